Source: an optimization exercise on an open RTL-to-GDS flow (aim: small area, a short achievable clock period and few clock cycles per item). Production flows keep margins and buffers that such runs may drop.
RTL that was checked went through simulation tests only; none was proved equivalent to the original.
Runs are listed by start time; runs that overlapped did not see each other's results, and the first one shown may already differ from the original design.
Some runs may be left out. An edit can pass the tests and still lose a function that they never use.
Only the layout flow was run in runs 5 to 8, 12, 13, 18 to 22, 26, 27, 30, 33 and 34; the RTL was not checked for function there.
No activity file was given, so power comes from the tool's default toggle rates.

**flow/design.v**
```verilog
`timescale 1ns/1ps
`default_nettype none
module mmacc_fifo #(
  parameter int DEPTH = 2,
  parameter int WIDTH = 1
) (
  input  wire logic             clk,
  input  wire logic             s_rst_n,
  input  wire logic             push_i,
  input  wire logic [WIDTH-1:0] data_i,
  input  wire logic             pop_i,
  output logic      [WIDTH-1:0] data_o,
  output logic                  not_empty_o,
  output logic                  ovf_o
);
  localparam int PTR_W = (DEPTH > 1) ? $clog2(DEPTH) : 1;
  localparam int CNT_W = $clog2(DEPTH + 1);
  logic [WIDTH-1:0] mem [DEPTH];
  logic [PTR_W-1:0] wr_ptr;
  logic [PTR_W-1:0] rd_ptr;
  logic [CNT_W-1:0] count;
  logic             full;
  logic             wr_en;
  logic             rd_en;
  assign full        = (count == CNT_W'(DEPTH));
  assign not_empty_o = (count != '0);
  assign wr_en       = push_i & (~full | pop_i);
  assign rd_en       = pop_i & not_empty_o;
  assign ovf_o       = push_i & ~wr_en;
  assign data_o      = mem[rd_ptr];
  always_ff @(posedge clk) begin
    if (wr_en) begin
      mem[wr_ptr] <= data_i;
    end
  end
  always_ff @(posedge clk) begin
    if (!s_rst_n) begin
      wr_ptr <= '0;
      rd_ptr <= '0;
      count  <= '0;
    end else begin
      if (wr_en) begin
        wr_ptr <= (wr_ptr == PTR_W'(DEPTH - 1)) ? '0 : wr_ptr + 1'b1;
      end
      if (rd_en) begin
        rd_ptr <= (rd_ptr == PTR_W'(DEPTH - 1)) ? '0 : rd_ptr + 1'b1;
      end
      case ({wr_en, rd_en})
        2'b10:   count <= count + 1'b1;
        2'b01:   count <= count - 1'b1;
        default: count <= count;
      endcase
    end
  end
endmodule
`default_nettype wire
`timescale 1ns/1ps
`default_nettype none
module mmacc_gram (
  input  wire logic        clk,
  input  wire logic        s_rst_n,
  input  wire logic        ld_en_i,
  input  wire logic [4:0]  ld_add_i,
  input  wire logic [15:0] ld_data_i,
  input  wire logic        acc_wr_en_i,
  input  wire logic [4:0]  acc_wr_add_i,
  input  wire logic [15:0] acc_wr_data_i,
  input  wire logic        feed_req_i,
  input  wire logic        acc_req_i,
  input  wire logic        sxt_req_i,
  input  wire logic [4:0]  feed_add_i,
  input  wire logic [4:0]  acc_add_i,
  input  wire logic [4:0]  sxt_add_i,
  output logic             feed_gnt_o,
  output logic             acc_gnt_o,
  output logic             sxt_gnt_o,
  output logic             feed_rvld_o,
  output logic             acc_rvld_o,
  output logic             sxt_rvld_o,
  output logic [15:0]      rd_data_o
);
  logic [15:0] mem [32];
  logic        wr_en;
  logic [4:0]  wr_add;
  logic [15:0] wr_data;
  logic [4:0]  rd_add;
  logic        rd_en;
  assign wr_en   = acc_wr_en_i | ld_en_i;
  assign wr_add  = acc_wr_en_i ? acc_wr_add_i  : ld_add_i;
  assign wr_data = acc_wr_en_i ? acc_wr_data_i : ld_data_i;
  always_ff @(posedge clk) begin
    if (wr_en) begin
      mem[wr_add] <= wr_data;
    end
  end
  assign acc_gnt_o  = acc_req_i;
  assign sxt_gnt_o  = sxt_req_i & ~acc_req_i;
  assign feed_gnt_o = feed_req_i & ~acc_req_i & ~sxt_req_i;
  assign rd_en      = acc_gnt_o | sxt_gnt_o | feed_gnt_o;
  always_comb begin
    if (acc_gnt_o) begin
      rd_add = acc_add_i;
    end else if (sxt_gnt_o) begin
      rd_add = sxt_add_i;
    end else begin
      rd_add = feed_add_i;
    end
  end
  always_ff @(posedge clk) begin
    if (rd_en) begin
      rd_data_o <= mem[rd_add];
    end
  end
  always_ff @(posedge clk) begin
    if (!s_rst_n) begin
      feed_rvld_o <= 1'b0;
      acc_rvld_o  <= 1'b0;
      sxt_rvld_o  <= 1'b0;
    end else begin
      feed_rvld_o <= feed_gnt_o;
      acc_rvld_o  <= acc_gnt_o;
      sxt_rvld_o  <= sxt_gnt_o;
    end
  end
endmodule
`default_nettype wire
`timescale 1ns/1ps
`default_nettype none
module mmacc_feed #(
  parameter int ENQ_DELAY = 8
) (
  input  wire logic        clk,
  input  wire logic        s_rst_n,
  input  wire logic [1:0]  cmd_slot_i,
  input  wire logic [2:0]  cmd_rot_i,
  input  wire logic        cmd_ne_i,
  output logic             cmd_pop_o,
  input  wire logic        gnt_i,
  input  wire logic        rvld_i,
  input  wire logic [15:0] rd_data_i,
  output logic             req_o,
  output logic [4:0]       add_o,
  output logic             afifo_push_o,
  output logic [1:0]       afifo_data_o,
  output logic             feed_vld_o,
  output logic [15:0]      feed_data_o,
  output logic             feed_sop_o,
  output logic             feed_eop_o,
  output logic             cmd_enquiry_o
);
  localparam logic [2:0] LAST_IDX = 3'd7;
  logic                 busy;
  logic [2:0]           j;
  logic [1:0]           slot_q;
  logic [2:0]           rot_q;
  logic                 pend_neg;
  logic                 pend_sop;
  logic                 pend_eop;
  logic [ENQ_DELAY-1:0] enq_sr;
  assign cmd_pop_o    = ~busy & cmd_ne_i;
  assign afifo_push_o = cmd_pop_o;
  assign afifo_data_o = cmd_slot_i;
  assign req_o = busy;
  assign add_o = {slot_q, 3'(j - rot_q)};
  always_ff @(posedge clk) begin
    if (!s_rst_n) begin
      busy <= 1'b0;
      j    <= '0;
    end else if (cmd_pop_o) begin
      busy <= 1'b1;
      j    <= '0;
    end else if (gnt_i) begin
      busy <= (j != LAST_IDX);
      j    <= j + 1'b1;
    end
  end
  always_ff @(posedge clk) begin
    if (cmd_pop_o) begin
      slot_q <= cmd_slot_i;
      rot_q  <= cmd_rot_i;
    end
  end
  always_ff @(posedge clk) begin
    if (gnt_i) begin
      pend_neg <= (j < rot_q);
      pend_sop <= (j == '0);
      pend_eop <= (j == LAST_IDX);
    end
  end
  always_ff @(posedge clk) begin
    if (!s_rst_n) begin
      feed_vld_o  <= 1'b0;
      feed_data_o <= '0;
      feed_sop_o  <= 1'b0;
      feed_eop_o  <= 1'b0;
    end else begin
      feed_vld_o  <= rvld_i;
      feed_data_o <= pend_neg ? -rd_data_i : rd_data_i;
      feed_sop_o  <= rvld_i & pend_sop;
      feed_eop_o  <= rvld_i & pend_eop;
    end
  end
  always_ff @(posedge clk) begin
    if (!s_rst_n) begin
      enq_sr        <= ENQ_DELAY'(1);
      cmd_enquiry_o <= 1'b0;
    end else begin
      enq_sr        <= enq_sr << 1;
      cmd_enquiry_o <= enq_sr[ENQ_DELAY-1] | cmd_pop_o;
    end
  end
endmodule
`default_nettype wire
`timescale 1ns/1ps
`default_nettype none
module mmacc_acc (
  input  wire logic        clk,
  input  wire logic        s_rst_n,
  input  wire logic [1:0]  afifo_i,
  input  wire logic        afifo_ne_i,
  output logic             afifo_pop_o,
  input  wire logic [15:0] res_i,
  input  wire logic        res_ne_i,
  output logic             res_pop_o,
  input  wire logic        gnt_i,
  input  wire logic        rvld_i,
  input  wire logic [15:0] rd_data_i,
  output logic             req_o,
  output logic [4:0]       add_o,
  output logic             wr_en_o,
  output logic [4:0]       wr_add_o,
  output logic [15:0]      wr_data_o,
  output logic             sfifo_push_o,
  output logic [1:0]       sfifo_data_o
);
  localparam logic [2:0] LAST_IDX = 3'd7;
  logic       busy;
  logic       rd_pend;
  logic [1:0] slot_q;
  logic [2:0] j;
  logic       wr_last;
  assign afifo_pop_o = ~busy & afifo_ne_i;
  assign req_o = busy & ~rd_pend & res_ne_i;
  assign add_o = {slot_q, j};
  assign res_pop_o = rvld_i;
  always_ff @(posedge clk) begin
    if (!s_rst_n) begin
      busy    <= 1'b0;
      rd_pend <= 1'b0;
      j       <= '0;
    end else if (afifo_pop_o) begin
      busy <= 1'b1;
      j    <= '0;
    end else begin
      if (gnt_i) begin
        rd_pend <= 1'b1;
      end
      if (rvld_i) begin
        rd_pend <= 1'b0;
        busy    <= (j != LAST_IDX);
        j       <= j + 1'b1;
      end
    end
  end
  always_ff @(posedge clk) begin
    if (afifo_pop_o) begin
      slot_q <= afifo_i;
    end
  end
  always_ff @(posedge clk) begin
    if (!s_rst_n) begin
      wr_en_o      <= 1'b0;
      wr_add_o     <= '0;
      wr_data_o    <= '0;
      wr_last      <= 1'b0;
      sfifo_push_o <= 1'b0;
      sfifo_data_o <= '0;
    end else begin
      wr_en_o      <= rvld_i;
      wr_add_o     <= add_o;
      wr_data_o    <= rd_data_i + res_i;
      wr_last      <= rvld_i & (j == LAST_IDX);
      sfifo_push_o <= wr_last;
      sfifo_data_o <= wr_add_o[4:3];
    end
  end
endmodule
`default_nettype wire
`timescale 1ns/1ps
`default_nettype none
module mmacc_sxt (
  input  wire logic        clk,
  input  wire logic        s_rst_n,
  input  wire logic [1:0]  sfifo_i,
  input  wire logic        sfifo_ne_i,
  output logic             sfifo_pop_o,
  input  wire logic        gnt_i,
  input  wire logic        rvld_i,
  input  wire logic [15:0] rd_data_i,
  output logic             req_o,
  output logic [4:0]       add_o,
  output logic             sxt_vld_o,
  output logic [15:0]      sxt_data_o,
  output logic             sxt_last_o,
  output logic [1:0]       sxt_slot_o,
  output logic             done_o,
  output logic [1:0]       done_slot_o
);
  localparam logic [2:0] LAST_IDX = 3'd7;
  logic       busy;
  logic [1:0] slot_q;
  logic [2:0] j;
  logic       pend_neg;
  logic       pend_last;
  assign sfifo_pop_o = ~busy & sfifo_ne_i;
  assign req_o       = busy;
  assign add_o       = {slot_q, 3'(-j)};
  always_ff @(posedge clk) begin
    if (!s_rst_n) begin
      busy <= 1'b0;
      j    <= '0;
    end else if (sfifo_pop_o) begin
      busy <= 1'b1;
      j    <= '0;
    end else if (gnt_i) begin
      busy <= (j != LAST_IDX);
      j    <= j + 1'b1;
    end
  end
  always_ff @(posedge clk) begin
    if (sfifo_pop_o) begin
      slot_q <= sfifo_i;
    end
    if (gnt_i) begin
      pend_neg  <= (j != '0);
      pend_last <= (j == LAST_IDX);
    end
  end
  always_ff @(posedge clk) begin
    if (!s_rst_n) begin
      sxt_vld_o   <= 1'b0;
      sxt_data_o  <= '0;
      sxt_last_o  <= 1'b0;
      sxt_slot_o  <= '0;
      done_o      <= 1'b0;
      done_slot_o <= '0;
    end else begin
      sxt_vld_o   <= rvld_i;
      sxt_data_o  <= pend_neg ? -rd_data_i : rd_data_i;
      sxt_last_o  <= rvld_i & pend_last;
      sxt_slot_o  <= slot_q;
      done_o      <= rvld_i & pend_last;
      done_slot_o <= slot_q;
    end
  end
endmodule
`default_nettype wire
`timescale 1ns/1ps
`default_nettype none
module mmacc_main #(
  parameter int CMD_FIFO_DEPTH = 2,
  parameter int ACC_FIFO_DEPTH = 4,
  parameter int RES_FIFO_DEPTH = 16,
  parameter int ENQ_DELAY      = 8
) (
  input  wire logic        clk,
  input  wire logic        s_rst_n,
  input  wire logic        ld_en_i,
  input  wire logic [4:0]  ld_add_i,
  input  wire logic [15:0] ld_data_i,
  input  wire logic        cmd_avail_i,
  input  wire logic [1:0]  cmd_slot_i,
  input  wire logic [2:0]  cmd_rot_i,
  input  wire logic        res_avail_i,
  input  wire logic [15:0] res_i,
  output logic             cmd_enquiry_o,
  output logic             feed_vld_o,
  output logic [15:0]      feed_data_o,
  output logic             feed_sop_o,
  output logic             feed_eop_o,
  output logic             sxt_vld_o,
  output logic [15:0]      sxt_data_o,
  output logic             sxt_last_o,
  output logic [1:0]       sxt_slot_o,
  output logic             done_o,
  output logic [1:0]       done_slot_o,
  output logic [3:0]       error_o
);
  logic [4:0]  cfifo_data;
  logic        cfifo_ne, cfifo_pop, cfifo_ovf;
  logic [1:0]  afifo_in, afifo_out;
  logic        afifo_push, afifo_ne, afifo_pop, afifo_ovf;
  logic [1:0]  sfifo_in, sfifo_out;
  logic        sfifo_push, sfifo_ne, sfifo_pop, sfifo_ovf;
  logic [15:0] rfifo_data;
  logic        rfifo_ne, rfifo_pop, rfifo_ovf;
  mmacc_fifo #(.DEPTH(CMD_FIFO_DEPTH), .WIDTH(5)) u_cmd_fifo (
    .clk(clk), .s_rst_n(s_rst_n), .push_i(cmd_avail_i), .data_i({cmd_slot_i, cmd_rot_i}),
    .pop_i(cfifo_pop), .data_o(cfifo_data), .not_empty_o(cfifo_ne), .ovf_o(cfifo_ovf)
  );
  mmacc_fifo #(.DEPTH(ACC_FIFO_DEPTH), .WIDTH(2)) u_acc_fifo (
    .clk(clk), .s_rst_n(s_rst_n), .push_i(afifo_push), .data_i(afifo_in),
    .pop_i(afifo_pop), .data_o(afifo_out), .not_empty_o(afifo_ne), .ovf_o(afifo_ovf)
  );
  mmacc_fifo #(.DEPTH(ACC_FIFO_DEPTH), .WIDTH(2)) u_sxt_fifo (
    .clk(clk), .s_rst_n(s_rst_n), .push_i(sfifo_push), .data_i(sfifo_in),
    .pop_i(sfifo_pop), .data_o(sfifo_out), .not_empty_o(sfifo_ne), .ovf_o(sfifo_ovf)
  );
  mmacc_fifo #(.DEPTH(RES_FIFO_DEPTH), .WIDTH(16)) u_res_fifo (
    .clk(clk), .s_rst_n(s_rst_n), .push_i(res_avail_i), .data_i(res_i),
    .pop_i(rfifo_pop), .data_o(rfifo_data), .not_empty_o(rfifo_ne), .ovf_o(rfifo_ovf)
  );
  logic        acc_wr_en;
  logic [4:0]  acc_wr_add;
  logic [15:0] acc_wr_data;
  logic [4:0]  feed_add, acc_add, sxt_add;
  logic        feed_req, acc_req, sxt_req;
  logic        feed_gnt, acc_gnt, sxt_gnt;
  logic        feed_rvld, acc_rvld, sxt_rvld;
  logic [15:0] rd_data;
  mmacc_gram u_gram (
    .clk(clk), .s_rst_n(s_rst_n),
    .ld_en_i(ld_en_i), .ld_add_i(ld_add_i), .ld_data_i(ld_data_i),
    .acc_wr_en_i(acc_wr_en), .acc_wr_add_i(acc_wr_add), .acc_wr_data_i(acc_wr_data),
    .feed_req_i(feed_req), .acc_req_i(acc_req), .sxt_req_i(sxt_req),
    .feed_add_i(feed_add), .acc_add_i(acc_add), .sxt_add_i(sxt_add),
    .feed_gnt_o(feed_gnt), .acc_gnt_o(acc_gnt), .sxt_gnt_o(sxt_gnt),
    .feed_rvld_o(feed_rvld), .acc_rvld_o(acc_rvld), .sxt_rvld_o(sxt_rvld),
    .rd_data_o(rd_data)
  );
  mmacc_feed #(.ENQ_DELAY(ENQ_DELAY)) u_feed (
    .clk(clk), .s_rst_n(s_rst_n),
    .cmd_slot_i(cfifo_data[4:3]), .cmd_rot_i(cfifo_data[2:0]),
    .cmd_ne_i(cfifo_ne), .cmd_pop_o(cfifo_pop),
    .gnt_i(feed_gnt), .rvld_i(feed_rvld), .rd_data_i(rd_data),
    .req_o(feed_req), .add_o(feed_add),
    .afifo_push_o(afifo_push), .afifo_data_o(afifo_in),
    .feed_vld_o(feed_vld_o), .feed_data_o(feed_data_o),
    .feed_sop_o(feed_sop_o), .feed_eop_o(feed_eop_o),
    .cmd_enquiry_o(cmd_enquiry_o)
  );
  mmacc_acc u_acc (
    .clk(clk), .s_rst_n(s_rst_n),
    .afifo_i(afifo_out), .afifo_ne_i(afifo_ne), .afifo_pop_o(afifo_pop),
    .res_i(rfifo_data), .res_ne_i(rfifo_ne), .res_pop_o(rfifo_pop),
    .gnt_i(acc_gnt), .rvld_i(acc_rvld), .rd_data_i(rd_data),
    .req_o(acc_req), .add_o(acc_add),
    .wr_en_o(acc_wr_en), .wr_add_o(acc_wr_add), .wr_data_o(acc_wr_data),
    .sfifo_push_o(sfifo_push), .sfifo_data_o(sfifo_in)
  );
  mmacc_sxt u_sxt (
    .clk(clk), .s_rst_n(s_rst_n),
    .sfifo_i(sfifo_out), .sfifo_ne_i(sfifo_ne), .sfifo_pop_o(sfifo_pop),
    .gnt_i(sxt_gnt), .rvld_i(sxt_rvld), .rd_data_i(rd_data),
    .req_o(sxt_req), .add_o(sxt_add),
    .sxt_vld_o(sxt_vld_o), .sxt_data_o(sxt_data_o), .sxt_last_o(sxt_last_o),
    .sxt_slot_o(sxt_slot_o), .done_o(done_o), .done_slot_o(done_slot_o)
  );
  always_ff @(posedge clk) begin
    if (!s_rst_n) begin
      error_o <= '0;
    end else begin
      error_o <= error_o | {cfifo_ovf, afifo_ovf, rfifo_ovf, sfifo_ovf};
    end
  end
endmodule
`default_nettype wire
```
**flow/run.sh**
```bash
#!/bin/bash
# synth_recipe.tcl (not shown) runs the flow's synth.tcl, then flattens the netlist and writes it again
# the make line also repeats each setting of config.mk as NAME=value (left out here)
make -C /OpenROAD-flow-scripts/flow DESIGN_CONFIG=/design/flow/config.mk WORK_HOME=/design/flow/orfs CLKGATE_MAP_FILE= SYNTH_SCRIPT=/design/flow/synth_recipe.tcl finish
```
**flow/config.mk**
```make
export PLATFORM = sky130hd
export DESIGN_NAME = mmacc_main
export DESIGN_NICKNAME = mmacc_main
export VERILOG_FILES = /design/flow/design.v
export SDC_FILE = /design/flow/constraint.sdc
export NUM_CORES = 4
export LEC_CHECK = 0
export CAP_MARGIN = 20
export CORE_MARGIN = 2
export CORE_UTILIZATION = 40
export SLEW_MARGIN = 20
```
**flow/constraint.sdc**
```tcl
create_clock -name core_clock -period 5.0 [get_ports {clk}]
set_input_delay 1.0000 -clock core_clock [delete_from_list [all_inputs] [get_ports {clk}]]
set_output_delay 1.0000 -clock core_clock [all_outputs]
set_load 0.01 [all_outputs]
```
==> results.txt, run 1 <==
outcome timing/DRC/antenna clean; critical path fanouts, max 15; TritonCTS buffer count 98; kind of launch point of the worst setup path flop; count of warnings emitted by yosys 8; IO Pins 94; Die Wd 314 um; global-route usage over all layers 19.4%; Gate power share 33.2%; minimum clock period 3930 ps; type of destination of the critical path flop; via count of the first global-routing pass 21611; Syn Inst Count 2435; Req. time, crit path 5400 ps; setup TNS 0 ps; TritonCTS clock tree done; proportion of power drawn by the clock network 28.8%; drt pass-1 iters 6; number of synthesized register bits 953; worst ir drop on vdd 550 uV; sum of net half-perimeters after detailed placement 57800 um; commonest register cell after synthesis edfxtp_1; count of buffers inserted at the top-level ports 93; Internal 17100 uW; number of antenna violations at the first check in global routing 4; PD cells 583 nW/um^2; initial core utilization 40.5%; signed area change from the synthesized netlist to the final layout 15.4%; transition time at the pin with the least slew margin 1140 ps; maximum clock frequency 255 MHz; Routability Congestion 0.812; grt total ovfl 0; wirelength, routed 95300 um; Clk Tree Root Cell clkbuf_16; first-pass GRT wire length 141000 um; worst-case headroom to the max-slew limit 23.5%; post-synthesis instance area 38500 um^2; area of the placeable core 95200 um^2; DRT antenna net count 0; CP arrival 4330 ps; NetSw 8810 uW; maximum number of pins on one net before global-route repair 142; via-per-instance ratio 5.48; sequential cell area fraction in the yosys report 70.9%; Rows 113; Hold-fix buffers, CTS 0; worst skew pair latency 670 ps; die outline area 98800 um^2; fraction of final layout cells sized beyond drive strength 1 14.3%; clock-pin slew on the worst setup and hold paths 60 ps; max-slew violation count 0; setup violation total in the final timing report 0; number of instances resized during post-cts repair 0; min-delay worst type flop to flop; routed via count 21462; fraction of power consumed by sequential logic 38.0%; number of enable-type register cells in the synthesized netlist 824; static leakage 0.0154 uW; Maximum Capacitance Violations 0; Initial DRC Count 2120; mean routed wirelength per cell 24.4 um; placed cell count 3734; Sink Count 953; maximum number of buffers from clock root to sink 3; number of different library cells in the post-synthesis netlist 58; hold violation count in the final report 0; Remaining DRCs 0; RSZ-0062 raised after global routing no; switching share of total power 34.0%; final layout net count 2671; Setup CP Type flop to flop; Final Instance Count excl. Fillers 3915; die span in y 314 um; worst-case clock skew 31.3 ps; Mean Syn Cell Area 15.8 um^2; final period utilization 78.5%; post-synthesis async set-or-reset flop share 0%; H-tree levels 3; Post-CTS Repair Setup Buffers 0; antenna fix cells 0
-- layout make-up --
| type | instances | area (um^2) |
|---|---|---|
| clock buffers | 126 | 2670 |
| clock inverters | 55 | 624 |
| fillers | 8123 | 50700 |
| inverters | 107 | 402 |
| multi-input cells | 1240 | 10200 |
| flip-flops and latches | 953 | 27300 |
| well taps | 1265 | 1580 |
| repair buffers | 169 | 1600 |
-- sequential cells by signal (all words and copies together) (netlist names), 5 cells and up, named ones only --
register            count
u_acc.wr_add_o          5
u_acc.wr_data_o        16
u_acc_fifo.mem          8
u_cmd_fifo.mem         10
u_feed.enq_sr           8
u_feed.feed_data_o     15
u_gram.mem            512
u_gram.rd_data_o       16
u_res_fifo.count        5
u_res_fifo.mem        256
u_sxt.sxt_data_o       16
u_sxt_fifo.mem          8
-- cell usage in the layout (no fill, tap or decap), types with 68 or more instances in the layout --
| cell | count |
|---|---|
| mux2i_1 | 169 |
| mux4_2 | 84 |
| edfxtp_1 | 824 |
| nor2_1 | 164 |
| dfxtp_1 | 126 |
| clkdlybuf4s50_1 | 93 |
| nand2_1 | 144 |
| inv_1 | 105 |
| a211oi_1 | 152 |
| clkbuf_16 | 103 |
| buf_4 | 68 |
-- routing by layer --
| metal | track usage, % | vias up | share of wire (%) |
|---|---|---|---|
| met1 | 25.9 | 10977 | 42 |
| met4 | 6.48 | 4 | 3.3 |
| met5 | 0 | - | 0.024 |
| li1 | - | 9626 | - |
| met3 | 4.05 | 176 | 6.7 |
| met2 | 31.5 | 679 | 48 |
-- Yosys cell counts (5+ instances only) --
master    count  area, um^2
mux2i_1     170        1700
nand3_1      22         110
buf_1        11        41.3
inv_1       105         394
nor3_1       14        70.1
o22ai_1      15        93.8
a211o_1      60         526
o31ai_1       5        37.5
and3_1       40         250
o21ai_0      18        90.1
xnor2_1      14         123
a21o_1        8        60.1
fa_1          5         100
mux2_2       58         653
a21oi_1      46         230
o211ai_1      5        37.5
ha_1         50         626
or4_1        16         120
buf_4        13        97.6
nand2b_1      5        31.3
nor2_1      164         616
dfxtp_1     129        2580
clkbuf_1     65         244
or3_1        12        75.1
mux4_2       84        1890
edfxtp_1    824       24700
nand2_1     144         541
buf_2        42         210
a211oi_1    152        1140
nand4_1      27         169
xor2_1       44         385
nor2b_1       6        37.5
and2_1       23         144
-- critical path, cell delays in order, from the launching register on --
cell and delay, ps:
dfxtp_1 370, nor4_4 490, a21o_2 440, mux2_1 490, nand3_1 830, a211o_1 180, nand4_1 280, or4_1 570
-- power groups by stage --
stage | sequential, uW | combinational (uW) | clock (uW)
after floorplan | 9740 | 6050 | 0
after global placement | 10000 | 8430 | 0
after detailed placement | 10000 | 8570 | 0
after CTS | 9870 | 8600 | 7610
after global routing | 9900 | 9290 | 7910
final | 9860 | 8600 | 7460
-- cells by family (layout without fill, tap and decap cells) --
group | Yosys count | count (layout) | share of synthesized area [%]
flops | 953 | 953 | 70.9
simple gates | 482 | 482 | 5.83
compound gates | 332 | 332 | 6.27
mux | 313 | 313 | 11.1
buf+inv | 242 | 457 | 2.70
xor+xnor | 58 | 58 | 1.32
fa+ha+maj | 55 | 55 | 1.88
-- path summary, 6_finish.rpt --
kind / from / to / slack [ps] / depth (start not counted)
worst max-delay path: u_res_fifo.count[0] / u_gram.rd_data_o[4] / 1070 / 7
worst max register to register: u_res_fifo.count[0] / u_gram.rd_data_o[4] / 1070 / 7
worst min-delay path: u_feed.enq_sr[5] / u_feed.enq_sr[6] / 440 / 1
worst min register to register: u_feed.enq_sr[5] / u_feed.enq_sr[6] / 440 / 1
-- stage by stage --
stage | area, um^2 | worst slack [ps] | power [uW] | util [%] | hold slack (ps)
finish | 44400 | 1070 | 25900 | 46.7 | 435
global route | 44400 | 834 | 27100 | 46.7 | 456
CTS | 44400 | 1100 | 26100 | 46.7 | 436
detailed placement | 41100 | 1110 | 18600 | 43.2 | 422
global placement | 41100 | 1090 | 18400 | 43.2 | 415
floorplan | 38500 | 1150 | 15800 | - | 412
Testbench counts, summed over its fixed seeds: cycles 6,847, items 256.
==> run 2: changes to the inputs <==
==> flow/design.v (replaced) <==
`timescale 1ns/1ps
`default_nettype none
module mmacc_main (
  input  wire logic        clk,
  input  wire logic        s_rst_n,
  input  wire logic        ld_en_i,
  input  wire logic [4:0]  ld_add_i,
  input  wire logic [15:0] ld_data_i,
  input  wire logic        cmd_avail_i,
  input  wire logic [1:0]  cmd_slot_i,
  input  wire logic [2:0]  cmd_rot_i,
  input  wire logic        res_avail_i,
  input  wire logic [15:0] res_i,
  output logic             cmd_enquiry_o,
  output logic             feed_vld_o,
  output logic [15:0]      feed_data_o,
  output logic             feed_sop_o,
  output logic             feed_eop_o,
  output logic             sxt_vld_o,
  output logic [15:0]      sxt_data_o,
  output logic             sxt_last_o,
  output logic [1:0]       sxt_slot_o,
  output logic             done_o,
  output logic [1:0]       done_slot_o,
  output logic [3:0]       error_o
);
  logic [1:0] t_slot [4];
  logic [2:0] t_rot  [4];
  logic [2:0] wr_ptr;                
  logic [2:0] dn_ptr;                
  logic       tab_full;
  logic       cmd_take;
  assign tab_full = (wr_ptr - dn_ptr) == 3'd4;
  assign cmd_take = cmd_avail_i & ~tab_full;
  always_ff @(posedge clk) begin
    if (!s_rst_n) wr_ptr <= '0;
    else          wr_ptr <= wr_ptr + 3'(cmd_take);
  end
  always_ff @(posedge clk) begin
    if (cmd_take) begin
      t_slot[wr_ptr[1:0]] <= cmd_slot_i;
      t_rot[wr_ptr[1:0]]  <= cmd_rot_i;
    end
  end
  logic [31:0][15:0] w;              
  logic [3:0][7:0]   sel_q;          
  logic [3:0][15:0]  rd;             
  always_comb begin
    for (int s = 0; s < 4; s++) begin
      rd[s] = '0;
      for (int i = 0; i < 8; i++) begin
        rd[s] = rd[s] | (w[s*8+i] & {16{sel_q[s][i]}});
      end
    end
  end
  logic       fr_v;
  logic [2:0] fr_j;
  logic [2:0] fr_rot;
  logic [1:0] fr_slot;
  logic       fr_neg;
  logic [3:0] pf_oh;
  logic [2:0] f_ptr;                 
  logic [2:0] fd_ptr;                
  logic       f_fin, f_free, f_tab, f_start;
  logic [1:0] fs_slot;
  logic [2:0] fs_rot;
  logic       fn_v;
  logic [1:0] fn_slot;
  logic [2:0] fn_rot, fn_j, fn_idx;
  assign f_fin   = fr_v & (fr_j == 3'd7);
  assign f_free  = ~fr_v | f_fin;
  assign f_tab   = (f_ptr != wr_ptr);
  assign f_start = f_free & (f_tab | cmd_take);
  assign fs_slot = f_tab ? t_slot[f_ptr[1:0]] : cmd_slot_i;
  assign fs_rot  = f_tab ? t_rot[f_ptr[1:0]]  : cmd_rot_i;
  assign fn_v    = f_start | (fr_v & ~f_fin);
  assign fn_slot = f_start ? fs_slot : fr_slot;
  assign fn_rot  = f_start ? fs_rot  : fr_rot;
  assign fn_j    = f_start ? 3'd0    : fr_j + 3'd1;
  assign fn_idx  = fn_j - fn_rot;
  logic [15:0] pf;
  always_comb begin
    pf = '0;
    for (int s = 0; s < 4; s++) pf = pf | (rd[s] & {16{pf_oh[s]}});
  end
  always_ff @(posedge clk) begin
    if (!s_rst_n) begin
      fr_v   <= 1'b0;
      f_ptr  <= '0;
      fd_ptr <= '0;
    end else begin
      fr_v   <= fn_v;
      f_ptr  <= f_ptr + 3'(f_start);
      fd_ptr <= fd_ptr + 3'(f_fin);
    end
  end
  always_ff @(posedge clk) begin
    fr_j    <= fn_j;
    fr_rot  <= fn_rot;
    fr_slot <= fn_slot;
    fr_neg  <= fn_j < fn_rot;
  end
  always_ff @(posedge clk) begin
    if (!s_rst_n) begin
      feed_vld_o <= 1'b0;
      feed_sop_o <= 1'b0;
      feed_eop_o <= 1'b0;
    end else begin
      feed_vld_o <= fr_v;
      feed_sop_o <= fr_v & (fr_j == 3'd0);
      feed_eop_o <= f_fin;
    end
  end
  always_ff @(posedge clk) begin
    feed_data_o <= fr_neg ? -pf : pf;
  end
  logic        rq_v;
  logic [15:0] res_q;
  logic [5:0]  in_pos;               
  logic [5:0]  sm_pos;               
  logic [15:0] a_q;
  logic [15:0] sum;
  logic [5:0]  tg_pos;               
  logic        an_v;
  logic [1:0]  an_slot;
  logic [3:0]  pa_oh;
  logic        a_rd;
  logic [1:0]  sm_slot;
  assign sum     = a_q + res_q;
  assign tg_pos  = in_pos + 6'(res_avail_i);
  assign an_v    = (tg_pos[5:3] != fd_ptr) | f_fin;
  assign an_slot = t_slot[tg_pos[4:3]];
  assign sm_slot = t_slot[sm_pos[4:3]];
  logic [15:0] pa;
  always_comb begin
    pa = '0;
    for (int s = 0; s < 4; s++) pa = pa | (rd[s] & {16{pa_oh[s]}});
  end
  always_ff @(posedge clk) begin
    if (!s_rst_n) begin
      rq_v   <= 1'b0;
      in_pos <= '0;
      sm_pos <= '0;
      a_rd   <= 1'b0;
    end else begin
      rq_v   <= res_avail_i;
      in_pos <= tg_pos;
      sm_pos <= sm_pos + 6'(rq_v);
      a_rd   <= an_v;
    end
  end
  always_ff @(posedge clk) begin
    res_q <= res_i;
    if (a_rd) a_q <= pa;
  end
  logic [15:0] wbus;
  logic [4:0]  sm_add;
  assign wbus   = ld_en_i ? ld_data_i : sum;
  assign sm_add = {sm_slot, sm_pos[2:0]};
  always_ff @(posedge clk) begin
    for (int a = 0; a < 32; a++) begin
      if ((ld_en_i && ld_add_i == 5'(a)) || (rq_v && sm_add == 5'(a))) begin
        w[a] <= wbus;
      end
    end
  end
  logic       x_go;
  logic [2:0] xb;                    
  logic [1:0] x_slot;
  logic [3:0] px_oh;
  logic       xn_v;
  logic [1:0] in_slot;
  logic [15:0] w0, px;
  assign in_slot = t_slot[in_pos[4:3]];
  assign x_go    = res_avail_i & (in_pos[2:0] == 3'd7);
  assign xn_v    = (xb != 3'd0) & (xb != 3'd7);
  assign w0      = w[{in_slot, 3'd0}];
  always_comb begin
    px = '0;
    for (int s = 0; s < 4; s++) px = px | (rd[s] & {16{px_oh[s]}});
  end
  always_ff @(posedge clk) begin
    if (!s_rst_n) begin
      xb         <= '0;
      sxt_vld_o  <= 1'b0;
      sxt_last_o <= 1'b0;
      dn_ptr     <= '0;
    end else begin
      xb         <= x_go ? 3'd1 : xn_v ? xb + 3'd1 : 3'd0;
      sxt_vld_o  <= x_go | (xb != 3'd0);
      sxt_last_o <= (xb == 3'd7);
      dn_ptr     <= dn_ptr + 3'(xb == 3'd7);
    end
  end
  always_ff @(posedge clk) begin
    if (x_go) x_slot <= in_slot;
    sxt_data_o <= x_go ? w0 : (xb == 3'd1) ? -sum : -px;
  end
  assign sxt_slot_o  = x_slot;
  assign done_o      = sxt_last_o;
  assign done_slot_o = x_slot;
  logic [2:0] xn_idx;
  assign xn_idx = 3'd7 - xb;
  always_ff @(posedge clk) begin
    for (int s = 0; s < 4; s++) begin
      for (int i = 0; i < 8; i++) begin
        sel_q[s][i] <= (fn_v && fn_slot == 2'(s) && fn_idx == 3'(i))
                     | (an_v && an_slot == 2'(s) && tg_pos[2:0] == 3'(i))
                     | (xn_v && x_slot == 2'(s) && xn_idx == 3'(i));
      end
      pf_oh[s] <= fn_v && fn_slot == 2'(s);
      pa_oh[s] <= an_v && an_slot == 2'(s);
      px_oh[s] <= xn_v && x_slot == 2'(s);
    end
  end
  logic [2:0] enq_cnt;
  always_ff @(posedge clk) begin
    if (!s_rst_n) begin
      enq_cnt       <= 3'd4;
      cmd_enquiry_o <= 1'b0;
    end else begin
      enq_cnt       <= enq_cnt - 3'(enq_cnt != 3'd0);
      cmd_enquiry_o <= (enq_cnt != 3'd0) | (xb == 3'd7);
    end
  end
  logic err_cmd, err_res;
  always_ff @(posedge clk) begin
    if (!s_rst_n) begin
      err_cmd <= 1'b0;
      err_res <= 1'b0;
    end else begin
      err_cmd <= err_cmd | (cmd_avail_i & tab_full);
      err_res <= err_res | (res_avail_i & (in_pos[5:3] == fd_ptr));
    end
  end
  assign error_o = {err_cmd, 1'b0, err_res, 1'b0};
endmodule
`default_nettype wire
==> run 2 against run 1 <==
Net effect: combinational power decreased by 31%; clock skew is 9.4 ps lower; flip-flop and latch count down 262; critical path type unchanged; die area fell by 26%; clock-buffer cell count shrank 25; utilization rose by 0.23 points; total power shrank 27%; first-iteration DRC count up 22%; maximum frequency increased by 2.4%; critical endpoint is now sel_q[6]; register-to-register slack better by 90 ps; clock power down 28%.
==> results.txt, run 2 <==
outcome timing/DRC/antenna clean; setup violation total in the final timing report 0 (unchanged); Req. time, crit path 5510 ps (+110 ps); proportion of power drawn by the clock network 28.5% (-0.3 points); count of buffers inserted at the top-level ports 91 (-2.2%); most common cell after layout, fill and taps aside edfxtp_1; via count of the first global-routing pass 18373 (-15%); R2R depth 17 (+10); Routability Congestion 0.995 (+23%); clock-pin slew on the worst setup and hold paths 60 ps (about the same); fin worst setup slack 1160 ps (+90.4 ps); sum of net half-perimeters after detailed placement 65500 um (+13%); worst-case clock skew 21.9 ps (-9.42 ps); signed area change from the synthesized netlist to the final layout 16.4%; static leakage 0.0107 uW (-30%); H-tree levels 3 (unchanged); critical path fanouts, max 10 (-5); post-synthesis instance area 28200 um^2 (-27%); Most flops, register w; hold violation count in the final report 0 (unchanged); most frequent cells in the layout edfxtp_1, a22oi_1, dfxtp_1; fraction of final layout cells sized beyond drive strength 1 11.8% (-2.5 points); IO Pins 94 (unchanged); global-route usage over all layers 26.1% (+6.7 points); maximum number of pins on one net before global-route repair 39 (-73%); DRT antenna net count 0 (unchanged); top cell type by total area after synthesis edfxtp_1; count of cells along the worst hold path 1 (unchanged); Hold-fix buffers, CTS 0 (unchanged); max-slew violation count 0 (unchanged); number of instances resized during post-cts repair 0 (unchanged); fraction of power consumed by sequential logic 40.0% (+2.0 points); area of the placeable core 70000 um^2 (-26%); via-per-instance ratio 6.21 (+13%); commonest register cell after synthesis edfxtp_1; type of destination of the critical path flop; worst slack, placed 991 ps (-123 ps); synth top area cells edfxtp_1, dfxtp_1, a22oi_1; min-delay worst type flop to flop; TritonCTS buffer count 75 (-23%); Die Wd 270 um (-14%); Internal 11800 uW (-31%); area share of the largest cell type after synthesis 58.5% (-5.8 points); sequential cell area fraction in the yosys report 68.5% (-2.5 points); RSZ-0062 raised after global routing no; kind of launch point of the worst setup path flop; storage element area 19300 um^2 (-29%); die span in y 270 um (-14%); maximum clock frequency 261 MHz (+2.4%); number of flip-flops under the largest register name 512 (unchanged); worst ir drop on vdd 520 uV (-5.4%); TritonCTS clock tree done; final layout net count 2172 (-19%); routed via count 19123 (-11%); PD cells 576 nW/um^2 (-1.3%); drt pass-1 iters 6 (unchanged); dpl cell area 30500 um^2 (-26%); Rows 97 (-14%); Post-CTS Repair Setup Buffers 0 (unchanged); maximum number of buffers from clock root to sink 3 (unchanged); wirelength, routed 96200 um (+0.87%); Mean Syn Cell Area 14.3 um^2 (-9.6%); Remaining DRCs 0 (unchanged); Sink Count 691 (-27%); first-pass GRT wire length 137000 um (-3.3%); Clk Tree Root Cell clkbuf_16; post-synthesis async set-or-reset flop share 0% (unchanged); Gate power share 31.5% (-1.7 points); global routing met2 resource utilization 40.1% (+8.6 points); registers with the most flip-flops w: 512 flops, sel_q: 32 flops; minimum clock period 3840 ps (-90.4 ps); most repeated cell in the gate-level netlist after synthesis edfxtp_1; grt total ovfl 0 (unchanged); leading post-synthesis cells by instance count edfxtp_1, a22oi_1, dfxtp_1; met3 routing resource usage after global routing 5.62% (+1.6 points); number of antenna violations at the first check in global routing 5 (+1); number of enable-type register cells in the synthesized netlist 550 (-33%); mean routed wirelength per cell 31.2 um (+28%); count of warnings emitted by yosys 1 (-7); area taken by multi-input logic gates 8470 um^2 (-17%); worst skew pair latency 630 ps (-40 ps); initial core utilization 40.3% (-0.15 points); switching share of total power 37.5% (+3.5 points); number of synthesized register bits 691 (-27%); Setup CP Type flop to flop; NetSw 7100 uW (-19%); CP arrival 4340 ps (about the same); Syn Inst Count 1976 (-19%); final period utilization 76.7% (-1.8 points); GR Layer Usage met1 35.3% (+9.4 points); fill cell total of the finished layout 6082 (-25%); transition time at the pin with the least slew margin 1200 ps (+56.5 ps); routing layer with the top usage in global route met2; Initial DRC Count 2584 (+22%); die outline area 72700 um^2 (-26%); area of all placed cells without fillers 32900 um^2 (-26%); Maximum Capacitance Violations 0 (unchanged); worst-case headroom to the max-slew limit 19.9% (-3.6 points); setup TNS 0 ps (unchanged); number of different library cells in the post-synthesis netlist 72 (+24%)
[run 2: final timing paths]
check	start	to	slack (ps)
setup / recovery	wr_ptr[0]	sel_q[6]	1160
hold reg to reg	err_res	err_res	480
setup reg to reg	wr_ptr[0]	sel_q[6]	1160
hold / removal	err_res	err_res	480
[run 2: power by group through the flow]
stage               Combinational [uW]  Clock (uW)  Sequential [uW]
floorplan                         3840           0             6930
global placement                  5760           0             7670
detailed placement                5850           0             7660
CTS                               5870        5460             7550
global route                      6290        5680             7580
finish                            5960        5390             7570
[run 2: cells by family (layout without fill, tap and decap cells)]
group	Yosys count	after routing	synth area share (%)
xor+xnor	76	76	2.38
fa+ha+maj	48	48	2.18
buf+inv	167	327	2.37
simple gates	384	384	7.17
compound gates	561	561	14.6
flops	691	691	68.5
other cells	1	5	0.0133
mux	48	48	2.79
[run 2: cell type report]
| type | instances | share of cell area, % |
|---|---|---|
| diodes | 3 | 0.0228 |
| clock buffers | 101 | 6.23 |
| clock inverters | 36 | 1.02 |
| inverters | 46 | 0.525 |
| multi-input cells | 1119 | 25.8 |
| flip-flops and latches | 691 | 58.9 |
| well taps | 940 | 3.58 |
| repair buffers | 144 | 4.01 |
[run 2: metrics by stage]
stage / std cells / power (uW) / hold WS, ps / util, %
4_1_cts: 3077 / 18900 / 482 / 46.9
2_1_floorplan: 1977 / 10800 / 441 / -
6_report: 3080 / 18900 / 478 / 46.9
3_3_place_gp: 2939 / 13400 / 458 / 43.5
3_5_place_dp: 2940 / 13500 / 467 / 43.5
5_1_grt: 3078 / 19600 / 497 / 46.9
[run 2: metal layers]
layer / share of wire (%) / routed length, um
met5: 0.015 / 14
met2: 45 / 43400
met1: 41 / 39000
met3: 9.4 / 9050
met4: 4.9 / 4720
[run 2: worst max-delay path, cell delays in order, from the launching register on]
cell and delay, ps:
dfxtp_1 410, inv_1 100, ha_1 190, nor2b_1 130, xnor2_1 110, and3_1 190
nand2b_1 170, inv_1 120, nor2_1 80, a21oi_2 420, nor2_1 80, a21oi_1 190
ha_1 180, inv_1 60, fa_1 440, xor2_1 360, nand3_1 190, o21ai_0 290
Testbench counts for the RTL of run 2, summed over its fixed seeds: cycles 2,958, items 256.
==> run 3: changes to the inputs <==
--- a/flow/config.mk
+++ b/flow/config.mk
@@ -10,2 +10,3 @@
 export CORE_UTILIZATION = 40
+export SETUP_SLACK_MARGIN = 2.8
 export SLEW_MARGIN = 20
==> run 3 against run 2 <==
Net effect: combinational power rose by 81%; clock skew up 11 ps; maximum frequency is 19% higher; flip-flop and latch count is the same; clock power is 5.9% higher; cell count is 9.4% higher; register-to-register slack improved by 610 ps; clock-buffer cell count increased by 2; largest cell class unchanged.
==> results.txt, run 3 <==
count of buffers inserted at the top-level ports 91 (unchanged); grt total ovfl 0 (unchanged); Die Wd 270 um (unchanged); critical path fanouts, max 4 (-6); registers with the most flip-flops w: 512 flops, sel_q: 32 flops; Initial DRC Count 3492 (+35%); routing layer with the top usage in global route met2; Critical-path top delay cell or4_4; post-synthesis instance area 28200 um^2 (unchanged); minimum clock period 3220 ps (-612 ps); final period utilization 64.5% (-12 points); Internal 14800 uW (+25%); area share of the largest cell type after synthesis 58.5% (unchanged); post-synthesis adder-cell area fraction 2.18% (unchanged); count of warnings emitted by yosys 1 (unchanged); PD cells 610 nW/um^2 (+6.0%); met3 routing resource usage after global routing 8.58% (+3.0 points); static leakage 0.0134 uW (+25%); clock-pin slew on the worst setup and hold paths 60 ps (about the same); worst hold margin 461 ps (-16.9 ps); setup TNS 0 ps (unchanged); number of synthesized register bits 691 (unchanged); Maximum Capacitance Violations 0 (unchanged); kind of launch point of the worst setup path flop; RSZ-0062 raised after global routing yes; global-route usage over all layers 29.6% (+3.6 points); leading post-synthesis cells by instance count edfxtp_1, a22oi_1, dfxtp_1; proportion of power drawn by the clock network 23.8% (-4.7 points); switching share of total power 38.5% (+0.95 points); GR Layer Usage met1 37.8% (+2.5 points); storage element area 19500 um^2 (+0.71%); via-per-instance ratio 6.55 (+5.5%); worst-case headroom to the max-slew limit 16.5% (-3.4 points); number of enable-type register cells in the synthesized netlist 550 (unchanged); Clk Tree Root Cell clkbuf_16; synth top area cells edfxtp_1, dfxtp_1, a22oi_1; via count of the first global-routing pass 20075 (+9.3%); min-delay worst type flop to flop; die span in y 270 um (unchanged); global routing met2 resource utilization 44.8% (+4.8 points); setup violation total in the final timing report 0 (unchanged); Req. time, crit path 5530 ps (+20 ps); maximum cell stage delay along the critical path 460 ps (+20 ps); number of flip-flops under the largest register name 512 (unchanged); TritonCTS clock tree done; max-slew violation count 0 (unchanged); Setup CP Type flop to flop; H-tree levels 3 (unchanged); placed cell count 2911 (-0.99%); commonest register cell after synthesis edfxtp_1; worst ir drop on vdd 770 uV (+48%); area of the placeable core 70000 um^2 (unchanged); transition time at the pin with the least slew margin 1250 ps (+50.6 ps); most common cell after layout, fill and taps aside edfxtp_1; signed area change from the synthesized netlist to the final layout 39.5%; Sink Count 691 (unchanged); post-synthesis async set-or-reset flop share 0% (unchanged); xor-xnor portion of the synthesized cell area 2.38% (unchanged); worst-case clock skew 33.0 ps (+11.1 ps); initial core utilization 40.3% (unchanged); outcome timing/DRC/antenna clean; worst slack, placed 1120 ps (+132 ps); Remaining DRCs 0 (unchanged); largest family of logic cells by synthesized area compound AO/OA/AOI/OAI gates; die outline area 72700 um^2 (unchanged); TritonCTS buffer count 76 (+1.3%); CP Cell Sequence ha_2 -> inv_2 -> fa_2 -> nor2b_4 -> o2111a_2 -> or4_4 -> a2111oi_4 -> nand3_2 -> nor3_4 -> buf_4 -> nand4_1 -> xnor2_2 -> a221oi_2; type of destination of the critical path flop; Gate power share 44.9% (+13 points); simple-gate share of the synthesized area 7.17% (unchanged); number of antenna violations at the first check in global routing 10 (+5); routed via count 22052 (+15%); Rows 97 (unchanged); Post-Route Utilization 56.3% (+9.3 points); mux cell area share after synthesis 2.79% (unchanged); area taken by multi-input logic gates 11400 um^2 (+35%); maximum number of pins on one net before global-route repair 39 (unchanged); fraction of power consumed by sequential logic 31.3% (-8.7 points); sequential cell area fraction in the yosys report 68.5% (unchanged); Routability Congestion 1.01 (+1.1%); Hold-fix buffers, CTS 0 (unchanged); IO Pins 94 (unchanged); number of different library cells in the post-synthesis netlist 72 (unchanged); CP arrival 3760 ps (-580 ps); fin worst setup slack 1780 ps (+612 ps); wirelength, routed 118000 um (+23%); Final Instance Count excl. Fillers 3368 (+9.4%); sum of net half-perimeters after detailed placement 66200 um (+1.1%); first-pass GRT wire length 153000 um (+12%); Most flops, register w; drt pass-1 iters 9 (+3); most frequent cells in the layout edfxtp_1, a22oi_1, buf_4; DRT antenna net count 0 (unchanged); mean routed wirelength per cell 35.1 um (+12%); maximum clock frequency 310 MHz (+19%); Syn Inst Count 1976 (unchanged); NetSw 9250 uW (+30%); maximum number of buffers from clock root to sink 3 (unchanged); hold violation count in the final report 0 (unchanged); most repeated cell in the gate-level netlist after synthesis edfxtp_1; fill cell total of the finished layout 5339 (-12%); synthesized-area fraction occupied by ao, oa, aoi and oai cells 14.6% (unchanged); Mean Syn Cell Area 14.3 um^2 (unchanged); worst skew pair latency 650 ps (+20 ps); final layout net count 2458 (+13%); fraction of final layout cells sized beyond drive strength 1 39.7% (+28 points); top cell type by total area after synthesis edfxtp_1
run 3: cell counts after synthesis:
No cell type changed its count.
run 3: path summary, 6_finish.rpt:
path | startpoint | end | slack [ps] | cells after the start
max | a_q[0] | sxt_data_o[15] | 1780 | 13
min | err_res | err_res | 460 | 1
max reg2reg | a_q[0] | sxt_data_o[15] | 1780 | 13
min reg2reg | err_res | err_res | 460 | 1
run 3: cell type report:
class	count	share of cell area (%)
diodes	4	0.0254
clock buffers	103	5.58
clock inverters	36	0.889
inverters	46	0.464
multi-input cells	1143	29.0
flip-flops and latches	691	49.4
well taps	940	2.99
repair buffers	405	11.6
run 3: routing by layer:
layer	vias to the layer above	part of all wire [%]
li1	8756	-
met1	11045	36
met2	1762	43
met3	479	13
met4	10	8.0
met5	-	0.055
run 3: repair_timing:
item | 4_1_cts | 5_1_grt
setup buffers | 188 | 90
pin swaps | 133 | 87
gates cloned | 17 | 19
gates resized for setup | 522 | 215
endpoints found under the setup margin | 1152 | 953
run 3: cells by family (layout without fill, tap and decap cells):
group                      after synthesis  after routing
adders and majority gates               48             48
and+or+nand+nor                        384            386
DFF                                    691            691
buffers and inverters                  167            590
other                                    1              6
AOI/OAI and AO/OA                      561            567
muxes                                   48             64
xor gates and xnor gates                76             76
run 3: through the flow:
step | area, um^2 | total power (uW)
CTS | 37300 | 22100
detailed placement | 31000 | 13800
floorplan | 29500 | 11200
global route | 39400 | 24600
global placement | 31000 | 13700
finish | 39400 | 24000
run 3: power groups by stage:
stage | sequential [uW] | clock (uW) | combinational [uW]
6_report | 7520 | 5710 | 10800
5_1_grt | 7520 | 5970 | 11100
4_1_cts | 7470 | 5740 | 8930
3_5_place_dp | 7510 | 0 | 6270
3_3_place_gp | 7500 | 0 | 6210
2_1_floorplan | 6930 | 0 | 4270
run 3: critical path: cells and delay by family (launching register included):
| family | cells | cell delay, ps |
|---|---|---|
| flip-flops | 1 | 370 |
| adder cells (fa/ha/maj) | 2 | 420 |
| XOR/XNOR | 1 | 180 |
| AO/OA/AOI/OAI | 3 | 880 |
| AND/OR/NAND/NOR | 5 | 1040 |
| buffers and inverters | 2 | 230 |
==> run 4: changes to the inputs <==
--- a/flow/config.mk
+++ b/flow/config.mk
@@ -10,3 +10,3 @@
 export CORE_UTILIZATION = 40
-export SETUP_SLACK_MARGIN = 2.8
+export SETUP_SLACK_MARGIN = 2.0
 export SLEW_MARGIN = 20
==> run 4 against run 3 <==
Net effect: register-to-register slack improved by 30 ps; wire length down 15%; maximum frequency rose by 0.94%; global-route usage decreased by 3.1 points; setup slack improved by 30 ps; synthesized area unchanged; critical path depth increased by 5; first-iteration DRC count is 16% lower; sequential power decreased by 1%.
==> results.txt, run 4 <==
outcome timing/DRC/antenna clean; CP Cell Sequence inv_2 -> ha_2 -> nor2b_4 -> xnor2_1 -> and3_1 -> nand2b_4 -> inv_4 -> nor2_4 -> a21oi_4 -> nor2_4 -> a21oi_4 -> ha_2 -> inv_2 -> fa_2 -> xnor2_4 -> buf_6 -> nand2_8 -> o21ai_4; fraction of power consumed by sequential logic 34.8% (+3.5 points); sum of net half-perimeters after detailed placement 65300 um (-1.4%); maximum clock frequency 313 MHz (+0.94%); signed area change from the synthesized netlist to the final layout 24.9%; Rows 97 (unchanged); commonest register cell after synthesis edfxtp_1; worst skew pair latency 640 ps (about the same); Internal 13200 uW (-11%); maximum number of buffers from clock root to sink 3 (unchanged); launching instance or port of the critical path wr_ptr[0]; maximum cell stage delay along the critical path 430 ps (-30 ps); transition time at the pin with the least slew margin 1070 ps (-179 ps); Gate power share 39.4% (-5.5 points); Maximum Capacitance Violations 0 (unchanged); count of cell instances traversed by the critical path 18 (+5); setup violation total in the final timing report 0 (unchanged); proportion of power drawn by the clock network 25.8% (+2.0 points); post-synthesis async set-or-reset flop share 0% (unchanged); count of cells along the worst hold path 1 (unchanged); via count of the first global-routing pass 19143 (-4.6%); setup TNS 0 ps (unchanged); Critical-path top delay cell fa_2; count of warnings emitted by yosys 1 (unchanged); Die Wd 270 um (unchanged); number of enable-type register cells in the synthesized netlist 550 (unchanged); Syn Inst Count 1976 (unchanged); Setup CP Type flop to flop; post-synthesis instance area 28200 um^2 (unchanged); IO Pins 94 (unchanged); most frequent cells in the layout edfxtp_1, a22oi_1, buf_4; minimum clock period 3190 ps (-30.0 ps); via-per-instance ratio 6.20 (-5.3%); global-route usage over all layers 26.6% (-3.1 points); max-slew violation count 0 (unchanged); hold violation count in the final report 0 (unchanged); Clk Tree Root Cell clkbuf_16; wirelength, routed 100000 um (-15%); worst-case clock skew 26.0 ps (-7.01 ps); mean routed wirelength per cell 31.2 um (-11%); Sink Count 691 (unchanged); sequential cell area fraction in the yosys report 68.5% (unchanged); number of flip-flops under the largest register name 512 (unchanged); TritonCTS clock tree done; final period utilization 63.9% (-0.60 points); number of antenna violations at the first check in global routing 7 (-3); top cell type by total area after synthesis edfxtp_1; Mean Syn Cell Area 14.3 um^2 (unchanged); fraction of final layout cells sized beyond drive strength 1 25.8% (-14 points); Initial DRC Count 2932 (-16%); kind of launch point of the worst setup path flop; start point of the worst min-delay path err_res; grt total ovfl 0 (unchanged); fin worst setup slack 1810 ps (+30.0 ps); type of destination of the critical path flop; CP arrival 3700 ps (-60 ps); Most flops, register w; switching share of total power 38.2% (-0.25 points); die outline area 72700 um^2 (unchanged); origin of the critical flop-to-flop path wr_ptr[0]; number of different library cells in the post-synthesis netlist 72 (unchanged); final layout net count 2295 (-6.6%); worst-case headroom to the max-slew limit 28.6% (+12 points); fill cell total of the finished layout 5803 (+8.7%); clock-pin slew on the worst setup and hold paths 60 ps (about the same); most repeated cell in the gate-level netlist after synthesis edfxtp_1; delay-heaviest family, CP adder cells; first-pass GRT wire length 140000 um (-8.8%); drt pass-1 iters 11 (+2); worst slack, placed 964 ps (-159 ps); Routability Congestion 1.00 (-0.36%); worst ir drop on vdd 538 uV (-30%); critical path fanouts, max 5 (+1); Hold-fix buffers, CTS 0 (unchanged); storage element area 19400 um^2 (-0.33%); die span in y 270 um (unchanged); registers with the most flip-flops w: 512 flops, sel_q: 32 flops; synth top area cells edfxtp_1, dfxtp_1, a22oi_1; NetSw 8140 uW (-12%); initial core utilization 40.3% (unchanged); DRT antenna net count 0 (unchanged); leading post-synthesis cells by instance count edfxtp_1, a22oi_1, dfxtp_1; static leakage 0.0117 uW (-12%); routed via count 19853 (-10%); area share of the largest cell type after synthesis 58.5% (unchanged); number of synthesized register bits 691 (unchanged); maximum number of pins on one net before global-route repair 39 (unchanged); area taken by multi-input logic gates 9760 um^2 (-15%); area of the placeable core 70000 um^2 (unchanged); RSZ-0062 raised after global routing yes; TritonCTS buffer count 73 (-3.9%); most common cell after layout, fill and taps aside edfxtp_1; PD cells 604 nW/um^2 (-1.1%); Req. time, crit path 5510 ps (-20 ps); Remaining DRCs 0 (unchanged); count of buffers inserted at the top-level ports 91 (unchanged); R2R depth 18 (+5); H-tree levels 3 (unchanged); min-delay worst type flop to flop; Worst Path Buf+Inv 4 (+2)
run 4: worst paths after layout:
check | to | slack, ps
worst min register to register | err_res | 470
worst max register to register | sel_q[25] | 1810
worst min-delay path | err_res | 470
worst max-delay path | sel_q[25] | 1810
run 4: layout make-up:
type	instances	area share, %
Multi-Input combinational cell	1123	27.7
Timing Repair Buffer	265	6.61
Inverter	46	0.507
Antenna cell	3	0.0213
Clock buffer	105	5.90
Tap cell	940	3.33
Clock inverter	30	0.957
Sequential cell	691	55.0
run 4: cell families after synthesis:
| logic type | synth area share (%) |
|---|---|
| and+or+nand+nor | 7.17 |
| other | 0.0133 |
| AOI/OAI and AO/OA | 14.6 |
| adders and majority gates | 2.18 |
| xor gates and xnor gates | 2.38 |
| buffers and inverters | 2.37 |
| DFF | 68.5 |
| muxes | 2.79 |
run 4: repair_timing:
action,4_1_cts,5_1_grt
resized for setup,175,138
setup buffers,63,48
endpoints found under the hold margin,0,0
cloned,3,1
pin swaps,56,73
setup endpoints to repair,300,305
run 4: power groups by stage:
stage	logic [uW]	registers (uW)	clock network, uW
floorplan	3880	6930	0
global route	8730	7430	5790
CTS	7120	7390	5570
detailed placement	6100	7470	0
finish	8380	7410	5510
global placement	5980	7450	0
run 4: routing by layer:
metal | part of all wire [%] | GRT usage, % | vias up
met5 | 0.027 | 0 | -
met4 | 5.8 | 13.9 | 4
met3 | 11 | 7.01 | 267
met2 | 44 | 40.3 | 1275
met1 | 39 | 35.1 | 9924
li1 | - | - | 8383
run 4: stage by stage:
stage	utilization, %	std cells	area (um^2)	hold WS, ps	total power (uW)
floorplan	-	1977	28300	441	10800
global placement	43.6	2948	30500	461	13400
detailed placement	43.7	2950	30600	459	13600
CTS	49.0	3151	34300	477	20100
global route	50.4	3203	35300	497	21900
finish	50.4	3203	35300	470	21300
==> run 5: changes to the inputs <==
==> flow/design.v (replaced) <==
`timescale 1ns/1ps
`default_nettype none
module mmacc_main (
  input  wire logic        clk,
  input  wire logic        s_rst_n,
  input  wire logic        ld_en_i,
  input  wire logic [4:0]  ld_add_i,
  input  wire logic [15:0] ld_data_i,
  input  wire logic        cmd_avail_i,
  input  wire logic [1:0]  cmd_slot_i,
  input  wire logic [2:0]  cmd_rot_i,
  input  wire logic        res_avail_i,
  input  wire logic [15:0] res_i,
  output logic             cmd_enquiry_o,
  output logic             feed_vld_o,
  output logic [15:0]      feed_data_o,
  output logic             feed_sop_o,
  output logic             feed_eop_o,
  output logic             sxt_vld_o,
  output logic [15:0]      sxt_data_o,
  output logic             sxt_last_o,
  output logic [1:0]       sxt_slot_o,
  output logic             done_o,
  output logic [1:0]       done_slot_o,
  output logic [3:0]       error_o
);
  logic [1:0] t_slot [4];
  logic [2:0] t_rot  [4];
  logic [1:0] wr_ptr;                
  logic [2:0] ifc;                   
  logic       tab_full;
  logic       cmd_take;
  logic       x_done;                
  assign tab_full = ifc[2];
  assign cmd_take = cmd_avail_i & ~tab_full;
  always_ff @(posedge clk) begin
    if (!s_rst_n) begin
      wr_ptr <= '0;
      ifc    <= '0;
    end else begin
      wr_ptr <= wr_ptr + 2'(cmd_take);
      ifc    <= ifc + 3'(cmd_take) - 3'(x_done);
    end
  end
  always_ff @(posedge clk) begin
    if (cmd_take) begin
      t_slot[wr_ptr] <= cmd_slot_i;
      t_rot[wr_ptr]  <= cmd_rot_i;
    end
  end
  logic [31:0][15:0] w;              
  logic [3:0][7:0]   sel_q;          
  logic [3:0][15:0]  rd;             
  always_comb begin
    for (int s = 0; s < 4; s++) begin
      rd[s] = '0;
      for (int i = 0; i < 8; i++) begin
        rd[s] = rd[s] | (w[s*8+i] & {16{sel_q[s][i]}});
      end
    end
  end
  function automatic logic [31:0] oh32(input logic [1:0] s, input logic [2:0] i);
    oh32 = '0;
    oh32[{s, i}] = 1'b1;
  endfunction
  logic       fr_v, fr_last, fr_neg;
  logic [2:0] fr_j, fr_rot, fr_idx;
  logic [1:0] fr_slot;
  logic [3:0] pf_oh;
  logic [1:0] f_ptr;                 
  logic [2:0] f_cnt;                 
  logic [2:0] fd_ptr;                
  logic       f_free, f_pend, f_start, f_tab;
  logic [1:0] hd_slot, fs_slot;
  logic [2:0] hd_rot, fs_rot, fs_idx;
  assign f_pend  = (f_cnt != 3'd0);
  assign f_free  = ~fr_v | fr_last;
  assign f_start = f_free & (f_pend | cmd_take);
  assign f_tab   = f_pend;
  assign hd_slot = t_slot[f_ptr];
  assign hd_rot  = t_rot[f_ptr];
  assign fs_slot = f_tab ? hd_slot : cmd_slot_i;
  assign fs_rot  = f_tab ? hd_rot  : cmd_rot_i;
  assign fs_idx  = 3'd0 - fs_rot;
  logic        fn_v;
  logic [31:0] fn_sel;
  logic [3:0]  fn_oh;
  assign fn_v   = f_start | (fr_v & ~fr_last);
  assign fn_sel = ~fn_v   ? 32'd0 :
                  f_start ? oh32(fs_slot, fs_idx) : oh32(fr_slot, fr_idx + 3'd1);
  assign fn_oh  = ~fn_v   ? 4'd0 :
                  f_start ? 4'(1) << fs_slot : 4'(1) << fr_slot;
  logic [15:0] pf;
  always_comb begin
    pf = '0;
    for (int s = 0; s < 4; s++) pf = pf | (rd[s] & {16{pf_oh[s]}});
  end
  always_ff @(posedge clk) begin
    if (!s_rst_n) begin
      fr_v   <= 1'b0;
      f_ptr  <= '0;
      f_cnt  <= '0;
      fd_ptr <= '0;
    end else begin
      fr_v   <= fn_v;
      f_ptr  <= f_ptr + 2'(f_start);
      f_cnt  <= f_cnt + 3'(cmd_take) - 3'(f_start);
      fd_ptr <= fd_ptr + 3'(fr_v & fr_last);
    end
  end
  always_ff @(posedge clk) begin
    if (f_start) begin
      fr_j    <= 3'd0;
      fr_last <= 1'b0;
      fr_rot  <= fs_rot;
      fr_slot <= fs_slot;
      fr_idx  <= fs_idx;
      fr_neg  <= (fs_rot != 3'd0);
    end else begin
      fr_j    <= fr_j + 3'd1;
      fr_last <= (fr_j == 3'd6);
      fr_idx  <= fr_idx + 3'd1;
      fr_neg  <= (fr_j + 3'd1) < fr_rot;
    end
  end
  always_ff @(posedge clk) begin
    if (!s_rst_n) begin
      feed_vld_o <= 1'b0;
      feed_sop_o <= 1'b0;
      feed_eop_o <= 1'b0;
    end else begin
      feed_vld_o <= fr_v;
      feed_sop_o <= fr_v & (fr_j == 3'd0);
      feed_eop_o <= fr_v & fr_last;
    end
  end
  always_ff @(posedge clk) begin
    feed_data_o <= fr_neg ? -pf : pf;
  end
  logic [5:0]  in_pos;               
  logic [15:0] a_q;
  logic        a_v;
  logic        r_v, r_adv;           
  logic [3:0]  pa_oh;
  logic [15:0] sum, nsum;
  logic [1:0]  in_slot;
  assign in_slot = t_slot[in_pos[4:3]];
  assign sum     = a_q + res_i;
  assign nsum    = (-a_q) + ~res_i + 16'd1;
  logic [15:0] pa;
  always_comb begin
    pa = '0;
    for (int s = 0; s < 4; s++) pa = pa | (rd[s] & {16{pa_oh[s]}});
  end
  logic a_load;
  assign a_load = r_v & (r_adv ? res_avail_i : ~res_avail_i);
  logic [5:0]  p1, p2;
  logic        av0, av1;             
  logic [5:0]  tg0, tg1;
  logic        rdy0, rdy1;
  logic [1:0]  sl0, sl1;
  assign p1   = in_pos + 6'd1;
  assign p2   = in_pos + 6'd2;
  assign av0  = a_v | (r_v & ~r_adv);
  assign av1  = r_v & r_adv;
  assign tg0  = av0 ? p1 : in_pos;
  assign tg1  = av1 ? p2 : p1;
  assign rdy0 = (tg0[5:3] != fd_ptr) | (fr_v & fr_last);
  assign rdy1 = (tg1[5:3] != fd_ptr) | (fr_v & fr_last);
  assign sl0  = t_slot[tg0[4:3]];
  assign sl1  = t_slot[tg1[4:3]];
  logic [31:0] an_sel0, an_sel1, an_sel;
  logic [3:0]  an_oh0, an_oh1, an_oh;
  assign an_sel0 = rdy0 ? oh32(sl0, tg0[2:0]) : 32'd0;
  assign an_sel1 = rdy1 ? oh32(sl1, tg1[2:0]) : 32'd0;
  assign an_oh0  = rdy0 ? 4'(1) << sl0 : 4'd0;
  assign an_oh1  = rdy1 ? 4'(1) << sl1 : 4'd0;
  assign an_sel  = res_avail_i ? an_sel1 : an_sel0;
  assign an_oh   = res_avail_i ? an_oh1  : an_oh0;
  always_ff @(posedge clk) begin
    if (!s_rst_n) begin
      in_pos <= '0;
      a_v    <= 1'b0;
      r_v    <= 1'b0;
      r_adv  <= 1'b0;
    end else begin
      in_pos <= res_avail_i ? p1 : in_pos;
      a_v    <= res_avail_i ? av1 : av0;
      r_v    <= res_avail_i ? rdy1 : rdy0;
      r_adv  <= res_avail_i ? av1 : av0;
    end
  end
  always_ff @(posedge clk) begin
    if (a_load) a_q <= pa;
  end
  logic [15:0] wbus;
  logic [31:0] we;
  assign wbus = ld_en_i ? ld_data_i : sum;
  assign we   = (ld_en_i ? oh32(ld_add_i[4:3], ld_add_i[2:0]) : 32'd0)
              | (res_avail_i ? oh32(in_slot, in_pos[2:0]) : 32'd0);
  always_ff @(posedge clk) begin
    for (int a = 0; a < 32; a++) begin
      if (we[a]) w[a] <= wbus;
    end
  end
  logic       x_b0, x_b1;
  logic [2:0] xb;                    
  logic [1:0] x_slot;
  logic [3:0] px_oh;
  logic [15:0] w0, px;
  assign x_b0   = res_avail_i & (in_pos[2:0] == 3'd6);
  assign x_b1   = res_avail_i & (in_pos[2:0] == 3'd7);
  assign x_done = (xb == 3'd7);
  always_comb begin
    w0 = '0;
    for (int s = 0; s < 4; s++) w0 = w0 | (w[s*8] & {16{in_slot == 2'(s)}});
    px = '0;
    for (int s = 0; s < 4; s++) px = px | (rd[s] & {16{px_oh[s]}});
  end
  logic        xn_v;
  logic [2:0]  xn_idx;
  logic [31:0] xn_sel;
  assign xn_v   = x_b1 | ((xb != 3'd0) & (xb != 3'd7));
  assign xn_idx = x_b1 ? 3'd6 : 3'd7 - xb;
  assign xn_sel = xn_v ? oh32(x_slot, xn_idx) : 32'd0;
  always_ff @(posedge clk) begin
    if (!s_rst_n) begin
      xb         <= '0;
      sxt_vld_o  <= 1'b0;
      sxt_last_o <= 1'b0;
    end else begin
      xb         <= x_b1 ? 3'd2 : (xb != 3'd0 && xb != 3'd7) ? xb + 3'd1 : 3'd0;
      sxt_vld_o  <= x_b0 | x_b1 | (xb != 3'd0);
      sxt_last_o <= x_done;
    end
  end
  always_ff @(posedge clk) begin
    if (x_b0) x_slot <= in_slot;
    sxt_data_o <= x_b0 ? w0 : x_b1 ? nsum : -px;
  end
  assign sxt_slot_o  = x_slot;
  assign done_o      = sxt_last_o;
  assign done_slot_o = x_slot;
  always_ff @(posedge clk) begin
    sel_q <= fn_sel | an_sel | xn_sel;
    pf_oh <= fn_oh;
    pa_oh <= an_oh;
    px_oh <= xn_v ? 4'(1) << x_slot : 4'd0;
  end
  logic [2:0] enq_cnt;
  always_ff @(posedge clk) begin
    if (!s_rst_n) begin
      enq_cnt       <= 3'd4;
      cmd_enquiry_o <= 1'b0;
    end else begin
      enq_cnt       <= enq_cnt - 3'(enq_cnt != 3'd0);
      cmd_enquiry_o <= (enq_cnt != 3'd0) | x_done;
    end
  end
  logic err_cmd, err_res;
  always_ff @(posedge clk) begin
    if (!s_rst_n) begin
      err_cmd <= 1'b0;
      err_res <= 1'b0;
    end else begin
      err_cmd <= err_cmd | (cmd_avail_i & tab_full);
      err_res <= err_res | (res_avail_i & (in_pos[5:3] == fd_ptr));
    end
  end
  assign error_o = {err_cmd, 1'b0, err_res, 1'b0};
endmodule
`default_nettype wire
==> run 5 against run 4 <==
Net effect: largest power group unchanged; cell count rose by 13%; wire length grew 16%; global-route usage up 2.1 points; still clean; setup slack better by 75 ps; critical path type unchanged; die area up 9.0%; hold slack barely moved; non-clock buffer count up 11; synthesized area grew 9.2%.
==> results.txt, run 5 <==
outcome timing/DRC/antenna clean; kind of launch point of the worst setup path flop; drt pass-1 iters 5 (-6); Routability Congestion 0.974 (-2.8%); area share of the largest cell type after synthesis 54.0% (-4.4 points); setup violation total in the final timing report 0 (unchanged); maximum clock frequency 321 MHz (+2.4%); die outline area 79300 um^2 (+9.0%); origin of the critical flop-to-flop path f_ptr[0]; final period utilization 62.4% (-1.5 points); number of flip-flops under the largest register name 512 (unchanged); fill cell total of the finished layout 6435 (+11%); number of enable-type register cells in the synthesized netlist 555 (+0.91%); most common cell after layout, fill and taps aside edfxtp_1; Remaining DRCs 0 (unchanged); via count of the first global-routing pass 21881 (+14%); first-pass GRT wire length 161000 um (+15%); synth top area cells edfxtp_1, dfxtp_1, a22oi_1; transition time at the pin with the least slew margin 1300 ps (+228 ps); worst skew pair latency 630 ps (about the same); registers with the most flip-flops w: 512 flops, sel_q: 32 flops; placed cell count 3368 (+14%); top cell type by total area after synthesis edfxtp_1; Initial DRC Count 2860 (-2.5%); count of buffers inserted at the top-level ports 91 (unchanged); signed area change from the synthesized netlist to the final layout 25.7%; post-synthesis instance area 30800 um^2 (+9.2%); global-route usage over all layers 28.7% (+2.1 points); wire length on met3 13300 um (+21%); area of the placeable core 76100 um^2 (+8.6%); routed length on met1 43500 um (+12%); Final Instance Count excl. Fillers 3616 (+13%); routed via count 23057 (+16%); IO Pins 94 (unchanged); Clk Tree Root Cell clkbuf_16; post-synthesis async set-or-reset flop share 0% (unchanged); clock-pin slew on the worst setup and hold paths 60 ps (about the same); mean routed wirelength per cell 32.2 um (+3.1%); TritonCTS clock tree done; count of warnings emitted by yosys 1 (unchanged); total met2 wirelength after detailed routing 51700 um (+17%); Req. time, crit path 5570 ps (+60 ps); setup TNS 0 ps (unchanged); maximum number of pins on one net before global-route repair 36 (-7.7%); commonest register cell after synthesis edfxtp_1; worst ir drop on vdd 470 uV (-13%); launching instance or port of the critical path f_ptr[0]; number of antenna violations at the first check in global routing 2 (-5); via-per-instance ratio 6.38 (+2.9%); worst-case headroom to the max-slew limit 13.3% (-15 points); PD cells 534 nW/um^2 (-12%); Mean Syn Cell Area 13.4 um^2 (-5.9%); Setup CP Type flop to flop; final layout net count 2665 (+16%); number of different library cells in the post-synthesis netlist 102 (+42%); fraction of final layout cells sized beyond drive strength 1 27.9% (+2.1 points); CP arrival 3690 ps (about the same); worst-case clock skew 28.0 ps (+1.99 ps); Sink Count 677 (-2.0%); TritonCTS buffer count 74 (+1.4%); initial core utilization 40.5% (+0.20 points); leading post-synthesis cells by instance count edfxtp_1, a22oi_1, nand2_1; max-slew violation count 0 (unchanged); static leakage 0.0130 uW (+11%); minimum clock period 3120 ps (-75.1 ps); most frequent cells in the layout edfxtp_1, a22oi_1, nand2_1; internal reg-to-reg setup slack 1880 ps (+80 ps); wirelength, routed 116000 um (+16%); Maximum Capacitance Violations 0 (unchanged); Die Wd 282 um (+4.4%); DRT antenna net count 0 (unchanged); type of destination of the critical path flop; number of synthesized register bits 677 (-2.0%); sequential cell area fraction in the yosys report 62.0% (-6.5 points); most repeated cell in the gate-level netlist after synthesis edfxtp_1; Rows 101 (+4.1%); start point of the worst min-delay path fr_j[0]; worst hold margin 470 ps (+0.445 ps); highest metal layer used by the detailed router met4; grt total ovfl 0 (unchanged); H-tree levels 3 (unchanged); RSZ-0062 raised after global routing yes; die span in y 282 um (+4.4%); critical path fanouts, max 4 (-1); Syn Inst Count 2293 (+16%); power consumption 20700 uW (-2.9%); Most flops, register w; min-delay worst type flop to flop; maximum number of buffers from clock root to sink 3 (unchanged); hold violation count in the final report 0 (unchanged); sum of net half-perimeters after detailed placement 76100 um (+17%)
[run 5: cell families after synthesis]
logic type	synth area share (%)
other	0.0122
and+or+nand+nor	8.99
adders and majority gates	3.79
DFF	62.0
AOI/OAI and AO/OA	15.5
xor gates and xnor gates	2.91
buffers and inverters	4.08
muxes	2.72
[run 5: metal layers]
metal | up-vias | track usage [%]
met5 | - | 0
met4 | 0 | 17.1
met3 | 328 | 7.68
met2 | 1497 | 43.7
met1 | 11653 | 36.8
li1 | 9579 | -
[run 5: cell type report]
class	instances	area (um^2)	area share, %
repair buffers	276	2720	7.01
clock inverters	41	503	1.30
multi-input cells	1405	12700	32.8
well taps	1030	1290	3.33
clock buffers	91	2010	5.19
flip-flops and latches	677	19200	49.4
inverters	93	370	0.956
diodes	3	7.51	0.0194
[run 5: repair_timing]
item,in CTS,in global routing
setup buffers,68,31
pin swaps,52,58
endpoints found under the setup margin,827,760
hold buffers,0,0
gates cloned,9,5
gates resized for setup,234,194
[run 5: worst paths after layout]
kind	cells past startpoint	end
worst max register to register	12	sel_q[13]
worst min-delay path	1	fr_j[0]
worst min register to register	1	fr_j[0]
worst max-delay path	12	sel_q[13]
[run 5: report_power, final]
part	internal [uW]	total [uW]	switching (uW)
clock	3390	5700	2310
combinational	2860	7770	4910
sequential	6620	7220	595
[run 5: through the flow]
step,worst slack [ps],area (um^2),utilization (%)
floorplan,1560,31300,-
global placement,575,33300,43.8
detailed placement,476,33300,43.8
CTS,1880,37500,49.3
global route,1800,38700,50.9
finish,1880,38800,50.9
[run 5: critical path: stages, from the launching register on]
cell and delay [ps]:
dfxtp_4 380, mux4_2 510, mux2_4 300, inv_2 70, ha_4 130, ha_4 200
or3_4 410, xnor2_4 160, a21oi_4 220, buf_6 150, nand3_4 130, o221ai_1 250
a31o_2 150
==> run 6: changes to the inputs <==
--- a/flow/design.v
+++ b/flow/design.v
@@ -195,7 +195,16 @@
   end
+  logic [15:0] sum_q;
+  logic        wq_v;
+  logic [4:0]  wq_add;
+  always_ff @(posedge clk) begin
+    if (!s_rst_n) wq_v <= 1'b0;
+    else          wq_v <= res_avail_i;
+    sum_q  <= sum;
+    wq_add <= {in_slot, in_pos[2:0]};
+  end
   logic [15:0] wbus;
   logic [31:0] we;
-  assign wbus = ld_en_i ? ld_data_i : sum;
+  assign wbus = ld_en_i ? ld_data_i : sum_q;
   assign we   = (ld_en_i ? oh32(ld_add_i[4:3], ld_add_i[2:0]) : 32'd0)
-              | (res_avail_i ? oh32(in_slot, in_pos[2:0]) : 32'd0);
+              | (wq_v ? oh32(wq_add[4:3], wq_add[2:0]) : 32'd0);
   always_ff @(posedge clk) begin
--- a/flow/config.mk
+++ b/flow/config.mk
@@ -10,3 +10,3 @@
 export CORE_UTILIZATION = 40
-export SETUP_SLACK_MARGIN = 2.0
+export SETUP_SLACK_MARGIN = 2.5
 export SLEW_MARGIN = 20
==> run 6 against run 5 <==
Net effect: clock-buffer cell count rose by 12; still clean on timing, DRC and antenna; total power rose by 3.2%; clock skew rose by 1.1 ps; synthesized cell count rose by 0.78%; maximum frequency rose by 3.8%; global-route usage fell by 1.2 points; flip-flop and latch count rose by 22; sequential power rose by 4.0%; wire length fell by 4.0%.
==> results.txt, run 6 <==
outcome timing/DRC/antenna clean; Sink Count 699 (+3.2%); commonest register cell after synthesis edfxtp_1; worst-case headroom to the max-slew limit 28.5% (+15 points); sum of net half-perimeters after detailed placement 73700 um (-3.2%); number of antenna violations at the first check in global routing 6 (+4); PD cells 526 nW/um^2 (-1.4%); maximum number of pins on one net before global-route repair 37 (+2.8%); end of the worst hold path fr_j[0]; kind of launch point of the worst setup path flop; CP most frequent cell buf_4; RSZ-0062 raised after global routing yes; final period utilization 60.1% (-2.3 points); number of enable-type register cells in the synthesized netlist 555 (unchanged); maximum number of buffers from clock root to sink 3 (unchanged); fraction of final layout cells sized beyond drive strength 1 33.2% (+5.4 points); minimum clock period 3010 ps (-115 ps); internal reg-to-reg setup slack 1990 ps (+110 ps); mean routed wirelength per cell 30.2 um (-6.1%); transition time at the pin with the least slew margin 1070 ps (-227 ps); number of synthesized register bits 699 (+3.2%); Rows 101 (unchanged); CP Cell Sequence buf_12 -> a22oi_2 -> buf_4 -> buf_4 -> a41oi_4 -> or4_4 -> nor2_4 -> nor4b_4 -> nand4b_1 -> o31ai_2 -> xor2_1; count of buffers inserted at the top-level ports 91 (unchanged); TritonCTS clock tree done; final layout net count 2740 (+2.8%); number of flip-flops under the largest register name 512 (unchanged); Syn Inst Count 2311 (+0.78%); Maximum Capacitance Violations 0 (unchanged); CP arrival 3560 ps (-130 ps); TritonCTS buffer count 74 (unchanged); count of cells along the worst hold path 1 (unchanged); Critical-path top delay cell or4_4; Req. time, crit path 5550 ps (-20 ps); clock-pin slew on the worst setup and hold paths 60 ps (about the same); leading post-synthesis cells by instance count edfxtp_1, a22oi_1, nand2_1; area of the placeable core 76100 um^2 (unchanged); most common cell after layout, fill and taps aside edfxtp_1; post-synthesis instance area 30800 um^2 (-0.10%); Die Wd 282 um (about the same); signed area change from the synthesized netlist to the final layout 31.6%; Remaining DRCs 0 (unchanged); DRT antenna net count 0 (unchanged); count of warnings emitted by yosys 1 (unchanged); die outline area 79300 um^2 (about the same); number of different library cells in the post-synthesis netlist 87 (-15%); maximum cell stage delay along the critical path 580 ps (+70 ps); routed via count 23035 (-0.095%); post-synthesis async set-or-reset flop share 0% (unchanged); Clk Tree Root Cell clkbuf_16; destination of the worst register-to-register timing path feed_data_o[15]; origin of the critical flop-to-flop path sel_q[23]; critical path fanouts, max 10 (+6); setup TNS 0 ps (unchanged); worst skew pair latency 640 ps (about the same); most repeated cell in the gate-level netlist after synthesis edfxtp_1; top cell type by total area after synthesis edfxtp_1; first-pass GRT wire length 156000 um (-2.9%); Mean Syn Cell Area 13.3 um^2 (-0.88%); power consumption 21300 uW (+3.2%); Routability Congestion 0.983 (+0.90%); H-tree levels 3 (unchanged); grt total ovfl 0 (unchanged); most frequent cells in the layout edfxtp_1, a22oi_1, buf_4; start point of the worst min-delay path fr_j[0]; global-route usage over all layers 27.5% (-1.2 points); registers with the most flip-flops w: 512 flops, sel_q: 32 flops; area share of the largest cell type after synthesis 54.1% (+0.055 points); maximum clock frequency 333 MHz (+3.8%); hold violation count in the final report 0 (unchanged); dpl cell area 33600 um^2 (+0.98%); worst hold margin 472 ps (+1.46 ps); via count of the first global-routing pass 21962 (+0.37%); worst-case clock skew 29.0 ps (+1.07 ps); wirelength, routed 112000 um (-4.0%); die span in y 282 um (about the same); Initial DRC Count 3033 (+6.0%); sequential cell area fraction in the yosys report 63.5% (+1.5 points); drt pass-1 iters 6 (+1); Most flops, register w; worst ir drop on vdd 510 uV (+8.7%); area of all placed cells without fillers 40600 um^2 (+4.6%); via-per-instance ratio 6.23 (-2.2%); setup violation total in the final timing report 0 (unchanged); R2R depth 11 (-1); static leakage 0.0140 uW (+7.5%); initial core utilization 40.5% (-0.041 points); Hold-fix buffers, CTS 0 (unchanged); min-delay worst type flop to flop; IO Pins 94 (unchanged); max-slew violation count 0 (unchanged); Setup CP Type flop to flop; type of destination of the critical path flop; synth top area cells edfxtp_1, dfxtp_1, a22oi_1
==> run 6: critical path, delay by kind of cell, from the launching register on <==
kind            cells  cell delay, ps
compound gates      3             730
buf+inv             3             430
xor+xnor            1             160
flops               1             330
simple gates        4            1270
==> run 6: through the flow <==
stage                     setup slack, ps  utilization (%)  std cells
after CTS                            1980             51.4       3623
after detailed placement              983             44.2       3326
after floorplan                      1860                -       2312
final                                1990             53.3       3695
after global placement               1060             44.2       3326
after global routing                 1920             53.3       3692
==> run 6: worst max-delay path by stage <==
stage | startpoint | end | depth (start not counted) | slack [ps]
global route | f_ptr[0] | sel_q[22] | 11 | 1920
detailed placement | res_i[0] | sxt_data_o[15] | 14 | 980
floorplan | res_i[1] | sxt_data_o[15] | 13 | 1860
finish | sel_q[23] | feed_data_o[15] | 11 | 1990
global placement | res_i[0] | sxt_data_o[15] | 14 | 1060
CTS | f_ptr[0] | sel_q[22] | 11 | 1980
==> run 6: routing by layer <==
layer	vias to the layer above	GRT usage [%]	share of wire, %
li1	9740	-	-
met1	11533	35.2	37
met2	1433	44.3	46
met3	329	4.57	10
met4	0	15.8	6.8
met5	-	0	0
==> run 6: logic make-up after synthesis <==
| logic type | count (synthesis) | synth area share (%) |
|---|---|---|
| DFF | 699 | 63.5 |
| AOI/OAI and AO/OA | 592 | 14.4 |
| buffers and inverters | 223 | 3.16 |
| other | 1 | 0.0122 |
| muxes | 56 | 2.99 |
| adders and majority gates | 90 | 3.75 |
| and+or+nand+nor | 551 | 9.39 |
| xor gates and xnor gates | 99 | 2.81 |
==> run 6: repair_timing <==
action / CTS / global route
setup buffers: 162 / 67
pin swaps: 138 / 119
cloned: 0 / 2
endpoints found under the setup margin: 657 / 793
gates resized for setup: 391 / 195
==> run 6: layout make-up <==
cell class              instances  area (um^2)
flip-flops and latches        699        19700
well taps                    1030         1290
multi-input cells            1391        13400
clock buffers                 103         2030
diodes                          3         7.51
inverters                      97          399
repair buffers                340         3520
clock inverters                32          272
fillers                      6215        35500
==> run 6: where the power goes <==
group	total, uW	switching, uW	internal [uW]
logic	8520	4940	3580
clock network	5320	2300	3020
registers	7510	735	6780
total	21300	7970	13400
==> run 7: changes to the inputs <==
--- a/flow/design.v
+++ b/flow/design.v
@@ -27,3 +27,3 @@
   logic [1:0] t_slot [4];
-  logic [2:0] t_rot  [4];
+  logic [2:0] t_sidx [4];            
   logic [1:0] wr_ptr;                
@@ -47,3 +47,3 @@
       t_slot[wr_ptr] <= cmd_slot_i;
-      t_rot[wr_ptr]  <= cmd_rot_i;
+      t_sidx[wr_ptr] <= 3'd0 - cmd_rot_i;
     end
@@ -62,7 +62,18 @@
   function automatic logic [31:0] oh32(input logic [1:0] s, input logic [2:0] i);
-    oh32 = '0;
-    oh32[{s, i}] = 1'b1;
+    for (int a = 0; a < 32; a++) oh32[a] = ({s, i} == 5'(a));
+  endfunction
+  function automatic logic [3:0] oh4(input logic [1:0] s);
+    for (int a = 0; a < 4; a++) oh4[a] = (s == 2'(a));
+  endfunction
+  function automatic logic [15:0] cneg(input logic [15:0] x, input logic n);
+    logic [15:0] p;
+    p = x;
+    for (int d = 1; d < 16; d = d * 2) begin
+      for (int i = 15; i >= d; i--) p[i] = p[i] | p[i-d];
+    end
+    cneg[0] = x[0];
+    for (int i = 1; i < 16; i++) cneg[i] = x[i] ^ (n & p[i-1]);
   endfunction
   logic       fr_v, fr_last, fr_neg;
-  logic [2:0] fr_j, fr_rot, fr_idx;
+  logic [2:0] fr_j, fr_idx;
   logic [1:0] fr_slot;
@@ -74,3 +85,3 @@
   logic [1:0] hd_slot, fs_slot;
-  logic [2:0] hd_rot, fs_rot, fs_idx;
+  logic [2:0] hd_sidx, fs_idx;
   assign f_pend  = (f_cnt != 3'd0);
@@ -80,6 +91,5 @@
   assign hd_slot = t_slot[f_ptr];
-  assign hd_rot  = t_rot[f_ptr];
+  assign hd_sidx = t_sidx[f_ptr];
   assign fs_slot = f_tab ? hd_slot : cmd_slot_i;
-  assign fs_rot  = f_tab ? hd_rot  : cmd_rot_i;
-  assign fs_idx  = 3'd0 - fs_rot;
+  assign fs_idx  = f_tab ? hd_sidx : 3'd0 - cmd_rot_i;
   logic        fn_v;
@@ -91,3 +101,3 @@
   assign fn_oh  = ~fn_v   ? 4'd0 :
-                  f_start ? 4'(1) << fs_slot : 4'(1) << fr_slot;
+                  f_start ? oh4(fs_slot) : oh4(fr_slot);
   logic [15:0] pf;
@@ -114,6 +124,5 @@
       fr_last <= 1'b0;
-      fr_rot  <= fs_rot;
       fr_slot <= fs_slot;
       fr_idx  <= fs_idx;
-      fr_neg  <= (fs_rot != 3'd0);
+      fr_neg  <= (fs_idx != 3'd0);
     end else begin
@@ -122,3 +131,3 @@
       fr_idx  <= fr_idx + 3'd1;
-      fr_neg  <= (fr_j + 3'd1) < fr_rot;
+      fr_neg  <= fr_neg & (fr_idx != 3'd7);
     end
@@ -137,3 +146,3 @@
   always_ff @(posedge clk) begin
-    feed_data_o <= fr_neg ? -pf : pf;
+    feed_data_o <= cneg(pf, fr_neg);
   end
@@ -175,4 +184,4 @@
   assign an_sel1 = rdy1 ? oh32(sl1, tg1[2:0]) : 32'd0;
-  assign an_oh0  = rdy0 ? 4'(1) << sl0 : 4'd0;
-  assign an_oh1  = rdy1 ? 4'(1) << sl1 : 4'd0;
+  assign an_oh0  = rdy0 ? oh4(sl0) : 4'd0;
+  assign an_oh1  = rdy1 ? oh4(sl1) : 4'd0;
   assign an_sel  = res_avail_i ? an_sel1 : an_sel0;
@@ -201,3 +210,3 @@
     else          wq_v <= res_avail_i;
-    sum_q  <= sum;
+    if (res_avail_i) sum_q <= sum;
     wq_add <= {in_slot, in_pos[2:0]};
@@ -219,2 +228,3 @@
   logic [15:0] w0, px;
+  logic [15:0] xr;                   
   assign x_b0   = res_avail_i & (in_pos[2:0] == 3'd6);
@@ -231,4 +241,4 @@
   logic [31:0] xn_sel;
-  assign xn_v   = x_b1 | ((xb != 3'd0) & (xb != 3'd7));
-  assign xn_idx = x_b1 ? 3'd6 : 3'd7 - xb;
+  assign xn_v   = x_b1 | ((xb != 3'd0) & (xb < 3'd6));
+  assign xn_idx = x_b1 ? 3'd5 : 3'd6 - xb;
   assign xn_sel = xn_v ? oh32(x_slot, xn_idx) : 32'd0;
@@ -247,3 +257,4 @@
     if (x_b0) x_slot <= in_slot;
-    sxt_data_o <= x_b0 ? w0 : x_b1 ? nsum : -px;
+    xr         <= x_b1 ? sum_q : px;
+    sxt_data_o <= x_b0 ? w0 : x_b1 ? nsum : cneg(xr, 1'b1);
   end
@@ -256,3 +267,3 @@
     pa_oh <= an_oh;
-    px_oh <= xn_v ? 4'(1) << x_slot : 4'd0;
+    px_oh <= xn_v ? oh4(x_slot) : 4'd0;
   end
==> run 7 against run 6 <==
Net effect: still clean on timing, DRC and antenna; setup slack worse by 150 ps; sequential share of layout area up 4.7 points; first-iteration DRC count decreased by 8.6%; critical path depth is 2 lower; highest routed layer is now met5.
==> results.txt, run 7 <==
Final Instance Count excl. Fillers 3449 (-6.7%); post-synthesis instance area 30200 um^2 (-1.9%); worst skew pair latency 640 ps (about the same); Syn Inst Count 2225 (-3.7%); NetSw 6360 uW (-20%); number of synthesized register bits 712 (+1.9%); mux cell area share after synthesis 2.87% (-0.12 points); kind of launch point of the worst setup path flop; TritonCTS clock tree done; outcome timing/DRC/antenna clean; simple-gate share of the synthesized area 7.27% (-2.1 points); via count of the first global-routing pass 20672 (-5.9%); RSZ-0062 raised after global routing yes; commonest register cell after synthesis edfxtp_1; Routability Congestion 0.924 (-6.0%); Rows 100 (-0.99%); maximum clock frequency 317 MHz (-4.7%); internal reg-to-reg setup slack 1850 ps (-150 ps); die span in y 279 um (-0.94%); die outline area 77800 um^2 (-1.9%); Maximum Capacitance Violations 0 (unchanged); Internal 12500 uW (-6.2%); critical path fanouts, max 16 (+6); number of antenna violations at the first check in global routing 1 (-5); worst-case clock skew 46.4 ps (+17.4 ps); wirelength, routed 96900 um (-13%); proportion of power drawn by the clock network 31.3% (+6.4 points); number of enable-type register cells in the synthesized netlist 568 (+2.3%); destination of the worst register-to-register timing path feed_data_o[12]; count of cells along the worst hold path 1 (unchanged); minimum clock period 3150 ps (+147 ps); number of flip-flops under the largest register name 512 (unchanged); fraction of final layout cells sized beyond drive strength 1 26.3% (-7.0 points); Setup CP Type flop to flop; fill cell total of the finished layout 6262 (+0.76%); clock-pin slew on the worst setup and hold paths 60 ps (about the same); leading post-synthesis cells by instance count edfxtp_1, a22oi_1, dfxtp_1; transition time at the pin with the least slew margin 1090 ps (+14.6 ps); first-pass GRT wire length 141000 um (-9.6%); PD cells 502 nW/um^2 (-4.7%); count of buffers inserted at the top-level ports 91 (unchanged); Most flops, register w; setup violation total in the final timing report 0 (unchanged); worst ir drop on vdd 453 uV (-11%); top cell type by total area after synthesis edfxtp_1; final period utilization 63.1% (+2.9 points); Remaining DRCs 0 (unchanged); sequential cell area fraction in the yosys report 66.0% (+2.5 points); Setup crit end feed_data_o[12]; count of warnings emitted by yosys 1 (unchanged); post-synthesis adder-cell area fraction 3.16% (-0.59 points); maximum number of buffers from clock root to sink 3 (unchanged); xor-xnor portion of the synthesized cell area 2.20% (-0.61 points); largest family of logic cells by synthesized area compound AO/OA/AOI/OAI gates; synth top area cells edfxtp_1, dfxtp_1, a22oi_1; static leakage 0.0131 uW (-6.6%); launching instance or port of the critical path sel_q[1]; signed area change from the synthesized netlist to the final layout 24.7%; most common cell after layout, fill and taps aside edfxtp_1; min-delay worst type flop to flop; grt total ovfl 0 (unchanged); global-route usage over all layers 24.5% (-3.0 points); routed via count 21074 (-8.5%); number of different library cells in the post-synthesis netlist 67 (-23%); final layout net count 2539 (-7.3%); R2R depth 9 (-2); Sink Count 712 (+1.9%); antenna fix cells 0 (-3); initial core utilization 40.5% (about the same); max-slew violation count 0 (unchanged); Initial DRC Count 2773 (-8.6%); placed cell count 3187 (-4.2%); post-synthesis async set-or-reset flop share 0% (unchanged); H-tree levels 3 (unchanged); IO Pins 94 (unchanged); Req. time, crit path 5510 ps (-40 ps); maximum number of pins on one net before global-route repair 41 (+11%); DRT antenna net count 0 (unchanged); hold violation count in the final report 0 (unchanged); fraction of power consumed by sequential logic 39.7% (+4.5 points); drt pass-1 iters 6 (unchanged); registers with the most flip-flops w: 512 flops, sel_q: 32 flops; CP arrival 3660 ps (+100 ps); sum of net half-perimeters after detailed placement 64100 um (-13%); area of the placeable core 74600 um^2 (-2.0%); switching share of total power 33.6% (-3.7 points); Die Wd 279 um (-0.94%); type of destination of the critical path flop; synthesized-area fraction occupied by ao, oa, aoi and oai cells 15.6% (+1.1 points); Hold-fix buffers, CTS 0 (unchanged); Clk Tree Root Cell clkbuf_16; most frequent cells in the layout edfxtp_1, a22oi_1, buf_4; Mean Syn Cell Area 13.6 um^2 (+1.9%); area share of the largest cell type after synthesis 56.4% (+2.3 points); setup TNS 0 ps (unchanged); Gate power share 29.1% (-11 points); origin of the critical flop-to-flop path sel_q[1]; mean routed wirelength per cell 28.1 um (-7.1%); via-per-instance ratio 6.11 (-2.0%); TritonCTS buffer count 75 (+1.4%); worst-case headroom to the max-slew limit 27.5% (-0.97 points); most repeated cell in the gate-level netlist after synthesis edfxtp_1; start point of the worst min-delay path fr_j[0]
## run 7: cell types whose count changed after synthesis, moves of 32 or more
| cell | before | now |
|---|---|---|
| clkbuf_1 | 61 | 115 |
| nand2_1 | 155 | 111 |
| a41oi_1 | 50 | 10 |
| nand3_1 | 59 | 26 |
| a31oi_1 | 10 | 42 |
## run 7: kinds of logic after synthesis
kind of cell	after synthesis
XOR/XNOR	76
buffers and inverters	222
AND/OR/NAND/NOR	440
AO/OA/AOI/OAI	647
adder cells (fa/ha/maj)	74
multiplexers	53
flip-flops	712
other	1
## run 7: per-stage QoR
| step | setup WS [ps] | hold WS (ps) | total power, uW | cell area, um^2 | util, % |
|---|---|---|---|---|---|
| 2_1_floorplan | 2070 | 354 | 10100 | 30800 | - |
| 5_1_grt | 1800 | 477 | 19600 | 37700 | 50.5 |
| 3_3_place_gp | 1160 | 429 | 11800 | 32700 | 43.9 |
| 3_5_place_dp | 1040 | 440 | 11900 | 32700 | 43.9 |
| 6_report | 1850 | 453 | 18900 | 37700 | 50.5 |
| 4_1_cts | 1910 | 453 | 18500 | 37000 | 49.6 |
## run 7: worst min-delay path by stage
| stage | endpoint | slack [ps] |
|---|---|---|
| after floorplan | wq_add[0] | 350 |
| after global placement | fr_j[0] | 430 |
| after detailed placement | fr_j[0] | 440 |
| after CTS | fr_j[0] | 450 |
| after global routing | wq_add[2] | 480 |
| final | fr_j[0] | 450 |
## run 7: power groups by stage
stage,Combinational [uW],Sequential [uW],Clock [uW]
final,5490,7500,5910
after global routing,5840,7520,6200
after CTS,5080,7480,5980
after detailed placement,4370,7560,0
after global placement,4300,7550,0
after floorplan,3010,7110,0
## run 7: per-layer routing
metal | wire length [um] | vias up | GRT usage [%] | part of all wire [%]
li1 | - | 9187 | - | -
met1 | 41100 | 10641 | 33.9 | 42
met2 | 44300 | 1078 | 38.3 | 46
met3 | 9420 | 166 | 6.44 | 9.7
met4 | 2160 | 2 | 6.18 | 2.2
met5 | 16 | - | 0 | 0.017
## run 7: worst max-delay path, cell delays in order (launching register included)
cell and delay (ps):
dfxtp_1 310, buf_6 180, a22oi_2 280, a41oi_2 200, or4_4 490, nand4b_4 190, or4_4 510, or4_4 510
o41ai_2 250, xnor2_1 120
## run 7: final cells by class
type	instances	area, um^2	area share, %
Clock buffer	89	2080	5.51
Sequential cell	712	20000	53.2
Tap cell	969	1210	3.22
Timing Repair Buffer	264	2490	6.60
Multi-Input combinational cell	1293	11000	29.2
Inverter	72	288	0.763
Clock inverter	50	571	1.51
## run 7: timing repair
item / CTS / global route
pin swaps: 65 / 50
setup endpoints to repair: 389 / 232
setup buffers: 88 / 31
cloned: 1 / 3
gates resized for setup: 294 / 104
==> run 8: changes to the inputs <==
--- a/flow/design.v
+++ b/flow/design.v
@@ -52,2 +52,3 @@
   logic [3:0][7:0]   sel_q;          
+  logic [3:0][7:0]   sel_e;          
   logic [3:0][15:0]  rd;             
@@ -57,3 +58,3 @@
       for (int i = 0; i < 8; i++) begin
-        rd[s] = rd[s] | (w[s*8+i] & {16{sel_q[s][i]}});
+        rd[s] = rd[s] | (w[s*8+i] & {16{sel_e[s][i]}});
       end
@@ -86,5 +87,27 @@
   logic [2:0] hd_sidx, fs_idx;
+  logic       byp;
+  logic [2:0] in_sidx;
+  logic       cv_v, cv_last, cv_neg;
+  logic [2:0] cv_j, cv_idx;
+  logic [1:0] cv_slot;
+  logic [7:0] byp_ioh;
+  logic [3:0] byp_soh;
   assign f_pend  = (f_cnt != 3'd0);
-  assign f_free  = ~fr_v | fr_last;
-  assign f_start = f_free & (f_pend | cmd_take);
+  assign byp     = cmd_take & ~fr_v & ~f_pend;
+  assign in_sidx = 3'd0 - cmd_rot_i;
+  assign cv_v    = byp | fr_v;
+  assign cv_last = fr_last & ~byp;
+  assign cv_j    = byp ? 3'd0 : fr_j;
+  assign cv_idx  = byp ? in_sidx : fr_idx;
+  assign cv_slot = byp ? cmd_slot_i : fr_slot;
+  assign cv_neg  = byp ? (cmd_rot_i != 3'd0) : fr_neg;
+  for (genvar i = 0; i < 8; i++) begin : g_bi
+    assign byp_ioh[i] = (cmd_rot_i == 3'((8 - i) % 8));
+  end
+  assign byp_soh = byp ? oh4(cmd_slot_i) : 4'd0;
+  always_comb begin
+    for (int t = 0; t < 4; t++) sel_e[t] = sel_q[t] | (byp_ioh & {8{byp_soh[t]}});
+  end
+  assign f_free  = ~cv_v | cv_last;
+  assign f_start = f_free & (f_pend | (cmd_take & ~byp));
   assign f_tab   = f_pend;
@@ -93,3 +116,3 @@
   assign fs_slot = f_tab ? hd_slot : cmd_slot_i;
-  assign fs_idx  = f_tab ? hd_sidx : 3'd0 - cmd_rot_i;
+  assign fs_idx  = f_tab ? hd_sidx : in_sidx;
   logic        fn_v;
@@ -97,7 +120,7 @@
   logic [3:0]  fn_oh;
-  assign fn_v   = f_start | (fr_v & ~fr_last);
+  assign fn_v   = f_start | (cv_v & ~cv_last);
   assign fn_sel = ~fn_v   ? 32'd0 :
-                  f_start ? oh32(fs_slot, fs_idx) : oh32(fr_slot, fr_idx + 3'd1);
+                  f_start ? oh32(fs_slot, fs_idx) : oh32(cv_slot, cv_idx + 3'd1);
   assign fn_oh  = ~fn_v   ? 4'd0 :
-                  f_start ? oh4(fs_slot) : oh4(fr_slot);
+                  f_start ? oh4(fs_slot) : oh4(cv_slot);
   logic [15:0] pf;
@@ -105,3 +128,3 @@
     pf = '0;
-    for (int s = 0; s < 4; s++) pf = pf | (rd[s] & {16{pf_oh[s]}});
+    for (int s = 0; s < 4; s++) pf = pf | (rd[s] & {16{pf_oh[s] | byp_soh[s]}});
   end
@@ -115,4 +138,4 @@
       fr_v   <= fn_v;
-      f_ptr  <= f_ptr + 2'(f_start);
-      f_cnt  <= f_cnt + 3'(cmd_take) - 3'(f_start);
+      f_ptr  <= f_ptr + 2'(f_start | byp);
+      f_cnt  <= f_cnt + 3'(cmd_take & ~byp) - 3'(f_start);
       fd_ptr <= fd_ptr + 3'(fr_v & fr_last);
@@ -128,10 +151,16 @@
     end else begin
-      fr_j    <= fr_j + 3'd1;
-      fr_last <= (fr_j == 3'd6);
-      fr_idx  <= fr_idx + 3'd1;
-      fr_neg  <= fr_neg & (fr_idx != 3'd7);
+      fr_j    <= cv_j + 3'd1;
+      fr_slot <= cv_slot;
+      fr_last <= (cv_j == 3'd6);
+      fr_idx  <= cv_idx + 3'd1;
+      fr_neg  <= cv_neg & (cv_idx != 3'd7);
     end
   end
+  logic        fq_v, fq_sop, fq_eop, fq_neg;
+  logic [15:0] fq;
   always_ff @(posedge clk) begin
     if (!s_rst_n) begin
+      fq_v       <= 1'b0;
+      fq_sop     <= 1'b0;
+      fq_eop     <= 1'b0;
       feed_vld_o <= 1'b0;
@@ -140,5 +169,8 @@
     end else begin
-      feed_vld_o <= fr_v;
-      feed_sop_o <= fr_v & (fr_j == 3'd0);
-      feed_eop_o <= fr_v & fr_last;
+      fq_v       <= cv_v;
+      fq_sop     <= cv_v & (cv_j == 3'd0);
+      fq_eop     <= cv_v & cv_last;
+      feed_vld_o <= fq_v;
+      feed_sop_o <= fq_sop;
+      feed_eop_o <= fq_eop;
     end
@@ -146,3 +178,5 @@
   always_ff @(posedge clk) begin
-    feed_data_o <= cneg(pf, fr_neg);
+    fq          <= pf;
+    fq_neg      <= cv_neg;
+    feed_data_o <= cneg(fq, fq_neg);
   end
==> run 8 against run 7 <==
Net effect: register-to-register slack improved by 330 ps; largest cell class unchanged; clock power up 3.6%; cell count grew 23%; clock-buffer cell count fell by 1; sequential power increased by 1%; maximum frequency rose by 9.5%.
==> results.txt, run 8 <==
RSZ-0062 raised after global routing yes; number of synthesized register bits 732 (+2.8%); Clk Tree Root Cell clkbuf_16; fill cell total of the finished layout 6881 (+9.9%); maximum clock frequency 347 MHz (+9.5%); sum of net half-perimeters after detailed placement 88400 um (+38%); Mean Syn Cell Area 12.7 um^2 (-6.2%); setup TNS 0 ps (unchanged); Maximum Capacitance Violations 0 (unchanged); Worst Path Buf+Inv 7 (+6); static leakage 0.0156 uW (+19%); Initial DRC Count 4446 (+60%); clock-pin slew on the worst setup and hold paths 60 ps (about the same); H-tree levels 3 (unchanged); minimum clock period 2880 ps (-273 ps); IO Pins 94 (unchanged); drt pass-1 iters 10 (+4); fraction of final layout cells sized beyond drive strength 1 32.6% (+6.3 points); delay-heaviest family, CP buffers and inverters; launching instance or port of the critical path cmd_avail_i; CP Cell Sequence buf_8 -> or3b_4 -> buf_6 -> buf_16 -> buf_12 -> buf_6 -> nor4_4 -> buf_6 -> buf_12 -> a222oi_1 -> nand3_1 -> a22oi_1 -> o221ai_1; transition time at the pin with the least slew margin 1270 ps (+182 ps); commonest register cell after synthesis edfxtp_1; mean routed wirelength per cell 32.7 um (+16%); count of buffers inserted at the top-level ports 91 (unchanged); Req. time, crit path 5360 ps (-150 ps); count of warnings emitted by yosys 1 (unchanged); number of enable-type register cells in the synthesized netlist 566 (-0.35%); sequential cell area fraction in the yosys report 60.0% (-6.0 points); top cell type by total area after synthesis edfxtp_1; worst-case clock skew 34.8 ps (-11.6 ps); wirelength, routed 139000 um (+44%); worst-case headroom to the max-slew limit 15.3% (-12 points); CP most frequent cell buf_6; kind of launch point of the worst setup path input port; Most flops, register w; grt total ovfl 0 (unchanged); Hold-fix buffers, CTS 0 (unchanged); Syn Inst Count 2659 (+20%); number of antenna violations at the first check in global routing 6 (+5); via count of the first global-routing pass 27634 (+34%); xor-xnor portion of the synthesized cell area 1.76% (-0.44 points); Rows 106 (+6.0%); DRT antenna net count 0 (unchanged); maximum cell stage delay along the critical path 360 ps (-150 ps); maximum number of buffers from clock root to sink 3 (unchanged); Critical-path top delay cell a222oi_1; origin of the critical flop-to-flop path ifc[2]; final period utilization 57.6% (-5.5 points); Remaining DRCs 0 (unchanged); start point of the worst min-delay path fq[0]; type of destination of the critical path flop; largest family of logic cells by synthesized area compound AO/OA/AOI/OAI gates; leading post-synthesis cells by instance count edfxtp_1, a22oi_1, dfxtp_1; number of different library cells in the post-synthesis netlist 81 (+21%); critical path fanouts, max 7 (-9); maximum number of pins on one net before global-route repair 42 (+2.4%); mux cell area share after synthesis 2.84% (-0.029 points); CP arrival 3240 ps (-420 ps); most frequent cells in the layout edfxtp_1, buf_4, dfxtp_1; via-per-instance ratio 6.68 (+9.3%); area share of the largest cell type after synthesis 50.2% (-6.3 points); simple-gate share of the synthesized area 9.72% (+2.4 points); first-pass GRT wire length 195000 um (+38%); die span in y 295 um (+5.8%); Sink Count 732 (+2.8%); most common cell after layout, fill and taps aside edfxtp_1; Routability Congestion 0.929 (+0.55%); Die Wd 295 um (+5.8%); routed via count 28412 (+35%); final layout net count 3182 (+25%); post-synthesis adder-cell area fraction 3.01% (-0.16 points); signed area change from the synthesized netlist to the final layout 32.0%; outcome timing/DRC/antenna clean; die outline area 87000 um^2 (+12%); worst skew pair latency 640 ps (about the same); synthesized-area fraction occupied by ao, oa, aoi and oai cells 19.4% (+3.8 points); synth top area cells edfxtp_1, dfxtp_1, a22oi_1; Post-Route Utilization 53.3% (+2.8 points); setup violation total in the final timing report 0 (unchanged); worst ir drop on vdd 307 uV (-32%); area of the placeable core 83800 um^2 (+12%); registers with the most flip-flops w: 512 flops, sel_q: 32 flops; Setup CP Type input port to flop; post-synthesis async set-or-reset flop share 0% (unchanged); hold violation count in the final report 0 (unchanged); placed cell count 3824 (+20%); initial core utilization 40.4% (-0.11 points); post-synthesis instance area 33900 um^2 (+12%); min-delay worst type flop to flop; TritonCTS buffer count 79 (+5.3%); Final Instance Count excl. Fillers 4256 (+23%); TritonCTS clock tree done; PD cells 490 nW/um^2 (-2.4%); global-route usage over all layers 31.0% (+6.5 points); most repeated cell in the gate-level netlist after synthesis edfxtp_1; number of flip-flops under the largest register name 512 (unchanged); max-slew violation count 0 (unchanged)
[run 8: timing repair]
action                     CTS  global route
resized for setup          471           184
cloned                      21             3
setup endpoints to repair  411           368
setup buffers              201            59
pin swaps                  176           145
[run 8: cell families (layout without fill, tap and decap cells)]
kind of cell,after synthesis,count (layout)
xor+xnor,68,68
mux,61,63
simple gates,590,593
fa+ha+maj,79,79
flops,732,732
compound gates,872,872
buf+inv,256,711
other cells,1,4
[run 8: report_power, final]
| part | switching, uW | internal, uW | leakage, uW | total [uW] |
|---|---|---|---|---|
| Clock | 2550 | 3570 | 0.00129 | 6120 |
| Combinational | 4770 | 3390 | 0.00777 | 8170 |
| Sequential | 572 | 7030 | 0.00650 | 7600 |
[run 8: final cells by class]
cell class              count  area, um^2  area share [%]
clock inverters            57         648            1.45
repair buffers            482        4750            10.6
flip-flops and latches    732       20300            45.5
clock buffers              88        2030            4.54
inverters                  84         357           0.798
multi-input cells        1677       15200            33.9
diodes                      2        5.00          0.0112
well taps                1134        1420            3.17
[run 8: metrics by stage]
stage               power [uW]  instance area (um^2)  worst slack [ps]  hold WS [ps]
finish                   21900                 44700              2120           400
global route             22500                 44700              2030           402
CTS                      20800                 43400              2140           434
detailed placement       13300                 37100               509           419
global placement         13200                 37100               607           421
floorplan                11000                 34800              1620           354
[run 8: routing by layer]
metal | global-route usage [%] | vias up | share of wire [%]
li1 | - | 11586 | -
met1 | 39.5 | 14136 | 37
met2 | 48.3 | 2164 | 44
met3 | 8.77 | 522 | 12
met4 | 15.9 | 4 | 6.1
met5 | 0 | - | 0.038
[run 8: final timing paths]
check | depth (start not counted) | slack, ps | endpoint
setup / recovery | 13 | 2120 | a_q[14]
hold / removal | 0 | 400 | feed_data_o[0]
setup reg to reg | 12 | 2180 | a_q[14]
hold reg to reg | 0 | 400 | feed_data_o[0]
[run 8: worst register-to-register path: stages, from the launching register on]
cell      delay, ps
dfxtp_1         460
or3b_4          260
buf_6           140
buf_16          110
buf_12          150
buf_6           110
nor4_4           40
buf_6           160
buf_12          140
a222oi_1        370
nand3_1         230
a22oi_1         230
o221ai_1        150
==> run 9: changes to the inputs <==
--- a/flow/design.v
+++ b/flow/design.v
@@ -52,3 +52,2 @@
   logic [3:0][7:0]   sel_q;          
-  logic [3:0][7:0]   sel_e;          
   logic [3:0][15:0]  rd;             
@@ -58,3 +57,3 @@
       for (int i = 0; i < 8; i++) begin
-        rd[s] = rd[s] | (w[s*8+i] & {16{sel_e[s][i]}});
+        rd[s] = rd[s] | (w[s*8+i] & {16{sel_q[s][i]}});
       end
@@ -87,27 +86,5 @@
   logic [2:0] hd_sidx, fs_idx;
-  logic       byp;
-  logic [2:0] in_sidx;
-  logic       cv_v, cv_last, cv_neg;
-  logic [2:0] cv_j, cv_idx;
-  logic [1:0] cv_slot;
-  logic [7:0] byp_ioh;
-  logic [3:0] byp_soh;
   assign f_pend  = (f_cnt != 3'd0);
-  assign byp     = cmd_take & ~fr_v & ~f_pend;
-  assign in_sidx = 3'd0 - cmd_rot_i;
-  assign cv_v    = byp | fr_v;
-  assign cv_last = fr_last & ~byp;
-  assign cv_j    = byp ? 3'd0 : fr_j;
-  assign cv_idx  = byp ? in_sidx : fr_idx;
-  assign cv_slot = byp ? cmd_slot_i : fr_slot;
-  assign cv_neg  = byp ? (cmd_rot_i != 3'd0) : fr_neg;
-  for (genvar i = 0; i < 8; i++) begin : g_bi
-    assign byp_ioh[i] = (cmd_rot_i == 3'((8 - i) % 8));
-  end
-  assign byp_soh = byp ? oh4(cmd_slot_i) : 4'd0;
-  always_comb begin
-    for (int t = 0; t < 4; t++) sel_e[t] = sel_q[t] | (byp_ioh & {8{byp_soh[t]}});
-  end
-  assign f_free  = ~cv_v | cv_last;
-  assign f_start = f_free & (f_pend | (cmd_take & ~byp));
+  assign f_free  = ~fr_v | fr_last;
+  assign f_start = f_free & (f_pend | cmd_take);
   assign f_tab   = f_pend;
@@ -116,3 +93,3 @@
   assign fs_slot = f_tab ? hd_slot : cmd_slot_i;
-  assign fs_idx  = f_tab ? hd_sidx : in_sidx;
+  assign fs_idx  = f_tab ? hd_sidx : 3'd0 - cmd_rot_i;
   logic        fn_v;
@@ -120,7 +97,7 @@
   logic [3:0]  fn_oh;
-  assign fn_v   = f_start | (cv_v & ~cv_last);
+  assign fn_v   = f_start | (fr_v & ~fr_last);
   assign fn_sel = ~fn_v   ? 32'd0 :
-                  f_start ? oh32(fs_slot, fs_idx) : oh32(cv_slot, cv_idx + 3'd1);
+                  f_start ? oh32(fs_slot, fs_idx) : oh32(fr_slot, fr_idx + 3'd1);
   assign fn_oh  = ~fn_v   ? 4'd0 :
-                  f_start ? oh4(fs_slot) : oh4(cv_slot);
+                  f_start ? oh4(fs_slot) : oh4(fr_slot);
   logic [15:0] pf;
@@ -128,3 +105,3 @@
     pf = '0;
-    for (int s = 0; s < 4; s++) pf = pf | (rd[s] & {16{pf_oh[s] | byp_soh[s]}});
+    for (int s = 0; s < 4; s++) pf = pf | (rd[s] & {16{pf_oh[s]}});
   end
@@ -138,4 +115,4 @@
       fr_v   <= fn_v;
-      f_ptr  <= f_ptr + 2'(f_start | byp);
-      f_cnt  <= f_cnt + 3'(cmd_take & ~byp) - 3'(f_start);
+      f_ptr  <= f_ptr + 2'(f_start);
+      f_cnt  <= f_cnt + 3'(cmd_take) - 3'(f_start);
       fd_ptr <= fd_ptr + 3'(fr_v & fr_last);
@@ -151,7 +128,6 @@
     end else begin
-      fr_j    <= cv_j + 3'd1;
-      fr_slot <= cv_slot;
-      fr_last <= (cv_j == 3'd6);
-      fr_idx  <= cv_idx + 3'd1;
-      fr_neg  <= cv_neg & (cv_idx != 3'd7);
+      fr_j    <= fr_j + 3'd1;
+      fr_last <= (fr_j == 3'd6);
+      fr_idx  <= fr_idx + 3'd1;
+      fr_neg  <= fr_neg & (fr_idx != 3'd7);
     end
@@ -169,5 +145,5 @@
     end else begin
-      fq_v       <= cv_v;
-      fq_sop     <= cv_v & (cv_j == 3'd0);
-      fq_eop     <= cv_v & cv_last;
+      fq_v       <= fr_v;
+      fq_sop     <= fr_v & (fr_j == 3'd0);
+      fq_eop     <= fr_v & fr_last;
       feed_vld_o <= fq_v;
@@ -179,3 +155,3 @@
     fq          <= pf;
-    fq_neg      <= cv_neg;
+    fq_neg      <= fr_neg;
     feed_data_o <= cneg(fq, fq_neg);
--- a/flow/config.mk
+++ b/flow/config.mk
@@ -9,3 +9,3 @@
 export CORE_MARGIN = 2
-export CORE_UTILIZATION = 40
+export CORE_UTILIZATION = 60
 export SETUP_SLACK_MARGIN = 2.5
==> run 9 against run 8 <==
Net effect: design area down 19%; combinational power fell by 49%; non-clock buffer count down 281; wire length is 31% lower; die area down 40%; sequential share of layout area increased by 11 points; global-route usage is 5.3 points higher; still clean on timing, DRC and antenna; clock-buffer cell count up 7; clock power shrank 15%; flip-flop and latch count did not move.
==> results.txt, run 9 <==
RSZ-0062 raised after global routing yes; hold violation count in the final report 0 (unchanged); count of cells along the worst hold path 0 (unchanged); Post-Route Utilization 72.5% (+19 points); Most flops, register w; destination of the worst register-to-register timing path sxt_data_o[9]; area of all placed cells without fillers 36300 um^2 (-19%); PD cells 472 nW/um^2 (-3.5%); via count of the first global-routing pass 20185 (-27%); post-synthesis instance area 30400 um^2 (-10%); switching share of total power 33.7% (-2.3 points); Req. time, crit path 5560 ps (+200 ps); signed area change from the synthesized netlist to the final layout 19.5%; routed via count 21055 (-26%); critical path fanouts, max 3 (-4); registers with the most flip-flops w: 512 flops, sel_q: 32 flops; setup TNS 0 ps (unchanged); max-slew violation count 0 (unchanged); Setup CP Type flop to flop; leading post-synthesis cells by instance count edfxtp_1, a22oi_1, dfxtp_1; Rows 82 (-23%); via-per-instance ratio 6.85 (+2.7%); worst skew pair latency 630 ps (about the same); Maximum Capacitance Violations 0 (unchanged); post-synthesis async set-or-reset flop share 0% (unchanged); setup violation total in the final timing report 0 (unchanged); transition time at the pin with the least slew margin 1170 ps (-100 ps); CP arrival 3150 ps (-90 ps); commonest register cell after synthesis edfxtp_1; Routability Congestion 0.933 (+0.44%); Syn Inst Count 2201 (-17%); area taken by multi-input logic gates 10500 um^2 (-30%); most common cell after layout, fill and taps aside edfxtp_1; fraction of power consumed by sequential logic 45.5% (+11 points); grt total ovfl 0 (unchanged); internal reg-to-reg setup slack 2410 ps (+230 ps); synth top area cells edfxtp_1, dfxtp_1, a22oi_1; Mean Syn Cell Area 13.8 um^2 (+8.3%); Die Wd 229 um (-22%); fill cell total of the finished layout 3309 (-52%); count of buffers inserted at the top-level ports 91 (unchanged); origin of the critical flop-to-flop path a_q[1]; final period utilization 51.7% (-5.9 points); worst ir drop on vdd 406 uV (+32%); TritonCTS clock tree done; Gate power share 24.2% (-13 points); first-pass GRT wire length 138000 um (-29%); count of warnings emitted by yosys 1 (unchanged); type of destination of the critical path flop; fraction of final layout cells sized beyond drive strength 1 19.5% (-13 points); start point of the worst min-delay path in_pos[2]; H-tree levels 3 (unchanged); IO Pins 94 (unchanged); Internal 11400 uW (-19%); dpl cell area 32200 um^2 (-13%); initial core utilization 60.6% (+20 points); number of synthesized register bits 732 (unchanged); DRT antenna net count 0 (unchanged); TritonCTS buffer count 72 (-8.9%); maximum clock frequency 387 MHz (+11%); number of flip-flops under the largest register name 512 (unchanged); min-delay worst type flop to flop; most frequent cells in the layout edfxtp_1, a22oi_1, dfxtp_1; sequential cell area fraction in the yosys report 67.0% (+7.0 points); number of enable-type register cells in the synthesized netlist 568 (+0.35%); clock-pin slew on the worst setup and hold paths 60 ps (about the same); wirelength, routed 95600 um (-31%); area share of the largest cell type after synthesis 56.2% (+6.0 points); worst-case clock skew 28.0 ps (-6.79 ps); sum of net half-perimeters after detailed placement 63900 um (-28%); R2R depth 12 (unchanged); NetSw 5780 uW (-27%); minimum clock period 2590 ps (-293 ps); drt pass-1 iters 6 (-4); maximum number of pins on one net before global-route repair 48 (+14%); mean routed wirelength per cell 31.1 um (-4.8%); final layout net count 2462 (-23%); top cell type by total area after synthesis edfxtp_1; area of the placeable core 50100 um^2 (-40%); static leakage 0.0124 uW (-20%); power consumption 17100 uW (-22%); storage element area 20400 um^2 (about the same); worst hold margin 429 ps (+29.4 ps); Sink Count 732 (unchanged); number of different library cells in the post-synthesis netlist 69 (-15%); kind of launch point of the worst setup path flop; maximum number of buffers from clock root to sink 3 (unchanged); proportion of power drawn by the clock network 30.3% (+2.3 points); outcome timing/DRC/antenna clean; Remaining DRCs 0 (unchanged); Initial DRC Count 2960 (-33%); die span in y 229 um (-22%); die outline area 52400 um^2 (-40%); worst-case headroom to the max-slew limit 22.0% (+6.7 points); global-route usage over all layers 36.3% (+5.3 points); number of antenna violations at the first check in global routing 1 (-5); Hold-fix buffers, CTS 0 (unchanged); Clk Tree Root Cell clkbuf_16; end of the worst hold path wq_add[2]; most repeated cell in the gate-level netlist after synthesis edfxtp_1
==> run 9: cell types whose count changed after synthesis, moves of 21 or more <==
| cell | before | now |
|---|---|---|
| a22oi_1 | 187 | 378 |
| a22o_1 | 109 | 0 |
| a221oi_1 | 105 | 1 |
| nand3_1 | 114 | 22 |
| a21oi_1 | 98 | 36 |
| a222oi_1 | 56 | 0 |
| nand4_1 | 18 | 71 |
| o21ai_0 | 85 | 39 |
| buf_2 | 33 | 7 |
| nor2_1 | 109 | 86 |
| nor4_2 | 22 | 0 |
| a2bb2oi_1 | 29 | 8 |
==> run 9: final cells by class <==
cell class | instances | share of cell area [%]
well taps | 672 | 2.32
flip-flops and latches | 732 | 56.1
inverters | 71 | 0.797
multi-input cells | 1263 | 29.0
clock inverters | 36 | 0.783
diodes | 2 | 0.0138
clock buffers | 95 | 5.43
repair buffers | 201 | 5.51
==> run 9: what timing repair did <==
action / CTS / global route
gates resized for setup: 183 / 76
pin swaps: 61 / 41
setup buffers: 62 / 28
cloned: 0 / 2
endpoints found under the setup margin: 520 / 309
==> run 9: kinds of logic after synthesis <==
kind of cell    count (synthesis)  share of synthesized area (%)
flops                         732                           67.0
compound gates                613                           14.6
simple gates                  449                           7.67
buf+inv                       209                           2.70
fa+ha+maj                      74                           3.15
xor+xnor                       71                           2.05
mux                            52                           2.81
other cells                     1                         0.0124
==> run 9: how the worst max path moves through the flow <==
stage	from	to	slack, ps	cells past startpoint
after floorplan	res_i[1]	sxt_data_o[9]	2110	12
after global placement	res_i[0]	sxt_data_o[13]	1300	13
after detailed placement	res_i[1]	sxt_data_o[13]	1310	13
after CTS	fq[2]	feed_data_o[14]	2350	7
after global routing	a_q[1]	sxt_data_o[7]	2380	13
final	a_q[1]	sxt_data_o[9]	2410	12
==> run 9: stage by stage <==
| stage | worst slack (ps) | instances |
|---|---|---|
| floorplan | 2110 | 2202 |
| global placement | 1300 | 2847 |
| detailed placement | 1310 | 2847 |
| CTS | 2350 | 3040 |
| global route | 2380 | 3070 |
| finish | 2410 | 3072 |
==> run 9: routing by layer <==
layer / global-route usage [%] / share of wire, % / vias up / routed length (um)
met5: 0.551 / 0.070 / - / 67
met4: 18.0 / 5.5 / 6 / 5310
met3: 9.69 / 12 / 280 / 11300
met2: 55.2 / 45 / 1387 / 43000
met1: 48.6 / 38 / 10403 / 36000
li1: - / - / 8979 / -
==> run 9: power by group through the flow <==
stage / logic, uW / clock network (uW) / registers, uW
2_1_floorplan: 2390 / 0 / 7300
3_3_place_gp: 3630 / 0 / 7870
3_5_place_dp: 3670 / 0 / 7890
4_1_cts: 3910 / 5230 / 7760
5_1_grt: 4370 / 5460 / 7820
6_report: 4150 / 5200 / 7800
==> run 9: critical path, stage by stage (launching register included) <==
cell	delay (ps)
edfxtp_1	470
ha_4	330
inv_4	30
ha_4	150
inv_2	50
fa_2	220
nor2b_4	50
o31a_1	350
or3_1	330
a31oi_1	200
xnor2_1	150
nand2_1	90
a21oi_2	140
Testbench counts for the RTL of run 9, summed over its fixed seeds: cycles 2,958, items 256.
==> run 10: changes to the inputs <==
--- a/flow/config.mk
+++ b/flow/config.mk
@@ -9,4 +9,4 @@
 export CORE_MARGIN = 2
-export CORE_UTILIZATION = 60
-export SETUP_SLACK_MARGIN = 2.5
+export CORE_UTILIZATION = 40
+export SETUP_SLACK_MARGIN = 2.8
 export SLEW_MARGIN = 20
==> run 10 against run 9 <==
Net effect: global-route usage decreased by 10 points; flip-flop and latch count unchanged; synthesized cell count stayed put; sequential share of layout area decreased by 3.0 points; highest routed layer is now met4.
==> results.txt, run 10 <==
sequential cell area fraction in the yosys report 67.0% (unchanged); number of different library cells in the post-synthesis netlist 69 (unchanged); delay-heaviest family, CP multiplexers; grt total ovfl 0 (unchanged); fraction of final layout cells sized beyond drive strength 1 27.9% (+8.4 points); worst-case clock skew 28.9 ps (+0.895 ps); internal reg-to-reg setup slack 2420 ps (about the same); min-delay worst type flop to flop; setup TNS 0 ps (unchanged); transition time at the pin with the least slew margin 1090 ps (-81.1 ps); number of antenna violations at the first check in global routing 3 (+2); Hold-fix buffers, CTS 0 (unchanged); Worst Path Buf+Inv 3 (+1); outcome timing/DRC/antenna clean; RSZ-0062 raised after global routing yes; maximum number of buffers from clock root to sink 3 (unchanged); number of flip-flops under the largest register name 512 (unchanged); drt pass-1 iters 8 (+2); start point of the worst min-delay path fq_v; end of the worst hold path feed_vld_o; number of enable-type register cells in the synthesized netlist 568 (unchanged); Most flops, register w; CP Cell Sequence buf_12 -> ha_4 -> a21boi_4 -> o21ai_4 -> xor2_4 -> mux4_2 -> buf_4 -> buf_6 -> nand2_4 -> o221ai_1; Sink Count 732 (unchanged); synth top area cells edfxtp_1, dfxtp_1, a22oi_1; commonest register cell after synthesis edfxtp_1; area of the placeable core 75600 um^2 (+51%); initial core utilization 40.2% (-20 points); die outline area 78100 um^2 (+49%); most common cell after layout, fill and taps aside edfxtp_1; H-tree levels 3 (unchanged); minimum clock period 2580 ps (-7.17 ps); first-pass GRT wire length 147000 um (+6.3%); die span in y 280 um (+22%); DRT antenna net count 0 (unchanged); max-slew violation count 0 (unchanged); global-route usage over all layers 25.9% (-10 points); final period utilization 51.6% (-0.14 points); count of buffers inserted at the top-level ports 91 (unchanged); sum of net half-perimeters after detailed placement 66600 um (+4.2%); Final Instance Count excl. Fillers 3440 (+12%); placed cell count 3142 (+10%); origin of the critical flop-to-flop path in_pos[0]; Setup CP Type flop to flop; maximum clock frequency 388 MHz (+0.28%); via-per-instance ratio 6.20 (-9.5%); worst-case headroom to the max-slew limit 27.4% (+5.4 points); Initial DRC Count 2566 (-13%); R2R depth 10 (-2); maximum cell stage delay along the critical path 650 ps (+180 ps); Rows 101 (+23%); kind of launch point of the worst setup path flop; worst hold margin 426 ps (-2.73 ps); top cell type by total area after synthesis edfxtp_1; signed area change from the synthesized netlist to the final layout 26.4%; worst skew pair latency 630 ps (about the same); Die Wd 280 um (+22%); critical path fanouts, max 7 (+4); count of cells along the worst hold path 1 (+1); post-synthesis instance area 30400 um^2 (unchanged); Maximum Capacitance Violations 0 (unchanged); via count of the first global-routing pass 20863 (+3.4%); hold violation count in the final report 0 (unchanged); area share of the largest cell type after synthesis 56.2% (unchanged); setup violation total in the final timing report 0 (unchanged); TritonCTS clock tree done; TritonCTS buffer count 76 (+5.6%); destination of the worst register-to-register timing path sel_q[10]; CP arrival 3040 ps (-110 ps); IO Pins 94 (unchanged); count of warnings emitted by yosys 1 (unchanged); PD cells 470 nW/um^2 (-0.57%); mean routed wirelength per cell 29.8 um (-4.4%); Clk Tree Root Cell clkbuf_16; routed via count 21342 (+1.4%); static leakage 0.0129 uW (+4.2%); most frequent cells in the layout edfxtp_1, a22oi_1, dfxtp_1; number of synthesized register bits 732 (unchanged); final layout net count 2520 (+2.4%); Remaining DRCs 0 (unchanged); type of destination of the critical path flop; Mean Syn Cell Area 13.8 um^2 (unchanged); Req. time, crit path 5460 ps (-100 ps); most repeated cell in the gate-level netlist after synthesis edfxtp_1; post-synthesis async set-or-reset flop share 0% (unchanged); Routability Congestion 0.907 (-2.7%); worst ir drop on vdd 269 uV (-34%); registers with the most flip-flops w: 512 flops, sel_q: 32 flops; wirelength, routed 102000 um (+7.1%); clock-pin slew on the worst setup and hold paths 60 ps (about the same); Post-Route Utilization 50.8% (-22 points); maximum number of pins on one net before global-route repair 33 (-31%); Syn Inst Count 2201 (unchanged); Critical-path top delay cell mux4_2; leading post-synthesis cells by instance count edfxtp_1, a22oi_1, dfxtp_1
## run 10: through the flow
step           instance area [um^2]  worst slack, ps  total power [uW]
2_1_floorplan                 31500             2110              9900
3_3_place_gp                  33000             1320             11800
3_5_place_dp                  33000             1280             11800
4_1_cts                       38000             2380             17900
5_1_grt                       38400             2350             18600
6_report                      38400             2420             18000
## run 10: repair_timing
action                      CTS  global route
gates cloned                  5             0
resized for setup           405            90
setup buffers               128            24
setup endpoints to repair  1173           262
hold endpoints to repair      0             0
pin swaps                   125            60
## run 10: worst max-delay path by stage
stage / startpoint / slack (ps) / end / cells after the start
after floorplan: res_i[1] / 2110 / sxt_data_o[9] / 12
after global placement: res_i[0] / 1320 / sxt_data_o[13] / 13
after detailed placement: ld_en_i / 1280 / w[113] / 5
after CTS: fq[0] / 2380 / feed_data_o[15] / 7
after global routing: in_pos[0] / 2350 / sel_q[19] / 8
final: in_pos[0] / 2420 / sel_q[10] / 10
## run 10: cell families (layout without fill, tap and decap cells)
logic type | count (synthesis) | count (layout) | synth area share, %
flops | 732 | 732 | 67.0
compound gates | 613 | 613 | 14.6
simple gates | 449 | 451 | 7.67
other cells | 1 | 3 | 0.0124
buf+inv | 209 | 466 | 2.70
fa+ha+maj | 74 | 74 | 3.15
xor+xnor | 71 | 71 | 2.05
mux | 52 | 52 | 2.81
## run 10: worst register-to-register path: stages, from the launching register on
cell and delay, ps:
dfxtp_4 350, buf_12 120, ha_4 160, a21boi_4 140, o21ai_4 250, xor2_4 220
mux4_2 650, buf_4 190, buf_6 130, nand2_4 100, o221ai_1 120
## run 10: layer usage
metal,global-route usage [%],vias up,share of wire [%]
met5,0,-,0
met4,10.6,0,4.0
met3,5.27,220,9.8
met2,39.3,1234,45
met1,36.4,10776,42
li1,-,9112,-
## run 10: power by group
group,internal [uW],switching [uW],leakage (uW)
logic,1650,2910,0.00521
registers,7020,796,0.00648
clock network,3260,2390,0.00122
## run 10: cell type report
cell class	count	area [um^2]
diodes	1	2.50
clock buffers	103	2160
clock inverters	37	322
fillers	6198	37200
inverters	71	292
multi-input cells	1263	11300
flip-flops and latches	732	20400
well taps	978	1220
repair buffers	255	2680
==> run 11: changes to the inputs <==
--- a/flow/config.mk
+++ b/flow/config.mk
@@ -10,3 +10,3 @@
 export CORE_UTILIZATION = 40
-export SETUP_SLACK_MARGIN = 2.8
+export SETUP_SLACK_MARGIN = 2.5
 export SLEW_MARGIN = 20
==> run 11 against run 10 <==
Net effect: maximum frequency increased by 2.6%; still clean on timing, DRC and antenna; clock skew decreased by 1.4 ps; non-clock buffer count decreased by 63; design area decreased by 4.8%; critical endpoint is now sxt_data_o[13]; total power decreased by 4.3%; largest cell class unchanged; synthesized cell count unchanged; die area unchanged.
==> results.txt, run 11 <==
most frequent cells in the layout edfxtp_1, a22oi_1, dfxtp_1; sum of net half-perimeters after detailed placement 65300 um (-1.9%); wirelength, routed 98900 um (-3.4%); drt pass-1 iters 6 (-2); power consumption 17300 uW (-4.3%); RSZ-0062 raised after global routing yes; internal reg-to-reg setup slack 2480 ps (+60 ps); synth top area cells edfxtp_1, dfxtp_1, a22oi_1; min-delay worst type flop to flop; via count of the first global-routing pass 20285 (-2.8%); count of buffers inserted at the top-level ports 91 (unchanged); Maximum Capacitance Violations 0 (unchanged); Most flops, register w; most repeated cell in the gate-level netlist after synthesis edfxtp_1; maximum cell stage delay along the critical path 330 ps (-320 ps); number of synthesized register bits 732 (unchanged); count of warnings emitted by yosys 1 (unchanged); first-pass GRT wire length 142000 um (-3.2%); number of enable-type register cells in the synthesized netlist 568 (unchanged); type of destination of the critical path flop; worst slack, placed 1320 ps (+46.3 ps); Rows 101 (unchanged); H-tree levels 3 (unchanged); outcome timing/DRC/antenna clean; count of cells along the worst hold path 1 (unchanged); max-slew violation count 0 (unchanged); critical path fanouts, max 3 (-4); DRT antenna net count 0 (unchanged); TritonCTS clock tree done; area share of the largest cell type after synthesis 56.2% (unchanged); fraction of final layout cells sized beyond drive strength 1 18.6% (-9.3 points); static leakage 0.0124 uW (-4.1%); global routing met2 resource utilization 39.1% (-0.25 points); die outline area 78100 um^2 (unchanged); maximum number of pins on one net before global-route repair 44 (+33%); Final Instance Count excl. Fillers 3372 (-2.0%); maximum number of buffers from clock root to sink 3 (unchanged); final period utilization 50.3% (-1.3 points); number of flip-flops under the largest register name 512 (unchanged); Sink Count 732 (unchanged); global-route usage over all layers 24.9% (-1.0 points); post-synthesis instance area 30400 um^2 (unchanged); signed area change from the synthesized netlist to the final layout 20.3%; Remaining DRCs 0 (unchanged); Hold-fix buffers, CTS 0 (unchanged); TritonCTS buffer count 76 (unchanged); CP Cell Sequence buf_6 -> ha_4 -> inv_4 -> ha_4 -> inv_2 -> fa_2 -> nor2b_4 -> o31a_1 -> o311ai_4 -> a31oi_1 -> xor2_1 -> o21ai_1 -> a21oi_1; hold violation count in the final report 0 (unchanged); registers with the most flip-flops w: 512 flops, sel_q: 32 flops; kind of launch point of the worst setup path input port; Routability Congestion 0.908 (about the same); routed via count 20950 (-1.8%); fin worst setup slack 2480 ps (+64.1 ps); R2R depth 12 (+2); die span in y 280 um (unchanged); Initial DRC Count 2536 (-1.2%); area of the placeable core 75600 um^2 (unchanged); Mean Syn Cell Area 13.8 um^2 (unchanged); met3 routing resource usage after global routing 4.70% (-0.57 points); Req. time, crit path 5500 ps (+40 ps); Syn Inst Count 2201 (unchanged); setup violation total in the final timing report 0 (unchanged); maximum clock frequency 398 MHz (+2.6%); post-synthesis async set-or-reset flop share 0% (unchanged); leading post-synthesis cells by instance count edfxtp_1, a22oi_1, dfxtp_1; worst-case headroom to the max-slew limit 29.9% (+2.4 points); worst-case clock skew 27.5 ps (-1.36 ps); number of different library cells in the post-synthesis netlist 69 (unchanged); sequential cell area fraction in the yosys report 67.0% (unchanged); Clk Tree Root Cell clkbuf_16; Die Wd 280 um (unchanged); worst skew pair latency 620 ps (about the same); top cell type by total area after synthesis edfxtp_1; setup TNS 0 ps (unchanged); most common cell after layout, fill and taps aside edfxtp_1; transition time at the pin with the least slew margin 1050 ps (-36.2 ps); clock-pin slew on the worst setup and hold paths 60 ps (about the same); GR Layer Usage met1 35.0% (-1.4 points); grt total ovfl 0 (unchanged); number of antenna violations at the first check in global routing 1 (-2); CP arrival 3010 ps (-30 ps); mean routed wirelength per cell 29.3 um (-1.5%); Setup CP Type input port to flop; IO Pins 94 (unchanged); via-per-instance ratio 6.21 (+0.14%); placed cell count 3165 (+0.73%); Critical-path top delay cell o31a_1; commonest register cell after synthesis edfxtp_1; PD cells 472 nW/um^2 (+0.55%); minimum clock period 2520 ps (-64.1 ps); worst ir drop on vdd 260 uV (-3.2%); initial core utilization 40.2% (unchanged); final layout net count 2460 (-2.4%); routing layer with the top usage in global route met2; CP most frequent cell ha_4
==> run 11: cell types whose count changed in the layout (fill, tap and decap cells not counted), sizes merged, moves of 2 or more <==
cell           before  now
dlygate4sd2        11   33
inv                75   71
dlymetal6s2s        0    8
nand3              22   24
bufinv              4    2
clkbuf            112  100
clkdlybuf4s15      17    0
bufbuf              3    0
clkdlybuf4s50      23   45
buf               192  104
==> run 11: logic make-up (layout without fill, tap and decap cells) <==
kind of cell / Yosys count / count (layout) / synth area share, %
compound gates: 613 / 613 / 14.6
buf+inv: 209 / 394 / 2.70
other cells: 1 / 4 / 0.0124
flops: 732 / 732 / 67.0
simple gates: 449 / 453 / 7.67
mux: 52 / 53 / 2.81
fa+ha+maj: 74 / 74 / 3.15
xor+xnor: 71 / 71 / 2.05
==> run 11: through the flow <==
step / area, um^2 / util, % / hold slack (ps)
global route: 36500 / 48.3 / 461
finish: 36500 / 48.3 / 430
detailed placement: 32600 / 43.2 / 398
CTS: 36000 / 47.6 / 433
floorplan: 30800 / - / 331
global placement: 32600 / 43.2 / 401
==> run 11: worst paths after layout <==
check,start,end
setup / recovery,res_i[1],sxt_data_o[13]
hold / removal,fq_eop,feed_eop_o
setup reg to reg,a_q[1],sxt_data_o[13]
hold reg to reg,fq_eop,feed_eop_o
==> run 11: what timing repair did <==
action / 4_1_cts / 5_1_grt
endpoints found under the setup margin: 695 / 434
resized for setup: 159 / 101
pin swaps: 44 / 42
setup buffers: 56 / 13
cloned: 1 / 4
==> run 11: routing by layer <==
metal	vias up	wire (um)
li1	8970	-
met1	10624	41600
met2	1185	44600
met3	171	9700
met4	0	2970
met5	-	0
==> run 11: final cells by class <==
cell class | count | area, um^2
sequential | 732 | 20400
tap | 978 | 1220
clock buffer | 98 | 2090
antenna | 2 | 5.00
clock inverter | 33 | 213
fill | 6467 | 39000
timing repair buffer | 192 | 1790
inverter | 71 | 289
multi-input combinational | 1266 | 10600
==> run 11: report_power, final <==
part           internal (uW)  total (uW)  leakage (uW)  switching, uW
sequential              7010        7820       0.00647            806
combinational           1400        4100       0.00479           2690
clock                   3040        5340       0.00112           2300
==> run 11: worst max-delay path, delay by kind of cell <==
kind	cells	cell delay [ps]
buffers and inverters	3	180
adder cells (fa/ha/maj)	3	630
AO/OA/AOI/OAI	5	970
AND/OR/NAND/NOR	1	50
XOR/XNOR	1	180
==> run 12: changes to the inputs <==
--- a/flow/design.v
+++ b/flow/design.v
@@ -167,3 +167,6 @@
   assign sum     = a_q + res_i;
-  assign nsum    = (-a_q) + ~res_i + 16'd1;
+  logic [15:0] ns_x, ns_c;
+  assign ns_x    = ~a_q ^ ~res_i ^ 16'd2;
+  assign ns_c    = (~a_q & ~res_i) | ((~a_q | ~res_i) & 16'd2);
+  assign nsum    = ns_x + {ns_c[14:0], 1'b0};
   logic [15:0] pa;
@@ -223,6 +226,15 @@
   end
+  logic        lq_v;
+  logic [4:0]  lq_add;
+  logic [15:0] lq_data;
+  always_ff @(posedge clk) begin
+    if (!s_rst_n) lq_v <= 1'b0;
+    else          lq_v <= ld_en_i;
+    lq_add  <= ld_add_i;
+    lq_data <= ld_data_i;
+  end
   logic [15:0] wbus;
   logic [31:0] we;
-  assign wbus = ld_en_i ? ld_data_i : sum_q;
-  assign we   = (ld_en_i ? oh32(ld_add_i[4:3], ld_add_i[2:0]) : 32'd0)
+  assign wbus = lq_v ? lq_data : sum_q;
+  assign we   = (lq_v ? oh32(lq_add[4:3], lq_add[2:0]) : 32'd0)
               | (wq_v ? oh32(wq_add[4:3], wq_add[2:0]) : 32'd0);
==> run 12 against run 11 <==
Net effect: still clean on timing, DRC and antenna; sequential power rose by 2%; total power rose by 4.8%; clock skew rose by 0.74 ps; global-route usage rose by 0.21 points; sequential share of layout area fell by 0.091 points; clock power rose by 11%.
==> results.txt, run 12 <==
DRT antenna net count 0 (unchanged); number of different library cells in the post-synthesis netlist 67 (-2.9%); maximum clock frequency 348 MHz (-13%); max-slew violation count 0 (unchanged); Setup CP Type flop to flop; maximum number of pins on one net before global-route repair 51 (+16%); kind of launch point of the worst setup path flop; worst ir drop on vdd 268 uV (+2.8%); number of synthesized register bits 754 (+3.0%); Mean Syn Cell Area 13.5 um^2 (-2.0%); top cell type by total area after synthesis edfxtp_1; Initial DRC Count 2666 (+5.1%); registers with the most flip-flops w: 512 flops, sel_q: 32 flops; number of flip-flops under the largest register name 512 (unchanged); worst-case clock skew 28.3 ps (+0.738 ps); sequential cell area fraction in the yosys report 66.7% (-0.34 points); static leakage 0.0126 uW (+2.2%); Req. time, crit path 5560 ps (+60 ps); wirelength, routed 103000 um (+4.0%); Most flops, register w; count of buffers inserted at the top-level ports 91 (unchanged); CP arrival 3440 ps (+430 ps); setup TNS 0 ps (unchanged); Sink Count 754 (+3.0%); routed via count 21500 (+2.6%); Maximum Capacitance Violations 0 (unchanged); Rows 102 (+0.99%); synth top area cells edfxtp_1, dfxtp_1, a22oi_1; min-delay worst type flop to flop; IO Pins 94 (unchanged); most repeated cell in the gate-level netlist after synthesis edfxtp_1; hold violation count in the final report 0 (unchanged); post-synthesis instance area 31200 um^2 (+2.7%); sum of net half-perimeters after detailed placement 68700 um (+5.2%); area of the placeable core 77300 um^2 (+2.3%); RSZ-0062 raised after global routing yes; most frequent cells in the layout edfxtp_1, a22oi_1, dfxtp_1; transition time at the pin with the least slew margin 1150 ps (+96.5 ps); number of antenna violations at the first check in global routing 2 (+1); PD cells 484 nW/um^2 (+2.4%); first-pass GRT wire length 147000 um (+3.6%); TritonCTS buffer count 81 (+6.6%); worst-case headroom to the max-slew limit 23.4% (-6.4 points); CP most frequent cell or4_4; die span in y 283 um (+1.3%); area share of the largest cell type after synthesis 54.7% (-1.5 points); final period utilization 57.5% (+7.2 points); fin worst setup slack 2130 ps (-359 ps); Routability Congestion 0.942 (+3.8%); antenna fix cells 0 (-2); setup violation total in the final timing report 0 (unchanged); commonest register cell after synthesis edfxtp_1; via-per-instance ratio 6.08 (-2.2%); initial core utilization 40.3% (+0.13 points); minimum clock period 2870 ps (+359 ps); outcome timing/DRC/antenna clean; signed area change from the synthesized netlist to the final layout 19.9%; Syn Inst Count 2305 (+4.7%); Die Wd 283 um (+1.3%); critical path fanouts, max 2 (-1); CP Cell Sequence or4_4 -> or4_4 -> or3_4 -> or4_4 -> or3_4 -> o21ai_4 -> xnor2_2; most common cell after layout, fill and taps aside edfxtp_1; die outline area 80200 um^2 (+2.6%); Critical-path top delay cell or4_4; count of warnings emitted by yosys 1 (unchanged); Remaining DRCs 0 (unchanged); final layout net count 2550 (+3.7%); TritonCTS clock tree done; Clk Tree Root Cell clkbuf_16; via count of the first global-routing pass 20645 (+1.8%); drt pass-1 iters 6 (unchanged); clock-pin slew on the worst setup and hold paths 70 ps (about the same); type of destination of the critical path flop; H-tree levels 3 (unchanged); maximum cell stage delay along the critical path 530 ps (+200 ps); mean routed wirelength per cell 29.1 um (-0.86%); number of enable-type register cells in the synthesized netlist 568 (unchanged); post-synthesis async set-or-reset flop share 0% (unchanged); grt total ovfl 0 (unchanged); global-route usage over all layers 25.1% (+0.21 points); leading post-synthesis cells by instance count edfxtp_1, a22oi_1, dfxtp_1; fraction of final layout cells sized beyond drive strength 1 18.2% (-0.44 points); worst slack, placed 1090 ps (-235 ps); worst skew pair latency 650 ps (+30 ps); maximum number of buffers from clock root to sink 3 (unchanged)
[run 12: cells by family after synthesis]
family                     synth area share [%]
DFF                                        66.7
and+or+nand+nor                            9.17
AOI/OAI and AO/OA                          13.4
xor gates and xnor gates                   2.08
muxes                                      3.05
adders and majority gates                  3.03
other                                    0.0120
buffers and inverters                      2.65
[run 12: stage by stage]
step           total power [uW]  std cells  utilization (%)  hold WS [ps]  cell area (um^2)
4_1_cts                   17900       3518             47.8           431             37000
3_3_place_gp              11800       3324             43.2           401             33400
3_5_place_dp              11800       3325             43.2           405             33400
2_1_floorplan              9850       2306                -           331             31400
6_report                  18100       3539             48.3           433             37400
5_1_grt                   18700       3539             48.3           447             37400
[run 12: routing by layer]
layer	up-vias	wire, um	global-route usage (%)	part of all wire (%)
li1	9263	-	-	-
met1	10869	43100	35.3	42
met2	1178	46000	38.6	45
met3	190	9470	4.55	9.2
met4	0	4340	9.81	4.2
met5	-	0	0	0
[run 12: critical path: cells and delay by family (launching register included)]
family	cells	cell delay, ps
AND/OR/NAND/NOR	5	2170
flip-flops	1	340
AO/OA/AOI/OAI	1	150
XOR/XNOR	1	130
[run 12: what timing repair did]
item                                    4_1_cts  5_1_grt
pin swaps                                    33       32
gates cloned                                  2        0
setup buffers                                39       21
hold buffers                                  0        0
gates resized for setup                     179       72
endpoints found under the setup margin      197      180
[run 12: where the power goes]
group / internal (uW) / leakage [uW] / switching (uW)
clock network: 3420 / 0.00130 / 2530
registers: 7160 / 0.00670 / 820
logic: 1430 / 0.00464 / 2720
[run 12: final timing paths]
path,depth (start not counted),slack (ps),end,from
setup / recovery,7,2130,feed_data_o[15],fq[0]
hold / removal,1,430,feed_vld_o,fq_v
setup reg to reg,7,2130,feed_data_o[15],fq[0]
hold reg to reg,1,430,feed_vld_o,fq_v
[run 12: final cells by class]
type / instances / area [um^2]
Clock buffer: 115 / 2280
Clock inverter: 37 / 389
Fill cell: 6681 / 40000
Inverter: 64 / 260
Multi-Input combinational cell: 1342 / 10700
Sequential cell: 754 / 20800
Tap cell: 1040 / 1300
Timing Repair Buffer: 187 / 1630
==> run 13: changes to the inputs <==
--- a/flow/design.v
+++ b/flow/design.v
@@ -67,2 +67,15 @@
   endfunction
+  function automatic logic [3:0] nib_or(input logic [15:0] x);
+    for (int k = 0; k < 4; k++) nib_or[k] = |x[4*k +: 4];
+  endfunction
+  function automatic logic [15:0] cneg4(input logic [15:0] x, input logic [3:0] g,
+                                        input logic n);
+    logic any;
+    for (int i = 0; i < 16; i++) begin
+      any = 1'b0;
+      for (int k = 0; k < 4; k++) if (4*k + 4 <= i) any = any | g[k];
+      for (int b = (i / 4) * 4; b < i; b++) any = any | x[b];
+      cneg4[i] = x[i] ^ (n & any);
+    end
+  endfunction
   function automatic logic [15:0] cneg(input logic [15:0] x, input logic n);
@@ -136,2 +149,3 @@
   logic [15:0] fq;
+  logic [3:0]  fq_g;
   always_ff @(posedge clk) begin
@@ -155,4 +169,5 @@
     fq          <= pf;
+    fq_g        <= nib_or(pf);
     fq_neg      <= fr_neg;
-    feed_data_o <= cneg(fq, fq_neg);
+    feed_data_o <= cneg4(fq, fq_g, fq_neg);
   end
@@ -251,2 +266,3 @@
   logic [15:0] xr;                   
+  logic [3:0]  xr_g;
   assign x_b0   = res_avail_i & (in_pos[2:0] == 3'd6);
@@ -280,3 +296,4 @@
     xr         <= x_b1 ? sum_q : px;
-    sxt_data_o <= x_b0 ? w0 : x_b1 ? nsum : cneg(xr, 1'b1);
+    xr_g       <= x_b1 ? nib_or(sum_q) : nib_or(px);
+    sxt_data_o <= x_b0 ? w0 : x_b1 ? nsum : cneg4(xr, xr_g, 1'b1);
   end
==> run 13 against run 12 <==
Net effect: cell count grew 1.4%; critical path type unchanged; register-to-register slack better by 140 ps; non-clock buffer count rose by 30; sequential share of layout area is 0.33 points lower; sequential power increased by 2.9%; design area up 1.4%; total power up 4.2%; wire length grew 2.2%; flip-flop and latch count rose by 6; setup slack better by 140 ps; via count rose by 0.89%.
==> results.txt, run 13 <==
most common cell after layout, fill and taps aside edfxtp_1; storage element area 21000 um^2 (+0.78%); die outline area 80900 um^2 (+0.88%); most repeated cell in the gate-level netlist after synthesis edfxtp_1; number of flip-flops under the largest register name 512 (unchanged); antenna fix cells 0 (unchanged); TritonCTS clock tree done; Rows 102 (unchanged); sequential cell area fraction in the yosys report 66.4% (-0.21 points); area taken by multi-input logic gates 10800 um^2 (+0.99%); GR Layer Usage met1 35.9% (+0.56 points); clock-pin slew on the worst setup and hold paths 60 ps (about the same); most frequent cells in the layout edfxtp_1, a22oi_1, dfxtp_1; Initial DRC Count 2703 (+1.4%); number of enable-type register cells in the synthesized netlist 568 (unchanged); fraction of final layout cells sized beyond drive strength 1 20.6% (+2.4 points); Setup CP Type flop to flop; number of antenna violations at the first check in global routing 2 (unchanged); maximum cell stage delay along the critical path 510 ps (-20 ps); Mean Syn Cell Area 13.5 um^2 (+0.16%); global-route usage over all layers 25.4% (+0.28 points); Req. time, crit path 5550 ps (about the same); fin worst setup slack 2260 ps (+136 ps); count of warnings emitted by yosys 1 (unchanged); setup TNS 0 ps (unchanged); kind of launch point of the worst setup path flop; worst slack, placed 1070 ps (-19.3 ps); drt pass-1 iters 5 (-1); max-slew violation count 0 (unchanged); DRT antenna net count 0 (unchanged); TritonCTS buffer count 81 (unchanged); minimum clock period 2740 ps (-136 ps); Maximum Capacitance Violations 0 (unchanged); Die Wd 284 um (+0.44%); min-delay worst type flop to flop; maximum number of buffers from clock root to sink 3 (unchanged); power consumption 18800 uW (+4.2%); critical path fanouts, max 3 (+1); signed area change from the synthesized netlist to the final layout 20.5%; top cell type by total area after synthesis edfxtp_1; number of synthesized register bits 760 (+0.80%); worst-case headroom to the max-slew limit 26.1% (+2.7 points); via count of the first global-routing pass 20916 (+1.3%); worst hold margin 385 ps (-47.8 ps); Sink Count 760 (+0.80%); setup violation total in the final timing report 0 (unchanged); hold violation count in the final report 0 (unchanged); PD cells 497 nW/um^2 (+2.7%); area share of the largest cell type after synthesis 54.2% (-0.49 points); Most flops, register w; Remaining DRCs 0 (unchanged); number of different library cells in the post-synthesis netlist 86 (+28%); maximum clock frequency 365 MHz (+5.0%); area of the placeable core 77600 um^2 (+0.33%); mean routed wirelength per cell 29.3 um (+0.74%); synth top area cells edfxtp_1, dfxtp_1, a22oi_1; type of destination of the critical path flop; die span in y 284 um (+0.44%); routing layer with the top usage in global route met2; transition time at the pin with the least slew margin 1110 ps (-38.9 ps); Syn Inst Count 2322 (+0.74%); final period utilization 54.8% (-2.7 points); routed via count 21692 (+0.89%); post-synthesis instance area 31500 um^2 (+0.90%); IO Pins 94 (unchanged); Routability Congestion 0.953 (+1.1%); leading post-synthesis cells by instance count edfxtp_1, a22oi_1, dfxtp_1; met3 routing resource usage after global routing 4.47% (-0.079 points); worst skew pair latency 640 ps (about the same); worst-case clock skew 30.0 ps (+1.77 ps); fill cell total of the finished layout 6776 (+1.4%); first-pass GRT wire length 150000 um (+1.9%); CP Cell Sequence ha_4 -> inv_2 -> ha_4 -> inv_2 -> fa_2 -> nand2b_4 -> a21oi_4 -> o31a_1 -> o21ai_2 -> nor2_2 -> or4_4 -> o22ai_2; final layout net count 2613 (+2.5%); maximum number of pins on one net before global-route repair 51 (unchanged); RSZ-0062 raised after global routing yes; Clk Tree Root Cell clkbuf_16; registers with the most flip-flops w: 512 flops, sel_q: 32 flops; wirelength, routed 105000 um (+2.2%); commonest register cell after synthesis edfxtp_1; initial core utilization 40.5% (+0.23 points); H-tree levels 3 (unchanged); static leakage 0.0129 uW (+2.4%); post-synthesis async set-or-reset flop share 0% (unchanged); worst ir drop on vdd 235 uV (-12%); global routing met2 resource utilization 39.2% (+0.56 points); count of buffers inserted at the top-level ports 91 (unchanged); grt total ovfl 0 (unchanged); via-per-instance ratio 6.04 (-0.51%); CP arrival 3290 ps (-150 ps); sum of net half-perimeters after detailed placement 70200 um (+2.2%); Critical-path top delay cell or4_4; outcome timing/DRC/antenna clean; Hold-fix buffers, CTS 0 (unchanged)
[run 13: stage by stage]
step | util (%) | instances | area [um^2]
global route | 48.8 | 3589 | 37900
finish | 48.8 | 3589 | 37900
floorplan | - | 2323 | 31800
global placement | 43.5 | 3346 | 33700
CTS | 48.0 | 3553 | 37300
detailed placement | 43.5 | 3346 | 33800
[run 13: area by class of cell]
cell class	instances	share of cell area (%)
Clock inverter	40	0.773
Timing Repair Buffer	217	5.00
Sequential cell	760	55.3
Tap cell	1040	3.43
Multi-Input combinational cell	1339	28.6
Inverter	84	0.971
Clock buffer	109	5.93
[run 13: cells by family after synthesis]
| family | Yosys count | share of synthesized area (%) |
|---|---|---|
| XOR/XNOR | 64 | 1.91 |
| multiplexers | 49 | 2.57 |
| buffers and inverters | 226 | 2.98 |
| adder cells (fa/ha/maj) | 83 | 3.40 |
| flip-flops | 760 | 66.4 |
| other | 1 | 0.0119 |
| AND/OR/NAND/NOR | 508 | 8.21 |
| AO/OA/AOI/OAI | 631 | 14.5 |
[run 13: what timing repair did]
| item | CTS | global route |
|---|---|---|
| cloned | 0 | 2 |
| endpoints found under the hold margin | 0 | 0 |
| setup buffers | 58 | 34 |
| pin swaps | 50 | 45 |
| endpoints found under the setup margin | 95 | 56 |
| resized for setup | 191 | 100 |
[run 13: power breakdown]
group / total (uW) / switching, uW / internal, uW / leakage (uW)
clock: 5810 / 2490 / 3320 / 0.00124
sequential: 8210 / 901 / 7310 / 0.00670
combinational: 4820 / 3100 / 1730 / 0.00501
[run 13: routing by layer]
layer / wire [um] / share of wire (%)
met5: 12 / 0.011
met4: 4170 / 4.0
met3: 10000 / 9.5
met2: 47400 / 45
met1: 43600 / 41
[run 13: final timing paths]
check                           slack, ps             end   start  cells after the start
worst max-delay path                 2260  sxt_data_o[13]  a_q[1]                     12
worst min-delay path                  390  feed_data_o[0]   fq[0]                      0
worst max register to register       2260  sxt_data_o[13]  a_q[1]                     12
worst min register to register        390  feed_data_o[0]   fq[0]                      0
[run 13: worst max-delay path: cells and delay by family, from the launching register on]
kind,cells,cell delay [ps]
buffers and inverters,2,90
AND/OR/NAND/NOR,3,710
flip-flops,1,480
AO/OA/AOI/OAI,4,700
adder cells (fa/ha/maj),3,680
==> run 14: changes to the inputs <==
--- a/flow/design.v
+++ b/flow/design.v
@@ -67,15 +67,2 @@
   endfunction
-  function automatic logic [3:0] nib_or(input logic [15:0] x);
-    for (int k = 0; k < 4; k++) nib_or[k] = |x[4*k +: 4];
-  endfunction
-  function automatic logic [15:0] cneg4(input logic [15:0] x, input logic [3:0] g,
-                                        input logic n);
-    logic any;
-    for (int i = 0; i < 16; i++) begin
-      any = 1'b0;
-      for (int k = 0; k < 4; k++) if (4*k + 4 <= i) any = any | g[k];
-      for (int b = (i / 4) * 4; b < i; b++) any = any | x[b];
-      cneg4[i] = x[i] ^ (n & any);
-    end
-  endfunction
   function automatic logic [15:0] cneg(input logic [15:0] x, input logic n);
@@ -149,3 +136,2 @@
   logic [15:0] fq;
-  logic [3:0]  fq_g;
   always_ff @(posedge clk) begin
@@ -169,5 +155,4 @@
     fq          <= pf;
-    fq_g        <= nib_or(pf);
     fq_neg      <= fr_neg;
-    feed_data_o <= cneg4(fq, fq_g, fq_neg);
+    feed_data_o <= cneg(fq, fq_neg);
   end
@@ -182,6 +167,3 @@
   assign sum     = a_q + res_i;
-  logic [15:0] ns_x, ns_c;
-  assign ns_x    = ~a_q ^ ~res_i ^ 16'd2;
-  assign ns_c    = (~a_q & ~res_i) | ((~a_q | ~res_i) & 16'd2);
-  assign nsum    = ns_x + {ns_c[14:0], 1'b0};
+  assign nsum    = (-a_q) + ~res_i + 16'd1;
   logic [15:0] pa;
@@ -241,15 +223,6 @@
   end
-  logic        lq_v;
-  logic [4:0]  lq_add;
-  logic [15:0] lq_data;
-  always_ff @(posedge clk) begin
-    if (!s_rst_n) lq_v <= 1'b0;
-    else          lq_v <= ld_en_i;
-    lq_add  <= ld_add_i;
-    lq_data <= ld_data_i;
-  end
   logic [15:0] wbus;
   logic [31:0] we;
-  assign wbus = lq_v ? lq_data : sum_q;
-  assign we   = (lq_v ? oh32(lq_add[4:3], lq_add[2:0]) : 32'd0)
+  assign wbus = ld_en_i ? ld_data_i : sum_q;
+  assign we   = (ld_en_i ? oh32(ld_add_i[4:3], ld_add_i[2:0]) : 32'd0)
               | (wq_v ? oh32(wq_add[4:3], wq_add[2:0]) : 32'd0);
@@ -266,3 +239,2 @@
   logic [15:0] xr;                   
-  logic [3:0]  xr_g;
   assign x_b0   = res_avail_i & (in_pos[2:0] == 3'd6);
@@ -296,4 +268,3 @@
     xr         <= x_b1 ? sum_q : px;
-    xr_g       <= x_b1 ? nib_or(sum_q) : nib_or(px);
-    sxt_data_o <= x_b0 ? w0 : x_b1 ? nsum : cneg4(xr, xr_g, 1'b1);
+    sxt_data_o <= x_b0 ? w0 : x_b1 ? nsum : cneg(xr, 1'b1);
   end
--- a/flow/config.mk
+++ b/flow/config.mk
@@ -10,3 +10,3 @@
 export CORE_UTILIZATION = 40
-export SETUP_SLACK_MARGIN = 2.5
+export SETUP_SLACK_MARGIN = 2.3
 export SLEW_MARGIN = 20
==> run 14 against run 13 <==
Net effect: synthesized area is 3.5% lower; global-route usage is 0.53 points lower; setup slack better by 59 ps; utilization is 1.2 points lower; first-iteration DRC count is 0.59% lower; hold slack better by 38 ps; wire length is 6.5% lower; critical path type unchanged; critical endpoint is now feed_data_o[15].
==> results.txt, run 14 <==
post-synthesis instance area 30400 um^2 (-3.5%); fin worst setup slack 2320 ps (+59.5 ps); routed via count 20505 (-5.5%); leading post-synthesis cells by instance count edfxtp_1, a22oi_1, dfxtp_1; count of buffers inserted at the top-level ports 91 (unchanged); storage element area 20400 um^2 (-2.9%); PD cells 485 nW/um^2 (-2.5%); Hold-fix buffers, CTS 0 (unchanged); Mean Syn Cell Area 13.8 um^2 (+1.8%); area taken by multi-input logic gates 10100 um^2 (-7.2%); area of all placed cells without fillers 36000 um^2 (-5.0%); sequential cell area fraction in the yosys report 67.0% (+0.55 points); Setup CP Type flop to flop; worst ir drop on vdd 270 uV (+15%); number of different library cells in the post-synthesis netlist 69 (-20%); Routability Congestion 0.885 (-7.1%); area share of the largest cell type after synthesis 56.2% (+2.0 points); proportion of power drawn by the clock network 32.8% (+2.0 points); Rows 101 (-0.98%); static leakage 0.0120 uW (-7.1%); drt pass-1 iters 10 (+5); mean routed wirelength per cell 29.4 um (+0.38%); Req. time, crit path 5500 ps (-50 ps); top cell type by total area after synthesis edfxtp_1; hold violation count in the final report 0 (unchanged); number of enable-type register cells in the synthesized netlist 568 (unchanged); clock-pin slew on the worst setup and hold paths 60 ps (about the same); Final Instance Count excl. Fillers 3343 (-6.9%); fill cell total of the finished layout 6435 (-5.0%); internal reg-to-reg setup slack 2320 ps (+60 ps); H-tree levels 3 (unchanged); minimum clock period 2680 ps (-59.5 ps); switching share of total power 33.3% (-1.1 points); post-synthesis async set-or-reset flop share 0% (unchanged); most repeated cell in the gate-level netlist after synthesis edfxtp_1; Clk Tree Root Cell clkbuf_16; registers with the most flip-flops w: 512 flops, sel_q: 32 flops; synth top area cells edfxtp_1, dfxtp_1, a22oi_1; Initial DRC Count 2687 (-0.59%); number of antenna violations at the first check in global routing 4 (+2); sum of net half-perimeters after detailed placement 66600 um (-5.1%); final layout net count 2423 (-7.3%); Remaining DRCs 0 (unchanged); fraction of final layout cells sized beyond drive strength 1 15.9% (-4.6 points); min-delay worst type flop to flop; CP arrival 3180 ps (-110 ps); setup TNS 0 ps (unchanged); Maximum Capacitance Violations 0 (unchanged); type of destination of the critical path flop; via count of the first global-routing pass 19872 (-5.0%); kind of launch point of the worst setup path flop; Gate power share 22.5% (-3.1 points); destination of the worst register-to-register timing path feed_data_o[15]; global-route usage over all layers 24.8% (-0.53 points); wirelength, routed 98300 um (-6.5%); final period utilization 53.6% (-1.2 points); end of the worst hold path feed_data_o[0]; Internal 11600 uW (-5.8%); NetSw 5810 uW (-10%); maximum number of pins on one net before global-route repair 49 (-3.9%); fraction of power consumed by sequential logic 44.7% (+1.1 points); most common cell after layout, fill and taps aside edfxtp_1; worst skew pair latency 630 ps (about the same); maximum clock frequency 373 MHz (+2.2%); via-per-instance ratio 6.13 (+1.5%); die span in y 280 um (-1.7%); RSZ-0062 raised after global routing yes; Die Wd 280 um (-1.7%); worst slack, placed 1300 ps (+232 ps); Most flops, register w; TritonCTS clock tree done; dpl cell area 32600 um^2 (-3.5%); antenna fix cells 0 (unchanged); DRT antenna net count 0 (unchanged); R2R depth 7 (-5); Post-Route Utilization 47.6% (-1.2 points); IO Pins 94 (unchanged); area of the placeable core 75600 um^2 (-2.6%); max-slew violation count 0 (unchanged); most frequent cells in the layout edfxtp_1, a22oi_1, dfxtp_1; grt total ovfl 0 (unchanged); critical path fanouts, max 5 (+2); outcome timing/DRC/antenna clean; initial core utilization 40.2% (-0.36 points); count of warnings emitted by yosys 1 (unchanged); worst-case clock skew 35.7 ps (+5.71 ps); maximum number of buffers from clock root to sink 3 (unchanged); origin of the critical flop-to-flop path fq[0]; TritonCTS buffer count 76 (-6.2%); first-pass GRT wire length 141000 um (-6.1%); Sink Count 732 (-3.7%); die outline area 78100 um^2 (-3.4%); number of synthesized register bits 732 (-3.7%); count of cells along the worst hold path 0 (unchanged); commonest register cell after synthesis edfxtp_1; placed cell count 3167 (-5.3%); transition time at the pin with the least slew margin 1060 ps (-48.4 ps); setup violation total in the final timing report 0 (unchanged); start point of the worst min-delay path fq[0]; Syn Inst Count 2201 (-5.2%); signed area change from the synthesized netlist to the final layout 18.6%; worst-case headroom to the max-slew limit 29.3% (+3.2 points); number of flip-flops under the largest register name 512 (unchanged)
## run 14: cell count changes after synthesis, moves of 12 or more
cell and change:
a21oi_1 -12, a22oi_1 +27, dfxtp_1 -28, inv_1 -15, nand2_1 -35, o211ai_1 -14, o221ai_1 +29
## run 14: worst max-delay path by stage
| stage | from | endpoint | slack, ps | depth (start not counted) |
|---|---|---|---|---|
| global placement | res_i[0] | sxt_data_o[13] | 1320 | 13 |
| CTS | res_i[5] | sxt_data_o[9] | 2300 | 11 |
| detailed placement | res_i[0] | sxt_data_o[13] | 1300 | 13 |
| global route | fq[0] | feed_data_o[15] | 2230 | 7 |
| floorplan | res_i[1] | sxt_data_o[9] | 2110 | 12 |
| finish | fq[0] | feed_data_o[15] | 2320 | 7 |
## run 14: kinds of logic (layout without fill, tap and decap cells)
family	after synthesis	count (layout)	share of synthesized area (%)
compound gates	613	613	14.6
flops	732	732	67.0
simple gates	449	449	7.67
mux	52	53	2.81
buf+inv	209	371	2.70
xor+xnor	71	71	2.05
other cells	1	2	0.0124
fa+ha+maj	74	74	3.15
## run 14: power by group through the flow
stage / clock [uW] / sequential, uW / combinational (uW)
2_1_floorplan: 0 / 7300 / 2370
3_3_place_gp: 0 / 7900 / 3710
3_5_place_dp: 0 / 7910 / 3740
4_1_cts: 5790 / 7790 / 3820
5_1_grt: 6020 / 7840 / 4160
6_report: 5720 / 7810 / 3930
## run 14: cell type report
cell class                 instances  share of cell area [%]
clock inverter                    35                   0.782
clock buffer                     106                    6.32
sequential                       732                    56.5
inverter                          71                   0.761
multi-input combinational       1262                    27.9
timing repair buffer             159                    4.28
tap                              978                    3.40
## run 14: per-stage QoR
step           hold WS [ps]  total power [uW]
6_report                424             17500
4_1_cts                 422             17400
3_3_place_gp            407             11600
2_1_floorplan           331              9660
3_5_place_dp            413             11700
5_1_grt                 428             18000
## run 14: metal layers
metal / vias to the layer above / routed length [um] / global-route usage [%]
met5: - / 0 / 0
met4: 0 / 3790 / 9.28
met3: 182 / 9330 / 4.74
met2: 1073 / 44500 / 38.4
met1: 10365 / 40700 / 34.8
li1: 8885 / - / -
## run 14: timing repair
action / in CTS / in global routing
setup buffers: 20 / 14
setup endpoints to repair: 315 / 175
gates resized for setup: 77 / 55
cloned: 1 / 0
pin swaps: 25 / 28
## run 14: worst max-delay path, cell delays in order, from the launching register on
cell,delay (ps)
dfxtp_1,350
or4_4,550
or3_4,360
or4_4,430
or2_4,270
o41ai_4,280
nand2_1,160
xor2_1,170
Testbench counts for the RTL of run 14, summed over its fixed seeds: cycles 2,958, items 256.
==> run 15: changes to the inputs <==
--- a/flow/config.mk
+++ b/flow/config.mk
@@ -10,3 +10,5 @@
 export CORE_UTILIZATION = 40
-export SETUP_SLACK_MARGIN = 2.3
+export CTS_CLUSTER_DIAMETER = 100
+export CTS_CLUSTER_SIZE = 30
+export SETUP_SLACK_MARGIN = 2.5
 export SLEW_MARGIN = 20
==> run 15 against run 14 <==
Net effect: design area is 2.9% lower; utilization is 1.4 points lower; register-to-register slack better by 170 ps; first-iteration DRC count is 14% lower; wire length is 0.95% lower; critical path depth stayed put; clock power is 45% lower; die area stayed put; sequential power hardly changed; synthesized area stayed put; setup slack better by 170 ps.
==> results.txt, run 15 <==
Remaining DRCs 0 (unchanged); CP arrival 3050 ps (-130 ps); number of enable-type register cells in the synthesized netlist 568 (unchanged); transition time at the pin with the least slew margin 1090 ps (+26.5 ps); H-tree levels 1 (-2); worst-case clock skew 38.0 ps (+2.26 ps); simple-gate share of the synthesized area 7.67% (unchanged); registers with the most flip-flops w: 512 flops, sel_q: 32 flops; hold violation count in the final report 0 (unchanged); top cell type by total area after synthesis edfxtp_1; wirelength, routed 97400 um (-0.95%); maximum number of pins on one net before global-route repair 44 (-10%); Setup CP Type flop to flop; clock-pin slew on the worst setup and hold paths 110 ps (+50 ps); grt total ovfl 0 (unchanged); via-per-instance ratio 6.20 (+1.1%); Post-Route Utilization 46.3% (-1.4 points); IO Pins 94 (unchanged); global-route usage over all layers 24.4% (-0.43 points); final layout net count 2411 (-0.50%); area share of the largest cell type after synthesis 56.2% (unchanged); minimum clock period 2510 ps (-169 ps); Initial DRC Count 2317 (-14%); count of warnings emitted by yosys 1 (unchanged); most repeated cell in the gate-level netlist after synthesis edfxtp_1; Mean Syn Cell Area 13.8 um^2 (unchanged); sequential cell area fraction in the yosys report 67.0% (unchanged); Clk Tree Root Cell clkbuf_16; maximum clock frequency 398 MHz (+6.7%); min-delay worst type flop to flop; Die Wd 280 um (unchanged); TritonCTS clock tree done; static leakage 0.0117 uW (-2.8%); Req. time, crit path 5540 ps (+40 ps); PD cells 429 nW/um^2 (-11%); Final Instance Count excl. Fillers 3293 (-1.5%); largest family of logic cells by synthesized area compound AO/OA/AOI/OAI gates; Maximum Capacitance Violations 0 (unchanged); max-slew violation count 0 (unchanged); commonest register cell after synthesis edfxtp_1; die span in y 280 um (unchanged); post-synthesis async set-or-reset flop share 0% (unchanged); worst-case headroom to the max-slew limit 27.5% (-1.9 points); worst ir drop on vdd 310 uV (+15%); fraction of final layout cells sized beyond drive strength 1 15.9% (-0.031 points); most frequent cells in the layout edfxtp_1, a22oi_1, dfxtp_1; number of different library cells in the post-synthesis netlist 69 (unchanged); type of destination of the critical path flop; area of the placeable core 75600 um^2 (unchanged); total met2 wirelength after detailed routing 44300 um (-0.43%); worst skew pair latency 650 ps (+20 ps); sum of net half-perimeters after detailed placement 65300 um (-1.9%); Rows 101 (unchanged); drt pass-1 iters 6 (-4); signed area change from the synthesized netlist to the final layout 15.2%; RSZ-0062 raised after global routing yes; placed cell count 3165 (-0.063%); wire length on met3 8190 um (-12%); routed length on met1 41900 um (+2.9%); initial core utilization 40.2% (unchanged); mux cell area share after synthesis 2.81% (unchanged); number of synthesized register bits 732 (unchanged); first-pass GRT wire length 140000 um (-0.60%); outcome timing/DRC/antenna clean; power consumption 15000 uW (-14%); die outline area 78100 um^2 (unchanged); kind of launch point of the worst setup path flop; xor-xnor portion of the synthesized cell area 2.05% (unchanged); routed via count 20417 (-0.43%); maximum number of buffers from clock root to sink 3 (unchanged); TritonCTS buffer count 30 (-61%); setup violation total in the final timing report 0 (unchanged); setup TNS 0 ps (unchanged); number of antenna violations at the first check in global routing 0 (-4); leading post-synthesis cells by instance count edfxtp_1, a22oi_1, dfxtp_1; most common cell after layout, fill and taps aside edfxtp_1; critical path fanouts, max 3 (-2); mean routed wirelength per cell 29.6 um (+0.55%); post-synthesis instance area 30400 um^2 (unchanged); post-synthesis adder-cell area fraction 3.15% (unchanged); Sink Count 732 (unchanged); Most flops, register w; number of flip-flops under the largest register name 512 (unchanged); final period utilization 50.2% (-3.4 points); DRT antenna net count 0 (unchanged); via count of the first global-routing pass 19672 (-1.0%); Routability Congestion 0.908 (+2.6%); count of buffers inserted at the top-level ports 91 (unchanged); Syn Inst Count 2201 (unchanged); synthesized-area fraction occupied by ao, oa, aoi and oai cells 14.6% (unchanged); highest metal layer used by the detailed router met4; synth top area cells edfxtp_1, dfxtp_1, a22oi_1
==> run 15: logic make-up after synthesis <==
| kind of cell | count (synthesis) |
|---|---|
| DFF | 732 |
| buffers and inverters | 209 |
| and+or+nand+nor | 449 |
| other | 1 |
| adders and majority gates | 74 |
| AOI/OAI and AO/OA | 613 |
| muxes | 52 |
| xor gates and xnor gates | 71 |
==> run 15: cell type report <==
| type | instances | area [um^2] |
|---|---|---|
| sequential | 732 | 20400 |
| clock buffer | 48 | 840 |
| fill | 6601 | 40600 |
| multi-input combinational | 1263 | 10400 |
| antenna | 2 | 5.00 |
| tap | 978 | 1220 |
| timing repair buffer | 192 | 1720 |
| clock inverter | 7 | 116 |
| inverter | 71 | 277 |
==> run 15: through the flow <==
step | cell area (um^2) | setup slack (ps) | hold slack (ps)
after floorplan | 30800 | 2110 | 331
after global placement | 32600 | 1290 | 401
after detailed placement | 32600 | 1320 | 398
after CTS | 34500 | 2400 | 447
after global routing | 35000 | 2390 | 473
final | 35000 | 2490 | 445
==> run 15: repair_timing <==
action,CTS,global route
pin swaps,45,33
hold buffers,0,0
setup endpoints to repair,430,591
gates resized for setup,160,86
setup buffers,49,20
cloned,1,1
==> run 15: path summary, 6_finish.rpt <==
path / from / to / slack, ps / cells past startpoint
max: fq[0] / feed_data_o[14] / 2490 / 7
max reg2reg: fq[0] / feed_data_o[14] / 2490 / 7
min: fq_eop / feed_eop_o / 440 / 1
min reg2reg: fq_eop / feed_eop_o / 440 / 1
==> run 15: routing by layer <==
| metal | global-route usage (%) | up-vias |
|---|---|---|
| li1 | - | 8813 |
| met1 | 35.4 | 10441 |
| met2 | 38.4 | 1022 |
| met3 | 3.39 | 141 |
| met4 | 6.95 | 0 |
| met5 | 0 | - |
==> run 15: critical path, stage by stage, from the launching register on <==
cell,delay [ps]
dfxtp_2,340
or4_4,520
or3_4,340
or4_4,440
or2_4,260
o41ai_4,250
nand2_1,110
xor2_1,150
==> run 15: where the power goes <==
| group | total, uW | internal (uW) | leakage (uW) | switching, uW |
|---|---|---|---|---|
| clock network | 3150 | 1230 | 0.000458 | 1910 |
| logic | 4050 | 1370 | 0.00477 | 2680 |
| registers | 7810 | 7000 | 0.00647 | 806 |
| total | 15000 | 9610 | 0.0117 | 5400 |
==> run 16: changes to the inputs <==
--- a/flow/config.mk
+++ b/flow/config.mk
@@ -10,3 +10,3 @@
 export CORE_UTILIZATION = 40
-export CTS_CLUSTER_DIAMETER = 100
+export CTS_CLUSTER_DIAMETER = 60
 export CTS_CLUSTER_SIZE = 30
==> run 16 against run 15 <==
Net effect: still clean; clock-buffer cell count increased by 3; die area unchanged; clock power increased by 35%.
==> results.txt, run 16 <==
worst ir drop on vdd 231 uV (-25%); fin worst setup slack 2460 ps (-28.8 ps); number of antenna violations at the first check in global routing 2 (+2); final layout net count 2422 (+0.46%); wirelength, routed 98100 um (+0.74%); registers with the most flip-flops w: 512 flops, sel_q: 32 flops; H-tree levels 2 (+1); Req. time, crit path 5460 ps (-80 ps); grt total ovfl 0 (unchanged); Most flops, register w; routed via count 20618 (+0.98%); top cell type by total area after synthesis edfxtp_1; end of the worst hold path feed_eop_o; sequential cell area fraction in the yosys report 67.0% (unchanged); commonest register cell after synthesis edfxtp_1; start point of the worst min-delay path fq_eop; TritonCTS clock tree done; maximum clock frequency 394 MHz (-1.1%); Initial DRC Count 2460 (+6.2%); worst hold margin 439 ps (-5.61 ps); number of enable-type register cells in the synthesized netlist 568 (unchanged); Sink Count 732 (unchanged); via-per-instance ratio 6.22 (+0.31%); number of different library cells in the post-synthesis netlist 69 (unchanged); drt pass-1 iters 6 (unchanged); IO Pins 94 (unchanged); maximum number of buffers from clock root to sink 3 (unchanged); CP Cell Sequence ha_4 -> a21boi_1 -> o21ai_2 -> xor2_2 -> buf_6 -> mux4_2 -> and2_4 -> nand3b_1 -> o221ai_1; TritonCTS buffer count 44 (+47%); origin of the critical flop-to-flop path in_pos[1]; sum of net half-perimeters after detailed placement 65300 um (unchanged); Maximum Capacitance Violations 0 (unchanged); proportion of power drawn by the clock network 26.3% (+5.3 points); worst-case headroom to the max-slew limit 28.3% (+0.86 points); most common cell after layout, fill and taps aside edfxtp_1; max-slew violation count 0 (unchanged); DRT antenna net count 0 (unchanged); post-synthesis instance area 30400 um^2 (unchanged); most frequent cells in the layout edfxtp_1, a22oi_1, dfxtp_1; mean routed wirelength per cell 29.6 um (about the same); Mean Syn Cell Area 13.8 um^2 (unchanged); initial core utilization 40.2% (unchanged); maximum number of pins on one net before global-route repair 44 (unchanged); internal reg-to-reg setup slack 2460 ps (-30 ps); kind of launch point of the worst setup path flop; worst-case clock skew 42.3 ps (+4.26 ps); PD cells 452 nW/um^2 (+5.4%); worst slack, placed 1320 ps (unchanged); die span in y 280 um (unchanged); minimum clock period 2540 ps (+28.8 ps); maximum cell stage delay along the critical path 550 ps (+30 ps); Setup CP Type flop to flop; Syn Inst Count 2201 (unchanged); worst skew pair latency 640 ps (about the same); Routability Congestion 0.908 (unchanged); leading post-synthesis cells by instance count edfxtp_1, a22oi_1, dfxtp_1; fill cell total of the finished layout 6533 (-1.0%); Remaining DRCs 0 (unchanged); Hold-fix buffers, CTS 0 (unchanged); switching share of total power 35.9% (-0.073 points); fraction of power consumed by sequential logic 48.3% (-3.7 points); number of synthesized register bits 732 (unchanged); outcome timing/DRC/antenna clean; setup TNS 0 ps (unchanged); via count of the first global-routing pass 19833 (+0.82%); transition time at the pin with the least slew margin 1070 ps (-12.9 ps); CP arrival 3000 ps (-50 ps); Rows 101 (unchanged); static leakage 0.0121 uW (+3.2%); setup violation total in the final timing report 0 (unchanged); post-synthesis async set-or-reset flop share 0% (unchanged); Internal 10400 uW (+8.0%); synth top area cells edfxtp_1, dfxtp_1, a22oi_1; Gate power share 25.4% (-1.6 points); destination of the worst register-to-register timing path sel_q[28]; clock-pin slew on the worst setup and hold paths 90 ps (-20 ps); Die Wd 280 um (unchanged); area share of the largest cell type after synthesis 56.2% (unchanged); count of cells along the worst hold path 1 (unchanged); fraction of final layout cells sized beyond drive strength 1 17.9% (+2.0 points); min-delay worst type flop to flop; RSZ-0062 raised after global routing yes; most repeated cell in the gate-level netlist after synthesis edfxtp_1; NetSw 5810 uW (+7.6%); R2R depth 9 (+2); count of warnings emitted by yosys 1 (unchanged); type of destination of the critical path flop; number of flip-flops under the largest register name 512 (unchanged); area of the placeable core 75600 um^2 (unchanged); signed area change from the synthesized netlist to the final layout 17.8%; Critical-path top delay cell mux4_2; global-route usage over all layers 24.6% (+0.23 points); critical path fanouts, max 6 (+3); count of buffers inserted at the top-level ports 91 (unchanged); final period utilization 50.8% (+0.58 points); Clk Tree Root Cell clkbuf_16; die outline area 78100 um^2 (unchanged); hold violation count in the final report 0 (unchanged); first-pass GRT wire length 141000 um (+0.43%)
==> run 16: cell counts after synthesis <==
Identical to the previous run, type by type.
==> run 16: per-layer routing <==
layer / part of all wire, % / track usage (%) / wire length [um]
met5: 0.033 / 0 / 32
met2: 46 / 38.9 / 45100
met4: 2.8 / 6.61 / 2720
met1: 43 / 35.7 / 42200
met3: 8.2 / 3.62 / 8060
==> run 16: through the flow <==
stage                     cell area, um^2  instances  total power (uW)  util (%)
after floorplan                     30800       2202              9690         -
after global placement              32600       3165             11600      43.2
after detailed placement            32600       3165             11600      43.2
after CTS                           35200       3300             16000      46.6
after global routing                35800       3314             16700      47.3
final                               35800       3315             16200      47.3
==> run 16: cell type report <==
type	count	area, um^2	area share (%)
clock inverters	30	470	1.32
well taps	978	1220	3.42
diodes	1	2.50	0.00700
clock buffers	51	1150	3.21
flip-flops and latches	732	20400	56.9
repair buffers	189	1740	4.87
inverters	71	282	0.787
multi-input cells	1263	10500	29.5
==> run 16: logic make-up (layout without fill, tap and decap cells) <==
kind of cell             count (synthesis)  in the layout  synth area share (%)
flip-flops                             732            732                  67.0
AND/OR/NAND/NOR                        449            450                  7.67
XOR/XNOR                                71             71                  2.05
buffers and inverters                  209            341                  2.70
AO/OA/AOI/OAI                          613            613                  14.6
adder cells (fa/ha/maj)                 74             74                  3.15
other                                    1              3                0.0124
multiplexers                            52             53                  2.81
==> run 16: what timing repair did <==
| item | 4_1_cts | 5_1_grt |
|---|---|---|
| cloned | 2 | 0 |
| gates resized for setup | 157 | 109 |
| pin swaps | 40 | 30 |
| endpoints found under the hold margin | 0 | 0 |
| setup endpoints to repair | 542 | 481 |
| setup buffers | 52 | 14 |
==> run 16: how the worst max path moves through the flow <==
stage,start,to,slack (ps)
after CTS,ld_en_i,w[49],2410
after detailed placement,res_i[1],sxt_data_o[13],1320
after floorplan,res_i[1],sxt_data_o[9],2110
after global placement,res_i[0],sxt_data_o[13],1290
after global routing,a_q[1],sxt_data_o[9],2380
final,in_pos[1],sel_q[28],2460
==> run 16: power groups by stage <==
stage          combinational (uW)  sequential (uW)  clock (uW)
2_1_floorplan                2390             7300           0
3_3_place_gp                 3660             7920           0
3_5_place_dp                 3690             7930           0
4_1_cts                      3910             7790        4310
5_1_grt                      4320             7840        4550
6_report                     4110             7810        4260
==> run 16: worst max-delay path: cells and delay by family, from the launching register on <==
family	cells	cell delay, ps
AND/OR/NAND/NOR	2	450
AO/OA/AOI/OAI	3	510
flip-flops	1	390
adder cells (fa/ha/maj)	1	170
XOR/XNOR	1	160
buffers and inverters	1	140
multiplexers	1	550
==> run 17: changes to the inputs <==
--- a/flow/config.mk
+++ b/flow/config.mk
@@ -10,4 +10,4 @@
 export CORE_UTILIZATION = 40
-export CTS_CLUSTER_DIAMETER = 60
-export CTS_CLUSTER_SIZE = 30
+export CTS_CLUSTER_DIAMETER = 80
+export CTS_CLUSTER_SIZE = 24
 export SETUP_SLACK_MARGIN = 2.5
==> run 17 against run 16 <==
Net effect: maximum frequency down 0.38%; non-clock buffer count up 2; die area unchanged; combinational power about the same; critical path depth increased by 4; critical endpoint is now sxt_data_o[13]; setup slack worse by 9.7 ps; highest routed layer unchanged; still clean; sequential power about the same; utilization down 0.48 points.
==> results.txt, run 17 <==
most frequent cells in the layout edfxtp_1, a22oi_1, dfxtp_1; sequential cell area fraction in the yosys report 67.0% (unchanged); CP Cell Sequence buf_4 -> ha_4 -> inv_4 -> ha_4 -> inv_2 -> fa_2 -> nor2b_4 -> o31a_1 -> o311ai_4 -> a31oi_1 -> xor2_1 -> o21ai_1 -> a21oi_1; Critical-path top delay cell o31a_1; clock-pin slew on the worst setup and hold paths 100 ps (about the same); count of warnings emitted by yosys 1 (unchanged); Mean Syn Cell Area 13.8 um^2 (unchanged); Rows 101 (unchanged); mean routed wirelength per cell 29.6 um (about the same); critical path fanouts, max 3 (-3); via-per-instance ratio 6.23 (+0.14%); Most flops, register w; switching share of total power 35.5% (-0.35 points); static leakage 0.0119 uW (-1.2%); H-tree levels 2 (unchanged); fraction of final layout cells sized beyond drive strength 1 16.9% (-0.99 points); proportion of power drawn by the clock network 23.6% (-2.7 points); Sink Count 732 (unchanged); number of enable-type register cells in the synthesized netlist 568 (unchanged); Internal 10100 uW (-2.9%); RSZ-0062 raised after global routing yes; number of flip-flops under the largest register name 512 (unchanged); worst-case clock skew 29.7 ps (-12.5 ps); synth top area cells edfxtp_1, dfxtp_1, a22oi_1; Maximum Capacitance Violations 0 (unchanged); maximum number of pins on one net before global-route repair 44 (unchanged); Clk Tree Root Cell clkbuf_16; max-slew violation count 0 (unchanged); area share of the largest cell type after synthesis 56.2% (unchanged); top cell type by total area after synthesis edfxtp_1; global-route usage over all layers 24.5% (-0.11 points); Syn Inst Count 2201 (unchanged); registers with the most flip-flops w: 512 flops, sel_q: 32 flops; Remaining DRCs 0 (unchanged); final period utilization 51.0% (+0.19 points); grt total ovfl 0 (unchanged); setup violation total in the final timing report 0 (unchanged); CP most frequent cell ha_4; outcome timing/DRC/antenna clean; hold violation count in the final report 0 (unchanged); fill cell total of the finished layout 6555 (+0.34%); worst-case headroom to the max-slew limit 27.5% (-0.84 points); area taken by multi-input logic gates 10500 um^2 (-0.40%); Gate power share 26.4% (+1.0 points); CP arrival 3030 ps (+30 ps); Req. time, crit path 5480 ps (+20 ps); post-synthesis async set-or-reset flop share 0% (unchanged); sum of net half-perimeters after detailed placement 65300 um (unchanged); die span in y 280 um (unchanged); delay-heaviest family, CP compound AO/OA/AOI/OAI gates; commonest register cell after synthesis edfxtp_1; maximum cell stage delay along the critical path 300 ps (-250 ps); PD cells 441 nW/um^2 (-2.5%); worst ir drop on vdd 224 uV (-3.1%); NetSw 5550 uW (-4.4%); count of buffers inserted at the top-level ports 91 (unchanged); first-pass GRT wire length 140000 um (-0.32%); power consumption 15600 uW (-3.5%); wirelength, routed 97900 um (-0.16%); most repeated cell in the gate-level netlist after synthesis edfxtp_1; via count of the first global-routing pass 19878 (+0.23%); min-delay worst type flop to flop; transition time at the pin with the least slew margin 1090 ps (+12.6 ps); TritonCTS clock tree done; Initial DRC Count 2525 (+2.6%); die outline area 78100 um^2 (unchanged); signed area change from the synthesized netlist to the final layout 16.6%; number of synthesized register bits 732 (unchanged); most common cell after layout, fill and taps aside edfxtp_1; fraction of power consumed by sequential logic 50.0% (+1.7 points); DRT antenna net count 0 (unchanged); Die Wd 280 um (unchanged); worst skew pair latency 610 ps (-30 ps); maximum number of buffers from clock root to sink 3 (unchanged); number of different library cells in the post-synthesis netlist 69 (unchanged); type of destination of the critical path flop; Routability Congestion 0.908 (unchanged); drt pass-1 iters 6 (unchanged); kind of launch point of the worst setup path input port; Setup CP Type input port to flop; initial core utilization 40.2% (unchanged); storage element area 20400 um^2 (unchanged); IO Pins 94 (unchanged); leading post-synthesis cells by instance count edfxtp_1, a22oi_1, dfxtp_1; Worst Path Buf+Inv 3 (+2); post-synthesis instance area 30400 um^2 (unchanged); minimum clock period 2550 ps (+9.67 ps); area of the placeable core 75600 um^2 (unchanged); number of antenna violations at the first check in global routing 2 (unchanged); setup TNS 0 ps (unchanged); maximum clock frequency 392 MHz (-0.38%); TritonCTS buffer count 40 (-9.1%); routed via count 20615 (-0.015%); final layout net count 2420 (-0.083%)
## run 17: kinds of logic after synthesis
group / share of synthesized area [%]
AOI/OAI and AO/OA: 14.6
xor gates and xnor gates: 2.05
adders and majority gates: 3.15
buffers and inverters: 2.70
DFF: 67.0
muxes: 2.81
other: 0.0124
and+or+nand+nor: 7.67
## run 17: metal layers
layer | part of all wire (%) | GRT usage, %
met5 | 0.021 | 0
met4 | 3.0 | 7.13
met3 | 8.4 | 3.89
met2 | 46 | 38.7
met1 | 43 | 35.1
## run 17: power by group through the flow
stage               clock network, uW  logic (uW)  registers [uW]
global placement                    0        3660            7920
detailed placement                  0        3690            7930
floorplan                           0        2390            7300
finish                           3690        4130            7800
global route                     3940        4350            7840
CTS                              3740        3930            7790
## run 17: final timing paths
kind	start	endpoint	slack, ps	cells past startpoint
worst max-delay path	res_i[1]	sxt_data_o[13]	2450	13
worst min-delay path	fq_eop	feed_eop_o	440	1
worst max register to register	a_q[1]	sxt_data_o[13]	2470	12
worst min register to register	fq_eop	feed_eop_o	440	1
## run 17: repair_timing
action,in CTS,in global routing
hold buffers,0,0
setup buffers,56,12
gates cloned,1,1
pin swaps,48,28
gates resized for setup,154,101
endpoints found under the setup margin,629,491
## run 17: per-stage QoR
step	setup WS [ps]	util [%]	area (um^2)	cells	hold slack (ps)
6_report	2450	46.8	35400	3310	442
5_1_grt	2350	46.8	35400	3309	461
4_1_cts	2450	46.2	34900	3296	444
3_5_place_dp	1320	43.2	32600	3165	398
3_3_place_gp	1290	43.2	32600	3165	401
2_1_floorplan	2110	-	30800	2202	331
## run 17: area by class of cell
| class | instances | area share [%] |
|---|---|---|
| diodes | 1 | 0.00707 |
| clock buffers | 62 | 3.18 |
| multi-input cells | 1263 | 29.6 |
| repair buffers | 191 | 4.99 |
| well taps | 978 | 3.46 |
| flip-flops and latches | 732 | 57.5 |
| clock inverters | 12 | 0.417 |
| inverters | 71 | 0.809 |
==> run 18: changes to the inputs <==
--- a/flow/design.v
+++ b/flow/design.v
@@ -64,2 +64,5 @@
   endfunction
+  function automatic logic [7:0] oh8(input logic [2:0] i);
+    for (int a = 0; a < 8; a++) oh8[a] = (i == 3'(a));
+  endfunction
   function automatic logic [3:0] oh4(input logic [1:0] s);
@@ -77,4 +80,5 @@
   logic       fr_v, fr_last, fr_neg;
-  logic [2:0] fr_j, fr_idx;
-  logic [1:0] fr_slot;
+  logic [2:0] fr_j;
+  logic [7:0] fr_ioh;                
+  logic [3:0] fr_soh;                
   logic [3:0] pf_oh;
@@ -84,4 +88,4 @@
   logic       f_free, f_pend, f_start, f_tab;
-  logic [1:0] hd_slot, fs_slot;
-  logic [2:0] hd_sidx, fs_idx;
+  logic [3:0] fs_soh;
+  logic [7:0] fs_ioh;
   assign f_pend  = (f_cnt != 3'd0);
@@ -90,6 +94,4 @@
   assign f_tab   = f_pend;
-  assign hd_slot = t_slot[f_ptr];
-  assign hd_sidx = t_sidx[f_ptr];
-  assign fs_slot = f_tab ? hd_slot : cmd_slot_i;
-  assign fs_idx  = f_tab ? hd_sidx : 3'd0 - cmd_rot_i;
+  assign fs_soh  = f_tab ? oh4(t_slot[f_ptr]) : oh4(cmd_slot_i);
+  assign fs_ioh  = f_tab ? oh8(t_sidx[f_ptr]) : oh8(3'd0 - cmd_rot_i);
   logic        fn_v;
@@ -97,7 +99,9 @@
   logic [3:0]  fn_oh;
+  logic [7:0]  fn_ioh;
   assign fn_v   = f_start | (fr_v & ~fr_last);
-  assign fn_sel = ~fn_v   ? 32'd0 :
-                  f_start ? oh32(fs_slot, fs_idx) : oh32(fr_slot, fr_idx + 3'd1);
-  assign fn_oh  = ~fn_v   ? 4'd0 :
-                  f_start ? oh4(fs_slot) : oh4(fr_slot);
+  assign fn_oh  = ~fn_v ? 4'd0 : f_start ? fs_soh : fr_soh;
+  assign fn_ioh = f_start ? fs_ioh : {fr_ioh[6:0], fr_ioh[7]};
+  always_comb begin
+    for (int t = 0; t < 4; t++) fn_sel[t*8 +: 8] = fn_ioh & {8{fn_oh[t]}};
+  end
   logic [15:0] pf;
@@ -124,5 +128,5 @@
       fr_last <= 1'b0;
-      fr_slot <= fs_slot;
-      fr_idx  <= fs_idx;
-      fr_neg  <= (fs_idx != 3'd0);
+      fr_soh  <= fs_soh;
+      fr_ioh  <= fs_ioh;
+      fr_neg  <= ~fs_ioh[0];
     end else begin
@@ -130,4 +134,4 @@
       fr_last <= (fr_j == 3'd6);
-      fr_idx  <= fr_idx + 3'd1;
-      fr_neg  <= fr_neg & (fr_idx != 3'd7);
+      fr_ioh  <= {fr_ioh[6:0], fr_ioh[7]};
+      fr_neg  <= fr_neg & ~fr_ioh[7];
     end
@@ -175,25 +179,38 @@
   assign a_load = r_v & (r_adv ? res_avail_i : ~res_avail_i);
-  logic [5:0]  p1, p2;
+  logic [7:0]  k_oh;                 
+  logic [2:0]  in_ptr1;
   logic        av0, av1;             
-  logic [5:0]  tg0, tg1;
-  logic        rdy0, rdy1;
-  logic [1:0]  sl0, sl1;
-  assign p1   = in_pos + 6'd1;
-  assign p2   = in_pos + 6'd2;
+  logic        rdc, rdn;             
+  logic [3:0]  soc, son;             
+  logic [7:0]  k1, k2;
+  logic        x1, x2;               
+  assign in_ptr1 = in_pos[5:3] + 3'd1;
   assign av0  = a_v | (r_v & ~r_adv);
   assign av1  = r_v & r_adv;
-  assign tg0  = av0 ? p1 : in_pos;
-  assign tg1  = av1 ? p2 : p1;
-  assign rdy0 = (tg0[5:3] != fd_ptr) | (fr_v & fr_last);
-  assign rdy1 = (tg1[5:3] != fd_ptr) | (fr_v & fr_last);
-  assign sl0  = t_slot[tg0[4:3]];
-  assign sl1  = t_slot[tg1[4:3]];
-  logic [31:0] an_sel0, an_sel1, an_sel;
+  assign rdc  = (in_pos[5:3] != fd_ptr) | (fr_v & fr_last);
+  assign rdn  = (in_ptr1 != fd_ptr) | (fr_v & fr_last);
+  assign soc  = oh4(t_slot[in_pos[4:3]]);
+  assign son  = oh4(t_slot[in_ptr1[1:0]]);
+  assign k1   = {k_oh[6:0], k_oh[7]};
+  assign k2   = {k_oh[5:0], k_oh[7:6]};
+  assign x1   = k_oh[7];
+  assign x2   = k_oh[7] | k_oh[6];
+  logic [7:0]  ti0, ti1;
   logic [3:0]  an_oh0, an_oh1, an_oh;
-  assign an_sel0 = rdy0 ? oh32(sl0, tg0[2:0]) : 32'd0;
-  assign an_sel1 = rdy1 ? oh32(sl1, tg1[2:0]) : 32'd0;
-  assign an_oh0  = rdy0 ? oh4(sl0) : 4'd0;
-  assign an_oh1  = rdy1 ? oh4(sl1) : 4'd0;
-  assign an_sel  = res_avail_i ? an_sel1 : an_sel0;
-  assign an_oh   = res_avail_i ? an_oh1  : an_oh0;
+  logic [31:0] an_sel;
+  logic        rdy0, rdy1;
+  logic        c0, c1;
+  assign ti0    = av0 ? k1 : k_oh;
+  assign c0     = av0 & x1;
+  assign ti1    = av1 ? k2 : k1;
+  assign c1     = av1 ? x2 : x1;
+  assign rdy0   = c0 ? rdn : rdc;
+  assign rdy1   = c1 ? rdn : rdc;
+  assign an_oh0 = ~rdy0 ? 4'd0 : c0 ? son : soc;
+  assign an_oh1 = ~rdy1 ? 4'd0 : c1 ? son : soc;
+  assign an_oh  = res_avail_i ? an_oh1 : an_oh0;
+  always_comb begin
+    for (int t = 0; t < 4; t++)
+      an_sel[t*8 +: 8] = res_avail_i ? (ti1 & {8{an_oh1[t]}}) : (ti0 & {8{an_oh0[t]}});
+  end
   always_ff @(posedge clk) begin
@@ -201,2 +218,3 @@
       in_pos <= '0;
+      k_oh   <= 8'd1;
       a_v    <= 1'b0;
@@ -205,3 +223,4 @@
     end else begin
-      in_pos <= res_avail_i ? p1 : in_pos;
+      in_pos <= in_pos + 6'(res_avail_i);
+      k_oh   <= res_avail_i ? k1 : k_oh;
       a_v    <= res_avail_i ? av1 : av0;
==> run 18 against run 17 <==
Net effect: combinational power shrank 15%; design area increased by 1.1%; first-iteration DRC count increased by 9.7%; synthesized area is 0.89% higher; maximum frequency fell by 10%; largest cell class unchanged; die area is 0.87% higher; clock skew is 5.6 ps higher; sequential power is 0.9% higher.
==> results.txt, run 18 <==
outcome timing/DRC/antenna clean; number of flip-flops under the largest register name 512 (unchanged); die outline area 78800 um^2 (+0.87%); area taken by multi-input logic gates 10400 um^2 (-0.77%); Maximum Capacitance Violations 0 (unchanged); Routability Congestion 0.934 (+2.9%); top cell type by total area after synthesis edfxtp_1; TritonCTS clock tree done; maximum cell stage delay along the critical path 510 ps (+210 ps); Hold-fix buffers, CTS 0 (unchanged); mean routed wirelength per cell 30.3 um (+2.5%); switching share of total power 34.1% (-1.4 points); via-per-instance ratio 6.21 (-0.32%); worst-case headroom to the max-slew limit 19.6% (-7.9 points); worst slack, placed 1330 ps (+2.14 ps); leading post-synthesis cells by instance count edfxtp_1, a22oi_1, dfxtp_1; most repeated cell in the gate-level netlist after synthesis edfxtp_1; number of antenna violations at the first check in global routing 6 (+4); Gate power share 22.8% (-3.6 points); storage element area 20600 um^2 (+1.2%); post-synthesis async set-or-reset flop share 0% (unchanged); DRT antenna net count 0 (unchanged); number of enable-type register cells in the synthesized netlist 566 (-0.35%); transition time at the pin with the least slew margin 1210 ps (+119 ps); CP most frequent cell or4_4; maximum number of pins on one net before global-route repair 42 (-4.5%); Syn Inst Count 2210 (+0.41%); routed via count 20612 (-0.015%); PD cells 429 nW/um^2 (-2.8%); via count of the first global-routing pass 19618 (-1.3%); final layout net count 2423 (+0.12%); IO Pins 94 (unchanged); maximum clock frequency 351 MHz (-10%); proportion of power drawn by the clock network 25.9% (+2.3 points); type of destination of the critical path flop; setup violation total in the final timing report 0 (unchanged); first-pass GRT wire length 143000 um (+1.7%); grt total ovfl 0 (unchanged); global-route usage over all layers 25.2% (+0.65 points); Req. time, crit path 5550 ps (+70 ps); Clk Tree Root Cell clkbuf_16; H-tree levels 2 (unchanged); count of buffers inserted at the top-level ports 91 (unchanged); Internal 10100 uW (+0.43%); minimum clock period 2850 ps (+299 ps); worst skew pair latency 630 ps (+20 ps); TritonCTS buffer count 43 (+7.5%); Critical-path top delay cell or4_4; most common cell after layout, fill and taps aside edfxtp_1; critical path fanouts, max 4 (+1); fraction of power consumed by sequential logic 51.2% (+1.2 points); max-slew violation count 0 (unchanged); most frequent cells in the layout edfxtp_1, a22oi_1, dfxtp_1; area share of the largest cell type after synthesis 55.5% (-0.69 points); fin worst setup slack 2150 ps (-299 ps); CP arrival 3390 ps (+360 ps); NetSw 5240 uW (-5.6%); clock-pin slew on the worst setup and hold paths 100 ps (about the same); initial core utilization 40.4% (+0.22 points); Worst Path Buf+Inv 0 (-3); area of the placeable core 75800 um^2 (+0.33%); hold violation count in the final report 0 (unchanged); fraction of final layout cells sized beyond drive strength 1 16.5% (-0.41 points); Rows 101 (unchanged); min-delay worst type flop to flop; Sink Count 745 (+1.8%); registers with the most flip-flops w: 512 flops, sel_q: 32 flops; post-synthesis instance area 30600 um^2 (+0.89%); number of synthesized register bits 745 (+1.8%); number of different library cells in the post-synthesis netlist 69 (unchanged); area of all placed cells without fillers 35800 um^2 (+1.1%); Die Wd 281 um (+0.44%); count of warnings emitted by yosys 1 (unchanged); wirelength, routed 101000 um (+2.8%); Mean Syn Cell Area 13.9 um^2 (+0.48%); final period utilization 56.9% (+6.0 points); fill cell total of the finished layout 6564 (+0.14%); static leakage 0.0122 uW (+2.4%); maximum number of buffers from clock root to sink 3 (unchanged); Setup CP Type flop to flop; die span in y 281 um (+0.44%); delay-heaviest family, CP simple AND/OR/NAND/NOR gates; RSZ-0062 raised after global routing yes; Initial DRC Count 2769 (+9.7%); Most flops, register w; setup TNS 0 ps (unchanged); drt pass-1 iters 6 (unchanged); Remaining DRCs 0 (unchanged); dpl cell area 32900 um^2 (+0.80%); signed area change from the synthesized netlist to the final layout 16.9%; CP Cell Sequence or4_4 -> or4_4 -> or3_4 -> or4_4 -> or3_4 -> o21ai_4 -> xnor2_2; commonest register cell after synthesis edfxtp_1; sequential cell area fraction in the yosys report 67.2% (+0.20 points); worst-case clock skew 35.3 ps (+5.58 ps); worst ir drop on vdd 271 uV (+21%); synth top area cells edfxtp_1, dfxtp_1, a22oi_1; sum of net half-perimeters after detailed placement 66700 um (+2.1%); kind of launch point of the worst setup path flop
-- run 18: changes by cell type after synthesis, sizes merged, moves of 8 or more --
| cell | before | now |
|---|---|---|
| a211o | 1 | 18 |
| nand3 | 22 | 31 |
| a31oi | 31 | 22 |
| nor2 | 86 | 66 |
| o22ai | 32 | 56 |
| a22oi | 378 | 355 |
| dfxtp | 164 | 179 |
| mux2i | 10 | 32 |
| o221ai | 33 | 2 |
| and3 | 16 | 5 |
| inv | 69 | 61 |
-- run 18: cell type report --
cell class,instances,share of cell area [%]
inverters,62,0.706
flip-flops and latches,745,57.5
well taps,978,3.42
diodes,1,0.00699
clock inverters,16,0.577
multi-input cells,1266,29.1
clock buffers,64,3.40
repair buffers,188,5.29
-- run 18: power by group through the flow --
stage	registers [uW]	logic (uW)	clock network, uW
final	7870	3500	3980
after global routing	7900	3690	4260
after CTS	7840	3350	4040
after detailed placement	7970	3210	0
after global placement	7950	3160	0
after floorplan	7410	2070	0
-- run 18: per-stage QoR --
stage | util [%] | power, uW | hold slack [ps] | cells
after floorplan | - | 9470 | 331 | 2211
final | 47.2 | 15400 | 362 | 3320
after global placement | 43.4 | 11100 | 342 | 3155
after CTS | 46.5 | 15200 | 361 | 3288
after global routing | 47.2 | 15800 | 377 | 3319
after detailed placement | 43.4 | 11200 | 342 | 3155
-- run 18: layer usage --
| metal | share of wire, % | global-route usage, % |
|---|---|---|
| met5 | 0.034 | 0 |
| met4 | 3.7 | 8.46 |
| met3 | 9.6 | 4.73 |
| met2 | 45 | 38.9 |
| met1 | 42 | 35.8 |
-- run 18: kinds of logic (layout without fill, tap and decap cells) --
family / after synthesis / count (layout) / share of synthesized area [%]
AOI/OAI and AO/OA: 612 / 612 / 14.3
DFF: 745 / 745 / 67.2
other: 1 / 3 / 0.0122
muxes: 71 / 73 / 3.33
buffers and inverters: 202 / 330 / 2.57
xor gates and xnor gates: 70 / 70 / 2.05
and+or+nand+nor: 439 / 439 / 7.63
adders and majority gates: 70 / 70 / 2.96
-- run 18: worst reg2reg max path: stages (launching register included) --
cell	delay, ps
dfxtp_2	350
or4_4	510
or4_4	440
or3_4	340
or4_4	450
or3_4	390
o21ai_4	150
xnor2_2	140
-- run 18: final timing paths --
kind | start | to | slack [ps] | depth (start not counted)
max | fq[1] | feed_data_o[15] | 2150 | 7
min | fr_neg | fq_neg | 360 | 0
min reg2reg | fr_neg | fq_neg | 360 | 0
max reg2reg | fq[1] | feed_data_o[15] | 2150 | 7
-- run 18: repair_timing --
action                     4_1_cts  5_1_grt
setup buffers                   51       31
cloned                           2        0
pin swaps                       42       32
setup endpoints to repair      541      244
resized for setup              150       48
==> run 19: changes to the inputs <==
--- a/flow/design.v
+++ b/flow/design.v
@@ -70,2 +70,15 @@
   endfunction
+  function automatic logic [3:0] nib_or(input logic [15:0] x);
+    for (int k = 0; k < 4; k++) nib_or[k] = |x[4*k +: 4];
+  endfunction
+  function automatic logic [15:0] cneg4(input logic [15:0] x, input logic [3:0] g,
+                                        input logic n);
+    logic any;
+    for (int i = 0; i < 16; i++) begin
+      any = 1'b0;
+      for (int k = 0; k < 4; k++) if (4*k + 4 <= i) any = any | g[k];
+      for (int b = (i / 4) * 4; b < i; b++) any = any | x[b];
+      cneg4[i] = x[i] ^ (n & any);
+    end
+  endfunction
   function automatic logic [15:0] cneg(input logic [15:0] x, input logic n);
@@ -140,2 +153,3 @@
   logic [15:0] fq;
+  logic [3:0]  fq_g;
   always_ff @(posedge clk) begin
@@ -159,4 +173,5 @@
     fq          <= pf;
+    fq_g        <= nib_or(pf);
     fq_neg      <= fr_neg;
-    feed_data_o <= cneg(fq, fq_neg);
+    feed_data_o <= cneg4(fq, fq_g, fq_neg);
   end
@@ -258,2 +273,3 @@
   logic [15:0] xr;                   
+  logic [3:0]  xr_g;
   assign x_b0   = res_avail_i & (in_pos[2:0] == 3'd6);
@@ -287,3 +303,4 @@
     xr         <= x_b1 ? sum_q : px;
-    sxt_data_o <= x_b0 ? w0 : x_b1 ? nsum : cneg(xr, 1'b1);
+    xr_g       <= x_b1 ? nib_or(sum_q) : nib_or(px);
+    sxt_data_o <= x_b0 ? w0 : x_b1 ? nsum : cneg4(xr, xr_g, 1'b1);
   end
==> run 19 against run 18 <==
Net effect: synthesized cell count up 2.1%; global-route usage up 0.64 points; first-iteration DRC count up 0.25%; utilization up 0.074 points; total power up 3.5%; critical path depth up 3; wire length up 4.0%; design area up 2.0%; critical path type is now input port to flop; clock-buffer cell count down 5; critical endpoint is now sxt_data_o[15]; highest routed layer unchanged; setup slack better by 280 ps; register-to-register slack better by 340 ps; sequential power up 0.6%.
==> results.txt, run 19 <==
mean routed wirelength per cell 30.2 um (-0.55%); sum of net half-perimeters after detailed placement 69400 um (+4.0%); grt total ovfl 0 (unchanged); signed area change from the synthesized netlist to the final layout 17.4%; number of antenna violations at the first check in global routing 6 (unchanged); CP arrival 3070 ps (-320 ps); sequential cell area fraction in the yosys report 66.6% (-0.63 points); area share of the largest cell type after synthesis 54.6% (-0.84 points); final period utilization 51.3% (-5.7 points); Post-Route Utilization 47.3% (+0.074 points); static leakage 0.0127 uW (+3.9%); switching share of total power 34.7% (+0.56 points); post-synthesis async set-or-reset flop share 0% (unchanged); drt pass-1 iters 8 (+2); most repeated cell in the gate-level netlist after synthesis edfxtp_1; DRT antenna net count 0 (unchanged); die outline area 80000 um^2 (+1.5%); routed via count 21282 (+3.3%); Gate power share 26.3% (+3.5 points); Req. time, crit path 5500 ps (-50 ps); setup violation total in the final timing report 0 (unchanged); type of destination of the critical path flop; maximum clock frequency 390 MHz (+11%); number of synthesized register bits 751 (+0.81%); H-tree levels 2 (unchanged); Setup CP Type input port to flop; wirelength, routed 105000 um (+4.0%); maximum number of buffers from clock root to sink 3 (unchanged); worst skew pair latency 630 ps (about the same); hold violation count in the final report 0 (unchanged); die span in y 283 um (+0.76%); PD cells 435 nW/um^2 (+1.5%); registers with the most flip-flops w: 512 flops, sel_q: 32 flops; Most flops, register w; final layout net count 2523 (+4.1%); Routability Congestion 0.931 (-0.33%); min-delay worst type flop to flop; most frequent cells in the layout edfxtp_1, a22oi_1, dfxtp_1; TritonCTS clock tree done; storage element area 20700 um^2 (+0.69%); CP most frequent cell ha_4; top cell type by total area after synthesis edfxtp_1; via count of the first global-routing pass 20233 (+3.1%); Internal 10400 uW (+2.6%); worst-case clock skew 45.9 ps (+10.5 ps); commonest register cell after synthesis edfxtp_1; outcome timing/DRC/antenna clean; count of warnings emitted by yosys 1 (unchanged); max-slew violation count 0 (unchanged); R2R depth 11 (+4); Sink Count 751 (+0.81%); number of different library cells in the post-synthesis netlist 75 (+8.7%); worst-case headroom to the max-slew limit 31.6% (+12 points); fraction of final layout cells sized beyond drive strength 1 17.9% (+1.4 points); area taken by multi-input logic gates 10600 um^2 (+2.2%); origin of the critical flop-to-flop path a_q[1]; post-synthesis instance area 31100 um^2 (+1.5%); transition time at the pin with the least slew margin 1020 ps (-182 ps); minimum clock period 2560 ps (-284 ps); maximum number of pins on one net before global-route repair 47 (+12%); proportion of power drawn by the clock network 23.8% (-2.1 points); maximum cell stage delay along the critical path 510 ps (about the same); Rows 102 (+0.99%); global-route usage over all layers 25.8% (+0.64 points); CP Cell Sequence clkdlybuf4s50_1 -> inv_1 -> ha_4 -> ha_4 -> a21o_1 -> a21oi_2 -> nor2b_1 -> o21ai_0 -> a21oi_1 -> or3_1; number of flip-flops under the largest register name 512 (unchanged); setup TNS 0 ps (unchanged); Setup crit end sxt_data_o[15]; via-per-instance ratio 6.13 (-1.3%); destination of the worst register-to-register timing path sxt_data_o[15]; most common cell after layout, fill and taps aside edfxtp_1; Mean Syn Cell Area 13.8 um^2 (-0.57%); leading post-synthesis cells by instance count edfxtp_1, a22oi_1, dfxtp_1; number of enable-type register cells in the synthesized netlist 566 (unchanged); Die Wd 283 um (+0.76%); worst hold margin 401 ps (+39.1 ps); kind of launch point of the worst setup path input port; area of the placeable core 77200 um^2 (+1.8%); launching instance or port of the critical path res_i[12]; initial core utilization 40.3% (-0.12 points); Critical-path top delay cell clkdlybuf4s50_1; Maximum Capacitance Violations 0 (unchanged); Clk Tree Root Cell clkbuf_16; RSZ-0062 raised after global routing yes; Remaining DRCs 0 (unchanged); TritonCTS buffer count 41 (-4.7%); worst ir drop on vdd 257 uV (-5.4%); fraction of power consumed by sequential logic 49.9% (-1.3 points); fill cell total of the finished layout 6674 (+1.7%); Initial DRC Count 2776 (+0.25%); internal reg-to-reg setup slack 2490 ps (+340 ps); count of buffers inserted at the top-level ports 91 (unchanged); Hold-fix buffers, CTS 0 (unchanged); synth top area cells edfxtp_1, dfxtp_1, a22oi_1; NetSw 5510 uW (+5.2%); IO Pins 94 (unchanged); first-pass GRT wire length 148000 um (+3.5%); Syn Inst Count 2257 (+2.1%); critical path fanouts, max 7 (+3); clock-pin slew on the worst setup and hold paths 100 ps (about the same)
==> run 19: power groups by stage <==
stage          sequential, uW  combinational (uW)  clock (uW)
6_report                 7920                4190        3780
5_1_grt                  7960                4390        4050
4_1_cts                  7900                3860        3840
3_5_place_dp             8030                3610           0
3_3_place_gp             8020                3580           0
2_1_floorplan            7510                2200           0
==> run 19: timing repair <==
action	CTS	global route
endpoints found under the setup margin	459	292
pin swaps	48	40
setup buffers	70	48
gates resized for setup	156	83
cloned	2	2
==> run 19: final cells by class <==
class,count,area share (%)
sequential,751,56.8
clock buffer,59,3.05
multi-input combinational,1287,29.1
clock inverter,16,0.514
tap,1040,3.56
timing repair buffer,240,6.10
inverter,75,0.826
antenna,4,0.0274
==> run 19: logic make-up (layout without fill, tap and decap cells) <==
group                    after synthesis  count (layout)  share of synthesized area, %
AO/OA/AOI/OAI                        628             628                          14.7
XOR/XNOR                              60              60                          1.73
multiplexers                          73              75                          3.61
other                                  1               6                        0.0121
adder cells (fa/ha/maj)               80              80                          3.31
AND/OR/NAND/NOR                      440             442                          7.18
buffers and inverters                224             390                          2.92
flip-flops                           751             751                          66.6
==> run 19: critical path: cells and delay by family <==
kind                     cells  cell delay [ps]
AO/OA/AOI/OAI                4              550
adder cells (fa/ha/maj)      2              500
buffers and inverters        2              600
AND/OR/NAND/NOR              2              410
==> run 19: per-stage QoR <==
step | setup slack, ps | power [uW] | cells | area, um^2
final | 2440 | 15900 | 3472 | 36500
after global placement | 1320 | 11600 | 3271 | 33500
after global routing | 2390 | 16400 | 3468 | 36500
after floorplan | 2150 | 9700 | 2258 | 31700
after CTS | 2450 | 15600 | 3418 | 35900
after detailed placement | 1270 | 11600 | 3271 | 33500
==> run 19: layer usage <==
layer / global-route usage, % / wire (um)
met1: 36.2 / 43700
met2: 39.0 / 46400
met3: 6.22 / 10500
met4: 9.36 / 3980
met5: 0 / 41
==> run 19: how the worst min path moves through the flow <==
stage                          from              to  slack (ps)  depth (start not counted)
after CTS                     fq[0]  feed_data_o[0]         400                          0
final                         fq[0]  feed_data_o[0]         400                          0
after detailed placement      fq[0]  feed_data_o[0]         390                          0
after global routing          fq[0]  feed_data_o[0]         420                          0
after global placement        fq[0]  feed_data_o[0]         380                          0
after floorplan           in_pos[2]       wq_add[2]         330                          0
==> run 20: changes to the inputs <==
--- a/flow/config.mk
+++ b/flow/config.mk
@@ -12,3 +12,3 @@
 export CTS_CLUSTER_SIZE = 24
-export SETUP_SLACK_MARGIN = 2.5
+export SETUP_SLACK_MARGIN = 2.8
 export SLEW_MARGIN = 20
==> run 20 against run 19 <==
Net effect: via count grew 1.9%; synthesized cell count is the same; non-clock buffer count grew 58; sequential power grew 1%; flip-flop and latch count is the same; maximum frequency grew 0.72%; sequential share of layout area shrank 2.2 points; die area is the same; synthesized area is the same; critical endpoint is now sel_q[5].
==> results.txt, run 20 <==
H-tree levels 2 (unchanged); first-pass GRT wire length 150000 um (+1.4%); Initial DRC Count 2817 (+1.5%); most frequent cells in the layout edfxtp_1, a22oi_1, buf_4; post-synthesis instance area 31100 um^2 (unchanged); count of warnings emitted by yosys 1 (unchanged); antenna fix cells 0 (-4); number of synthesized register bits 751 (unchanged); drt pass-1 iters 6 (-2); static leakage 0.0130 uW (+2.3%); sequential cell area fraction in the yosys report 66.6% (unchanged); registers with the most flip-flops w: 512 flops, sel_q: 32 flops; max-slew violation count 0 (unchanged); Remaining DRCs 0 (unchanged); Req. time, crit path 5470 ps (-30 ps); Hold-fix buffers, CTS 0 (unchanged); maximum number of buffers from clock root to sink 3 (unchanged); Gate power share 27.7% (+1.4 points); worst-case clock skew 46.6 ps (+0.773 ps); CP arrival 3020 ps (-50 ps); final period utilization 50.9% (-0.36 points); initial core utilization 40.3% (unchanged); Rows 102 (unchanged); signed area change from the synthesized netlist to the final layout 22.4%; PD cells 427 nW/um^2 (-2.0%); number of antenna violations at the first check in global routing 5 (-1); post-synthesis async set-or-reset flop share 0% (unchanged); via-per-instance ratio 6.16 (+0.51%); Routability Congestion 0.929 (-0.23%); wirelength, routed 107000 um (+1.9%); fraction of final layout cells sized beyond drive strength 1 27.4% (+9.5 points); dpl cell area 33800 um^2 (+0.93%); TritonCTS buffer count 41 (unchanged); worst-case headroom to the max-slew limit 32.4% (+0.79 points); proportion of power drawn by the clock network 23.0% (-0.8 points); hold violation count in the final report 0 (unchanged); switching share of total power 34.8% (+0.072 points); Setup CP Type flop to flop; commonest register cell after synthesis edfxtp_1; setup violation total in the final timing report 0 (unchanged); min-delay worst type flop to flop; outcome timing/DRC/antenna clean; type of destination of the critical path flop; minimum clock period 2540 ps (-18.2 ps); clock-pin slew on the worst setup and hold paths 90 ps (about the same); most repeated cell in the gate-level netlist after synthesis edfxtp_1; count of cells along the worst hold path 0 (unchanged); grt total ovfl 0 (unchanged); worst ir drop on vdd 248 uV (-3.5%); Syn Inst Count 2257 (unchanged); area of the placeable core 77200 um^2 (unchanged); maximum number of pins on one net before global-route repair 39 (-17%); Maximum Capacitance Violations 0 (unchanged); RSZ-0062 raised after global routing yes; setup TNS 0 ps (unchanged); routed via count 21692 (+1.9%); area share of the largest cell type after synthesis 54.6% (unchanged); die span in y 283 um (unchanged); count of buffers inserted at the top-level ports 91 (unchanged); synth top area cells edfxtp_1, dfxtp_1, a22oi_1; via count of the first global-routing pass 20558 (+1.6%); fraction of power consumed by sequential logic 49.3% (-0.6 points); mean routed wirelength per cell 30.3 um (+0.50%); final layout net count 2584 (+2.4%); maximum clock frequency 393 MHz (+0.72%); number of flip-flops under the largest register name 512 (unchanged); IO Pins 94 (unchanged); Clk Tree Root Cell clkbuf_16; NetSw 5650 uW (+2.4%); worst skew pair latency 620 ps (about the same); number of different library cells in the post-synthesis netlist 75 (unchanged); number of enable-type register cells in the synthesized netlist 566 (unchanged); transition time at the pin with the least slew margin 1010 ps (-9.64 ps); Internal 10600 uW (+2.1%); Die Wd 283 um (unchanged); leading post-synthesis cells by instance count edfxtp_1, a22oi_1, dfxtp_1; global-route usage over all layers 26.1% (+0.32 points); TritonCTS clock tree done; R2R depth 4 (-7); most common cell after layout, fill and taps aside edfxtp_1; kind of launch point of the worst setup path flop; Most flops, register w; DRT antenna net count 0 (unchanged); area of all placed cells without fillers 38100 um^2 (+4.3%); die outline area 80000 um^2 (unchanged); sum of net half-perimeters after detailed placement 68900 um (-0.68%); Mean Syn Cell Area 13.8 um^2 (unchanged); critical path fanouts, max 9 (+2); Sink Count 751 (unchanged); top cell type by total area after synthesis edfxtp_1
[run 20: cell count changes in the layout (fill, tap and decap cells not counted), moves of 12 or more]
cell | before | now
buf_12 | 17 | 37
buf_2 | 5 | 38
buf_4 | 126 | 146
buf_6 | 7 | 24
clkdlybuf4s50_1 | 36 | 22
dfxtp_1 | 157 | 134
dfxtp_2 | 26 | 40
dlygate4sd2_1 | 33 | 8
dlymetal6s2s_1 | 13 | 1
o21ai_0 | 27 | 13
o22ai_2 | 18 | 6
o22ai_4 | 16 | 36
[run 20: final timing paths]
path / slack [ps] / to / start
hold / removal: 390 / feed_data_o[0] / fq[0]
setup / recovery: 2460 / sel_q[5] / a_v
setup reg to reg: 2460 / sel_q[5] / a_v
hold reg to reg: 390 / feed_data_o[0] / fq[0]
[run 20: critical path: stages, from the launching register on]
cell	delay (ps)
dfxtp_1	520
nand2_1	540
mux2i_1	820
o21ai_2	140
a311o_1	380
[run 20: timing repair]
| item | in CTS | in global routing |
|---|---|---|
| pin swaps | 101 | 64 |
| setup endpoints to repair | 1152 | 794 |
| setup buffers | 142 | 53 |
| gates resized for setup | 420 | 134 |
| gates cloned | 7 | 2 |
[run 20: cell type report]
class                      count  area [um^2]
multi-input combinational   1290        11500
clock inverter                14          174
tap                         1040         1300
clock buffer                  53         1110
fill                        6464        39100
timing repair buffer         298         2870
sequential                   751        20800
inverter                      75          360
[run 20: logic make-up after synthesis]
logic type	count (synthesis)	synth area share [%]
flops	751	66.6
compound gates	628	14.7
simple gates	440	7.18
buf+inv	224	2.92
fa+ha+maj	80	3.31
mux	73	3.61
xor+xnor	60	1.73
other cells	1	0.0121
[run 20: power groups by stage]
stage	clock, uW	sequential (uW)	combinational, uW
after floorplan	0	7510	2290
after global placement	0	8100	3590
after detailed placement	0	8100	3630
after CTS	3800	7980	4180
after global routing	4000	8040	4720
final	3740	8000	4500
[run 20: routing by layer]
| layer | vias to the layer above | wire (um) | GRT usage [%] |
|---|---|---|---|
| li1 | 9230 | - | - |
| met1 | 11077 | 44100 | 36.8 |
| met2 | 1149 | 47300 | 40.0 |
| met3 | 232 | 10900 | 5.73 |
| met4 | 4 | 4410 | 9.32 |
| met5 | - | 27 | 0 |
[run 20: through the flow]
stage	total power, uW	utilization, %	hold slack, ps	cells	setup slack (ps)
global route	16800	49.3	410	3521	2340
global placement	11700	43.7	379	3249	1400
detailed placement	11700	43.8	387	3250	1290
finish	16200	49.3	393	3521	2460
floorplan	9790	-	329	2258	2150
CTS	16000	48.2	400	3466	2450
==> run 21: changes to the inputs <==
--- a/flow/design.v
+++ b/flow/design.v
@@ -151,10 +151,4 @@
   end
-  logic        fq_v, fq_sop, fq_eop, fq_neg;
-  logic [15:0] fq;
-  logic [3:0]  fq_g;
   always_ff @(posedge clk) begin
     if (!s_rst_n) begin
-      fq_v       <= 1'b0;
-      fq_sop     <= 1'b0;
-      fq_eop     <= 1'b0;
       feed_vld_o <= 1'b0;
@@ -163,8 +157,5 @@
     end else begin
-      fq_v       <= fr_v;
-      fq_sop     <= fr_v & (fr_j == 3'd0);
-      fq_eop     <= fr_v & fr_last;
-      feed_vld_o <= fq_v;
-      feed_sop_o <= fq_sop;
-      feed_eop_o <= fq_eop;
+      feed_vld_o <= fr_v;
+      feed_sop_o <= fr_v & (fr_j == 3'd0);
+      feed_eop_o <= fr_v & fr_last;
     end
@@ -172,6 +163,3 @@
   always_ff @(posedge clk) begin
-    fq          <= pf;
-    fq_g        <= nib_or(pf);
-    fq_neg      <= fr_neg;
-    feed_data_o <= cneg4(fq, fq_g, fq_neg);
+    feed_data_o <= cneg4(pf, nib_or(pf), fr_neg);
   end
--- a/flow/config.mk
+++ b/flow/config.mk
@@ -12,3 +12,3 @@
 export CTS_CLUSTER_SIZE = 24
-export SETUP_SLACK_MARGIN = 2.8
+export SETUP_SLACK_MARGIN = 2.5
 export SLEW_MARGIN = 20
==> run 21 against run 20 <==
Net effect: first-iteration DRC count increased by 5.4%; maximum frequency decreased by 8.2%; non-clock buffer count decreased by 1; cell count decreased by 1.1%; global-route usage increased by 0.92 points; clock-buffer cell count increased by 3; largest power group unchanged.
==> results.txt, run 21 <==
area of the placeable core 75900 um^2 (-1.6%); registers with the most flip-flops w: 512 flops, sel_q: 32 flops; Die Wd 281 um (-0.62%); final layout net count 2546 (-1.5%); CP arrival 3320 ps (+300 ps); area share of the largest cell type after synthesis 55.3% (+0.69 points); leading post-synthesis cells by instance count edfxtp_1, a22oi_1, dfxtp_1; Maximum Capacitance Violations 0 (unchanged); most repeated cell in the gate-level netlist after synthesis edfxtp_1; top cell type by total area after synthesis edfxtp_1; commonest register cell after synthesis edfxtp_1; worst ir drop on vdd 326 uV (+32%); number of enable-type register cells in the synthesized netlist 566 (unchanged); dpl cell area 33200 um^2 (-1.7%); mean routed wirelength per cell 31.4 um (+3.6%); post-synthesis instance area 30700 um^2 (-1.3%); most common cell after layout, fill and taps aside edfxtp_1; Setup CP Type flop to flop; worst hold margin 465 ps (+71.9 ps); maximum cell stage delay along the critical path 690 ps (-130 ps); min-delay worst type flop to flop; initial core utilization 40.4% (+0.16 points); most frequent cells in the layout edfxtp_1, a22oi_1, buf_4; sum of net half-perimeters after detailed placement 71900 um (+4.4%); number of antenna violations at the first check in global routing 3 (-2); max-slew violation count 0 (unchanged); transition time at the pin with the least slew margin 1190 ps (+175 ps); maximum clock frequency 361 MHz (-8.2%); Req. time, crit path 5540 ps (+70 ps); drt pass-1 iters 5 (-1); Rows 101 (-0.98%); global-route usage over all layers 27.1% (+0.92 points); Mean Syn Cell Area 13.9 um^2 (+1.0%); routed via count 21921 (+1.1%); delay-heaviest family, CP simple AND/OR/NAND/NOR gates; Routability Congestion 0.989 (+6.5%); Critical-path top delay cell nand4_1; Syn Inst Count 2206 (-2.3%); area of all placed cells without fillers 37800 um^2 (-0.83%); setup TNS 0 ps (unchanged); post-synthesis async set-or-reset flop share 0% (unchanged); type of destination of the critical path flop; sequential cell area fraction in the yosys report 65.9% (-0.65 points); number of flip-flops under the largest register name 512 (unchanged); die span in y 281 um (-0.62%); maximum number of pins on one net before global-route repair 44 (+13%); synth top area cells edfxtp_1, dfxtp_1, a22oi_1; count of warnings emitted by yosys 1 (unchanged); die outline area 79000 um^2 (-1.2%); PD cells 444 nW/um^2 (+4.1%); DRT antenna net count 0 (unchanged); TritonCTS clock tree done; worst-case clock skew 38.1 ps (-8.56 ps); static leakage 0.0127 uW (-2.1%); minimum clock period 2770 ps (+229 ps); first-pass GRT wire length 153000 um (+2.1%); Sink Count 728 (-3.1%); Worst Path Buf+Inv 0 (unchanged); signed area change from the synthesized netlist to the final layout 22.9%; fraction of final layout cells sized beyond drive strength 1 27.9% (+0.55 points); wirelength, routed 109000 um (+2.4%); maximum number of buffers from clock root to sink 3 (unchanged); CP Cell Sequence a22oi_1 -> nand4_1 -> a22oi_1 -> nand2_1 -> nand2b_1 -> o21ai_2 -> xor2_1; Clk Tree Root Cell clkbuf_16; IO Pins 94 (unchanged); outcome timing/DRC/antenna clean; kind of launch point of the worst setup path flop; number of synthesized register bits 728 (-3.1%); Most flops, register w; worst skew pair latency 620 ps (about the same); TritonCTS buffer count 41 (unchanged); critical path fanouts, max 4 (-5); number of different library cells in the post-synthesis netlist 75 (unchanged); final period utilization 55.5% (+4.6 points); CP most frequent cell a22oi_1; Remaining DRCs 0 (unchanged); fill cell total of the finished layout 6426 (-0.59%); H-tree levels 2 (unchanged); via-per-instance ratio 6.30 (+2.2%); via count of the first global-routing pass 20853 (+1.4%); grt total ovfl 0 (unchanged); setup violation total in the final timing report 0 (unchanged); worst-case headroom to the max-slew limit 20.6% (-12 points); hold violation count in the final report 0 (unchanged); RSZ-0062 raised after global routing yes; count of buffers inserted at the top-level ports 91 (unchanged); clock-pin slew on the worst setup and hold paths 90 ps (about the same); Initial DRC Count 2968 (+5.4%)
[run 21: cells by family after synthesis]
| logic type | share of synthesized area [%] |
|---|---|
| flops | 65.9 |
| compound gates | 14.9 |
| simple gates | 7.56 |
| buf+inv | 3.10 |
| fa+ha+maj | 3.36 |
| mux | 3.46 |
| xor+xnor | 1.70 |
| other cells | 0.0122 |
[run 21: stage by stage]
stage	setup slack, ps	cells	util, %	power [uW]
after floorplan	2070	2207	-	9720
after global placement	1250	3241	43.7	11400
after detailed placement	1210	3241	43.7	11500
after CTS	2280	3418	48.1	16000
after global routing	2110	3480	49.7	17200
final	2230	3481	49.7	16800
[run 21: routing by layer]
metal  share of wire, %  wire length, um  global-route usage (%)
met2                 45            49200                    42.0
met4                5.7             6270                    13.6
met1                 39            42300                    35.7
met3                 11            11500                    6.13
met5              0.012               13                       0
[run 21: cell type report]
cell class	instances	area [um^2]	share of cell area [%]
flip-flops and latches	728	20300	53.8
clock buffers	56	1110	2.95
clock inverters	18	186	0.494
diodes	1	2.50	0.00663
well taps	1030	1290	3.41
multi-input cells	1262	11500	30.5
inverters	89	370	0.981
repair buffers	297	2950	7.81
[run 21: what timing repair did]
action / in CTS / in global routing
pin swaps: 103 / 80
hold buffers: 0 / 0
setup endpoints to repair: 621 / 333
cloned: 4 / 3
resized for setup: 309 / 179
setup buffers: 99 / 59
[run 21: final timing paths]
kind	start	end	slack, ps	depth (start not counted)
hold / removal	fr_j[0]	fr_j[0]	470	1
setup reg to reg	w[397]	feed_data_o[15]	2230	7
hold reg to reg	fr_j[0]	fr_j[0]	470	1
setup / recovery	w[397]	feed_data_o[15]	2230	7
[run 21: power breakdown]
part | internal [uW] | leakage, uW | switching (uW)
clock network | 1650 | 0.000634 | 2120
registers | 6950 | 0.00645 | 488
logic | 2180 | 0.00560 | 3380
==> run 22: changes to the inputs <==
--- a/flow/config.mk
+++ b/flow/config.mk
@@ -10,4 +10,4 @@
 export CORE_UTILIZATION = 40
-export CTS_CLUSTER_DIAMETER = 80
-export CTS_CLUSTER_SIZE = 24
+export CTS_CLUSTER_DIAMETER = 60
+export CTS_CLUSTER_SIZE = 30
 export SETUP_SLACK_MARGIN = 2.5
==> run 22 against run 21 <==
Net effect: still clean; maximum frequency rose by 2.8%; register-to-register slack improved by 80 ps; sequential power barely moved; total power rose by 2.3%; wire length fell by 1.6%; clock skew rose by 19 ps; largest power group unchanged.
==> results.txt, run 22 <==
outcome timing/DRC/antenna clean; Internal 10900 uW (+1.4%); highest metal layer used by the detailed router met4; wirelength, routed 107000 um (-1.6%); hold violation count in the final report 0 (unchanged); die outline area 79000 um^2 (unchanged); origin of the critical flop-to-flop path sel_q[24]; dpl cell area 33200 um^2 (unchanged); minimum clock period 2700 ps (-75.8 ps); number of different library cells in the post-synthesis netlist 75 (unchanged); fraction of power consumed by sequential logic 43.4% (-1.0 points); area share of the largest cell type after synthesis 55.3% (unchanged); number of enable-type register cells in the synthesized netlist 566 (unchanged); DRT antenna net count 0 (unchanged); final layout net count 2511 (-1.4%); antenna fix cells 0 (-1); top cell type by total area after synthesis edfxtp_1; mean routed wirelength per cell 31.1 um (-0.86%); PD cells 456 nW/um^2 (+2.8%); fraction of final layout cells sized beyond drive strength 1 26.3% (-1.6 points); min-delay worst type flop to flop; Clk Tree Root Cell clkbuf_16; grt total ovfl 0 (unchanged); Rows 101 (unchanged); maximum number of pins on one net before global-route repair 44 (unchanged); TritonCTS clock tree done; destination of the worst register-to-register timing path feed_data_o[15]; routed via count 21622 (-1.4%); storage element area 20300 um^2 (about the same); fill cell total of the finished layout 6438 (+0.19%); synth top area cells edfxtp_1, dfxtp_1, a22oi_1; CP Cell Sequence a22oi_1 -> a41oi_2 -> or4_4 -> nor4_4 -> nand4_1 -> o21ai_2 -> xor2_1; static leakage 0.0126 uW (-0.94%); end of the worst hold path wq_add[1]; start point of the worst min-delay path in_pos[1]; Worst Path Buf+Inv 0 (unchanged); count of cell instances traversed by the critical path 7 (unchanged); Remaining DRCs 0 (unchanged); routed length on met1 41200 um (-2.6%); commonest register cell after synthesis edfxtp_1; maximum number of buffers from clock root to sink 3 (unchanged); delay-heaviest family, CP simple AND/OR/NAND/NOR gates; most frequent cells in the layout edfxtp_1, a22oi_1, dfxtp_1; Setup CP Type flop to flop; setup violation total in the final timing report 0 (unchanged); leading post-synthesis cells by instance count edfxtp_1, a22oi_1, dfxtp_1; CP arrival 3280 ps (-40 ps); worst skew pair latency 670 ps (+50 ps); count of cells along the worst hold path 0 (-1); count of warnings emitted by yosys 1 (unchanged); transition time at the pin with the least slew margin 1110 ps (-77.9 ps); Sink Count 728 (unchanged); number of antenna violations at the first check in global routing 4 (+1); maximum clock frequency 371 MHz (+2.8%); drt pass-1 iters 8 (+3); NetSw 6220 uW (+4.0%); die span in y 281 um (unchanged); most repeated cell in the gate-level netlist after synthesis edfxtp_1; maximum cell stage delay along the critical path 610 ps (-80 ps); Initial DRC Count 2990 (+0.74%); area of the placeable core 75900 um^2 (unchanged); proportion of power drawn by the clock network 26.9% (+4.5 points); post-synthesis instance area 30700 um^2 (unchanged); post-synthesis async set-or-reset flop share 0% (unchanged); wire length on met3 11800 um (+2.3%); total met2 wirelength after detailed routing 48800 um (-0.81%); sum of net half-perimeters after detailed placement 71900 um (unchanged); Routability Congestion 0.989 (unchanged); type of destination of the critical path flop; number of flip-flops under the largest register name 512 (unchanged); Syn Inst Count 2206 (unchanged); H-tree levels 2 (unchanged); R2R depth 7 (unchanged); RSZ-0062 raised after global routing yes; worst-case headroom to the max-slew limit 25.8% (+5.2 points); max-slew violation count 0 (unchanged); clock-pin slew on the worst setup and hold paths 100 ps (about the same); Maximum Capacitance Violations 0 (unchanged); kind of launch point of the worst setup path flop; TritonCTS buffer count 49 (+20%); Most flops, register w; most common cell after layout, fill and taps aside edfxtp_1; signed area change from the synthesized netlist to the final layout 22.4%; global-route usage over all layers 26.9% (-0.13 points); Mean Syn Cell Area 13.9 um^2 (unchanged); Post-Route Utilization 49.5% (-0.22 points); area of all placed cells without fillers 37600 um^2 (-0.44%); via count of the first global-routing pass 20770 (-0.40%); sequential cell area fraction in the yosys report 65.9% (unchanged); initial core utilization 40.4% (unchanged); Final Instance Count excl. Fillers 3455 (-0.75%); switching share of total power 36.3% (+0.59 points); number of synthesized register bits 728 (unchanged); Req. time, crit path 5590 ps (+50 ps); setup TNS 0 ps (unchanged); power consumption 17200 uW (+2.3%); worst-case clock skew 57.3 ps (+19.3 ps); registers with the most flip-flops w: 512 flops, sel_q: 32 flops; first-pass GRT wire length 152000 um (-0.61%); placed cell count 3241 (unchanged); count of buffers inserted at the top-level ports 91 (unchanged); final period utilization 54.0% (-1.5 points); IO Pins 94 (unchanged); area taken by multi-input logic gates 11300 um^2 (-1.7%); via-per-instance ratio 6.26 (-0.62%); Die Wd 281 um (unchanged); critical path fanouts, max 16 (+12); Gate power share 29.7% (-3.5 points); Critical-path top delay cell or4_4; worst ir drop on vdd 314 uV (-3.8%); internal reg-to-reg setup slack 2300 ps (+80 ps)
-- run 22: area by class of cell --
| class | instances | share of cell area, % |
|---|---|---|
| inverters | 89 | 0.969 |
| clock buffers | 53 | 3.36 |
| flip-flops and latches | 728 | 54.1 |
| multi-input cells | 1261 | 30.1 |
| repair buffers | 255 | 6.47 |
| clock inverters | 39 | 1.59 |
| well taps | 1030 | 3.43 |
-- run 22: cell families after synthesis --
logic type,count (synthesis),synth area share (%)
and+or+nand+nor,433,7.56
DFF,728,65.9
buffers and inverters,222,3.10
muxes,72,3.46
other,1,0.0122
AOI/OAI and AO/OA,612,14.9
xor gates and xnor gates,58,1.70
adders and majority gates,80,3.36
-- run 22: timing repair --
item / CTS / global route
setup endpoints to repair: 627 / 289
pin swaps: 63 / 79
hold buffers: 0 / 0
resized for setup: 263 / 156
setup buffers: 74 / 44
cloned: 4 / 0
-- run 22: per-layer routing --
layer	GRT usage [%]	up-vias
met5	0	-
met4	12.5	0
met3	6.28	249
met2	41.8	1319
met1	35.9	10924
li1	-	9130
-- run 22: worst max path at each step --
stage               slack, ps              end         start
finish                   2300  feed_data_o[15]     sel_q[24]
CTS                      2290   sxt_data_o[15]        a_q[1]
detailed placement       1210        sel_q[12]  cmd_rot_i[0]
floorplan                2070   sxt_data_o[15]      res_i[1]
global placement         1250   sxt_data_o[15]      res_i[2]
global route             2220   sxt_data_o[15]        a_q[1]
-- run 22: power by group through the flow --
stage,registers [uW],clock network [uW],logic [uW]
final,7440,4620,5090
after global routing,7460,4900,5300
after CTS,7390,4680,4480
after detailed placement,7500,0,4020
after global placement,7480,0,3960
after floorplan,7200,0,2520
-- run 22: worst register-to-register path: stages (launching register included) --
cell     delay [ps]
dfxtp_4         460
a22oi_1         310
a41oi_2         250
or4_4           610
nor4_4          420
nand4_1         260
o21ai_2         190
xor2_1          170
-- run 22: metrics by stage --
stage               hold WS (ps)  setup WS (ps)
detailed placement           453           1210
global route                 471           2220
floorplan                    329           2070
finish                       461           2300
CTS                          466           2290
global placement             438           1250
==> run 23: changes to the inputs <==
==> flow/design.v: back to that of run 9 <==
--- a/flow/config.mk
+++ b/flow/config.mk
@@ -10,3 +10,3 @@
 export CORE_UTILIZATION = 40
-export CTS_CLUSTER_DIAMETER = 60
+export CTS_CLUSTER_DIAMETER = 80
 export CTS_CLUSTER_SIZE = 30
==> run 23 against run 22 <==
Net effect: cell count fell by 4.0%; flip-flop and latch count rose by 4; maximum frequency rose by 2.1%; sequential power rose by 4.8%; highest routed layer is now met5.
==> results.txt, run 23 <==
via count of the first global-routing pass 19959 (-3.9%); die span in y 280 um (-0.56%); grt total ovfl 0 (unchanged); RSZ-0062 raised after global routing yes; fill cell total of the finished layout 6528 (+1.4%); clock-pin slew on the worst setup and hold paths 110 ps (about the same); sequential cell area fraction in the yosys report 67.0% (+1.1 points); Gate power share 26.9% (-2.8 points); setup TNS 0 ps (unchanged); static leakage 0.0120 uW (-4.2%); number of flip-flops under the largest register name 512 (unchanged); final period utilization 52.9% (-1.1 points); CP arrival 2940 ps (-340 ps); worst hold margin 444 ps (-17.5 ps); Most flops, register w; Setup CP Type input port to flop; H-tree levels 2 (unchanged); number of different library cells in the post-synthesis netlist 69 (-8.0%); Routability Congestion 0.908 (-8.2%); switching share of total power 36.1% (-0.19 points); PD cells 437 nW/um^2 (-4.2%); type of destination of the critical path flop; Rows 101 (unchanged); transition time at the pin with the least slew margin 1090 ps (-23.5 ps); final layout net count 2436 (-3.0%); count of buffers inserted at the top-level ports 91 (unchanged); commonest register cell after synthesis edfxtp_1; Mean Syn Cell Area 13.8 um^2 (-0.92%); synth top area cells edfxtp_1, dfxtp_1, a22oi_1; first-pass GRT wire length 141000 um (-7.5%); IO Pins 94 (unchanged); number of enable-type register cells in the synthesized netlist 568 (+0.35%); area share of the largest cell type after synthesis 56.2% (+0.84 points); NetSw 5640 uW (-9.5%); number of antenna violations at the first check in global routing 3 (-1); maximum number of pins on one net before global-route repair 44 (unchanged); outcome timing/DRC/antenna clean; maximum clock frequency 378 MHz (+2.1%); minimum clock period 2640 ps (-55.1 ps); antenna fix cells 0 (unchanged); signed area change from the synthesized netlist to the final layout 17.5%; Die Wd 280 um (-0.56%); number of synthesized register bits 732 (+0.55%); post-synthesis instance area 30400 um^2 (-1.1%); Internal 9970 uW (-8.7%); most repeated cell in the gate-level netlist after synthesis edfxtp_1; hold violation count in the final report 0 (unchanged); registers with the most flip-flops w: 512 flops, sel_q: 32 flops; fraction of power consumed by sequential logic 50.0% (+6.6 points); Setup crit end w[431]; Syn Inst Count 2201 (-0.23%); die outline area 78100 um^2 (-1.1%); top cell type by total area after synthesis edfxtp_1; sum of net half-perimeters after detailed placement 65300 um (-9.2%); via-per-instance ratio 6.20 (-0.94%); TritonCTS clock tree done; proportion of power drawn by the clock network 23.1% (-3.8 points); DRT antenna net count 0 (unchanged); fraction of final layout cells sized beyond drive strength 1 18.7% (-7.6 points); wirelength, routed 97900 um (-8.9%); leading post-synthesis cells by instance count edfxtp_1, a22oi_1, dfxtp_1; launching instance or port of the critical path ld_en_i; setup violation total in the final timing report 0 (unchanged); initial core utilization 40.2% (-0.26 points); internal reg-to-reg setup slack 2460 ps (+160 ps); kind of launch point of the worst setup path input port; Hold-fix buffers, CTS 0 (unchanged); count of warnings emitted by yosys 1 (unchanged); max-slew violation count 0 (unchanged); drt pass-1 iters 6 (-2); critical path fanouts, max 32 (+16); worst-case headroom to the max-slew limit 27.5% (+1.7 points); R2R depth 10 (+3); most frequent cells in the layout edfxtp_1, a22oi_1, dfxtp_1; worst skew pair latency 610 ps (-60 ps); mean routed wirelength per cell 29.5 um (-5.2%); maximum number of buffers from clock root to sink 3 (unchanged); min-delay worst type flop to flop; global-route usage over all layers 24.6% (-2.4 points); Sink Count 732 (+0.55%); origin of the critical flop-to-flop path in_pos[1]; Initial DRC Count 2238 (-25%); routed via count 20563 (-4.9%); area of the placeable core 75600 um^2 (-0.50%); Remaining DRCs 0 (unchanged); TritonCTS buffer count 36 (-27%); destination of the worst register-to-register timing path sel_q[1]; worst-case clock skew 30.7 ps (-26.6 ps); post-synthesis async set-or-reset flop share 0% (unchanged); worst ir drop on vdd 265 uV (-15%); Maximum Capacitance Violations 0 (unchanged); Clk Tree Root Cell clkbuf_16; Req. time, crit path 5290 ps (-300 ps); most common cell after layout, fill and taps aside edfxtp_1
==> run 23: cell types whose count changed after synthesis, moves of 13 or more <==
cell | before | now
clkbuf_1 | 71 | 117
o221ai_1 | 11 | 33
a22o_1 | 13 | 0
a31oi_1 | 7 | 31
nor2_1 | 64 | 86
mux2i_1 | 23 | 10
a22oi_1 | 309 | 378
a41oi_1 | 35 | 2
buf_2 | 47 | 7
a41o_1 | 13 | 0
a221o_1 | 14 | 0
inv_1 | 88 | 68
==> run 23: critical path, cell delays in order <==
cell and delay [ps]:
clkdlybuf4s50_1 670, buf_4 450, mux2_2 750
==> run 23: cell families (layout without fill, tap and decap cells) <==
| group | count (synthesis) | in the layout | share of synthesized area, % |
|---|---|---|---|
| adder cells (fa/ha/maj) | 74 | 74 | 3.15 |
| AO/OA/AOI/OAI | 613 | 613 | 14.6 |
| multiplexers | 52 | 53 | 2.81 |
| XOR/XNOR | 71 | 71 | 2.05 |
| AND/OR/NAND/NOR | 449 | 452 | 7.67 |
| buffers and inverters | 209 | 342 | 2.70 |
| other | 1 | 2 | 0.0124 |
| flip-flops | 732 | 732 | 67.0 |
==> run 23: layout make-up <==
cell class / instances / area [um^2] / area share (%)
clock buffers: 44 / 972 / 2.72
clock inverters: 18 / 262 / 0.733
inverters: 71 / 289 / 0.810
multi-input cells: 1265 / 10700 / 29.8
flip-flops and latches: 732 / 20400 / 57.0
well taps: 978 / 1220 / 3.43
repair buffers: 209 / 1930 / 5.41
==> run 23: metal layers <==
metal  GRT usage (%)  vias up  share of wire (%)
met5               0        -              0.021
met4            7.56        4                3.0
met3            3.99      138                8.2
met2            38.6      976                 46
met1            35.1    10578                 43
li1                -     8867                  -
==> run 23: repair_timing <==
item | in CTS | in global routing
pin swaps | 49 | 32
setup buffers | 61 | 25
endpoints found under the setup margin | 637 | 460
gates cloned | 1 | 3
gates resized for setup | 180 | 117
==> run 23: power by group through the flow <==
| stage | Clock (uW) | Combinational [uW] | Sequential (uW) |
|---|---|---|---|
| 5_1_grt | 3870 | 4420 | 7840 |
| 3_5_place_dp | 0 | 3690 | 7930 |
| 2_1_floorplan | 0 | 2390 | 7300 |
| 6_report | 3610 | 4200 | 7800 |
| 3_3_place_gp | 0 | 3660 | 7920 |
| 4_1_cts | 3660 | 3940 | 7790 |
==> run 23: stage by stage <==
| step | utilization (%) | setup WS [ps] | total power [uW] | cells | cell area, um^2 |
|---|---|---|---|---|---|
| floorplan | - | 2110 | 9690 | 2202 | 30800 |
| global placement | 43.2 | 1290 | 11600 | 3165 | 32600 |
| detailed placement | 43.2 | 1320 | 11600 | 3165 | 32600 |
| CTS | 46.3 | 2370 | 15400 | 3289 | 35000 |
| global route | 47.2 | 2350 | 16100 | 3317 | 35700 |
| finish | 47.2 | 2360 | 15600 | 3317 | 35700 |
==> run 23: how the worst min path moves through the flow <==
stage                 from         endpoint  slack (ps)  cells after the start
finish              fq_eop       feed_eop_o         440                      1
global route        fq[14]  feed_data_o[14]         470                      1
CTS                 fq_eop       feed_eop_o         450                      1
detailed placement   fq[0]   feed_data_o[0]         400                      0
global placement     fq[0]   feed_data_o[0]         400                      0
floorplan           fr_neg           fq_neg         330                      0
Testbench counts for the RTL of run 23, summed over its fixed seeds: cycles 2,958, items 256.
==> run 24: changes to the inputs <==
--- a/flow/config.mk
+++ b/flow/config.mk
@@ -10,4 +10,4 @@
 export CORE_UTILIZATION = 40
-export CTS_CLUSTER_DIAMETER = 80
-export CTS_CLUSTER_SIZE = 30
+export CTS_CLUSTER_DIAMETER = 100
+export CTS_CLUSTER_SIZE = 28
 export SETUP_SLACK_MARGIN = 2.5
==> run 24 against run 23 <==
Net effect: clock power fell by 14%; utilization fell by 0.96 points; still clean; design area decreased by 2.0%; first-iteration DRC count increased by 10%; largest power group unchanged; non-clock buffer count decreased by 21; clock skew fell by 3.5 ps; sequential power about the same; total power down 4.1%.
==> results.txt, run 24 <==
dpl cell area 32600 um^2 (unchanged); fin worst setup slack 2480 ps (+127 ps); worst-case clock skew 27.3 ps (-3.45 ps); initial core utilization 40.2% (unchanged); Clk Tree Root Cell clkbuf_16; H-tree levels 1 (-1); Rows 101 (unchanged); maximum number of pins on one net before global-route repair 44 (unchanged); sum of net half-perimeters after detailed placement 65300 um (unchanged); Setup CP Type flop to flop; first-pass GRT wire length 140000 um (-0.71%); Remaining DRCs 0 (unchanged); minimum clock period 2520 ps (-127 ps); via count of the first global-routing pass 19640 (-1.6%); post-synthesis instance area 30400 um^2 (unchanged); Most flops, register w; synthesized-area fraction occupied by ao, oa, aoi and oai cells 14.6% (unchanged); via-per-instance ratio 6.20 (about the same); max-slew violation count 0 (unchanged); wirelength, routed 97200 um (-0.71%); worst ir drop on vdd 372 uV (+41%); registers with the most flip-flops w: 512 flops, sel_q: 32 flops; Routability Congestion 0.908 (unchanged); sequential cell area fraction in the yosys report 67.0% (unchanged); number of flip-flops under the largest register name 512 (unchanged); maximum number of buffers from clock root to sink 3 (unchanged); most repeated cell in the gate-level netlist after synthesis edfxtp_1; worst skew pair latency 640 ps (+30 ps); critical path fanouts, max 3 (-91%); setup TNS 0 ps (unchanged); Syn Inst Count 2201 (unchanged); placed cell count 3165 (unchanged); drt pass-1 iters 6 (unchanged); count of cells along the worst hold path 1 (unchanged); largest family of logic cells by synthesized area compound AO/OA/AOI/OAI gates; die span in y 280 um (unchanged); hold violation count in the final report 0 (unchanged); area share of the largest cell type after synthesis 56.2% (unchanged); maximum clock frequency 398 MHz (+5.1%); global-route usage over all layers 24.3% (-0.25 points); Mean Syn Cell Area 13.8 um^2 (unchanged); outcome timing/DRC/antenna clean; commonest register cell after synthesis edfxtp_1; area of all placed cells without fillers 35000 um^2 (-2.0%); simple-gate share of the synthesized area 7.67% (unchanged); CP arrival 3040 ps (+100 ps); Sink Count 732 (unchanged); Initial DRC Count 2468 (+10%); most frequent cells in the layout edfxtp_1, a22oi_1, dfxtp_1; number of synthesized register bits 732 (unchanged); count of buffers inserted at the top-level ports 91 (unchanged); Final Instance Count excl. Fillers 3292 (-0.75%); IO Pins 94 (unchanged); final layout net count 2407 (-1.2%); worst slack, placed 1320 ps (unchanged); Req. time, crit path 5520 ps (+230 ps); PD cells 428 nW/um^2 (-2.1%); clock-pin slew on the worst setup and hold paths 110 ps (about the same); post-synthesis async set-or-reset flop share 0% (unchanged); worst-case headroom to the max-slew limit 30.8% (+3.2 points); mean routed wirelength per cell 29.5 um (about the same); type of destination of the critical path flop; mux cell area share after synthesis 2.81% (unchanged); count of warnings emitted by yosys 1 (unchanged); number of antenna violations at the first check in global routing 1 (-2); xor-xnor portion of the synthesized cell area 2.05% (unchanged); number of different library cells in the post-synthesis netlist 69 (unchanged); static leakage 0.0117 uW (-3.2%); transition time at the pin with the least slew margin 1040 ps (-48.7 ps); setup violation total in the final timing report 0 (unchanged); grt total ovfl 0 (unchanged); TritonCTS buffer count 31 (-14%); Die Wd 280 um (unchanged); leading post-synthesis cells by instance count edfxtp_1, a22oi_1, dfxtp_1; die outline area 78100 um^2 (unchanged); storage element area 20400 um^2 (unchanged); most common cell after layout, fill and taps aside edfxtp_1; R2R depth 7 (-3); area of the placeable core 75600 um^2 (unchanged); signed area change from the synthesized netlist to the final layout 15.1%; fraction of final layout cells sized beyond drive strength 1 16.0% (-2.8 points); synth top area cells edfxtp_1, dfxtp_1, a22oi_1; area taken by multi-input logic gates 10400 um^2 (-2.1%); post-synthesis adder-cell area fraction 3.15% (unchanged); fill cell total of the finished layout 6606 (+1.2%); RSZ-0062 raised after global routing yes; routed via count 20422 (-0.69%); top cell type by total area after synthesis edfxtp_1; Maximum Capacitance Violations 0 (unchanged); final period utilization 50.3% (-2.5 points); kind of launch point of the worst setup path flop; min-delay worst type flop to flop; DRT antenna net count 0 (unchanged); TritonCTS clock tree done; number of enable-type register cells in the synthesized netlist 568 (unchanged)
-- run 24: per-layer routing --
layer	wire length, um	vias up	share of wire [%]	GRT usage, %
met2	44700	960	46	39.1
met1	41800	10528	43	35.1
met4	2760	0	2.8	6.12
met5	0	-	0	0
met3	7910	119	8.1	3.05
li1	-	8815	-	-
-- run 24: kinds of logic (layout without fill, tap and decap cells) --
logic type | Yosys count | in the layout
flops | 732 | 732
compound gates | 613 | 613
fa+ha+maj | 74 | 74
other cells | 1 | 6
buf+inv | 209 | 316
xor+xnor | 71 | 71
simple gates | 449 | 449
mux | 52 | 53
-- run 24: path summary, 6_finish.rpt --
kind | start | slack [ps] | endpoint
worst max-delay path | fq[0] | 2480 | feed_data_o[14]
worst min-delay path | fq_eop | 440 | feed_eop_o
worst max register to register | fq[0] | 2480 | feed_data_o[14]
worst min register to register | fq_eop | 440 | feed_eop_o
-- run 24: cell type report --
class                   instances  area share, %
flip-flops and latches        732           58.2
multi-input cells            1262           29.8
repair buffers                188           4.90
well taps                     978           3.50
clock buffers                  53           2.51
inverters                      71          0.805
clock inverters                 4          0.175
diodes                          4         0.0286
-- run 24: what timing repair did --
action                     CTS  global route
gates resized for setup    159            93
pin swaps                   44            24
setup endpoints to repair  455           606
setup buffers               50            15
cloned                       1             0
hold buffers                 0             0
-- run 24: stage by stage --
step                utilization, %  hold WS (ps)  total power (uW)
floorplan                        -           331              9690
global placement              43.2           401             11600
detailed placement            43.2           398             11600
CTS                           45.6           446             14800
global route                  46.2           475             15500
finish                        46.3           444             15000
-- run 24: report_power, final --
group / internal (uW) / switching [uW] / total [uW]
sequential: 7000 / 799 / 7800
clock: 1230 / 1870 / 3100
combinational: 1390 / 2690 / 4080
total: 9620 / 5350 / 15000
-- run 24: worst max-delay path, cell delays in order (launching register included) --
cell and delay [ps]:
dfxtp_2 330, or4_4 520, or3_4 340, or4_4 440
or2_4 260, o41ai_4 250, nand2_1 110, xor2_1 140
==> run 25: changes to the inputs <==
--- a/flow/config.mk
+++ b/flow/config.mk
@@ -7,3 +7,3 @@
 export LEC_CHECK = 0
-export CAP_MARGIN = 20
+export CAP_MARGIN = 10
 export CORE_MARGIN = 2
@@ -13,2 +13,2 @@
 export SETUP_SLACK_MARGIN = 2.5
-export SLEW_MARGIN = 20
+export SLEW_MARGIN = 10
==> run 25 against run 24 <==
Net effect: sequential share of layout area stayed put; still clean on timing, DRC and antenna; total power stayed put; global-route usage stayed put; critical endpoint unchanged; via count stayed put; cell count stayed put.
==> results.txt, run 25 <==
dpl cell area 32600 um^2 (unchanged); static leakage 0.0117 uW (unchanged); number of enable-type register cells in the synthesized netlist 568 (unchanged); global-route usage over all layers 24.3% (unchanged); Maximum Capacitance Violations 0 (unchanged); most repeated cell in the gate-level netlist after synthesis edfxtp_1; RSZ-0062 raised after global routing yes; storage element area 20400 um^2 (unchanged); launching instance or port of the critical path fq[0]; leading post-synthesis cells by instance count edfxtp_1, a22oi_1, dfxtp_1; Most flops, register w; area of the placeable core 75600 um^2 (unchanged); wirelength, routed 97200 um (unchanged); count of cells along the worst hold path 1 (unchanged); TritonCTS clock tree done; most frequent cells in the layout edfxtp_1, a22oi_1, dfxtp_1; maximum cell stage delay along the critical path 520 ps (about the same); switching share of total power 35.7% (unchanged); PD cells 428 nW/um^2 (unchanged); synth top area cells edfxtp_1, dfxtp_1, a22oi_1; via-per-instance ratio 6.20 (unchanged); Hold-fix buffers, CTS 0 (unchanged); Initial DRC Count 2468 (unchanged); number of different library cells in the post-synthesis netlist 69 (unchanged); via count of the first global-routing pass 19640 (unchanged); signed area change from the synthesized netlist to the final layout 15.1% (unchanged); Gate power share 27.2% (about the same); worst slack, placed 1320 ps (unchanged); transition time at the pin with the least slew margin 1040 ps (unchanged); maximum number of buffers from clock root to sink 3 (unchanged); mean routed wirelength per cell 29.5 um (unchanged); Sink Count 732 (unchanged); Routability Congestion 0.908 (unchanged); most common cell after layout, fill and taps aside edfxtp_1; post-synthesis instance area 30400 um^2 (unchanged); routed via count 20422 (unchanged); number of synthesized register bits 732 (unchanged); met3 routing resource usage after global routing 3.05% (unchanged); xor-xnor portion of the synthesized cell area 2.05% (unchanged); CP most frequent cell or4_4; area share of the largest cell type after synthesis 56.2% (unchanged); count of warnings emitted by yosys 1 (unchanged); top cell type by total area after synthesis edfxtp_1; mux cell area share after synthesis 2.81% (unchanged); Remaining DRCs 0 (unchanged); outcome timing/DRC/antenna clean; worst skew pair latency 640 ps (about the same); hold violation count in the final report 0 (unchanged); die span in y 280 um (unchanged); NetSw 5350 uW (unchanged); minimum clock period 2520 ps (unchanged); synthesized-area fraction occupied by ao, oa, aoi and oai cells 14.6% (unchanged); critical path fanouts, max 3 (unchanged); Mean Syn Cell Area 13.8 um^2 (unchanged); Critical-path top delay cell or4_4; worst-case clock skew 27.3 ps (unchanged); CP arrival 3040 ps (about the same); setup violation total in the final timing report 0 (unchanged); registers with the most flip-flops w: 512 flops, sel_q: 32 flops; Req. time, crit path 5520 ps (about the same); Syn Inst Count 2201 (unchanged); start point of the worst min-delay path fq_eop; origin of the critical flop-to-flop path fq[0]; routing layer with the top usage in global route met2; area of all placed cells without fillers 35000 um^2 (unchanged); max-slew violation count 0 (unchanged); Die Wd 280 um (unchanged); final layout net count 2407 (unchanged); maximum number of pins on one net before global-route repair 44 (unchanged); sequential cell area fraction in the yosys report 67.0% (unchanged); Setup CP Type flop to flop; sum of net half-perimeters after detailed placement 65300 um (unchanged); setup TNS 0 ps (unchanged); final period utilization 50.3% (unchanged); area taken by multi-input logic gates 10400 um^2 (unchanged); maximum clock frequency 398 MHz (unchanged); fill cell total of the finished layout 6606 (unchanged); number of flip-flops under the largest register name 512 (unchanged); min-delay worst type flop to flop; CP Cell Sequence or4_4 -> or3_4 -> or4_4 -> or2_4 -> o41ai_4 -> nand2_1 -> xor2_1; global routing met2 resource utilization 39.1% (unchanged); worst ir drop on vdd 372 uV (unchanged); simple-gate share of the synthesized area 7.67% (unchanged); drt pass-1 iters 6 (unchanged); commonest register cell after synthesis edfxtp_1; clock-pin slew on the worst setup and hold paths 110 ps (about the same); fraction of final layout cells sized beyond drive strength 1 16.0% (unchanged); GR Layer Usage met1 35.1% (unchanged); number of antenna violations at the first check in global routing 1 (unchanged); count of buffers inserted at the top-level ports 91 (unchanged); type of destination of the critical path flop; H-tree levels 1 (unchanged); worst-case headroom to the max-slew limit 30.8% (unchanged); DRT antenna net count 0 (unchanged); grt total ovfl 0 (unchanged); largest family of logic cells by synthesized area compound AO/OA/AOI/OAI gates; R2R depth 7 (unchanged); IO Pins 94 (unchanged); first-pass GRT wire length 140000 um (unchanged); Clk Tree Root Cell clkbuf_16; die outline area 78100 um^2 (unchanged); post-synthesis async set-or-reset flop share 0% (unchanged); fraction of power consumed by sequential logic 52.1% (about the same); power consumption 15000 uW (unchanged); proportion of power drawn by the clock network 20.7% (about the same); fin worst setup slack 2480 ps (unchanged); TritonCTS buffer count 31 (unchanged); initial core utilization 40.2% (unchanged); post-synthesis adder-cell area fraction 3.15% (unchanged); Internal 9620 uW (unchanged); Rows 101 (unchanged); kind of launch point of the worst setup path flop
[run 25: per-layer routing]
metal / routed length (um) / up-vias
li1: - / 8815
met1: 41800 / 10528
met2: 44700 / 960
met3: 7910 / 119
met4: 2760 / 0
met5: 0 / -
[run 25: cell type report]
cell class	count	share of cell area [%]
multi-input cells	1262	29.8
well taps	978	3.50
clock inverters	4	0.175
flip-flops and latches	732	58.2
inverters	71	0.805
clock buffers	53	2.51
diodes	4	0.0286
repair buffers	188	4.90
[run 25: critical path, delay by kind of cell, from the launching register on]
kind / cells / cell delay (ps)
compound gates: 1 / 250
xor+xnor: 1 / 140
simple gates: 5 / 1670
flops: 1 / 330
[run 25: power groups by stage]
stage	clock (uW)	combinational, uW	sequential, uW
global placement	0	3660	7920
detailed placement	0	3690	7930
finish	3100	4080	7800
CTS	3140	3870	7790
floorplan	0	2390	7300
global route	3350	4290	7830
[run 25: path summary, 6_finish.rpt]
| path | to | slack (ps) |
|---|---|---|
| setup / recovery | feed_data_o[14] | 2480 |
| hold / removal | feed_eop_o | 440 |
| setup reg to reg | feed_data_o[14] | 2480 |
| hold reg to reg | feed_eop_o | 440 |
[run 25: cells by family (layout without fill, tap and decap cells)]
group,count (synthesis),in the layout
buffers and inverters,209,316
other,1,6
XOR/XNOR,71,71
adder cells (fa/ha/maj),74,74
AO/OA/AOI/OAI,613,613
flip-flops,732,732
multiplexers,52,53
AND/OR/NAND/NOR,449,449
[run 25: metrics by stage]
| step | utilization [%] | hold WS (ps) | std cells |
|---|---|---|---|
| after floorplan | - | 331 | 2202 |
| after global placement | 43.2 | 401 | 3165 |
| after detailed placement | 43.2 | 398 | 3165 |
| after CTS | 45.6 | 446 | 3273 |
| after global routing | 46.2 | 475 | 3288 |
| final | 46.3 | 444 | 3292 |
[run 25: what timing repair did]
item | CTS | global route
endpoints found under the setup margin | 455 | 606
pin swaps | 44 | 24
resized for setup | 159 | 93
gates cloned | 1 | 0
setup buffers | 50 | 15
==> run 26: changes to the inputs <==
==> flow/design.v: back to that of run 19 <==
--- a/flow/config.mk
+++ b/flow/config.mk
@@ -7,3 +7,3 @@
 export LEC_CHECK = 0
-export CAP_MARGIN = 10
+export CAP_MARGIN = 20
 export CORE_MARGIN = 2
@@ -13,2 +13,2 @@
 export SETUP_SLACK_MARGIN = 2.5
-export SLEW_MARGIN = 10
+export SLEW_MARGIN = 20
==> run 26 against run 25 <==
Net effect: global-route usage increased by 1.5 points; die area increased by 2.4%; register-to-register slack about the same; first-iteration DRC count increased by 23%; clock skew increased by 25 ps; synthesized cell count increased by 2.5%; still clean; sequential share of layout area decreased by 0.73 points; synthesized area increased by 2.4%; non-clock buffer count increased by 34; maximum frequency decreased by 2.0%; critical path type is now input port to flop; largest power group unchanged; hold slack got worse by 48 ps.
==> results.txt, run 26 <==
outcome timing/DRC/antenna clean; maximum clock frequency 390 MHz (-2.0%); routed via count 21177 (+3.7%); number of antenna violations at the first check in global routing 5 (+4); clock-pin slew on the worst setup and hold paths 100 ps (about the same); Most flops, register w; post-synthesis async set-or-reset flop share 0% (unchanged); sum of net half-perimeters after detailed placement 69400 um (+6.2%); commonest register cell after synthesis edfxtp_1; most frequent cells in the layout edfxtp_1, a22oi_1, dfxtp_1; worst skew pair latency 610 ps (-30 ps); number of synthesized register bits 751 (+2.6%); PD cells 430 nW/um^2 (+0.38%); Remaining DRCs 0 (unchanged); Initial DRC Count 3028 (+23%); end of the worst hold path feed_data_o[0]; mean routed wirelength per cell 30.4 um (+3.0%); static leakage 0.0124 uW (+6.4%); via-per-instance ratio 6.16 (-0.68%); setup violation total in the final timing report 0 (unchanged); most repeated cell in the gate-level netlist after synthesis edfxtp_1; Post-Route Utilization 46.7% (+0.45 points); TritonCTS buffer count 34 (+9.7%); critical path fanouts, max 7 (+4); area share of the largest cell type after synthesis 54.6% (-1.5 points); fill cell total of the finished layout 6714 (+1.6%); die outline area 80000 um^2 (+2.4%); count of cells along the worst hold path 0 (-1); CP arrival 3060 ps (+20 ps); via count of the first global-routing pass 20194 (+2.8%); destination of the worst register-to-register timing path sxt_data_o[15]; maximum number of buffers from clock root to sink 3 (unchanged); IO Pins 94 (unchanged); registers with the most flip-flops w: 512 flops, sel_q: 32 flops; Final Instance Count excl. Fillers 3437 (+4.4%); start point of the worst min-delay path fq[0]; R2R depth 11 (+4); most common cell after layout, fill and taps aside edfxtp_1; final layout net count 2498 (+3.8%); Rows 102 (+0.99%); global-route usage over all layers 25.9% (+1.5 points); sequential cell area fraction in the yosys report 66.6% (-0.44 points); Maximum Capacitance Violations 0 (unchanged); die span in y 283 um (+1.2%); Clk Tree Root Cell clkbuf_16; CP most frequent cell ha_4; post-synthesis instance area 31100 um^2 (+2.4%); DRT antenna net count 0 (unchanged); final period utilization 51.3% (+1.0 points); placed cell count 3271 (+3.3%); Hold-fix buffers, CTS 0 (unchanged); origin of the critical flop-to-flop path a_q[1]; leading post-synthesis cells by instance count edfxtp_1, a22oi_1, dfxtp_1; kind of launch point of the worst setup path input port; top cell type by total area after synthesis edfxtp_1; Mean Syn Cell Area 13.8 um^2 (-0.10%); RSZ-0062 raised after global routing yes; number of flip-flops under the largest register name 512 (unchanged); setup TNS 0 ps (unchanged); Sink Count 751 (+2.6%); worst-case headroom to the max-slew limit 27.2% (-3.5 points); Req. time, crit path 5490 ps (-30 ps); maximum number of pins on one net before global-route repair 47 (+6.8%); CP Cell Sequence clkdlybuf4s50_1 -> inv_1 -> ha_4 -> ha_4 -> a21o_1 -> a21oi_2 -> nor2b_1 -> o21ai_0 -> a21oi_1 -> or3_1; worst hold margin 396 ps (-47.9 ps); Routability Congestion 0.931 (+2.5%); drt pass-1 iters 5 (-1); transition time at the pin with the least slew margin 1080 ps (+44.3 ps); count of warnings emitted by yosys 1 (unchanged); area of the placeable core 77200 um^2 (+2.2%); type of destination of the critical path flop; Critical-path top delay cell clkdlybuf4s50_1; Setup CP Type input port to flop; wirelength, routed 104000 um (+7.5%); minimum clock period 2570 ps (+51.1 ps); Syn Inst Count 2257 (+2.5%); Die Wd 283 um (+1.2%); H-tree levels 2 (+1); count of buffers inserted at the top-level ports 91 (unchanged); max-slew violation count 0 (unchanged); hold violation count in the final report 0 (unchanged); synth top area cells edfxtp_1, dfxtp_1, a22oi_1; worst-case clock skew 52.4 ps (+25.1 ps); fraction of final layout cells sized beyond drive strength 1 16.7% (+0.68 points); min-delay worst type flop to flop; maximum cell stage delay along the critical path 510 ps (about the same); signed area change from the synthesized netlist to the final layout 16.0%; first-pass GRT wire length 148000 um (+6.0%); internal reg-to-reg setup slack 2490 ps (about the same); number of different library cells in the post-synthesis netlist 75 (+8.7%); grt total ovfl 0 (unchanged); worst ir drop on vdd 252 uV (-32%); TritonCTS clock tree done; number of enable-type register cells in the synthesized netlist 566 (-0.35%); initial core utilization 40.3% (+0.11 points)
-- run 26: cell count changes in the layout (fill, tap and decap cells not counted), moves of 18 or more --
cell,before,now
buf_4,78,107
mux2i_1,6,28
o22ai_1,2,22
a22oi_1,377,346
a211o_1,1,19
dfxtp_2,7,27
o221ai_1,27,6
-- run 26: cells by family after synthesis --
| kind of cell | after synthesis | share of synthesized area (%) |
|---|---|---|
| flip-flops | 751 | 66.6 |
| AND/OR/NAND/NOR | 440 | 7.18 |
| other | 1 | 0.0121 |
| XOR/XNOR | 60 | 1.73 |
| buffers and inverters | 224 | 2.92 |
| AO/OA/AOI/OAI | 628 | 14.7 |
| adder cells (fa/ha/maj) | 80 | 3.31 |
| multiplexers | 73 | 3.61 |
-- run 26: what timing repair did --
item,CTS,global route
pin swaps,49,28
gates cloned,4,0
endpoints found under the setup margin,480,344
resized for setup,156,73
setup buffers,72,28
-- run 26: per-stage QoR --
step	instance area, um^2	power, uW	setup WS, ps
2_1_floorplan	31700	9700	2150
3_3_place_gp	33500	11600	1320
3_5_place_dp	33500	11600	1270
4_1_cts	35700	15200	2420
5_1_grt	36100	16000	2360
6_report	36100	15500	2430
-- run 26: final cells by class --
| class | count | area, um^2 | share of cell area, % |
|---|---|---|---|
| sequential | 751 | 20700 | 57.5 |
| multi-input combinational | 1287 | 10600 | 29.3 |
| timing repair buffer | 222 | 2070 | 5.75 |
| tap | 1040 | 1300 | 3.61 |
| clock buffer | 54 | 968 | 2.69 |
| inverter | 75 | 302 | 0.836 |
| clock inverter | 7 | 105 | 0.291 |
| antenna | 1 | 2.50 | 0.00694 |
-- run 26: where the power goes --
group | switching (uW) | internal [uW] | total, uW
registers | 719 | 7210 | 7930
clock network | 2000 | 1400 | 3400
logic | 2700 | 1480 | 4180
-- run 26: worst max-delay path: cells and delay by family --
family | cells | cell delay, ps
fa+ha+maj | 2 | 490
compound gates | 4 | 550
simple gates | 2 | 410
buf+inv | 2 | 590
-- run 26: worst max-delay path by stage --
stage	depth (start not counted)	endpoint	slack, ps	start
6_report	10	sxt_data_o[15]	2430	res_i[12]
4_1_cts	12	sxt_data_o[15]	2420	res_i[0]
5_1_grt	11	sxt_data_o[15]	2360	a_q[1]
3_3_place_gp	12	f_cnt[2]	1320	cmd_avail_i
3_5_place_dp	12	f_cnt[2]	1270	cmd_avail_i
2_1_floorplan	11	sxt_data_o[15]	2150	res_i[1]
-- run 26: metal layers --
layer / GRT usage [%] / vias up / share of wire (%)
met1: 37.0 / 10785 / 41
met5: 0 / - / 0.012
met3: 5.01 / 164 / 11
met4: 8.19 / 2 / 3.4
met2: 39.8 / 1176 / 44
li1: - / 9050 / -
==> run 27: changes to the inputs <==
--- a/flow/design.v
+++ b/flow/design.v
@@ -70,15 +70,2 @@
   endfunction
-  function automatic logic [3:0] nib_or(input logic [15:0] x);
-    for (int k = 0; k < 4; k++) nib_or[k] = |x[4*k +: 4];
-  endfunction
-  function automatic logic [15:0] cneg4(input logic [15:0] x, input logic [3:0] g,
-                                        input logic n);
-    logic any;
-    for (int i = 0; i < 16; i++) begin
-      any = 1'b0;
-      for (int k = 0; k < 4; k++) if (4*k + 4 <= i) any = any | g[k];
-      for (int b = (i / 4) * 4; b < i; b++) any = any | x[b];
-      cneg4[i] = x[i] ^ (n & any);
-    end
-  endfunction
   function automatic logic [15:0] cneg(input logic [15:0] x, input logic n);
@@ -153,3 +140,2 @@
   logic [15:0] fq;
-  logic [3:0]  fq_g;
   always_ff @(posedge clk) begin
@@ -173,5 +159,4 @@
     fq          <= pf;
-    fq_g        <= nib_or(pf);
     fq_neg      <= fr_neg;
-    feed_data_o <= cneg4(fq, fq_g, fq_neg);
+    feed_data_o <= cneg(fq, fq_neg);
   end
@@ -273,3 +258,2 @@
   logic [15:0] xr;                   
-  logic [3:0]  xr_g;
   assign x_b0   = res_avail_i & (in_pos[2:0] == 3'd6);
@@ -303,4 +287,3 @@
     xr         <= x_b1 ? sum_q : px;
-    xr_g       <= x_b1 ? nib_or(sum_q) : nib_or(px);
-    sxt_data_o <= x_b0 ? w0 : x_b1 ? nsum : cneg4(xr, xr_g, 1'b1);
+    sxt_data_o <= x_b0 ? w0 : x_b1 ? nsum : cneg(xr, 1'b1);
   end
==> run 27 against run 26 <==
Net effect: clock-buffer cell count down 1; non-clock buffer count down 29; combinational power down 16%; total power down 4.5%; synthesized area down 1.5%; wire length down 3.6%; global-route usage down 0.77 points; synthesized cell count down 2.1%; clock power about the same; flip-flop and latch count down 6; register-to-register slack worse by 330 ps; first-iteration DRC count down 7.9%; critical path type is now flop to flop.
==> results.txt, run 27 <==
static leakage 0.0121 uW (-2.4%); switching share of total power 34.0% (-0.93 points); critical path fanouts, max 4 (-3); synthesized-area fraction occupied by ao, oa, aoi and oai cells 14.3% (-0.39 points); type of destination of the critical path flop; mean routed wirelength per cell 30.5 um (+0.18%); start point of the worst min-delay path fr_neg; first-pass GRT wire length 142000 um (-3.9%); post-synthesis instance area 30600 um^2 (-1.5%); grt total ovfl 0 (unchanged); CP most frequent cell or4_4; routed via count 20522 (-3.1%); Internal 9780 uW (-3.1%); count of cells along the worst hold path 0 (unchanged); destination of the worst register-to-register timing path feed_data_o[15]; delay-heaviest family, CP simple AND/OR/NAND/NOR gates; leading post-synthesis cells by instance count edfxtp_1, a22oi_1, dfxtp_1; simple-gate share of the synthesized area 7.63% (+0.45 points); top cell type by total area after synthesis edfxtp_1; kind of launch point of the worst setup path flop; PD cells 416 nW/um^2 (-3.3%); die span in y 281 um (-0.75%); launching instance or port of the critical path fq[1]; number of antenna violations at the first check in global routing 7 (+2); Clk Tree Root Cell clkbuf_16; commonest register cell after synthesis edfxtp_1; post-synthesis adder-cell area fraction 2.96% (-0.36 points); outcome timing/DRC/antenna clean; minimum clock period 2840 ps (+270 ps); initial core utilization 40.4% (+0.12 points); CP Cell Sequence or4_4 -> or4_4 -> or3_4 -> or4_4 -> or3_4 -> o21ai_4 -> xnor2_2; Gate power share 23.8% (-3.2 points); via count of the first global-routing pass 19597 (-3.0%); Initial DRC Count 2790 (-7.9%); Sink Count 745 (-0.80%); area of all placed cells without fillers 35600 um^2 (-1.2%); final period utilization 56.7% (+5.4 points); Rows 101 (-0.98%); final layout net count 2420 (-3.1%); via-per-instance ratio 6.21 (+0.75%); Mean Syn Cell Area 13.9 um^2 (+0.58%); maximum clock frequency 353 MHz (-9.5%); setup violation total in the final timing report 0 (unchanged); setup TNS 0 ps (unchanged); clock-pin slew on the worst setup and hold paths 120 ps (+20 ps); H-tree levels 2 (unchanged); number of enable-type register cells in the synthesized netlist 566 (unchanged); Maximum Capacitance Violations 0 (unchanged); number of synthesized register bits 745 (-0.80%); die outline area 78800 um^2 (-1.5%); post-synthesis async set-or-reset flop share 0% (unchanged); IO Pins 94 (unchanged); min-delay worst type flop to flop; Worst Path Buf+Inv 0 (-2); Syn Inst Count 2210 (-2.1%); hold violation count in the final report 0 (unchanged); RSZ-0062 raised after global routing yes; most frequent cells in the layout edfxtp_1, a22oi_1, dfxtp_1; synth top area cells edfxtp_1, dfxtp_1, a22oi_1; Routability Congestion 0.934 (+0.33%); area of the placeable core 75800 um^2 (-1.8%); origin of the critical flop-to-flop path fq[1]; maximum number of pins on one net before global-route repair 42 (-11%); Most flops, register w; mux cell area share after synthesis 3.33% (-0.29 points); drt pass-1 iters 6 (+1); proportion of power drawn by the clock network 23.1% (+1.2 points); most repeated cell in the gate-level netlist after synthesis edfxtp_1; count of buffers inserted at the top-level ports 91 (unchanged); maximum cell stage delay along the critical path 510 ps (about the same); NetSw 5040 uW (-7.0%); end of the worst hold path fq_neg; worst skew pair latency 610 ps (about the same); Critical-path top delay cell or4_4; number of different library cells in the post-synthesis netlist 69 (-8.0%); Req. time, crit path 5530 ps (+40 ps); area share of the largest cell type after synthesis 55.5% (+0.84 points); sum of net half-perimeters after detailed placement 66700 um (-3.9%); registers with the most flip-flops w: 512 flops, sel_q: 32 flops; TritonCTS clock tree done; TritonCTS buffer count 34 (unchanged); sequential cell area fraction in the yosys report 67.2% (+0.63 points); global-route usage over all layers 25.1% (-0.77 points); worst-case clock skew 40.3 ps (-12.1 ps); count of warnings emitted by yosys 1 (unchanged); fraction of final layout cells sized beyond drive strength 1 16.4% (-0.28 points); worst ir drop on vdd 278 uV (+10%); largest family of logic cells by synthesized area compound AO/OA/AOI/OAI gates; DRT antenna net count 0 (unchanged); R2R depth 7 (-4); number of flip-flops under the largest register name 512 (unchanged); CP arrival 3360 ps (+300 ps); Setup CP Type flop to flop; max-slew violation count 0 (unchanged); transition time at the pin with the least slew margin 1250 ps (+167 ps); wirelength, routed 101000 um (-3.6%); fraction of power consumed by sequential logic 53.1% (+2.0 points); maximum number of buffers from clock root to sink 3 (unchanged); worst-case headroom to the max-slew limit 16.5% (-11 points); internal reg-to-reg setup slack 2160 ps (-330 ps); xor-xnor portion of the synthesized cell area 2.05% (+0.32 points); dpl cell area 32900 um^2 (-1.7%); Remaining DRCs 0 (unchanged); Die Wd 281 um (-0.75%); fill cell total of the finished layout 6602 (-1.7%); most common cell after layout, fill and taps aside edfxtp_1; signed area change from the synthesized netlist to the final layout 16.4%
run 27: cell count changes after synthesis, sizes merged, moves of 10 or more:
| cell | previous run | this run |
|---|---|---|
| nor2 | 91 | 66 |
| nand2b | 13 | 31 |
| xor2 | 14 | 28 |
| inv | 74 | 61 |
| ha | 76 | 66 |
run 27: repair_timing:
item,in CTS,in global routing
hold endpoints to repair,0,0
hold buffers,0,0
setup buffers,60,27
endpoints found under the setup margin,722,256
gates resized for setup,136,77
cloned,2,1
pin swaps,39,36
run 27: logic make-up (layout without fill, tap and decap cells):
family	after synthesis	in the layout
buf+inv	202	315
fa+ha+maj	70	70
flops	745	745
mux	71	73
compound gates	612	612
xor+xnor	70	70
simple gates	439	440
other cells	1	3
run 27: cell type report:
| cell class | count | area [um^2] | share of cell area, % |
|---|---|---|---|
| Sequential cell | 745 | 20600 | 57.8 |
| Multi-Input combinational cell | 1267 | 10500 | 29.4 |
| Timing Repair Buffer | 193 | 2010 | 5.63 |
| Tap cell | 978 | 1220 | 3.43 |
| Clock buffer | 53 | 965 | 2.71 |
| Inverter | 62 | 253 | 0.709 |
| Clock inverter | 7 | 108 | 0.302 |
| Antenna cell | 1 | 2.50 | 0.00702 |
run 27: worst reg2reg max path: cells and delay by family (launching register included):
| kind | cells | cell delay, ps |
|---|---|---|
| DFF | 1 | 350 |
| xor gates and xnor gates | 1 | 140 |
| and+or+nand+nor | 5 | 2130 |
| AOI/OAI and AO/OA | 1 | 160 |
run 27: worst max path at each step:
stage                            to  slack (ps)  depth (start not counted)
global route        feed_data_o[15]        2110                          7
detailed placement           w[212]        1330                          4
floorplan                 sum_q[12]        2170                          9
global placement     sxt_data_o[13]        1320                         11
finish              feed_data_o[15]        2160                          7
CTS                 feed_data_o[15]        2170                          7
run 27: per-layer routing:
metal / track usage (%) / up-vias / routed length, um / share of wire (%)
met2: 38.9 / 1097 / 45100 / 45
met5: 0 / - / 28 / 0.028
met4: 7.79 / 4 / 3540 / 3.5
met3: 5.57 / 157 / 9750 / 9.7
li1: - / 8840 / - / -
met1: 35.2 / 10424 / 42200 / 42
run 27: power by group through the flow:
stage	combinational [uW]	sequential, uW	clock [uW]
after detailed placement	3210	7970	0
after global placement	3160	7950	0
after CTS	3380	7840	3470
final	3520	7870	3420
after floorplan	2070	7410	0
after global routing	3700	7900	3690
run 27: through the flow:
stage	utilization [%]	cells	setup WS, ps	total power [uW]	hold WS, ps
after floorplan	-	2211	2170	9470	331
after global placement	43.4	3155	1320	11100	342
after detailed placement	43.4	3155	1330	11200	342
after CTS	46.2	3277	2170	14700	364
after global routing	47.0	3305	2110	15300	380
final	47.0	3306	2160	14800	364
==> run 28: changes to the inputs <==
==> flow/design.v: back to that of run 9 <==
--- a/flow/config.mk
+++ b/flow/config.mk
@@ -12,2 +12,3 @@
 export CTS_CLUSTER_SIZE = 28
+export PLACE_DENSITY = 0.7
 export SETUP_SLACK_MARGIN = 2.5
==> run 28 against run 27 <==
Net effect: still clean; global-route usage decreased by 1.3 points; wire length decreased by 4.3%; combinational power increased by 17%; hold slack improved by 85 ps; die area decreased by 0.87%; first-iteration DRC count increased by 9.9%; flip-flop and latch count decreased by 13.
==> results.txt, run 28 <==
Rows 101 (unchanged); Most flops, register w; Mean Syn Cell Area 13.8 um^2 (-0.47%); routed via count 20932 (+2.0%); area of all placed cells without fillers 35500 um^2 (-0.41%); type of destination of the critical path flop; dpl cell area 32500 um^2 (-1.2%); final layout net count 2416 (-0.17%); Maximum Capacitance Violations 0 (unchanged); TritonCTS clock tree done; Remaining DRCs 0 (unchanged); count of buffers inserted at the top-level ports 91 (unchanged); wirelength, routed 96400 um (-4.3%); clock-pin slew on the worst setup and hold paths 100 ps (-20 ps); via-per-instance ratio 6.35 (+2.2%); origin of the critical flop-to-flop path fq[0]; first-pass GRT wire length 137000 um (-3.7%); number of different library cells in the post-synthesis netlist 69 (unchanged); H-tree levels 1 (-1); IO Pins 94 (unchanged); maximum number of pins on one net before global-route repair 49 (+17%); mean routed wirelength per cell 29.2 um (-4.0%); grt total ovfl 0 (unchanged); Critical-path top delay cell or4_4; signed area change from the synthesized netlist to the final layout 16.9%; synth top area cells edfxtp_1, dfxtp_1, a22oi_1; max-slew violation count 0 (unchanged); leading post-synthesis cells by instance count edfxtp_1, a22oi_1, dfxtp_1; setup TNS 0 ps (unchanged); Clk Tree Root Cell clkbuf_16; worst-case clock skew 26.8 ps (-13.5 ps); top cell type by total area after synthesis edfxtp_1; drt pass-1 iters 7 (+1); sum of net half-perimeters after detailed placement 63400 um (-5.0%); destination of the worst register-to-register timing path feed_data_o[14]; fin worst setup slack 2400 ps (+233 ps); Worst Path Buf+Inv 0 (unchanged); worst skew pair latency 660 ps (+50 ps); CP arrival 3150 ps (-210 ps); worst ir drop on vdd 355 uV (+28%); Sink Count 732 (-1.7%); Setup CP Type flop to flop; Final Instance Count excl. Fillers 3298 (-0.24%); die span in y 280 um (-0.43%); R2R depth 7 (unchanged); post-synthesis instance area 30400 um^2 (-0.88%); kind of launch point of the worst setup path flop; critical path fanouts, max 3 (-1); transition time at the pin with the least slew margin 1090 ps (-160 ps); fraction of final layout cells sized beyond drive strength 1 17.5% (+1.1 points); worst slack, placed 1180 ps (-144 ps); global-route usage over all layers 23.8% (-1.3 points); delay-heaviest family, CP simple AND/OR/NAND/NOR gates; hold violation count in the final report 0 (unchanged); registers with the most flip-flops w: 512 flops, sel_q: 32 flops; Die Wd 280 um (-0.43%); CP most frequent cell or4_4; RSZ-0062 raised after global routing yes; commonest register cell after synthesis edfxtp_1; Syn Inst Count 2201 (-0.41%); area of the placeable core 75600 um^2 (-0.33%); number of enable-type register cells in the synthesized netlist 568 (+0.35%); sequential cell area fraction in the yosys report 67.0% (-0.20 points); Initial DRC Count 3066 (+9.9%); static leakage 0.0118 uW (-3.0%); minimum clock period 2600 ps (-233 ps); most frequent cells in the layout edfxtp_1, a22oi_1, dfxtp_1; number of antenna violations at the first check in global routing 4 (-3); final period utilization 52.1% (-4.7 points); post-synthesis async set-or-reset flop share 0% (unchanged); most repeated cell in the gate-level netlist after synthesis edfxtp_1; maximum cell stage delay along the critical path 530 ps (+20 ps); CP Cell Sequence or4_4 -> or3_4 -> or4_4 -> or2_4 -> o41ai_4 -> nand2_1 -> xor2_1; maximum clock frequency 384 MHz (+8.9%); area share of the largest cell type after synthesis 56.2% (+0.69 points); count of cells along the worst hold path 1 (+1); initial core utilization 40.2% (-0.22 points); end of the worst hold path fr_j[0]; DRT antenna net count 0 (unchanged); die outline area 78100 um^2 (-0.87%); number of synthesized register bits 732 (-1.7%); Routability Congestion 0.954 (+2.1%); min-delay worst type flop to flop; worst-case headroom to the max-slew limit 27.2% (+11 points); count of warnings emitted by yosys 1 (unchanged); setup violation total in the final timing report 0 (unchanged); internal reg-to-reg setup slack 2400 ps (+230 ps); number of flip-flops under the largest register name 512 (unchanged); Req. time, crit path 5550 ps (+20 ps); placed cell count 3147 (-0.25%); TritonCTS buffer count 31 (-8.8%); outcome timing/DRC/antenna clean; PD cells 422 nW/um^2 (+1.5%); start point of the worst min-delay path fr_j[0]; via count of the first global-routing pass 19696 (+0.51%); most common cell after layout, fill and taps aside edfxtp_1; maximum number of buffers from clock root to sink 3 (unchanged)
[run 28: per-layer routing]
layer  vias to the layer above  global-route usage [%]  share of wire (%)
li1                       8836                       -                  -
met1                     10437                    32.0                 38
met2                      1428                    37.1                 45
met3                       225                    5.89                 12
met4                         6                    9.56                4.8
met5                         -                       0              0.039
[run 28: how the worst max path moves through the flow]
stage          slack [ps]  depth (start not counted)         endpoint      from
3_5_place_dp         1180                          5            w[17]   ld_en_i
3_3_place_gp         1260                          5            w[49]   ld_en_i
2_1_floorplan        2110                         12    sxt_data_o[9]  res_i[1]
6_report             2400                          7  feed_data_o[14]     fq[0]
5_1_grt              2300                          7  feed_data_o[14]     fq[0]
4_1_cts              2390                          7  feed_data_o[14]     fq[0]
[run 28: repair_timing]
item,4_1_cts,5_1_grt
setup buffers,69,19
gates resized for setup,206,97
pin swaps,61,37
cloned,1,4
endpoints found under the setup margin,604,406
hold buffers,0,0
[run 28: layout make-up]
cell class              instances  area [um^2]
multi-input cells            1264        10700
flip-flops and latches        732        20400
well taps                     978         1220
clock buffers                  52          865
diodes                          1         2.50
inverters                      71          285
repair buffers                195         2040
clock inverters                 5         57.6
fillers                      6384        40100
[run 28: where the power goes]
part	switching [uW]	internal, uW
clock network	1850	1220
logic	2760	1380
registers	783	7000
total	5380	9600
[run 28: cell families after synthesis]
kind of cell,after synthesis,share of synthesized area (%)
DFF,732,67.0
AOI/OAI and AO/OA,613,14.6
and+or+nand+nor,449,7.67
buffers and inverters,209,2.70
adders and majority gates,74,3.15
xor gates and xnor gates,71,2.05
muxes,52,2.81
other,1,0.0124
[run 28: through the flow]
stage          power, uW  hold slack, ps  utilization [%]
5_1_grt            15500             465             47.0
4_1_cts            14700             454             46.1
2_1_floorplan       9690             331                -
3_3_place_gp       11500             403             43.0
6_report           15000             450             47.0
3_5_place_dp       11600             401             43.0
Testbench counts for the RTL of run 28, summed over its fixed seeds: cycles 2,958, items 256.
==> run 29: changes to the inputs <==
--- a/flow/config.mk
+++ b/flow/config.mk
@@ -12,4 +12,3 @@
 export CTS_CLUSTER_SIZE = 28
-export PLACE_DENSITY = 0.7
-export SETUP_SLACK_MARGIN = 2.5
+export SETUP_SLACK_MARGIN = 2.6
 export SLEW_MARGIN = 20
==> run 29 against run 28 <==
Net effect: cell count rose by 0.45%; total power increased by 0.62%; synthesized cell count unchanged; utilization is 0.66 points higher; highest routed layer unchanged; sequential power barely moved; critical endpoint is now feed_data_o[15].
==> results.txt, run 29 <==
TritonCTS clock tree done; grt total ovfl 0 (unchanged); die outline area 78100 um^2 (unchanged); CP arrival 3080 ps (-70 ps); DRT antenna net count 0 (unchanged); signed area change from the synthesized netlist to the final layout 18.5%; R2R depth 7 (unchanged); via-per-instance ratio 6.26 (-1.4%); Maximum Capacitance Violations 0 (unchanged); worst-case clock skew 16.7 ps (-10.1 ps); H-tree levels 1 (unchanged); sum of net half-perimeters after detailed placement 66100 um (+4.3%); PD cells 419 nW/um^2 (-0.78%); Post-Route Utilization 47.6% (+0.66 points); wirelength, routed 98200 um (+1.9%); Internal 9660 uW (+0.65%); Gate power share 27.6% (about the same); global routing met2 resource utilization 38.2% (+1.1 points); area of all placed cells without fillers 36000 um^2 (+1.4%); count of warnings emitted by yosys 1 (unchanged); Remaining DRCs 0 (unchanged); setup TNS 0 ps (unchanged); count of buffers inserted at the top-level ports 91 (unchanged); routing layer with the top usage in global route met2; kind of launch point of the worst setup path flop; dpl cell area 32700 um^2 (+0.61%); internal reg-to-reg setup slack 2450 ps (+50 ps); Setup CP Type flop to flop; final period utilization 51.0% (-1.1 points); die span in y 280 um (unchanged); setup violation total in the final timing report 0 (unchanged); mean routed wirelength per cell 29.6 um (+1.4%); Mean Syn Cell Area 13.8 um^2 (unchanged); max-slew violation count 0 (unchanged); synth top area cells edfxtp_1, dfxtp_1, a22oi_1; IO Pins 94 (unchanged); transition time at the pin with the least slew margin 1010 ps (-75.2 ps); NetSw 5410 uW (+0.56%); most common cell after layout, fill and taps aside edfxtp_1; area of the placeable core 75600 um^2 (unchanged); min-delay worst type flop to flop; Sink Count 732 (unchanged); destination of the worst register-to-register timing path feed_data_o[15]; origin of the critical flop-to-flop path fq[1]; outcome timing/DRC/antenna clean; Initial DRC Count 2658 (-13%); launching instance or port of the critical path fq[1]; sequential cell area fraction in the yosys report 67.0% (unchanged); Hold-fix buffers, CTS 0 (unchanged); fraction of final layout cells sized beyond drive strength 1 19.4% (+1.9 points); initial core utilization 40.2% (unchanged); Rows 101 (unchanged); routed via count 20728 (-0.97%); Routability Congestion 0.877 (-8.1%); clock-pin slew on the worst setup and hold paths 100 ps (about the same); area share of the largest cell type after synthesis 56.2% (unchanged); maximum number of buffers from clock root to sink 3 (unchanged); number of flip-flops under the largest register name 512 (unchanged); static leakage 0.0119 uW (+1.1%); leading post-synthesis cells by instance count edfxtp_1, a22oi_1, dfxtp_1; TritonCTS buffer count 31 (unchanged); number of different library cells in the post-synthesis netlist 69 (unchanged); maximum number of pins on one net before global-route repair 48 (-2.0%); number of synthesized register bits 732 (unchanged); post-synthesis instance area 30400 um^2 (unchanged); maximum clock frequency 392 MHz (+2.1%); type of destination of the critical path flop; start point of the worst min-delay path fq_sop; worst-case headroom to the max-slew limit 32.0% (+4.8 points); drt pass-1 iters 7 (unchanged); Most flops, register w; GR Layer Usage met1 34.9% (+2.9 points); Syn Inst Count 2201 (unchanged); top cell type by total area after synthesis edfxtp_1; critical path fanouts, max 3 (unchanged); minimum clock period 2550 ps (-52.5 ps); end of the worst hold path feed_sop_o; commonest register cell after synthesis edfxtp_1; RSZ-0062 raised after global routing yes; worst ir drop on vdd 359 uV (+1.1%); post-synthesis async set-or-reset flop share 0% (unchanged); final layout net count 2431 (+0.62%); number of antenna violations at the first check in global routing 3 (-1); most frequent cells in the layout edfxtp_1, a22oi_1, dfxtp_1; most repeated cell in the gate-level netlist after synthesis edfxtp_1; met3 routing resource usage after global routing 3.89% (-2.0 points); fraction of power consumed by sequential logic 51.6% (-0.4 points); switching share of total power 35.9% (about the same); Clk Tree Root Cell clkbuf_16; via count of the first global-routing pass 19849 (+0.78%); worst skew pair latency 640 ps (-20 ps); registers with the most flip-flops w: 512 flops, sel_q: 32 flops; hold violation count in the final report 0 (unchanged); number of enable-type register cells in the synthesized netlist 568 (unchanged); first-pass GRT wire length 141000 um (+3.0%); Die Wd 280 um (unchanged); proportion of power drawn by the clock network 20.8% (+0.4 points); Req. time, crit path 5530 ps (-20 ps); global-route usage over all layers 24.6% (+0.77 points); count of cells along the worst hold path 1 (unchanged)
==> run 29: logic make-up (layout without fill, tap and decap cells) <==
kind of cell,Yosys count,after routing,synth area share (%)
flops,732,732,67.0
simple gates,449,453,7.67
fa+ha+maj,74,74,3.15
buf+inv,209,336,2.70
compound gates,613,613,14.6
mux,52,53,2.81
xor+xnor,71,71,2.05
other cells,1,3,0.0124
==> run 29: routing by layer <==
layer / share of wire (%) / up-vias
met5: 0.017 / -
met4: 4.0 / 2
met3: 9.7 / 153
met2: 45 / 1128
met1: 41 / 10556
li1: - / 8889
==> run 29: area by class of cell <==
class	instances	area (um^2)
Fill cell	6524	39600
Sequential cell	732	20400
Multi-Input combinational cell	1266	11000
Timing Repair Buffer	208	2180
Tap cell	978	1220
Clock buffer	52	896
Inverter	71	292
Clock inverter	5	52.6
Antenna cell	1	2.50
==> run 29: critical path: stages (launching register included) <==
cell and delay (ps):
dfxtp_4 360, or4_4 520, or3_4 340, or4_4 420, or2_4 260, o41ai_4 290, nand2_1 110, xor2_1 150
==> run 29: stage by stage <==
step | setup WS [ps] | hold slack (ps) | total power [uW] | cells
2_1_floorplan | 2110 | 331 | 9720 | 2202
3_3_place_gp | 1330 | 374 | 11600 | 3146
3_5_place_dp | 1290 | 386 | 11700 | 3146
4_1_cts | 2440 | 442 | 14900 | 3292
5_1_grt | 2360 | 459 | 15600 | 3312
6_report | 2450 | 441 | 15100 | 3313
==> run 29: worst max-delay path by stage <==
stage	endpoint	slack (ps)
after detailed placement	w[16]	1290
after CTS	feed_data_o[15]	2440
after global routing	feed_data_o[14]	2360
final	feed_data_o[15]	2450
after global placement	sxt_data_o[13]	1330
after floorplan	sxt_data_o[9]	2110
==> run 29: timing repair <==
action	4_1_cts	5_1_grt
setup endpoints to repair	831	153
setup buffers	86	18
pin swaps	80	54
resized for setup	239	92
cloned	3	2
==> run 29: power by group through the flow <==
stage / sequential [uW] / clock [uW] / combinational [uW]
global route: 7820 / 3380 / 4380
floorplan: 7300 / 0 / 2420
detailed placement: 7910 / 0 / 3750
finish: 7780 / 3130 / 4160
CTS: 7770 / 3170 / 4000
global placement: 7890 / 0 / 3700
==> run 30: changes to the inputs <==
--- a/flow/design.v
+++ b/flow/design.v
@@ -223,6 +223,15 @@
   end
+  logic        lq_v;
+  logic [4:0]  lq_add;
+  logic [15:0] lq_data;
+  always_ff @(posedge clk) begin
+    if (!s_rst_n) lq_v <= 1'b0;
+    else          lq_v <= ld_en_i;
+    lq_add  <= ld_add_i;
+    lq_data <= ld_data_i;
+  end
   logic [15:0] wbus;
   logic [31:0] we;
-  assign wbus = ld_en_i ? ld_data_i : sum_q;
-  assign we   = (ld_en_i ? oh32(ld_add_i[4:3], ld_add_i[2:0]) : 32'd0)
+  assign wbus = lq_v ? lq_data : sum_q;
+  assign we   = (lq_v ? oh32(lq_add[4:3], lq_add[2:0]) : 32'd0)
               | (wq_v ? oh32(wq_add[4:3], wq_add[2:0]) : 32'd0);
--- a/flow/config.mk
+++ b/flow/config.mk
@@ -12,3 +12,3 @@
 export CTS_CLUSTER_SIZE = 28
-export SETUP_SLACK_MARGIN = 2.6
+export SETUP_SLACK_MARGIN = 2.5
 export SLEW_MARGIN = 20
==> run 30 against run 29 <==
Net effect: still clean; flip-flop and latch count is 22 higher; hold slack got worse by 73 ps; clock power up 9.9%; maximum frequency decreased by 2.7%; wire length up 0.95%; critical endpoint is now feed_data_o[14].
==> results.txt, run 30 <==
outcome timing/DRC/antenna clean; setup TNS 0 ps (unchanged); Most flops, register w; grt total ovfl 0 (unchanged); Initial DRC Count 2614 (-1.7%); placed cell count 3257 (+3.5%); NetSw 5670 uW (+4.7%); critical path fanouts, max 3 (unchanged); number of different library cells in the post-synthesis netlist 69 (unchanged); type of destination of the critical path flop; min-delay worst type flop to flop; post-synthesis async set-or-reset flop share 0% (unchanged); number of flip-flops under the largest register name 512 (unchanged); worst ir drop on vdd 264 uV (-26%); PD cells 443 nW/um^2 (+5.7%); IO Pins 94 (unchanged); hold violation count in the final report 0 (unchanged); count of buffers inserted at the top-level ports 91 (unchanged); sum of net half-perimeters after detailed placement 67000 um (+1.5%); kind of launch point of the worst setup path flop; fraction of final layout cells sized beyond drive strength 1 16.2% (-3.2 points); wirelength, routed 99100 um (+0.95%); global-route usage over all layers 24.5% (-0.090 points); Hold-fix buffers, CTS 0 (unchanged); Rows 101 (unchanged); count of warnings emitted by yosys 1 (unchanged); Syn Inst Count 2239 (+1.7%); max-slew violation count 0 (unchanged); TritonCTS buffer count 34 (+9.7%); via count of the first global-routing pass 19594 (-1.3%); via-per-instance ratio 6.07 (-3.0%); leading post-synthesis cells by instance count edfxtp_1, a22oi_1, dfxtp_1; TritonCTS clock tree done; dpl cell area 33100 um^2 (+1.4%); H-tree levels 2 (+1); number of synthesized register bits 754 (+3.0%); sequential cell area fraction in the yosys report 67.6% (+0.58 points); Gate power share 27.4% (-0.2 points); top cell type by total area after synthesis edfxtp_1; number of enable-type register cells in the synthesized netlist 568 (unchanged); Routability Congestion 0.907 (+3.5%); Die Wd 281 um (+0.64%); static leakage 0.0119 uW (about the same); area share of the largest cell type after synthesis 55.5% (-0.72 points); CP arrival 3120 ps (+40 ps); routed via count 20598 (-0.63%); Remaining DRCs 0 (unchanged); area of all placed cells without fillers 35600 um^2 (-1.2%); initial core utilization 40.4% (+0.25 points); post-synthesis instance area 30800 um^2 (+1.3%); fin worst setup slack 2380 ps (-70.3 ps); worst slack, placed 1220 ps (-72.7 ps); Maximum Capacitance Violations 0 (unchanged); Clk Tree Root Cell clkbuf_16; Final Instance Count excl. Fillers 3393 (+2.4%); worst skew pair latency 610 ps (-30 ps); minimum clock period 2620 ps (+70.3 ps); switching share of total power 36.0% (+0.069 points); Req. time, crit path 5500 ps (-30 ps); setup violation total in the final timing report 0 (unchanged); number of antenna violations at the first check in global routing 1 (-2); most common cell after layout, fill and taps aside edfxtp_1; clock-pin slew on the worst setup and hold paths 110 ps (about the same); proportion of power drawn by the clock network 21.8% (+1.0 points); maximum clock frequency 382 MHz (-2.7%); worst-case clock skew 30.0 ps (+13.3 ps); Mean Syn Cell Area 13.7 um^2 (-0.43%); first-pass GRT wire length 140000 um (-0.82%); maximum number of pins on one net before global-route repair 46 (-4.2%); maximum number of buffers from clock root to sink 3 (unchanged); commonest register cell after synthesis edfxtp_1; power consumption 15700 uW (+4.5%); registers with the most flip-flops w: 512 flops, sel_q: 32 flops; Internal 10100 uW (+4.4%); most repeated cell in the gate-level netlist after synthesis edfxtp_1; DRT antenna net count 0 (unchanged); mean routed wirelength per cell 29.2 um (-1.4%); final layout net count 2458 (+1.1%); drt pass-1 iters 6 (-1); Sink Count 754 (+3.0%); antenna fix cells 0 (-1); die span in y 281 um (+0.64%); die outline area 79100 um^2 (+1.3%); most frequent cells in the layout edfxtp_1, a22oi_1, dfxtp_1; fraction of power consumed by sequential logic 50.8% (-0.8 points); Setup CP Type flop to flop; final period utilization 52.4% (+1.4 points); signed area change from the synthesized netlist to the final layout 15.7%; synth top area cells edfxtp_1, dfxtp_1, a22oi_1; transition time at the pin with the least slew margin 1140 ps (+122 ps); RSZ-0062 raised after global routing yes; worst-case headroom to the max-slew limit 24.1% (-7.9 points); area of the placeable core 76100 um^2 (+0.67%)
==> run 30: path summary, 6_finish.rpt <==
kind,from,endpoint,slack (ps),cells after the start
setup / recovery,fq[0],feed_data_o[14],2380,8
hold / removal,fr_neg,fq_neg,370,0
setup reg to reg,fq[0],feed_data_o[14],2380,8
hold reg to reg,fr_neg,fq_neg,370,0
==> run 30: power groups by stage <==
stage	clock (uW)	sequential (uW)	combinational [uW]
after detailed placement	0	8120	3770
after CTS	3480	7980	4100
final	3440	7990	4310
after global placement	0	8110	3720
after global routing	3670	8020	4540
after floorplan	0	7470	2370
==> run 30: cell type report <==
cell class	instances	area, um^2
clock buffers	58	1020
clock inverters	4	61.3
fillers	6594	40500
inverters	72	303
multi-input cells	1273	10300
flip-flops and latches	754	20800
well taps	1030	1290
repair buffers	202	1830
==> run 30: per-stage QoR <==
| step | hold slack (ps) | util (%) |
|---|---|---|
| 2_1_floorplan | 331 | - |
| 3_3_place_gp | 347 | 43.5 |
| 3_5_place_dp | 349 | 43.6 |
| 4_1_cts | 367 | 46.0 |
| 5_1_grt | 375 | 46.8 |
| 6_report | 368 | 46.8 |
==> run 30: logic make-up (layout without fill, tap and decap cells) <==
family | Yosys count | count (layout) | synth area share (%)
simple gates | 450 | 451 | 7.30
compound gates | 626 | 626 | 14.5
fa+ha+maj | 74 | 74 | 3.11
buf+inv | 214 | 336 | 2.71
flops | 754 | 754 | 67.6
xor+xnor | 74 | 74 | 2.11
other cells | 1 | 2 | 0.0122
mux | 46 | 46 | 2.66
==> run 30: critical path, cell delays in order (launching register included) <==
cell and delay, ps:
dfxtp_2 340, or4_4 530, or3_4 350, or4_4 420
or2_4 280, o41ai_4 220, buf_6 190, nand2_4 50
xor2_1 140
==> run 30: routing by layer <==
layer | GRT usage [%] | vias up | routed length (um)
li1 | - | 8909 | -
met1 | 34.3 | 10430 | 41400
met2 | 38.7 | 1121 | 45700
met3 | 5.10 | 138 | 9290
met4 | 6.56 | 0 | 2710
met5 | 0 | - | 0
==> run 30: repair_timing <==
action | 4_1_cts | 5_1_grt
gates cloned | 2 | 1
setup buffers | 44 | 26
pin swaps | 50 | 40
setup endpoints to repair | 122 | 91
resized for setup | 175 | 73
==> run 31: changes to the inputs <==
--- a/flow/design.v
+++ b/flow/design.v
@@ -223,15 +223,6 @@
   end
-  logic        lq_v;
-  logic [4:0]  lq_add;
-  logic [15:0] lq_data;
-  always_ff @(posedge clk) begin
-    if (!s_rst_n) lq_v <= 1'b0;
-    else          lq_v <= ld_en_i;
-    lq_add  <= ld_add_i;
-    lq_data <= ld_data_i;
-  end
   logic [15:0] wbus;
   logic [31:0] we;
-  assign wbus = lq_v ? lq_data : sum_q;
-  assign we   = (lq_v ? oh32(lq_add[4:3], lq_add[2:0]) : 32'd0)
+  assign wbus = ld_en_i ? ld_data_i : sum_q;
+  assign we   = (ld_en_i ? oh32(ld_add_i[4:3], ld_add_i[2:0]) : 32'd0)
               | (wq_v ? oh32(wq_add[4:3], wq_add[2:0]) : 32'd0);
--- a/flow/config.mk
+++ b/flow/config.mk
@@ -14 +14,2 @@
 export SLEW_MARGIN = 20
+export TNS_END_PERCENT = 50
==> run 31 against run 30 <==
Net effect: clock skew up 3.9 ps; first-iteration DRC count grew 2.8%; sequential power is 2.5% lower; total power is 4.3% lower; combinational power decreased by 3%; largest power group unchanged; highest routed layer is now met5.
==> results.txt, run 31 <==
most frequent cells in the layout edfxtp_1, a22oi_1, dfxtp_1; number of different library cells in the post-synthesis netlist 69 (unchanged); drt pass-1 iters 9 (+3); Setup CP Type flop to flop; sum of net half-perimeters after detailed placement 65400 um (-2.3%); most repeated cell in the gate-level netlist after synthesis edfxtp_1; static leakage 0.0116 uW (-2.2%); Mean Syn Cell Area 13.8 um^2 (+0.43%); Worst Path Buf+Inv 0 (-1); Post-Route Utilization 46.8% (about the same); number of antenna violations at the first check in global routing 2 (+1); area of the placeable core 75600 um^2 (-0.66%); CP arrival 3120 ps (about the same); initial core utilization 40.2% (-0.25 points); signed area change from the synthesized netlist to the final layout 16.4%; worst-case clock skew 33.9 ps (+3.92 ps); setup violation total in the final timing report 0 (unchanged); hold violation count in the final report 0 (unchanged); worst slack, placed 1250 ps (+29.4 ps); commonest register cell after synthesis edfxtp_1; placed cell count 3164 (-2.9%); registers with the most flip-flops w: 512 flops, sel_q: 32 flops; area share of the largest cell type after synthesis 56.2% (+0.72 points); outcome timing/DRC/antenna clean; delay-heaviest family, CP simple AND/OR/NAND/NOR gates; RSZ-0062 raised after global routing yes; wirelength, routed 97100 um (-2.0%); number of synthesized register bits 732 (-2.9%); Die Wd 280 um (-0.63%); Hold-fix buffers, CTS 0 (unchanged); via-per-instance ratio 6.18 (+1.8%); post-synthesis instance area 30400 um^2 (-1.3%); mean routed wirelength per cell 29.4 um (+0.62%); CP most frequent cell or4_4; count of buffers inserted at the top-level ports 91 (unchanged); number of enable-type register cells in the synthesized netlist 568 (unchanged); Most flops, register w; maximum number of buffers from clock root to sink 3 (unchanged); count of warnings emitted by yosys 1 (unchanged); minimum clock period 2580 ps (-39.2 ps); TritonCTS buffer count 31 (-8.8%); Rows 101 (unchanged); Final Instance Count excl. Fillers 3304 (-2.6%); clock-pin slew on the worst setup and hold paths 110 ps (about the same); IO Pins 94 (unchanged); critical path fanouts, max 3 (unchanged); final layout net count 2418 (-1.6%); Internal 9680 uW (-3.9%); first-pass GRT wire length 138000 um (-1.2%); fraction of power consumed by sequential logic 51.7% (+0.9 points); worst skew pair latency 650 ps (+40 ps); Gate power share 27.7% (+0.3 points); top cell type by total area after synthesis edfxtp_1; grt total ovfl 0 (unchanged); Initial DRC Count 2688 (+2.8%); NetSw 5390 uW (-4.9%); worst ir drop on vdd 315 uV (+19%); max-slew violation count 0 (unchanged); Clk Tree Root Cell clkbuf_16; H-tree levels 1 (-1); final period utilization 51.6% (-0.78 points); DRT antenna net count 0 (unchanged); Syn Inst Count 2201 (-1.7%); maximum number of pins on one net before global-route repair 33 (-28%); PD cells 427 nW/um^2 (-3.6%); proportion of power drawn by the clock network 20.7% (-1.1 points); post-synthesis async set-or-reset flop share 0% (unchanged); Sink Count 732 (-2.9%); CP Cell Sequence or4_4 -> or3_4 -> or4_4 -> or2_4 -> o41ai_4 -> nand2_2 -> xor2_2; Remaining DRCs 0 (unchanged); via count of the first global-routing pass 19490 (-0.53%); fin worst setup slack 2420 ps (+39.2 ps); type of destination of the critical path flop; most common cell after layout, fill and taps aside edfxtp_1; die outline area 78100 um^2 (-1.3%); worst-case headroom to the max-slew limit 29.7% (+5.6 points); switching share of total power 35.7% (-0.24 points); Critical-path top delay cell or4_4; TritonCTS clock tree done; routed via count 20412 (-0.90%); maximum clock frequency 387 MHz (+1.5%); fraction of final layout cells sized beyond drive strength 1 17.4% (+1.2 points); sequential cell area fraction in the yosys report 67.0% (-0.58 points); global-route usage over all layers 24.1% (-0.40 points); maximum cell stage delay along the critical path 500 ps (-30 ps); synth top area cells edfxtp_1, dfxtp_1, a22oi_1; transition time at the pin with the least slew margin 1050 ps (-83.8 ps); Req. time, crit path 5540 ps (+40 ps); Maximum Capacitance Violations 0 (unchanged); die span in y 280 um (-0.63%); setup TNS 0 ps (unchanged); number of flip-flops under the largest register name 512 (unchanged); Routability Congestion 0.897 (-1.2%); leading post-synthesis cells by instance count edfxtp_1, a22oi_1, dfxtp_1; kind of launch point of the worst setup path flop; min-delay worst type flop to flop
==> run 31: worst paths after layout <==
check                           startpoint               to  slack (ps)  cells past startpoint
worst max register to register       fq[2]  feed_data_o[15]        2420                      7
worst min-delay path                  fq_v       feed_vld_o         440                      1
worst min register to register        fq_v       feed_vld_o         440                      1
worst max-delay path                 fq[2]  feed_data_o[15]        2420                      7
==> run 31: final cells by class <==
type	instances	area, um^2
fill	6583	40200
sequential	732	20400
multi-input combinational	1262	10500
timing repair buffer	199	1950
tap	978	1220
clock buffer	54	883
inverter	71	287
clock inverter	4	67.6
antenna	4	10.0
==> run 31: power by group through the flow <==
stage | sequential [uW] | combinational, uW | clock [uW]
6_report | 7790 | 4170 | 3110
3_5_place_dp | 7910 | 3720 | 0
3_3_place_gp | 7900 | 3690 | 0
5_1_grt | 7820 | 4390 | 3360
4_1_cts | 7770 | 3940 | 3170
2_1_floorplan | 7300 | 2380 | 0
==> run 31: worst reg2reg max path, delay by kind of cell, from the launching register on <==
kind	cells	cell delay, ps
compound gates	1	280
xor+xnor	1	170
flops	1	360
simple gates	5	1660
==> run 31: what timing repair did <==
item	CTS	global route
resized for setup	160	111
pin swaps	44	36
cloned	1	1
setup buffers	56	20
endpoints found under the setup margin	522	495
==> run 31: cells by family after synthesis <==
kind of cell | after synthesis | share of synthesized area [%]
fa+ha+maj | 74 | 3.15
simple gates | 449 | 7.67
buf+inv | 209 | 2.70
other cells | 1 | 0.0124
compound gates | 613 | 14.6
mux | 52 | 2.81
xor+xnor | 71 | 2.05
flops | 732 | 67.0
==> run 31: metrics by stage <==
stage / area (um^2) / hold slack (ps) / power (uW)
6_report: 35300 / 444 / 15100
5_1_grt: 35300 / 456 / 15600
4_1_cts: 34700 / 446 / 14900
3_5_place_dp: 32600 / 391 / 11600
3_3_place_gp: 32600 / 393 / 11600
2_1_floorplan: 30700 / 331 / 9680
==> run 31: metal layers <==
metal | vias to the layer above | share of wire (%) | GRT usage, %
met1 | 10362 | 42 | 34.0
met5 | - | 0.025 | 0
li1 | 8849 | - | -
met3 | 157 | 9.0 | 4.12
met4 | 4 | 3.3 | 7.08
met2 | 1040 | 46 | 38.2
Testbench counts for the RTL of run 31, summed over its fixed seeds: cycles 2,958, items 256.
==> run 32: changes to the inputs <==
--- a/flow/config.mk
+++ b/flow/config.mk
@@ -14,2 +14,2 @@
 export SLEW_MARGIN = 20
-export TNS_END_PERCENT = 50
+export TNS_END_PERCENT = 20
==> run 32 against run 31 <==
Net effect: die area unchanged; setup slack worse by 110 ps; first-iteration DRC count down 7.3%; clock skew down 3.1 ps; global-route usage up 0.39 points; flip-flop and latch count unchanged; largest cell class unchanged; critical path type is now flop to output pin; clock-buffer cell count down 2; sequential share of layout area up 1.2 points.
==> results.txt, run 32 <==
met3 routing resource usage after global routing 4.09% (-0.033 points); Initial DRC Count 2493 (-7.3%); number of synthesized register bits 732 (unchanged); most common cell after layout, fill and taps aside edfxtp_1; drt pass-1 iters 6 (-3); worst skew pair latency 650 ps (about the same); Sink Count 732 (unchanged); IO Pins 94 (unchanged); first-pass GRT wire length 140000 um (+1.1%); routing layer with the top usage in global route met2; grt total ovfl 0 (unchanged); global-route usage over all layers 24.5% (+0.39 points); area share of the largest cell type after synthesis 56.2% (unchanged); maximum number of buffers from clock root to sink 3 (unchanged); fraction of final layout cells sized beyond drive strength 1 13.5% (-3.9 points); worst-case clock skew 30.8 ps (-3.07 ps); number of enable-type register cells in the synthesized netlist 568 (unchanged); post-synthesis async set-or-reset flop share 0% (unchanged); Hold-fix buffers, CTS 0 (unchanged); Clk Tree Root Cell clkbuf_16; final layout net count 2396 (-0.91%); TritonCTS buffer count 31 (unchanged); sequential cell area fraction in the yosys report 67.0% (unchanged); hold violation count in the final report 0 (unchanged); max-slew violation count 0 (unchanged); Rows 101 (unchanged); PD cells 433 nW/um^2 (+1.4%); via count of the first global-routing pass 19636 (+0.75%); Worst Path Buf+Inv 1 (+1); DRT antenna net count 0 (unchanged); commonest register cell after synthesis edfxtp_1; type of destination of the critical path output pin; maximum cell stage delay along the critical path 580 ps (+80 ps); synth top area cells edfxtp_1, dfxtp_1, a22oi_1; Critical-path top delay cell clkdlybuf4s50_1; sum of net half-perimeters after detailed placement 66400 um (+1.5%); min-delay worst type flop to flop; clock-pin slew on the worst setup and hold paths 100 ps (about the same); Req. time, crit path 4000 ps (-1540 ps); GR Layer Usage met1 34.7% (+0.66 points); Post-Route Utilization 45.8% (-0.97 points); worst slack, placed 1210 ps (-41.1 ps); worst-case headroom to the max-slew limit 27.0% (-2.7 points); Die Wd 280 um (unchanged); via-per-instance ratio 6.19 (+0.17%); count of warnings emitted by yosys 1 (unchanged); maximum number of pins on one net before global-route repair 48 (+45%); die outline area 78100 um^2 (unchanged); count of buffers inserted at the top-level ports 91 (unchanged); most repeated cell in the gate-level netlist after synthesis edfxtp_1; setup TNS 0 ps (unchanged); global routing met2 resource utilization 38.5% (+0.28 points); transition time at the pin with the least slew margin 1090 ps (+40.8 ps); fin worst setup slack 2300 ps (-114 ps); Most flops, register w; number of antenna violations at the first check in global routing 4 (+2); area taken by multi-input logic gates 10200 um^2 (-3.6%); Mean Syn Cell Area 13.8 um^2 (unchanged); die span in y 280 um (unchanged); worst ir drop on vdd 291 uV (-7.4%); number of different library cells in the post-synthesis netlist 69 (unchanged); most frequent cells in the layout edfxtp_1, a22oi_1, dfxtp_1; CP arrival 1700 ps (-1420 ps); kind of launch point of the worst setup path flop; RSZ-0062 raised after global routing yes; maximum clock frequency 371 MHz (-4.2%); mean routed wirelength per cell 29.7 um (+1.2%); storage element area 20400 um^2 (about the same); wirelength, routed 97500 um (+0.39%); area of the placeable core 75600 um^2 (unchanged); initial core utilization 40.2% (unchanged); TritonCTS clock tree done; outcome timing/DRC/antenna clean; Syn Inst Count 2201 (unchanged); final period utilization 53.9% (+2.3 points); setup violation total in the final timing report 0 (unchanged); delay-heaviest family, CP buffers and inverters; minimum clock period 2700 ps (+114 ps); leading post-synthesis cells by instance count edfxtp_1, a22oi_1, dfxtp_1; Routability Congestion 0.919 (+2.5%); Maximum Capacitance Violations 0 (unchanged); static leakage 0.0113 uW (-2.5%); H-tree levels 1 (unchanged); Remaining DRCs 0 (unchanged); routed via count 20285 (-0.62%); number of flip-flops under the largest register name 512 (unchanged); signed area change from the synthesized netlist to the final layout 14.0%; fill cell total of the finished layout 6631 (+0.73%); Setup CP Type flop to output pin; critical path fanouts, max 3 (unchanged); registers with the most flip-flops w: 512 flops, sel_q: 32 flops; post-synthesis instance area 30400 um^2 (unchanged); CP Cell Sequence clkdlybuf4s50_1; top cell type by total area after synthesis edfxtp_1
==> run 32: kinds of logic after synthesis <==
family | Yosys count | synth area share (%)
buffers and inverters | 209 | 2.70
other | 1 | 0.0124
XOR/XNOR | 71 | 2.05
AO/OA/AOI/OAI | 613 | 14.6
multiplexers | 52 | 2.81
AND/OR/NAND/NOR | 449 | 7.67
adder cells (fa/ha/maj) | 74 | 3.15
flip-flops | 732 | 67.0
==> run 32: cell type report <==
class                      count  share of cell area [%]
antenna                        1                 0.00723
clock buffer                  52                    2.50
clock inverter                 5                   0.170
inverter                      71                   0.799
multi-input combinational   1265                    29.4
sequential                   732                    58.8
tap                          978                    3.54
timing repair buffer         174                    4.79
==> run 32: where the power goes <==
| group | internal [uW] | total, uW | switching (uW) |
|---|---|---|---|
| logic | 1350 | 4090 | 2740 |
| registers | 7000 | 7780 | 777 |
| clock network | 1220 | 3100 | 1880 |
| total | 9570 | 15000 | 5390 |
==> run 32: repair_timing <==
action / in CTS / in global routing
endpoints found under the setup margin: 441 / 463
setup buffers: 41 / 8
pin swaps: 39 / 3
cloned: 4 / 0
resized for setup: 138 / 16
==> run 32: path summary, 6_finish.rpt <==
kind | from | cells past startpoint | slack [ps] | endpoint
worst max-delay path | x_slot[1] | 1 | 2300 | done_slot_o[1]
worst min-delay path | fq[0] | 0 | 430 | feed_data_o[0]
worst max register to register | fq[0] | 7 | 2360 | feed_data_o[15]
worst min register to register | fq[0] | 0 | 430 | feed_data_o[0]
==> run 32: through the flow <==
step           std cells  hold WS, ps  area [um^2]  power, uW
2_1_floorplan       2202          331        30600       9670
3_3_place_gp        3167          393        32500      11700
3_5_place_dp        3167          414        32500      11700
4_1_cts             3269          428        34400      14900
5_1_grt             3277          447        34600      15500
6_report            3278          429        34600      15000
==> run 32: metal layers <==
metal,share of wire [%],vias to the layer above
met5,0,-
met1,42,10279
li1,-,8792
met4,3.7,0
met2,45,1046
met3,9.2,168
==> run 33: changes to the inputs <==
--- a/flow/design.v
+++ b/flow/design.v
@@ -67,10 +67,14 @@
   endfunction
-  function automatic logic [15:0] cneg(input logic [15:0] x, input logic n);
-    logic [15:0] p;
-    p = x;
-    for (int d = 1; d < 16; d = d * 2) begin
-      for (int i = 15; i >= d; i--) p[i] = p[i] | p[i-d];
+  function automatic logic [3:0] nib_or(input logic [15:0] x);
+    for (int k = 0; k < 4; k++) nib_or[k] = |x[4*k +: 4];
+  endfunction
+  function automatic logic [15:0] cneg4(input logic [15:0] x, input logic [3:0] g,
+                                        input logic n);
+    logic any;
+    for (int i = 0; i < 16; i++) begin
+      any = 1'b0;
+      for (int k = 0; k < 4; k++) if (4*k + 4 <= i) any = any | g[k];
+      for (int b = (i / 4) * 4; b < i; b++) any = any | x[b];
+      cneg4[i] = x[i] ^ (n & any);
     end
-    cneg[0] = x[0];
-    for (int i = 1; i < 16; i++) cneg[i] = x[i] ^ (n & p[i-1]);
   endfunction
@@ -136,2 +140,3 @@
   logic [15:0] fq;
+  logic [3:0]  fq_g;
   always_ff @(posedge clk) begin
@@ -155,4 +160,5 @@
     fq          <= pf;
+    fq_g        <= nib_or(pf);
     fq_neg      <= fr_neg;
-    feed_data_o <= cneg(fq, fq_neg);
+    feed_data_o <= cneg4(fq, fq_g, fq_neg);
   end
@@ -239,2 +245,3 @@
   logic [15:0] xr;                   
+  logic [3:0]  xr_g;
   assign x_b0   = res_avail_i & (in_pos[2:0] == 3'd6);
@@ -268,3 +275,4 @@
     xr         <= x_b1 ? sum_q : px;
-    sxt_data_o <= x_b0 ? w0 : x_b1 ? nsum : cneg(xr, 1'b1);
+    xr_g       <= x_b1 ? nib_or(sum_q) : nib_or(px);
+    sxt_data_o <= x_b0 ? w0 : x_b1 ? nsum : cneg4(xr, xr_g, 1'b1);
   end
--- a/flow/config.mk
+++ b/flow/config.mk
@@ -12,4 +12,3 @@
 export CTS_CLUSTER_SIZE = 28
-export SETUP_SLACK_MARGIN = 2.5
+export SETUP_SLACK_MARGIN = 2.7
 export SLEW_MARGIN = 20
-export TNS_END_PERCENT = 20
==> run 33 against run 32 <==
Net effect: highest routed layer is now met5; design area increased by 8.5%; largest power group unchanged; setup slack improved by 130 ps; global-route usage is 0.79 points higher; clock skew rose by 11 ps; clock power up 13%; critical path type is now input port to flop; via count increased by 5.4%; hold slack got worse by 22 ps; synthesized area up 1.7%; sequential power grew 1%.
==> results.txt, run 33 <==
top cell type by total area after synthesis edfxtp_1; area share of the largest cell type after synthesis 55.3% (-0.92 points); CP arrival 3080 ps (+1380 ps); origin of the critical flop-to-flop path a_q[1]; Internal 10400 uW (+8.3%); H-tree levels 2 (+1); most repeated cell in the gate-level netlist after synthesis edfxtp_1; Maximum Capacitance Violations 0 (unchanged); count of cells along the worst hold path 0 (unchanged); first-pass GRT wire length 145000 um (+4.0%); Remaining DRCs 0 (unchanged); outcome timing/DRC/antenna clean; maximum cell stage delay along the critical path 540 ps (-40 ps); Gate power share 29.4% (+2.1 points); setup violation total in the final timing report 0 (unchanged); destination of the worst register-to-register timing path sxt_data_o[15]; sequential cell area fraction in the yosys report 66.3% (-0.71 points); proportion of power drawn by the clock network 21.7% (+1.0 points); number of enable-type register cells in the synthesized netlist 568 (unchanged); dpl cell area 33500 um^2 (+3.1%); synth top area cells edfxtp_1, dfxtp_1, a22oi_1; registers with the most flip-flops w: 512 flops, sel_q: 32 flops; via-per-instance ratio 6.08 (-1.8%); drt pass-1 iters 6 (unchanged); Post-Route Utilization 49.2% (+3.5 points); Mean Syn Cell Area 13.5 um^2 (-1.9%); end of the worst hold path feed_data_o[0]; TritonCTS clock tree done; Req. time, crit path 5510 ps (+1510 ps); synthesized-area fraction occupied by ao, oa, aoi and oai cells 14.3% (-0.28 points); Initial DRC Count 2590 (+3.9%); clock-pin slew on the worst setup and hold paths 110 ps (about the same); Rows 101 (unchanged); Sink Count 738 (+0.82%); number of flip-flops under the largest register name 512 (unchanged); DRT antenna net count 0 (unchanged); post-synthesis async set-or-reset flop share 0% (unchanged); hold violation count in the final report 0 (unchanged); minimum clock period 2570 ps (-126 ps); simple-gate share of the synthesized area 8.31% (+0.64 points); count of warnings emitted by yosys 1 (unchanged); worst ir drop on vdd 248 uV (-15%); kind of launch point of the worst setup path input port; CP Cell Sequence dlygate4sd2_1 -> inv_1 -> ha_4 -> ha_4 -> or4_4 -> o211ai_1 -> a31oi_1 -> xnor2_1 -> o21ai_1; critical path fanouts, max 6 (+3); die span in y 282 um (+0.82%); transition time at the pin with the least slew margin 1010 ps (-81.1 ps); Hold-fix buffers, CTS 0 (unchanged); Most flops, register w; Critical-path top delay cell or4_4; Clk Tree Root Cell clkbuf_16; maximum number of buffers from clock root to sink 3 (unchanged); area of the placeable core 76200 um^2 (+0.84%); start point of the worst min-delay path fq[0]; wirelength, routed 102000 um (+4.4%); max-slew violation count 0 (unchanged); post-synthesis adder-cell area fraction 3.50% (+0.35 points); CP most frequent cell ha_4; xor-xnor portion of the synthesized cell area 1.65% (-0.40 points); worst-case headroom to the max-slew limit 32.5% (+5.5 points); internal reg-to-reg setup slack 2460 ps (+100 ps); die outline area 79400 um^2 (+1.6%); type of destination of the critical path flop; number of antenna violations at the first check in global routing 8 (+4); worst skew pair latency 620 ps (-30 ps); final period utilization 51.4% (-2.5 points); post-synthesis instance area 30900 um^2 (+1.7%); TritonCTS buffer count 35 (+13%); fin worst setup slack 2430 ps (+126 ps); number of synthesized register bits 738 (+0.82%); switching share of total power 35.5% (-0.50 points); min-delay worst type flop to flop; initial core utilization 40.5% (+0.33 points); RSZ-0062 raised after global routing yes; Routability Congestion 0.927 (+0.86%); number of different library cells in the post-synthesis netlist 78 (+13%); commonest register cell after synthesis edfxtp_1; static leakage 0.0124 uW (+9.5%); Syn Inst Count 2280 (+3.6%); mean routed wirelength per cell 28.9 um (-2.7%); Die Wd 282 um (+0.82%); setup TNS 0 ps (unchanged); signed area change from the synthesized netlist to the final layout 21.6%; largest family of logic cells by synthesized area compound AO/OA/AOI/OAI gates; routed via count 21376 (+5.4%); worst slack, placed 1230 ps (+17.1 ps); NetSw 5720 uW (+5.9%); grt total ovfl 0 (unchanged); fraction of final layout cells sized beyond drive strength 1 24.5% (+11 points); mux cell area share after synthesis 2.95% (+0.13 points); Setup CP Type input port to flop; leading post-synthesis cells by instance count edfxtp_1, a22oi_1, dfxtp_1; fill cell total of the finished layout 6479 (-2.3%); worst-case clock skew 42.3 ps (+11.5 ps); IO Pins 94 (unchanged); via count of the first global-routing pass 20505 (+4.4%); most frequent cells in the layout edfxtp_1, a22oi_1, buf_4; PD cells 429 nW/um^2 (-0.93%); most common cell after layout, fill and taps aside edfxtp_1; maximum number of pins on one net before global-route repair 51 (+6.3%); sum of net half-perimeters after detailed placement 68800 um (+3.6%); global-route usage over all layers 25.3% (+0.79 points); maximum clock frequency 389 MHz (+4.9%); count of buffers inserted at the top-level ports 91 (unchanged); final layout net count 2584 (+7.8%); R2R depth 11 (+4); fraction of power consumed by sequential logic 48.9% (-3.1 points); area of all placed cells without fillers 37500 um^2 (+8.5%)
run 33: worst max-delay path by stage:
| stage | from | endpoint | slack, ps | cells past startpoint |
|---|---|---|---|---|
| after floorplan | res_i[2] | sxt_data_o[12] | 2110 | 9 |
| after global placement | res_i[2] | sxt_data_o[12] | 1160 | 10 |
| after detailed placement | res_i[2] | sxt_data_o[12] | 1230 | 10 |
| after CTS | a_q[1] | sxt_data_o[15] | 2420 | 11 |
| after global routing | a_q[1] | sxt_data_o[12] | 2330 | 9 |
| final | res_i[8] | sxt_data_o[15] | 2430 | 9 |
run 33: cell type report:
cell class / count / area, um^2 / area share, %
repair buffers: 284 / 2810 / 7.49
inverters: 78 / 345 / 0.920
clock inverters: 12 / 160 / 0.427
well taps: 1030 / 1290 / 3.43
clock buffers: 52 / 971 / 2.59
multi-input cells: 1315 / 11400 / 30.4
repair inverters: 1 / 7.51 / 0.0200
flip-flops and latches: 738 / 20500 / 54.7
diodes: 7 / 17.5 / 0.0467
run 33: worst max-delay path, delay by kind of cell:
| kind | cells | cell delay [ps] |
|---|---|---|
| compound gates | 3 | 570 |
| simple gates | 1 | 540 |
| fa+ha+maj | 2 | 410 |
| buf+inv | 2 | 350 |
| xor+xnor | 1 | 210 |
run 33: through the flow:
step | std cells | hold WS (ps) | total power (uW)
global route | 3515 | 406 | 16600
detailed placement | 3261 | 378 | 11800
finish | 3517 | 406 | 16100
floorplan | 2281 | 331 | 9950
global placement | 3261 | 381 | 11800
CTS | 3464 | 401 | 15800
run 33: per-layer routing:
metal	share of wire [%]	routed length, um	global-route usage (%)
met5	0.027	27	0
met4	3.6	3640	9.10
met3	9.3	9450	4.91
met2	45	45600	38.5
met1	42	43100	36.0
run 33: timing repair:
action / CTS / global route
gates resized for setup: 268 / 90
setup buffers: 138 / 45
pin swaps: 117 / 53
gates cloned: 1 / 1
setup endpoints to repair: 1167 / 453
run 33: cell families after synthesis:
family / after synthesis
mux: 57
simple gates: 499
compound gates: 615
fa+ha+maj: 84
xor+xnor: 58
other cells: 1
flops: 738
buf+inv: 228
run 33: power by group through the flow:
stage	Clock (uW)	Sequential (uW)	Combinational [uW]
after global placement	0	7960	3810
after detailed placement	0	7970	3850
final	3500	7860	4730
after floorplan	0	7350	2600
after CTS	3560	7850	4360
after global routing	3760	7890	4980
==> run 34: changes to the inputs <==
--- a/flow/config.mk
+++ b/flow/config.mk
@@ -12,3 +12,3 @@
 export CTS_CLUSTER_SIZE = 28
-export SETUP_SLACK_MARGIN = 2.7
+export SETUP_SLACK_MARGIN = 2.5
 export SLEW_MARGIN = 20
==> run 34 against run 33 <==
Net effect: non-clock buffer count fell by 35; combinational power fell by 4%; still clean on timing, DRC and antenna; maximum frequency decreased by 1.6%; first-iteration DRC count up 13%; critical endpoint is now sel_q[4]; synthesized cell count unchanged; critical path type is now flop to flop; clock skew rose by 9.7 ps; total power fell by 2.1%; utilization fell by 1.3 points; clock power down 3%; die area is the same.
==> results.txt, run 34 <==
global-route usage over all layers 25.4% (+0.18 points); final layout net count 2547 (-1.4%); via count of the first global-routing pass 20063 (-2.2%); number of antenna violations at the first check in global routing 4 (-4); Maximum Capacitance Violations 0 (unchanged); origin of the critical flop-to-flop path in_pos[0]; Critical-path top delay cell or4b_4; maximum cell stage delay along the critical path 580 ps (+40 ps); initial core utilization 40.5% (unchanged); leading post-synthesis cells by instance count edfxtp_1, a22oi_1, dfxtp_1; DRT antenna net count 0 (unchanged); worst ir drop on vdd 294 uV (+19%); Final Instance Count excl. Fillers 3474 (-1.2%); worst skew pair latency 620 ps (about the same); registers with the most flip-flops w: 512 flops, sel_q: 32 flops; number of enable-type register cells in the synthesized netlist 568 (unchanged); first-pass GRT wire length 146000 um (+0.42%); RSZ-0062 raised after global routing yes; max-slew violation count 0 (unchanged); fill cell total of the finished layout 6581 (+1.6%); hold violation count in the final report 0 (unchanged); sum of net half-perimeters after detailed placement 69200 um (+0.64%); Setup CP Type flop to flop; setup violation total in the final timing report 0 (unchanged); placed cell count 3287 (+0.80%); worst-case headroom to the max-slew limit 35.9% (+3.4 points); R2R depth 10 (-1); Post-Route Utilization 47.9% (-1.3 points); via-per-instance ratio 6.11 (+0.48%); worst-case clock skew 51.9 ps (+9.65 ps); Remaining DRCs 0 (unchanged); maximum clock frequency 383 MHz (-1.6%); minimum clock period 2610 ps (+42.4 ps); sequential cell area fraction in the yosys report 66.3% (unchanged); Initial DRC Count 2916 (+13%); signed area change from the synthesized netlist to the final layout 18.3%; Mean Syn Cell Area 13.5 um^2 (unchanged); count of cells along the worst hold path 0 (unchanged); number of synthesized register bits 738 (unchanged); CP arrival 3130 ps (+50 ps); clock-pin slew on the worst setup and hold paths 100 ps (about the same); fraction of final layout cells sized beyond drive strength 1 20.4% (-4.1 points); area of the placeable core 76200 um^2 (unchanged); maximum number of pins on one net before global-route repair 51 (unchanged); destination of the worst register-to-register timing path sel_q[4]; PD cells 431 nW/um^2 (+0.67%); min-delay worst type flop to flop; die outline area 79400 um^2 (unchanged); type of destination of the critical path flop; area of all placed cells without fillers 36500 um^2 (-2.7%); commonest register cell after synthesis edfxtp_1; CP Cell Sequence buf_12 -> ha_4 -> a21boi_4 -> o21a_1 -> xor2_2 -> buf_6 -> mux4_2 -> buf_6 -> or4b_4 -> o221ai_2; Rows 101 (unchanged); setup TNS 0 ps (unchanged); CP most frequent cell buf_6; H-tree levels 2 (unchanged); post-synthesis instance area 30900 um^2 (unchanged); count of buffers inserted at the top-level ports 91 (unchanged); grt total ovfl 0 (unchanged); Die Wd 282 um (unchanged); Clk Tree Root Cell clkbuf_16; Sink Count 738 (unchanged); Routability Congestion 0.945 (+2.0%); storage element area 20500 um^2 (about the same); maximum number of buffers from clock root to sink 3 (unchanged); top cell type by total area after synthesis edfxtp_1; number of flip-flops under the largest register name 512 (unchanged); internal reg-to-reg setup slack 2390 ps (-70 ps); end of the worst hold path feed_data_o[0]; start point of the worst min-delay path fq[0]; outcome timing/DRC/antenna clean; static leakage 0.0122 uW (-2.0%); IO Pins 94 (unchanged); final period utilization 52.2% (+0.85 points); mean routed wirelength per cell 29.3 um (+1.4%); transition time at the pin with the least slew margin 960 ps (-52.6 ps); die span in y 282 um (unchanged); wirelength, routed 102000 um (+0.17%); Most flops, register w; routed via count 21217 (-0.74%); dpl cell area 33300 um^2 (-0.75%); area taken by multi-input logic gates 11000 um^2 (-3.7%); drt pass-1 iters 6 (unchanged); most frequent cells in the layout edfxtp_1, a22oi_1, dfxtp_1; post-synthesis async set-or-reset flop share 0% (unchanged); Req. time, crit path 5520 ps (about the same); area share of the largest cell type after synthesis 55.3% (unchanged); power consumption 15800 uW (-2.1%); most common cell after layout, fill and taps aside edfxtp_1; delay-heaviest family, CP simple AND/OR/NAND/NOR gates; number of different library cells in the post-synthesis netlist 78 (unchanged); TritonCTS clock tree done; kind of launch point of the worst setup path flop; most repeated cell in the gate-level netlist after synthesis edfxtp_1; critical path fanouts, max 4 (-2); count of warnings emitted by yosys 1 (unchanged); synth top area cells edfxtp_1, dfxtp_1, a22oi_1; TritonCTS buffer count 34 (-2.9%); Worst Path Buf+Inv 3 (+1); Syn Inst Count 2280 (unchanged)
[run 34: cell types whose count changed in the layout (fill, tap and decap cells not counted), sizes merged, moves of 2 or more]
cell / change
buf: -37
dlymetal6s2s: +10
dlygate4sd2: -7
diode: -5
clkdlybuf4s15: -4
clkdlybuf4s50: +4
inv: -4
clkinv: +2
[run 34: worst max path at each step]
stage | startpoint | to | slack (ps) | cells past startpoint
2_1_floorplan | res_i[2] | sxt_data_o[12] | 2110 | 9
3_3_place_gp | res_i[2] | sum_q[15] | 1210 | 8
3_5_place_dp | res_i[2] | sum_q[15] | 1240 | 8
4_1_cts | in_pos[0] | sel_q[0] | 2330 | 10
5_1_grt | in_pos[2] | sel_q[4] | 2310 | 9
6_report | in_pos[0] | sel_q[4] | 2390 | 10
[run 34: final cells by class]
class | count | share of cell area (%)
diodes | 2 | 0.0137
clock buffers | 53 | 2.64
clock inverters | 9 | 0.312
inverters | 78 | 0.860
multi-input cells | 1315 | 30.1
flip-flops and latches | 738 | 56.2
well taps | 1030 | 3.53
repair buffers | 249 | 6.41
[run 34: worst register-to-register path, cell delays in order, from the launching register on]
cell	delay (ps)
dfxtp_4	360
buf_12	130
ha_4	150
a21boi_4	130
o21a_1	210
xor2_2	160
buf_6	150
mux4_2	350
buf_6	150
or4b_4	580
o221ai_2	170
[run 34: timing repair]
item | in CTS | in global routing
endpoints found under the setup margin | 491 | 264
pin swaps | 65 | 57
gates resized for setup | 198 | 119
hold buffers | 0 | 0
gates cloned | 1 | 0
setup buffers | 79 | 43
[run 34: power by group]
part | switching (uW) | total [uW] | internal, uW
sequential | 733 | 7800 | 7070
combinational | 2940 | 4560 | 1620
clock | 1980 | 3390 | 1410
[run 34: kinds of logic after synthesis]
logic type                 after synthesis  share of synthesized area [%]
adders and majority gates               84                           3.50
other                                    1                         0.0121
and+or+nand+nor                        499                           8.31
xor gates and xnor gates                58                           1.65
muxes                                   57                           2.95
buffers and inverters                  228                           2.96
DFF                                    738                           66.3
AOI/OAI and AO/OA                      615                           14.3
[run 34: metrics by stage]
step	hold WS, ps	setup WS, ps
floorplan	331	2110
CTS	396	2330
finish	401	2390
global route	409	2310
global placement	379	1210
detailed placement	381	1240
[run 34: metal layers]
layer,vias to the layer above,GRT usage (%),share of wire [%],wire (um)
met1,10832,37.9,44,44400
met3,98,3.52,8.9,9100
li1,9164,-,-,-
met2,1121,39.6,46,46700
met5,-,0,0.012,12
met4,2,5.29,1.7,1730

==> separate check: timing with driven ports <==
The flow's constraints put no driver on any port. The routed layouts listed below were extracted and timed again, unchanged, in two steps.
Step 1 (the two cells are an assumption about what drives the block):
set clk [get_ports {clk}]
set_driving_cell -lib_cell sky130_fd_sc_hd__clkbuf_16 $clk
set_driving_cell -lib_cell sky130_fd_sc_hd__buf_2 [delete_from_list [all_inputs] $clk]
Step 2 moves the port delays by t, midway between the first and last clock arrival at a register: inputs arrive t later, outputs are due t later. That takes back most of the time a late clock gives input paths.
Slacks: no drivers / after step 1 / after step 2; pairs: no drivers / after step 1.
run	t (ns)	setup WS [ns]	slew at the worst register clock pin (ns)	pins driven straight from the clock port
run 1	0.718	1.073 / 1.073 / 1.073	0.07 / 0.07	1
run 2	0.675	1.163 / 1.163 / 0.881	0.07 / 0.07	1
run 3	0.696	1.775 / 1.775 / 1.339	0.07 / 0.07	1
run 4	0.683	1.805 / 1.805 / 1.309	0.06 / 0.06	1
run 5	0.691	1.880 / 1.880 / 1.263	0.07 / 0.07	1
run 6	0.686	1.995 / 1.995 / 1.369	0.07 / 0.07	1
run 7	0.683	1.847 / 1.847 / 1.751	0.07 / 0.07	1
run 8	0.696	2.120 / 2.152 / 1.456	0.07 / 0.07	1
run 9	0.674	2.414 / 2.414 / 1.786	0.07 / 0.07	1
run 10	0.676	2.421 / 2.421 / 1.879	0.07 / 0.07	1
run 11	0.667	2.485 / 2.470 / 1.849	0.06 / 0.06	1
run 12	0.702	2.125 / 2.125 / 1.651	0.07 / 0.07	1
run 13	0.683	2.261 / 2.261 / 1.618	0.06 / 0.06	1
run 14	0.683	2.321 / 2.296 / 1.718	0.07 / 0.07	1
run 15	0.704	2.490 / 2.445 / 1.818	0.12 / 0.12	1
run 16	0.675	2.461 / 2.461 / 1.819	0.11 / 0.11	1
run 17	0.656	2.451 / 2.468 / 1.833	0.10 / 0.10	1
run 18	0.674	2.153 / 2.153 / 1.813	0.10 / 0.10	1
run 19	0.667	2.437 / 2.465 / 1.806	0.10 / 0.10	1
run 20	0.672	2.455 / 2.455 / 1.841	0.11 / 0.11	1
run 21	0.663	2.226 / 2.226 / 1.618	0.10 / 0.10	1
run 22	0.704	2.302 / 2.302 / 1.666	0.11 / 0.11	1
run 23	0.665	2.357 / 2.389 / 1.725	0.12 / 0.12	1
run 24	0.688	2.484 / 2.460 / 1.839	0.12 / 0.12	1
run 25	0.688	2.484 / 2.460 / 1.839	0.12 / 0.12	1
run 26	0.651	2.433 / 2.437 / 1.786	0.12 / 0.12	1
run 27	0.654	2.164 / 2.164 / 1.839	0.12 / 0.12	1
run 28	0.714	2.397 / 2.397 / 1.781	0.11 / 0.11	1
run 29	0.694	2.449 / 2.449 / 1.803	0.11 / 0.11	1
run 30	0.657	2.379 / 2.379 / 1.814	0.11 / 0.11	1
run 31	0.694	2.418 / 2.370 / 1.776	0.12 / 0.12	1
run 32	0.702	2.304 / 2.241 / 1.646	0.12 / 0.12	1
run 33	0.659	2.430 / 2.460 / 1.801	0.11 / 0.11	1
run 34	0.674	2.388 / 2.388 / 1.811	0.12 / 0.12	1
After both steps every run listed still meets setup and hold. For run 15, which loses most, drivers alone change the setup slack by -0.045 ns; drivers and shift together by -0.672 ns.
